This design comes from an exercise in tuning for small area and a short achievable clock period on the open sky130 flow, not from production work. At most, simulation tests tie the RTL to the original design; equivalence was not proved. Order is by start time. A run may have started before the one above it ended, and the first run may already hold edits. Some runs may be left out. An edit can pass the tests and still lose a function that they never use. The RTL of runs 2, 3, 12 to 14, 27, 37 to 39, 42, 43 and 45 was laid out without a check of its function. In runs 21 to 46 the design's own scripts or RTL, not TritonCTS, make the clock network. The flow treats the clock pin as an ideal source. Dropping or thinning the clock tree relies on that and would not hold on a real chip. Power is estimated from default activity; no workload was simulated.

==> flow/run.sh <==
#!/bin/bash
# synth_recipe.tcl (not shown) runs the flow's synth.tcl, then flattens the netlist and writes it again
# the make line also repeats each setting of config.mk as NAME=value (left out here)
make -C /OpenROAD-flow-scripts/flow DESIGN_CONFIG=/design/flow/config.mk WORK_HOME=/design/flow/orfs CLKGATE_MAP_FILE= SYNTH_SCRIPT=/design/flow/synth_recipe.tcl finish
==> flow/constraint.sdc <==
create_clock -name core_clock -period 5.0 [get_ports {clk}]
set_input_delay 1.0000 -clock core_clock [delete_from_list [all_inputs] [get_ports {clk}]]
set_output_delay 1.0000 -clock core_clock [all_outputs]
set_load 0.01 [all_outputs]
==> flow/design.v <==
module strawman_rx_fsm #(
  parameter int DATA_LINE_WIDTH = 40,
  parameter int WORD_SIZE       = 32,
  parameter int TIMEOUT_CYCLES  = 64
) (
  input  logic                       clk,
  input  logic                       rst,
  input  logic [DATA_LINE_WIDTH-1:0] i_flit,
  input  logic                       i_flit_valid,
  output logic [1075:0]              o_protocol_bus,
  output logic                       o_valid,
  input  logic                       i_ready,
  output logic                       o_err,
  output logic                       o_overflow,
  output logic                       o_busy
);
  typedef enum logic [1:0] {IDLE, EX_ADDR, DATA, DONE} state_t;
  state_t r_state, w_next;
  logic r_mode, r_valid, r_err, r_ovf;
  logic [2:0] r_cmd, r_len;
  logic [31:0] r_addr;
  logic [1023:0] r_data;
  logic [5:0] r_f1, r_f2, r_cnt;
  logic [1075:0] r_bus;
  logic w_hdr, w_bad, w_last, w_load, w_tmo, w_err;
  if (DATA_LINE_WIDTH != 40 || WORD_SIZE != 32 || TIMEOUT_CYCLES < 1) begin : g_bad_cfg
    $error("strawman_rx_fsm: unsupported parameter set");
  end
  assign w_hdr  = r_state == IDLE && i_flit_valid && i_flit[1];
  assign w_bad  = i_flit[4:2] > 3'd2 || i_flit[7:5] > 3'd5;
  assign w_last = r_cnt == (6'd1 << r_len) - 6'd1;
  assign w_load = r_state == DONE && (!r_valid || i_ready);
  assign w_tmo = 1'b0;
  always_ff @(posedge clk)
    r_state <= rst ? IDLE : w_next;
  always_comb begin
    w_next = r_state;
    w_err  = 1'b0;
    case (r_state)
      IDLE:    if (w_hdr) begin
                 w_err  = w_bad;
                 w_next = w_bad ? IDLE :
                          (!i_flit[0] && i_flit[4:2] == 3'd0) ? DONE :
                          (i_flit[0] && i_flit[4:2] != 3'd2) ? EX_ADDR : DATA;
               end
      EX_ADDR: if (i_flit_valid) w_next = r_cmd == 3'd0 ? DONE : DATA;
      DATA:    if (i_flit_valid && w_last) w_next = DONE;
      default: w_next = IDLE;
    endcase
    if (w_tmo) begin
      w_next = IDLE;
      w_err  = 1'b1;
    end
  end
  always_ff @(posedge clk) begin
    if (rst) begin
      r_mode  <= '0;
      r_cmd   <= '0;
      r_len   <= '0;
      r_addr  <= '0;
      r_data  <= '0;
      r_f1    <= '0;
      r_f2    <= '0;
      r_cnt   <= '0;
      r_bus   <= '0;
      r_valid <= '0;
      r_err   <= '0;
      r_ovf   <= '0;
    end else begin
      if (w_hdr && !w_bad) begin
        r_mode <= i_flit[0];
        r_cmd  <= i_flit[4:2];
        r_len  <= i_flit[7:5];
        r_addr <= (!i_flit[0] && i_flit[4:2] != 3'd2) ? i_flit[39:8] : 32'h0;
        r_f1   <= i_flit[0] ? i_flit[13:8] : 6'h0;
        r_f2   <= i_flit[0] ? i_flit[19:14] : 6'h0;
        r_data <= '0;
        r_cnt  <= '0;
      end
      if (r_state == EX_ADDR && i_flit_valid) r_addr <= i_flit[31:0];
      if (r_state == DATA && i_flit_valid) begin
        r_data[r_cnt[4:0] * WORD_SIZE +: WORD_SIZE] <= i_flit[WORD_SIZE-1:0];
        r_cnt <= r_cnt + 6'd1;
      end
      if (w_load) r_bus <= {r_f2, r_f1, r_data, r_addr, r_len, r_cmd, 1'b1, r_mode};
      r_valid <= w_load || (r_valid && !i_ready);
      if (r_state == DONE && !w_load) r_ovf <= 1'b1;
      r_err <= w_err;
    end
  end
  assign o_protocol_bus = r_bus;
  assign o_valid        = r_valid;
  assign o_err          = r_err;
  assign o_overflow     = r_ovf;
  assign o_busy         = r_state != IDLE;
endmodule
==> flow/config.mk <==
export PLATFORM = sky130hd
export DESIGN_NAME = strawman_rx_fsm
export DESIGN_NICKNAME = strawman_rx_fsm
export VERILOG_FILES = /design/flow/design.v
export SDC_FILE = /design/flow/constraint.sdc
export NUM_CORES = 4
export LEC_CHECK = 0
export CAP_MARGIN = 20
export CORE_MARGIN = 2
export CORE_UTILIZATION = 40
export SLEW_MARGIN = 20
==> impl_metrics.yaml, run 1 <==
run_status:
  status: "complete, no violations"
clock_tree:
  numCtsBuffers: 214
  clkTransAtPathRegs_ns: 0.06
  ctsHoldBuffers: 0
  clock_path_buffers: 3
  cts_tree: "built"
  cts.sink_count: 2162
  postCtsSetupRepairBufs: 0
  cts-root-buf: "clkbuf_16"
  cts-htree-levels: 4
  ctsResizeCount: 0
  clkLatencyLatePin_ns: 0.87
pwr:
  power_density_nw_per_um2: 386
  total_power_mw: 35.9
  max-vdd-ir-drop_v: 0.000306
  p_leak_nw: 30.8
synth:
  synth_commonest_cells: "nand2_1, dfxtp_1, a21oi_1"
  yosysTopAreaCell: "dfxtp_1"
  avgSynthCellArea_um2: 8.51
  yosys_register_bits: 2162
  async_flop_share_pct: 0
  syn_inst: 8490
  synth_edf_count: 0
  synth_warnings: 1
  ys_seq_area_share_pct: 59.9
  ys.flop_type: "dfxtp_1"
  yosys.area.top_type_share_pct: 59.9
  ys_types: 63
  syn_area_um2: 72300
  synth_fp_nets: 8541
  yosysMostFrequentCell: "nand2_1"
  ys_top_cells_by_area: "dfxtp_1, nand2_1, a21oi_1"
drt:
  drtIter0Drc: 6630
  vias_per_cell: 5.46
  drt_wl_total_mm: 287
  vias: 64400
  drc_errors: 0
  antenna_left: 0
  wl_per_cell_um: 24.3
  drt-pass1-iter-count: 8
grt:
  grt_pass1_wl_mm: 409
  track_usage_pct: 29.8
  antenna_found_initial: 24
  grt_max_degree: 212
  grt_pass1_vias: 58300
  grt-ovfl-total: 0
setup_path:
  cp-start-kind: "flop"
  r2r-end: "r_data[687]"
  cp_max_fo: 64
  worstPathRequired_ns: 5.69
  r2r.worst_path.cells: 9
  timing_worst_setup_path_type: "flop to flop"
  r2r_slack_ns: 0.86
  critPathCaptureType: "flop"
  r2r_start: "r_cnt[0]"
  cp.arrival_ns: 4.83
min_path:
  hp-start: "r_data[751]"
  hp-class: "flop to flop"
  holdPathEnd: "r_bus[791]"
  hold_depth: 2
sta:
  setup_viol: 0
  hold_violations: 0
  min_period_ns: 4.14
  fmax_ghz: 0.241
  min_period_over_period_pct: 82.8
  fin_setup_tns_ns: 0
  finalClockSkew_ns: 0.0230
  slew_headroom_pct: 19.0
  rsz0062_at_grt: "false"
  drv_slew: 0
  hold_ws_ns: 0.439
  worstMarginPinSlew_ns: 1.21
  worst_slack_ns: 0.858
placement:
  dp_hpwl_mm: 183
  gp_congestion: 0.863
  placement.io_buffers: 1123
  dp_slack_ns: 0.776
final_layout:
  nNetsFinal: 9289
  fin_util_pct: 51.6
  nFillCells: 16900
  area_growth_pct: 28.6
  drive_above_1_share_pct: 6.43
die:
  die_h_um: 429
  num_rows: 156
  io_pins: 1124
  fp.dieW_um: 429
  initial_utilization_pct: 40.1
  die_area_um2: 184000
  coreArea_um2: 180000
job:
  maxCapViolations: 0
==> cells in the final DEF, fill, tap and decap left out, types with 5 or more instances in the layout <==
cell | synthesis | routed
a21oi_1 | 1166 | 1166
a22o_1 | 129 | 129
a22oi_1 | 64 | 64
buf_12 | 0 | 48
buf_4 | 4 | 121
bufinv_16 | 0 | 14
clkbuf_1 | 593 | 46
clkbuf_16 | 0 | 217
clkbuf_8 | 0 | 57
clkdlybuf4s50_1 | 0 | 1122
clkinv_2 | 0 | 39
clkinvlp_4 | 0 | 5
dfxtp_1 | 2162 | 2162
diode_2 | 0 | 10
ha_1 | 7 | 7
inv_1 | 9 | 9
nand2_1 | 2374 | 2340
nand2_2 | 0 | 34
nand2b_1 | 7 | 6
nand3_1 | 788 | 788
nand4_4 | 3 | 6
nor2_1 | 58 | 53
nor2_2 | 3 | 8
nor2b_1 | 41 | 37
o21ai_0 | 704 | 704
o21ai_1 | 134 | 132
==> how the worst max path moves through the flow <==
stage	from	to	slack (ns)	cells past startpoint
after floorplan	r_cnt[0]	r_data[896]	2.10	13
after global placement	i_flit_valid	r_data[951]	0.87	6
after detailed placement	i_flit_valid	r_data[697]	0.78	6
after CTS	r_cnt[0]	r_data[687]	0.88	9
after global routing	r_cnt[0]	r_data[700]	0.55	9
final	r_cnt[0]	r_data[687]	0.86	9
==> cell families (layout without fill, tap and decap cells) <==
family                     count (synthesis)  in the layout  synth area share [%]
adders and majority gates                  7              7                 0.121
AOI/OAI and AO/OA                       2220           2220                  16.4
other                                      0             10                     0
DFF                                     2162           2162                  59.9
muxes                                      3              3                0.0450
buffers and inverters                    772           1698                  4.28
and+or+nand+nor                         3323           3323                  19.3
xor gates and xnor gates                   3              3                0.0467
==> where the power goes <==
| group | internal, mW | switching [mW] | leakage [nW] |
|---|---|---|---|
| logic | 0.362 | 1.58 | 9.76 |
| clock network | 9.57 | 7.01 | 3.61 |
| registers | 17.3 | 0.0538 | 17.4 |
| total | 27.2 | 8.64 | 30.8 |
==> state kept, by name, summed over array words and instances (netlist names) <==
register / cells
r_state: 2
r_data: 1024
r_cmd: 3
r_addr: 32
r_f2: 6
r_mode: 1
r_valid: 1
r_ovf: 1
r_f1: 6
r_err: 1
r_cnt: 6
r_bus: 1076
r_len: 3
==> critical path, cell delays in order (launching register included) <==
cell and delay, ns:
dfxtp_1 0.81, inv_1 0.14, ha_1 0.34, nor3b_1 0.18, ha_1 0.42, nand2b_1 0.21
nor2_1 0.52, nand4_4 0.81, nand3_1 0.34, o21ai_0 0.13
==> layout make-up <==
type,count,area (µm²),area share (%)
sequential,2162,43300,46.6
multi-input combinational,5556,26200,28.2
timing repair buffer,1294,13200,14.2
clock buffer,320,6390,6.87
tap,2370,2970,3.19
clock inverter,74,911,0.980
inverter,10,37.5,0.0404
antenna,10,25.0,0.0269
==> routing by layer <==
metal | GRT usage (%) | share of wire [%] | vias to the layer above
met5 | 0 | 0 | -
met4 | 17.2 | 6.3 | 0
met3 | 4.01 | 6.4 | 559
met2 | 47.3 | 46 | 2631
met1 | 38.9 | 41 | 31300
li1 | - | - | 30000
==> per-stage QoR <==
step / area [µm²] / instances
after floorplan: 72300 / 8490
after global placement: 85500 / 11400
after detailed placement: 85600 / 11400
after CTS: 92900 / 11800
after global routing: 92900 / 11800
final: 92900 / 11800
==> run 2, diff against run 1 <==
==> flow/design.v (replaced) <==
module strawman_rx_fsm #(
  parameter int DATA_LINE_WIDTH = 40,
  parameter int WORD_SIZE       = 32,
  parameter int TIMEOUT_CYCLES  = 64
) (
  input  logic                       clk,
  input  logic                       rst,
  input  logic [DATA_LINE_WIDTH-1:0] i_flit,
  input  logic                       i_flit_valid,
  output logic [1075:0]              o_protocol_bus,
  output logic                       o_valid,
  input  logic                       i_ready,
  output logic                       o_err,
  output logic                       o_overflow,
  output logic                       o_busy
);
  if (DATA_LINE_WIDTH != 40 || WORD_SIZE != 32 || TIMEOUT_CYCLES < 1) begin : g_bad_cfg
    $error("strawman_rx_fsm: unsupported parameter set");
  end
  logic r_ex, r_dat, r_done, r_busy;
  logic r_valid, r_err, r_ovf;
  logic        rx_mode;
  logic [2:0]  rx_cmd, rx_len;
  logic        rx_azero;           
  logic [31:0] rx_addr;
  logic [5:0]  rx_f1, rx_f2;
  logic [1023:0] rx_data;
  logic [4:0]  r_cnt;
  logic        ob_mode;
  logic [2:0]  ob_cmd, ob_len;
  logic [31:0] ob_addr;
  logic [5:0]  ob_f1, ob_f2;
  logic [1023:0] ob_data;
  logic w_hdr, w_bad, w_good, w_last, w_dwe, w_exwe, w_load, w_hold;
  logic [2:0] h_cmd, h_len;
  logic h_mode;
  assign h_mode = i_flit[0];
  assign h_cmd  = i_flit[4:2];
  assign h_len  = i_flit[7:5];
  assign w_hdr  = !r_busy && i_flit_valid && i_flit[1];
  assign w_bad  = h_cmd > 3'd2 || h_len > 3'd5;
  assign w_good = w_hdr && !w_bad;
  assign w_last = r_cnt == 5'((6'd1 << rx_len) - 6'd1);
  assign w_dwe  = r_dat && i_flit_valid;
  assign w_exwe = r_ex && i_flit_valid;
  assign w_load = r_done && (!r_valid || i_ready);
  assign w_hold = r_valid && !i_ready;
  always_ff @(posedge clk) begin
    if (rst) begin
      r_ex    <= 1'b0;
      r_dat   <= 1'b0;
      r_done  <= 1'b0;
      r_busy  <= 1'b0;
      r_valid <= 1'b0;
      r_err   <= 1'b0;
      r_ovf   <= 1'b0;
    end else begin
      r_ex    <= w_good ? (h_mode && h_cmd != 3'd2) : (r_ex && !i_flit_valid);
      r_dat   <= w_good ? (h_cmd != 3'd0 && !(h_mode && h_cmd != 3'd2)) :
                 w_exwe ? (rx_cmd != 3'd0) : (r_dat && !(i_flit_valid && w_last));
      r_done  <= w_good ? (!h_mode && h_cmd == 3'd0) :
                 (w_exwe && rx_cmd == 3'd0) || (w_dwe && w_last);
      r_busy  <= w_good || (r_busy && !r_done);
      r_valid <= w_load || w_hold;
      r_err   <= w_hdr && w_bad;
      if (r_done && !w_load) r_ovf <= 1'b1;
    end
  end
  always_ff @(posedge clk) begin
    if (w_good) begin
      rx_mode  <= h_mode;
      rx_cmd   <= h_cmd;
      rx_len   <= h_len;
      rx_azero <= h_mode || h_cmd == 3'd2;
      rx_f1    <= i_flit[13:8];
      rx_f2    <= i_flit[19:14];
      rx_addr  <= i_flit[39:8];
      r_cnt    <= 5'd0;
    end else begin
      if (w_exwe) begin
        rx_addr  <= i_flit[31:0];
        rx_azero <= 1'b0;
      end
      if (w_dwe) r_cnt <= r_cnt + 5'd1;
    end
  end
  for (genvar k = 0; k < 32; k++) begin : g_word
    logic w_we, w_keep;
    assign w_we   = w_dwe && r_cnt == 5'(k);
    assign w_keep = r_dat && !(i_flit_valid && r_cnt == 5'(k));
    always_ff @(posedge clk)
      rx_data[32*k +: 32] <= (i_flit[31:0] & {32{w_we}}) | (rx_data[32*k +: 32] & {32{w_keep}});
  end
  always_ff @(posedge clk) begin
    ob_mode <= (rx_mode & w_load) | (ob_mode & w_hold);
    ob_cmd  <= (rx_cmd & {3{w_load}}) | (ob_cmd & {3{w_hold}});
    ob_len  <= (rx_len & {3{w_load}}) | (ob_len & {3{w_hold}});
    ob_addr <= (rx_addr & {32{w_load && !rx_azero}}) | (ob_addr & {32{w_hold}});
    ob_f1   <= (rx_f1 & {6{w_load && rx_mode}}) | (ob_f1 & {6{w_hold}});
    ob_f2   <= (rx_f2 & {6{w_load && rx_mode}}) | (ob_f2 & {6{w_hold}});
    ob_data <= (rx_data & {1024{w_load}}) | (ob_data & {1024{w_hold}});
  end
  assign o_protocol_bus = {ob_f2, ob_f1, ob_data, ob_addr, ob_len, ob_cmd, 1'b1, ob_mode};
  assign o_valid    = r_valid;
  assign o_err      = r_err;
  assign o_overflow = r_ovf;
  assign o_busy     = r_busy;
endmodule
==> run 2 against run 1 <==
- still clean on timing, DRC and antenna
- utilization grew 0.69 points
- design area down 7.4%
- worst hold slack improved by 0.0036 ns
- setup slack better by 1.1 ns
- area after synthesis fell by 8.4%
- global-route usage shrank 0.87 points
- die area shrank 8.3%
- combinational power decreased by 41%
- via count is 24% lower
- critical path depth decreased by 4
- largest power group unchanged
==> impl_metrics.yaml, run 2 <==
pwr:
  power_switching_mw: 7.92
  power_density_nw_per_um2: 405
  internal-power_mw: 26.9
  max-vdd-ir-drop_v: 0.000363
  p_clk_share_pct: 46.8
  pwr-share-comb_pct: 3.3
  total_power_mw: 34.8
  swShare_pct: 22.7
  p_seq_share_pct: 49.9
  p_leak_nw: 32.6
final_layout:
  drive_above_1_share_pct: 8.54
  design_area_um2: 86100
  layout_common_cells: "dfxtp_1, a22o_1, clkdlybuf4s50_1"
  largestRegisters: "ob_data: 1024 flops, rx_data: 1024 flops"
  area_growth_pct: 30.0
  nFillCells: 14000
  mostFrequentLayoutCell: "dfxtp_1"
  nNetsFinal: 6024
sta:
  hold_ws_ns: 0.443
  rsz0062_at_grt: "false"
  min_period_ns: 3.07
  finalClockSkew_ns: 0.0320
  slew_headroom_pct: 19.5
  min_period_over_period_pct: 61.5
  setup_viol: 0
  fmax_ghz: 0.325
  hold_violations: 0
  fin_setup_tns_ns: 0
  worstMarginPinSlew_ns: 1.21
  drv_slew: 0
placement:
  gp_congestion: 0.812
  place_area_um2: 78900
  dp_hpwl_mm: 156
  placement.io_buffers: 1122
die:
  coreArea_um2: 165000
  initial_utilization_pct: 40.2
  num_rows: 149
  io_pins: 1124
  die_area_um2: 169000
  die_h_um: 411
  fp.dieW_um: 411
drt:
  drt-pass1-iter-count: 5
  antenna_left: 0
  drt_wl_total_mm: 256
  vias_per_cell: 5.85
  drc_errors: 0
  wl_per_cell_um: 30.7
  vias: 48800
  drtIter0Drc: 4957
clock_tree:
  ctsHoldBuffers: 0
  clkTransAtPathRegs_ns: 0.06
  numCtsBuffers: 209
  clock_path_buffers: 3
  cts-htree-levels: 4
  ctsResizeCount: 0
  postCtsSetupRepairBufs: 0
  cts.sink_count: 2163
  clkLatencyLatePin_ns: 0.86
  cts_tree: "built"
  cts-root-buf: "clkbuf_16"
grt:
  grt_max_degree: 193
  grt-ovfl-total: 0
  antenna_found_initial: 6
  track_usage_pct: 28.9
  grt_pass1_wl_mm: 354
  grt_pass1_vias: 45200
run_status:
  status: "complete, no violations"
synth:
  syn_inst: 5142
  ys_top_cells_by_area: "dfxtp_1, a22o_1, edfxtp_1"
  synth_edf_count: 52
  synth_fp_nets: 5193
  yosysMostFrequentCell: "dfxtp_1"
  async_flop_share_pct: 0
  yosysTopAreaCell: "dfxtp_1"
  synth_commonest_cells: "dfxtp_1, a22o_1, clkbuf_1"
  syn_area_um2: 66200
  ys.flop_type: "dfxtp_1"
  ys_types: 49
  ys_seq_area_share_pct: 66.2
  yosys_register_bits: 2163
  yosys.area.top_type_share_pct: 63.8
  avgSynthCellArea_um2: 12.9
  synth_warnings: 1
setup_path:
  r2r_slack_ns: 2.01
  critical-path-max-stage-delay_ns: 0.93
  r2r.worst_path.cells: 4
  crit_start: "i_flit_valid"
  crit_chain: "clkdlybuf4s50_1, nand2_1, nor3_1, and2_2, a22o_1"
  cp-start-kind: "input pin"
  cp_max_fo: 32
  timing_worst_setup_path_type: "input pin to flop"
  r2r-end: "rx_data[730]"
  r2r_start: "r_dat"
  cp.arrival_ns: 3.85
  timing.critical_path.to: "rx_data[730]"
  cpMaxStageDelayCell: "nor3_1"
  critPathCaptureType: "flop"
  worstPathRequired_ns: 5.77
min_path:
  hp-class: "flop to flop"
job:
  maxCapViolations: 0
-- run 2: changes by cell type after synthesis, moves of 64 or more --
cell / change
clkbuf_1: -190
a22oi_1: -64
a21oi_1: -1162
a22o_1: +1968
o21ai_0: -699
o21ai_1: -134
nand3_1: -781
nand2_1: -2273
-- run 2: critical path, delay by kind of cell --
kind | cells | cell delay (ns)
simple gates | 3 | 1.91
buf+inv | 1 | 0.68
compound gates | 1 | 0.22
-- run 2: stage by stage --
step           utilization, %  cells  setup slack [ns]
6_report                 52.3   8342              1.93
3_3_place_gp             47.9   7949              1.26
2_1_floorplan               -   5142             0.922
4_1_cts                  52.3   8337              1.97
5_1_grt                  52.3   8337              1.86
3_5_place_dp             47.9   7951              1.18
-- run 2: cells by family (layout without fill, tap and decap cells) --
kind of cell | count (synthesis) | in the layout | synth area share (%)
DFF | 2163 | 2163 | 66.2
adders and majority gates | 7 | 7 | 0.132
xor gates and xnor gates | 6 | 6 | 0.0794
muxes | 1 | 1 | 0.0170
AOI/OAI and AO/OA | 2152 | 2152 | 28.4
buffers and inverters | 621 | 1627 | 3.85
other | 1 | 6 | 0.00566
and+or+nand+nor | 191 | 191 | 1.36
-- run 2: power by group through the flow --
stage | Combinational, mW | Clock (mW) | Sequential [mW]
after floorplan | 0.488 | 0 | 17.8
after global placement | 1.14 | 0 | 17.8
after detailed placement | 1.15 | 0 | 17.8
after CTS | 1.15 | 16.5 | 17.4
after global routing | 1.18 | 17.2 | 17.4
final | 1.14 | 16.3 | 17.4
-- run 2: cell type report --
cell class,instances,area [µm²],share of cell area (%)
Clock buffer,302,6120,7.12
Timing Repair Buffer,1235,12200,14.2
Multi-Input combinational cell,2358,20000,23.3
Inverter,6,22.5,0.0262
Sequential cell,2163,43800,50.9
Tap cell,2189,2740,3.18
Antenna cell,5,12.5,0.0145
Clock inverter,84,1060,1.23
-- run 2: metal layers --
| metal | vias to the layer above | part of all wire (%) | global-route usage [%] |
|---|---|---|---|
| met5 | - | 0.0027 | 0 |
| met4 | 2 | 4.9 | 14.0 |
| met3 | 431 | 8.1 | 7.83 |
| met2 | 2114 | 46 | 45.5 |
| met1 | 25000 | 41 | 36.7 |
| li1 | 21200 | - | - |
-- run 2: how the worst min path moves through the flow --
stage / from / to / slack [ns] / cells past startpoint
floorplan: ob_mode / ob_mode / 0.43 / 1
global placement: ob_mode / ob_mode / 0.43 / 1
detailed placement: rx_addr[2] / ob_addr[2] / 0.44 / 1
CTS: i_flit[3] / r_err / 0.43 / 3
global route: rx_addr[29] / ob_addr[29] / 0.45 / 1
finish: rx_data[5] / ob_data[5] / 0.44 / 1
==> run 3, diff against run 2 <==
--- a/flow/config.mk
+++ b/flow/config.mk
@@ -10,2 +10,3 @@
 export CORE_UTILIZATION = 40
+export SETUP_SLACK_MARGIN = 2.5
 export SLEW_MARGIN = 20
==> run 3 against run 2 <==
- sequential cell count stayed put
- still clean on timing, DRC and antenna
- wire length up 2.6%
- setup slack improved by 0.50 ns
- fmax grew 19%
- synthesized cell count unchanged
- cell count is 0.28% higher
- design area down 2.6%
- sequential share of layout area increased by 2.1 points
- clock skew grew 0.0019 ns
- critical endpoint is now rx_data[763]
- critical path depth up 1
- utilization decreased by 1.4 points
- total power grew 0.54%
==> impl_metrics.yaml, run 3 <==
synth:
  ys_seq_area_share_pct: 66.2
  yosysMostFrequentCell: "dfxtp_1"
  ys_types: 49
  ys_top_cells_by_area: "dfxtp_1, a22o_1, edfxtp_1"
  yosys.area.top_type_share_pct: 63.8
  yosysTopAreaCell: "dfxtp_1"
  yosys_register_bits: 2163
  avgSynthCellArea_um2: 12.9
  async_flop_share_pct: 0
  syn_inst: 5142
  synth_warnings: 1
  synth_edf_count: 52
  ys.flop_type: "dfxtp_1"
  syn_area_um2: 66200
  synth_commonest_cells: "dfxtp_1, a22o_1, clkbuf_1"
  synth_fp_nets: 5193
drt:
  vias_per_cell: 5.89
  drtIter0Drc: 4719
  drt-pass1-iter-count: 5
  vias: 49200
  drt_wl_total_mm: 263
  antenna_left: 0
  wl_per_cell_um: 31.4
  drc_errors: 0
clock_tree:
  numCtsBuffers: 212
  cts.sink_count: 2163
  clkLatencyLatePin_ns: 0.87
  clkTransAtPathRegs_ns: 0.06
  ctsHoldBuffers: 0
  cts-root-buf: "clkbuf_16"
  cts_tree: "built"
  clock_path_buffers: 3
  cts-htree-levels: 4
setup_path:
  r2r-end: "rx_data[763]"
  timing.critical_path.to: "rx_data[763]"
  timing_worst_setup_path_type: "input pin to flop"
  cp_max_fo: 16
  worstPathRequired_ns: 5.79
  cp.arrival_ns: 3.37
  r2r_slack_ns: 2.58
  cpMaxStageDelayCell: "a21boi_2"
  cpLargestDelayFamily: "compound AO/OA/AOI/OAI gates"
  critPathCaptureType: "flop"
  cp-start-kind: "input pin"
  r2r_start: "r_cnt[3]"
  r2r.worst_path.cells: 4
  worst-path-stages: 6
  crit_chain: "clkdlybuf4s50_1, buf_6, nand2b_1, nor2_4, a21boi_2, a22o_1"
  crit_start: "i_flit_valid"
  critical-path-max-stage-delay_ns: 0.88
  path_buf_inv: 2
placement:
  gp_congestion: 0.828
  dp_hpwl_mm: 158
  placement.io_buffers: 1122
  place_area_um2: 78800
grt:
  grt-ovfl-total: 0
  track_usage_pct: 29.6
  grt_pass1_wl_mm: 363
  antenna_found_initial: 11
  grt_max_degree: 215
  grt_pass1_vias: 46200
die:
  initial_utilization_pct: 40.2
  num_rows: 149
  fp.dieW_um: 411
  io_pins: 1124
  die_h_um: 411
  die_area_um2: 169000
  coreArea_um2: 165000
final_layout:
  largestRegisters: "ob_data: 1024 flops, rx_data: 1024 flops"
  layout_common_cells: "a22o_1, dfxtp_1, buf_2"
  mostFrequentLayoutCell: "a22o_1"
  design_area_um2: 83800
  area_growth_pct: 26.6
  drive_above_1_share_pct: 29.6
  nNetsFinal: 6043
sta:
  hold_violations: 0
  worstMarginPinSlew_ns: 1.19
  rsz0062_at_grt: "true"
  min_period_over_period_pct: 51.6
  drv_slew: 0
  setup_viol: 0
  fin_setup_tns_ns: 0
  finalClockSkew_ns: 0.0339
  fmax_ghz: 0.388
  slew_headroom_pct: 20.5
  min_period_ns: 2.58
pwr:
  power_density_nw_per_um2: 418
  p_leak_nw: 34.7
  max-vdd-ir-drop_v: 0.000358
min_path:
  hp-start: "rx_addr[12]"
  hp-class: "flop to flop"
job:
  maxCapViolations: 0
run_status:
  status: "complete, no violations"
## run 3: cell counts after synthesis
Identical to the previous run, type by type.
## run 3: how the worst min path moves through the flow
stage / cells past startpoint / to / slack [ns]
finish: 1 / ob_addr[12] / 0.43
floorplan: 1 / ob_mode / 0.43
global route: 1 / ob_addr[16] / 0.45
CTS: 1 / ob_addr[16] / 0.43
global placement: 1 / ob_mode / 0.44
detailed placement: 1 / ob_addr[3] / 0.44
## run 3: layout make-up
class | count | area [µm²]
Timing Repair Buffer | 1249 | 9180
Sequential cell | 2163 | 44400
Multi-Input combinational cell | 2360 | 20200
Clock inverter | 81 | 1000
Inverter | 6 | 25.0
Fill cell | 14400 | 80800
Tap cell | 2189 | 2740
Antenna cell | 2 | 5.00
Clock buffer | 315 | 6270
## run 3: through the flow
stage	util, %	std cells	hold WS, ns	total power, mW	setup WS [ns]
floorplan	-	5142	0.428	18.2	2.51
global placement	47.8	7941	0.436	18.9	1.13
detailed placement	47.9	7947	0.440	19.0	1.20
CTS	51.3	8353	0.435	35.2	2.38
global route	50.9	8363	0.450	36.0	2.42
finish	50.9	8365	0.432	35.0	2.42
## run 3: per-layer routing
layer / GRT usage, % / share of wire [%]
met5: 0 / 0
met4: 13.9 / 5.1
met3: 8.29 / 8.5
met2: 46.4 / 46
met1: 37.8 / 41
## run 3: cells by family (layout without fill, tap and decap cells)
group | after synthesis | in the layout | share of synthesized area [%]
multiplexers | 1 | 1 | 0.0170
other | 1 | 3 | 0.00566
buffers and inverters | 621 | 1651 | 3.85
AND/OR/NAND/NOR | 191 | 191 | 1.36
adder cells (fa/ha/maj) | 7 | 7 | 0.132
XOR/XNOR | 6 | 6 | 0.0794
AO/OA/AOI/OAI | 2152 | 2154 | 28.4
flip-flops | 2163 | 2163 | 66.2
## run 3: report_power, final
part	total [mW]	switching, mW	internal, mW
Clock	16.4	7.01	9.41
Sequential	17.3	0.0444	17.3
Combinational	1.27	1.04	0.232
## run 3: repair_timing
item	in CTS	in global routing
cloned	1	2
setup buffers	9	8
resized for setup	4041	251
pin swaps	1	6
setup endpoints to repair	2055	1090
==> run 4, diff against run 3 <==
--- a/flow/design.v
+++ b/flow/design.v
@@ -87,7 +87,7 @@
   for (genvar k = 0; k < 32; k++) begin : g_word
-    logic w_we, w_keep;
-    assign w_we   = w_dwe && r_cnt == 5'(k);
-    assign w_keep = r_dat && !(i_flit_valid && r_cnt == 5'(k));
+    logic w_sel, w_we;
+    assign w_sel = r_dat && r_cnt == 5'(k);
+    assign w_we  = w_sel && i_flit_valid;
     always_ff @(posedge clk)
-      rx_data[32*k +: 32] <= (i_flit[31:0] & {32{w_we}}) | (rx_data[32*k +: 32] & {32{w_keep}});
+      rx_data[32*k +: 32] <= (i_flit[31:0] & {32{w_we}}) | (rx_data[32*k +: 32] & {32{r_dat}});
   end
==> run 4 against run 3 <==
- still clean
- clock power down 3%
- utilization about the same
- register-to-register slack better by 0.10 ns
- worst hold slack better by 0.011 ns
- sequential share of layout area down 0.50 points
- clock-buffer cell count up 21
- first-iteration DRC count down 9.2%
- total power down 3.1%
- critical path depth down 5
- area after synthesis up 0.12%
==> impl_metrics.yaml, run 4 <==
run_status:
  status: "complete, no violations"
synth:
  synth_commonest_cells: "dfxtp_1, a22o_1, clkbuf_1"
  yosysMostFrequentCell: "dfxtp_1"
  synth_fp_nets: 5133
  synth_warnings: 1
  avgSynthCellArea_um2: 13.0
  synth_edf_count: 52
  ys_top_cells_by_area: "dfxtp_1, a22o_1, edfxtp_1"
  yosysTopAreaCell: "dfxtp_1"
  ys.flop_type: "dfxtp_1"
  ys_seq_area_share_pct: 66.1
  syn_area_um2: 66300
  syn_inst: 5082
  async_flop_share_pct: 0
  yosys_register_bits: 2163
  yosys.area.top_type_share_pct: 63.8
  ys_types: 52
min_path:
  holdPathEnd: "ob_data[180]"
  hp-start: "rx_data[180]"
  hold_depth: 1
  hp-class: "flop to flop"
pwr:
  swShare_pct: 21.9
  power_density_nw_per_um2: 405
  internal-power_mw: 26.5
  p_leak_nw: 34.0
  p_clk_share_pct: 46.8
  power_switching_mw: 7.42
  pwr-share-comb_pct: 2.1
  p_seq_share_pct: 51.1
  max-vdd-ir-drop_v: 0.000353
setup_path:
  cp-start-kind: "flop"
  critical-path-max-stage-delay_ns: 0.34
  crit_chain: "clkdlybuf4s15_2"
  timing_worst_setup_path_type: "flop to output pin"
  r2r-end: "rx_data[198]"
  worst-path-stages: 1
  r2r_start: "r_dat"
  cpMaxStageDelayCell: "dfxtp_1"
  cp.arrival_ns: 1.44
  cpLargestDelayFamily: "flip-flops"
  worstPathRequired_ns: 4.00
  path_buf_inv: 1
  r2r.worst_path.cells: 3
  r2r_slack_ns: 2.68
  critPathCaptureType: "output pin"
  cp_max_fo: 2
final_layout:
  fin_util_pct: 50.9
  final_cells: 8283
  design_area_um2: 83900
  drive_above_1_share_pct: 25.1
  area_growth_pct: 26.6
  nNetsFinal: 5967
  nFillCells: 14400
  largestRegisters: "ob_data: 1024 flops, rx_data: 1024 flops"
  mostFrequentLayoutCell: "a22o_1"
  layout_common_cells: "a22o_1, dfxtp_1, buf_2"
sta:
  rsz0062_at_grt: "false"
  finalClockSkew_ns: 0.0329
  setup_viol: 0
  slew_headroom_pct: 17.9
  drv_slew: 0
  fin_setup_tns_ns: 0
  hold_violations: 0
  fmax_ghz: 0.410
  min_period_ns: 2.44
  worstMarginPinSlew_ns: 1.23
  min_period_over_period_pct: 48.8
die:
  die_area_um2: 169000
  coreArea_um2: 165000
  num_rows: 149
  initial_utilization_pct: 40.2
  io_pins: 1124
  die_h_um: 411
  fp.dieW_um: 411
clock_tree:
  clkLatencyLatePin_ns: 0.85
  clkTransAtPathRegs_ns: 0.06
  cts_tree: "built"
  ctsHoldBuffers: 0
  cts-htree-levels: 4
  cts.sink_count: 2163
  cts-root-buf: "clkbuf_16"
  clock_path_buffers: 3
  numCtsBuffers: 209
drt:
  vias_per_cell: 5.79
  drt_wl_total_mm: 252
  drt-pass1-iter-count: 5
  wl_per_cell_um: 30.4
  drc_errors: 0
  drtIter0Drc: 4285
  vias: 47900
  antenna_left: 0
grt:
  antenna_found_initial: 8
  grt_pass1_wl_mm: 350
  grt_max_degree: 213
  grt_pass1_vias: 45100
  grt-ovfl-total: 0
  track_usage_pct: 28.4
placement:
  dp.cells: 7866
  placement.io_buffers: 1122
  dp_hpwl_mm: 144
  place_area_um2: 78200
  gp_congestion: 0.824
job:
  maxCapViolations: 0
## run 4: cell types whose count changed in the layout (fill, tap and decap cells not counted), moves of 14 or more
cell / delta
clkbuf_1: +17
buf_4: -35
dfxtp_4: -86
clkbuf_2: -71
clkinv_2: -21
clkdlybuf4s15_1: +80
buf_2: -155
dfxtp_1: +139
nor2_2: +14
clkdlybuf4s15_2: +129
dfxtp_2: -53
a21boi_4: -15
dlygate4sd2_1: +21
and2_1: -25
## run 4: repair_timing
action | CTS | global route
gates cloned | 13 | 2
setup buffers | 9 | 4
gates resized for setup | 3739 | 61
pin swaps | 8 | 1
setup endpoints to repair | 2467 | 858
## run 4: per-stage QoR
| stage | power (mW) | hold WS, ns | setup slack (ns) |
|---|---|---|---|
| after floorplan | 18.0 | 0.428 | 2.52 |
| after global placement | 18.4 | 0.436 | 1.30 |
| after detailed placement | 18.4 | 0.441 | 1.28 |
| after CTS | 34.2 | 0.450 | 2.31 |
| after global routing | 34.9 | 0.467 | 2.50 |
| final | 34.0 | 0.443 | 2.56 |
## run 4: layout make-up
class | instances | area [µm²] | area share, %
Inverter | 6 | 25.0 | 0.0298
Clock buffer | 336 | 6390 | 7.62
Tap cell | 2189 | 2740 | 3.26
Multi-Input combinational cell | 2321 | 19800 | 23.6
Timing Repair Buffer | 1215 | 10300 | 12.3
Sequential cell | 2163 | 44000 | 52.5
Clock inverter | 50 | 571 | 0.680
Antenna cell | 3 | 7.51 | 0.00895
## run 4: worst max path at each step
| stage | start | to | slack (ns) |
|---|---|---|---|
| floorplan | i_flit[6] | rx_addr[0] | 2.52 |
| global placement | i_flit_valid | rx_data[23] | 1.30 |
| detailed placement | i_flit_valid | rx_data[15] | 1.28 |
| CTS | r_ovf | o_overflow | 2.31 |
| global route | ob_data[177] | o_protocol_bus[217] | 2.50 |
| finish | ob_data[632] | o_protocol_bus[672] | 2.56 |
## run 4: routing by layer
metal / share of wire [%] / vias up / global-route usage, %
met5: 0 / - / 0
met3: 8.9 / 404 / 9.08
met1: 41 / 24500 / 36.4
met4: 4.1 / 0 / 11.4
met2: 46 / 1963 / 44.3
li1: - / 21000 / -
## run 4: power groups by stage
stage | Clock (mW) | Combinational [mW] | Sequential, mW
after floorplan | 0 | 0.306 | 17.7
after global placement | 0 | 0.680 | 17.7
after detailed placement | 0 | 0.682 | 17.7
after CTS | 16.1 | 0.707 | 17.4
after global routing | 16.8 | 0.720 | 17.3
final | 15.9 | 0.709 | 17.4
## run 4: cell families after synthesis
kind of cell    after synthesis  synth area share (%)
mux                           1                0.0151
flops                      2163                  66.1
fa+ha+maj                     7                 0.132
other cells                   1               0.00566
buf+inv                     606                  4.30
compound gates             2120                  28.0
xor+xnor                      8                 0.106
simple gates                176                  1.31
==> run 5, diff against run 4 <==
==> flow/flow/run.sh (new file) <==
#!/bin/bash
cp standard.sh standard.sh.txt
export BUFFER_PORTS_ARGS="-buffer_cell sky130_fd_sc_hd__buf_2"
bash standard.sh > standard.log 2>&1
==> flow/standard.sh (new file) <==
#!/bin/bash
# synth_recipe.tcl (not shown) runs the flow's synth.tcl, then flattens the netlist and writes it again
# the make line also repeats each setting of config.mk as NAME=value (left out here)
make -C /OpenROAD-flow-scripts/flow DESIGN_CONFIG=/design/flow/config.mk WORK_HOME=/design/flow/orfs CLKGATE_MAP_FILE= SYNTH_SCRIPT=/design/flow/synth_recipe.tcl "${@:-finish}"
removed: flow/run.sh
==> run 5 against run 4 <==
- clock power up 5%
- still clean on timing, DRC and antenna
- combinational power down 3%
- wire length down 3.5%
- critical endpoint is now ob_data[901]
==> impl_metrics.yaml, run 5 <==
sta:
  finalClockSkew_ns: 0.0453
  worstMarginPinSlew_ns: 1.19
  worst_slack_ns: 2.45
  setup_viol: 0
  min_period_ns: 2.55
  min_period_over_period_pct: 51.1
  fin_setup_tns_ns: 0
  slew_headroom_pct: 20.8
  hold_violations: 0
  drv_slew: 0
  rsz0062_at_grt: "true"
  fmax_ghz: 0.392
job:
  maxCapViolations: 0
pwr:
  max-vdd-ir-drop_v: 0.000362
  p_seq_share_pct: 49.9
  internal-power_mw: 27.2
  power_switching_mw: 7.55
  p_clk_share_pct: 48.1
  p_leak_nw: 34.9
  power_density_nw_per_um2: 431
  swShare_pct: 21.7
  total_power_mw: 34.8
  pwr-share-comb_pct: 2.0
final_layout:
  largestRegisters: "ob_data: 1024 flops, rx_data: 1024 flops"
  nNetsFinal: 5968
  nFillCells: 14600
  layout_common_cells: "dfxtp_1, a22o_1, buf_2"
  area_growth_pct: 21.6
  drive_above_1_share_pct: 26.7
  mostFrequentLayoutCell: "dfxtp_1"
  fin_util_pct: 48.9
placement:
  dp_slack_ns: 1.59
  placement.io_buffers: 1122
  gp_congestion: 0.816
  dp_hpwl_mm: 140
grt:
  grt_max_degree: 218
  grt_pass1_wl_mm: 339
  grt_pass1_vias: 44700
  antenna_found_initial: 8
  grt-ovfl-total: 0
  track_usage_pct: 27.4
min_path:
  hold_depth: 3
  hp-class: "input pin to flop"
die:
  die_h_um: 411
  coreArea_um2: 165000
  initial_utilization_pct: 40.2
  die_area_um2: 169000
  num_rows: 149
  fp.dieW_um: 411
  io_pins: 1124
clock_tree:
  cts-htree-levels: 4
  numCtsBuffers: 207
  cts.sink_count: 2163
  cts-root-buf: "clkbuf_16"
  clock_path_buffers: 3
  cts_tree: "built"
  clkTransAtPathRegs_ns: 0.06
  clkLatencyLatePin_ns: 0.87
drt:
  wl_per_cell_um: 29.3
  antenna_left: 0
  drt-pass1-iter-count: 5
  drtIter0Drc: 4682
  drc_errors: 0
  vias: 48000
  drt_wl_total_mm: 243
  vias_per_cell: 5.80
synth:
  ys_types: 52
  synth_commonest_cells: "dfxtp_1, a22o_1, clkbuf_1"
  yosysMostFrequentCell: "dfxtp_1"
  yosys_register_bits: 2163
  ys_top_cells_by_area: "dfxtp_1, a22o_1, edfxtp_1"
  yosys.area.top_type_share_pct: 63.8
  synth_fp_nets: 5133
  syn_area_um2: 66300
  synth_warnings: 1
  ys_seq_area_share_pct: 66.1
  synth_edf_count: 52
  yosysTopAreaCell: "dfxtp_1"
  async_flop_share_pct: 0
  avgSynthCellArea_um2: 13.0
  ys.flop_type: "dfxtp_1"
  syn_inst: 5082
setup_path:
  worstPathRequired_ns: 5.79
  critical-path-max-stage-delay_ns: 0.75
  r2r.worst_path.cells: 4
  cpLargestDelayFamily: "buffers and inverters"
  worst-path-stages: 4
  cp_max_fo: 168
  cp-start-kind: "flop"
  cpMaxStageDelayCell: "buf_4"
  path_buf_inv: 2
  critPathCaptureType: "flop"
  timing_worst_setup_path_type: "flop to flop"
  crit_chain: "nor2b_4, buf_16, buf_4, a22o_1"
  cp.arrival_ns: 3.34
run_status:
  status: "complete, no violations"
-- run 5: per-layer routing --
layer | wire (µm) | up-vias | track usage, %
met5 | 12 | - | 0
met4 | 11800 | 2 | 12.7
met3 | 21100 | 458 | 7.97
met2 | 109000 | 2131 | 42.0
met1 | 101000 | 24400 | 35.5
li1 | - | 21000 | -
-- run 5: cell families (layout without fill, tap and decap cells) --
family	count (synthesis)	in the layout	synth area share (%)
DFF	2163	2163	66.1
AOI/OAI and AO/OA	2120	2120	28.0
buffers and inverters	606	1610	4.30
and+or+nand+nor	176	181	1.31
xor gates and xnor gates	8	8	0.106
adders and majority gates	7	7	0.132
other	1	5	0.00566
muxes	1	1	0.0151
-- run 5: per-stage QoR --
stage / hold WS, ns / instances / area, µm²
2_1_floorplan: 0.428 / 5082 / 66300
3_3_place_gp: 0.435 / 7874 / 72700
3_5_place_dp: 0.440 / 7876 / 72800
4_1_cts: 0.334 / 8280 / 80500
5_1_grt: 0.356 / 8281 / 80600
6_report: 0.408 / 8284 / 80600
-- run 5: timing repair --
item | 4_1_cts | 5_1_grt
pin swaps | 8 | 0
setup buffers | 14 | 0
endpoints found under the setup margin | 1513 | 248
resized for setup | 43 | 7
hold buffers | 0 | 0
gates cloned | 7 | 0
-- run 5: path summary, 6_finish.rpt --
path	start	to	slack, ns
setup reg to reg	r_valid	ob_data[901]	2.45
setup / recovery	r_valid	ob_data[901]	2.45
hold reg to reg	rx_data[10]	ob_data[10]	0.43
hold / removal	i_flit[39]	rx_addr[31]	0.41
-- run 5: power by group through the flow --
stage	Combinational (mW)	Sequential, mW	Clock (mW)
finish	0.689	17.4	16.7
global route	0.701	17.3	17.6
CTS	0.689	17.4	16.9
detailed placement	0.673	17.7	0
global placement	0.671	17.7	0
floorplan	0.306	17.7	0
-- run 5: tightest hold or removal path, cell delays in order --
cell and delay [ns]:
buf_2 0.08, nand2_1 0.04, nand2_1 0.05
-- run 5: layout make-up --
| class | count | area (µm²) | area share (%) |
|---|---|---|---|
| sequential | 2163 | 43800 | 54.4 |
| multi-input combinational | 2318 | 19800 | 24.6 |
| timing repair buffer | 1221 | 6830 | 8.48 |
| clock buffer | 290 | 6000 | 7.45 |
| tap | 2189 | 2740 | 3.40 |
| clock inverter | 93 | 1340 | 1.67 |
| inverter | 6 | 22.5 | 0.0280 |
| antenna | 4 | 10.0 | 0.0124 |
==> run 6, diff against run 5 <==
--- a/flow/config.mk
+++ b/flow/config.mk
@@ -10,3 +10,5 @@
 export CORE_UTILIZATION = 40
-export SETUP_SLACK_MARGIN = 2.5
+export CTS_CLUSTER_DIAMETER = 120
+export CTS_CLUSTER_SIZE = 30
+export SETUP_SLACK_MARGIN = 3.0
 export SLEW_MARGIN = 20
==> run 6 against run 5 <==
- sequential share of layout area shrank 5.8 points
- non-clock buffer count grew 641
- setup slack gained 0.18 ns
- synthesized cell count is the same
- clock-buffer cell count shrank 198
- die area is the same
- register-to-register slack gained 0.21 ns
- combinational power grew 18%
- fmax grew 7.5%
- highest routed layer unchanged
==> impl_metrics.yaml, run 6 <==
clock_tree:
  clkTransAtPathRegs_ns: 0.12
  cts-htree-levels: 3
  clock_path_buffers: 3
  cts.sink_count: 2163
  cts_tree: "built"
  clkLatencyLatePin_ns: 0.77
  ctsHoldBuffers: 0
  numCtsBuffers: 83
  cts-root-buf: "clkbuf_16"
die:
  num_rows: 149
  die_area_um2: 169000
  initial_utilization_pct: 40.2
  die_h_um: 411
  fp.dieW_um: 411
  coreArea_um2: 165000
  io_pins: 1124
drt:
  drtIter0Drc: 5510
  drt-pass1-iter-count: 7
  vias_per_cell: 6.00
  drt_wl_total_mm: 278
  antenna_left: 0
  wl_met1_mm: 111
  wl_met3_mm: 25.2
  wl_met2_mm: 127
  wl_per_cell_um: 32.2
  vias: 51900
  top_layer_used: "met5"
  drc_errors: 0
synth:
  yosys_register_bits: 2163
  ys_top_cells_by_area: "dfxtp_1, a22o_1, edfxtp_1"
  synthXorXnorAreaFrac_pct: 0.106
  synth_commonest_cells: "dfxtp_1, a22o_1, clkbuf_1"
  ys_seq_area_share_pct: 66.1
  syn_inst: 5082
  synthAdderAreaFrac_pct: 0.132
  ys.flop_type: "dfxtp_1"
  muxShareOfSynthArea_pct: 0.0151
  avgSynthCellArea_um2: 13.0
  synth_edf_count: 52
  yosysMostFrequentCell: "dfxtp_1"
  synth_fp_nets: 5133
  synth_compound_area_share_pct: 28.0
  yosys.area.top_type_share_pct: 63.8
  syn_area_um2: 66300
  ys_types: 52
  async_flop_share_pct: 0
  synth_comb_area_leader: "compound AO/OA/AOI/OAI gates"
  yosysTopAreaCell: "dfxtp_1"
  synth_warnings: 1
  yosys.area_share.simple_pct: 1.31
job:
  maxCapViolations: 0
run_status:
  status: "complete, no violations"
sta:
  hold_violations: 0
  hold_ws_ns: 0.453
  min_period_over_period_pct: 47.5
  setup_viol: 0
  fmax_ghz: 0.421
  min_period_ns: 2.38
  drv_slew: 0
  rsz0062_at_grt: "true"
  fin_setup_tns_ns: 0
  slew_headroom_pct: 12.3
  worstMarginPinSlew_ns: 1.31
  finalClockSkew_ns: 0.0462
grt:
  track_usage_pct: 30.0
  grt_pass1_vias: 47700
  grt-ovfl-total: 0
  antenna_found_initial: 17
  grt_pass1_wl_mm: 371
  grt_max_degree: 215
final_layout:
  nNetsFinal: 6491
  layout_common_cells: "a22o_1, buf_6, dfxtp_2"
  drive_above_1_share_pct: 48.0
  mostFrequentLayoutCell: "a22o_1"
  fin_util_pct: 56.5
  largestRegisters: "ob_data: 1024 flops, rx_data: 1024 flops"
  final_cells: 8650
  area_growth_pct: 40.4
setup_path:
  critical-path-max-stage-delay_ns: 0.48
  cpLargestDelayFamily: "flip-flops"
  cp-start-kind: "flop"
  r2r-end: "ob_data[572]"
  r2r_slack_ns: 2.66
  crit_chain: "buf_6"
  r2r_start: "r_valid"
  cp_max_fo: 2
  critPathCaptureType: "output pin"
  r2r.worst_path.cells: 14
  timing_worst_setup_path_type: "flop to output pin"
  cpMaxStageDelayCell: "dfxtp_4"
  cp.arrival_ns: 1.38
  worst-path-stages: 1
  worstPathRequired_ns: 4.00
  path_buf_inv: 1
min_path:
  holdPathEnd: "ob_f2[5]"
  hold_depth: 1
  hp-class: "flop to flop"
  hp-start: "rx_f2[5]"
pwr:
  swShare_pct: 22.9
  max-vdd-ir-drop_v: 0.000371
  total_power_mw: 26.7
  p_clk_share_pct: 32.2
  p_seq_share_pct: 64.8
  p_leak_nw: 38.3
  internal-power_mw: 20.6
  power_switching_mw: 6.13
  power_density_nw_per_um2: 287
  pwr-share-comb_pct: 3.0
placement:
  placement.io_buffers: 1122
  dp_hpwl_mm: 146
  dp.cells: 7892
  gp_congestion: 0.820
run 6: layout make-up:
| cell class | count | area (µm²) |
|---|---|---|
| clock buffer | 92 | 2110 |
| clock inverter | 10 | 208 |
| fill | 13100 | 71700 |
| inverter | 6 | 35.0 |
| tap | 2189 | 2740 |
| sequential | 2163 | 45200 |
| multi-input combinational | 2324 | 19900 |
| timing repair buffer | 1862 | 22800 |
| antenna | 4 | 10.0 |
run 6: what timing repair did:
item,in CTS,in global routing
setup buffers,376,109
cloned,104,63
setup endpoints to repair,3272,2982
pin swaps,25,23
gates resized for setup,2974,106
run 6: cells by family after synthesis:
family	count (synthesis)
compound gates	2120
xor+xnor	8
other cells	1
mux	1
buf+inv	606
fa+ha+maj	7
simple gates	176
flops	2163
run 6: worst max-delay path by stage:
| stage | to | slack, ns | start |
|---|---|---|---|
| 2_1_floorplan | rx_addr[0] | 2.56 | i_flit[6] |
| 3_3_place_gp | rx_f2[3] | 1.32 | i_flit[7] |
| 3_5_place_dp | rx_f2[3] | 1.26 | i_flit[7] |
| 4_1_cts | o_overflow | 2.58 | r_ovf |
| 5_1_grt | o_overflow | 2.59 | r_ovf |
| 6_report | o_overflow | 2.62 | r_ovf |
run 6: power by group through the flow:
stage	Clock (mW)	Combinational [mW]	Sequential, mW
global route	9.22	0.813	17.3
floorplan	0	0.313	17.7
detailed placement	0	0.687	17.7
CTS	8.67	0.767	17.3
finish	8.60	0.813	17.3
global placement	0	0.687	17.7
run 6: stage by stage:
step	area (µm²)	worst slack, ns
finish	93100	2.62
global route	93100	2.59
CTS	90300	2.58
detailed placement	73000	1.26
global placement	72900	1.32
floorplan	66900	2.56
run 6: layer usage:
layer / up-vias / track usage, %
li1: 22000 / -
met1: 26800 / 38.9
met3: 525 / 7.75
met5: - / 0
met2: 2594 / 47.3
met4: 2 / 13.0
==> run 7, diff against run 6 <==
==> flow/flow/run.sh (replaced) <==
#!/bin/bash
cp standard.sh standard.sh.txt
export BUFFER_PORTS_ARGS="-buffer_cell sky130_fd_sc_hd__buf_2"
export CTS_ARGS="-sink_clustering_enable -repair_clock_nets -sink_clustering_size 30 -sink_clustering_max_diameter 120 -dont_use_dummy_load"
bash standard.sh > standard.log 2>&1
--- a/flow/config.mk
+++ b/flow/config.mk
@@ -10,5 +10,3 @@
 export CORE_UTILIZATION = 40
-export CTS_CLUSTER_DIAMETER = 120
-export CTS_CLUSTER_SIZE = 30
-export SETUP_SLACK_MARGIN = 3.0
+export SETUP_SLACK_MARGIN = 2.6
 export SLEW_MARGIN = 20
==> run 7 against run 6 <==
- cell count down 7.5%
- clock-buffer cell count is 9 lower
- setup slack gained 0.013 ns
- combinational power fell by 13%
- largest power group unchanged
- highest routed layer unchanged
- worst hold slack worse by 0.036 ns
- die area did not move
- sequential cell count unchanged
- still clean
==> impl_metrics.yaml, run 7 <==
run_status:
  status: "complete, no violations"
placement:
  dp.cells: 7874
  placement.io_buffers: 1122
  gp_congestion: 0.809
  dp_slack_ns: 1.70
  dp_hpwl_mm: 142
grt:
  grt_pass1_vias: 43200
  grt-ovfl-total: 0
  grt_pass1_wl_mm: 336
  antenna_found_initial: 7
  track_usage_pct: 27.1
  grt_max_degree: 210
synth:
  async_flop_share_pct: 0
  synth_edf_count: 52
  yosys_register_bits: 2163
  avgSynthCellArea_um2: 13.0
  ys_types: 52
  ys.flop_type: "dfxtp_1"
  synth_commonest_cells: "dfxtp_1, a22o_1, clkbuf_1"
  ys_top_cells_by_area: "dfxtp_1, a22o_1, edfxtp_1"
  synth_fp_nets: 5133
  synth_comb_area_leader: "compound AO/OA/AOI/OAI gates"
  muxShareOfSynthArea_pct: 0.0151
  yosys.area_share.simple_pct: 1.31
  synthXorXnorAreaFrac_pct: 0.106
  yosysMostFrequentCell: "dfxtp_1"
  synthAdderAreaFrac_pct: 0.132
  ys_seq_area_share_pct: 66.1
  yosysTopAreaCell: "dfxtp_1"
  yosys.area.top_type_share_pct: 63.8
  synth_compound_area_share_pct: 28.0
  syn_inst: 5082
  syn_area_um2: 66300
  synth_warnings: 1
job:
  maxCapViolations: 0
min_path:
  hold_depth: 1
  holdPathEnd: "ob_addr[6]"
  hp-start: "rx_addr[6]"
  hp-class: "flop to flop"
clock_tree:
  cts-htree-levels: 3
  numCtsBuffers: 83
  clkLatencyLatePin_ns: 0.72
  cts.sink_count: 2163
  clkTransAtPathRegs_ns: 0.12
  clock_path_buffers: 3
  cts-root-buf: "clkbuf_16"
  cts_tree: "built"
final_layout:
  layout_common_cells: "dfxtp_1, a22o_1, buf_2"
  area_growth_pct: 14.3
  nNetsFinal: 5866
  mostFrequentLayoutCell: "dfxtp_1"
  nFillCells: 15000
  final_cells: 8005
  drive_above_1_share_pct: 23.8
  largestRegisters: "ob_data: 1024 flops, rx_data: 1024 flops"
setup_path:
  r2r_slack_ns: 2.64
  r2r.worst_path.cells: 5
  cp.arrival_ns: 3.01
  worstPathRequired_ns: 5.65
  critPathCaptureType: "flop"
  cpLargestDelayFamily: "buffers and inverters"
  timing_worst_setup_path_type: "flop to flop"
  cp_max_fo: 101
  cpMaxStageDelayCell: "buf_16"
  r2r-end: "ob_data[621]"
  cp-start-kind: "flop"
  crit_chain: "nor2b_4, buf_16, buf_12, buf_16, a22o_1"
  r2r_start: "r_valid"
  critical-path-max-stage-delay_ns: 0.43
  critPathMostFrequentCell: "buf_16"
  path_buf_inv: 3
drt:
  drtIter0Drc: 4338
  drt-pass1-iter-count: 7
  drc_errors: 0
  antenna_left: 0
  vias_per_cell: 5.89
  vias: 47200
  wl_per_cell_um: 30.3
  drt_wl_total_mm: 242
pwr:
  power_density_nw_per_um2: 347
  p_leak_nw: 32.5
  total_power_mw: 26.3
  max-vdd-ir-drop_v: 0.000306
sta:
  rsz0062_at_grt: "true"
  worstMarginPinSlew_ns: 1.31
  finalClockSkew_ns: 0.102
  drv_slew: 0
  min_period_ns: 2.36
  setup_viol: 0
  fin_setup_tns_ns: 0
  slew_headroom_pct: 12.9
  fmax_ghz: 0.423
  hold_violations: 0
  min_period_over_period_pct: 47.2
  worst_slack_ns: 2.64
die:
  io_pins: 1124
  fp.dieW_um: 411
  die_h_um: 411
  coreArea_um2: 165000
  initial_utilization_pct: 40.2
  num_rows: 149
  die_area_um2: 169000
## run 7: cell counts after synthesis
No cell type changed its count.
## run 7: worst max path at each step
stage	from	end	slack, ns	depth (start not counted)
floorplan	i_flit[6]	rx_addr[0]	2.56	6
global placement	i_ready	ob_data[548]	1.72	6
detailed placement	i_ready	ob_data[543]	1.70	6
CTS	r_cnt[4]	rx_data[219]	2.55	5
global route	r_valid	ob_data[342]	2.58	5
finish	r_valid	ob_data[621]	2.64	5
## run 7: layer usage
layer,wire [µm],up-vias,part of all wire [%],GRT usage [%]
met1,101000,24200,42,35.5
met3,21800,377,9.0,7.46
met5,17,-,0.0070,0
met4,9910,4,4.1,10.1
li1,-,20600,-,-
met2,110000,1972,45,42.7
## run 7: repair_timing
item                       in CTS  in global routing
pin swaps                      14                  0
setup buffers                  25                  4
gates cloned                   13                  2
hold buffers                    0                  0
resized for setup              35                  6
setup endpoints to repair    1517                143
## run 7: final cells by class
class	instances	area, µm²	area share, %
flip-flops and latches	2163	43800	57.9
multi-input cells	2322	19800	26.2
repair buffers	1239	7240	9.56
well taps	2189	2740	3.62
clock buffers	83	2080	2.74
inverters	6	22.5	0.0297
diodes	3	7.51	0.00991
## run 7: power breakdown
group          switching (mW)  internal, mW
Clock                    5.20          3.01
Sequential             0.0316          17.3
Combinational           0.614        0.0950
Total                    5.85          20.4
## run 7: metrics by stage
step / instance area, µm² / hold WS [ns] / utilization [%]
floorplan: 66300 / 0.428 / -
global placement: 72800 / 0.428 / 44.2
detailed placement: 72800 / 0.438 / 44.2
CTS: 75600 / 0.422 / 45.9
global route: 75700 / 0.438 / 46.0
finish: 75700 / 0.417 / 46.0
## run 7: logic make-up (layout without fill, tap and decap cells)
group	Yosys count	after routing
flops	2163	2163
compound gates	2120	2120
buf+inv	606	1328
simple gates	176	185
xor+xnor	8	8
fa+ha+maj	7	7
other cells	1	4
mux	1	1
==> run 8, diff against run 7 <==
--- a/flow/config.mk
+++ b/flow/config.mk
@@ -10,3 +10,3 @@
 export CORE_UTILIZATION = 40
-export SETUP_SLACK_MARGIN = 2.6
+export SETUP_SLACK_MARGIN = 2.7
 export SLEW_MARGIN = 20
==> run 8 against run 7 <==
- still clean on timing, DRC and antenna
- area after synthesis is the same
- fmax shrank 0.97%
- non-clock buffer count grew 13
- sequential share of layout area shrank 0.96 points
- worst hold slack lost 0.0012 ns
- cell count grew 0.16%
- clock skew shrank 0.0028 ns
- critical path depth grew 2
- clock-buffer cell count is the same
- setup slack lost 0.023 ns
==> impl_metrics.yaml, run 8 <==
synth:
  yosysMostFrequentCell: "dfxtp_1"
  synth_commonest_cells: "dfxtp_1, a22o_1, clkbuf_1"
  yosys_register_bits: 2163
  synth_warnings: 1
  avgSynthCellArea_um2: 13.0
  async_flop_share_pct: 0
  yosysTopAreaCell: "dfxtp_1"
  ys_top_cells_by_area: "dfxtp_1, a22o_1, edfxtp_1"
  synth_edf_count: 52
  syn_inst: 5082
  ys.flop_type: "dfxtp_1"
  ys_seq_area_share_pct: 66.1
  ys_types: 52
  synth_fp_nets: 5133
  syn_area_um2: 66300
  yosys.area.top_type_share_pct: 63.8
drt:
  drt_wl_total_mm: 244
  vias_per_cell: 5.89
  drtIter0Drc: 4481
  vias: 47200
  drt-pass1-iter-count: 5
  antenna_left: 0
  wl_per_cell_um: 30.4
  drc_errors: 0
placement:
  placement.io_buffers: 1122
  gp_congestion: 0.809
  dp.cells: 7874
  dp_hpwl_mm: 142
grt:
  grt_pass1_vias: 43600
  track_usage_pct: 27.2
  grt_pass1_wl_mm: 337
  grt_max_degree: 210
  antenna_found_initial: 9
  grt-ovfl-total: 0
sta:
  hold_ws_ns: 0.416
  finalClockSkew_ns: 0.0988
  rsz0062_at_grt: "true"
  hold_violations: 0
  fin_setup_tns_ns: 0
  worstMarginPinSlew_ns: 1.22
  min_period_over_period_pct: 47.7
  drv_slew: 0
  setup_viol: 0
  min_period_ns: 2.39
  fmax_ghz: 0.419
  slew_headroom_pct: 18.5
final_layout:
  fin_util_pct: 47.3
  largestRegisters: "ob_data: 1024 flops, rx_data: 1024 flops"
  mostFrequentLayoutCell: "a22o_1"
  area_growth_pct: 17.6
  final_cells: 8018
  nNetsFinal: 5879
  drive_above_1_share_pct: 31.2
  layout_common_cells: "a22o_1, dfxtp_1, buf_2"
clock_tree:
  ctsHoldBuffers: 0
  clkLatencyLatePin_ns: 0.72
  numCtsBuffers: 83
  cts_tree: "built"
  clkTransAtPathRegs_ns: 0.11
  clock_path_buffers: 3
  cts.sink_count: 2163
  cts-root-buf: "clkbuf_16"
  cts-htree-levels: 3
pwr:
  max-vdd-ir-drop_v: 0.000308
  p_leak_nw: 32.9
  total_power_mw: 26.3
  power_density_nw_per_um2: 337
die:
  io_pins: 1124
  die_area_um2: 169000
  fp.dieW_um: 411
  initial_utilization_pct: 40.2
  die_h_um: 411
  coreArea_um2: 165000
  num_rows: 149
setup_path:
  timing_worst_setup_path_type: "flop to flop"
  critPathCaptureType: "flop"
  worstPathRequired_ns: 5.61
  cp_max_fo: 151
  cp.arrival_ns: 3.00
  critical-path-max-stage-delay_ns: 0.39
  cp-start-kind: "flop"
  cpMaxStageDelayCell: "dfxtp_4"
  crit_chain: "nor2b_4, buf_4, nor2b_4, buf_12, buf_12, buf_16, a22o_1"
run_status:
  status: "complete, no violations"
job:
  maxCapViolations: 0
min_path:
  hp-class: "flop to flop"
## run 8: cell counts after synthesis
Identical to the previous run, type by type.
## run 8: final cells by class
| type | instances | area [µm²] |
|---|---|---|
| fill | 14800 | 86800 |
| sequential | 2163 | 44400 |
| tap | 2189 | 2740 |
| clock buffer | 83 | 2080 |
| inverter | 6 | 22.5 |
| multi-input combinational | 2322 | 19900 |
| timing repair buffer | 1252 | 8900 |
| antenna | 3 | 7.51 |
## run 8: path summary, 6_finish.rpt
check,from,endpoint,slack (ns),cells after the start
worst max-delay path,r_valid,ob_data[534],2.61,7
worst min-delay path,rx_addr[6],ob_addr[6],0.42,1
worst max register to register,r_valid,ob_data[534],2.61,7
worst min register to register,rx_addr[6],ob_addr[6],0.42,1
## run 8: repair_timing
item / 4_1_cts / 5_1_grt
cloned: 13 / 2
hold endpoints to repair: 0 / 0
pin swaps: 14 / 2
setup buffers: 35 / 7
endpoints found under the setup margin: 2196 / 642
resized for setup: 822 / 126
## run 8: metal layers
layer / routed length [µm] / GRT usage, % / vias to the layer above / part of all wire (%)
li1: - / - / 20600 / -
met1: 101000 / 35.5 / 24200 / 41
met2: 111000 / 42.9 / 1976 / 46
met3: 21700 / 7.52 / 348 / 8.9
met4: 9970 / 10.5 / 0 / 4.1
met5: 0 / 0 / - / 0
## run 8: report_power, final
group	internal, mW	leakage, nW	switching (mW)	total [mW]
clock	3.01	1.02	5.21	8.22
combinational	0.0990	14.2	0.620	0.719
sequential	17.3	17.7	0.0290	17.3
total	20.4	32.9	5.86	26.3
## run 8: per-stage QoR
stage          area (µm²)  setup slack [ns]
2_1_floorplan       66300              2.56
3_3_place_gp        72800              1.72
3_5_place_dp        72800              1.70
4_1_cts             77600              2.68
5_1_grt             78000              2.64
6_report            78000              2.61
## run 8: logic make-up (layout without fill, tap and decap cells)
logic type / count (synthesis) / in the layout / share of synthesized area [%]
AOI/OAI and AO/OA: 2120 / 2120 / 28.0
muxes: 1 / 1 / 0.0151
adders and majority gates: 7 / 7 / 0.132
DFF: 2163 / 2163 / 66.1
buffers and inverters: 606 / 1341 / 4.30
and+or+nand+nor: 176 / 185 / 1.31
other: 1 / 4 / 0.00566
xor gates and xnor gates: 8 / 8 / 0.106
## run 8: critical path, delay by kind of cell (launching register included)
family	cells	cell delay [ns]
AO/OA/AOI/OAI	1	0.22
buffers and inverters	4	0.97
flip-flops	1	0.39
AND/OR/NAND/NOR	2	0.30
==> run 9, diff against run 8 <==
--- a/flow/config.mk
+++ b/flow/config.mk
@@ -10,3 +10,3 @@
 export CORE_UTILIZATION = 40
-export SETUP_SLACK_MARGIN = 2.7
+export SETUP_SLACK_MARGIN = 2.8
 export SLEW_MARGIN = 20
==> run 9 against run 8 <==
- sequential share of layout area shrank 4.3 points
- register-to-register slack gained 0.22 ns
- global-route usage grew 0.84 points
- clock skew shrank 0.0013 ns
- worst hold slack gained 0.0031 ns
- die area is the same
- first-iteration DRC count shrank 4.5%
- area after synthesis is the same
- cell count grew 3.1%
- critical endpoint is now o_valid
- largest power group unchanged
==> impl_metrics.yaml, run 9 <==
synth:
  ys_top_cells_by_area: "dfxtp_1, a22o_1, edfxtp_1"
  yosys.area_share.simple_pct: 1.31
  async_flop_share_pct: 0
  ys_types: 52
  yosysTopAreaCell: "dfxtp_1"
  ys_seq_area_share_pct: 66.1
  synth_fp_nets: 5133
  synth_commonest_cells: "dfxtp_1, a22o_1, clkbuf_1"
  synth_compound_area_share_pct: 28.0
  yosys_register_bits: 2163
  synthXorXnorAreaFrac_pct: 0.106
  avgSynthCellArea_um2: 13.0
  synth_warnings: 1
  syn_inst: 5082
  yosys.area.top_type_share_pct: 63.8
  synth_comb_area_leader: "compound AO/OA/AOI/OAI gates"
  synthAdderAreaFrac_pct: 0.132
  muxShareOfSynthArea_pct: 0.0151
  yosysMostFrequentCell: "dfxtp_1"
  ys.flop_type: "dfxtp_1"
  syn_area_um2: 66300
  synth_edf_count: 52
pwr:
  internal-power_mw: 20.4
  p_seq_share_pct: 65.9
  power_density_nw_per_um2: 305
  swShare_pct: 22.4
  max-vdd-ir-drop_v: 0.000307
  p_leak_nw: 35.2
  power_switching_mw: 5.88
  p_clk_share_pct: 31.3
  pwr-share-comb_pct: 2.8
die:
  die_area_um2: 169000
  initial_utilization_pct: 40.2
  io_pins: 1124
  die_h_um: 411
  fp.dieW_um: 411
  num_rows: 149
  coreArea_um2: 165000
sta:
  min_period_over_period_pct: 45.2
  slew_headroom_pct: 15.5
  min_period_ns: 2.26
  worstMarginPinSlew_ns: 1.27
  rsz0062_at_grt: "true"
  hold_ws_ns: 0.419
  drv_slew: 0
  finalClockSkew_ns: 0.0975
  hold_violations: 0
  setup_viol: 0
  fin_setup_tns_ns: 0
  fmax_ghz: 0.443
final_layout:
  layout_common_cells: "a22o_1, buf_6, dfxtp_2"
  multi_input_area_um2: 19900
  area_growth_pct: 29.9
  mostFrequentLayoutCell: "a22o_1"
  seqCellArea_um2: 45300
  nFillCells: 13800
  drive_above_1_share_pct: 44.8
  largestRegisters: "ob_data: 1024 flops, rx_data: 1024 flops"
  final_cells: 8265
  nNetsFinal: 6126
setup_path:
  r2r_start: "r_dat"
  path_buf_inv: 1
  critPathCaptureType: "output pin"
  r2r-end: "rx_data[325]"
  worstPathRequired_ns: 4.00
  worst-path-stages: 1
  cp-start-kind: "flop"
  r2r.worst_path.cells: 3
  timing_worst_setup_path_type: "flop to output pin"
  crit_chain: "buf_6"
  cp_max_fo: 2
  r2r_slack_ns: 2.83
  critical-path-max-stage-delay_ns: 0.41
  cp.arrival_ns: 1.26
  cpLargestDelayFamily: "flip-flops"
  cpMaxStageDelayCell: "dfxtp_4"
grt:
  track_usage_pct: 28.1
  antenna_found_initial: 11
  grt_pass1_wl_mm: 349
  grt-ovfl-total: 0
  grt_max_degree: 210
  grt_pass1_vias: 45700
drt:
  drt-pass1-iter-count: 5
  drc_errors: 0
  wl_per_cell_um: 30.4
  vias_per_cell: 5.91
  drt_wl_total_mm: 252
  antenna_left: 0
  drtIter0Drc: 4281
  vias: 48800
placement:
  dp_hpwl_mm: 142
  dp.cells: 7874
  placement.io_buffers: 1122
  gp_congestion: 0.809
min_path:
  holdPathEnd: "ob_addr[6]"
  hp-class: "flop to flop"
  hold_depth: 1
  hp-start: "rx_addr[6]"
job:
  maxCapViolations: 0
clock_tree:
  clkLatencyLatePin_ns: 0.72
  numCtsBuffers: 83
  cts.sink_count: 2163
  cts-root-buf: "clkbuf_16"
  cts_tree: "built"
  cts-htree-levels: 3
  clock_path_buffers: 3
  clkTransAtPathRegs_ns: 0.11
run_status:
  status: "complete, no violations"
[run 9: cell count changes in the layout (fill, tap and decap cells not counted), sizes merged]
cell    delta
clkbuf     +2
buf      +245
[run 9: worst max-delay path by stage]
stage,slack [ns],to,startpoint
final,2.74,o_valid,r_valid
after detailed placement,1.70,ob_data[543],i_ready
after global placement,1.72,ob_data[548],i_ready
after floorplan,2.56,rx_addr[0],i_flit[6]
after CTS,2.68,o_valid,r_valid
after global routing,2.69,o_valid,r_valid
[run 9: per-layer routing]
| metal | wire length [µm] | vias up | GRT usage [%] |
|---|---|---|---|
| met1 | 103000 | 25200 | 36.2 |
| li1 | - | 21100 | - |
| met4 | 10500 | 0 | 10.6 |
| met2 | 116000 | 2080 | 44.8 |
| met5 | 0 | - | 0 |
| met3 | 22500 | 366 | 7.81 |
[run 9: what timing repair did]
item / CTS / global route
endpoints found under the setup margin: 2968 / 1647
cloned: 16 / 4
gates resized for setup: 2717 / 40
setup buffers: 228 / 56
hold buffers: 0 / 0
pin swaps: 14 / 0
hold endpoints to repair: 0 / 0
[run 9: cells by family (layout without fill, tap and decap cells)]
logic type / Yosys count / after routing
other: 1 / 4
and+or+nand+nor: 176 / 185
xor gates and xnor gates: 8 / 8
AOI/OAI and AO/OA: 2120 / 2120
adders and majority gates: 7 / 7
buffers and inverters: 606 / 1588
DFF: 2163 / 2163
muxes: 1 / 1
[run 9: area by class of cell]
class / count / area share (%)
Multi-Input combinational cell: 2322 / 23.1
Antenna cell: 3 / 0.00872
Clock buffer: 83 / 2.41
Inverter: 6 / 0.0261
Sequential cell: 2163 / 52.6
Tap cell: 2189 / 3.18
Timing Repair Buffer: 1499 / 18.7
[run 9: per-stage QoR]
step | util, % | instance area, µm² | setup WS, ns | power [mW]
after floorplan | - | 66300 | 2.56 | 18.0
after global placement | 44.2 | 72800 | 1.72 | 18.4
after detailed placement | 44.2 | 72800 | 1.70 | 18.4
after CTS | 51.8 | 85400 | 2.68 | 26.4
after global routing | 52.3 | 86100 | 2.69 | 27.0
final | 52.3 | 86100 | 2.74 | 26.3
[run 9: power groups by stage]
stage          Combinational [mW]  Clock [mW]  Sequential [mW]
6_report                    0.731        8.23             17.3
4_1_cts                     0.717        8.32             17.3
5_1_grt                     0.736        8.93             17.3
3_5_place_dp                0.683           0             17.7
2_1_floorplan               0.307           0             17.7
3_3_place_gp                0.679           0             17.7
==> run 10, diff against run 9 <==
--- a/flow/config.mk
+++ b/flow/config.mk
@@ -9,4 +9,4 @@
 export CORE_MARGIN = 2
-export CORE_UTILIZATION = 40
-export SETUP_SLACK_MARGIN = 2.8
+export CORE_UTILIZATION = 50
+export SETUP_SLACK_MARGIN = 2.6
 export SLEW_MARGIN = 20
==> run 10 against run 9 <==
- area after synthesis unchanged
- largest power group unchanged
- clock skew down 0.033 ns
- design area down 13%
- worst hold slack worse by 0.028 ns
- sequential cell count unchanged
- largest cell class unchanged
- critical endpoint is now rx_data[702]
==> impl_metrics.yaml, run 10 <==
clock_tree:
  clock_path_buffers: 3
  clkTransAtPathRegs_ns: 0.12
  cts.sink_count: 2163
  clkLatencyLatePin_ns: 0.75
  cts-htree-levels: 3
  cts_tree: "built"
  cts-root-buf: "clkbuf_16"
  ctsHoldBuffers: 0
  numCtsBuffers: 82
final_layout:
  design_area_um2: 74700
  drive_above_1_share_pct: 23.9
  largestRegisters: "ob_data: 1024 flops, rx_data: 1024 flops"
  mostFrequentLayoutCell: "a22o_1"
  final_cells: 7567
  fin_util_pct: 56.8
  layout_common_cells: "a22o_1, dfxtp_1, buf_2"
  area_growth_pct: 12.7
  nNetsFinal: 5862
grt:
  grt_max_degree: 228
  grt-ovfl-total: 0
  track_usage_pct: 34.4
  grt_pass1_vias: 42700
  grt_pass1_wl_mm: 339
  antenna_found_initial: 18
synth:
  synth_commonest_cells: "dfxtp_1, a22o_1, clkbuf_1"
  yosysMostFrequentCell: "dfxtp_1"
  syn_inst: 5082
  ys_seq_area_share_pct: 66.1
  synth_edf_count: 52
  synth_fp_nets: 5133
  yosys.area.top_type_share_pct: 63.8
  ys_types: 52
  syn_area_um2: 66300
  ys.flop_type: "dfxtp_1"
  synth_warnings: 1
  async_flop_share_pct: 0
  ys_top_cells_by_area: "dfxtp_1, a22o_1, edfxtp_1"
  yosysTopAreaCell: "dfxtp_1"
  avgSynthCellArea_um2: 13.0
  yosys_register_bits: 2163
die:
  initial_utilization_pct: 50.4
  coreArea_um2: 131000
  die_h_um: 368
  num_rows: 133
  io_pins: 1124
  die_area_um2: 135000
  fp.dieW_um: 368
pwr:
  swShare_pct: 22.2
  p_clk_share_pct: 31.2
  internal-power_mw: 20.4
  power_density_nw_per_um2: 351
  power_switching_mw: 5.81
  max-vdd-ir-drop_v: 0.000254
  p_seq_share_pct: 66.2
  pwr-share-comb_pct: 2.6
  p_leak_nw: 32.4
sta:
  hold_ws_ns: 0.391
  fmax_ghz: 0.412
  min_period_over_period_pct: 48.6
  rsz0062_at_grt: "true"
  min_period_ns: 2.43
  fin_setup_tns_ns: 0
  slew_headroom_pct: 9.94
  worstMarginPinSlew_ns: 1.35
  drv_slew: 0
  setup_viol: 0
  hold_violations: 0
  finalClockSkew_ns: 0.0648
drt:
  wl_per_cell_um: 32.3
  drt-pass1-iter-count: 5
  vias: 47200
  wl_met2_mm: 110
  drtIter0Drc: 5127
  drt_wl_total_mm: 244
  wl_met1_mm: 100
  antenna_left: 0
  drc_errors: 0
  vias_per_cell: 6.23
  top_layer_used: "met5"
  wl_met3_mm: 20.5
setup_path:
  critPathCaptureType: "flop"
  cp_max_fo: 32
  worstPathRequired_ns: 5.67
  path_buf_inv: 0
  cpLargestDelayFamily: "simple AND/OR/NAND/NOR gates"
  cp.arrival_ns: 3.10
  cpMaxStageDelayCell: "nor2_4"
  critical-path-max-stage-delay_ns: 0.93
  timing_worst_setup_path_type: "flop to flop"
  cp-start-kind: "flop"
  crit_chain: "nand2b_1, nor2_4, a22o_1"
placement:
  dp.cells: 7453
  gp_congestion: 0.856
  place_area_um2: 72300
  dp_hpwl_mm: 152
  placement.io_buffers: 1122
min_path:
  hp-class: "flop to flop"
job:
  maxCapViolations: 0
run_status:
  status: "complete, no violations"
run 10: cell counts after synthesis:
No cell type changed its count.
run 10: final cells by class:
class | instances | area, µm²
Timing Repair Buffer | 1242 | 6830
Sequential cell | 2163 | 43800
Antenna cell | 3 | 7.51
Inverter | 6 | 22.5
Fill cell | 11100 | 56700
Multi-Input combinational cell | 2316 | 19800
Tap cell | 1755 | 2200
Clock buffer | 82 | 2050
run 10: worst paths after layout:
check / depth (start not counted) / startpoint / slack, ns / end
min reg2reg: 1 / rx_data[863] / 0.39 / ob_data[863]
min: 1 / rx_data[863] / 0.39 / ob_data[863]
max reg2reg: 3 / r_cnt[2] / 2.57 / rx_data[702]
max: 3 / r_cnt[2] / 2.57 / rx_data[702]
run 10: stage by stage:
stage               power, mW  worst slack [ns]
detailed placement       18.4              1.55
finish                   26.2              2.57
floorplan                18.0              2.56
CTS                      26.3              2.59
global placement         18.4              1.60
global route             26.9              2.43
run 10: metal layers:
metal	global-route usage (%)	vias up
met5	0	-
met4	16.6	4
met3	8.85	361
met2	52.7	2042
met1	45.2	24100
li1	-	20700
run 10: kinds of logic after synthesis:
kind of cell	after synthesis	synth area share, %
simple gates	176	1.31
xor+xnor	8	0.106
mux	1	0.0151
buf+inv	606	4.30
fa+ha+maj	7	0.132
compound gates	2120	28.0
other cells	1	0.00566
flops	2163	66.1
run 10: timing repair:
action / in CTS / in global routing
endpoints found under the setup margin: 1028 / 383
pin swaps: 6 / 2
setup buffers: 11 / 15
gates cloned: 3 / 0
resized for setup: 25 / 10
run 10: power groups by stage:
stage	Combinational, mW	Sequential, mW	Clock, mW
final	0.675	17.3	8.17
after CTS	0.656	17.3	8.26
after floorplan	0.307	17.7	0
after global placement	0.639	17.7	0
after global routing	0.685	17.4	8.84
after detailed placement	0.638	17.7	0
==> run 11, diff against run 10 <==
==> flow/flow/run.sh (replaced) <==
#!/bin/bash
cp standard.sh standard.sh.txt
export BUFFER_PORTS_ARGS="-buffer_cell sky130_fd_sc_hd__buf_2"
export CTS_ARGS="-sink_clustering_enable -repair_clock_nets -sink_clustering_size 24 -sink_clustering_max_diameter 90 -dont_use_dummy_load"
bash standard.sh > standard.log 2>&1
--- a/flow/config.mk
+++ b/flow/config.mk
@@ -9,3 +9,3 @@
 export CORE_MARGIN = 2
-export CORE_UTILIZATION = 50
+export CORE_UTILIZATION = 40
 export SETUP_SLACK_MARGIN = 2.6
==> run 11 against run 10 <==
- still clean on timing, DRC and antenna
- synthesized cell count is the same
- sequential cell count is the same
- global-route usage decreased by 7.2 points
- design area rose by 2.0%
- setup slack better by 0.051 ns
- utilization decreased by 11 points
- clock power grew about 10%
- sequential power about the same
- worst hold slack got worse by 0.0012 ns
- critical path type unchanged
- critical endpoint is now ob_data[608]
- largest power group unchanged
==> impl_metrics.yaml, run 11 <==
grt:
  grt_pass1_wl_mm: 336
  grtUsageMet3_pct: 7.15
  met2_usage_pct: 42.3
  grt_pass1_vias: 43300
  gr-max-usage-layer: "met2"
  gr-usage-met1_pct: 35.7
  grt_max_degree: 210
  track_usage_pct: 27.2
  antenna_found_initial: 7
  grt-ovfl-total: 0
pwr:
  power_density_nw_per_um2: 355
  max-vdd-ir-drop_v: 0.000364
  p_leak_nw: 32.8
clock_tree:
  clkTransAtPathRegs_ns: 0.09
  numCtsBuffers: 103
  clkLatencyLatePin_ns: 0.75
  cts-htree-levels: 3
  clock_path_buffers: 3
  cts-root-buf: "clkbuf_16"
  cts_tree: "built"
  cts.sink_count: 2163
drt:
  antenna_left: 0
  drt_wl_total_mm: 242
  vias: 47200
  wl_per_cell_um: 30.2
  drc_errors: 0
  drtIter0Drc: 4765
  drt-pass1-iter-count: 5
  vias_per_cell: 5.88
setup_path:
  critPathMostFrequentCell: "buf_16"
  cp_max_fo: 101
  r2r.worst_path.cells: 5
  cpLargestDelayFamily: "buffers and inverters"
  cp-start-kind: "flop"
  critPathCaptureType: "flop"
  r2r-end: "ob_data[608]"
  r2r_slack_ns: 2.62
  crit_start: "r_valid"
  cp.arrival_ns: 3.01
  cpMaxStageDelayCell: "dfxtp_4"
  r2r_start: "r_valid"
  timing_worst_setup_path_type: "flop to flop"
  worst-path-stages: 5
  critical-path-max-stage-delay_ns: 0.40
  path_buf_inv: 3
  worstPathRequired_ns: 5.63
  timing.critical_path.to: "ob_data[608]"
  crit_chain: "nor2b_4, buf_16, buf_12, buf_16, a22o_1"
final_layout:
  area_growth_pct: 15.0
  multi_input_area_um2: 19800
  layout_common_cells: "dfxtp_1, a22o_1, buf_2"
  drive_above_1_share_pct: 24.1
  mostFrequentLayoutCell: "dfxtp_1"
  nFillCells: 14900
  seqCellArea_um2: 43800
  largestRegisters: "ob_data: 1024 flops, rx_data: 1024 flops"
  nNetsFinal: 5892
  design_area_um2: 76200
synth:
  async_flop_share_pct: 0
  ys_types: 52
  yosysTopAreaCell: "dfxtp_1"
  yosys_register_bits: 2163
  ys_top_cells_by_area: "dfxtp_1, a22o_1, edfxtp_1"
  ys_seq_area_share_pct: 66.1
  synth_fp_nets: 5133
  syn_area_um2: 66300
  syn_inst: 5082
  synth_commonest_cells: "dfxtp_1, a22o_1, clkbuf_1"
  yosys.area.top_type_share_pct: 63.8
  avgSynthCellArea_um2: 13.0
  synth_warnings: 1
  synth_edf_count: 52
  ys.flop_type: "dfxtp_1"
  yosysMostFrequentCell: "dfxtp_1"
sta:
  slew_headroom_pct: 13.4
  fmax_ghz: 0.420
  finalClockSkew_ns: 0.116
  hold_violations: 0
  fin_setup_tns_ns: 0
  hold_ws_ns: 0.390
  setup_viol: 0
  min_period_ns: 2.38
  min_period_over_period_pct: 47.6
  worstMarginPinSlew_ns: 1.30
  rsz0062_at_grt: "true"
  drv_slew: 0
die:
  initial_utilization_pct: 40.2
  coreArea_um2: 165000
  num_rows: 149
  die_area_um2: 169000
  die_h_um: 411
  fp.dieW_um: 411
  io_pins: 1124
run_status:
  status: "complete, no violations"
min_path:
  hold_depth: 1
  hp-class: "flop to flop"
placement:
  place_area_um2: 72800
  placement.io_buffers: 1122
  dp_hpwl_mm: 142
  gp_congestion: 0.809
job:
  maxCapViolations: 0
run 11: cell counts after synthesis:
No cell type changed its count.
run 11: repair_timing:
item,CTS,global route
gates resized for setup,40,9
cloned,12,0
endpoints found under the setup margin,1415,230
hold buffers,0,0
setup buffers,28,10
pin swaps,16,1
run 11: layer usage:
metal,share of wire (%),vias to the layer above
met5,0,-
met4,4.6,0
met3,8.7,335
met2,45,1975
met1,42,24200
li1,-,20700
run 11: cell type report:
cell class / instances / share of cell area (%)
timing repair buffer: 1245 / 9.45
multi-input combinational: 2322 / 26.0
sequential: 2163 / 57.5
clock buffer: 103 / 3.38
inverter: 6 / 0.0296
antenna: 1 / 0.00328
tap: 2189 / 3.59
run 11: how the worst min path moves through the flow:
stage	slack, ns	endpoint	startpoint
2_1_floorplan	0.43	ob_mode	ob_mode
3_3_place_gp	0.43	ob_mode	ob_mode
3_5_place_dp	0.44	ob_mode	ob_mode
4_1_cts	0.39	ob_data[456]	rx_data[456]
5_1_grt	0.40	ob_data[412]	rx_data[412]
6_report	0.39	ob_data[23]	rx_data[23]
run 11: worst reg2reg max path, cell delays in order, from the launching register on:
cell and delay [ns]:
dfxtp_4 0.40, nor2b_4 0.29, buf_16 0.35, buf_12 0.44, buf_16 0.42, a22o_1 0.36
run 11: report_power, final:
group / internal (mW) / switching (mW) / leakage, nW
Sequential: 17.3 / 0.0308 / 17.5
Clock: 3.67 / 5.33 / 1.27
Combinational: 0.0938 / 0.612 / 14.0
run 11: kinds of logic (layout without fill, tap and decap cells):
| family | after synthesis | in the layout | share of synthesized area, % |
|---|---|---|---|
| other cells | 1 | 2 | 0.00566 |
| xor+xnor | 8 | 8 | 0.106 |
| fa+ha+maj | 7 | 7 | 0.132 |
| mux | 1 | 1 | 0.0151 |
| simple gates | 176 | 185 | 1.31 |
| flops | 2163 | 2163 | 66.1 |
| compound gates | 2120 | 2120 | 28.0 |
| buf+inv | 606 | 1354 | 4.30 |
run 11: per-stage QoR:
stage | utilization [%] | cells | worst slack [ns] | power, mW
after floorplan | - | 5082 | 2.56 | 18.0
after global placement | 44.2 | 7872 | 1.72 | 18.4
after detailed placement | 44.2 | 7874 | 1.70 | 18.4
after CTS | 46.2 | 8017 | 2.57 | 27.2
after global routing | 46.2 | 8028 | 2.57 | 27.8
final | 46.2 | 8029 | 2.62 | 27.1
==> run 12, diff against run 11 <==
--- a/flow/design.v
+++ b/flow/design.v
@@ -27,3 +27,3 @@
   logic [1023:0] rx_data;
-  logic [4:0]  r_cnt;
+  logic [31:0] r_sel;             
   logic        ob_mode;
@@ -42,3 +42,12 @@
   assign w_good = w_hdr && !w_bad;
-  assign w_last = r_cnt == 5'((6'd1 << rx_len) - 6'd1);
+  always_comb begin
+    case (rx_len)
+      3'd0:    w_last = r_sel[0];
+      3'd1:    w_last = r_sel[1];
+      3'd2:    w_last = r_sel[3];
+      3'd3:    w_last = r_sel[7];
+      3'd4:    w_last = r_sel[15];
+      default: w_last = r_sel[31];
+    endcase
+  end
   assign w_dwe  = r_dat && i_flit_valid;
@@ -69,3 +78,3 @@
   always_ff @(posedge clk) begin
-    if (w_good) begin
+    if (!r_busy) begin
       rx_mode  <= h_mode;
@@ -77,3 +86,3 @@
       rx_addr  <= i_flit[39:8];
-      r_cnt    <= 5'd0;
+      r_sel    <= 32'h1;
     end else begin
@@ -83,3 +92,3 @@
       end
-      if (w_dwe) r_cnt <= r_cnt + 5'd1;
+      if (w_dwe) r_sel <= {r_sel[30:0], 1'b0};
     end
@@ -88,3 +97,3 @@
     logic w_sel, w_we;
-    assign w_sel = r_dat && r_cnt == 5'(k);
+    assign w_sel = r_dat && r_sel[k];
     assign w_we  = w_sel && i_flit_valid;
==> flow/flow/run.sh (replaced) <==
#!/bin/bash
cp standard.sh standard.sh.txt
export BUFFER_PORTS_ARGS="-buffer_cell sky130_fd_sc_hd__buf_2"
export CTS_ARGS="-sink_clustering_enable -repair_clock_nets -sink_clustering_size 30 -sink_clustering_max_diameter 120 -dont_use_dummy_load"
bash standard.sh > standard.log 2>&1
==> run 12 against run 11 <==
- synthesized cell count increased by 0.26%
- clock skew increased by 0.012 ns
- clock power shrank 8.0%
- sequential power hardly changed
- sequential share of layout area up 1.2 points
- first-iteration DRC count increased by 4.0%
- area after synthesis grew 1.5%
- die area is 1.4% higher
- critical path depth decreased by 1
- non-clock buffer count fell by 37
==> impl_metrics.yaml, run 12 <==
run_status:
  status: "complete, no violations"
clock_tree:
  cts-htree-levels: 3
  clock_path_buffers: 3
  clkTransAtPathRegs_ns: 0.12
  cts-root-buf: "clkbuf_16"
  cts.sink_count: 2190
  numCtsBuffers: 84
  ctsHoldBuffers: 0
  cts_tree: "built"
  clkLatencyLatePin_ns: 0.74
setup_path:
  cp-start-kind: "flop"
  critPathCaptureType: "flop"
  r2r.worst_path.cells: 4
  cp_max_fo: 160
  timing_worst_setup_path_type: "flop to flop"
  cp.arrival_ns: 3.06
  worstPathRequired_ns: 5.63
  r2r-end: "ob_data[681]"
  crit_start: "r_done"
  r2r_slack_ns: 2.57
  r2r_start: "r_done"
  timing.critical_path.to: "ob_data[681]"
synth:
  synthXorXnorAreaFrac_pct: 0
  yosysTopAreaCell: "dfxtp_1"
  yosys.area_share.simple_pct: 0.733
  ys_types: 36
  synth_commonest_cells: "dfxtp_1, a22o_1, clkbuf_1"
  synth_edf_count: 52
  synth_compound_area_share_pct: 27.7
  syn_area_um2: 67200
  muxShareOfSynthArea_pct: 0.584
  synth_warnings: 1
  ys_top_cells_by_area: "dfxtp_1, a22o_1, edfxtp_1"
  yosys.area.top_type_share_pct: 63.7
  avgSynthCellArea_um2: 13.2
  yosys_register_bits: 2190
  yosysMostFrequentCell: "dfxtp_1"
  async_flop_share_pct: 0
  synth_fp_nets: 5139
  synth_comb_area_leader: "compound AO/OA/AOI/OAI gates"
  synthAdderAreaFrac_pct: 0
  syn_inst: 5095
  ys_seq_area_share_pct: 66.0
  ys.flop_type: "dfxtp_1"
sta:
  finalClockSkew_ns: 0.127
  slew_headroom_pct: 19.2
  fin_setup_tns_ns: 0
  fmax_ghz: 0.412
  rsz0062_at_grt: "true"
  hold_ws_ns: 0.420
  worst_slack_ns: 2.57
  min_period_over_period_pct: 48.6
  setup_viol: 0
  drv_slew: 0
  min_period_ns: 2.43
  hold_violations: 0
  worstMarginPinSlew_ns: 1.21
final_layout:
  area_growth_pct: 12.3
  nNetsFinal: 5804
  layout_common_cells: "dfxtp_1, a22o_1, buf_2"
  nFillCells: 15300
  seqCellArea_um2: 44400
  drive_above_1_share_pct: 23.4
  largestRegisters: "ob_data: 1024 flops, rx_data: 1024 flops"
  mostFrequentLayoutCell: "dfxtp_1"
  fin_util_pct: 45.2
  final_cells: 7968
  multi_input_area_um2: 19600
  design_area_um2: 75500
pwr:
  p_leak_nw: 32.4
  swShare_pct: 22.1
  power_density_nw_per_um2: 351
  p_seq_share_pct: 66.2
  max-vdd-ir-drop_v: 0.000257
  total_power_mw: 26.5
  p_clk_share_pct: 31.3
  internal-power_mw: 20.7
  power_switching_mw: 5.86
  pwr-share-comb_pct: 2.5
placement:
  dp.cells: 7870
  placement.io_buffers: 1122
  dp_slack_ns: 1.53
  gp_congestion: 0.803
  dp_hpwl_mm: 138
  place_area_um2: 73200
drt:
  drc_errors: 0
  vias_per_cell: 5.86
  drt-pass1-iter-count: 5
  antenna_left: 0
  drt_wl_total_mm: 238
  wl_per_cell_um: 29.8
  vias: 46700
  drtIter0Drc: 4957
die:
  die_h_um: 414
  fp.dieW_um: 414
  num_rows: 150
  coreArea_um2: 167000
  initial_utilization_pct: 40.3
  io_pins: 1124
  die_area_um2: 171000
grt:
  antenna_found_initial: 15
  track_usage_pct: 26.0
  grt_pass1_wl_mm: 329
  grt_pass1_vias: 42200
  grt-ovfl-total: 0
  grt_max_degree: 183
job:
  maxCapViolations: 0
min_path:
  hp-class: "flop to flop"
==> run 12: cell count changes in the layout (fill, tap and decap cells not counted), moves of 12 or more <==
| cell | change |
|---|---|
| nand2_1 | -84 |
| mux2_2 | +32 |
| a21oi_1 | +31 |
| dfxtp_1 | +30 |
| buf_4 | -25 |
| nor2_1 | +24 |
| clkbuf_16 | -18 |
| nor2_2 | -16 |
| nor2_4 | -16 |
| and3_1 | +15 |
| buf_12 | -15 |
| and3_2 | +12 |
==> run 12: cell type report <==
class                      instances  area share [%]
clock buffer                      84            2.78
inverter                           2          0.0116
timing repair buffer            1208            8.87
sequential                      2190            58.8
tap                             2204            3.65
antenna                            6          0.0199
multi-input combinational       2274            25.9
==> run 12: what timing repair did <==
| item | 4_1_cts | 5_1_grt |
|---|---|---|
| gates cloned | 3 | 1 |
| setup endpoints to repair | 713 | 346 |
| setup buffers | 4 | 0 |
| resized for setup | 6 | 11 |
==> run 12: worst min-delay path by stage <==
stage / from / to / cells after the start
6_report: rx_addr[13] / ob_addr[13] / 1
3_5_place_dp: rx_addr[13] / ob_addr[13] / 1
5_1_grt: rx_data[476] / ob_data[476] / 1
4_1_cts: rx_data[476] / ob_data[476] / 1
2_1_floorplan: ob_mode / ob_mode / 1
3_3_place_gp: ob_mode / ob_mode / 1
==> run 12: cell families after synthesis <==
logic type,after synthesis
multiplexers,34
buffers and inverters,632
AND/OR/NAND/NOR,97
other,1
AO/OA/AOI/OAI,2141
flip-flops,2190
==> run 12: per-layer routing <==
metal	part of all wire [%]	global-route usage [%]
met1	41	33.6
met5	0	0
met2	47	42.5
met4	4.2	10.2
met3	7.4	5.41
==> run 12: worst max-delay path, stage by stage (launching register included) <==
cell	delay, ns
dfxtp_1	0.50
nor2b_4	0.49
buf_12	0.30
buf_12	0.46
a22o_1	0.24
==> run 12: power by group through the flow <==
stage / Clock, mW / Combinational (mW) / Sequential (mW)
final: 8.29 / 0.668 / 17.6
after global routing: 9.03 / 0.670 / 17.6
after CTS: 8.44 / 0.664 / 17.6
after detailed placement: 0 / 0.653 / 18.0
after global placement: 0 / 0.655 / 18.0
after floorplan: 0 / 0.277 / 18.0
==> run 13, diff against run 12 <==
--- a/flow/config.mk
+++ b/flow/config.mk
@@ -10,3 +10,3 @@
 export CORE_UTILIZATION = 40
-export SETUP_SLACK_MARGIN = 2.6
+export SETUP_SLACK_MARGIN = 2.7
 export SLEW_MARGIN = 20
==> run 13 against run 12 <==
- fmax is 3.2% higher
- critical path depth shrank 1
- wire length is 0.82% higher
- setup slack improved by 0.075 ns
- clock-buffer cell count did not move
- first-iteration DRC count down 4.8%
- synthesized cell count unchanged
- register-to-register slack better by 0.13 ns
- combinational power is essentially flat
- utilization rose by 1.1 points
- clock skew grew 0.0014 ns
- sequential cell count unchanged
- critical path type is now input pin to flop
- critical endpoint is now rx_data[19]
==> impl_metrics.yaml, run 13 <==
pwr:
  max-vdd-ir-drop_v: 0.000261
  power_density_nw_per_um2: 343
  p_leak_nw: 32.7
clock_tree:
  ctsHoldBuffers: 0
  cts-htree-levels: 3
  clkTransAtPathRegs_ns: 0.11
  cts_tree: "built"
  cts-root-buf: "clkbuf_16"
  numCtsBuffers: 84
  cts.sink_count: 2190
  clock_path_buffers: 3
  clkLatencyLatePin_ns: 0.74
final_layout:
  area_growth_pct: 15.1
  mostFrequentLayoutCell: "a22o_1"
  fin_util_pct: 46.3
  design_area_um2: 77400
  drive_above_1_share_pct: 29.4
  layout_common_cells: "a22o_1, dfxtp_1, buf_2"
  nNetsFinal: 5818
  largestRegisters: "ob_data: 1024 flops, rx_data: 1024 flops"
setup_path:
  cp.arrival_ns: 2.99
  timing_worst_setup_path_type: "input pin to flop"
  cp_max_fo: 33
  cp-start-kind: "input pin"
  worstPathRequired_ns: 5.63
  critPathCaptureType: "flop"
placement:
  gp_congestion: 0.803
  dp_slack_ns: 1.53
  placement.io_buffers: 1122
  dp_hpwl_mm: 138
  place_area_um2: 73200
synth:
  ys.flop_type: "dfxtp_1"
  synth_edf_count: 52
  synth_fp_nets: 5139
  ys_seq_area_share_pct: 66.0
  yosys_register_bits: 2190
  yosysTopAreaCell: "dfxtp_1"
  yosysMostFrequentCell: "dfxtp_1"
  synth_warnings: 1
  syn_area_um2: 67200
  syn_inst: 5095
  avgSynthCellArea_um2: 13.2
  ys_top_cells_by_area: "dfxtp_1, a22o_1, edfxtp_1"
  ys_types: 36
  yosys.area.top_type_share_pct: 63.7
  async_flop_share_pct: 0
  synth_commonest_cells: "dfxtp_1, a22o_1, clkbuf_1"
die:
  die_area_um2: 171000
  io_pins: 1124
  num_rows: 150
  die_h_um: 414
  fp.dieW_um: 414
  initial_utilization_pct: 40.3
  coreArea_um2: 167000
sta:
  setup_viol: 0
  drv_slew: 0
  fmax_ghz: 0.425
  min_period_ns: 2.35
  hold_violations: 0
  hold_ws_ns: 0.423
  rsz0062_at_grt: "true"
  worst_slack_ns: 2.65
  worstMarginPinSlew_ns: 1.19
  finalClockSkew_ns: 0.129
  min_period_over_period_pct: 47.1
  slew_headroom_pct: 20.4
  fin_setup_tns_ns: 0
drt:
  wl_per_cell_um: 30.0
  vias_per_cell: 5.89
  drtIter0Drc: 4720
  vias: 47000
  drt-pass1-iter-count: 7
  drt_wl_total_mm: 240
  antenna_left: 0
  drc_errors: 0
min_path:
  hp-class: "flop to flop"
grt:
  grt_pass1_vias: 42500
  grt_pass1_wl_mm: 331
  grt-ovfl-total: 0
  antenna_found_initial: 17
  track_usage_pct: 26.1
  grt_max_degree: 183
run_status:
  status: "complete, no violations"
job:
  maxCapViolations: 0
## run 13: cell counts after synthesis
Identical to the previous run, type by type.
## run 13: kinds of logic (layout without fill, tap and decap cells)
logic type	count (synthesis)	in the layout	synth area share, %
AND/OR/NAND/NOR	97	99	0.733
flip-flops	2190	2190	66.0
AO/OA/AOI/OAI	2141	2141	27.7
buffers and inverters	632	1307	5.01
other	1	6	0.00558
multiplexers	34	34	0.584
## run 13: area by class of cell
class	instances	area (µm²)
multi-input combinational	2275	19600
sequential	2190	44800
timing repair buffer	1221	8150
tap	2204	2760
antenna	5	12.5
clock buffer	84	2100
fill	15100	89600
inverter	2	8.76
## run 13: path summary, 6_finish.rpt
check / slack, ns / startpoint / endpoint / depth (start not counted)
max: 2.65 / i_flit_valid / rx_data[19] / 3
min: 0.42 / rx_addr[13] / ob_addr[13] / 1
max reg2reg: 2.70 / r_done / ob_f2[1] / 4
min reg2reg: 0.42 / rx_addr[13] / ob_addr[13] / 1
## run 13: per-layer routing
metal  vias up  wire length, µm  share of wire (%)  global-route usage (%)
met5         -               13             0.0054                       0
met4         2             9960                4.2                    10.1
met3       350            17400                7.3                    5.47
met2      1944           114000                 47                    42.8
met1     24200            98700                 41                    33.7
li1      20600                -                  -                       -
## run 13: critical path, cell delays in order
cell    delay [ns]
buf_2         0.62
and3_2        1.04
a22o_1        0.23
## run 13: stage by stage
stage,instances,total power [mW]
2_1_floorplan,5095,18.2
3_3_place_gp,7870,18.6
3_5_place_dp,7870,18.6
4_1_cts,7970,26.7
5_1_grt,7980,27.3
6_report,7981,26.5
## run 13: power breakdown
group / switching (mW) / total [mW] / internal (mW) / leakage [nW]
logic: 0.593 / 0.670 / 0.0769 / 13.8
clock network: 5.25 / 8.30 / 3.05 / 1.04
registers: 0.0183 / 17.6 / 17.5 / 17.9
total: 5.87 / 26.5 / 20.7 / 32.7
## run 13: repair_timing
action	CTS	global route
setup buffers	13	1
setup endpoints to repair	1449	430
gates resized for setup	721	35
cloned	3	5
==> run 14, diff against run 13 <==
--- a/flow/flow/run.sh
+++ b/flow/flow/run.sh
@@ -4,2 +4,2 @@
 export CTS_ARGS="-sink_clustering_enable -repair_clock_nets -sink_clustering_size 30 -sink_clustering_max_diameter 120 -dont_use_dummy_load"
-bash standard.sh > standard.log 2>&1
+bash standard.sh MATCH_CELL_FOOTPRINT=0 finish > standard.log 2>&1
==> run 14 against run 13 <==
- via count down 0.36%
- sequential share of layout area barely moved
- design area stayed put
- combinational power is essentially flat
- fmax up 1.0%
- clock-buffer cell count stayed put
- cell count barely moved
- clock power about the same
- non-clock buffer count stayed put
- critical path type is now flop to flop
==> impl_metrics.yaml, run 14 <==
synth:
  syn_inst: 5095
  ys_seq_area_share_pct: 66.0
  yosysMostFrequentCell: "dfxtp_1"
  avgSynthCellArea_um2: 13.2
  synth_fp_nets: 5139
  async_flop_share_pct: 0
  yosys.area.top_type_share_pct: 63.7
  yosysTopAreaCell: "dfxtp_1"
  yosys_register_bits: 2190
  ys_types: 36
  synth_warnings: 1
  ys.flop_type: "dfxtp_1"
  syn_area_um2: 67200
  ys_top_cells_by_area: "dfxtp_1, a22o_1, edfxtp_1"
  synth_commonest_cells: "dfxtp_1, a22o_1, clkbuf_1"
  synth_edf_count: 52
drt:
  drc_errors: 0
  vias: 46900
  drt_wl_total_mm: 240
  drtIter0Drc: 5087
  vias_per_cell: 5.87
  drt-pass1-iter-count: 5
  antenna_left: 0
  wl_per_cell_um: 30.1
final_layout:
  largestRegisters: "ob_data: 1024 flops, rx_data: 1024 flops"
  layout_common_cells: "a22o_1, dfxtp_1, buf_2"
  fin_util_pct: 46.3
  mostFrequentLayoutCell: "a22o_1"
  drive_above_1_share_pct: 29.5
  area_growth_pct: 15.1
  final_cells: 7980
  design_area_um2: 77400
  nFillCells: 15100
  nNetsFinal: 5818
setup_path:
  critical-path-max-stage-delay_ns: 0.53
  critPathCaptureType: "flop"
  crit_chain: "nor2b_4, buf_12, buf_12, a22o_1"
  cp-start-kind: "flop"
  r2r_start: "r_done"
  cp.arrival_ns: 3.01
  critPathMostFrequentCell: "buf_12"
  crit_start: "r_done"
  timing_worst_setup_path_type: "flop to flop"
  cpMaxStageDelayCell: "nor2b_4"
  cp_max_fo: 119
  worstPathRequired_ns: 5.68
die:
  io_pins: 1124
  initial_utilization_pct: 40.3
  fp.dieW_um: 414
  die_area_um2: 171000
  die_h_um: 414
  num_rows: 150
  coreArea_um2: 167000
sta:
  drv_slew: 0
  fin_setup_tns_ns: 0
  hold_violations: 0
  min_period_over_period_pct: 46.6
  finalClockSkew_ns: 0.125
  fmax_ghz: 0.429
  setup_viol: 0
  rsz0062_at_grt: "true"
  slew_headroom_pct: 21.1
  worstMarginPinSlew_ns: 1.18
  min_period_ns: 2.33
job:
  maxCapViolations: 0
grt:
  grt-ovfl-total: 0
  grt_pass1_vias: 42500
  track_usage_pct: 26.1
  antenna_found_initial: 17
  grt_pass1_wl_mm: 331
  grt_max_degree: 183
clock_tree:
  cts_tree: "built"
  clkLatencyLatePin_ns: 0.74
  clock_path_buffers: 3
  cts.sink_count: 2190
  numCtsBuffers: 84
  ctsHoldBuffers: 0
  cts-htree-levels: 3
  clkTransAtPathRegs_ns: 0.12
  cts-root-buf: "clkbuf_16"
placement:
  dp.cells: 7870
  dp_hpwl_mm: 138
  place_area_um2: 73200
  placement.io_buffers: 1122
  gp_congestion: 0.803
pwr:
  total_power_mw: 26.5
  power_density_nw_per_um2: 343
  p_leak_nw: 32.7
  max-vdd-ir-drop_v: 0.000259
min_path:
  hp-start: "rx_addr[13]"
  hp-class: "flop to flop"
run_status:
  status: "complete, no violations"
[run 14: cell types whose count changed in the layout (fill, tap and decap cells not counted), sizes merged]
cell,before,now
buf,1212,1203
bufbuf,2,0
clkbuf,91,102
diode,5,4
[run 14: layout make-up]
| type | instances | area (µm²) | share of cell area [%] |
|---|---|---|---|
| Clock buffer | 84 | 2100 | 2.72 |
| Timing Repair Buffer | 1221 | 8150 | 10.5 |
| Multi-Input combinational cell | 2275 | 19600 | 25.3 |
| Inverter | 2 | 8.76 | 0.0113 |
| Sequential cell | 2190 | 44800 | 57.9 |
| Tap cell | 2204 | 2760 | 3.56 |
| Antenna cell | 4 | 10.0 | 0.0129 |
[run 14: what timing repair did]
action | CTS | global route
endpoints found under the setup margin | 1449 | 446
gates cloned | 3 | 5
setup buffers | 13 | 1
resized for setup | 743 | 39
pin swaps | 0 | 0
[run 14: layer usage]
| metal | global-route usage [%] | up-vias | wire length, µm |
|---|---|---|---|
| met4 | 10.1 | 2 | 9880 |
| met3 | 5.44 | 355 | 17400 |
| met5 | 0 | - | 16 |
| met2 | 42.7 | 1953 | 114000 |
| li1 | - | 20500 | - |
| met1 | 33.7 | 24000 | 98700 |
[run 14: logic make-up after synthesis]
family | Yosys count | synth area share, %
compound gates | 2141 | 27.7
other cells | 1 | 0.00558
buf+inv | 632 | 5.01
mux | 34 | 0.584
flops | 2190 | 66.0
simple gates | 97 | 0.733
[run 14: stage by stage]
| stage | setup slack (ns) | hold WS, ns |
|---|---|---|
| CTS | 2.63 | 0.417 |
| floorplan | 2.87 | 0.428 |
| detailed placement | 1.53 | 0.440 |
| global route | 2.61 | 0.452 |
| finish | 2.67 | 0.420 |
| global placement | 1.53 | 0.435 |
[run 14: worst max-delay path, delay by kind of cell (launching register included)]
family,cells,cell delay [ns]
simple gates,1,0.53
flops,1,0.50
buf+inv,2,0.72
compound gates,1,0.25
[run 14: power by group]
group / leakage (nW) / internal (mW) / switching (mW) / total [mW]
clock: 1.04 / 3.05 / 5.26 / 8.31
sequential: 17.9 / 17.5 / 0.0181 / 17.6
combinational: 13.8 / 0.0771 / 0.595 / 0.672
[run 14: path summary, 6_finish.rpt]
path | depth (start not counted) | to | slack, ns
max | 4 | ob_data[414] | 2.67
min | 1 | ob_addr[13] | 0.42
max reg2reg | 4 | ob_data[414] | 2.67
min reg2reg | 1 | ob_addr[13] | 0.42
==> run 15, diff against run 14 <==
--- a/flow/design.v
+++ b/flow/design.v
@@ -27,3 +27,3 @@
   logic [1023:0] rx_data;
-  logic [31:0] r_sel;             
+  logic [4:0]  r_cnt;
   logic        ob_mode;
@@ -42,12 +42,3 @@
   assign w_good = w_hdr && !w_bad;
-  always_comb begin
-    case (rx_len)
-      3'd0:    w_last = r_sel[0];
-      3'd1:    w_last = r_sel[1];
-      3'd2:    w_last = r_sel[3];
-      3'd3:    w_last = r_sel[7];
-      3'd4:    w_last = r_sel[15];
-      default: w_last = r_sel[31];
-    endcase
-  end
+  assign w_last = r_cnt == 5'((6'd1 << rx_len) - 6'd1);
   assign w_dwe  = r_dat && i_flit_valid;
@@ -78,3 +69,3 @@
   always_ff @(posedge clk) begin
-    if (!r_busy) begin
+    if (w_good) begin
       rx_mode  <= h_mode;
@@ -86,3 +77,3 @@
       rx_addr  <= i_flit[39:8];
-      r_sel    <= 32'h1;
+      r_cnt    <= 5'd0;
     end else begin
@@ -92,3 +83,3 @@
       end
-      if (w_dwe) r_sel <= {r_sel[30:0], 1'b0};
+      if (w_dwe) r_cnt <= r_cnt + 5'd1;
     end
@@ -97,3 +88,3 @@
     logic w_sel, w_we;
-    assign w_sel = r_dat && r_sel[k];
+    assign w_sel = r_dat && r_cnt == 5'(k);
     assign w_we  = w_sel && i_flit_valid;
==> run 15 against run 14 <==
- still clean on timing, DRC and antenna
- non-clock buffer count is 31 higher
- cell count is 0.48% higher
- clock skew is 0.029 ns lower
- utilization is 0.96 points higher
- wire length is 1.7% higher
- area after synthesis is 1.4% lower
- fmax is 3.2% higher
- sequential cell count is 27 lower
- design area is 0.70% higher
- setup slack better by 0.073 ns
- critical path depth is 3 lower
==> impl_metrics.yaml, run 15 <==
sta:
  rsz0062_at_grt: "true"
  slew_headroom_pct: 22.2
  finalClockSkew_ns: 0.0962
  min_period_over_period_pct: 45.1
  worstMarginPinSlew_ns: 1.17
  worst_slack_ns: 2.74
  setup_viol: 0
  min_period_ns: 2.26
  fmax_ghz: 0.443
  fin_setup_tns_ns: 0
  hold_violations: 0
  drv_slew: 0
min_path:
  hp-class: "flop to flop"
  hp-start: "rx_addr[6]"
  hold_depth: 1
  holdPathEnd: "ob_addr[6]"
synth:
  ys_top_cells_by_area: "dfxtp_1, a22o_1, edfxtp_1"
  syn_area_um2: 66300
  syn_inst: 5082
  yosys_register_bits: 2163
  synth_edf_count: 52
  ys_seq_area_share_pct: 66.1
  yosys.area.top_type_share_pct: 63.8
  synth_fp_nets: 5133
  async_flop_share_pct: 0
  yosysTopAreaCell: "dfxtp_1"
  ys.flop_type: "dfxtp_1"
  avgSynthCellArea_um2: 13.0
  synth_warnings: 1
  synth_commonest_cells: "dfxtp_1, a22o_1, clkbuf_1"
  ys_types: 52
  yosysMostFrequentCell: "dfxtp_1"
pwr:
  p_leak_nw: 32.9
  power_density_nw_per_um2: 337
  max-vdd-ir-drop_v: 0.000310
final_layout:
  fin_util_pct: 47.3
  layout_common_cells: "a22o_1, dfxtp_1, buf_2"
  largestRegisters: "ob_data: 1024 flops, rx_data: 1024 flops"
  nFillCells: 14800
  design_area_um2: 78000
  nNetsFinal: 5879
  drive_above_1_share_pct: 31.2
  mostFrequentLayoutCell: "a22o_1"
  area_growth_pct: 17.6
clock_tree:
  cts-root-buf: "clkbuf_16"
  cts-htree-levels: 3
  clkTransAtPathRegs_ns: 0.11
  numCtsBuffers: 83
  clkLatencyLatePin_ns: 0.72
  cts_tree: "built"
  clock_path_buffers: 3
  cts.sink_count: 2163
setup_path:
  cp.arrival_ns: 1.26
  path_buf_inv: 1
  cpMaxStageDelayCell: "dfxtp_4"
  cp_max_fo: 2
  critPathCaptureType: "output pin"
  cp-start-kind: "flop"
  r2r_start: "r_done"
  crit_chain: "buf_6"
  r2r.worst_path.cells: 5
  timing_worst_setup_path_type: "flop to output pin"
  r2r-end: "ob_addr[23]"
  critical-path-max-stage-delay_ns: 0.41
  cpLargestDelayFamily: "flip-flops"
  r2r_slack_ns: 2.75
  worstPathRequired_ns: 4.00
die:
  io_pins: 1124
  coreArea_um2: 165000
  fp.dieW_um: 411
  num_rows: 149
  die_area_um2: 169000
  die_h_um: 411
  initial_utilization_pct: 40.2
placement:
  placement.io_buffers: 1122
  place_area_um2: 72800
  gp_congestion: 0.809
  dp_hpwl_mm: 142
  dp_slack_ns: 1.70
grt:
  grt_pass1_vias: 43600
  antenna_found_initial: 9
  grt_max_degree: 210
  grt-ovfl-total: 0
  grt_pass1_wl_mm: 338
  track_usage_pct: 27.3
drt:
  wl_per_cell_um: 30.4
  drc_errors: 0
  antenna_left: 0
  drt_wl_total_mm: 244
  drt-pass1-iter-count: 7
  vias_per_cell: 5.90
  drtIter0Drc: 4370
  vias: 47300
job:
  maxCapViolations: 0
run_status:
  status: "complete, no violations"
-- run 15: cell families (layout without fill, tap and decap cells) --
logic type,after synthesis,count (layout),synth area share [%]
compound gates,2120,2120,28.0
xor+xnor,8,8,0.106
fa+ha+maj,7,7,0.132
buf+inv,606,1341,4.30
flops,2163,2163,66.1
mux,1,1,0.0151
other cells,1,4,0.00566
simple gates,176,185,1.31
-- run 15: metal layers --
| layer | wire length [µm] | share of wire, % | track usage [%] | up-vias |
|---|---|---|---|---|
| li1 | - | - | - | 20600 |
| met1 | 100000 | 41 | 35.5 | 24300 |
| met2 | 111000 | 45 | 42.8 | 1998 |
| met3 | 22000 | 9.0 | 7.53 | 373 |
| met4 | 10700 | 4.4 | 11.0 | 0 |
| met5 | 0 | 0 | 0 | - |
-- run 15: final cells by class --
cell class	instances	area, µm²	share of cell area, %
flip-flops and latches	2163	44400	56.9
multi-input cells	2322	19800	25.5
repair buffers	1252	8900	11.4
well taps	2189	2740	3.51
clock buffers	83	2080	2.66
inverters	6	22.5	0.0289
diodes	3	7.51	0.00963
-- run 15: what timing repair did --
action,CTS,global route
gates resized for setup,897,128
pin swaps,14,1
endpoints found under the setup margin,2196,567
cloned,15,2
setup buffers,34,6
hold buffers,0,0
-- run 15: worst max path at each step --
stage,startpoint,to,slack (ns),depth (start not counted)
detailed placement,i_ready,ob_data[543],1.70,6
global route,r_cnt[0],rx_data[228],2.68,6
global placement,i_ready,ob_data[548],1.72,6
CTS,r_valid,o_valid,2.68,1
finish,r_valid,o_valid,2.74,1
floorplan,i_flit[6],rx_addr[0],2.56,6
-- run 15: power breakdown --
part           internal, mW  switching, mW
logic                0.0989          0.619
registers              17.3         0.0289
clock network          3.01           5.21
-- run 15: through the flow --
step,hold slack (ns),instances,total power [mW]
after floorplan,0.428,5082,18.0
after global placement,0.428,7872,18.4
after detailed placement,0.438,7874,18.4
after CTS,0.422,8006,26.4
after global routing,0.438,8017,27.0
final,0.418,8018,26.3
==> run 16, diff against run 15 <==
--- a/flow/config.mk
+++ b/flow/config.mk
@@ -10,3 +10,3 @@
 export CORE_UTILIZATION = 40
-export SETUP_SLACK_MARGIN = 2.7
+export SETUP_SLACK_MARGIN = 2.85
 export SLEW_MARGIN = 20
==> run 16 against run 15 <==
- still clean on timing, DRC and antenna
- setup slack worse by 0.029 ns
- combinational power grew 1%
- die area stayed put
- sequential power about the same
- non-clock buffer count up 231
- area after synthesis unchanged
- global-route usage increased by 0.80 points
- critical path type unchanged
- critical endpoint is now o_protocol_bus[17]
==> impl_metrics.yaml, run 16 <==
run_status:
  status: "complete, no violations"
final_layout:
  nNetsFinal: 6110
  design_area_um2: 86000
  largestRegisters: "ob_data: 1024 flops, rx_data: 1024 flops"
  drive_above_1_share_pct: 44.8
  mostFrequentLayoutCell: "a22o_1"
  area_growth_pct: 29.7
  layout_common_cells: "a22o_1, buf_6, dfxtp_2"
placement:
  place_area_um2: 72800
  placement.io_buffers: 1122
  dp_slack_ns: 1.78
  dp_hpwl_mm: 142
  gp_congestion: 0.810
grt:
  antenna_found_initial: 7
  track_usage_pct: 28.1
  grt_max_degree: 166
  grt_pass1_vias: 45800
  grt_pass1_wl_mm: 350
  grt-ovfl-total: 0
sta:
  worstMarginPinSlew_ns: 1.19
  setup_viol: 0
  rsz0062_at_grt: "true"
  finalClockSkew_ns: 0.0876
  fmax_ghz: 0.438
  min_period_ns: 2.29
  min_period_over_period_pct: 45.7
  slew_headroom_pct: 20.9
  hold_violations: 0
  worst_slack_ns: 2.71
  fin_setup_tns_ns: 0
  drv_slew: 0
setup_path:
  path_buf_inv: 1
  critPathCaptureType: "output pin"
  timing_worst_setup_path_type: "flop to output pin"
  crit_chain: "buf_6"
  cpMaxStageDelayCell: "dfxtp_2"
  cp.arrival_ns: 1.29
  worst-path-stages: 1
  r2r.worst_path.cells: 8
  cp_max_fo: 2
  worstPathRequired_ns: 4.00
  r2r_slack_ns: 2.83
  critical-path-max-stage-delay_ns: 0.36
  cpLargestDelayFamily: "flip-flops"
  cp-start-kind: "flop"
synth:
  ys_seq_area_share_pct: 66.1
  async_flop_share_pct: 0
  yosysMostFrequentCell: "dfxtp_1"
  synth_warnings: 1
  yosysTopAreaCell: "dfxtp_1"
  yosys.area.top_type_share_pct: 63.8
  ys_types: 52
  ys.flop_type: "dfxtp_1"
  avgSynthCellArea_um2: 13.0
  ys_top_cells_by_area: "dfxtp_1, a22o_1, edfxtp_1"
  syn_area_um2: 66300
  synth_fp_nets: 5133
  syn_inst: 5082
  synth_commonest_cells: "dfxtp_1, a22o_1, clkbuf_1"
  synth_edf_count: 52
  yosys_register_bits: 2163
die:
  fp.dieW_um: 411
  coreArea_um2: 165000
  num_rows: 149
  io_pins: 1124
  die_h_um: 411
  initial_utilization_pct: 40.2
  die_area_um2: 169000
job:
  maxCapViolations: 0
clock_tree:
  ctsHoldBuffers: 0
  clock_path_buffers: 3
  numCtsBuffers: 82
  clkLatencyLatePin_ns: 0.76
  cts-root-buf: "clkbuf_16"
  cts.sink_count: 2163
  cts-htree-levels: 3
  clkTransAtPathRegs_ns: 0.11
  cts_tree: "built"
min_path:
  hold_depth: 1
  hp-class: "flop to flop"
drt:
  antenna_left: 0
  vias_per_cell: 5.92
  drt_wl_total_mm: 253
  drc_errors: 0
  drt-pass1-iter-count: 5
  vias: 48800
  drtIter0Drc: 4842
  wl_per_cell_um: 30.7
pwr:
  p_leak_nw: 35.0
  total_power_mw: 26.2
  power_density_nw_per_um2: 305
  max-vdd-ir-drop_v: 0.000243
-- run 16: changes by cell type in the layout (fill, tap and decap cells not counted), sizes merged --
cell,previous run,this run
buf,1244,1471
nor2b,4,3
diode,3,4
clkbuf,91,94
nor2,47,49
-- run 16: worst paths after layout --
| path | startpoint | end |
|---|---|---|
| min reg2reg | rx_data[839] | ob_data[839] |
| max reg2reg | r_valid | ob_data[402] |
| min | rx_data[839] | ob_data[839] |
| max | ob_addr[9] | o_protocol_bus[17] |
-- run 16: metrics by stage --
stage,utilization [%],instances,hold WS [ns]
floorplan,-,5082,0.428
global placement,44.2,7877,0.438
detailed placement,44.2,7877,0.441
CTS,51.6,8171,0.419
global route,52.2,8247,0.445
finish,52.2,8250,0.427
-- run 16: cell type report --
| type | count | area (µm²) |
|---|---|---|
| tap | 2189 | 2740 |
| sequential | 2163 | 45300 |
| timing repair buffer | 1483 | 16000 |
| antenna | 4 | 10.0 |
| fill | 13800 | 78800 |
| clock buffer | 82 | 2050 |
| inverter | 6 | 22.5 |
| multi-input combinational | 2323 | 19900 |
-- run 16: power breakdown --
| group | switching [mW] | total (mW) | internal [mW] |
|---|---|---|---|
| combinational | 0.627 | 0.725 | 0.0982 |
| sequential | 0.0310 | 17.3 | 17.3 |
| clock | 5.23 | 8.21 | 2.98 |
| total | 5.89 | 26.2 | 20.4 |
-- run 16: what timing repair did --
action,4_1_cts,5_1_grt
setup buffers,197,69
cloned,15,6
setup endpoints to repair,2975,2465
pin swaps,11,6
gates resized for setup,2801,76
-- run 16: logic make-up (layout without fill, tap and decap cells) --
kind of cell,count (synthesis),in the layout,share of synthesized area (%)
adders and majority gates,7,7,0.132
muxes,1,1,0.0151
other,1,5,0.00566
DFF,2163,2163,66.1
buffers and inverters,606,1571,4.30
and+or+nand+nor,176,186,1.31
AOI/OAI and AO/OA,2120,2120,28.0
xor gates and xnor gates,8,8,0.106
-- run 16: worst reg2reg max path: stages (launching register included) --
cell and delay [ns]:
dfxtp_4 0.39, buf_4 0.14, nor2b_4 0.14, buf_4 0.18
nor2b_4 0.13, buf_12 0.14, buf_12 0.29, buf_4 0.46
a22o_1 0.23
-- run 16: metal layers --
| metal | share of wire [%] | wire, µm | global-route usage [%] |
|---|---|---|---|
| met1 | 41 | 103000 | 36.3 |
| met2 | 46 | 118000 | 45.1 |
| met3 | 8.8 | 22300 | 7.20 |
| met4 | 4.2 | 10600 | 10.7 |
| met5 | 0 | 0 | 0 |
==> run 17, diff against run 16 <==
==> flow/flow/run.sh (replaced) <==
#!/bin/bash
cp standard.sh standard.sh.txt
export BUFFER_PORTS_ARGS="-buffer_cell sky130_fd_sc_hd__buf_2"
export CTS_ARGS="-sink_clustering_enable -repair_clock_nets -sink_clustering_size 24 -sink_clustering_max_diameter 90 -dont_use_dummy_load"
bash standard.sh MATCH_CELL_FOOTPRINT=0 finish > standard.log 2>&1
--- a/flow/config.mk
+++ b/flow/config.mk
@@ -10,3 +10,3 @@
 export CORE_UTILIZATION = 40
-export SETUP_SLACK_MARGIN = 2.85
+export SETUP_SLACK_MARGIN = 2.7
 export SLEW_MARGIN = 20
==> run 17 against run 16 <==
- fmax fell by 2.9%
- design area fell by 6.2%
- register-to-register slack got worse by 0.18 ns
- worst hold slack got worse by 0.042 ns
- clock-buffer cell count rose by 21
- clock power rose by 9.7%
- global-route usage fell by 0.52 points
- critical endpoint is now ob_data[868]
- largest cell class unchanged
- largest power group unchanged
==> impl_metrics.yaml, run 17 <==
sta:
  fmax_ghz: 0.425
  hold_violations: 0
  drv_slew: 0
  min_period_over_period_pct: 47.1
  setup_viol: 0
  worstMarginPinSlew_ns: 1.26
  fin_setup_tns_ns: 0
  min_period_ns: 2.35
  slew_headroom_pct: 16.2
  finalClockSkew_ns: 0.112
  rsz0062_at_grt: "true"
clock_tree:
  ctsHoldBuffers: 0
  cts-root-buf: "clkbuf_16"
  clock_path_buffers: 3
  cts-htree-levels: 3
  clkLatencyLatePin_ns: 0.74
  cts_tree: "built"
  cts.sink_count: 2163
  clkTransAtPathRegs_ns: 0.09
  numCtsBuffers: 103
job:
  maxCapViolations: 0
synth:
  yosys_register_bits: 2163
  avgSynthCellArea_um2: 13.0
  yosysTopAreaCell: "dfxtp_1"
  yosys.area.top_type_share_pct: 63.8
  syn_area_um2: 66300
  synth_fp_nets: 5133
  yosysMostFrequentCell: "dfxtp_1"
  syn_inst: 5082
  synth_edf_count: 52
  ys.flop_type: "dfxtp_1"
  async_flop_share_pct: 0
  synth_commonest_cells: "dfxtp_1, a22o_1, clkbuf_1"
  ys_types: 52
  ys_seq_area_share_pct: 66.1
  synth_warnings: 1
  ys_top_cells_by_area: "dfxtp_1, a22o_1, edfxtp_1"
placement:
  gp_congestion: 0.809
  dp.cells: 7874
  placement.io_buffers: 1122
  dp_hpwl_mm: 142
drt:
  antenna_left: 0
  wl_per_cell_um: 30.4
  drt_wl_total_mm: 246
  vias_per_cell: 5.91
  vias: 47800
  drt-pass1-iter-count: 5
  drc_errors: 0
  drtIter0Drc: 4581
setup_path:
  cp.arrival_ns: 3.05
  timing_worst_setup_path_type: "flop to flop"
  cp-start-kind: "flop"
  worstPathRequired_ns: 5.70
  critPathCaptureType: "flop"
  cp_max_fo: 172
pwr:
  max-vdd-ir-drop_v: 0.000369
  power_density_nw_per_um2: 336
  p_seq_share_pct: 64.0
  internal-power_mw: 21.1
  p_leak_nw: 33.7
  swShare_pct: 22.1
  total_power_mw: 27.1
  power_switching_mw: 5.99
  pwr-share-comb_pct: 2.7
  p_clk_share_pct: 33.3
final_layout:
  largestRegisters: "ob_data: 1024 flops, rx_data: 1024 flops"
  area_growth_pct: 21.6
  nFillCells: 14500
  drive_above_1_share_pct: 36.9
  fin_util_pct: 48.9
  layout_common_cells: "a22o_1, dfxtp_1, dfxtp_2"
  nNetsFinal: 5947
  final_cells: 8088
  mostFrequentLayoutCell: "a22o_1"
grt:
  track_usage_pct: 27.6
  grt-ovfl-total: 0
  grt_pass1_wl_mm: 342
  antenna_found_initial: 10
  grt_max_degree: 210
  grt_pass1_vias: 44500
die:
  coreArea_um2: 165000
  num_rows: 149
  initial_utilization_pct: 40.2
  fp.dieW_um: 411
  die_h_um: 411
  io_pins: 1124
  die_area_um2: 169000
min_path:
  hp-class: "flop to flop"
run_status:
  status: "complete, no violations"
[run 17: changes by cell type in the layout (fill, tap and decap cells not counted), sizes merged]
| cell | previous run | this run |
|---|---|---|
| clkbuf | 94 | 108 |
| buf | 1471 | 1295 |
| nor2 | 49 | 47 |
| diode | 4 | 5 |
| nor2b | 3 | 4 |
[run 17: power groups by stage]
| stage | Combinational [mW] | Sequential [mW] | Clock (mW) |
|---|---|---|---|
| after global placement | 0.679 | 17.7 | 0 |
| after detailed placement | 0.683 | 17.7 | 0 |
| after CTS | 0.705 | 17.3 | 9.14 |
| after global routing | 0.730 | 17.3 | 9.74 |
| after floorplan | 0.307 | 17.7 | 0 |
| final | 0.720 | 17.3 | 9.01 |
[run 17: kinds of logic after synthesis]
logic type / after synthesis / share of synthesized area [%]
adder cells (fa/ha/maj): 7 / 0.132
multiplexers: 1 / 0.0151
flip-flops: 2163 / 66.1
other: 1 / 0.00566
AND/OR/NAND/NOR: 176 / 1.31
XOR/XNOR: 8 / 0.106
buffers and inverters: 606 / 4.30
AO/OA/AOI/OAI: 2120 / 28.0
[run 17: final cells by class]
class                      instances  area (µm²)  area share, %
sequential                      2163       44700           55.5
multi-input combinational       2322       19800           24.6
timing repair buffer            1300       10700           13.2
tap                             2189        2740           3.40
clock buffer                     103        2580           3.20
inverter                           6        22.5         0.0279
antenna                            5        12.5         0.0155
[run 17: worst paths after layout]
path | start | to | slack, ns | cells past startpoint
max | r_valid | ob_data[868] | 2.65 | 4
min | rx_data[456] | ob_data[456] | 0.39 | 1
max reg2reg | r_valid | ob_data[868] | 2.65 | 4
min reg2reg | rx_data[456] | ob_data[456] | 0.39 | 1
[run 17: per-layer routing]
metal / track usage [%] / up-vias / wire (µm)
met4: 11.2 / 2 / 10900
met2: 43.5 / 2071 / 112000
met5: 0 / - / 9
li1: - / 20800 / -
met1: 35.7 / 24500 / 101000
met3: 7.65 / 379 / 22300
[run 17: what timing repair did]
| action | in CTS | in global routing |
|---|---|---|
| gates resized for setup | 1626 | 49 |
| setup buffers | 84 | 5 |
| endpoints found under the setup margin | 2366 | 401 |
| gates cloned | 15 | 1 |
| pin swaps | 16 | 0 |
[run 17: stage by stage]
stage | instance area [µm²] | hold slack [ns] | worst slack, ns
after floorplan | 66300 | 0.428 | 2.56
after detailed placement | 72800 | 0.438 | 1.70
final | 80600 | 0.385 | 2.65
after global placement | 72800 | 0.428 | 1.72
after global routing | 80600 | 0.404 | 2.67
after CTS | 80400 | 0.390 | 2.66
[run 17: critical path: stages (launching register included)]
cell	delay, ns
dfxtp_4	0.40
nor2b_4	0.29
buf_16	0.35
buf_12	0.47
a22o_1	0.29
==> run 18, diff against run 17 <==
==> flow/flow/run.sh (replaced) <==
#!/bin/bash
cp standard.sh standard.sh.txt
export BUFFER_PORTS_ARGS="-buffer_cell sky130_fd_sc_hd__buf_2"
export CTS_ARGS="-sink_clustering_enable -repair_clock_nets -sink_clustering_size 30 -sink_clustering_max_diameter 120 -dont_use_dummy_load"
bash standard.sh MATCH_CELL_FOOTPRINT=0 finish > standard.log 2>&1
--- a/flow/config.mk
+++ b/flow/config.mk
@@ -9,3 +9,3 @@
 export CORE_MARGIN = 2
-export CORE_UTILIZATION = 40
+export CORE_UTILIZATION = 45
 export SETUP_SLACK_MARGIN = 2.7
==> run 18 against run 17 <==
- still clean
- wire length decreased by 1.9%
- global-route usage increased by 2.7 points
- critical path depth unchanged
- fmax increased by 2.3%
- total power decreased by 3.3%
- die area decreased by 11%
- area after synthesis unchanged
- critical endpoint is now ob_data[829]
- largest cell class unchanged
==> impl_metrics.yaml, run 18 <==
clock_tree:
  numCtsBuffers: 82
  clock_path_buffers: 3
  ctsHoldBuffers: 0
  cts_tree: "built"
  cts-root-buf: "clkbuf_16"
  clkLatencyLatePin_ns: 0.72
  clkTransAtPathRegs_ns: 0.12
  cts.sink_count: 2163
  cts-htree-levels: 3
sta:
  rsz0062_at_grt: "true"
  drv_slew: 0
  fin_setup_tns_ns: 0
  worstMarginPinSlew_ns: 1.16
  setup_viol: 0
  min_period_ns: 2.30
  hold_ws_ns: 0.439
  slew_headroom_pct: 22.4
  min_period_over_period_pct: 46.0
  finalClockSkew_ns: 0.0594
  worst_slack_ns: 2.70
  fmax_ghz: 0.435
  hold_violations: 0
pwr:
  max-vdd-ir-drop_v: 0.000276
  power_density_nw_per_um2: 345
  total_power_mw: 26.2
  p_leak_nw: 32.5
setup_path:
  critPathCaptureType: "flop"
  worstPathRequired_ns: 5.66
  cpMaxStageDelayCell: "dfxtp_1"
  cp.arrival_ns: 2.96
  worst-path-stages: 4
  critical-path-max-stage-delay_ns: 0.60
  crit_chain: "nor2b_4, clkbuf_16, buf_12, a22o_1"
  r2r_start: "r_done"
  timing.critical_path.to: "ob_data[829]"
  cpLargestDelayFamily: "buffers and inverters"
  r2r.worst_path.cells: 4
  timing_worst_setup_path_type: "flop to flop"
  crit_start: "r_done"
  r2r-end: "ob_data[829]"
  cp-start-kind: "flop"
  cp_max_fo: 119
  path_buf_inv: 2
  r2r_slack_ns: 2.70
drt:
  antenna_left: 0
  vias: 47100
  drt_wl_total_mm: 241
  drt-pass1-iter-count: 7
  vias_per_cell: 6.10
  drc_errors: 0
  wl_per_cell_um: 31.2
  drtIter0Drc: 4352
job:
  maxCapViolations: 0
die:
  coreArea_um2: 146000
  num_rows: 140
  io_pins: 1124
  die_area_um2: 150000
  die_h_um: 388
  initial_utilization_pct: 45.4
  fp.dieW_um: 388
min_path:
  hp-start: "rx_data[443]"
  hp-class: "flop to flop"
synth:
  yosysTopAreaCell: "dfxtp_1"
  avgSynthCellArea_um2: 13.0
  synth_commonest_cells: "dfxtp_1, a22o_1, clkbuf_1"
  synth_fp_nets: 5133
  ys_top_cells_by_area: "dfxtp_1, a22o_1, edfxtp_1"
  syn_area_um2: 66300
  ys.flop_type: "dfxtp_1"
  syn_inst: 5082
  synth_warnings: 1
  async_flop_share_pct: 0
  yosysMostFrequentCell: "dfxtp_1"
  synth_edf_count: 52
  yosys_register_bits: 2163
  ys_seq_area_share_pct: 66.1
  yosys.area.top_type_share_pct: 63.8
  ys_types: 52
grt:
  track_usage_pct: 30.3
  antenna_found_initial: 13
  grt_pass1_vias: 43100
  grt_pass1_wl_mm: 336
  grt-ovfl-total: 0
  grt_max_degree: 150
run_status:
  status: "complete, no violations"
placement:
  dp_hpwl_mm: 145
  gp_congestion: 0.827
  place_area_um2: 72500
  placement.io_buffers: 1122
  dp_slack_ns: 1.57
final_layout:
  layout_common_cells: "a22o_1, dfxtp_1, buf_2"
  nNetsFinal: 5866
  area_growth_pct: 14.5
  mostFrequentLayoutCell: "a22o_1"
  drive_above_1_share_pct: 25.8
  design_area_um2: 75900
  largestRegisters: "ob_data: 1024 flops, rx_data: 1024 flops"
## run 18: per-layer routing
layer  vias up  track usage, %  share of wire, %
met3       374            6.73               7.6
met4         0            13.1               4.8
met1     24200            40.0                42
li1      20700               -                 -
met2      1891            47.8                46
met5         -               0                 0
## run 18: worst reg2reg max path: stages, from the launching register on
cell and delay [ns]:
dfxtp_1 0.60, nor2b_4 0.36, clkbuf_16 0.39, buf_12 0.52, a22o_1 0.39
## run 18: worst min path at each step
stage                               to  slack [ns]  depth (start not counted)
after detailed placement      ob_f2[0]        0.44                          1
after global placement         ob_mode        0.43                          1
after CTS                 ob_data[416]        0.44                          1
final                     ob_data[443]        0.44                          1
after global routing      ob_data[352]        0.47                          1
after floorplan                ob_mode        0.43                          1
## run 18: where the power goes
group / internal [mW] / switching, mW
logic: 0.0971 / 0.593
registers: 17.3 / 0.0297
clock network: 2.98 / 5.15
## run 18: layout make-up
cell class / count / area [µm²]
diodes: 3 / 7.51
clock buffers: 82 / 2050
fillers: 12700 / 70000
inverters: 6 / 22.5
multi-input cells: 2316 / 19800
flip-flops and latches: 2163 / 44000
well taps: 1917 / 2400
repair buffers: 1246 / 7660
## run 18: kinds of logic (layout without fill, tap and decap cells)
group	count (synthesis)	after routing	share of synthesized area, %
DFF	2163	2163	66.1
xor gates and xnor gates	8	8	0.106
adders and majority gates	7	7	0.132
AOI/OAI and AO/OA	2120	2120	28.0
buffers and inverters	606	1334	4.30
muxes	1	1	0.0151
and+or+nand+nor	176	179	1.31
other	1	4	0.00566
## run 18: per-stage QoR
stage / utilization [%] / cells
floorplan: - / 5082
global placement: 49.7 / 7612
detailed placement: 49.7 / 7614
CTS: 51.8 / 7722
global route: 52.0 / 7731
finish: 52.0 / 7733
## run 18: timing repair
item	in CTS	in global routing
setup endpoints to repair	2004	503
gates resized for setup	402	57
gates cloned	6	2
pin swaps	6	1
setup buffers	20	6
==> run 19, diff against run 18 <==
==> flow/flow/run.sh (replaced) <==
#!/bin/bash
cp standard.sh standard.sh.txt
export BUFFER_PORTS_ARGS="-buffer_cell sky130_fd_sc_hd__buf_1"
export CTS_ARGS="-sink_clustering_enable -repair_clock_nets -sink_clustering_size 30 -sink_clustering_max_diameter 120 -dont_use_dummy_load"
bash standard.sh MATCH_CELL_FOOTPRINT=0 finish > standard.log 2>&1
--- a/flow/config.mk
+++ b/flow/config.mk
@@ -9,3 +9,3 @@
 export CORE_MARGIN = 2
-export CORE_UTILIZATION = 45
+export CORE_UTILIZATION = 40
 export SETUP_SLACK_MARGIN = 2.7
==> run 19 against run 18 <==
- total power is 0.34% higher
- clock power is 0.9% higher
- clock-buffer cell count is 1 higher
- wire length grew 0.27%
- design area up 2.3%
- sequential share of layout area shrank 0.81 points
- utilization down 4.9 points
- non-clock buffer count is 1 higher
- via count fell by 0.11%
- worst hold slack worse by 0.029 ns
- setup slack worse by 0.082 ns
- sequential power is essentially flat
- largest power group unchanged
==> impl_metrics.yaml, run 19 <==
run_status:
  status: "complete, no violations"
sta:
  rsz0062_at_grt: "true"
  drv_slew: 0
  finalClockSkew_ns: 0.110
  worstMarginPinSlew_ns: 1.33
  slew_headroom_pct: 11.4
  worst_slack_ns: 2.62
  fin_setup_tns_ns: 0
  min_period_ns: 2.38
  fmax_ghz: 0.420
  min_period_over_period_pct: 47.6
  setup_viol: 0
  hold_violations: 0
synth:
  synth_comb_area_leader: "compound AO/OA/AOI/OAI gates"
  ys.flop_type: "dfxtp_1"
  synth_commonest_cells: "dfxtp_1, a22o_1, clkbuf_1"
  synth_edf_count: 52
  ys_top_cells_by_area: "dfxtp_1, a22o_1, edfxtp_1"
  yosys.area.top_type_share_pct: 63.8
  syn_area_um2: 66300
  yosys_register_bits: 2163
  syn_inst: 5082
  synth_warnings: 1
  yosysTopAreaCell: "dfxtp_1"
  ys_seq_area_share_pct: 66.1
  synthAdderAreaFrac_pct: 0.132
  synthXorXnorAreaFrac_pct: 0.106
  yosysMostFrequentCell: "dfxtp_1"
  async_flop_share_pct: 0
  synth_compound_area_share_pct: 28.0
  muxShareOfSynthArea_pct: 0.0151
  synth_fp_nets: 5133
  ys_types: 52
  yosys.area_share.simple_pct: 1.31
  avgSynthCellArea_um2: 13.0
pwr:
  swShare_pct: 22.2
  p_leak_nw: 31.7
  p_clk_share_pct: 31.2
  power_switching_mw: 5.84
  power_density_nw_per_um2: 338
  internal-power_mw: 20.4
  p_seq_share_pct: 66.1
  pwr-share-comb_pct: 2.7
  max-vdd-ir-drop_v: 0.000289
final_layout:
  nNetsFinal: 5872
  fin_util_pct: 47.1
  largestRegisters: "ob_data: 1024 flops, rx_data: 1024 flops"
  drive_above_1_share_pct: 28.8
  layout_common_cells: "a22o_1, dfxtp_1, clkbuf_2"
  area_growth_pct: 17.1
  nFillCells: 14900
  mostFrequentLayoutCell: "a22o_1"
die:
  die_h_um: 411
  io_pins: 1124
  num_rows: 149
  coreArea_um2: 165000
  die_area_um2: 169000
  fp.dieW_um: 411
  initial_utilization_pct: 40.2
setup_path:
  r2r-end: "r_done"
  worstPathRequired_ns: 5.65
  critPathCaptureType: "flop"
  timing_worst_setup_path_type: "input pin to flop"
  r2r_start: "rx_len[1]"
  cp-start-kind: "input pin"
  cp.arrival_ns: 3.03
  r2r_slack_ns: 2.74
  timing.critical_path.to: "ob_data[686]"
  crit_start: "i_ready"
  cp_max_fo: 192
  r2r.worst_path.cells: 6
drt:
  drc_errors: 0
  antenna_left: 0
  wl_per_cell_um: 30.2
  drt-pass1-iter-count: 5
  drt_wl_total_mm: 242
  drtIter0Drc: 4970
  vias: 47100
  vias_per_cell: 5.88
job:
  maxCapViolations: 0
clock_tree:
  cts-root-buf: "clkbuf_16"
  clock_path_buffers: 3
  cts-htree-levels: 3
  clkLatencyLatePin_ns: 0.72
  cts.sink_count: 2163
  numCtsBuffers: 83
  cts_tree: "built"
  clkTransAtPathRegs_ns: 0.11
grt:
  grt_max_degree: 193
  antenna_found_initial: 6
  grt_pass1_wl_mm: 336
  grt_pass1_vias: 43400
  track_usage_pct: 27.1
  grt-ovfl-total: 0
min_path:
  hp-class: "flop to flop"
placement:
  dp_hpwl_mm: 142
  placement.io_buffers: 1122
  dp_slack_ns: 1.37
  gp_congestion: 0.820
[run 19: cell families (layout without fill, tap and decap cells)]
family / Yosys count / count (layout)
DFF: 2163 / 2163
AOI/OAI and AO/OA: 2120 / 2120
buffers and inverters: 606 / 1336
and+or+nand+nor: 176 / 183
xor gates and xnor gates: 8 / 8
adders and majority gates: 7 / 7
other: 1 / 4
muxes: 1 / 1
[run 19: final cells by class]
class                      instances  area [µm²]  share of cell area (%)
multi-input combinational       2320       19800                    25.6
clock buffer                      83        2080                    2.68
tap                             2189        2740                    3.53
timing repair buffer            1247        8580                    11.1
sequential                      2163       44400                    57.2
inverter                           6        22.5                  0.0290
antenna                            3        7.51                 0.00967
[run 19: critical path, cell delays in order]
cell and delay [ns]:
buf_1 0.35, nor2b_4 0.14, nor2b_4 0.22, buf_12 0.15, buf_12 0.38, a22o_1 0.26
[run 19: metal layers]
metal | part of all wire [%] | track usage (%)
met2 | 45 | 42.4
met4 | 4.2 | 10.2
met3 | 9.2 | 7.64
met5 | 0 | 0
met1 | 41 | 35.4
[run 19: how the worst min path moves through the flow]
stage | from | slack (ns) | depth (start not counted) | endpoint
final | rx_data[356] | 0.41 | 1 | ob_data[356]
after global routing | rx_data[356] | 0.43 | 1 | ob_data[356]
after CTS | rx_data[356] | 0.41 | 1 | ob_data[356]
after detailed placement | rx_addr[12] | 0.44 | 1 | ob_addr[12]
after global placement | rx_addr[6] | 0.44 | 1 | ob_addr[6]
after floorplan | ob_mode | 0.43 | 1 | ob_mode
[run 19: what timing repair did]
action                                  4_1_cts  5_1_grt
setup buffers                                28        1
hold buffers                                  0        0
resized for setup                          2278      206
cloned                                       11        2
endpoints found under the setup margin     2597      789
pin swaps                                    10        2
[run 19: metrics by stage]
stage	hold slack (ns)	power [mW]	instances	cell area, µm²
finish	0.410	26.3	8011	77600
global route	0.433	27.0	8009	77600
detailed placement	0.443	18.4	7883	71500
floorplan	0.428	18.0	5082	66300
global placement	0.438	18.4	7882	71400
CTS	0.408	26.4	8005	77300
[run 19: power groups by stage]
stage | combinational [mW] | sequential (mW) | clock (mW)
after detailed placement | 0.682 | 17.7 | 0
after global routing | 0.721 | 17.4 | 8.88
final | 0.710 | 17.3 | 8.20
after global placement | 0.680 | 17.7 | 0
after floorplan | 0.307 | 17.7 | 0
after CTS | 0.707 | 17.3 | 8.30
==> run 20, diff against run 19 <==
==> flow/flow/run.sh (replaced) <==
#!/bin/bash
cp standard.sh standard.sh.txt
export BUFFER_PORTS_ARGS="-buffer_cell sky130_fd_sc_hd__buf_2"
export CTS_ARGS="-sink_clustering_enable -repair_clock_nets -sink_clustering_size 30 -sink_clustering_max_diameter 120 -dont_use_dummy_load"
bash standard.sh MATCH_CELL_FOOTPRINT=0 finish > standard.log 2>&1
--- a/flow/config.mk
+++ b/flow/config.mk
@@ -9,4 +9,4 @@
 export CORE_MARGIN = 2
-export CORE_UTILIZATION = 40
-export SETUP_SLACK_MARGIN = 2.7
+export CORE_UTILIZATION = 45
+export SETUP_SLACK_MARGIN = 2.75
 export SLEW_MARGIN = 20
==> run 20 against run 19 <==
- critical path type is now flop to flop
- combinational power shrank 2%
- utilization grew 8.4 points
- critical path depth shrank 2
- die area shrank 11%
- clock skew shrank 0.052 ns
- clock power shrank 0.7%
- largest cell class unchanged
- fmax grew 2.3%
- cell count shrank 2.3%
- via count grew 0.70%
- sequential cell count is the same
==> impl_metrics.yaml, run 20 <==
synth:
  synthAdderAreaFrac_pct: 0.132
  synth_compound_area_share_pct: 28.0
  yosys.area_share.simple_pct: 1.31
  synthXorXnorAreaFrac_pct: 0.106
  yosys_register_bits: 2163
  async_flop_share_pct: 0
  synth_fp_nets: 5133
  ys_top_cells_by_area: "dfxtp_1, a22o_1, edfxtp_1"
  synth_comb_area_leader: "compound AO/OA/AOI/OAI gates"
  muxShareOfSynthArea_pct: 0.0151
  yosysMostFrequentCell: "dfxtp_1"
  yosys.area.top_type_share_pct: 63.8
  avgSynthCellArea_um2: 13.0
  synth_warnings: 1
  syn_inst: 5082
  synth_commonest_cells: "dfxtp_1, a22o_1, clkbuf_1"
  ys_seq_area_share_pct: 66.1
  syn_area_um2: 66300
  synth_edf_count: 52
  ys_types: 52
  yosysTopAreaCell: "dfxtp_1"
  ys.flop_type: "dfxtp_1"
run_status:
  status: "complete, no violations"
final_layout:
  mostFrequentLayoutCell: "a22o_1"
  area_growth_pct: 22.3
  layout_common_cells: "a22o_1, dfxtp_1, dfxtp_2"
  nFillCells: 12200
  drive_above_1_share_pct: 39.9
  largestRegisters: "ob_data: 1024 flops, rx_data: 1024 flops"
  nNetsFinal: 5964
grt:
  grt_pass1_vias: 44400
  antenna_found_initial: 12
  grt_pass1_wl_mm: 342
  grt-ovfl-total: 0
  grt_max_degree: 150
  track_usage_pct: 30.8
sta:
  drv_slew: 0
  min_period_over_period_pct: 46.6
  rsz0062_at_grt: "true"
  setup_viol: 0
  min_period_ns: 2.33
  worstMarginPinSlew_ns: 1.23
  fin_setup_tns_ns: 0
  finalClockSkew_ns: 0.0581
  slew_headroom_pct: 18.2
  worst_slack_ns: 2.67
  fmax_ghz: 0.430
  hold_violations: 0
setup_path:
  r2r_start: "r_done"
  r2r_slack_ns: 2.67
  timing_worst_setup_path_type: "flop to flop"
  r2r.worst_path.cells: 4
  cpMaxStageDelayCell: "dfxtp_1"
  critPathCaptureType: "flop"
  cp.arrival_ns: 2.95
  critical-path-max-stage-delay_ns: 0.60
  cpLargestDelayFamily: "buffers and inverters"
  cp_max_fo: 115
  worstPathRequired_ns: 5.62
  path_buf_inv: 2
  r2r-end: "ob_data[454]"
  cp-start-kind: "flop"
  crit_chain: "nor2b_4, clkbuf_16, buf_12, a22o_1"
pwr:
  power_density_nw_per_um2: 323
  max-vdd-ir-drop_v: 0.000275
  p_leak_nw: 33.7
min_path:
  holdPathEnd: "ob_data[416]"
  hp-class: "flop to flop"
  hp-start: "rx_data[416]"
  hold_depth: 1
die:
  fp.dieW_um: 388
  coreArea_um2: 146000
  initial_utilization_pct: 45.4
  io_pins: 1124
  die_area_um2: 150000
  num_rows: 140
  die_h_um: 388
drt:
  vias_per_cell: 6.06
  drt-pass1-iter-count: 5
  drc_errors: 0
  wl_per_cell_um: 31.2
  antenna_left: 0
  drt_wl_total_mm: 244
  drtIter0Drc: 4283
  vias: 47400
clock_tree:
  cts-root-buf: "clkbuf_16"
  ctsHoldBuffers: 0
  cts.sink_count: 2163
  cts_tree: "built"
  numCtsBuffers: 82
  clock_path_buffers: 3
  cts-htree-levels: 3
  clkTransAtPathRegs_ns: 0.12
  clkLatencyLatePin_ns: 0.72
placement:
  gp_congestion: 0.827
  dp_hpwl_mm: 145
  placement.io_buffers: 1122
  dp_slack_ns: 1.57
job:
  maxCapViolations: 0
## run 20: cell counts after synthesis
No cell type changed its count.
## run 20: area by class of cell
| cell class | instances | area [µm²] | share of cell area (%) |
|---|---|---|---|
| diodes | 1 | 2.50 | 0.00309 |
| well taps | 1917 | 2400 | 2.96 |
| repair buffers | 1343 | 11900 | 14.6 |
| clock buffers | 82 | 2050 | 2.53 |
| multi-input cells | 2317 | 19800 | 24.4 |
| flip-flops and latches | 2163 | 45000 | 55.5 |
| inverters | 6 | 22.5 | 0.0278 |
## run 20: worst max-delay path by stage
stage | from | cells past startpoint | endpoint | slack (ns)
CTS | ob_data[958] | 1 | o_protocol_bus[998] | 2.70
floorplan | i_flit[6] | 6 | rx_addr[0] | 2.56
detailed placement | i_flit[3] | 7 | r_done | 1.57
finish | r_done | 4 | ob_data[454] | 2.67
global route | r_done | 4 | ob_data[454] | 2.60
global placement | i_flit[3] | 7 | r_done | 1.58
## run 20: report_power, final
| group | internal, mW | switching [mW] |
|---|---|---|
| sequential | 17.3 | 0.0299 |
| clock | 2.98 | 5.16 |
| combinational | 0.0986 | 0.594 |
| total | 20.4 | 5.78 |
## run 20: repair_timing
action,in CTS,in global routing
setup endpoints to repair,2845,988
pin swaps,6,2
resized for setup,2133,51
setup buffers,116,7
gates cloned,8,1
## run 20: cells by family (layout without fill, tap and decap cells)
kind of cell               after synthesis  after routing
buffers and inverters                  606           1431
and+or+nand+nor                        176            180
adders and majority gates                7              7
DFF                                   2163           2163
other                                    1              2
AOI/OAI and AO/OA                     2120           2120
muxes                                    1              1
xor gates and xnor gates                 8              8
## run 20: stage by stage
step | std cells | cell area [µm²] | power [mW] | utilization [%] | hold slack [ns]
CTS | 7820 | 80900 | 26.3 | 55.4 | 0.438
finish | 7829 | 81100 | 26.2 | 55.6 | 0.438
global route | 7828 | 81100 | 26.9 | 55.6 | 0.467
floorplan | 5082 | 66300 | 18.0 | - | 0.428
detailed placement | 7614 | 72500 | 18.4 | 49.7 | 0.442
global placement | 7612 | 72500 | 18.4 | 49.7 | 0.434
## run 20: worst register-to-register path, stage by stage, from the launching register on
cell and delay, ns:
dfxtp_1 0.60, nor2b_4 0.35, clkbuf_16 0.35, buf_12 0.56, a22o_1 0.38
## run 20: routing by layer
| metal | vias up | part of all wire [%] | GRT usage, % |
|---|---|---|---|
| met4 | 0 | 5.0 | 14.0 |
| met2 | 1855 | 46 | 48.5 |
| met3 | 374 | 7.4 | 7.05 |
| li1 | 20800 | - | - |
| met1 | 24400 | 42 | 40.3 |
| met5 | - | 0 | 0 |
==> run 21, diff against run 20 <==
==> flow/flow/run.sh (replaced) <==
#!/bin/bash
cp standard.sh standard.sh.txt
export BUFFER_PORTS_ARGS="-buffer_cell sky130_fd_sc_hd__buf_2"
export PRE_CTS_TCL="$(pwd)/flow/cts_hook.tcl"
export MCTS_REGIONS=4
export MCTS_CLUSTER=30
bash standard.sh MATCH_CELL_FOOTPRINT=0 finish > standard.log 2>&1
==> flow/flow/cts_hook.tcl (new file) <==
source [file join [file dirname [info script]] mcts.tcl]
mcts_build $::env(MCTS_REGIONS) $::env(MCTS_CLUSTER)
set_propagated_clock [all_clocks]
rename clock_tree_synthesis orfs_clock_tree_synthesis_unused
proc clock_tree_synthesis { args } {
  puts "clock tree built by cts_hook.tcl; TritonCTS not run"
}
==> flow/flow/mcts.tcl (new file) <==
# Manual two-level clock tree: the clock port drives NQ root clkbuf_16 (one per region),
# each root drives the clkbuf_16 leaf buffers of its region, each leaf drives about CS flip-flops.
proc mcts_centroid { its } {
  set sx 0; set sy 0
  foreach it $its {
    set b [[$it getInst] getBBox]
    set sx [expr {$sx + ([$b xMin]+[$b xMax])/2}]
    set sy [expr {$sy + ([$b yMin]+[$b yMax])/2}]
  }
  set n [llength $its]
  return [list [expr {$sx/$n}] [expr {$sy/$n}]]
}
proc mcts_xy { it } {
  set b [[$it getInst] getBBox]
  return [list [expr {([$b xMin]+[$b xMax])/2}] [expr {([$b yMin]+[$b yMax])/2}]]
}
# split items (list of {x y payload}) into k groups of equal count, in strips along x then y
proc mcts_grid { items k } {
  set n [llength $items]
  set kx [expr {max(1, int(round(sqrt($k))))}]
  set ky [expr {max(1, int(ceil(double($k)/$kx)))}]
  set byx [lsort -real -index 0 $items]
  set groups {}
  set per [expr {double($n)/$kx}]
  for {set i 0} {$i < $kx} {incr i} {
    set a [expr {int(round($i*$per))}]; set b [expr {int(round(($i+1)*$per))-1}]
    set strip [lsort -real -index 1 [lrange $byx $a $b]]
    set m [llength $strip]
    set per2 [expr {double($m)/$ky}]
    for {set j 0} {$j < $ky} {incr j} {
      set c [expr {int(round($j*$per2))}]; set d [expr {int(round(($j+1)*$per2))-1}]
      set g [lrange $strip $c $d]
      if {[llength $g]} { lappend groups $g }
    }
  }
  return $groups
}
proc mcts_build { nq cs } {
  set block [ord::get_db_block]
  set db [ord::get_db]
  set master [$db findMaster sky130_fd_sc_hd__clkbuf_16]
  set clk [$block findNet clk]
  set items {}
  foreach it [$clk getITerms] {
    if {[[$it getMTerm] getIoType] ne "INPUT"} continue
    lassign [mcts_xy $it] x y
    lappend items [list $x $y $it]
  }
  set regions [mcts_grid $items $nq]
  set r 0
  foreach reg $regions {
    set nl [expr {max(1, int(round(double([llength $reg])/$cs)))}]
    set clusters [mcts_grid $reg $nl]
    set rnet [odb::dbNet_create $block "clknet_r$r"]
    $rnet setSigType CLOCK
    set rinst [odb::dbInst_create $block $master "clkbuf_r$r"]
    set lx 0; set ly 0; set l 0
    foreach cl $clusters {
      set its {}
      foreach e $cl { lappend its [lindex $e 2] }
      lassign [mcts_centroid $its] cx cy
      set lnet [odb::dbNet_create $block "clknet_r${r}_l$l"]
      $lnet setSigType CLOCK
      set linst [odb::dbInst_create $block $master "clkbuf_r${r}_l$l"]
      $linst setLocation [expr {int($cx)}] [expr {int($cy)}]
      $linst setPlacementStatus PLACED
      [$linst findITerm A] connect $rnet
      [$linst findITerm X] connect $lnet
      foreach it $its { $it disconnect; $it connect $lnet }
      set lx [expr {$lx + $cx}]; set ly [expr {$ly + $cy}]
      incr l
    }
    $rinst setLocation [expr {int($lx/$l)}] [expr {int($ly/$l)}]
    $rinst setPlacementStatus PLACED
    [$rinst findITerm A] connect $clk
    [$rinst findITerm X] connect $rnet
    puts "mcts: region $r: [llength $reg] sinks, $l leaves"
    incr r
  }
}
--- a/flow/config.mk
+++ b/flow/config.mk
@@ -9,4 +9,4 @@
 export CORE_MARGIN = 2
-export CORE_UTILIZATION = 45
-export SETUP_SLACK_MARGIN = 2.75
+export CORE_UTILIZATION = 40
+export SETUP_SLACK_MARGIN = 2.7
 export SLEW_MARGIN = 20
==> run 21 against run 20 <==
- wire length rose by 0.78%
- sequential power barely moved
- via count barely moved
- largest power group unchanged
- critical endpoint is now ob_data[758]
- first-iteration DRC count rose by 14%
- combinational power rose by 4.8%
- clock skew fell by 0.027 ns
- clock power fell by 0.7%
- register-to-register slack improved by 0.03 ns
==> impl_metrics.yaml, run 21 <==
setup_path:
  worstPathRequired_ns: 5.51
  cp_max_fo: 91
  cp-start-kind: "flop"
  r2r_start: "r_valid"
  r2r.worst_path.cells: 4
  crit_chain: "nor2b_4, clkbuf_16, clkbuf_8, a22o_1"
  cp.arrival_ns: 2.80
  critical-path-max-stage-delay_ns: 0.62
  r2r_slack_ns: 2.71
  timing_worst_setup_path_type: "flop to flop"
  r2r-end: "ob_data[758]"
  cpMaxStageDelayCell: "clkbuf_8"
  critPathCaptureType: "flop"
grt:
  grt-ovfl-total: 0
  grt_pass1_vias: 43200
  track_usage_pct: 26.9
  grt_pass1_wl_mm: 336
  antenna_found_initial: 10
  grt_max_degree: 210
final_layout:
  largestRegisters: "ob_data: 1024 flops, rx_data: 1024 flops"
  drive_above_1_share_pct: 24.1
  nFillCells: 15000
  final_cells: 8036
  area_growth_pct: 14.9
  mostFrequentLayoutCell: "dfxtp_1"
  layout_common_cells: "dfxtp_1, a22o_1, buf_2"
  nNetsFinal: 5896
pwr:
  max-vdd-ir-drop_v: 0.000366
  p_leak_nw: 32.7
  power_density_nw_per_um2: 343
synth:
  yosysMostFrequentCell: "dfxtp_1"
  yosysTopAreaCell: "dfxtp_1"
  ys_types: 52
  synth_commonest_cells: "dfxtp_1, a22o_1, clkbuf_1"
  synth_edf_count: 52
  yosys.area.top_type_share_pct: 63.8
  synth_fp_nets: 5133
  syn_inst: 5082
  ys.flop_type: "dfxtp_1"
  yosys_register_bits: 2163
  async_flop_share_pct: 0
  ys_seq_area_share_pct: 66.1
  syn_area_um2: 66300
  avgSynthCellArea_um2: 13.0
  synth_warnings: 1
  ys_top_cells_by_area: "dfxtp_1, a22o_1, edfxtp_1"
die:
  coreArea_um2: 165000
  io_pins: 1124
  fp.dieW_um: 411
  die_area_um2: 169000
  initial_utilization_pct: 40.2
  die_h_um: 411
  num_rows: 149
clock_tree:
  clkLatencyLatePin_ns: 0.58
  clkTransAtPathRegs_ns: 0.10
  ctsHoldBuffers: 0
min_path:
  holdPathEnd: "ob_mode"
  hp-class: "flop to flop"
  hold_depth: 1
  hp-start: "ob_mode"
drt:
  vias_per_cell: 5.90
  antenna_left: 0
  drt_wl_total_mm: 246
  drc_errors: 0
  drtIter0Drc: 4885
  wl_per_cell_um: 30.6
  drt-pass1-iter-count: 5
  vias: 47400
placement:
  placement.io_buffers: 1122
  gp_congestion: 0.809
  dp.cells: 7874
  dp_hpwl_mm: 142
sta:
  min_period_ns: 2.29
  fin_setup_tns_ns: 0
  finalClockSkew_ns: 0.0314
  fmax_ghz: 0.436
  rsz0062_at_grt: "false"
  slew_headroom_pct: 11.8
  min_period_over_period_pct: 45.9
  worstMarginPinSlew_ns: 1.32
  hold_violations: 0
  drv_slew: 0
  setup_viol: 0
job:
  maxCapViolations: 0
run_status:
  status: "complete, no violations"
==> run 21: cell count changes in the layout (fill, tap and decap cells not counted), moves of 3 or more <==
cell,change
buf_16,+4
dfxtp_2,-869
nor2_4,+7
buf_2,+755
buf_4,-291
buf_6,-556
dfxtp_1,+881
dfxtp_4,-12
buf_12,+8
clkbuf_16,+7
diode_2,+3
==> run 21: area by class of cell <==
| class | count | area (µm²) | share of cell area [%] |
|---|---|---|---|
| Tap cell | 2189 | 2740 | 3.60 |
| Timing Repair Buffer | 1268 | 7580 | 9.95 |
| Buffer | 84 | 2100 | 2.76 |
| Multi-Input combinational cell | 2322 | 19900 | 26.1 |
| Antenna cell | 4 | 10.0 | 0.0131 |
| Inverter | 6 | 22.5 | 0.0296 |
| Sequential cell | 2163 | 43800 | 57.6 |
==> run 21: power by group <==
group	internal [mW]	switching, mW
sequential	17.3	0.0290
clock	2.99	5.09
combinational	0.101	0.625
==> run 21: repair_timing <==
action / in CTS / in global routing
gates resized for setup: 41 / 20
setup endpoints to repair: 1895 / 1218
gates cloned: 15 / 8
pin swaps: 17 / 1
setup buffers: 34 / 16
hold endpoints to repair: 0 / 0
==> run 21: critical path: cells and delay by family, from the launching register on <==
kind	cells	cell delay (ns)
flops	1	0.49
compound gates	1	0.25
buf+inv	2	0.97
simple gates	1	0.38
==> run 21: cell families after synthesis <==
family	Yosys count	share of synthesized area [%]
fa+ha+maj	7	0.132
compound gates	2120	28.0
other cells	1	0.00566
mux	1	0.0151
xor+xnor	8	0.106
flops	2163	66.1
simple gates	176	1.31
buf+inv	606	4.30
==> run 21: how the worst max path moves through the flow <==
stage	slack (ns)	depth (start not counted)	end	from
finish	2.71	4	ob_data[758]	r_valid
global route	2.68	4	ob_data[775]	r_valid
CTS	2.65	6	rx_data[268]	i_flit_valid
detailed placement	1.70	6	ob_data[543]	i_ready
global placement	1.72	6	ob_data[548]	i_ready
floorplan	2.56	6	rx_addr[0]	i_flit[6]
==> run 21: layer usage <==
| layer | up-vias | routed length [µm] | global-route usage [%] |
|---|---|---|---|
| li1 | 20700 | - | - |
| met1 | 24400 | 101000 | 35.6 |
| met2 | 1991 | 112000 | 42.6 |
| met3 | 338 | 21700 | 6.56 |
| met4 | 4 | 10700 | 9.68 |
| met5 | - | 23 | 0 |
==> run 21: metrics by stage <==
stage	instance area [µm²]	total power [mW]	hold WS, ns	util (%)	setup WS [ns]
global route	76100	26.8	0.481	46.2	2.68
global placement	72800	18.4	0.428	44.2	1.72
detailed placement	72800	18.4	0.438	44.2	1.70
CTS	75700	26.2	0.462	46.0	2.65
finish	76100	26.1	0.462	46.2	2.71
floorplan	66300	18.0	0.428	-	2.56
==> run 22, diff against run 21 <==
--- a/flow/config.mk
+++ b/flow/config.mk
@@ -10,3 +10,3 @@
 export CORE_UTILIZATION = 40
-export SETUP_SLACK_MARGIN = 2.7
+export SETUP_SLACK_MARGIN = 2.9
 export SLEW_MARGIN = 20
==> run 22 against run 21 <==
- still clean on timing, DRC and antenna
- sequential cell count is the same
- sequential power barely moved
- die area unchanged
- register-to-register slack gained 0.22 ns
- critical path depth increased by 1
- fmax up 9.0%
- global-route usage grew 0.52 points
==> impl_metrics.yaml, run 22 <==
drt:
  vias: 48300
  drt-pass1-iter-count: 5
  drtIter0Drc: 5102
  drt_wl_total_mm: 252
  top_layer_used: "met4"
  vias_per_cell: 5.99
  drc_errors: 0
  wl_met3_mm: 21.2
  wl_met1_mm: 105
  antenna_left: 0
  wl_per_cell_um: 31.3
  wl_met2_mm: 115
synth:
  synth_warnings: 1
  ys.flop_type: "dfxtp_1"
  syn_area_um2: 66300
  synthAdderAreaFrac_pct: 0.132
  synth_fp_nets: 5133
  ys_seq_area_share_pct: 66.1
  synth_edf_count: 52
  synth_commonest_cells: "dfxtp_1, a22o_1, clkbuf_1"
  yosys.area_share.simple_pct: 1.31
  ys_types: 52
  yosys_register_bits: 2163
  yosys.area.top_type_share_pct: 63.8
  avgSynthCellArea_um2: 13.0
  yosysMostFrequentCell: "dfxtp_1"
  yosysTopAreaCell: "dfxtp_1"
  synth_comb_area_leader: "compound AO/OA/AOI/OAI gates"
  muxShareOfSynthArea_pct: 0.0151
  synthXorXnorAreaFrac_pct: 0.106
  ys_top_cells_by_area: "dfxtp_1, a22o_1, edfxtp_1"
  synth_compound_area_share_pct: 28.0
  syn_inst: 5082
  async_flop_share_pct: 0
setup_path:
  cp-start-kind: "input pin"
  cp_max_fo: 109
  cp.arrival_ns: 2.61
  worstPathRequired_ns: 5.50
  timing_worst_setup_path_type: "input pin to flop"
  critPathCaptureType: "flop"
pwr:
  p_seq_share_pct: 66.2
  internal-power_mw: 20.4
  p_leak_nw: 33.1
  max-vdd-ir-drop_v: 0.000354
  power_density_nw_per_um2: 334
  power_switching_mw: 5.77
  p_clk_share_pct: 30.9
  pwr-share-comb_pct: 2.9
  swShare_pct: 22.1
sta:
  slew_headroom_pct: 20.5
  min_period_ns: 2.10
  finalClockSkew_ns: 0.0303
  hold_violations: 0
  fin_setup_tns_ns: 0
  setup_viol: 0
  min_period_over_period_pct: 42.1
  worstMarginPinSlew_ns: 1.19
  fmax_ghz: 0.475
  rsz0062_at_grt: "true"
  drv_slew: 0
placement:
  gp_congestion: 0.816
  place_area_um2: 72700
  dp_hpwl_mm: 140
  placement.io_buffers: 1122
final_layout:
  fin_util_pct: 47.6
  largestRegisters: "ob_data: 1024 flops, rx_data: 1024 flops"
  area_growth_pct: 18.3
  drive_above_1_share_pct: 31.2
  design_area_um2: 78400
  mostFrequentLayoutCell: "a22o_1"
  nNetsFinal: 5916
  layout_common_cells: "a22o_1, dfxtp_1, buf_2"
die:
  initial_utilization_pct: 40.2
  die_area_um2: 169000
  num_rows: 149
  coreArea_um2: 165000
  io_pins: 1124
  die_h_um: 411
  fp.dieW_um: 411
grt:
  grt-ovfl-total: 0
  grt_pass1_vias: 43700
  track_usage_pct: 27.4
  antenna_found_initial: 10
  grt_pass1_wl_mm: 342
  grt_max_degree: 181
clock_tree:
  clkTransAtPathRegs_ns: 0.11
  clkLatencyLatePin_ns: 0.57
  ctsHoldBuffers: 0
run_status:
  status: "complete, no violations"
job:
  maxCapViolations: 0
min_path:
  hp-class: "flop to flop"
[run 22: changes by cell type in the layout (fill, tap and decap cells not counted), sizes merged]
cell,delta
clkbuf,+13
buf,+3
diode,+3
or2,+3
and3,+1
nor2,+1
nor2b,-1
[run 22: worst paths after layout]
| path | slack [ns] | startpoint | cells after the start | end |
|---|---|---|---|---|
| worst min-delay path | 0.46 | rx_addr[20] | 1 | ob_addr[20] |
| worst max-delay path | 2.90 | i_ready | 5 | ob_data[920] |
| worst min register to register | 0.46 | rx_addr[20] | 1 | ob_addr[20] |
| worst max register to register | 2.93 | rx_len[2] | 6 | r_done |
[run 22: cells by family after synthesis]
family,after synthesis
compound gates,2120
xor+xnor,8
fa+ha+maj,7
buf+inv,606
flops,2163
mux,1
other cells,1
simple gates,176
[run 22: cell type report]
cell class / instances / area, µm²
Multi-Input combinational cell: 2326 / 20000
Fill cell: 14800 / 86400
Sequential cell: 2163 / 44400
Inverter: 6 / 30.0
Tap cell: 2189 / 2740
Antenna cell: 7 / 17.5
Timing Repair Buffer: 1284 / 9190
Buffer: 84 / 2100
[run 22: stage by stage]
stage | total power, mW | setup slack (ns) | cells | hold WS, ns
2_1_floorplan | 18.0 | 2.56 | 5082 | 0.428
3_3_place_gp | 18.4 | 1.85 | 7866 | 0.439
3_5_place_dp | 18.4 | 1.75 | 7866 | 0.440
4_1_cts | 26.2 | 2.82 | 8026 | 0.449
5_1_grt | 26.8 | 2.84 | 8055 | 0.474
6_report | 26.2 | 2.90 | 8059 | 0.462
[run 22: metal layers]
layer | global-route usage (%) | vias to the layer above
met5 | 0 | -
met4 | 9.61 | 0
met3 | 5.64 | 374
met2 | 43.4 | 2213
met1 | 37.0 | 24900
li1 | - | 20700
[run 22: timing repair]
item | 4_1_cts | 5_1_grt
setup endpoints to repair | 2367 | 1319
cloned | 25 | 15
resized for setup | 687 | 364
hold endpoints to repair | 0 | 0
setup buffers | 51 | 11
pin swaps | 21 | 5
[run 22: critical path: stages]
cell and delay, ns:
buf_2 0.13, nor2b_4 0.25, buf_16 0.35, buf_16 0.34, a22o_1 0.25
[run 22: power groups by stage]
stage | clock [mW] | combinational (mW) | sequential (mW)
3_5_place_dp | 0 | 0.671 | 17.7
6_report | 8.09 | 0.751 | 17.3
3_3_place_gp | 0 | 0.671 | 17.7
5_1_grt | 8.70 | 0.753 | 17.3
2_1_floorplan | 0 | 0.309 | 17.7
4_1_cts | 8.14 | 0.726 | 17.3
==> run 23, diff against run 22 <==
--- a/flow/config.mk
+++ b/flow/config.mk
@@ -10,3 +10,3 @@
 export CORE_UTILIZATION = 40
-export SETUP_SLACK_MARGIN = 2.9
+export SETUP_SLACK_MARGIN = 3.05
 export SLEW_MARGIN = 20
==> run 23 against run 22 <==
- critical path depth shrank 4
- utilization grew 5.7 points
- fmax grew 0.47%
- total power about the same
- setup slack improved by 0.0099 ns
- via count rose by 3.3%
- design area up 12%
- clock power about the same
- synthesized cell count did not move
- worst hold slack improved by 0.0016 ns
- sequential power about the same
==> impl_metrics.yaml, run 23 <==
final_layout:
  nNetsFinal: 6231
  multi_input_area_um2: 20000
  layout_common_cells: "a22o_1, buf_6, dfxtp_2"
  mostFrequentLayoutCell: "a22o_1"
  largestRegisters: "ob_data: 1024 flops, rx_data: 1024 flops"
  final_cells: 8377
  seqCellArea_um2: 45300
  area_growth_pct: 32.4
  drive_above_1_share_pct: 45.9
  nFillCells: 13700
setup_path:
  cp_max_fo: 2
  r2r-end: "r_done"
  cpMaxStageDelayCell: "dfxtp_4"
  path_buf_inv: 1
  critical-path-max-stage-delay_ns: 0.40
  cp.arrival_ns: 1.10
  crit_chain: "buf_6"
  r2r_slack_ns: 2.98
  crit_start: "ob_data[258]"
  timing.critical_path.to: "o_protocol_bus[298]"
  r2r_start: "rx_len[2]"
  critPathCaptureType: "output pin"
  worstPathRequired_ns: 4.00
  worst-path-stages: 1
  cpLargestDelayFamily: "flip-flops"
  r2r.worst_path.cells: 6
  cp-start-kind: "flop"
  timing_worst_setup_path_type: "flop to output pin"
pwr:
  power_density_nw_per_um2: 298
  p_leak_nw: 35.9
  max-vdd-ir-drop_v: 0.000349
synth:
  yosys_register_bits: 2163
  ys_top_cells_by_area: "dfxtp_1, a22o_1, edfxtp_1"
  ys_seq_area_share_pct: 66.1
  syn_area_um2: 66300
  synth_fp_nets: 5133
  syn_inst: 5082
  ys.flop_type: "dfxtp_1"
  async_flop_share_pct: 0
  avgSynthCellArea_um2: 13.0
  yosysMostFrequentCell: "dfxtp_1"
  ys_types: 52
  synth_commonest_cells: "dfxtp_1, a22o_1, clkbuf_1"
  synth_warnings: 1
  yosysTopAreaCell: "dfxtp_1"
  yosys.area.top_type_share_pct: 63.8
  synth_edf_count: 52
sta:
  drv_slew: 0
  min_period_ns: 2.10
  rsz0062_at_grt: "true"
  hold_ws_ns: 0.464
  setup_viol: 0
  hold_violations: 0
  min_period_over_period_pct: 41.9
  slew_headroom_pct: 14.6
  worstMarginPinSlew_ns: 1.28
  fin_setup_tns_ns: 0
  fmax_ghz: 0.477
  finalClockSkew_ns: 0.0204
grt:
  antenna_found_initial: 19
  grt_pass1_wl_mm: 354
  grt_pass1_vias: 46300
  grt_max_degree: 228
  track_usage_pct: 28.2
  grt-ovfl-total: 0
drt:
  antenna_left: 0
  vias_per_cell: 5.95
  wl_per_cell_um: 31.4
  drc_errors: 0
  drt-pass1-iter-count: 5
  drtIter0Drc: 5385
  vias: 49900
  drt_wl_total_mm: 263
die:
  fp.dieW_um: 411
  initial_utilization_pct: 40.2
  die_h_um: 411
  io_pins: 1124
  die_area_um2: 169000
  num_rows: 149
  coreArea_um2: 165000
placement:
  dp.cells: 7887
  gp_congestion: 0.810
  placement.io_buffers: 1122
  dp_hpwl_mm: 145
clock_tree:
  clkLatencyLatePin_ns: 0.59
  clkTransAtPathRegs_ns: 0.10
min_path:
  hp-class: "flop to flop"
run_status:
  status: "complete, no violations"
job:
  maxCapViolations: 0
==> run 23: cell counts after synthesis <==
No cell type changed its count.
==> run 23: logic make-up (layout without fill, tap and decap cells) <==
group | after synthesis | after routing | share of synthesized area, %
xor+xnor | 8 | 8 | 0.106
mux | 1 | 1 | 0.0151
compound gates | 2120 | 2120 | 28.0
simple gates | 176 | 187 | 1.31
flops | 2163 | 2163 | 66.1
fa+ha+maj | 7 | 7 | 0.132
buf+inv | 606 | 1691 | 4.30
other cells | 1 | 11 | 0.00566
==> run 23: power breakdown <==
part | leakage (nW) | internal, mW | switching [mW]
sequential | 18.0 | 17.3 | 0.0286
clock | 1.04 | 2.99 | 5.14
combinational | 16.9 | 0.118 | 0.638
==> run 23: cell type report <==
type	count	share of cell area (%)
Sequential cell	2163	51.6
Multi-Input combinational cell	2324	22.7
Timing Repair Buffer	1601	20.1
Tap cell	2189	3.12
Buffer	84	2.39
Inverter	6	0.0556
Antenna cell	10	0.0285
==> run 23: what timing repair did <==
action / CTS / global route
gates cloned: 27 / 39
pin swaps: 24 / 7
endpoints found under the hold margin: 0 / 0
endpoints found under the setup margin: 3272 / 2326
hold buffers: 0 / 0
setup buffers: 279 / 51
resized for setup: 2895 / 76
==> run 23: how the worst min path moves through the flow <==
| stage | end | slack, ns | from | depth (start not counted) |
|---|---|---|---|---|
| after global routing | ob_addr[19] | 0.48 | rx_addr[19] | 1 |
| after CTS | ob_f1[1] | 0.47 | rx_f1[1] | 1 |
| final | ob_f1[3] | 0.46 | rx_f1[3] | 1 |
| after detailed placement | ob_f1[1] | 0.44 | rx_f1[1] | 1 |
| after global placement | ob_addr[16] | 0.44 | rx_addr[16] | 1 |
| after floorplan | ob_mode | 0.43 | ob_mode | 1 |
==> run 23: per-stage QoR <==
| stage | power (mW) | utilization (%) | cell area (µm²) | setup slack [ns] |
|---|---|---|---|---|
| 2_1_floorplan | 18.0 | - | 67000 | 2.57 |
| 3_3_place_gp | 18.4 | 44.2 | 72900 | 1.34 |
| 3_5_place_dp | 18.4 | 44.3 | 73000 | 1.25 |
| 4_1_cts | 26.2 | 52.4 | 86400 | 2.88 |
| 5_1_grt | 26.8 | 53.3 | 87800 | 2.88 |
| 6_report | 26.2 | 53.3 | 87800 | 2.90 |
==> run 23: worst register-to-register path, stage by stage (launching register included) <==
cell,delay [ns]
edfxtp_1,0.40
or3_4,0.42
ha_4,0.19
nor3b_1,0.15
o31a_1,0.27
o2111a_2,0.28
o211a_1,0.22
==> run 23: routing by layer <==
metal	wire (µm)	share of wire, %	vias to the layer above	GRT usage [%]
met1	107000	41	25600	37.7
met5	38	0.014	-	0
met2	121000	46	2477	44.8
li1	-	-	21400	-
met3	23100	8.8	401	6.01
met4	12000	4.6	6	10.6
==> run 24, diff against run 23 <==
--- a/flow/config.mk
+++ b/flow/config.mk
@@ -10,3 +10,3 @@
 export CORE_UTILIZATION = 40
-export SETUP_SLACK_MARGIN = 3.05
+export SETUP_SLACK_MARGIN = 2.95
 export SLEW_MARGIN = 20
==> run 24 against run 23 <==
- critical path type is now flop to flop
- combinational power decreased by 3.6%
- wire length decreased by 5.6%
- sequential power barely moved
==> impl_metrics.yaml, run 24 <==
setup_path:
  cp.arrival_ns: 2.67
  cpMaxStageDelayCell: "dfxtp_1"
  cpLargestDelayFamily: "buffers and inverters"
  critical-path-max-stage-delay_ns: 0.54
  critPathCaptureType: "flop"
  path_buf_inv: 2
  crit_chain: "nor2b_4, buf_4, buf_16, a22o_1"
  cp-start-kind: "flop"
  worstPathRequired_ns: 5.51
  cp_max_fo: 166
  timing_worst_setup_path_type: "flop to flop"
sta:
  min_period_ns: 2.17
  drv_slew: 0
  worstMarginPinSlew_ns: 1.22
  rsz0062_at_grt: "true"
  min_period_over_period_pct: 43.3
  fin_setup_tns_ns: 0
  slew_headroom_pct: 18.8
  finalClockSkew_ns: 0.0247
  setup_viol: 0
  hold_violations: 0
  fmax_ghz: 0.462
synth:
  synth_edf_count: 52
  ys.flop_type: "dfxtp_1"
  yosysMostFrequentCell: "dfxtp_1"
  synth_commonest_cells: "dfxtp_1, a22o_1, clkbuf_1"
  avgSynthCellArea_um2: 13.0
  synth_fp_nets: 5133
  async_flop_share_pct: 0
  ys_seq_area_share_pct: 66.1
  synth_warnings: 1
  ys_types: 52
  yosys.area.top_type_share_pct: 63.8
  syn_area_um2: 66300
  yosys_register_bits: 2163
  syn_inst: 5082
  ys_top_cells_by_area: "dfxtp_1, a22o_1, edfxtp_1"
  yosysTopAreaCell: "dfxtp_1"
die:
  initial_utilization_pct: 40.2
  num_rows: 149
  coreArea_um2: 165000
  die_h_um: 411
  io_pins: 1124
  fp.dieW_um: 411
  die_area_um2: 169000
drt:
  vias_per_cell: 5.91
  drt_wl_total_mm: 248
  antenna_left: 0
  drt-pass1-iter-count: 8
  drc_errors: 0
  vias: 48500
  drtIter0Drc: 4999
  wl_per_cell_um: 30.3
min_path:
  hp-class: "flop to flop"
clock_tree:
  clkLatencyLatePin_ns: 0.57
  clkTransAtPathRegs_ns: 0.11
  ctsHoldBuffers: 0
grt:
  grtUsageMet3_pct: 6.40
  grt_pass1_vias: 45300
  gr-max-usage-layer: "met2"
  antenna_found_initial: 17
  grt_max_degree: 196
  track_usage_pct: 27.2
  grt_pass1_wl_mm: 343
  met2_usage_pct: 43.2
  gr-usage-met1_pct: 36.5
  grt-ovfl-total: 0
pwr:
  p_leak_nw: 34.7
  power_density_nw_per_um2: 308
  max-vdd-ir-drop_v: 0.000362
run_status:
  status: "complete, no violations"
final_layout:
  multi_input_area_um2: 19900
  layout_common_cells: "a22o_1, dfxtp_2, dfxtp_1"
  nNetsFinal: 6057
  mostFrequentLayoutCell: "a22o_1"
  seqCellArea_um2: 45200
  final_cells: 8198
  drive_above_1_share_pct: 44.2
  nFillCells: 14100
  largestRegisters: "ob_data: 1024 flops, rx_data: 1024 flops"
  area_growth_pct: 28.0
placement:
  placement.io_buffers: 1122
  gp_congestion: 0.797
  dp_hpwl_mm: 141
  dp.cells: 7873
job:
  maxCapViolations: 0
run 24: cell counts after synthesis:
No cell type changed its count.
run 24: repair_timing:
item	4_1_cts	5_1_grt
setup endpoints to repair	2971	2175
pin swaps	13	8
resized for setup	2585	222
gates cloned	14	5
setup buffers	170	47
endpoints found under the hold margin	0	0
run 24: per-stage QoR:
step / setup slack (ns) / util, % / hold slack, ns / power [mW] / area, µm²
finish: 2.83 / 51.5 / 0.462 / 26.1 / 84800
global route: 2.85 / 51.5 / 0.475 / 26.8 / 84800
CTS: 2.86 / 50.6 / 0.448 / 26.2 / 83400
global placement: 1.29 / 44.1 / 0.438 / 18.4 / 72800
floorplan: 2.56 / - / 0.428 / 18.0 / 66700
detailed placement: 1.25 / 44.2 / 0.440 / 18.4 / 72800
run 24: cells by family (layout without fill, tap and decap cells):
group	count (synthesis)	after routing	synth area share, %
adder cells (fa/ha/maj)	7	7	0.132
AO/OA/AOI/OAI	2120	2120	28.0
multiplexers	1	1	0.0151
AND/OR/NAND/NOR	176	185	1.31
other	1	6	0.00566
XOR/XNOR	8	8	0.106
buffers and inverters	606	1519	4.30
flip-flops	2163	2163	66.1
run 24: final timing paths:
path | from | to | slack (ns) | cells after the start
max | r_done | ob_data[873] | 2.83 | 4
min | rx_addr[18] | ob_addr[18] | 0.46 | 1
max reg2reg | r_done | ob_data[873] | 2.83 | 4
min reg2reg | rx_addr[18] | ob_addr[18] | 0.46 | 1
run 24: layout make-up:
| class | instances | area share, % |
|---|---|---|
| sequential | 2163 | 53.3 |
| multi-input combinational | 2322 | 23.5 |
| timing repair buffer | 1429 | 17.5 |
| tap | 2189 | 3.23 |
| buffer | 84 | 2.48 |
| inverter | 6 | 0.0413 |
| antenna | 5 | 0.0147 |
run 24: power breakdown:
| part | switching, mW | internal (mW) | total (mW) | leakage, nW |
|---|---|---|---|---|
| Clock | 5.09 | 2.99 | 8.08 | 1.04 |
| Combinational | 0.623 | 0.107 | 0.729 | 15.6 |
| Sequential | 0.0292 | 17.3 | 17.3 | 18.0 |
| Total | 5.75 | 20.4 | 26.1 | 34.7 |
run 24: per-layer routing:
metal	up-vias	share of wire [%]
li1	21000	-
met1	25000	42
met2	2095	46
met3	356	8.5
met4	6	4.0
met5	-	0.016
==> run 25, diff against run 24 <==
--- a/flow/config.mk
+++ b/flow/config.mk
@@ -10,3 +10,3 @@
 export CORE_UTILIZATION = 40
-export SETUP_SLACK_MARGIN = 2.95
+export SETUP_SLACK_MARGIN = 2.8
 export SLEW_MARGIN = 20
==> run 25 against run 24 <==
- sequential share of layout area is 4.2 points higher
- area after synthesis stayed put
- synthesized cell count stayed put
- design area is 10% lower
- critical path depth is 3 lower
- sequential power hardly changed
- highest routed layer unchanged
==> impl_metrics.yaml, run 25 <==
run_status:
  status: "complete, no violations"
synth:
  ys_types: 52
  synthAdderAreaFrac_pct: 0.132
  synthXorXnorAreaFrac_pct: 0.106
  ys_top_cells_by_area: "dfxtp_1, a22o_1, edfxtp_1"
  ys.flop_type: "dfxtp_1"
  muxShareOfSynthArea_pct: 0.0151
  synth_comb_area_leader: "compound AO/OA/AOI/OAI gates"
  syn_area_um2: 66300
  synth_commonest_cells: "dfxtp_1, a22o_1, clkbuf_1"
  yosys_register_bits: 2163
  synth_compound_area_share_pct: 28.0
  synth_warnings: 1
  avgSynthCellArea_um2: 13.0
  yosys.area.top_type_share_pct: 63.8
  yosys.area_share.simple_pct: 1.31
  synth_edf_count: 52
  yosysMostFrequentCell: "dfxtp_1"
  async_flop_share_pct: 0
  syn_inst: 5082
  synth_fp_nets: 5133
  ys_seq_area_share_pct: 66.1
  yosysTopAreaCell: "dfxtp_1"
sta:
  finalClockSkew_ns: 0.0315
  fmax_ghz: 0.457
  slew_headroom_pct: 22.5
  hold_violations: 0
  rsz0062_at_grt: "false"
  worstMarginPinSlew_ns: 1.16
  fin_setup_tns_ns: 0
  min_period_over_period_pct: 43.8
  min_period_ns: 2.19
  drv_slew: 0
  setup_viol: 0
clock_tree:
  clkTransAtPathRegs_ns: 0.10
  clkLatencyLatePin_ns: 0.58
  ctsHoldBuffers: 0
drt:
  drc_errors: 0
  antenna_left: 0
  vias_per_cell: 5.91
  drtIter0Drc: 4592
  drt_wl_total_mm: 247
  wl_per_cell_um: 30.7
  drt-pass1-iter-count: 5
  vias: 47600
setup_path:
  path_buf_inv: 1
  worst-path-stages: 1
  critPathCaptureType: "output pin"
  r2r.worst_path.cells: 6
  r2r_slack_ns: 2.88
  timing_worst_setup_path_type: "flop to output pin"
  crit_start: "ob_data[738]"
  cp-start-kind: "flop"
  critical-path-max-stage-delay_ns: 0.35
  crit_chain: "buf_2"
  timing.critical_path.to: "o_protocol_bus[778]"
  r2r-end: "r_done"
  worstPathRequired_ns: 4.00
  r2r_start: "rx_len[1]"
  cp_max_fo: 2
  cp.arrival_ns: 1.19
  cpLargestDelayFamily: "flip-flops"
  cpMaxStageDelayCell: "dfxtp_1"
grt:
  grt-ovfl-total: 0
  track_usage_pct: 27.2
  grt_pass1_wl_mm: 339
  grt_pass1_vias: 43400
  grt_max_degree: 207
  antenna_found_initial: 10
final_layout:
  mostFrequentLayoutCell: "dfxtp_1"
  drive_above_1_share_pct: 24.3
  largestRegisters: "ob_data: 1024 flops, rx_data: 1024 flops"
  area_growth_pct: 15.2
  nNetsFinal: 5899
  final_cells: 8040
  layout_common_cells: "dfxtp_1, a22o_1, buf_2"
die:
  io_pins: 1124
  initial_utilization_pct: 40.2
  die_area_um2: 169000
  coreArea_um2: 165000
  die_h_um: 411
  fp.dieW_um: 411
  num_rows: 149
placement:
  placement.io_buffers: 1122
  dp.cells: 7874
  gp_congestion: 0.809
  dp_hpwl_mm: 142
pwr:
  max-vdd-ir-drop_v: 0.000364
  p_leak_nw: 32.8
  power_density_nw_per_um2: 342
job:
  maxCapViolations: 0
min_path:
  hp-class: "flop to flop"
==> run 25: cell counts after synthesis <==
Identical to the previous run, type by type.
==> run 25: how the worst min path moves through the flow <==
stage / start / endpoint / slack, ns / cells past startpoint
6_report: ob_mode / ob_mode / 0.46 / 1
2_1_floorplan: ob_mode / ob_mode / 0.43 / 1
4_1_cts: ob_mode / ob_mode / 0.46 / 1
3_5_place_dp: ob_mode / ob_mode / 0.44 / 1
3_3_place_gp: ob_mode / ob_mode / 0.43 / 1
5_1_grt: rx_addr[17] / ob_addr[17] / 0.48 / 1
==> run 25: timing repair <==
action	CTS	global route
cloned	23	6
setup endpoints to repair	2019	1043
resized for setup	70	20
pin swaps	18	3
setup buffers	41	7
==> run 25: kinds of logic (layout without fill, tap and decap cells) <==
| family | count (synthesis) | after routing |
|---|---|---|
| XOR/XNOR | 8 | 8 |
| AO/OA/AOI/OAI | 2120 | 2120 |
| AND/OR/NAND/NOR | 176 | 186 |
| other | 1 | 6 |
| adder cells (fa/ha/maj) | 7 | 7 |
| flip-flops | 2163 | 2163 |
| buffers and inverters | 606 | 1360 |
| multiplexers | 1 | 1 |
==> run 25: through the flow <==
step           setup slack [ns]  cell area (µm²)  hold slack [ns]  power (mW)  util, %
5_1_grt                    2.80            76300            0.481        26.8     46.3
6_report                   2.81            76300            0.460        26.1     46.3
3_5_place_dp               1.70            72800            0.438        18.4     44.2
3_3_place_gp               1.72            72800            0.428        18.4     44.2
2_1_floorplan              2.56            66300            0.428        18.0        -
4_1_cts                    2.73            76100            0.462        26.2     46.2
==> run 25: layout make-up <==
cell class,count,area [µm²]
multi-input cells,2323,19900
flip-flops and latches,2163,43800
well taps,2189,2740
repair buffers,1270,7770
diodes,5,12.5
inverters,6,22.5
plain buffers,84,2100
fillers,15000,88500
==> run 25: power breakdown <==
group	switching (mW)	leakage (nW)	internal [mW]
Clock	5.09	1.04	2.99
Sequential	0.0280	17.5	17.3
Combinational	0.625	14.3	0.0997
Total	5.74	32.8	20.4
==> run 25: metal layers <==
layer	vias up	GRT usage, %	routed length [µm]
met2	1920	43.4	113000
met4	4	9.18	10200
li1	20700	-	-
met1	24600	36.0	103000
met5	-	0	16
met3	345	6.58	20500
==> run 26, diff against run 25 <==
--- a/flow/config.mk
+++ b/flow/config.mk
@@ -9,3 +9,3 @@
 export CORE_MARGIN = 2
-export CORE_UTILIZATION = 40
+export CORE_UTILIZATION = 50
 export SETUP_SLACK_MARGIN = 2.8
==> run 26 against run 25 <==
- setup slack worse by 0.052 ns
- largest cell class unchanged
- register-to-register slack barely moved
- critical path type is now input pin to flop
- worst hold slack gained 0.0050 ns
- wire length shrank 1.0%
- fmax is 2.3% lower
- utilization up 11 points
- synthesized cell count did not move
- area after synthesis unchanged
- sequential cell count stayed put
==> impl_metrics.yaml, run 26 <==
run_status:
  status: "complete, no violations"
min_path:
  hold_depth: 1
  hp-class: "flop to flop"
final_layout:
  layout_common_cells: "a22o_1, dfxtp_1, buf_2"
  mostFrequentLayoutCell: "a22o_1"
  drive_above_1_share_pct: 24.1
  nNetsFinal: 5872
  largestRegisters: "ob_data: 1024 flops, rx_data: 1024 flops"
  area_growth_pct: 13.1
pwr:
  p_leak_nw: 32.5
  max-vdd-ir-drop_v: 0.000383
  power_density_nw_per_um2: 348
synth:
  ys_seq_area_share_pct: 66.1
  synth_warnings: 1
  avgSynthCellArea_um2: 13.0
  yosys_register_bits: 2163
  yosysTopAreaCell: "dfxtp_1"
  yosys.area.top_type_share_pct: 63.8
  yosysMostFrequentCell: "dfxtp_1"
  synth_fp_nets: 5133
  synth_commonest_cells: "dfxtp_1, a22o_1, clkbuf_1"
  synth_edf_count: 52
  async_flop_share_pct: 0
  ys.flop_type: "dfxtp_1"
  ys_types: 52
  syn_area_um2: 66300
  ys_top_cells_by_area: "dfxtp_1, a22o_1, edfxtp_1"
  syn_inst: 5082
drt:
  drc_errors: 0
  drt_wl_total_mm: 244
  antenna_left: 0
  wl_per_cell_um: 32.2
  vias: 47100
  vias_per_cell: 6.21
  drtIter0Drc: 5184
  drt-pass1-iter-count: 6
sta:
  fin_setup_tns_ns: 0
  rsz0062_at_grt: "true"
  drv_slew: 0
  fmax_ghz: 0.446
  hold_violations: 0
  worstMarginPinSlew_ns: 1.23
  slew_headroom_pct: 18.2
  finalClockSkew_ns: 0.0352
  setup_viol: 0
  worst_slack_ns: 2.76
  min_period_over_period_pct: 44.8
  min_period_ns: 2.24
die:
  die_area_um2: 135000
  die_h_um: 368
  coreArea_um2: 131000
  io_pins: 1124
  fp.dieW_um: 368
  initial_utilization_pct: 50.4
  num_rows: 133
setup_path:
  cp-start-kind: "input pin"
  r2r.worst_path.cells: 6
  worst-path-stages: 6
  crit_chain: "buf_2, nor2b_4, buf_12, buf_4, buf_12, a22o_1"
  timing_worst_setup_path_type: "input pin to flop"
  worstPathRequired_ns: 5.52
  critPathCaptureType: "flop"
  cpLargestDelayFamily: "buffers and inverters"
  cp.arrival_ns: 2.76
  critical-path-max-stage-delay_ns: 0.63
  critPathMostFrequentCell: "buf_12"
  cp_max_fo: 207
  cpMaxStageDelayCell: "buf_12"
  path_buf_inv: 4
grt:
  track_usage_pct: 34.0
  antenna_found_initial: 19
  grt-ovfl-total: 0
  grt_pass1_wl_mm: 339
  grt_max_degree: 228
  grt_pass1_vias: 42500
placement:
  gp_congestion: 0.856
  dp_slack_ns: 1.55
  dp_hpwl_mm: 152
  placement.io_buffers: 1122
job:
  maxCapViolations: 0
clock_tree:
  clkLatencyLatePin_ns: 0.58
  clkTransAtPathRegs_ns: 0.10
  ctsHoldBuffers: 0
==> run 26: timing repair <==
item | in CTS | in global routing
setup endpoints to repair | 2121 | 210
pin swaps | 8 | 0
gates cloned | 5 | 0
gates resized for setup | 42 | 23
setup buffers | 32 | 0
==> run 26: metal layers <==
| metal | GRT usage (%) | wire length [µm] | vias up |
|---|---|---|---|
| li1 | - | - | 20700 |
| met5 | 0 | 30 | - |
| met2 | 53.5 | 111000 | 1976 |
| met3 | 7.58 | 19900 | 343 |
| met1 | 45.2 | 100000 | 24100 |
| met4 | 14.5 | 13000 | 4 |
==> run 26: area by class of cell <==
class	count	area (µm²)
antenna	6	15.0
timing repair buffer	1248	6980
buffer	84	2100
inverter	6	22.5
fill	11100	56500
multi-input combinational	2318	19800
tap	1755	2200
sequential	2163	43800
==> run 26: power by group <==
group	switching (mW)	internal (mW)	total (mW)
combinational	0.581	0.0997	0.681
clock	5.06	2.98	8.04
sequential	0.0294	17.3	17.3
total	5.67	20.4	26.1
==> run 26: kinds of logic after synthesis <==
family / Yosys count / share of synthesized area, %
adder cells (fa/ha/maj): 7 / 0.132
buffers and inverters: 606 / 4.30
multiplexers: 1 / 0.0151
XOR/XNOR: 8 / 0.106
AO/OA/AOI/OAI: 2120 / 28.0
flip-flops: 2163 / 66.1
AND/OR/NAND/NOR: 176 / 1.31
other: 1 / 0.00566
==> run 26: path summary, 6_finish.rpt <==
check / endpoint / from / slack, ns
hold / removal: ob_f1[0] / rx_f1[0] / 0.46
hold reg to reg: ob_f1[0] / rx_f1[0] / 0.46
setup reg to reg: r_done / rx_len[1] / 2.87
setup / recovery: ob_data[189] / i_ready / 2.76
==> run 26: per-stage QoR <==
stage	power, mW	std cells	instance area [µm²]	util (%)	hold slack, ns
final	26.1	7580	75000	57.0	0.465
after global routing	26.7	7576	74900	57.0	0.477
after CTS	26.1	7574	74900	56.9	0.467
after detailed placement	18.4	7453	72300	55.0	0.443
after global placement	18.4	7452	72200	55.0	0.439
after floorplan	18.0	5082	66300	-	0.428
==> run 27, diff against run 26 <==
--- a/flow/design.v
+++ b/flow/design.v
@@ -27,3 +27,3 @@
   logic [1023:0] rx_data;
-  logic [4:0]  r_cnt;
+  logic [31:0] r_sel;             
   logic        ob_mode;
@@ -42,3 +42,12 @@
   assign w_good = w_hdr && !w_bad;
-  assign w_last = r_cnt == 5'((6'd1 << rx_len) - 6'd1);
+  always_comb begin
+    case (rx_len)
+      3'd0:    w_last = r_sel[0];
+      3'd1:    w_last = r_sel[1];
+      3'd2:    w_last = r_sel[3];
+      3'd3:    w_last = r_sel[7];
+      3'd4:    w_last = r_sel[15];
+      default: w_last = r_sel[31];
+    endcase
+  end
   assign w_dwe  = r_dat && i_flit_valid;
@@ -69,3 +78,3 @@
   always_ff @(posedge clk) begin
-    if (w_good) begin
+    if (!r_busy) begin
       rx_mode  <= h_mode;
@@ -77,3 +86,3 @@
       rx_addr  <= i_flit[39:8];
-      r_cnt    <= 5'd0;
+      r_sel    <= 32'h1;
     end else begin
@@ -83,3 +92,3 @@
       end
-      if (w_dwe) r_cnt <= r_cnt + 5'd1;
+      if (w_dwe) r_sel <= {r_sel[30:0], 1'b0};
     end
@@ -88,3 +97,3 @@
     logic w_sel, w_we;
-    assign w_sel = r_dat && r_cnt == 5'(k);
+    assign w_sel = r_dat && r_sel[k];
     assign w_we  = w_sel && i_flit_valid;
--- a/flow/config.mk
+++ b/flow/config.mk
@@ -9,3 +9,3 @@
 export CORE_MARGIN = 2
-export CORE_UTILIZATION = 50
+export CORE_UTILIZATION = 40
 export SETUP_SLACK_MARGIN = 2.8
==> run 27 against run 26 <==
- critical path depth is 1 higher
- sequential cell count is 27 higher
- fmax is 2.8% higher
- setup slack better by 0.062 ns
- register-to-register slack worse by 0.02 ns
- first-iteration DRC count is 6.2% lower
- worst hold slack worse by 0.0047 ns
- total power is 1.3% higher
- die area is 27% higher
==> impl_metrics.yaml, run 27 <==
final_layout:
  largestRegisters: "ob_data: 1024 flops, rx_data: 1024 flops"
  nNetsFinal: 5822
  mostFrequentLayoutCell: "dfxtp_1"
  layout_common_cells: "dfxtp_1, a22o_1, buf_2"
  fin_util_pct: 45.4
  drive_above_1_share_pct: 23.7
  area_growth_pct: 12.8
synth:
  ys.flop_type: "dfxtp_1"
  synth_fp_nets: 5139
  synth_commonest_cells: "dfxtp_1, a22o_1, clkbuf_1"
  synth_edf_count: 52
  yosys_register_bits: 2190
  async_flop_share_pct: 0
  yosysMostFrequentCell: "dfxtp_1"
  syn_inst: 5095
  avgSynthCellArea_um2: 13.2
  syn_area_um2: 67200
  yosys.area.top_type_share_pct: 63.7
  ys_types: 36
  ys_seq_area_share_pct: 66.0
  ys_top_cells_by_area: "dfxtp_1, a22o_1, edfxtp_1"
  synth_warnings: 1
  yosysTopAreaCell: "dfxtp_1"
drt:
  wl_met1_mm: 99.0
  vias_per_cell: 5.90
  wl_met3_mm: 16.9
  drt-pass1-iter-count: 5
  vias: 47100
  wl_per_cell_um: 30.1
  antenna_left: 0
  top_layer_used: "met5"
  drt_wl_total_mm: 240
  drtIter0Drc: 4862
  wl_met2_mm: 114
  drc_errors: 0
grt:
  antenna_found_initial: 17
  grt_pass1_vias: 42300
  grt_pass1_wl_mm: 331
  track_usage_pct: 25.9
  grt-ovfl-total: 0
  grt_max_degree: 169
placement:
  placement.io_buffers: 1122
  dp_hpwl_mm: 138
  gp_congestion: 0.803
sta:
  drv_slew: 0
  finalClockSkew_ns: 0.0246
  fmax_ghz: 0.459
  rsz0062_at_grt: "false"
  fin_setup_tns_ns: 0
  min_period_ns: 2.18
  slew_headroom_pct: 20.6
  setup_viol: 0
  min_period_over_period_pct: 43.6
  hold_violations: 0
  worstMarginPinSlew_ns: 1.19
setup_path:
  worstPathRequired_ns: 5.52
  cp.arrival_ns: 2.70
  path_buf_inv: 4
  r2r_slack_ns: 2.85
  cpMaxStageDelayCell: "buf_16"
  timing_worst_setup_path_type: "input pin to flop"
  cp_max_fo: 119
  cpLargestDelayFamily: "buffers and inverters"
  critPathCaptureType: "flop"
  critical-path-max-stage-delay_ns: 0.40
  crit_chain: "buf_2, nor2b_4, nor2b_4, buf_12, buf_12, buf_16, a22o_1"
  cp-start-kind: "input pin"
pwr:
  total_power_mw: 26.4
  power_density_nw_per_um2: 348
  p_leak_nw: 32.5
  max-vdd-ir-drop_v: 0.000361
clock_tree:
  ctsHoldBuffers: 0
  clkLatencyLatePin_ns: 0.58
  clkTransAtPathRegs_ns: 0.11
job:
  maxCapViolations: 0
die:
  num_rows: 150
  initial_utilization_pct: 40.3
  coreArea_um2: 167000
  fp.dieW_um: 414
  die_h_um: 414
  die_area_um2: 171000
  io_pins: 1124
min_path:
  hp-class: "flop to flop"
run_status:
  status: "complete, no violations"
==> run 27: changes by cell type in the layout (fill, tap and decap cells not counted), moves of 11 or more <==
cell,before,now
and3_1,5,19
nor2_1,15,39
mux2_2,0,32
nor2_4,11,0
dfxtp_2,16,0
dfxtp_1,2094,2136
a21oi_1,4,35
nor2_2,18,0
nand2_1,95,10
buf_2,1107,1088
==> run 27: final cells by class <==
| cell class | instances | area (µm²) |
|---|---|---|
| tap | 2204 | 2760 |
| inverter | 2 | 8.76 |
| timing repair buffer | 1225 | 7030 |
| multi-input combinational | 2275 | 19600 |
| fill | 15300 | 91200 |
| sequential | 2190 | 44400 |
| antenna | 4 | 10.0 |
| buffer | 84 | 2100 |
==> run 27: path summary, 6_finish.rpt <==
| check | from | endpoint | depth (start not counted) |
|---|---|---|---|
| setup / recovery | i_ready | ob_data[414] | 7 |
| hold / removal | rx_addr[0] | ob_addr[0] | 1 |
| setup reg to reg | r_done | ob_data[414] | 5 |
| hold reg to reg | rx_addr[0] | ob_addr[0] | 1 |
==> run 27: per-stage QoR <==
stage / cell area [µm²] / worst slack (ns) / std cells / hold WS (ns)
after floorplan: 67200 / 2.87 / 5095 / 0.428
after global placement: 73200 / 1.53 / 7870 / 0.435
after detailed placement: 73200 / 1.53 / 7870 / 0.440
after CTS: 75800 / 2.74 / 7972 / 0.464
after global routing: 75900 / 2.80 / 7981 / 0.473
final: 75900 / 2.82 / 7984 / 0.460
==> run 27: kinds of logic after synthesis <==
group,synth area share [%]
AND/OR/NAND/NOR,0.733
AO/OA/AOI/OAI,27.7
buffers and inverters,5.01
multiplexers,0.584
other,0.00558
flip-flops,66.0
==> run 27: what timing repair did <==
action                                  in CTS  in global routing
gates cloned                                11                  2
setup buffers                                7                  6
resized for setup                           39                  7
endpoints found under the setup margin    1827                479
==> run 27: report_power, final <==
| group | internal [mW] | total, mW | switching (mW) |
|---|---|---|---|
| combinational | 0.0828 | 0.680 | 0.597 |
| sequential | 17.5 | 17.6 | 0.0167 |
| clock | 2.99 | 8.15 | 5.16 |
| total | 20.6 | 26.4 | 5.77 |
==> run 27: layer usage <==
layer  vias to the layer above  GRT usage, %
met5                         -             0
met4                         2          9.15
met3                       361          4.47
met2                      1944          43.1
met1                     24200          34.0
li1                      20600             -
==> run 28, diff against run 27 <==
--- a/flow/design.v
+++ b/flow/design.v
@@ -27,3 +27,3 @@
   logic [1023:0] rx_data;
-  logic [31:0] r_sel;             
+  logic [4:0]  r_cnt;
   logic        ob_mode;
@@ -42,12 +42,3 @@
   assign w_good = w_hdr && !w_bad;
-  always_comb begin
-    case (rx_len)
-      3'd0:    w_last = r_sel[0];
-      3'd1:    w_last = r_sel[1];
-      3'd2:    w_last = r_sel[3];
-      3'd3:    w_last = r_sel[7];
-      3'd4:    w_last = r_sel[15];
-      default: w_last = r_sel[31];
-    endcase
-  end
+  assign w_last = r_cnt == 5'((6'd1 << rx_len) - 6'd1);
   assign w_dwe  = r_dat && i_flit_valid;
@@ -78,3 +69,3 @@
   always_ff @(posedge clk) begin
-    if (!r_busy) begin
+    if (w_good) begin
       rx_mode  <= h_mode;
@@ -86,3 +77,3 @@
       rx_addr  <= i_flit[39:8];
-      r_sel    <= 32'h1;
+      r_cnt    <= 5'd0;
     end else begin
@@ -92,3 +83,3 @@
       end
-      if (w_dwe) r_sel <= {r_sel[30:0], 1'b0};
+      if (w_dwe) r_cnt <= r_cnt + 5'd1;
     end
@@ -97,3 +88,3 @@
     logic w_sel, w_we;
-    assign w_sel = r_dat && r_sel[k];
+    assign w_sel = r_dat && r_cnt == 5'(k);
     assign w_we  = w_sel && i_flit_valid;
==> flow/flow/run.sh (replaced) <==
#!/bin/bash
cp standard.sh standard.sh.txt
export BUFFER_PORTS_ARGS="-buffer_cell sky130_fd_sc_hd__buf_4"
export PRE_CTS_TCL="$(pwd)/flow/cts_hook.tcl"
export MCTS_REGIONS=4
export MCTS_CLUSTER=30
bash standard.sh MATCH_CELL_FOOTPRINT=0 finish > standard.log 2>&1
==> run 28 against run 27 <==
- still clean
- highest routed layer unchanged
- worst hold slack gained 0.0063 ns
- clock power shrank 1%
- critical path type unchanged
- register-to-register slack lost 0.03 ns
- synthesized cell count shrank 0.26%
- total power shrank 1.1%
- utilization grew 2.4 points
- die area shrank 1.4%
- clock skew grew 0.0057 ns
- setup slack lost 0.10 ns
- via count grew 0.82%
- fmax shrank 4.5%
==> impl_metrics.yaml, run 28 <==
synth:
  yosys.area.top_type_share_pct: 63.8
  async_flop_share_pct: 0
  ys_seq_area_share_pct: 66.1
  avgSynthCellArea_um2: 13.0
  ys.flop_type: "dfxtp_1"
  syn_area_um2: 66300
  yosys_register_bits: 2163
  yosysMostFrequentCell: "dfxtp_1"
  synth_warnings: 1
  yosysTopAreaCell: "dfxtp_1"
  ys_types: 52
  ys_top_cells_by_area: "dfxtp_1, a22o_1, edfxtp_1"
  syn_inst: 5082
  synth_edf_count: 52
  synth_fp_nets: 5133
  synth_commonest_cells: "dfxtp_1, a22o_1, clkbuf_1"
grt:
  grt_pass1_vias: 43500
  grt_pass1_wl_mm: 338
  track_usage_pct: 27.0
  gr-usage-met1_pct: 36.6
  grtUsageMet3_pct: 5.94
  met2_usage_pct: 41.7
  grt-ovfl-total: 0
  gr-max-usage-layer: "met2"
  grt_max_degree: 198
  antenna_found_initial: 11
setup_path:
  cp.arrival_ns: 2.81
  cp-start-kind: "input pin"
  cp_max_fo: 124
  timing_worst_setup_path_type: "input pin to flop"
  r2r_start: "r_valid"
  r2r.worst_path.cells: 5
  worstPathRequired_ns: 5.53
  critPathCaptureType: "flop"
  r2r_slack_ns: 2.82
  r2r-end: "ob_data[638]"
  timing.critical_path.to: "ob_data[638]"
  crit_start: "i_ready"
run_status:
  status: "complete, no violations"
drt:
  drc_errors: 0
  vias: 47500
  vias_per_cell: 5.91
  drtIter0Drc: 4872
  antenna_left: 0
  drt_wl_total_mm: 247
  drt-pass1-iter-count: 7
  wl_per_cell_um: 30.7
die:
  io_pins: 1124
  initial_utilization_pct: 40.2
  die_h_um: 411
  die_area_um2: 169000
  num_rows: 149
  fp.dieW_um: 411
  coreArea_um2: 165000
sta:
  rsz0062_at_grt: "true"
  min_period_over_period_pct: 45.6
  slew_headroom_pct: 20.1
  setup_viol: 0
  fmax_ghz: 0.438
  min_period_ns: 2.28
  drv_slew: 0
  finalClockSkew_ns: 0.0303
  worstMarginPinSlew_ns: 1.20
  fin_setup_tns_ns: 0
  hold_violations: 0
clock_tree:
  ctsHoldBuffers: 0
  clkLatencyLatePin_ns: 0.59
  clkTransAtPathRegs_ns: 0.11
final_layout:
  layout_common_cells: "dfxtp_1, a22o_1, buf_4"
  mostFrequentLayoutCell: "dfxtp_1"
  final_cells: 8027
  nNetsFinal: 5886
  drive_above_1_share_pct: 24.1
  area_growth_pct: 19.0
  largestRegisters: "ob_data: 1024 flops, rx_data: 1024 flops"
  seqCellArea_um2: 43800
  multi_input_area_um2: 19900
  nFillCells: 14600
placement:
  dp_hpwl_mm: 142
  dp.cells: 7875
  gp_congestion: 0.823
  placement.io_buffers: 1122
pwr:
  total_power_mw: 26.1
  p_leak_nw: 32.5
  power_density_nw_per_um2: 331
  max-vdd-ir-drop_v: 0.000367
min_path:
  hp-start: "rx_data[648]"
  hp-class: "flop to flop"
job:
  maxCapViolations: 0
## run 28: cell families after synthesis
family	Yosys count	share of synthesized area [%]
multiplexers	1	0.0151
AND/OR/NAND/NOR	176	1.31
flip-flops	2163	66.1
buffers and inverters	606	4.30
adder cells (fa/ha/maj)	7	0.132
AO/OA/AOI/OAI	2120	28.0
other	1	0.00566
XOR/XNOR	8	0.106
## run 28: worst max-delay path: stages
cell and delay [ns]:
buf_4 0.12, nor2b_4 0.13, buf_4 0.19, buf_16 0.32
buf_16 0.37, a22o_1 0.21
## run 28: per-stage QoR
step	hold slack (ns)	cell area, µm²	utilization [%]	worst slack [ns]
2_1_floorplan	0.428	66300	-	2.56
3_3_place_gp	0.438	75600	45.9	1.97
3_5_place_dp	0.443	75600	45.9	1.97
4_1_cts	0.463	78500	47.6	2.77
5_1_grt	0.478	78900	47.9	2.75
6_report	0.466	78900	47.9	2.72
## run 28: power by group
group	switching, mW	internal [mW]	total, mW	leakage, nW
logic	0.618	0.0987	0.717	14.0
registers	0.0300	17.3	17.3	17.5
clock network	5.06	2.99	8.05	1.04
total	5.71	20.4	26.1	32.5
## run 28: per-layer routing
layer | vias to the layer above | share of wire [%] | wire [µm]
met5 | - | 0.0053 | 13
met4 | 2 | 5.0 | 12400
met3 | 369 | 8.6 | 21300
met2 | 2083 | 44 | 110000
met1 | 24300 | 42 | 103000
li1 | 20700 | - | -
## run 28: how the worst min path moves through the flow
| stage | endpoint | slack (ns) | cells past startpoint |
|---|---|---|---|
| final | ob_data[648] | 0.47 | 1 |
| after detailed placement | ob_f2[3] | 0.44 | 1 |
| after floorplan | ob_mode | 0.43 | 1 |
| after CTS | ob_data[742] | 0.46 | 1 |
| after global placement | ob_f2[5] | 0.44 | 1 |
| after global routing | ob_data[742] | 0.48 | 1 |
## run 28: area by class of cell
class | instances | area share [%]
Tap cell | 2189 | 3.47
Antenna cell | 5 | 0.0159
Multi-Input combinational cell | 2324 | 25.2
Inverter | 6 | 0.0285
Buffer | 84 | 2.66
Timing Repair Buffer | 1256 | 13.1
Sequential cell | 2163 | 55.6
## run 28: what timing repair did
item | 4_1_cts | 5_1_grt
setup endpoints to repair | 1508 | 1037
setup buffers | 39 | 0
gates resized for setup | 41 | 29
pin swaps | 17 | 0
gates cloned | 13 | 11
==> run 29, diff against run 28 <==
--- a/flow/config.mk
+++ b/flow/config.mk
@@ -10,3 +10,3 @@
 export CORE_UTILIZATION = 40
-export SETUP_SLACK_MARGIN = 2.8
+export SETUP_SLACK_MARGIN = 2.9
 export SLEW_MARGIN = 20
==> run 29 against run 28 <==
- clock power barely moved
- worst hold slack better by 0.00055 ns
- sequential power hardly changed
- sequential share of layout area about the same
- register-to-register slack better by 0.08 ns
- synthesized cell count stayed put
- design area is 1.3% higher
- sequential cell count is the same
- largest cell class unchanged
- largest power group unchanged
==> impl_metrics.yaml, run 29 <==
synth:
  ys.flop_type: "dfxtp_1"
  syn_inst: 5082
  syn_area_um2: 66300
  ys_seq_area_share_pct: 66.1
  synth_edf_count: 52
  async_flop_share_pct: 0
  avgSynthCellArea_um2: 13.0
  ys_top_cells_by_area: "dfxtp_1, a22o_1, edfxtp_1"
  synth_warnings: 1
  yosysTopAreaCell: "dfxtp_1"
  yosysMostFrequentCell: "dfxtp_1"
  synth_commonest_cells: "dfxtp_1, a22o_1, clkbuf_1"
  yosys_register_bits: 2163
  synth_fp_nets: 5133
  ys_types: 52
  yosys.area.top_type_share_pct: 63.8
drt:
  drc_errors: 0
  antenna_left: 0
  drtIter0Drc: 4766
  drt-pass1-iter-count: 5
  vias_per_cell: 5.91
  vias: 47500
  drt_wl_total_mm: 251
  wl_per_cell_um: 31.2
final_layout:
  drive_above_1_share_pct: 31.7
  largestRegisters: "ob_data: 1024 flops, rx_data: 1024 flops"
  area_growth_pct: 20.6
  mostFrequentLayoutCell: "a22o_1"
  design_area_um2: 79900
  seqCellArea_um2: 44400
  nNetsFinal: 5899
  layout_common_cells: "a22o_1, dfxtp_1, buf_4"
  multi_input_area_um2: 19900
  nFillCells: 14600
placement:
  gp_congestion: 0.819
  dp_hpwl_mm: 143
  place_area_um2: 75500
  placement.io_buffers: 1122
sta:
  worstMarginPinSlew_ns: 1.18
  setup_viol: 0
  min_period_over_period_pct: 42.1
  hold_violations: 0
  finalClockSkew_ns: 0.0288
  slew_headroom_pct: 21.6
  min_period_ns: 2.10
  fmax_ghz: 0.475
  fin_setup_tns_ns: 0
  drv_slew: 0
  rsz0062_at_grt: "true"
setup_path:
  cp.arrival_ns: 2.61
  cp_max_fo: 97
  worstPathRequired_ns: 5.50
  crit_chain: "nor2b_4, buf_12, buf_12, buf_12, a22o_1"
  r2r_start: "r_done"
  critPathMostFrequentCell: "buf_12"
  critical-path-max-stage-delay_ns: 0.51
  cpMaxStageDelayCell: "dfxtp_2"
  timing_worst_setup_path_type: "flop to flop"
  cp-start-kind: "flop"
  r2r.worst_path.cells: 5
  r2r-end: "ob_data[565]"
  r2r_slack_ns: 2.90
  critPathCaptureType: "flop"
die:
  initial_utilization_pct: 40.2
  coreArea_um2: 165000
  die_h_um: 411
  fp.dieW_um: 411
  io_pins: 1124
  num_rows: 149
  die_area_um2: 169000
pwr:
  pwr-share-comb_pct: 2.8
  p_clk_share_pct: 30.9
  p_leak_nw: 32.9
  power_switching_mw: 5.74
  internal-power_mw: 20.4
  swShare_pct: 22.0
  power_density_nw_per_um2: 327
  max-vdd-ir-drop_v: 0.000375
  p_seq_share_pct: 66.3
grt:
  grt-ovfl-total: 0
  antenna_found_initial: 10
  track_usage_pct: 27.8
  grt_max_degree: 175
  grt_pass1_wl_mm: 345
  grt_pass1_vias: 43700
clock_tree:
  clkLatencyLatePin_ns: 0.57
  ctsHoldBuffers: 0
  clkTransAtPathRegs_ns: 0.12
job:
  maxCapViolations: 0
run_status:
  status: "complete, no violations"
min_path:
  holdPathEnd: "ob_data[615]"
  hp-start: "rx_data[615]"
  hold_depth: 1
  hp-class: "flop to flop"
==> run 29: cell count changes in the layout (fill, tap and decap cells not counted), moves of 3 or more <==
cell	change
dfxtp_4	+13
buf_12	+3
buf_8	+7
dfxtp_1	-431
nor2_4	+3
buf_16	-5
buf_4	-74
dfxtp_2	+418
buf_6	+83
==> run 29: worst max-delay path by stage <==
stage | start | end | slack [ns]
after floorplan | i_flit[6] | rx_addr[0] | 2.56
after global placement | i_ready | ob_data[214] | 1.68
after detailed placement | i_ready | ob_data[197] | 1.62
after CTS | ob_data[861] | o_protocol_bus[901] | 2.87
after global routing | ob_data[861] | o_protocol_bus[901] | 2.86
final | r_done | ob_data[565] | 2.90
==> run 29: power groups by stage <==
stage	registers (mW)	logic (mW)	clock network, mW
after floorplan	17.7	0.309	0
after global placement	17.7	0.674	0
after detailed placement	17.7	0.677	0
after CTS	17.3	0.725	8.14
after global routing	17.3	0.742	8.72
final	17.3	0.735	8.07
==> run 29: metal layers <==
layer,wire length (µm),up-vias,GRT usage (%)
li1,-,20700,-
met1,104000,24300,36.8
met2,113000,2068,44.1
met3,21800,365,6.35
met4,11400,2,10.3
met5,12,-,0
==> run 29: layout make-up <==
cell class	count	share of cell area, %
Antenna cell	4	0.0125
Tap cell	2189	3.43
Multi-Input combinational cell	2325	25.0
Sequential cell	2163	55.6
Timing Repair Buffer	1268	13.3
Inverter	6	0.0438
Buffer	84	2.63
==> run 29: critical path, delay by kind of cell (launching register included) <==
kind            cells  cell delay [ns]
buf+inv             3             0.81
flops               1             0.51
simple gates        1             0.23
compound gates      1             0.22
==> run 29: kinds of logic after synthesis <==
group	share of synthesized area, %
compound gates	28.0
xor+xnor	0.106
fa+ha+maj	0.132
buf+inv	4.30
flops	66.1
mux	0.0151
other cells	0.00566
simple gates	1.31
==> run 29: through the flow <==
stage          total power, mW  hold slack (ns)  std cells  util, %  worst slack, ns
2_1_floorplan             18.0            0.428       5082        -             2.56
3_3_place_gp              18.4            0.436       7867     45.8             1.68
3_5_place_dp              18.4            0.443       7868     45.8             1.62
4_1_cts                   26.2            0.467       8027     48.2             2.87
5_1_grt                   26.8            0.480       8036     48.5             2.86
6_report                  26.1            0.467       8039     48.5             2.90
==> run 29: timing repair <==
action | in CTS | in global routing
gates resized for setup | 377 | 264
cloned | 23 | 2
setup buffers | 52 | 6
endpoints found under the hold margin | 0 | 0
pin swaps | 20 | 3
setup endpoints to repair | 2295 | 708
==> run 30, diff against run 29 <==
==> flow/flow/run.sh (replaced) <==
#!/bin/bash
cp standard.sh standard.sh.txt
export BUFFER_PORTS_ARGS="-buffer_cell sky130_fd_sc_hd__buf_2"
export PRE_CTS_TCL="$(pwd)/flow/cts_hook.tcl"
export MCTS_REGIONS=4
export MCTS_CLUSTER=30
export PRE_RESIZE_TCL="$(pwd)/flow/resize_hook.tcl"
export MAX_FANOUT_LIMIT=16
bash standard.sh MATCH_CELL_FOOTPRINT=0 finish > standard.log 2>&1
==> flow/flow/resize_hook.tcl (new file) <==
# PRE_RESIZE hook: limit fanout, so that repair_design builds buffer trees for the
# high-fanout control nets (the output register's load and hold, the receive buffer's
# keep and word enables) instead of long chains of large buffers.
set_max_fanout $::env(MAX_FANOUT_LIMIT) [current_design]
--- a/flow/config.mk
+++ b/flow/config.mk
@@ -10,3 +10,3 @@
 export CORE_UTILIZATION = 40
-export SETUP_SLACK_MARGIN = 2.9
+export SETUP_SLACK_MARGIN = 2.8
 export SLEW_MARGIN = 20
==> run 30 against run 29 <==
- clock skew decreased by 0.0057 ns
- die area unchanged
- sequential share of layout area decreased by 0.91 points
- register-to-register slack got worse by 0.22 ns
- sequential power about the same
- combinational power increased by 24%
==> impl_metrics.yaml, run 30 <==
run_status:
  status: "complete, no violations"
grt:
  grt_pass1_wl_mm: 367
  antenna_found_initial: 19
  track_usage_pct: 29.9
  grt_max_degree: 29
  grt_pass1_vias: 46000
  grt-ovfl-total: 0
synth:
  muxShareOfSynthArea_pct: 0.0151
  syn_area_um2: 66300
  ys_seq_area_share_pct: 66.1
  yosys.area_share.simple_pct: 1.31
  syn_inst: 5082
  yosysTopAreaCell: "dfxtp_1"
  yosys.area.top_type_share_pct: 63.8
  yosys_register_bits: 2163
  synthXorXnorAreaFrac_pct: 0.106
  ys.flop_type: "dfxtp_1"
  synth_compound_area_share_pct: 28.0
  yosysMostFrequentCell: "dfxtp_1"
  ys_top_cells_by_area: "dfxtp_1, a22o_1, edfxtp_1"
  synth_commonest_cells: "dfxtp_1, a22o_1, clkbuf_1"
  synthAdderAreaFrac_pct: 0.132
  ys_types: 52
  avgSynthCellArea_um2: 13.0
  async_flop_share_pct: 0
  synth_fp_nets: 5133
  synth_comb_area_leader: "compound AO/OA/AOI/OAI gates"
  synth_warnings: 1
  synth_edf_count: 52
sta:
  drv_slew: 0
  min_period_ns: 2.34
  min_period_over_period_pct: 46.8
  setup_viol: 0
  worst_slack_ns: 2.66
  hold_ws_ns: 0.463
  finalClockSkew_ns: 0.0231
  rsz0062_at_grt: "true"
  fmax_ghz: 0.428
  slew_headroom_pct: 30.1
  worstMarginPinSlew_ns: 1.05
  hold_violations: 0
die:
  initial_utilization_pct: 40.2
  die_area_um2: 169000
  coreArea_um2: 165000
  fp.dieW_um: 411
  io_pins: 1124
  num_rows: 149
  die_h_um: 411
final_layout:
  mostFrequentLayoutCell: "dfxtp_1"
  nNetsFinal: 6291
  layout_common_cells: "dfxtp_1, a22o_1, buf_2"
  drive_above_1_share_pct: 28.5
  final_cells: 8442
  fin_util_pct: 48.7
  area_growth_pct: 21.0
  largestRegisters: "ob_data: 1024 flops, rx_data: 1024 flops"
pwr:
  p_leak_nw: 35.5
  swShare_pct: 22.3
  p_seq_share_pct: 65.8
  internal-power_mw: 20.5
  power_switching_mw: 5.88
  power_density_nw_per_um2: 329
  pwr-share-comb_pct: 3.5
  p_clk_share_pct: 30.7
  max-vdd-ir-drop_v: 0.000361
placement:
  gp_congestion: 0.809
  dp_slack_ns: -4.38
  dp.cells: 8249
  placement.io_buffers: 1122
  dp_hpwl_mm: 189
drt:
  antenna_left: 0
  drt-pass1-iter-count: 5
  vias_per_cell: 5.93
  wl_per_cell_um: 31.9
  drtIter0Drc: 4944
  drt_wl_total_mm: 269
  vias: 50100
  drc_errors: 0
clock_tree:
  ctsHoldBuffers: 0
  clkTransAtPathRegs_ns: 0.10
  clkLatencyLatePin_ns: 0.58
setup_path:
  worstPathRequired_ns: 5.46
  cp.arrival_ns: 2.80
  cp-start-kind: "input pin"
  r2r_slack_ns: 2.68
  critPathCaptureType: "flop"
  timing_worst_setup_path_type: "input pin to flop"
  cp_max_fo: 8
min_path:
  hp-class: "flop to flop"
job:
  maxCapViolations: 0
-- run 30: cell families after synthesis --
kind of cell,count (synthesis)
adders and majority gates,7
buffers and inverters,606
other,1
and+or+nand+nor,176
DFF,2163
AOI/OAI and AO/OA,2120
muxes,1
xor gates and xnor gates,8
-- run 30: final cells by class --
class	instances	area, µm²
Fill cell	14700	84600
Sequential cell	2163	43800
Multi-Input combinational cell	2313	19800
Timing Repair Buffer	1672	11700
Tap cell	2189	2740
Buffer	84	2100
Antenna cell	15	37.5
Inverter	6	22.5
-- run 30: power by group through the flow --
stage / sequential, mW / clock, mW / combinational [mW]
floorplan: 17.7 / 0 / 0.307
global placement: 17.7 / 0 / 0.679
detailed placement: 17.7 / 0 / 0.856
CTS: 17.3 / 8.13 / 0.866
global route: 17.4 / 8.71 / 0.916
finish: 17.3 / 8.11 / 0.912
-- run 30: metal layers --
layer / up-vias / track usage [%] / share of wire [%]
met5: - / 0 / 0.0078
met4: 4 / 14.1 / 5.7
met3: 475 / 7.20 / 9.0
met2: 2418 / 47.2 / 45
met1: 25600 / 38.5 / 40
li1: 21500 / - / -
-- run 30: path summary, 6_finish.rpt --
kind,start,end,cells after the start
setup / recovery,i_ready,ob_data[339],14
hold / removal,ob_mode,ob_mode,1
setup reg to reg,r_valid,ob_data[339],13
hold reg to reg,ob_mode,ob_mode,1
-- run 30: per-stage QoR --
| stage | setup TNS, ns | total power, mW | area, µm² |
|---|---|---|---|
| after floorplan | 0 | 18.0 | 66300 |
| after global placement | 0 | 18.4 | 72800 |
| after detailed placement | -2039.43 | 18.6 | 76300 |
| after CTS | 0 | 26.3 | 78500 |
| after global routing | 0 | 27.0 | 80200 |
| final | 0 | 26.4 | 80200 |
-- run 30: timing repair --
action	in CTS	in global routing
cloned	4	11
setup buffers	32	47
setup endpoints to repair	2205	2065
resized for setup	1052	561
pin swaps	7	11
-- run 30: worst max-delay path: stages --
cell and delay, ns:
buf_8 0.08, nor2b_4 0.04, buf_4 0.13, buf_12 0.13, buf_12 0.12, buf_12 0.12
buf_6 0.11, buf_12 0.14, buf_12 0.13, buf_12 0.12, buf_12 0.14, buf_12 0.14
clkbuf_16 0.15, a22o_1 0.22
==> run 31, diff against run 30 <==
--- a/flow/flow/run.sh
+++ b/flow/flow/run.sh
@@ -7,3 +7,3 @@
 export PRE_RESIZE_TCL="$(pwd)/flow/resize_hook.tcl"
-export MAX_FANOUT_LIMIT=16
+export MAX_FANOUT_LIMIT=32
 bash standard.sh MATCH_CELL_FOOTPRINT=0 finish > standard.log 2>&1
==> run 31 against run 30 <==
- first-iteration DRC count decreased by 1.9%
- via count decreased by 3.4%
- sequential power about the same
- sequential share of layout area increased by 1.7 points
- still clean on timing, DRC and antenna
- setup slack improved by 0.14 ns
- cell count decreased by 3.3%
- worst hold slack got worse by 0.0072 ns
- die area unchanged
- total power decreased by 0.50%
- global-route usage decreased by 1.6 points
- register-to-register slack improved by 0.18 ns
==> impl_metrics.yaml, run 31 <==
die:
  num_rows: 149
  fp.dieW_um: 411
  io_pins: 1124
  die_area_um2: 169000
  die_h_um: 411
  coreArea_um2: 165000
  initial_utilization_pct: 40.2
pwr:
  pwr-share-comb_pct: 3.0
  power_density_nw_per_um2: 337
  power_switching_mw: 5.80
  p_clk_share_pct: 30.8
  internal-power_mw: 20.4
  swShare_pct: 22.1
  p_leak_nw: 33.5
  p_seq_share_pct: 66.1
  max-vdd-ir-drop_v: 0.000357
sta:
  slew_headroom_pct: 23.1
  min_period_over_period_pct: 44.0
  setup_viol: 0
  fin_setup_tns_ns: 0
  worstMarginPinSlew_ns: 1.15
  hold_violations: 0
  min_period_ns: 2.20
  fmax_ghz: 0.454
  drv_slew: 0
  rsz0062_at_grt: "true"
  finalClockSkew_ns: 0.0304
grt:
  grt-ovfl-total: 0
  track_usage_pct: 28.3
  grt_max_degree: 33
  grt_pass1_vias: 44600
  grt_pass1_wl_mm: 350
  antenna_found_initial: 19
final_layout:
  area_growth_pct: 17.4
  layout_common_cells: "dfxtp_1, a22o_1, buf_2"
  mostFrequentLayoutCell: "dfxtp_1"
  drive_above_1_share_pct: 25.9
  fin_util_pct: 47.2
  largestRegisters: "ob_data: 1024 flops, rx_data: 1024 flops"
  nFillCells: 14800
  nNetsFinal: 6021
job:
  maxCapViolations: 0
setup_path:
  cp.arrival_ns: 1.20
  crit_chain: "buf_2"
  r2r_slack_ns: 2.86
  r2r.worst_path.cells: 6
  cp-start-kind: "flop"
  path_buf_inv: 1
  critPathCaptureType: "output pin"
  r2r-end: "r_done"
  cp_max_fo: 2
  crit_start: "ob_data[738]"
  r2r_start: "rx_len[0]"
  worstPathRequired_ns: 4.00
  worst-path-stages: 1
  cpMaxStageDelayCell: "dfxtp_1"
  critical-path-max-stage-delay_ns: 0.36
  timing.critical_path.to: "o_protocol_bus[778]"
  timing_worst_setup_path_type: "flop to output pin"
  cpLargestDelayFamily: "flip-flops"
synth:
  ys_top_cells_by_area: "dfxtp_1, a22o_1, edfxtp_1"
  ys_types: 52
  synth_commonest_cells: "dfxtp_1, a22o_1, clkbuf_1"
  avgSynthCellArea_um2: 13.0
  synth_fp_nets: 5133
  ys_seq_area_share_pct: 66.1
  ys.flop_type: "dfxtp_1"
  yosysMostFrequentCell: "dfxtp_1"
  synth_warnings: 1
  syn_inst: 5082
  yosys_register_bits: 2163
  syn_area_um2: 66300
  yosys.area.top_type_share_pct: 63.8
  async_flop_share_pct: 0
  yosysTopAreaCell: "dfxtp_1"
  synth_edf_count: 52
drt:
  drt_wl_total_mm: 257
  drt-pass1-iter-count: 5
  vias: 48400
  drtIter0Drc: 4849
  antenna_left: 0
  vias_per_cell: 5.93
  drc_errors: 0
  wl_per_cell_um: 31.4
run_status:
  status: "complete, no violations"
placement:
  dp_hpwl_mm: 160
  placement.io_buffers: 1122
  gp_congestion: 0.809
clock_tree:
  clkTransAtPathRegs_ns: 0.10
  clkLatencyLatePin_ns: 0.58
min_path:
  hp-class: "flop to flop"
-- run 31: cell counts after synthesis --
No cell type changed its count.
-- run 31: worst min path at each step --
stage                           start     endpoint  slack [ns]  cells past startpoint
after floorplan               ob_mode      ob_mode        0.43                      1
after global placement        ob_mode      ob_mode        0.43                      1
after global routing      rx_addr[19]  ob_addr[19]        0.47                      1
after detailed placement      ob_mode      ob_mode        0.43                      1
after CTS                     ob_mode      ob_mode        0.46                      1
final                         ob_mode      ob_mode        0.46                      1
-- run 31: layout make-up --
cell class / count / area [µm²] / share of cell area (%)
diodes: 5 / 12.5 / 0.0161
plain buffers: 84 / 2100 / 2.70
inverters: 6 / 22.5 / 0.0289
multi-input cells: 2322 / 19900 / 25.5
flip-flops and latches: 2163 / 43800 / 56.3
well taps: 2189 / 2740 / 3.52
repair buffers: 1393 / 9250 / 11.9
-- run 31: per-layer routing --
layer / GRT usage [%] / up-vias / wire (µm)
met5: 0 / - / 40
met4: 10.5 / 6 / 12900
met3: 6.56 / 413 / 23000
met2: 45.5 / 2250 / 117000
met1: 36.9 / 24800 / 104000
li1: - / 21000 / -
-- run 31: power groups by stage --
| stage | Combinational (mW) | Sequential, mW | Clock, mW |
|---|---|---|---|
| after floorplan | 0.307 | 17.7 | 0 |
| after global placement | 0.679 | 17.7 | 0 |
| after detailed placement | 0.747 | 17.7 | 0 |
| after CTS | 0.772 | 17.3 | 8.12 |
| after global routing | 0.802 | 17.4 | 8.70 |
| final | 0.796 | 17.3 | 8.09 |
-- run 31: cells by family after synthesis --
kind of cell,count (synthesis),synth area share (%)
flops,2163,66.1
compound gates,2120,28.0
buf+inv,606,4.30
simple gates,176,1.31
xor+xnor,8,0.106
fa+ha+maj,7,0.132
other cells,1,0.00566
mux,1,0.0151
-- run 31: stage by stage --
stage	power [mW]	hold slack [ns]	worst slack [ns]	cell area (µm²)	std cells
3_3_place_gp	18.4	0.428	1.72	72800	7872
4_1_cts	26.2	0.459	2.64	77100	8131
3_5_place_dp	18.5	0.435	-1.10	73600	7995
6_report	26.2	0.456	2.80	77800	8162
5_1_grt	26.9	0.471	2.80	77800	8158
2_1_floorplan	18.0	0.428	2.56	66300	5082
-- run 31: timing repair --
| item | in CTS | in global routing |
|---|---|---|
| setup endpoints to repair | 2190 | 1389 |
| gates cloned | 14 | 10 |
| gates resized for setup | 382 | 100 |
| setup buffers | 38 | 16 |
| pin swaps | 17 | 3 |
| hold buffers | 0 | 0 |
==> run 32, diff against run 31 <==
--- a/flow/flow/run.sh
+++ b/flow/flow/run.sh
@@ -6,4 +6,2 @@
 export MCTS_CLUSTER=30
-export PRE_RESIZE_TCL="$(pwd)/flow/resize_hook.tcl"
-export MAX_FANOUT_LIMIT=32
 bash standard.sh MATCH_CELL_FOOTPRINT=0 finish > standard.log 2>&1
--- a/flow/config.mk
+++ b/flow/config.mk
@@ -10,3 +10,3 @@
 export CORE_UTILIZATION = 40
-export SETUP_SLACK_MARGIN = 2.8
+export SETUP_SLACK_MARGIN = 2.75
 export SLEW_MARGIN = 20
removed: flow/flow/resize_hook.tcl
==> run 32 against run 31 <==
- utilization shrank 0.98 points
- sequential power is essentially flat
- sequential cell count is the same
- first-iteration DRC count grew 3.9%
- cell count shrank 1.6%
- die area is the same
==> impl_metrics.yaml, run 32 <==
run_status:
  status: "complete, no violations"
drt:
  drtIter0Drc: 5040
  drt-pass1-iter-count: 7
  wl_per_cell_um: 30.6
  vias_per_cell: 5.91
  drt_wl_total_mm: 246
  antenna_left: 0
  vias: 47500
  drc_errors: 0
job:
  maxCapViolations: 0
final_layout:
  mostFrequentLayoutCell: "dfxtp_1"
  layout_common_cells: "dfxtp_1, a22o_1, buf_2"
  area_growth_pct: 15.0
  nNetsFinal: 5894
  design_area_um2: 76200
  largestRegisters: "ob_data: 1024 flops, rx_data: 1024 flops"
  drive_above_1_share_pct: 24.2
  final_cells: 8035
synth:
  muxShareOfSynthArea_pct: 0.0151
  synth_commonest_cells: "dfxtp_1, a22o_1, clkbuf_1"
  syn_inst: 5082
  synth_warnings: 1
  yosys.area_share.simple_pct: 1.31
  yosys.area.top_type_share_pct: 63.8
  avgSynthCellArea_um2: 13.0
  yosysMostFrequentCell: "dfxtp_1"
  synth_fp_nets: 5133
  ys_top_cells_by_area: "dfxtp_1, a22o_1, edfxtp_1"
  synth_compound_area_share_pct: 28.0
  ys_seq_area_share_pct: 66.1
  ys.flop_type: "dfxtp_1"
  synthAdderAreaFrac_pct: 0.132
  async_flop_share_pct: 0
  yosys_register_bits: 2163
  yosysTopAreaCell: "dfxtp_1"
  syn_area_um2: 66300
  synth_edf_count: 52
  ys_types: 52
  synth_comb_area_leader: "compound AO/OA/AOI/OAI gates"
  synthXorXnorAreaFrac_pct: 0.106
setup_path:
  timing_worst_setup_path_type: "flop to flop"
  worstPathRequired_ns: 5.50
  cp_max_fo: 81
  cp.arrival_ns: 2.73
  critPathCaptureType: "flop"
  cp-start-kind: "flop"
die:
  coreArea_um2: 165000
  die_area_um2: 169000
  num_rows: 149
  initial_utilization_pct: 40.2
  die_h_um: 411
  io_pins: 1124
  fp.dieW_um: 411
sta:
  slew_headroom_pct: 18.3
  hold_violations: 0
  finalClockSkew_ns: 0.0302
  rsz0062_at_grt: "true"
  drv_slew: 0
  worstMarginPinSlew_ns: 1.23
  fin_setup_tns_ns: 0
  fmax_ghz: 0.449
  min_period_ns: 2.22
  min_period_over_period_pct: 44.5
  setup_viol: 0
pwr:
  max-vdd-ir-drop_v: 0.000363
  swShare_pct: 22.0
  p_clk_share_pct: 30.9
  p_seq_share_pct: 66.3
  p_leak_nw: 32.7
  pwr-share-comb_pct: 2.8
  power_switching_mw: 5.74
  power_density_nw_per_um2: 343
  internal-power_mw: 20.4
clock_tree:
  clkTransAtPathRegs_ns: 0.12
  clkLatencyLatePin_ns: 0.58
  ctsHoldBuffers: 0
grt:
  antenna_found_initial: 10
  grt_pass1_wl_mm: 337
  track_usage_pct: 27.0
  grt_pass1_vias: 43300
  grt-ovfl-total: 0
  grt_max_degree: 207
placement:
  placement.io_buffers: 1122
  gp_congestion: 0.809
  dp.cells: 7874
  dp_hpwl_mm: 142
  place_area_um2: 72800
min_path:
  hp-class: "flop to flop"
run 32: cell type report:
| cell class | count | area [µm²] |
|---|---|---|
| antenna | 5 | 12.5 |
| buffer | 84 | 2100 |
| fill | 15000 | 88600 |
| inverter | 6 | 22.5 |
| multi-input combinational | 2323 | 19900 |
| sequential | 2163 | 43800 |
| tap | 2189 | 2740 |
| timing repair buffer | 1265 | 7650 |
run 32: critical path, stage by stage, from the launching register on:
cell and delay, ns:
dfxtp_1 0.59, nor2b_4 0.26, buf_12 0.15, buf_4 0.75
a22o_1 0.25
run 32: through the flow:
stage	worst slack [ns]	hold slack (ns)	power, mW	util [%]
2_1_floorplan	2.56	0.428	18.0	-
3_3_place_gp	1.72	0.428	18.4	44.2
3_5_place_dp	1.70	0.438	18.4	44.2
4_1_cts	2.74	0.462	26.2	46.1
5_1_grt	2.73	0.481	26.8	46.2
6_report	2.78	0.460	26.1	46.2
run 32: path summary, 6_finish.rpt:
kind                start            to  slack [ns]  cells past startpoint
setup / recovery   r_done  ob_data[936]        2.78                      4
setup reg to reg   r_done  ob_data[936]        2.78                      4
hold reg to reg   ob_mode       ob_mode        0.46                      1
hold / removal    ob_mode       ob_mode        0.46                      1
run 32: what timing repair did:
item | CTS | global route
hold endpoints to repair | 0 | 0
resized for setup | 54 | 20
pin swaps | 18 | 1
setup buffers | 43 | 3
endpoints found under the setup margin | 1916 | 785
cloned | 18 | 7
run 32: power groups by stage:
stage	clock network (mW)	registers [mW]	logic, mW
floorplan	0	17.7	0.307
finish	8.08	17.3	0.724
CTS	8.11	17.3	0.714
global placement	0	17.7	0.679
detailed placement	0	17.7	0.683
global route	8.69	17.4	0.732
run 32: cells by family after synthesis:
group / count (synthesis)
AO/OA/AOI/OAI: 2120
XOR/XNOR: 8
adder cells (fa/ha/maj): 7
buffers and inverters: 606
flip-flops: 2163
multiplexers: 1
other: 1
AND/OR/NAND/NOR: 176
run 32: routing by layer:
metal | GRT usage [%] | wire, µm | up-vias
met2 | 42.6 | 111000 | 1959
met4 | 10.1 | 11100 | 4
met1 | 35.7 | 102000 | 24500
met3 | 6.59 | 20900 | 344
met5 | 0 | 23 | -
li1 | - | - | 20700
==> run 33, diff against run 32 <==
--- a/flow/config.mk
+++ b/flow/config.mk
@@ -10,3 +10,3 @@
 export CORE_UTILIZATION = 40
-export SETUP_SLACK_MARGIN = 2.75
+export SETUP_SLACK_MARGIN = 2.85
 export SLEW_MARGIN = 20
==> run 33 against run 32 <==
- design area is essentially flat
- clock power barely moved
- critical path type is now flop to output pin
- wire length decreased by 0.40%
- largest power group unchanged
- via count about the same
==> impl_metrics.yaml, run 33 <==
pwr:
  swShare_pct: 21.9
  pwr-share-comb_pct: 2.8
  power_density_nw_per_um2: 343
  p_seq_share_pct: 66.4
  power_switching_mw: 5.73
  internal-power_mw: 20.4
  p_leak_nw: 32.6
  max-vdd-ir-drop_v: 0.000358
  p_clk_share_pct: 30.8
placement:
  gp_congestion: 0.810
  dp.cells: 7877
  placement.io_buffers: 1122
  dp_hpwl_mm: 142
  place_area_um2: 72800
sta:
  rsz0062_at_grt: "true"
  fmax_ghz: 0.459
  fin_setup_tns_ns: 0
  setup_viol: 0
  min_period_ns: 2.18
  worstMarginPinSlew_ns: 1.18
  finalClockSkew_ns: 0.0288
  hold_violations: 0
  min_period_over_period_pct: 43.6
  drv_slew: 0
  slew_headroom_pct: 21.6
  hold_ws_ns: 0.464
final_layout:
  design_area_um2: 76100
  nNetsFinal: 5877
  largestRegisters: "ob_data: 1024 flops, rx_data: 1024 flops"
  drive_above_1_share_pct: 24.9
  mostFrequentLayoutCell: "a22o_1"
  multi_input_area_um2: 19900
  area_growth_pct: 14.9
  nFillCells: 14900
  final_cells: 8017
  seqCellArea_um2: 43900
  layout_common_cells: "a22o_1, dfxtp_1, buf_2"
setup_path:
  timing_worst_setup_path_type: "flop to output pin"
  critical-path-max-stage-delay_ns: 0.45
  cp-start-kind: "flop"
  r2r_start: "rx_len[1]"
  cpMaxStageDelayCell: "dfxtp_4"
  cpLargestDelayFamily: "flip-flops"
  worstPathRequired_ns: 4.00
  r2r.worst_path.cells: 6
  cp.arrival_ns: 1.18
  r2r_slack_ns: 2.89
  cp_max_fo: 4
  path_buf_inv: 1
  critPathCaptureType: "output pin"
  r2r-end: "r_done"
  crit_chain: "buf_2"
synth:
  synth_edf_count: 52
  syn_inst: 5082
  yosysMostFrequentCell: "dfxtp_1"
  yosysTopAreaCell: "dfxtp_1"
  synth_fp_nets: 5133
  synth_commonest_cells: "dfxtp_1, a22o_1, clkbuf_1"
  ys_types: 52
  synth_warnings: 1
  ys_top_cells_by_area: "dfxtp_1, a22o_1, edfxtp_1"
  ys_seq_area_share_pct: 66.1
  syn_area_um2: 66300
  yosys_register_bits: 2163
  async_flop_share_pct: 0
  avgSynthCellArea_um2: 13.0
  ys.flop_type: "dfxtp_1"
  yosys.area.top_type_share_pct: 63.8
drt:
  vias_per_cell: 5.92
  drc_errors: 0
  vias: 47500
  drtIter0Drc: 5231
  antenna_left: 0
  drt-pass1-iter-count: 8
  drt_wl_total_mm: 245
  wl_per_cell_um: 30.5
clock_tree:
  ctsHoldBuffers: 0
  clkTransAtPathRegs_ns: 0.11
  clkLatencyLatePin_ns: 0.57
die:
  die_h_um: 411
  fp.dieW_um: 411
  io_pins: 1124
  coreArea_um2: 165000
  die_area_um2: 169000
  num_rows: 149
  initial_utilization_pct: 40.2
grt:
  grt-ovfl-total: 0
  grt_pass1_wl_mm: 336
  grt_pass1_vias: 43300
  antenna_found_initial: 15
  track_usage_pct: 26.9
  grt_max_degree: 155
job:
  maxCapViolations: 0
run_status:
  status: "complete, no violations"
min_path:
  hold_depth: 1
  holdPathEnd: "ob_f1[1]"
  hp-class: "flop to flop"
  hp-start: "rx_f1[1]"
[run 33: cell count changes in the layout (fill, tap and decap cells not counted), sizes merged]
cell    delta
clkbuf    +16
nor2       +2
nor2b      -1
diode      -1
buf       -34
[run 33: metal layers]
metal / vias to the layer above / GRT usage (%) / wire (µm)
li1: 20700 / - / -
met1: 24400 / 35.8 / 100000
met2: 2111 / 43.1 / 112000
met3: 343 / 5.97 / 22200
met4: 2 / 9.52 / 10700
met5: - / 0 / 10
[run 33: cell type report]
class / count / area share (%)
antenna: 4 / 0.0131
buffer: 84 / 2.76
inverter: 6 / 0.0296
multi-input combinational: 2324 / 26.1
sequential: 2163 / 57.7
tap: 2189 / 3.60
timing repair buffer: 1247 / 9.79
[run 33: how the worst max path moves through the flow]
stage	startpoint	end	slack (ns)	cells past startpoint
global route	r_busy	o_busy	2.78	1
floorplan	i_flit[6]	rx_addr[0]	2.56	6
CTS	r_busy	o_busy	2.74	1
finish	r_busy	o_busy	2.82	1
detailed placement	i_flit_valid	rx_data[16]	1.78	5
global placement	i_flit_valid	rx_data[16]	1.78	5
[run 33: kinds of logic after synthesis]
| kind of cell | synth area share, % |
|---|---|
| AO/OA/AOI/OAI | 28.0 |
| buffers and inverters | 4.30 |
| multiplexers | 0.0151 |
| AND/OR/NAND/NOR | 1.31 |
| XOR/XNOR | 0.106 |
| flip-flops | 66.1 |
| other | 0.00566 |
| adder cells (fa/ha/maj) | 0.132 |
[run 33: power groups by stage]
stage	Combinational (mW)	Sequential (mW)	Clock [mW]
finish	0.722	17.3	8.05
floorplan	0.307	17.7	0
global route	0.728	17.4	8.70
global placement	0.682	17.7	0
detailed placement	0.683	17.7	0
CTS	0.704	17.3	8.13
[run 33: stage by stage]
stage               util (%)  setup slack (ns)  total power [mW]
floorplan                  -              2.56              18.0
global placement        44.2              1.78              18.4
detailed placement      44.2              1.78              18.4
CTS                     46.0              2.74              26.2
global route            46.2              2.78              26.8
finish                  46.2              2.82              26.1
[run 33: what timing repair did]
action	CTS	global route
setup buffers	26	5
endpoints found under the hold margin	0	0
pin swaps	17	1
resized for setup	136	101
setup endpoints to repair	2005	1419
gates cloned	18	3
==> run 34, diff against run 33 <==
--- a/flow/flow/run.sh
+++ b/flow/flow/run.sh
@@ -5,3 +5,3 @@
 export MCTS_REGIONS=4
-export MCTS_CLUSTER=30
+export MCTS_CLUSTER=26
 bash standard.sh MATCH_CELL_FOOTPRINT=0 finish > standard.log 2>&1
--- a/flow/config.mk
+++ b/flow/config.mk
@@ -10,3 +10,3 @@
 export CORE_UTILIZATION = 40
-export SETUP_SLACK_MARGIN = 2.85
+export SETUP_SLACK_MARGIN = 2.8
 export SLEW_MARGIN = 20
==> run 34 against run 33 <==
- clock skew rose by 0.0021 ns
- sequential cell count did not move
- still clean on timing, DRC and antenna
- cell count increased by 0.34%
- critical path depth rose by 7
- combinational power rose by 0.6%
- utilization increased by 0.30 points
- area after synthesis unchanged
- highest routed layer is now met4
==> impl_metrics.yaml, run 34 <==
synth:
  synth_edf_count: 52
  ys_types: 52
  ys_top_cells_by_area: "dfxtp_1, a22o_1, edfxtp_1"
  avgSynthCellArea_um2: 13.0
  syn_inst: 5082
  yosys.area.top_type_share_pct: 63.8
  syn_area_um2: 66300
  yosysMostFrequentCell: "dfxtp_1"
  synth_commonest_cells: "dfxtp_1, a22o_1, clkbuf_1"
  synth_warnings: 1
  yosysTopAreaCell: "dfxtp_1"
  ys.flop_type: "dfxtp_1"
  async_flop_share_pct: 0
  yosys_register_bits: 2163
  ys_seq_area_share_pct: 66.1
  synth_fp_nets: 5133
die:
  die_area_um2: 169000
  coreArea_um2: 165000
  fp.dieW_um: 411
  num_rows: 149
  initial_utilization_pct: 40.2
  io_pins: 1124
  die_h_um: 411
sta:
  worst_slack_ns: 2.80
  hold_ws_ns: 0.456
  finalClockSkew_ns: 0.0309
  min_period_over_period_pct: 44.1
  rsz0062_at_grt: "true"
  drv_slew: 0
  setup_viol: 0
  min_period_ns: 2.20
  slew_headroom_pct: 15.6
  hold_violations: 0
  fmax_ghz: 0.454
  fin_setup_tns_ns: 0
  worstMarginPinSlew_ns: 1.27
placement:
  placement.io_buffers: 1122
  dp_hpwl_mm: 142
  place_area_um2: 72800
  gp_congestion: 0.809
  dp_slack_ns: 1.70
drt:
  antenna_left: 0
  top_layer_used: "met4"
  drc_errors: 0
  vias: 47300
  wl_met2_mm: 111
  drtIter0Drc: 4502
  wl_met3_mm: 21.6
  drt_wl_total_mm: 245
  wl_per_cell_um: 30.4
  wl_met1_mm: 101
  drt-pass1-iter-count: 7
  vias_per_cell: 5.88
setup_path:
  cp_max_fo: 86
  worstPathRequired_ns: 5.54
  timing_worst_setup_path_type: "input pin to flop"
  cp.arrival_ns: 2.75
  critPathCaptureType: "flop"
  cp-start-kind: "input pin"
  r2r.worst_path.cells: 7
run_status:
  status: "complete, no violations"
final_layout:
  nFillCells: 15000
  design_area_um2: 76600
  largestRegisters: "ob_data: 1024 flops, rx_data: 1024 flops"
  area_growth_pct: 15.6
  nNetsFinal: 5906
  mostFrequentLayoutCell: "a22o_1"
  layout_common_cells: "a22o_1, dfxtp_1, buf_2"
  drive_above_1_share_pct: 24.7
grt:
  grt_pass1_wl_mm: 336
  grt_pass1_vias: 43400
  grt-ovfl-total: 0
  track_usage_pct: 26.9
  antenna_found_initial: 9
  grt_max_degree: 207
min_path:
  hold_depth: 1
  hp-class: "flop to flop"
clock_tree:
  ctsHoldBuffers: 0
  clkTransAtPathRegs_ns: 0.08
  clkLatencyLatePin_ns: 0.61
pwr:
  power_density_nw_per_um2: 351
  max-vdd-ir-drop_v: 0.000422
  p_leak_nw: 32.9
job:
  maxCapViolations: 0
==> run 34: cell counts after synthesis <==
Identical to the previous run, type by type.
==> run 34: through the flow <==
stage,power [mW],cells,util (%)
final,26.9,8044,46.5
after detailed placement,18.4,7874,44.2
after global placement,18.4,7872,44.2
after CTS,26.9,8036,46.4
after global routing,27.6,8043,46.5
after floorplan,18.0,5082,-
==> run 34: logic make-up (layout without fill, tap and decap cells) <==
group	after synthesis	count (layout)	share of synthesized area [%]
mux	1	1	0.0151
flops	2163	2163	66.1
buf+inv	606	1367	4.30
simple gates	176	186	1.31
fa+ha+maj	7	7	0.132
other cells	1	3	0.00566
xor+xnor	8	8	0.106
compound gates	2120	2120	28.0
==> run 34: power breakdown <==
| part | internal (mW) | switching, mW | leakage (nW) | total [mW] |
|---|---|---|---|---|
| Combinational | 0.101 | 0.626 | 14.1 | 0.726 |
| Sequential | 17.3 | 0.0277 | 17.5 | 17.3 |
| Clock | 3.65 | 5.21 | 1.28 | 8.86 |
| Total | 21.1 | 5.86 | 32.9 | 26.9 |
==> run 34: what timing repair did <==
action / in CTS / in global routing
pin swaps: 17 / 0
cloned: 17 / 5
resized for setup: 67 / 54
setup endpoints to repair: 1966 / 795
setup buffers: 41 / 0
==> run 34: path summary, 6_finish.rpt <==
kind                start      endpoint  slack (ns)
hold reg to reg   ob_mode       ob_mode        0.46
setup reg to reg  r_valid  ob_data[803]        2.85
hold / removal    ob_mode       ob_mode        0.46
setup / recovery  i_ready  ob_data[803]        2.80
==> run 34: worst max-delay path, cell delays in order <==
cell and delay (ns):
buf_2 0.12, nor2b_4 0.05, buf_4 0.17, nor2b_4 0.15, buf_12 0.15, buf_12 0.30
buf_16 0.37, a22o_1 0.20
==> run 34: cell type report <==
class | count | area (µm²) | share of cell area (%)
antenna | 2 | 5.00 | 0.00653
sequential | 2163 | 43900 | 57.2
inverter | 6 | 22.5 | 0.0294
multi-input combinational | 2323 | 19900 | 25.9
buffer | 104 | 2600 | 3.40
tap | 2189 | 2740 | 3.57
timing repair buffer | 1257 | 7550 | 9.85
==> run 34: layer usage <==
metal | up-vias | track usage, %
li1 | 20700 | -
met1 | 24200 | 35.6
met2 | 2022 | 42.7
met3 | 354 | 6.67
met4 | 0 | 9.76
met5 | - | 0
==> run 35, diff against run 34 <==
--- a/flow/flow/run.sh
+++ b/flow/flow/run.sh
@@ -5,3 +5,3 @@
 export MCTS_REGIONS=4
-export MCTS_CLUSTER=26
+export MCTS_CLUSTER=30
 bash standard.sh MATCH_CELL_FOOTPRINT=0 finish > standard.log 2>&1
--- a/flow/config.mk
+++ b/flow/config.mk
@@ -9,3 +9,3 @@
 export CORE_MARGIN = 2
-export CORE_UTILIZATION = 40
+export CORE_UTILIZATION = 38
 export SETUP_SLACK_MARGIN = 2.8
==> run 35 against run 34 <==
- highest routed layer is now met5
- fmax barely moved
- via count fell by 0.77%
- design area fell by 0.62%
- wire length fell by 0.60%
- global-route usage fell by 1.5 points
- utilization fell by 2.6 points
- sequential power barely moved
- first-iteration DRC count rose by 8.5%
- clock skew barely moved
- critical path depth fell by 5
==> impl_metrics.yaml, run 35 <==
synth:
  yosys_register_bits: 2163
  avgSynthCellArea_um2: 13.0
  synth_edf_count: 52
  yosysTopAreaCell: "dfxtp_1"
  ys_types: 52
  yosys.area.top_type_share_pct: 63.8
  syn_inst: 5082
  syn_area_um2: 66300
  ys.flop_type: "dfxtp_1"
  synth_fp_nets: 5133
  ys_seq_area_share_pct: 66.1
  yosysMostFrequentCell: "dfxtp_1"
  ys_top_cells_by_area: "dfxtp_1, a22o_1, edfxtp_1"
  synth_warnings: 1
  async_flop_share_pct: 0
  synth_commonest_cells: "dfxtp_1, a22o_1, clkbuf_1"
grt:
  antenna_found_initial: 7
  grt_max_degree: 215
  grt-ovfl-total: 0
  track_usage_pct: 25.4
  grt_pass1_vias: 42800
  grt_pass1_wl_mm: 335
setup_path:
  path_buf_inv: 2
  critPathCaptureType: "flop"
  cp_max_fo: 19
  cpLargestDelayFamily: "buffers and inverters"
  r2r_start: "r_dat"
  r2r.worst_path.cells: 3
  critical-path-max-stage-delay_ns: 0.75
  worstPathRequired_ns: 5.51
  r2r-end: "rx_data[66]"
  timing_worst_setup_path_type: "input pin to flop"
  crit_chain: "buf_2, buf_4, a22o_1"
  timing.critical_path.to: "rx_data[574]"
  cpMaxStageDelayCell: "buf_2"
  cp.arrival_ns: 2.72
  crit_start: "i_flit[30]"
  worst-path-stages: 3
  r2r_slack_ns: 2.80
  cp-start-kind: "input pin"
placement:
  dp_hpwl_mm: 139
  placement.io_buffers: 1122
  gp_congestion: 0.803
die:
  fp.dieW_um: 422
  initial_utilization_pct: 38.2
  num_rows: 153
  coreArea_um2: 174000
  die_area_um2: 178000
  die_h_um: 422
  io_pins: 1124
pwr:
  swShare_pct: 21.9
  internal-power_mw: 20.4
  power_density_nw_per_um2: 343
  p_leak_nw: 32.6
  max-vdd-ir-drop_v: 0.000369
  pwr-share-comb_pct: 2.8
  p_seq_share_pct: 66.4
  power_switching_mw: 5.73
  p_clk_share_pct: 30.8
  total_power_mw: 26.1
drt:
  drtIter0Drc: 4885
  vias: 47000
  antenna_left: 0
  wl_per_cell_um: 29.8
  drc_errors: 0
  drt_wl_total_mm: 243
  vias_per_cell: 5.76
  drt-pass1-iter-count: 5
run_status:
  status: "complete, no violations"
final_layout:
  area_growth_pct: 14.9
  nNetsFinal: 5880
  layout_common_cells: "dfxtp_1, a22o_1, buf_2"
  mostFrequentLayoutCell: "dfxtp_1"
  largestRegisters: "ob_data: 1024 flops, rx_data: 1024 flops"
  drive_above_1_share_pct: 24.1
clock_tree:
  clkLatencyLatePin_ns: 0.58
  clkTransAtPathRegs_ns: 0.10
sta:
  rsz0062_at_grt: "true"
  hold_violations: 0
  worstMarginPinSlew_ns: 1.19
  drv_slew: 0
  min_period_ns: 2.21
  min_period_over_period_pct: 44.1
  slew_headroom_pct: 20.9
  finalClockSkew_ns: 0.0305
  setup_viol: 0
  hold_ws_ns: 0.468
  fin_setup_tns_ns: 0
  fmax_ghz: 0.453
job:
  maxCapViolations: 0
min_path:
  hp-class: "flop to flop"
==> run 35: cell counts after synthesis <==
No cell type changed its count.
==> run 35: worst register-to-register path, stage by stage, from the launching register on <==
cell and delay (ns):
dfxtp_4 0.51, buf_16 0.59, buf_6 0.74, a22o_1 0.29
==> run 35: power groups by stage <==
stage	logic, mW	clock network (mW)	registers [mW]
2_1_floorplan	0.307	0	17.7
3_3_place_gp	0.681	0	17.7
3_5_place_dp	0.688	0	17.7
4_1_cts	0.721	8.14	17.3
5_1_grt	0.737	8.70	17.4
6_report	0.731	8.06	17.3
==> run 35: layout make-up <==
cell class	count	area, µm²
repair buffers	1250	7410
inverters	6	22.5
plain buffers	84	2100
diodes	1	2.50
multi-input cells	2324	19900
fillers	16100	97500
flip-flops and latches	2163	43800
well taps	2325	2910
==> run 35: worst min path at each step <==
| stage | startpoint | end | slack, ns | cells past startpoint |
|---|---|---|---|---|
| 6_report | rx_addr[31] | ob_addr[31] | 0.47 | 1 |
| 5_1_grt | rx_data[727] | ob_data[727] | 0.48 | 1 |
| 4_1_cts | rx_data[660] | ob_data[660] | 0.47 | 1 |
| 3_5_place_dp | rx_addr[30] | ob_addr[30] | 0.44 | 1 |
| 3_3_place_gp | ob_mode | ob_mode | 0.43 | 1 |
| 2_1_floorplan | ob_mode | ob_mode | 0.43 | 1 |
==> run 35: through the flow <==
step                      util [%]  instance area (µm²)  cells  setup slack, ns
after global routing          43.9                76200   8152             2.67
after CTS                     43.7                76000   8145             2.77
final                         43.9                76200   8153             2.79
after detailed placement      42.0                73000   8006             1.76
after floorplan                  -                66300   5082             2.56
after global placement        42.0                72900   8004             1.78
==> run 35: kinds of logic (layout without fill, tap and decap cells) <==
group,count (synthesis),after routing,synth area share [%]
xor+xnor,8,8,0.106
flops,2163,2163,66.1
compound gates,2120,2120,28.0
buf+inv,606,1340,4.30
simple gates,176,187,1.31
mux,1,1,0.0151
fa+ha+maj,7,7,0.132
other cells,1,2,0.00566
==> run 35: metal layers <==
layer / vias to the layer above / global-route usage (%) / routed length [µm]
met1: 24100 / 33.2 / 101000
met2: 1879 / 42.1 / 115000
li1: 20700 / - / -
met4: 2 / 9.28 / 10800
met5: - / 0 / 13
met3: 358 / 4.41 / 16200
==> run 35: what timing repair did <==
item	4_1_cts	5_1_grt
gates cloned	17	5
setup buffers	38	1
hold buffers	0	0
gates resized for setup	49	22
endpoints found under the setup margin	2000	831
pin swaps	18	0
==> run 36, diff against run 35 <==
--- a/flow/config.mk
+++ b/flow/config.mk
@@ -9,3 +9,3 @@
 export CORE_MARGIN = 2
-export CORE_UTILIZATION = 38
+export CORE_UTILIZATION = 42
 export SETUP_SLACK_MARGIN = 2.8
==> run 36 against run 35 <==
- largest cell class unchanged
- area after synthesis unchanged
- clock power about the same
- clock skew increased by 0.0032 ns
- worst hold slack got worse by 0.011 ns
==> impl_metrics.yaml, run 36 <==
synth:
  yosysMostFrequentCell: "dfxtp_1"
  yosysTopAreaCell: "dfxtp_1"
  yosys.area.top_type_share_pct: 63.8
  synth_edf_count: 52
  ys_seq_area_share_pct: 66.1
  synth_warnings: 1
  syn_area_um2: 66300
  ys.flop_type: "dfxtp_1"
  async_flop_share_pct: 0
  ys_types: 52
  yosys_register_bits: 2163
  ys_top_cells_by_area: "dfxtp_1, a22o_1, edfxtp_1"
  synth_fp_nets: 5133
  syn_inst: 5082
  avgSynthCellArea_um2: 13.0
  synth_commonest_cells: "dfxtp_1, a22o_1, clkbuf_1"
job:
  maxCapViolations: 0
final_layout:
  drive_above_1_share_pct: 23.9
  largestRegisters: "ob_data: 1024 flops, rx_data: 1024 flops"
  final_cells: 7881
  nNetsFinal: 5870
  area_growth_pct: 14.1
  layout_common_cells: "dfxtp_1, a22o_1, buf_2"
  mostFrequentLayoutCell: "dfxtp_1"
  nFillCells: 14000
pwr:
  p_leak_nw: 32.5
  power_density_nw_per_um2: 345
  total_power_mw: 26.1
  max-vdd-ir-drop_v: 0.000368
drt:
  drt-pass1-iter-count: 6
  wl_per_cell_um: 30.5
  vias_per_cell: 5.93
  drt_wl_total_mm: 240
  vias: 46700
  antenna_left: 0
  drtIter0Drc: 4899
  drc_errors: 0
sta:
  fmax_ghz: 0.459
  drv_slew: 0
  finalClockSkew_ns: 0.0337
  min_period_over_period_pct: 43.6
  slew_headroom_pct: 20.0
  min_period_ns: 2.18
  fin_setup_tns_ns: 0
  setup_viol: 0
  hold_violations: 0
  hold_ws_ns: 0.457
  worstMarginPinSlew_ns: 1.20
  rsz0062_at_grt: "true"
die:
  die_area_um2: 161000
  initial_utilization_pct: 42.4
  die_h_um: 401
  io_pins: 1124
  coreArea_um2: 156000
  num_rows: 145
  fp.dieW_um: 401
setup_path:
  cpMaxStageDelayCell: "dfxtp_1"
  crit_chain: "buf_2"
  cp.arrival_ns: 1.18
  worstPathRequired_ns: 4.00
  path_buf_inv: 1
  r2r_slack_ns: 2.89
  timing_worst_setup_path_type: "flop to output pin"
  critPathCaptureType: "output pin"
  cpLargestDelayFamily: "flip-flops"
  cp-start-kind: "flop"
  critical-path-max-stage-delay_ns: 0.36
  cp_max_fo: 2
grt:
  grtUsageMet3_pct: 6.56
  grt_pass1_vias: 42900
  grt_max_degree: 224
  gr-usage-met1_pct: 37.0
  grt-ovfl-total: 0
  grt_pass1_wl_mm: 333
  track_usage_pct: 27.8
  met2_usage_pct: 44.4
  gr-max-usage-layer: "met2"
  antenna_found_initial: 13
clock_tree:
  clkTransAtPathRegs_ns: 0.12
  ctsHoldBuffers: 0
  clkLatencyLatePin_ns: 0.59
placement:
  placement.io_buffers: 1122
  gp_congestion: 0.806
  dp.cells: 7746
  dp_hpwl_mm: 141
min_path:
  hp-class: "flop to flop"
run_status:
  status: "complete, no violations"
[run 36: routing by layer]
metal | share of wire, % | vias up | wire (µm)
met5 | 0.0050 | - | 12
met4 | 4.2 | 2 | 10100
met3 | 8.1 | 320 | 19500
met2 | 46 | 1819 | 109000
met1 | 42 | 24000 | 101000
li1 | - | 20600 | -
[run 36: final timing paths]
path | from | end | depth (start not counted)
worst max-delay path | ob_data[731] | o_protocol_bus[771] | 1
worst min-delay path | rx_data[615] | ob_data[615] | 1
worst max register to register | rx_len[1] | r_done | 6
worst min register to register | rx_data[615] | ob_data[615] | 1
[run 36: report_power, final]
group | switching (mW) | internal (mW) | total (mW)
sequential | 0.0285 | 17.3 | 17.3
combinational | 0.610 | 0.105 | 0.715
clock | 5.09 | 2.99 | 8.07
total | 5.72 | 20.4 | 26.1
[run 36: cell type report]
class	count	area, µm²	share of cell area, %
tap	2058	2570	3.40
inverter	6	22.5	0.0298
timing repair buffer	1244	7290	9.63
sequential	2163	43800	57.9
buffer	84	2100	2.78
multi-input combinational	2320	19800	26.2
antenna	6	15.0	0.0198
[run 36: cell families after synthesis]
group	count (synthesis)	synth area share [%]
flip-flops	2163	66.1
AO/OA/AOI/OAI	2120	28.0
buffers and inverters	606	4.30
AND/OR/NAND/NOR	176	1.31
XOR/XNOR	8	0.106
adder cells (fa/ha/maj)	7	0.132
other	1	0.00566
multiplexers	1	0.0151
[run 36: stage by stage]
stage / instance area (µm²) / util, % / setup slack (ns)
3_5_place_dp: 72700 / 46.5 / 1.83
5_1_grt: 75600 / 48.4 / 2.77
6_report: 75700 / 48.4 / 2.82
2_1_floorplan: 66300 / - / 2.56
4_1_cts: 75400 / 48.2 / 2.77
3_3_place_gp: 72600 / 46.4 / 1.93
[run 36: what timing repair did]
item                                   in CTS  in global routing
setup buffers                              27                  5
resized for setup                          50                 31
pin swaps                                  12                  4
setup endpoints to repair                1774                842
endpoints found under the hold margin       0                  0
gates cloned                               10                  3
==> run 37, diff against run 36 <==
--- a/flow/design.v
+++ b/flow/design.v
@@ -27,3 +27,3 @@
   logic [1023:0] rx_data;
-  logic [4:0]  r_cnt;
+  logic [31:0] r_sel;             
   logic        ob_mode;
@@ -42,3 +42,12 @@
   assign w_good = w_hdr && !w_bad;
-  assign w_last = r_cnt == 5'((6'd1 << rx_len) - 6'd1);
+  always_comb begin
+    case (rx_len)
+      3'd0:    w_last = r_sel[0];
+      3'd1:    w_last = r_sel[1];
+      3'd2:    w_last = r_sel[3];
+      3'd3:    w_last = r_sel[7];
+      3'd4:    w_last = r_sel[15];
+      default: w_last = r_sel[31];
+    endcase
+  end
   assign w_dwe  = r_dat && i_flit_valid;
@@ -69,3 +78,3 @@
   always_ff @(posedge clk) begin
-    if (w_good) begin
+    if (!r_busy) begin
       rx_mode  <= h_mode;
@@ -77,3 +86,3 @@
       rx_addr  <= i_flit[39:8];
-      r_cnt    <= 5'd0;
+      r_sel    <= 32'h1;
     end else begin
@@ -83,3 +92,3 @@
       end
-      if (w_dwe) r_cnt <= r_cnt + 5'd1;
+      if (w_dwe) r_sel <= {r_sel[30:0], 1'b0};
     end
@@ -88,3 +97,3 @@
     logic w_sel, w_we;
-    assign w_sel = r_dat && r_cnt == 5'(k);
+    assign w_sel = r_dat && r_sel[k];
     assign w_we  = w_sel && i_flit_valid;
--- a/flow/config.mk
+++ b/flow/config.mk
@@ -9,4 +9,4 @@
 export CORE_MARGIN = 2
-export CORE_UTILIZATION = 42
-export SETUP_SLACK_MARGIN = 2.8
+export CORE_UTILIZATION = 40
+export SETUP_SLACK_MARGIN = 2.85
 export SLEW_MARGIN = 20
==> run 37 against run 36 <==
- synthesized cell count rose by 0.26%
- worst hold slack improved by 0.0020 ns
- fmax increased by 0.12%
- clock skew shrank 0.0081 ns
- still clean
- sequential share of layout area up 0.32 points
==> impl_metrics.yaml, run 37 <==
run_status:
  status: "complete, no violations"
final_layout:
  drive_above_1_share_pct: 24.2
  area_growth_pct: 13.3
  nNetsFinal: 5828
  mostFrequentLayoutCell: "dfxtp_1"
  design_area_um2: 76200
  layout_common_cells: "dfxtp_1, a22o_1, buf_2"
  fin_util_pct: 45.6
  largestRegisters: "ob_data: 1024 flops, rx_data: 1024 flops"
  final_cells: 7993
sta:
  worstMarginPinSlew_ns: 1.19
  worst_slack_ns: 2.82
  hold_violations: 0
  rsz0062_at_grt: "true"
  drv_slew: 0
  fin_setup_tns_ns: 0
  min_period_ns: 2.18
  hold_ws_ns: 0.459
  min_period_over_period_pct: 43.6
  setup_viol: 0
  finalClockSkew_ns: 0.0256
  slew_headroom_pct: 20.8
  fmax_ghz: 0.459
grt:
  met2_usage_pct: 43.2
  antenna_found_initial: 18
  track_usage_pct: 26.1
  gr-usage-met1_pct: 34.1
  grt_pass1_vias: 42500
  grt_pass1_wl_mm: 333
  grtUsageMet3_pct: 4.68
  grt_max_degree: 169
  grt-ovfl-total: 0
  gr-max-usage-layer: "met2"
setup_path:
  cp.arrival_ns: 2.70
  cp-start-kind: "input pin"
  critPathCaptureType: "flop"
  cp_max_fo: 64
  r2r.worst_path.cells: 5
  r2r-end: "ob_data[238]"
  r2r_slack_ns: 2.96
  timing_worst_setup_path_type: "input pin to flop"
  crit_chain: "buf_2, nor2b_4, buf_4, nor2b_4, buf_12, buf_16, buf_8, a22o_1"
  worstPathRequired_ns: 5.52
  r2r_start: "r_done"
  cpMaxStageDelayCell: "buf_8"
  critPathMostFrequentCell: "nor2b_4"
  critical-path-max-stage-delay_ns: 0.41
pwr:
  pwr-share-comb_pct: 2.6
  swShare_pct: 21.9
  p_clk_share_pct: 30.9
  p_seq_share_pct: 66.5
  power_switching_mw: 5.78
  max-vdd-ir-drop_v: 0.000363
  total_power_mw: 26.4
  p_leak_nw: 32.6
  power_density_nw_per_um2: 347
  internal-power_mw: 20.6
die:
  coreArea_um2: 167000
  die_h_um: 414
  initial_utilization_pct: 40.3
  die_area_um2: 171000
  num_rows: 150
  io_pins: 1124
  fp.dieW_um: 414
placement:
  dp_slack_ns: 1.53
  placement.io_buffers: 1122
  dp.cells: 7870
  gp_congestion: 0.803
  dp_hpwl_mm: 138
  place_area_um2: 73200
drt:
  vias_per_cell: 5.88
  antenna_left: 0
  drc_errors: 0
  vias: 47000
  wl_per_cell_um: 30.2
  drt-pass1-iter-count: 5
  drt_wl_total_mm: 241
  drtIter0Drc: 5027
min_path:
  holdPathEnd: "ob_addr[0]"
  hold_depth: 1
  hp-start: "rx_addr[0]"
  hp-class: "flop to flop"
synth:
  ys_top_cells_by_area: "dfxtp_1, a22o_1, edfxtp_1"
  synth_fp_nets: 5139
  yosysTopAreaCell: "dfxtp_1"
  ys_seq_area_share_pct: 66.0
  syn_area_um2: 67200
  yosys_register_bits: 2190
  ys_types: 36
  async_flop_share_pct: 0
  yosys.area.top_type_share_pct: 63.7
  synth_edf_count: 52
  syn_inst: 5095
  synth_commonest_cells: "dfxtp_1, a22o_1, clkbuf_1"
  yosysMostFrequentCell: "dfxtp_1"
  ys.flop_type: "dfxtp_1"
  synth_warnings: 1
  avgSynthCellArea_um2: 13.2
clock_tree:
  clkTransAtPathRegs_ns: 0.11
  clkLatencyLatePin_ns: 0.58
job:
  maxCapViolations: 0
==> run 37: changes by cell type after synthesis, moves of 28 or more <==
cell | previous run | this run
and3_1 | 5 | 33
nand2_1 | 96 | 12
buf_4 | 86 | 41
buf_6 | 1 | 72
mux2_2 | 0 | 32
a21oi_1 | 4 | 35
==> run 37: cell families after synthesis <==
| group | count (synthesis) | synth area share, % |
|---|---|---|
| compound gates | 2141 | 27.7 |
| buf+inv | 632 | 5.01 |
| simple gates | 97 | 0.733 |
| mux | 34 | 0.584 |
| flops | 2190 | 66.0 |
| other cells | 1 | 0.00558 |
==> run 37: power by group through the flow <==
stage / Sequential, mW / Combinational, mW / Clock [mW]
6_report: 17.6 / 0.687 / 8.15
4_1_cts: 17.6 / 0.678 / 8.22
2_1_floorplan: 18.0 / 0.277 / 0
3_3_place_gp: 18.0 / 0.655 / 0
5_1_grt: 17.6 / 0.690 / 8.80
3_5_place_dp: 18.0 / 0.653 / 0
==> run 37: repair_timing <==
item,in CTS,in global routing
cloned,15,1
gates resized for setup,77,54
hold buffers,0,0
setup endpoints to repair,1974,668
setup buffers,10,6
==> run 37: layer usage <==
metal  wire length (µm)  up-vias
met5                  0        -
met4              10800        0
met3              16500      377
met2             114000     1924
met1              99800    24100
li1                   -    20600
==> run 37: final cells by class <==
| type | instances | area, µm² |
|---|---|---|
| diodes | 7 | 17.5 |
| well taps | 2204 | 2760 |
| flip-flops and latches | 2190 | 44400 |
| fillers | 15200 | 90800 |
| repair buffers | 1231 | 7300 |
| plain buffers | 84 | 2100 |
| multi-input cells | 2275 | 19600 |
| inverters | 2 | 8.76 |
==> run 37: worst max path at each step <==
stage | slack, ns | endpoint | cells past startpoint | from
6_report | 2.82 | ob_data[238] | 8 | i_ready
5_1_grt | 2.79 | ob_data[178] | 8 | i_ready
4_1_cts | 2.79 | rx_data[845] | 5 | r_dat
3_5_place_dp | 1.53 | ob_data[607] | 6 | i_ready
3_3_place_gp | 1.53 | ob_data[614] | 6 | i_ready
2_1_floorplan | 2.87 | rx_addr[0] | 3 | i_flit_valid
==> run 37: worst max-delay path, delay by kind of cell <==
family | cells | cell delay, ns
simple gates | 2 | 0.28
buf+inv | 5 | 1.12
compound gates | 1 | 0.19
==> run 38, diff against run 37 <==
--- a/flow/flow/run.sh
+++ b/flow/flow/run.sh
@@ -6,2 +6,4 @@
 export MCTS_CLUSTER=30
+export PRE_RESIZE_TCL="$(pwd)/flow/resize_hook.tcl"
+export MAX_FANOUT_LIMIT=24
 bash standard.sh MATCH_CELL_FOOTPRINT=0 finish > standard.log 2>&1
==> flow/flow/resize_hook.tcl (new file) <==
# PRE_RESIZE hook: limit fanout, so that repair_design builds buffer trees for the
# high-fanout control nets (the output register's load and hold, the receive buffer's
# keep and word enables) instead of long chains of large buffers.
set_max_fanout $::env(MAX_FANOUT_LIMIT) [current_design]
==> run 38 against run 37 <==
- still clean on timing, DRC and antenna
- highest routed layer is now met5
- worst hold slack gained 0.0066 ns
- wire length rose by 7.2%
- total power increased by 0.35%
- clock power about the same
==> impl_metrics.yaml, run 38 <==
synth:
  synth_comb_area_leader: "compound AO/OA/AOI/OAI gates"
  ys_seq_area_share_pct: 66.0
  synth_warnings: 1
  muxShareOfSynthArea_pct: 0.584
  ys_types: 36
  synthXorXnorAreaFrac_pct: 0
  yosys.area_share.simple_pct: 0.733
  yosys.area.top_type_share_pct: 63.7
  syn_inst: 5095
  yosys_register_bits: 2190
  ys_top_cells_by_area: "dfxtp_1, a22o_1, edfxtp_1"
  ys.flop_type: "dfxtp_1"
  async_flop_share_pct: 0
  synth_compound_area_share_pct: 27.7
  synthAdderAreaFrac_pct: 0
  synth_fp_nets: 5139
  syn_area_um2: 67200
  yosysMostFrequentCell: "dfxtp_1"
  avgSynthCellArea_um2: 13.2
  yosysTopAreaCell: "dfxtp_1"
  synth_commonest_cells: "dfxtp_1, a22o_1, clkbuf_1"
  synth_edf_count: 52
grt:
  grt_pass1_vias: 44200
  grt-ovfl-total: 0
  grt_pass1_wl_mm: 353
  track_usage_pct: 27.9
  antenna_found_initial: 16
  grt_max_degree: 29
die:
  fp.dieW_um: 414
  num_rows: 150
  io_pins: 1124
  coreArea_um2: 167000
  die_area_um2: 171000
  initial_utilization_pct: 40.3
  die_h_um: 414
setup_path:
  cpLargestDelayFamily: "buffers and inverters"
  timing_worst_setup_path_type: "input pin to flop"
  path_buf_inv: 3
  cp_max_fo: 24
  cpMaxStageDelayCell: "buf_4"
  crit_chain: "buf_4, buf_4, buf_4, a22o_1"
  critPathMostFrequentCell: "buf_4"
  cp.arrival_ns: 2.68
  r2r_slack_ns: 2.90
  critical-path-max-stage-delay_ns: 0.81
  critPathCaptureType: "flop"
  cp-start-kind: "input pin"
  worstPathRequired_ns: 5.51
final_layout:
  nFillCells: 15100
  fin_util_pct: 47.0
  nNetsFinal: 6047
  area_growth_pct: 16.6
  final_cells: 8210
  largestRegisters: "ob_data: 1024 flops, rx_data: 1024 flops"
  mostFrequentLayoutCell: "dfxtp_1"
  seqCellArea_um2: 44400
  drive_above_1_share_pct: 26.7
  multi_input_area_um2: 19600
  layout_common_cells: "dfxtp_1, a22o_1, buf_2"
job:
  maxCapViolations: 0
sta:
  setup_viol: 0
  min_period_ns: 2.17
  fin_setup_tns_ns: 0
  worstMarginPinSlew_ns: 1.10
  finalClockSkew_ns: 0.0257
  drv_slew: 0
  hold_violations: 0
  min_period_over_period_pct: 43.5
  rsz0062_at_grt: "true"
  fmax_ghz: 0.460
  hold_ws_ns: 0.465
  slew_headroom_pct: 26.6
drt:
  vias_per_cell: 5.96
  antenna_left: 0
  wl_per_cell_um: 31.5
  drtIter0Drc: 5141
  drt_wl_total_mm: 259
  vias: 49000
  drt-pass1-iter-count: 5
  drc_errors: 0
placement:
  placement.io_buffers: 1122
  dp.cells: 8074
  gp_congestion: 0.803
  dp_hpwl_mm: 166
clock_tree:
  clkTransAtPathRegs_ns: 0.10
  ctsHoldBuffers: 0
  clkLatencyLatePin_ns: 0.58
run_status:
  status: "complete, no violations"
pwr:
  p_leak_nw: 34.1
  total_power_mw: 26.5
  max-vdd-ir-drop_v: 0.000364
  power_density_nw_per_um2: 338
min_path:
  hp-class: "flop to flop"
-- run 38: metal layers --
layer / GRT usage [%] / part of all wire, %
met1: 36.0 / 40
met2: 45.9 / 47
met3: 5.26 / 7.6
met4: 11.8 / 5.0
met5: 0 / 0.010
-- run 38: logic make-up (layout without fill, tap and decap cells) --
family          count (synthesis)  in the layout
simple gates                   97             98
flops                        2190           2190
other cells                     1              6
buf+inv                       632           1537
compound gates               2141           2141
mux                            34             34
-- run 38: metrics by stage --
step / instance area (µm²) / setup slack [ns]
2_1_floorplan: 67200 / 2.87
3_3_place_gp: 73200 / 1.53
3_5_place_dp: 75000 / -2.65
4_1_cts: 77600 / 2.54
5_1_grt: 78400 / 2.83
6_report: 78400 / 2.83
-- run 38: area by class of cell --
class	count	share of cell area (%)
Inverter	2	0.0112
Antenna cell	5	0.0160
Buffer	84	2.68
Timing Repair Buffer	1451	12.2
Sequential cell	2190	56.6
Tap cell	2204	3.52
Multi-Input combinational cell	2274	25.0
-- run 38: path summary, 6_finish.rpt --
check                           cells after the start       start      endpoint
worst max-delay path                                4  i_flit[11]  rx_data[459]
worst min-delay path                                1    rx_f2[1]      ob_f2[1]
worst max register to register                      6       r_dat  rx_data[536]
worst min register to register                      1    rx_f2[1]      ob_f2[1]
-- run 38: repair_timing --
action,CTS,global route
setup buffers,14,14
setup endpoints to repair,2204,1623
gates cloned,9,10
endpoints found under the hold margin,0,0
pin swaps,1,1
resized for setup,660,290
-- run 38: report_power, final --
group / leakage [nW] / switching, mW / total (mW) / internal, mW
Clock: 1.04 / 5.17 / 8.16 / 2.99
Combinational: 15.3 / 0.655 / 0.779 / 0.124
Sequential: 17.8 / 0.0159 / 17.6 / 17.5
==> run 39, diff against run 38 <==
--- a/flow/flow/run.sh
+++ b/flow/flow/run.sh
@@ -7,3 +7,3 @@
 export PRE_RESIZE_TCL="$(pwd)/flow/resize_hook.tcl"
-export MAX_FANOUT_LIMIT=24
+export MAX_FANOUT_LIMIT=32
 bash standard.sh MATCH_CELL_FOOTPRINT=0 finish > standard.log 2>&1
--- a/flow/config.mk
+++ b/flow/config.mk
@@ -10,3 +10,3 @@
 export CORE_UTILIZATION = 40
-export SETUP_SLACK_MARGIN = 2.85
+export SETUP_SLACK_MARGIN = 2.8
 export SLEW_MARGIN = 20
==> run 39 against run 38 <==
- still clean on timing, DRC and antenna
- sequential share of layout area up 0.57 points
- design area decreased by 1.1%
- global-route usage down 0.38 points
- via count shrank 1.8%
- cell count down 0.67%
- area after synthesis stayed put
- critical path type is now flop to output pin
- largest cell class unchanged
==> impl_metrics.yaml, run 39 <==
grt:
  grt_pass1_vias: 44100
  grt_max_degree: 33
  grt-ovfl-total: 0
  grt_pass1_wl_mm: 350
  track_usage_pct: 27.6
  antenna_found_initial: 22
sta:
  min_period_ns: 2.20
  drv_slew: 0
  min_period_over_period_pct: 44.0
  fmax_ghz: 0.455
  hold_violations: 0
  finalClockSkew_ns: 0.0347
  rsz0062_at_grt: "true"
  worst_slack_ns: 2.80
  setup_viol: 0
  fin_setup_tns_ns: 0
  slew_headroom_pct: 24.3
  worstMarginPinSlew_ns: 1.14
drt:
  wl_per_cell_um: 31.0
  vias: 48100
  drtIter0Drc: 4913
  antenna_left: 0
  drc_errors: 0
  drt-pass1-iter-count: 5
  vias_per_cell: 5.90
  drt_wl_total_mm: 253
pwr:
  max-vdd-ir-drop_v: 0.000365
  power_switching_mw: 5.83
  power_density_nw_per_um2: 341
  p_seq_share_pct: 66.3
  swShare_pct: 22.0
  p_clk_share_pct: 30.8
  pwr-share-comb_pct: 2.8
  p_leak_nw: 33.6
  internal-power_mw: 20.6
setup_path:
  cpLargestDelayFamily: "flip-flops"
  r2r_start: "r_dat"
  r2r_slack_ns: 2.85
  cp-start-kind: "flop"
  r2r-end: "rx_data[522]"
  cp.arrival_ns: 1.20
  crit_chain: "buf_2"
  cp_max_fo: 8
  worstPathRequired_ns: 4.00
  critPathCaptureType: "output pin"
  critical-path-max-stage-delay_ns: 0.46
  cpMaxStageDelayCell: "dfxtp_4"
  timing_worst_setup_path_type: "flop to output pin"
  path_buf_inv: 1
  r2r.worst_path.cells: 6
run_status:
  status: "complete, no violations"
synth:
  async_flop_share_pct: 0
  yosys_register_bits: 2190
  syn_area_um2: 67200
  ys_types: 36
  syn_inst: 5095
  avgSynthCellArea_um2: 13.2
  yosysMostFrequentCell: "dfxtp_1"
  ys_top_cells_by_area: "dfxtp_1, a22o_1, edfxtp_1"
  yosysTopAreaCell: "dfxtp_1"
  synth_commonest_cells: "dfxtp_1, a22o_1, clkbuf_1"
  synth_fp_nets: 5139
  synth_edf_count: 52
  synth_warnings: 1
  yosys.area.top_type_share_pct: 63.7
  ys_seq_area_share_pct: 66.0
  ys.flop_type: "dfxtp_1"
die:
  die_h_um: 414
  coreArea_um2: 167000
  die_area_um2: 171000
  fp.dieW_um: 414
  initial_utilization_pct: 40.3
  io_pins: 1124
  num_rows: 150
placement:
  dp_hpwl_mm: 157
  dp_slack_ns: -1.40
  placement.io_buffers: 1122
  gp_congestion: 0.803
  dp.cells: 8018
final_layout:
  mostFrequentLayoutCell: "dfxtp_1"
  drive_above_1_share_pct: 25.8
  nFillCells: 15100
  largestRegisters: "ob_data: 1024 flops, rx_data: 1024 flops"
  area_growth_pct: 15.4
  final_cells: 8155
  layout_common_cells: "dfxtp_1, a22o_1, buf_2"
  nNetsFinal: 5987
min_path:
  holdPathEnd: "ob_addr[1]"
  hold_depth: 1
  hp-class: "flop to flop"
  hp-start: "rx_addr[1]"
clock_tree:
  clkLatencyLatePin_ns: 0.59
  clkTransAtPathRegs_ns: 0.12
job:
  maxCapViolations: 0
run 39: cell types whose count changed in the layout (fill, tap and decap cells not counted), moves of 11 or more:
cell      change
buf_2        +35
buf_6        -31
dfxtp_1      +21
dfxtp_2      -21
clkbuf_2     -18
buf_8        -14
clkbuf_4     -12
buf_4        -11
run 39: power groups by stage:
stage	combinational, mW	clock [mW]	sequential (mW)
2_1_floorplan	0.277	0	18.0
3_3_place_gp	0.655	0	18.0
3_5_place_dp	0.716	0	18.0
4_1_cts	0.736	8.22	17.6
5_1_grt	0.751	8.82	17.6
6_report	0.748	8.16	17.6
run 39: cells by family after synthesis:
family                 count (synthesis)  share of synthesized area, %
AO/OA/AOI/OAI                       2141                          27.7
buffers and inverters                632                          5.01
other                                  1                       0.00558
multiplexers                          34                         0.584
flip-flops                          2190                          66.0
AND/OR/NAND/NOR                       97                         0.733
run 39: cell type report:
cell class | instances | area, µm² | share of cell area (%)
timing repair buffer | 1390 | 8770 | 11.3
tap | 2204 | 2760 | 3.55
multi-input combinational | 2275 | 19600 | 25.2
inverter | 2 | 8.76 | 0.0113
buffer | 84 | 2100 | 2.71
sequential | 2190 | 44400 | 57.2
antenna | 10 | 25.0 | 0.0322
run 39: how the worst max path moves through the flow:
stage	startpoint	to	slack [ns]	cells after the start
2_1_floorplan	i_flit_valid	rx_addr[0]	2.87	3
3_3_place_gp	i_ready	ob_data[614]	1.53	6
3_5_place_dp	i_ready	ob_data[557]	-1.40	11
4_1_cts	r_dat	rx_data[525]	2.64	7
5_1_grt	r_dat	rx_data[654]	2.79	8
6_report	r_busy	o_busy	2.80	1
run 39: metrics by stage:
step / cell area (µm²) / utilization, % / hold slack (ns) / power, mW
floorplan: 67200 / - / 0.428 / 18.2
global placement: 73200 / 43.8 / 0.435 / 18.6
detailed placement: 74100 / 44.3 / 0.440 / 18.7
CTS: 77200 / 46.2 / 0.463 / 26.5
global route: 77600 / 46.5 / 0.477 / 27.1
finish: 77600 / 46.5 / 0.461 / 26.5
run 39: routing by layer:
layer  up-vias  GRT usage, %  part of all wire [%]
li1      20900             -                     -
met1     24700          35.4                    41
met2      2017          45.3                    47
met3       406          5.29                   7.2
met4         6          11.7                   5.0
met5         -             0                 0.015
run 39: repair_timing:
action / CTS / global route
resized for setup: 332 / 64
pin swaps: 0 / 0
setup buffers: 11 / 13
hold buffers: 0 / 0
endpoints found under the setup margin: 2158 / 1318
cloned: 14 / 5
==> run 40, diff against run 39 <==
--- a/flow/design.v
+++ b/flow/design.v
@@ -27,3 +27,3 @@
   logic [1023:0] rx_data;
-  logic [31:0] r_sel;             
+  logic [4:0]  r_cnt;
   logic        ob_mode;
@@ -42,12 +42,3 @@
   assign w_good = w_hdr && !w_bad;
-  always_comb begin
-    case (rx_len)
-      3'd0:    w_last = r_sel[0];
-      3'd1:    w_last = r_sel[1];
-      3'd2:    w_last = r_sel[3];
-      3'd3:    w_last = r_sel[7];
-      3'd4:    w_last = r_sel[15];
-      default: w_last = r_sel[31];
-    endcase
-  end
+  assign w_last = r_cnt == 5'((6'd1 << rx_len) - 6'd1);
   assign w_dwe  = r_dat && i_flit_valid;
@@ -78,3 +69,3 @@
   always_ff @(posedge clk) begin
-    if (!r_busy) begin
+    if (w_good) begin
       rx_mode  <= h_mode;
@@ -86,3 +77,3 @@
       rx_addr  <= i_flit[39:8];
-      r_sel    <= 32'h1;
+      r_cnt    <= 5'd0;
     end else begin
@@ -92,3 +83,3 @@
       end
-      if (w_dwe) r_sel <= {r_sel[30:0], 1'b0};
+      if (w_dwe) r_cnt <= r_cnt + 5'd1;
     end
@@ -97,3 +88,3 @@
     logic w_sel, w_we;
-    assign w_sel = r_dat && r_sel[k];
+    assign w_sel = r_dat && r_cnt == 5'(k);
     assign w_we  = w_sel && i_flit_valid;
--- a/flow/flow/run.sh
+++ b/flow/flow/run.sh
@@ -6,4 +6,2 @@
 export MCTS_CLUSTER=30
-export PRE_RESIZE_TCL="$(pwd)/flow/resize_hook.tcl"
-export MAX_FANOUT_LIMIT=32
 bash standard.sh MATCH_CELL_FOOTPRINT=0 finish > standard.log 2>&1
--- a/flow/config.mk
+++ b/flow/config.mk
@@ -10,2 +10,3 @@
 export CORE_UTILIZATION = 40
+export PLACE_DENSITY = 0.45
 export SETUP_SLACK_MARGIN = 2.8
removed: flow/flow/resize_hook.tcl
==> run 40 against run 39 <==
- critical path type unchanged
- clock power increased by 1%
- worst hold slack improved by 0.0037 ns
- via count decreased by 2.8%
- first-iteration DRC count decreased by 8.0%
- utilization decreased by 0.31 points
- setup slack improved by 0.0080 ns
- sequential share of layout area increased by 0.48 points
- cell count decreased by 1.8%
- still clean
- register-to-register slack improved by 0.03 ns
- critical path depth unchanged
- design area decreased by 2.0%
==> impl_metrics.yaml, run 40 <==
sta:
  drv_slew: 0
  slew_headroom_pct: 22.9
  finalClockSkew_ns: 0.0320
  rsz0062_at_grt: "false"
  worst_slack_ns: 2.81
  fmax_ghz: 0.457
  fin_setup_tns_ns: 0
  min_period_ns: 2.19
  min_period_over_period_pct: 43.8
  worstMarginPinSlew_ns: 1.16
  setup_viol: 0
  hold_violations: 0
placement:
  place_area_um2: 72800
  gp_congestion: 0.778
  dp_slack_ns: 1.49
  dp.cells: 7871
  dp_hpwl_mm: 163
  placement.io_buffers: 1122
pwr:
  max-vdd-ir-drop_v: 0.000419
  total_power_mw: 26.3
  power_switching_mw: 5.94
  p_leak_nw: 32.5
  pwr-share-comb_pct: 2.8
  swShare_pct: 22.5
  p_seq_share_pct: 65.8
  internal-power_mw: 20.4
  power_density_nw_per_um2: 346
  p_clk_share_pct: 31.4
setup_path:
  crit_chain: "buf_2"
  worstPathRequired_ns: 4.00
  timing_worst_setup_path_type: "flop to output pin"
  critical-path-max-stage-delay_ns: 0.38
  r2r_start: "rx_len[1]"
  cp.arrival_ns: 1.19
  cpLargestDelayFamily: "flip-flops"
  cpMaxStageDelayCell: "dfxtp_1"
  r2r-end: "r_done"
  cp_max_fo: 2
  critPathCaptureType: "output pin"
  worst-path-stages: 1
  crit_start: "ob_data[31]"
  cp-start-kind: "flop"
  timing.critical_path.to: "o_protocol_bus[71]"
  r2r.worst_path.cells: 6
  path_buf_inv: 1
  r2r_slack_ns: 2.88
die:
  num_rows: 149
  coreArea_um2: 165000
  die_h_um: 411
  die_area_um2: 169000
  io_pins: 1124
  fp.dieW_um: 411
  initial_utilization_pct: 40.2
clock_tree:
  clkLatencyLatePin_ns: 0.59
  clkTransAtPathRegs_ns: 0.11
  ctsHoldBuffers: 0
synth:
  async_flop_share_pct: 0
  yosysMostFrequentCell: "dfxtp_1"
  yosysTopAreaCell: "dfxtp_1"
  syn_inst: 5082
  ys_seq_area_share_pct: 66.1
  syn_area_um2: 66300
  synth_fp_nets: 5133
  ys_types: 52
  yosys.area.top_type_share_pct: 63.8
  synth_commonest_cells: "dfxtp_1, a22o_1, clkbuf_1"
  synth_edf_count: 52
  yosys_register_bits: 2163
  avgSynthCellArea_um2: 13.0
  synth_warnings: 1
  ys_top_cells_by_area: "dfxtp_1, a22o_1, edfxtp_1"
  ys.flop_type: "dfxtp_1"
min_path:
  hp-class: "flop to flop"
  hold_depth: 1
grt:
  antenna_found_initial: 24
  grt_pass1_vias: 42900
  grt-ovfl-total: 0
  track_usage_pct: 30.3
  grt_pass1_wl_mm: 369
  grt_max_degree: 189
drt:
  vias: 46800
  drc_errors: 0
  drtIter0Drc: 4518
  drt-pass1-iter-count: 5
  drt_wl_total_mm: 273
  vias_per_cell: 5.84
  antenna_left: 0
  wl_per_cell_um: 34.1
final_layout:
  nNetsFinal: 5871
  largestRegisters: "ob_data: 1024 flops, rx_data: 1024 flops"
  mostFrequentLayoutCell: "dfxtp_1"
  drive_above_1_share_pct: 24.0
  final_cells: 8010
  area_growth_pct: 14.7
  nFillCells: 15000
  layout_common_cells: "dfxtp_1, a22o_1, buf_2"
  design_area_um2: 76000
run_status:
  status: "complete, no violations"
job:
  maxCapViolations: 0
==> run 40: changes by cell type in the layout (fill, tap and decap cells not counted), sizes merged, moves of 5 or more <==
cell | before | now
a21oi | 35 | 4
nor2 | 39 | 49
diode | 10 | 3
nand2 | 12 | 96
buf | 1336 | 1198
ha | 0 | 7
mux2 | 32 | 0
clkbuf | 135 | 127
dfxtp | 2138 | 2111
and3 | 33 | 5
inv | 1 | 6
==> run 40: repair_timing <==
item | CTS | global route
setup endpoints to repair | 2097 | 661
pin swaps | 15 | 5
setup buffers | 24 | 6
gates cloned | 19 | 3
resized for setup | 95 | 36
==> run 40: logic make-up after synthesis <==
group           share of synthesized area [%]
compound gates                           28.0
xor+xnor                                0.106
fa+ha+maj                               0.132
buf+inv                                  4.30
flops                                    66.1
mux                                    0.0151
other cells                           0.00566
simple gates                             1.31
==> run 40: worst min path at each step <==
stage	from	endpoint	slack (ns)
floorplan	ob_mode	ob_mode	0.43
global placement	ob_mode	ob_mode	0.43
detailed placement	rx_addr[21]	ob_addr[21]	0.44
CTS	rx_addr[13]	ob_addr[13]	0.47
global route	rx_addr[25]	ob_addr[25]	0.48
finish	rx_addr[13]	ob_addr[13]	0.46
==> run 40: layer usage <==
layer  vias up  track usage [%]  wire (µm)  part of all wire, %
met5         -                0         18               0.0066
met4         2             8.35       9260                  3.4
met3       249             7.55      21400                  7.8
met2      1564             48.8     126000                   46
met1     24200             40.3     116000                   43
li1      20700                -          -                    -
==> run 40: layout make-up <==
class                   instances  area, µm²  area share, %
repair buffers               1241       7430           9.78
diodes                          3       7.51        0.00987
plain buffers                  84       2100           2.76
inverters                       6       22.5         0.0296
well taps                    2189       2740           3.60
multi-input cells            2324      19900           26.2
flip-flops and latches       2163      43800           57.7
==> run 40: metrics by stage <==
step,util [%],hold slack [ns]
2_1_floorplan,-,0.428
3_3_place_gp,44.2,0.435
5_1_grt,46.1,0.482
6_report,46.1,0.464
4_1_cts,46.0,0.465
3_5_place_dp,44.2,0.440
==> run 40: power by group through the flow <==
stage,Sequential [mW],Clock [mW],Combinational (mW)
floorplan,17.7,0,0.307
global placement,17.7,0,0.699
detailed placement,17.7,0,0.697
CTS,17.3,8.41,0.738
global route,17.4,8.95,0.752
finish,17.3,8.27,0.736
==> run 41, diff against run 40 <==
--- a/flow/config.mk
+++ b/flow/config.mk
@@ -10,3 +10,3 @@
 export CORE_UTILIZATION = 40
-export PLACE_DENSITY = 0.45
+export PLACE_DENSITY = 0.52
 export SETUP_SLACK_MARGIN = 2.8
==> run 41 against run 40 <==
- largest cell class unchanged
- clock skew fell by 0.012 ns
- still clean
- first-iteration DRC count fell by 1.9%
- critical endpoint is now ob_data[631]
- worst hold slack got worse by 0.00091 ns
- highest routed layer unchanged
==> impl_metrics.yaml, run 41 <==
synth:
  ys_top_cells_by_area: "dfxtp_1, a22o_1, edfxtp_1"
  synth_fp_nets: 5133
  async_flop_share_pct: 0
  synth_warnings: 1
  avgSynthCellArea_um2: 13.0
  synth_edf_count: 52
  syn_inst: 5082
  yosys.area.top_type_share_pct: 63.8
  ys_seq_area_share_pct: 66.1
  yosysMostFrequentCell: "dfxtp_1"
  synth_commonest_cells: "dfxtp_1, a22o_1, clkbuf_1"
  yosys_register_bits: 2163
  syn_area_um2: 66300
  yosysTopAreaCell: "dfxtp_1"
  ys.flop_type: "dfxtp_1"
  ys_types: 52
sta:
  min_period_over_period_pct: 43.6
  fmax_ghz: 0.459
  min_period_ns: 2.18
  fin_setup_tns_ns: 0
  rsz0062_at_grt: "true"
  setup_viol: 0
  worstMarginPinSlew_ns: 1.20
  slew_headroom_pct: 20.3
  finalClockSkew_ns: 0.0199
  drv_slew: 0
  hold_violations: 0
final_layout:
  largestRegisters: "ob_data: 1024 flops, rx_data: 1024 flops"
  drive_above_1_share_pct: 23.9
  design_area_um2: 75600
  layout_common_cells: "a22o_1, dfxtp_1, buf_2"
  mostFrequentLayoutCell: "a22o_1"
  final_cells: 8003
  area_growth_pct: 14.1
  nNetsFinal: 5859
setup_path:
  path_buf_inv: 3
  critPathMostFrequentCell: "buf_16"
  crit_chain: "buf_2, nor2b_4, buf_16, buf_16, a22o_1"
  cp-start-kind: "input pin"
  cp_max_fo: 106
  critical-path-max-stage-delay_ns: 0.47
  worstPathRequired_ns: 5.52
  timing_worst_setup_path_type: "input pin to flop"
  cp.arrival_ns: 2.70
  cpLargestDelayFamily: "buffers and inverters"
  cpMaxStageDelayCell: "buf_16"
  critPathCaptureType: "flop"
die:
  num_rows: 149
  io_pins: 1124
  fp.dieW_um: 411
  coreArea_um2: 165000
  die_h_um: 411
  initial_utilization_pct: 40.2
  die_area_um2: 169000
grt:
  track_usage_pct: 27.7
  grt_pass1_vias: 42600
  grt_max_degree: 212
  grt_pass1_wl_mm: 343
  grt-ovfl-total: 0
  antenna_found_initial: 15
drt:
  vias_per_cell: 5.80
  vias: 46400
  antenna_left: 0
  drtIter0Drc: 4434
  wl_per_cell_um: 31.4
  drt_wl_total_mm: 251
  drt-pass1-iter-count: 5
  drc_errors: 0
job:
  maxCapViolations: 0
min_path:
  hp-class: "flop to flop"
placement:
  placement.io_buffers: 1122
  place_area_um2: 72800
  gp_congestion: 0.810
  dp_hpwl_mm: 148
  dp.cells: 7876
clock_tree:
  clkTransAtPathRegs_ns: 0.11
  clkLatencyLatePin_ns: 0.58
pwr:
  p_leak_nw: 32.5
  max-vdd-ir-drop_v: 0.000355
  power_density_nw_per_um2: 347
run_status:
  status: "complete, no violations"
run 41: cell count changes in the layout (fill, tap and decap cells not counted), sizes merged:
cell / change
clkbuf: -34
buf: +26
diode: +5
nor2: -4
run 41: cell families after synthesis:
family | count (synthesis) | synth area share, %
AOI/OAI and AO/OA | 2120 | 28.0
buffers and inverters | 606 | 4.30
and+or+nand+nor | 176 | 1.31
other | 1 | 0.00566
DFF | 2163 | 66.1
muxes | 1 | 0.0151
adders and majority gates | 7 | 0.132
xor gates and xnor gates | 8 | 0.106
run 41: worst paths after layout:
kind	from	end	slack, ns	depth (start not counted)
max	i_ready	ob_data[631]	2.82	5
min	rx_f2[1]	ob_f2[1]	0.46	1
max reg2reg	r_dat	rx_data[878]	2.83	3
min reg2reg	rx_f2[1]	ob_f2[1]	0.46	1
run 41: power breakdown:
group	internal, mW	switching (mW)
registers	17.3	0.0296
clock network	2.99	5.16
logic	0.0993	0.625
run 41: repair_timing:
action / 4_1_cts / 5_1_grt
hold buffers: 0 / 0
pin swaps: 10 / 3
setup endpoints to repair: 1953 / 936
setup buffers: 14 / 7
resized for setup: 51 / 33
gates cloned: 12 / 2
run 41: per-layer routing:
metal,routed length (µm),track usage (%)
met1,107000,37.1
met2,115000,44.2
met3,19000,6.24
met4,10400,9.32
met5,20,0
run 41: per-stage QoR:
stage | power, mW | worst slack, ns | utilization [%] | hold slack (ns)
2_1_floorplan | 18.0 | 2.56 | - | 0.428
3_3_place_gp | 18.4 | 1.37 | 44.2 | 0.434
3_5_place_dp | 18.4 | 1.33 | 44.2 | 0.440
4_1_cts | 26.3 | 2.72 | 45.8 | 0.465
5_1_grt | 26.9 | 2.78 | 45.9 | 0.482
6_report | 26.2 | 2.82 | 45.9 | 0.464
run 41: cell type report:
cell class / instances / area (µm²)
timing repair buffer: 1233 / 7070
inverter: 6 / 27.5
sequential: 2163 / 43800
multi-input combinational: 2320 / 19800
tap: 2189 / 2740
fill: 15200 / 89200
antenna: 8 / 20.0
buffer: 84 / 2100
==> run 42, diff against run 41 <==
--- a/flow/design.v
+++ b/flow/design.v
@@ -23,3 +23,2 @@
   logic [2:0]  rx_cmd, rx_len;
-  logic        rx_azero;           
   logic [31:0] rx_addr;
@@ -69,3 +68,3 @@
   always_ff @(posedge clk) begin
-    if (w_good) begin
+    if (!r_busy) begin
       rx_mode  <= h_mode;
@@ -73,3 +72,2 @@
       rx_len   <= h_len;
-      rx_azero <= h_mode || h_cmd == 3'd2;
       rx_f1    <= i_flit[13:8];
@@ -79,6 +77,3 @@
     end else begin
-      if (w_exwe) begin
-        rx_addr  <= i_flit[31:0];
-        rx_azero <= 1'b0;
-      end
+      if (w_exwe) rx_addr <= i_flit[31:0];
       if (w_dwe) r_cnt <= r_cnt + 5'd1;
@@ -97,3 +92,3 @@
     ob_len  <= (rx_len & {3{w_load}}) | (ob_len & {3{w_hold}});
-    ob_addr <= (rx_addr & {32{w_load && !rx_azero}}) | (ob_addr & {32{w_hold}});
+    ob_addr <= (rx_addr & {32{w_load && rx_cmd != 3'd2}}) | (ob_addr & {32{w_hold}});
     ob_f1   <= (rx_f1 & {6{w_load && rx_mode}}) | (ob_f1 & {6{w_hold}});
--- a/flow/config.mk
+++ b/flow/config.mk
@@ -10,3 +10,2 @@
 export CORE_UTILIZATION = 40
-export PLACE_DENSITY = 0.52
 export SETUP_SLACK_MARGIN = 2.8
==> run 42 against run 41 <==
- still clean
- clock skew is 0.011 ns higher
- area after synthesis shrank 0.59%
- sequential power is essentially flat
- combinational power up 9.9%
- global-route usage decreased by 0.61 points
- fmax shrank 1.8%
- total power about the same
- register-to-register slack better by 0.04 ns
- die area fell by 0.59%
- utilization rose by 0.74 points
- worst hold slack worse by 0.0018 ns
- synthesized cell count is 1.1% lower
- critical endpoint is now o_busy
- largest power group unchanged
- highest routed layer is now met4
==> impl_metrics.yaml, run 42 <==
drt:
  drtIter0Drc: 4991
  drt-pass1-iter-count: 5
  wl_per_cell_um: 31.0
  vias_per_cell: 5.91
  antenna_left: 0
  vias: 46900
  drc_errors: 0
  drt_wl_total_mm: 246
pwr:
  max-vdd-ir-drop_v: 0.000344
  p_leak_nw: 32.5
  power_density_nw_per_um2: 344
  internal-power_mw: 20.4
  power_switching_mw: 5.78
  total_power_mw: 26.2
  p_clk_share_pct: 30.8
  pwr-share-comb_pct: 3.0
  swShare_pct: 22.1
  p_seq_share_pct: 66.2
synth:
  synth_warnings: 1
  ys_seq_area_share_pct: 66.5
  syn_inst: 5025
  yosys.area.top_type_share_pct: 64.1
  synth_edf_count: 51
  syn_area_um2: 65900
  avgSynthCellArea_um2: 13.1
  async_flop_share_pct: 0
  synth_commonest_cells: "dfxtp_1, a22o_1, clkbuf_1"
  yosysMostFrequentCell: "dfxtp_1"
  ys_top_cells_by_area: "dfxtp_1, a22o_1, edfxtp_1"
  yosysTopAreaCell: "dfxtp_1"
  yosys_register_bits: 2162
  ys.flop_type: "dfxtp_1"
  ys_types: 49
  synth_fp_nets: 5076
final_layout:
  layout_common_cells: "a22o_1, dfxtp_1, buf_2"
  area_growth_pct: 15.5
  fin_util_pct: 46.6
  multi_input_area_um2: 19900
  nNetsFinal: 5813
  design_area_um2: 76100
  final_cells: 7937
  largestRegisters: "ob_data: 1024 flops, rx_data: 1024 flops"
  seqCellArea_um2: 43800
  drive_above_1_share_pct: 24.9
  nFillCells: 14900
setup_path:
  r2r-end: "r_done"
  r2r_start: "rx_len[1]"
  timing_worst_setup_path_type: "flop to output pin"
  critical-path-max-stage-delay_ns: 0.37
  cp-start-kind: "flop"
  cp_max_fo: 2
  r2r_slack_ns: 2.87
  cp.arrival_ns: 1.22
  worstPathRequired_ns: 4.00
  critPathCaptureType: "output pin"
  crit_chain: "buf_12, buf_8"
  r2r.worst_path.cells: 6
  cpMaxStageDelayCell: "dfxtp_4"
sta:
  worst_slack_ns: 2.78
  drv_slew: 0
  hold_ws_ns: 0.462
  slew_headroom_pct: 22.4
  rsz0062_at_grt: "true"
  fin_setup_tns_ns: 0
  worstMarginPinSlew_ns: 1.16
  hold_violations: 0
  min_period_ns: 2.22
  min_period_over_period_pct: 44.4
  fmax_ghz: 0.451
  finalClockSkew_ns: 0.0306
  setup_viol: 0
min_path:
  hold_depth: 1
  holdPathEnd: "ob_data[844]"
  hp-class: "flop to flop"
  hp-start: "rx_data[844]"
job:
  maxCapViolations: 0
grt:
  antenna_found_initial: 5
  grt_pass1_wl_mm: 336
  grt-ovfl-total: 0
  grt_pass1_vias: 42700
  grt_max_degree: 203
  track_usage_pct: 27.1
die:
  coreArea_um2: 163000
  fp.dieW_um: 410
  die_h_um: 410
  die_area_um2: 168000
  initial_utilization_pct: 40.4
  num_rows: 148
  io_pins: 1124
clock_tree:
  clkLatencyLatePin_ns: 0.58
  clkTransAtPathRegs_ns: 0.12
  ctsHoldBuffers: 0
placement:
  placement.io_buffers: 1122
  dp_slack_ns: 1.46
  place_area_um2: 72500
  dp_hpwl_mm: 140
  dp.cells: 7789
  gp_congestion: 0.791
run_status:
  status: "complete, no violations"
-- run 42: cell types whose count changed in the layout (fill, tap and decap cells not counted), moves of 7 or more --
cell	change
and2_1	+9
and2_4	+9
nand2_1	-87
buf_4	-16
buf_6	+13
nor2_4	-7
nor2_2	-9
mux2_2	+32
clkbuf_16	+10
-- run 42: cell families after synthesis --
kind of cell / after synthesis / synth area share, %
flip-flops: 2162 / 66.5
AO/OA/AOI/OAI: 2119 / 28.1
buffers and inverters: 613 / 3.91
AND/OR/NAND/NOR: 84 / 0.708
multiplexers: 32 / 0.547
adder cells (fa/ha/maj): 7 / 0.133
XOR/XNOR: 7 / 0.0931
other: 1 / 0.00569
-- run 42: repair_timing --
action / in CTS / in global routing
gates resized for setup: 144 / 36
endpoints found under the hold margin: 0 / 0
endpoints found under the setup margin: 2068 / 1428
pin swaps: 8 / 5
setup buffers: 28 / 4
cloned: 24 / 6
-- run 42: area by class of cell --
cell class                 instances  share of cell area (%)
tap                             2175                    3.58
sequential                      2162                    57.6
buffer                            84                    2.76
antenna                            2                 0.00658
timing repair buffer            1249                    9.90
inverter                           7                  0.0345
multi-input combinational       2258                    26.1
-- run 42: worst max path at each step --
stage,slack (ns),cells past startpoint,startpoint,to
CTS,2.62,5,i_ready,ob_data[806]
floorplan,2.82,6,i_ready,ob_data[396]
finish,2.78,2,r_busy,o_busy
detailed placement,1.46,6,i_ready,ob_data[169]
global placement,1.47,6,i_ready,ob_data[170]
global route,2.75,2,r_busy,o_busy
-- run 42: layer usage --
metal	track usage, %	vias up	part of all wire (%)
li1	-	20500	-
met1	36.9	24100	43
met2	42.7	1880	45
met3	5.42	338	7.5
met4	10.0	0	4.4
met5	0	-	0
-- run 42: power by group through the flow --
stage	Combinational [mW]	Sequential, mW	Clock [mW]
final	0.796	17.3	8.07
after detailed placement	0.726	17.7	0
after global placement	0.722	17.7	0
after global routing	0.808	17.4	8.73
after floorplan	0.326	17.7	0
after CTS	0.782	17.3	8.17
-- run 42: critical path: cells and delay by family (launching register included) --
kind	cells	cell delay, ns
buffers and inverters	2	0.26
DFF	1	0.37
==> run 43, diff against run 42 <==
--- a/flow/config.mk
+++ b/flow/config.mk
@@ -10,3 +10,3 @@
 export CORE_UTILIZATION = 40
-export SETUP_SLACK_MARGIN = 2.8
+export SETUP_SLACK_MARGIN = 2.85
 export SLEW_MARGIN = 20
==> run 43 against run 42 <==
- still clean on timing, DRC and antenna
- die area is the same
- cell count shrank 0.29%
- setup slack gained 0.043 ns
- sequential share of layout area grew 0.14 points
- critical path depth is the same
- sequential cell count is the same
- fmax grew 2.0%
- combinational power shrank 1%
- critical endpoint unchanged
- largest cell class unchanged
==> impl_metrics.yaml, run 43 <==
placement:
  dp.cells: 7785
  dp_hpwl_mm: 140
  placement.io_buffers: 1122
  gp_congestion: 0.819
setup_path:
  r2r_start: "rx_len[2]"
  critPathCaptureType: "output pin"
  cp_max_fo: 2
  cp.arrival_ns: 1.18
  worstPathRequired_ns: 4.00
  r2r.worst_path.cells: 6
  r2r_slack_ns: 2.85
  timing_worst_setup_path_type: "flop to output pin"
  critical-path-max-stage-delay_ns: 0.37
  cp-start-kind: "flop"
  crit_chain: "buf_12, buf_6"
  r2r-end: "r_done"
  cpMaxStageDelayCell: "dfxtp_4"
synth:
  yosys.area.top_type_share_pct: 64.1
  ys_types: 49
  synth_fp_nets: 5076
  avgSynthCellArea_um2: 13.1
  syn_inst: 5025
  yosysTopAreaCell: "dfxtp_1"
  syn_area_um2: 65900
  ys_top_cells_by_area: "dfxtp_1, a22o_1, edfxtp_1"
  ys.flop_type: "dfxtp_1"
  synth_commonest_cells: "dfxtp_1, a22o_1, clkbuf_1"
  yosys_register_bits: 2162
  synth_edf_count: 51
  ys_seq_area_share_pct: 66.5
  async_flop_share_pct: 0
  yosysMostFrequentCell: "dfxtp_1"
  synth_warnings: 1
grt:
  grt_pass1_wl_mm: 331
  track_usage_pct: 26.6
  grt-ovfl-total: 0
  grt_max_degree: 156
  grt_pass1_vias: 42400
  antenna_found_initial: 18
die:
  coreArea_um2: 163000
  initial_utilization_pct: 40.4
  fp.dieW_um: 410
  die_area_um2: 168000
  die_h_um: 410
  io_pins: 1124
  num_rows: 148
pwr:
  max-vdd-ir-drop_v: 0.000375
  power_density_nw_per_um2: 345
  total_power_mw: 26.2
  p_leak_nw: 32.4
final_layout:
  mostFrequentLayoutCell: "a22o_1"
  largestRegisters: "ob_data: 1024 flops, rx_data: 1024 flops"
  final_cells: 7914
  fin_util_pct: 46.6
  nNetsFinal: 5788
  layout_common_cells: "a22o_1, dfxtp_1, buf_2"
  drive_above_1_share_pct: 24.8
  area_growth_pct: 15.3
sta:
  finalClockSkew_ns: 0.0315
  drv_slew: 0
  hold_violations: 0
  rsz0062_at_grt: "true"
  fin_setup_tns_ns: 0
  slew_headroom_pct: 21.7
  worstMarginPinSlew_ns: 1.17
  fmax_ghz: 0.459
  min_period_ns: 2.18
  min_period_over_period_pct: 43.5
  setup_viol: 0
drt:
  drt_wl_total_mm: 244
  wl_per_cell_um: 30.8
  drc_errors: 0
  vias_per_cell: 5.93
  drtIter0Drc: 4949
  antenna_left: 0
  drt-pass1-iter-count: 6
  vias: 46900
clock_tree:
  clkTransAtPathRegs_ns: 0.11
  clkLatencyLatePin_ns: 0.58
min_path:
  hp-start: "rx_addr[19]"
  holdPathEnd: "ob_addr[19]"
  hold_depth: 1
  hp-class: "flop to flop"
run_status:
  status: "complete, no violations"
job:
  maxCapViolations: 0
-- run 43: cell counts after synthesis --
Identical to the previous run, type by type.
-- run 43: worst max-delay path by stage --
stage / startpoint / end / slack [ns] / depth (start not counted)
floorplan: i_ready / ob_data[396] / 2.82 / 6
global placement: i_flit_valid / rx_data[38] / 1.85 / 5
detailed placement: i_flit_valid / rx_data[50] / 1.84 / 5
CTS: r_busy / o_busy / 2.79 / 2
global route: r_busy / o_busy / 2.78 / 2
finish: r_busy / o_busy / 2.82 / 2
-- run 43: worst max-delay path, delay by kind of cell, from the launching register on --
family                 cells  cell delay (ns)
buffers and inverters      2             0.24
DFF                        1             0.37
-- run 43: kinds of logic after synthesis --
kind of cell | count (synthesis) | synth area share [%]
compound gates | 2119 | 28.1
buf+inv | 613 | 3.91
other cells | 1 | 0.00569
fa+ha+maj | 7 | 0.133
flops | 2162 | 66.5
xor+xnor | 7 | 0.0931
simple gates | 84 | 0.708
mux | 32 | 0.547
-- run 43: stage by stage --
step / hold WS [ns] / cell area (µm²) / setup WS (ns)
floorplan: 0.428 / 65900 / 2.82
global placement: 0.438 / 72600 / 1.85
detailed placement: 0.442 / 72600 / 1.84
CTS: 0.466 / 75600 / 2.79
global route: 0.476 / 75900 / 2.78
finish: 0.463 / 75900 / 2.82
-- run 43: where the power goes --
part           total [mW]  switching, mW  internal [mW]  leakage, nW
Combinational       0.787          0.671          0.116         13.8
Clock                8.08           5.09           2.99         1.04
Sequential           17.3         0.0256           17.3         17.5
Total                26.2           5.79           20.4         32.4
-- run 43: repair_timing --
item / in CTS / in global routing
hold endpoints to repair: 0 / 0
hold buffers: 0 / 0
endpoints found under the setup margin: 2093 / 1691
setup buffers: 16 / 5
gates cloned: 14 / 6
gates resized for setup: 133 / 67
pin swaps: 11 / 5
-- run 43: per-layer routing --
metal	up-vias	GRT usage [%]	part of all wire, %	routed length, µm
met5	-	0	0.020	49
met2	1929	42.7	46	112000
met1	24200	35.9	42	103000
met4	8	9.60	4.4	10800
met3	341	4.82	7.4	18100
li1	20500	-	-	-
-- run 43: area by class of cell --
class / count / area (µm²)
sequential: 2162 / 43800
buffer: 84 / 2100
inverter: 7 / 26.3
fill: 14800 / 87200
tap: 2175 / 2720
multi-input combinational: 2256 / 19900
antenna: 4 / 10.0
timing repair buffer: 1226 / 7350
==> run 44, diff against run 43 <==
--- a/flow/design.v
+++ b/flow/design.v
@@ -23,2 +23,3 @@
   logic [2:0]  rx_cmd, rx_len;
+  logic        rx_azero;           
   logic [31:0] rx_addr;
@@ -68,3 +69,3 @@
   always_ff @(posedge clk) begin
-    if (!r_busy) begin
+    if (w_good) begin
       rx_mode  <= h_mode;
@@ -72,2 +73,3 @@
       rx_len   <= h_len;
+      rx_azero <= h_mode || h_cmd == 3'd2;
       rx_f1    <= i_flit[13:8];
@@ -77,3 +79,6 @@
     end else begin
-      if (w_exwe) rx_addr <= i_flit[31:0];
+      if (w_exwe) begin
+        rx_addr  <= i_flit[31:0];
+        rx_azero <= 1'b0;
+      end
       if (w_dwe) r_cnt <= r_cnt + 5'd1;
@@ -92,3 +97,3 @@
     ob_len  <= (rx_len & {3{w_load}}) | (ob_len & {3{w_hold}});
-    ob_addr <= (rx_addr & {32{w_load && rx_cmd != 3'd2}}) | (ob_addr & {32{w_hold}});
+    ob_addr <= (rx_addr & {32{w_load && !rx_azero}}) | (ob_addr & {32{w_hold}});
     ob_f1   <= (rx_f1 & {6{w_load && rx_mode}}) | (ob_f1 & {6{w_hold}});
--- a/flow/flow/run.sh
+++ b/flow/flow/run.sh
@@ -5,3 +5,4 @@
 export MCTS_REGIONS=4
-export MCTS_CLUSTER=30
+export MCTS_CLUSTER=24
+export MCTS_MIDS=4
 bash standard.sh MATCH_CELL_FOOTPRINT=0 finish > standard.log 2>&1
--- a/flow/flow/cts_hook.tcl
+++ b/flow/flow/cts_hook.tcl
@@ -1,3 +1,3 @@
 source [file join [file dirname [info script]] mcts.tcl]
-mcts_build $::env(MCTS_REGIONS) $::env(MCTS_CLUSTER)
+mcts_build $::env(MCTS_REGIONS) $::env(MCTS_CLUSTER) [expr {[info exists ::env(MCTS_MIDS)] ? $::env(MCTS_MIDS) : 1}]
 set_propagated_clock [all_clocks]
--- a/flow/flow/mcts.tcl
+++ b/flow/flow/mcts.tcl
@@ -37,3 +37,3 @@
 }
-proc mcts_build { nq cs } {
+proc mcts_build { nq cs {nm 1} } {
   set block [ord::get_db_block]
@@ -76,2 +76,3 @@
     [$rinst findITerm X] connect $rnet
+    if {$nm > 1} { mcts_midlevel $block $master $rnet $nm "r$r" }
     puts "mcts: region $r: [llength $reg] sinks, $l leaves"
@@ -80 +81,26 @@
 }
+
+# Put NM mid buffers between a root net and the leaf buffers it drives.
+proc mcts_midlevel { block master rnet nm tag } {
+  set items {}
+  foreach it [$rnet getITerms] {
+    if {[[$it getMTerm] getIoType] ne "INPUT"} continue
+    lassign [mcts_xy $it] x y
+    lappend items [list $x $y $it]
+  }
+  set m 0
+  foreach g [mcts_grid $items $nm] {
+    set its {}
+    foreach e $g { lappend its [lindex $e 2] }
+    lassign [mcts_centroid $its] cx cy
+    set mnet [odb::dbNet_create $block "clknet_${tag}_m$m"]
+    $mnet setSigType CLOCK
+    set minst [odb::dbInst_create $block $master "clkbuf_${tag}_m$m"]
+    $minst setLocation [expr {int($cx)}] [expr {int($cy)}]
+    $minst setPlacementStatus PLACED
+    foreach it $its { $it disconnect; $it connect $mnet }
+    [$minst findITerm A] connect $rnet
+    [$minst findITerm X] connect $mnet
+    incr m
+  }
+}
--- a/flow/config.mk
+++ b/flow/config.mk
@@ -10,3 +10,3 @@
 export CORE_UTILIZATION = 40
-export SETUP_SLACK_MARGIN = 2.85
+export SETUP_SLACK_MARGIN = 2.8
 export SLEW_MARGIN = 20
==> run 44 against run 43 <==
- area after synthesis is 0.59% higher
- largest power group unchanged
- wire length grew 0.94%
- utilization grew 0.17 points
- critical path depth up 5
- still clean on timing, DRC and antenna
- clock skew grew 0.0081 ns
- clock power increased by 21%
- total power rose by 6.1%
==> impl_metrics.yaml, run 44 <==
final_layout:
  largestRegisters: "ob_data: 1024 flops, rx_data: 1024 flops"
  nFillCells: 14900
  nNetsFinal: 5926
  design_area_um2: 77000
  area_growth_pct: 16.2
  drive_above_1_share_pct: 24.6
  fin_util_pct: 46.7
  mostFrequentLayoutCell: "dfxtp_1"
  final_cells: 8064
  layout_common_cells: "dfxtp_1, a22o_1, buf_2"
sta:
  min_period_over_period_pct: 44.7
  setup_viol: 0
  fin_setup_tns_ns: 0
  hold_violations: 0
  drv_slew: 0
  min_period_ns: 2.24
  hold_ws_ns: 0.451
  worstMarginPinSlew_ns: 1.16
  fmax_ghz: 0.447
  slew_headroom_pct: 22.6
  finalClockSkew_ns: 0.0397
  worst_slack_ns: 2.76
  rsz0062_at_grt: "true"
synth:
  ys_seq_area_share_pct: 66.1
  avgSynthCellArea_um2: 13.0
  synth_warnings: 1
  synth_edf_count: 52
  yosys_register_bits: 2163
  synth_commonest_cells: "dfxtp_1, a22o_1, clkbuf_1"
  ys_top_cells_by_area: "dfxtp_1, a22o_1, edfxtp_1"
  syn_inst: 5082
  yosys.area.top_type_share_pct: 63.8
  yosysMostFrequentCell: "dfxtp_1"
  syn_area_um2: 66300
  synth_fp_nets: 5133
  async_flop_share_pct: 0
  yosysTopAreaCell: "dfxtp_1"
  ys_types: 52
  ys.flop_type: "dfxtp_1"
die:
  io_pins: 1124
  coreArea_um2: 165000
  die_area_um2: 169000
  die_h_um: 411
  fp.dieW_um: 411
  num_rows: 149
  initial_utilization_pct: 40.2
setup_path:
  worst-path-stages: 7
  path_buf_inv: 4
  crit_start: "i_ready"
  r2r-end: "ob_data[884]"
  cpMaxStageDelayCell: "buf_4"
  critPathCaptureType: "flop"
  r2r.worst_path.cells: 4
  cp_max_fo: 81
  timing_worst_setup_path_type: "input pin to flop"
  timing.critical_path.to: "ob_data[884]"
  cp.arrival_ns: 2.74
  cp-start-kind: "input pin"
  cpLargestDelayFamily: "buffers and inverters"
  r2r_start: "r_done"
  worstPathRequired_ns: 5.51
  crit_chain: "buf_2, nor2b_4, buf_4, nor2b_4, buf_12, buf_4, a22o_1"
  critical-path-max-stage-delay_ns: 0.75
  r2r_slack_ns: 2.77
grt:
  grt_max_degree: 210
  antenna_found_initial: 9
  grt_pass1_vias: 43800
  track_usage_pct: 27.2
  grt-ovfl-total: 0
  grt_pass1_wl_mm: 340
job:
  maxCapViolations: 0
drt:
  drt_wl_total_mm: 246
  drtIter0Drc: 4717
  wl_per_cell_um: 30.5
  vias_per_cell: 5.92
  antenna_left: 0
  vias: 47700
  drt-pass1-iter-count: 5
  drc_errors: 0
placement:
  place_area_um2: 72800
  dp.cells: 7874
  dp_hpwl_mm: 142
  dp_slack_ns: 1.70
  gp_congestion: 0.809
  placement.io_buffers: 1122
min_path:
  hp-class: "flop to flop"
run_status:
  status: "complete, no violations"
pwr:
  p_leak_nw: 33.1
  p_seq_share_pct: 62.4
  swShare_pct: 21.9
  power_density_nw_per_um2: 361
  pwr-share-comb_pct: 2.6
  internal-power_mw: 21.7
  p_clk_share_pct: 35.0
  power_switching_mw: 6.08
  max-vdd-ir-drop_v: 0.000344
  total_power_mw: 27.8
clock_tree:
  clkLatencyLatePin_ns: 0.57
  clkTransAtPathRegs_ns: 0.09
-- run 44: cell types whose count changed in the layout (fill, tap and decap cells not counted), sizes merged, moves of 7 or more --
cell	previous run	this run
nand2	9	96
buf	1205	1247
mux2	32	0
clkbuf	105	134
nor2	26	47
and2	19	4
nor3	10	3
-- run 44: area by class of cell --
class | instances | area (µm²) | share of cell area, %
flip-flops and latches | 2163 | 43800 | 56.9
multi-input cells | 2323 | 19900 | 25.8
repair buffers | 1261 | 7530 | 9.78
plain buffers | 120 | 3000 | 3.90
well taps | 2189 | 2740 | 3.56
inverters | 6 | 22.5 | 0.0293
diodes | 2 | 5.00 | 0.00650
-- run 44: worst min-delay path by stage --
stage | from | cells after the start | end | slack [ns]
floorplan | ob_mode | 1 | ob_mode | 0.43
CTS | rx_addr[16] | 1 | ob_addr[16] | 0.45
global route | rx_addr[19] | 1 | ob_addr[19] | 0.47
finish | rx_addr[16] | 1 | ob_addr[16] | 0.45
global placement | ob_mode | 1 | ob_mode | 0.43
detailed placement | ob_mode | 1 | ob_mode | 0.44
-- run 44: power by group through the flow --
| stage | combinational, mW | clock, mW | sequential, mW |
|---|---|---|---|
| finish | 0.726 | 9.74 | 17.3 |
| global route | 0.734 | 10.4 | 17.3 |
| CTS | 0.711 | 9.81 | 17.3 |
| detailed placement | 0.683 | 0 | 17.7 |
| global placement | 0.679 | 0 | 17.7 |
| floorplan | 0.307 | 0 | 17.7 |
-- run 44: layer usage --
| layer | track usage, % | wire length, µm | up-vias |
|---|---|---|---|
| li1 | - | - | 20800 |
| met1 | 35.7 | 101000 | 24400 |
| met2 | 43.3 | 112000 | 2127 |
| met3 | 6.83 | 22000 | 395 |
| met4 | 10.0 | 10700 | 4 |
| met5 | 0 | 21 | - |
-- run 44: cell families after synthesis --
kind of cell             count (synthesis)  share of synthesized area (%)
flip-flops                            2163                           66.1
AO/OA/AOI/OAI                         2120                           28.0
buffers and inverters                  606                           4.30
AND/OR/NAND/NOR                        176                           1.31
XOR/XNOR                                 8                          0.106
adder cells (fa/ha/maj)                  7                          0.132
other                                    1                        0.00566
multiplexers                             1                         0.0151
-- run 44: what timing repair did --
| item | 4_1_cts | 5_1_grt |
|---|---|---|
| hold buffers | 0 | 0 |
| endpoints found under the setup margin | 1977 | 727 |
| setup buffers | 36 | 9 |
| resized for setup | 61 | 20 |
| pin swaps | 15 | 1 |
| cloned | 22 | 1 |
==> run 45, diff against run 44 <==
--- a/flow/design.v
+++ b/flow/design.v
@@ -23,3 +23,2 @@
   logic [2:0]  rx_cmd, rx_len;
-  logic        rx_azero;           
   logic [31:0] rx_addr;
@@ -69,3 +68,3 @@
   always_ff @(posedge clk) begin
-    if (w_good) begin
+    if (!r_busy) begin
       rx_mode  <= h_mode;
@@ -73,3 +72,2 @@
       rx_len   <= h_len;
-      rx_azero <= h_mode || h_cmd == 3'd2;
       rx_f1    <= i_flit[13:8];
@@ -79,6 +77,3 @@
     end else begin
-      if (w_exwe) begin
-        rx_addr  <= i_flit[31:0];
-        rx_azero <= 1'b0;
-      end
+      if (w_exwe) rx_addr <= i_flit[31:0];
       if (w_dwe) r_cnt <= r_cnt + 5'd1;
@@ -97,3 +92,3 @@
     ob_len  <= (rx_len & {3{w_load}}) | (ob_len & {3{w_hold}});
-    ob_addr <= (rx_addr & {32{w_load && !rx_azero}}) | (ob_addr & {32{w_hold}});
+    ob_addr <= (rx_addr & {32{w_load && rx_cmd != 3'd2}}) | (ob_addr & {32{w_hold}});
     ob_f1   <= (rx_f1 & {6{w_load && rx_mode}}) | (ob_f1 & {6{w_hold}});
--- a/flow/config.mk
+++ b/flow/config.mk
@@ -10,3 +10,3 @@
 export CORE_UTILIZATION = 40
-export SETUP_SLACK_MARGIN = 2.8
+export SETUP_SLACK_MARGIN = 2.85
 export SLEW_MARGIN = 20
==> run 45 against run 44 <==
- register-to-register slack improved by 0.09 ns
- critical endpoint is now o_busy
- area after synthesis fell by 0.59%
- sequential cell count fell by 1
- design area fell by 0.15%
- total power rose by 0.29%
- critical path depth fell by 5
- setup slack improved by 0.070 ns
- fmax rose by 3.2%
- highest routed layer unchanged
- global-route usage fell by 0.26 points
- clock power barely moved
- still clean on timing, DRC and antenna
==> impl_metrics.yaml, run 45 <==
synth:
  synth_commonest_cells: "dfxtp_1, a22o_1, clkbuf_1"
  syn_area_um2: 65900
  ys.flop_type: "dfxtp_1"
  synth_warnings: 1
  synth_edf_count: 51
  yosys.area.top_type_share_pct: 64.1
  yosys_register_bits: 2162
  avgSynthCellArea_um2: 13.1
  ys_top_cells_by_area: "dfxtp_1, a22o_1, edfxtp_1"
  syn_inst: 5025
  async_flop_share_pct: 0
  yosysMostFrequentCell: "dfxtp_1"
  synth_fp_nets: 5076
  yosysTopAreaCell: "dfxtp_1"
  ys_types: 49
  ys_seq_area_share_pct: 66.5
sta:
  fmax_ghz: 0.461
  min_period_ns: 2.17
  fin_setup_tns_ns: 0
  hold_violations: 0
  setup_viol: 0
  drv_slew: 0
  worstMarginPinSlew_ns: 1.17
  rsz0062_at_grt: "true"
  worst_slack_ns: 2.83
  hold_ws_ns: 0.452
  min_period_over_period_pct: 43.3
  finalClockSkew_ns: 0.0337
  slew_headroom_pct: 22.2
final_layout:
  drive_above_1_share_pct: 25.2
  nNetsFinal: 5829
  largestRegisters: "ob_data: 1024 flops, rx_data: 1024 flops"
  area_growth_pct: 16.7
  seqCellArea_um2: 43800
  final_cells: 7953
  design_area_um2: 76900
  fin_util_pct: 47.1
  layout_common_cells: "a22o_1, dfxtp_1, buf_2"
  multi_input_area_um2: 19900
  mostFrequentLayoutCell: "a22o_1"
  nFillCells: 14700
drt:
  antenna_left: 0
  drt_wl_total_mm: 246
  vias: 47300
  drtIter0Drc: 5097
  vias_per_cell: 5.95
  wl_per_cell_um: 30.9
  drc_errors: 0
  drt-pass1-iter-count: 5
pwr:
  power_density_nw_per_um2: 363
  p_seq_share_pct: 62.2
  total_power_mw: 27.9
  pwr-share-comb_pct: 2.8
  p_clk_share_pct: 35.0
  max-vdd-ir-drop_v: 0.000313
  swShare_pct: 22.0
  power_switching_mw: 6.14
  internal-power_mw: 21.7
  p_leak_nw: 32.9
grt:
  grt_max_degree: 156
  grt-ovfl-total: 0
  grt_pass1_wl_mm: 335
  antenna_found_initial: 18
  track_usage_pct: 26.9
  grt_pass1_vias: 43000
placement:
  gp_congestion: 0.819
  dp_slack_ns: 1.84
  place_area_um2: 72600
  placement.io_buffers: 1122
  dp_hpwl_mm: 140
  dp.cells: 7785
setup_path:
  cp.arrival_ns: 1.17
  r2r.worst_path.cells: 6
  worstPathRequired_ns: 4.00
  r2r-end: "r_done"
  critPathCaptureType: "output pin"
  timing_worst_setup_path_type: "flop to output pin"
  cp-start-kind: "flop"
  r2r_start: "rx_len[2]"
  cp_max_fo: 2
  r2r_slack_ns: 2.86
die:
  coreArea_um2: 163000
  fp.dieW_um: 410
  io_pins: 1124
  num_rows: 148
  die_h_um: 410
  initial_utilization_pct: 40.4
  die_area_um2: 168000
min_path:
  hp-class: "flop to flop"
  holdPathEnd: "ob_addr[19]"
  hp-start: "rx_addr[19]"
  hold_depth: 1
clock_tree:
  ctsHoldBuffers: 0
  clkTransAtPathRegs_ns: 0.09
  clkLatencyLatePin_ns: 0.57
run_status:
  status: "complete, no violations"
job:
  maxCapViolations: 0
[run 45: timing repair]
item                                    4_1_cts  5_1_grt
pin swaps                                    11        5
gates resized for setup                     123       43
cloned                                       15        9
setup buffers                                18        4
endpoints found under the setup margin     2075     1527
[run 45: area by class of cell]
cell class                 count  area share, %
antenna                        2        0.00651
buffer                       120           3.91
inverter                       7         0.0342
multi-input combinational   2256           25.9
sequential                  2162           57.0
tap                         2175           3.54
timing repair buffer        1231           9.62
[run 45: cells by family (layout without fill, tap and decap cells)]
logic type | after synthesis | after routing | share of synthesized area (%)
flip-flops | 2162 | 2162 | 66.5
AO/OA/AOI/OAI | 2119 | 2119 | 28.1
buffers and inverters | 613 | 1358 | 3.91
AND/OR/NAND/NOR | 84 | 90 | 0.708
multiplexers | 32 | 32 | 0.547
adder cells (fa/ha/maj) | 7 | 7 | 0.133
XOR/XNOR | 7 | 7 | 0.0931
other | 1 | 3 | 0.00569
[run 45: critical path: stages, from the launching register on]
cell	delay, ns
dfxtp_4	0.36
buf_12	0.13
buf_6	0.11
[run 45: how the worst max path moves through the flow]
stage / to / from / slack, ns / cells after the start
finish: o_busy / r_busy / 2.83 / 2
global route: r_done / rx_len[2] / 2.76 / 6
CTS: o_busy / r_busy / 2.81 / 2
detailed placement: rx_data[50] / i_flit_valid / 1.84 / 5
global placement: rx_data[38] / i_flit_valid / 1.85 / 5
floorplan: ob_data[396] / i_ready / 2.82 / 6
[run 45: power groups by stage]
stage / clock, mW / combinational [mW] / sequential, mW
3_5_place_dp: 0 / 0.722 / 17.7
6_report: 9.75 / 0.789 / 17.3
4_1_cts: 9.87 / 0.769 / 17.3
2_1_floorplan: 0 / 0.326 / 17.7
5_1_grt: 10.4 / 0.798 / 17.3
3_3_place_gp: 0 / 0.721 / 17.7
[run 45: per-layer routing]
layer  wire, µm  up-vias  GRT usage, %  share of wire, %
li1           -    20500             -                 -
met1     103000    24300          36.0                42
met2     113000     2029          43.0                46
met3      19100      382          5.35               7.8
met4      11000        6          10.1               4.5
met5         35        -             0             0.014
==> run 46, diff against run 45 <==
--- a/flow/design.v
+++ b/flow/design.v
@@ -23,2 +23,3 @@
   logic [2:0]  rx_cmd, rx_len;
+  logic        rx_azero;           
   logic [31:0] rx_addr;
@@ -68,3 +69,3 @@
   always_ff @(posedge clk) begin
-    if (!r_busy) begin
+    if (w_good) begin
       rx_mode  <= h_mode;
@@ -72,2 +73,3 @@
       rx_len   <= h_len;
+      rx_azero <= h_mode || h_cmd == 3'd2;
       rx_f1    <= i_flit[13:8];
@@ -77,3 +79,6 @@
     end else begin
-      if (w_exwe) rx_addr <= i_flit[31:0];
+      if (w_exwe) begin
+        rx_addr  <= i_flit[31:0];
+        rx_azero <= 1'b0;
+      end
       if (w_dwe) r_cnt <= r_cnt + 5'd1;
@@ -92,3 +97,3 @@
     ob_len  <= (rx_len & {3{w_load}}) | (ob_len & {3{w_hold}});
-    ob_addr <= (rx_addr & {32{w_load && rx_cmd != 3'd2}}) | (ob_addr & {32{w_hold}});
+    ob_addr <= (rx_addr & {32{w_load && !rx_azero}}) | (ob_addr & {32{w_hold}});
     ob_f1   <= (rx_f1 & {6{w_load && rx_mode}}) | (ob_f1 & {6{w_hold}});
--- a/flow/flow/run.sh
+++ b/flow/flow/run.sh
@@ -5,4 +5,4 @@
 export MCTS_REGIONS=4
-export MCTS_CLUSTER=24
-export MCTS_MIDS=4
+export MCTS_CLUSTER=30
+export POST_GLOBAL_PLACE_TCL="$(pwd)/flow/gp_hook.tcl"
 bash standard.sh MATCH_CELL_FOOTPRINT=0 finish > standard.log 2>&1
==> flow/flow/gp_hook.tcl (new file) <==
# POST_GLOBAL_PLACE hook: place the pins again now that the cells (and the port buffers) are
# placed, so each port sits at the die edge next to its buffer.
log_cmd place_pins -hor_layers $::env(IO_PLACER_H) -ver_layers $::env(IO_PLACER_V) {*}[env_var_or_empty PLACE_PINS_ARGS]
--- a/flow/config.mk
+++ b/flow/config.mk
@@ -10,3 +10,3 @@
 export CORE_UTILIZATION = 40
-export SETUP_SLACK_MARGIN = 2.85
+export SETUP_SLACK_MARGIN = 2.8
 export SLEW_MARGIN = 20
==> run 46 against run 45 <==
- critical path type unchanged
- cell count is 1.0% higher
- area after synthesis increased by 0.59%
- total power decreased by 6.2%
- global-route usage grew 0.75 points
- largest cell class unchanged
- sequential share of layout area rose by 0.46 points
- die area up 0.59%
- worst hold slack improved by 0.0054 ns
==> impl_metrics.yaml, run 46 <==
synth:
  ys_seq_area_share_pct: 66.1
  ys.flop_type: "dfxtp_1"
  async_flop_share_pct: 0
  synth_commonest_cells: "dfxtp_1, a22o_1, clkbuf_1"
  yosys.area.top_type_share_pct: 63.8
  yosys_register_bits: 2163
  syn_area_um2: 66300
  synth_warnings: 1
  avgSynthCellArea_um2: 13.0
  yosysTopAreaCell: "dfxtp_1"
  syn_inst: 5082
  ys_types: 52
  synth_fp_nets: 5133
  synth_edf_count: 52
  yosysMostFrequentCell: "dfxtp_1"
  ys_top_cells_by_area: "dfxtp_1, a22o_1, edfxtp_1"
drt:
  antenna_left: 0
  drt_wl_total_mm: 253
  vias: 47600
  vias_per_cell: 5.92
  wl_per_cell_um: 31.4
  drc_errors: 0
  drtIter0Drc: 4845
  drt-pass1-iter-count: 5
setup_path:
  worstPathRequired_ns: 4.00
  cp.arrival_ns: 1.19
  r2r-end: "ob_data[390]"
  critPathCaptureType: "output pin"
  timing_worst_setup_path_type: "flop to output pin"
  r2r_slack_ns: 2.90
  r2r.worst_path.cells: 5
  cp-start-kind: "flop"
  cpLargestDelayFamily: "flip-flops"
  crit_chain: "buf_2"
  crit_start: "ob_data[706]"
  cpMaxStageDelayCell: "dfxtp_1"
  path_buf_inv: 1
  r2r_start: "r_valid"
  critical-path-max-stage-delay_ns: 0.37
  cp_max_fo: 2
sta:
  hold_violations: 0
  fin_setup_tns_ns: 0
  worst_slack_ns: 2.81
  setup_viol: 0
  finalClockSkew_ns: 0.0317
  slew_headroom_pct: 18.8
  min_period_over_period_pct: 43.9
  drv_slew: 0
  worstMarginPinSlew_ns: 1.22
  fmax_ghz: 0.456
  hold_ws_ns: 0.457
  min_period_ns: 2.19
  rsz0062_at_grt: "true"
pwr:
  p_leak_nw: 32.7
  max-vdd-ir-drop_v: 0.000393
  p_seq_share_pct: 66.3
  pwr-share-comb_pct: 2.8
  internal-power_mw: 20.4
  swShare_pct: 22.0
  p_clk_share_pct: 30.9
  power_switching_mw: 5.75
  power_density_nw_per_um2: 343
final_layout:
  drive_above_1_share_pct: 24.3
  nNetsFinal: 5892
  largestRegisters: "ob_data: 1024 flops, rx_data: 1024 flops"
  multi_input_area_um2: 19900
  area_growth_pct: 15.1
  mostFrequentLayoutCell: "dfxtp_1"
  seqCellArea_um2: 43800
  layout_common_cells: "dfxtp_1, a22o_1, buf_2"
  nFillCells: 14900
  design_area_um2: 76300
placement:
  dp_hpwl_mm: 148
  placement.io_buffers: 1122
  place_area_um2: 72800
  dp_slack_ns: 1.71
min_path:
  hold_depth: 1
  holdPathEnd: "ob_mode"
  hp-start: "ob_mode"
  hp-class: "flop to flop"
die:
  die_area_um2: 169000
  die_h_um: 411
  initial_utilization_pct: 40.2
  fp.dieW_um: 411
  num_rows: 149
  coreArea_um2: 165000
  io_pins: 1124
clock_tree:
  ctsHoldBuffers: 0
  clkLatencyLatePin_ns: 0.58
  clkTransAtPathRegs_ns: 0.10
grt:
  grt_pass1_vias: 43300
  grt_max_degree: 207
  track_usage_pct: 27.7
  grt_pass1_wl_mm: 343
  antenna_found_initial: 15
  grt-ovfl-total: 0
run_status:
  status: "complete, no violations"
job:
  maxCapViolations: 0
run 46: cells by family (layout without fill, tap and decap cells):
family / Yosys count / count (layout) / share of synthesized area, %
flops: 2163 / 2163 / 66.1
compound gates: 2120 / 2120 / 28.0
buf+inv: 606 / 1353 / 4.30
simple gates: 176 / 186 / 1.31
xor+xnor: 8 / 8 / 0.106
fa+ha+maj: 7 / 7 / 0.132
other cells: 1 / 6 / 0.00566
mux: 1 / 1 / 0.0151
run 46: worst max-delay path by stage:
stage	end	depth (start not counted)
final	o_protocol_bus[746]	1
after global routing	ob_data[407]	6
after CTS	rx_data[976]	3
after detailed placement	ob_data[543]	6
after global placement	ob_data[548]	6
after floorplan	rx_addr[0]	6
run 46: layer usage:
metal	global-route usage (%)	vias up	wire length [µm]
met5	0	-	57
met4	11.8	8	12900
met3	5.73	396	19100
met2	45.0	1958	118000
met1	35.7	24500	103000
li1	-	20700	-
run 46: layout make-up:
type                       count  share of cell area [%]
antenna                        5                  0.0164
buffer                        84                    2.76
inverter                       6                  0.0295
multi-input combinational   2323                    26.0
sequential                  2163                    57.5
tap                         2189                    3.59
timing repair buffer        1263                    10.1
run 46: through the flow:
step	total power, mW	cells	utilization (%)
2_1_floorplan	18.0	5082	-
3_3_place_gp	18.4	7872	44.2
3_5_place_dp	18.4	7874	44.2
4_1_cts	26.2	8014	46.1
5_1_grt	26.8	8031	46.3
6_report	26.2	8033	46.3
run 46: what timing repair did:
action	in CTS	in global routing
pin swaps	17	0
endpoints found under the setup margin	2026	1309
cloned	19	9
endpoints found under the hold margin	0	0
gates resized for setup	61	36
setup buffers	37	5
run 46: power by group through the flow:
| stage | Combinational [mW] | Sequential (mW) | Clock, mW |
|---|---|---|---|
| 4_1_cts | 0.711 | 17.3 | 8.13 |
| 5_1_grt | 0.733 | 17.4 | 8.70 |
| 3_3_place_gp | 0.679 | 17.7 | 0 |
| 2_1_floorplan | 0.307 | 17.7 | 0 |
| 6_report | 0.726 | 17.3 | 8.08 |
| 3_5_place_dp | 0.682 | 17.7 | 0 |

port drivers added, routing unchanged:
No port has a modelled driver above. Below, the same layouts with a new extraction and two added sets of constraints.
Step 1, drivers: a clkbuf_16 drives clk and a buf_2 each remaining input, both assumed.
Step 2 times the ports against the registers' clock, not the clock port: input delays grow and output delays shrink by t, the midpoint of the rising clock arrivals with the driver on.
Slacks: ideal / step 1 / step 2; pairs: ideal / step 1.
| run | t (ns) | slack for setup (ns) | latest minus earliest clock arrival (ns) | slew at the worst register clock pin (ns) | worst data-port slew with drivers (ns) |
|---|---|---|---|---|---|
| run 1 | 0.938 | 0.858 / 0.858 / 0.666 | 0.031 / 0.031 | 0.07 / 0.07 | 0.11 |
| run 2 | 0.935 | 1.925 / 1.917 / 0.981 | 0.039 / 0.039 | 0.07 / 0.07 | 0.10 |
| run 3 | 0.938 | 2.421 / 2.447 / 1.545 | 0.051 / 0.051 | 0.07 / 0.07 | 0.05 |
| run 4 | 0.921 | 2.561 / 2.468 / 1.656 | 0.040 / 0.040 | 0.07 / 0.07 | 0.23 |
| run 5 | 0.929 | 2.447 / 2.447 / 1.648 | 0.057 / 0.058 | 0.07 / 0.07 | 0.22 |
| run 6 | 0.823 | 2.625 / 2.539 / 2.105 | 0.061 / 0.061 | 0.12 / 0.12 | 0.26 |
| run 7 | 0.771 | 2.638 / 2.587 / 1.816 | 0.133 / 0.132 | 0.12 / 0.12 | 0.24 |
| run 8 | 0.781 | 2.615 / 2.615 / 1.886 | 0.134 / 0.134 | 0.12 / 0.12 | 0.26 |
| run 9 | 0.782 | 2.742 / 2.653 / 1.931 | 0.134 / 0.134 | 0.12 / 0.12 | 0.25 |
| run 10 | 0.798 | 2.570 / 2.546 / 1.914 | 0.071 / 0.071 | 0.12 / 0.12 | 0.26 |
| run 11 | 0.787 | 2.621 / 2.559 / 1.772 | 0.132 / 0.132 | 0.10 / 0.10 | 0.26 |
| run 12 | 0.762 | 2.571 / 2.568 / 1.805 | 0.133 / 0.133 | 0.12 / 0.12 | 0.12 |
| run 13 | 0.762 | 2.646 / 2.630 / 1.868 | 0.131 / 0.132 | 0.12 / 0.12 | 0.12 |
| run 14 | 0.760 | 2.670 / 2.656 / 1.896 | 0.126 / 0.126 | 0.12 / 0.12 | 0.11 |
| run 15 | 0.781 | 2.743 / 2.655 / 1.896 | 0.136 / 0.136 | 0.12 / 0.12 | 0.26 |
| run 16 | 0.800 | 2.714 / 2.622 / 2.090 | 0.109 / 0.109 | 0.12 / 0.12 | 0.16 |
| run 17 | 0.777 | 2.647 / 2.641 / 1.942 | 0.126 / 0.126 | 0.10 / 0.10 | 0.26 |
| run 18 | 0.774 | 2.701 / 2.664 / 1.902 | 0.063 / 0.063 | 0.12 / 0.12 | 0.27 |
| run 19 | 0.777 | 2.619 / 2.642 / 1.864 | 0.153 / 0.153 | 0.12 / 0.12 | 0.24 |
| run 20 | 0.776 | 2.672 / 2.672 / 2.008 | 0.066 / 0.066 | 0.12 / 0.12 | 0.26 |
| run 21 | 0.747 | 2.706 / 2.550 / 2.016 | 0.032 / 0.032 | 0.12 / 0.12 | 0.26 |
| run 22 | 0.748 | 2.895 / 2.713 / 2.241 | 0.038 / 0.039 | 0.12 / 0.12 | 0.24 |
| run 23 | 0.780 | 2.905 / 2.700 / 2.367 | 0.030 / 0.030 | 0.12 / 0.12 | 0.13 |
| run 24 | 0.757 | 2.834 / 2.699 / 2.158 | 0.033 / 0.034 | 0.12 / 0.12 | 0.22 |
| run 25 | 0.750 | 2.811 / 2.623 / 2.092 | 0.034 / 0.035 | 0.12 / 0.12 | 0.24 |
| run 26 | 0.736 | 2.759 / 2.622 / 2.077 | 0.036 / 0.035 | 0.12 / 0.12 | 0.26 |
| run 27 | 0.762 | 2.820 / 2.635 / 2.181 | 0.027 / 0.027 | 0.12 / 0.12 | 0.11 |
| run 28 | 0.766 | 2.719 / 2.628 / 2.070 | 0.041 / 0.041 | 0.12 / 0.12 | 0.24 |
| run 29 | 0.751 | 2.895 / 2.711 / 2.236 | 0.031 / 0.032 | 0.12 / 0.12 | 0.26 |
| run 30 | 0.781 | 2.661 / 2.587 / 1.985 | 0.028 / 0.028 | 0.12 / 0.12 | 0.26 |
| run 31 | 0.764 | 2.798 / 2.603 / 2.100 | 0.033 / 0.033 | 0.12 / 0.12 | 0.25 |
| run 32 | 0.746 | 2.775 / 2.624 / 2.035 | 0.031 / 0.031 | 0.12 / 0.12 | 0.26 |
| run 33 | 0.752 | 2.822 / 2.632 / 2.196 | 0.034 / 0.034 | 0.12 / 0.12 | 0.18 |
| run 34 | 0.780 | 2.795 / 2.614 / 2.038 | 0.031 / 0.032 | 0.10 / 0.10 | 0.26 |
| run 35 | 0.758 | 2.793 / 2.622 / 2.178 | 0.030 / 0.031 | 0.11 / 0.11 | 0.12 |
| run 36 | 0.770 | 2.820 / 2.621 / 2.165 | 0.040 / 0.041 | 0.12 / 0.12 | 0.15 |
| run 37 | 0.759 | 2.822 / 2.680 / 2.210 | 0.031 / 0.030 | 0.12 / 0.12 | 0.11 |
| run 38 | 0.751 | 2.826 / 2.669 / 2.208 | 0.027 / 0.028 | 0.12 / 0.12 | 0.12 |
| run 39 | 0.760 | 2.802 / 2.611 / 2.147 | 0.038 / 0.037 | 0.13 / 0.13 | 0.11 |
| run 40 | 0.770 | 2.810 / 2.616 / 2.109 | 0.036 / 0.035 | 0.12 / 0.12 | 0.20 |
| run 41 | 0.760 | 2.821 / 2.630 / 2.085 | 0.024 / 0.024 | 0.11 / 0.11 | 0.28 |
| run 42 | 0.760 | 2.780 / 2.585 / 2.175 | 0.033 / 0.033 | 0.12 / 0.12 | 0.13 |
| run 43 | 0.748 | 2.823 / 2.638 / 2.130 | 0.035 / 0.034 | 0.12 / 0.12 | 0.19 |
| run 44 | 0.746 | 2.763 / 2.623 / 2.070 | 0.045 / 0.045 | 0.10 / 0.10 | 0.25 |
| run 45 | 0.742 | 2.833 / 2.642 / 2.207 | 0.037 / 0.038 | 0.10 / 0.10 | 0.18 |
| run 46 | 0.766 | 2.806 / 2.602 / 2.067 | 0.035 / 0.035 | 0.12 / 0.12 | 0.25 |
After both steps every run listed still meets setup and hold. The setup slack of run 2, which loses most, moves by -0.008 ns with the drivers and by -0.944 ns with both steps.
